This design comes from an exercise in tuning for small area, a short achievable clock period and few clock cycles on the open sky130 flow, not from production work.
At most, simulation tests tie the RTL to the original design; equivalence was not proved.
The runs stand in the order in which they began. Some may have run side by side, so a run need not build on the results above it, and the first need not be the original design.
Some runs may be left out. An edit can pass the tests and still lose a function that they never use.
For runs 2 to 7, 10, 11, 14 to 16, 21, 25 and 29, only the layout was checked, not whether the RTL still works.
Power and IR drop assume default switching activity.

$ cat design/flow/config.mk
export PLATFORM = sky130hd
export DESIGN_NAME = gem_img_line_decoder
export DESIGN_NICKNAME = gem_img_line_decoder
export VERILOG_FILES = /design/flow/design.v
export SDC_FILE = /design/flow/constraint.sdc
export NUM_CORES = 4
export LEC_CHECK = 0
export CAP_MARGIN = 20
export CORE_MARGIN = 2
export CORE_UTILIZATION = 40
export PLACE_DENSITY = 0.6
export SLEW_MARGIN = 20
$ cat design/flow/constraint.sdc
create_clock -name core_clock -period 10.5 [get_ports {clk}]
set_input_delay 2.1000 -clock core_clock [delete_from_list [all_inputs] [get_ports {clk}]]
set_output_delay 2.1000 -clock core_clock [all_outputs]
set_load 0.01 [all_outputs]
$ cat design/flow/design.v
package gimg_pkg;
  localparam logic [1:0] CFG_PATTERN_BYTES = 2'd0;
  localparam logic [1:0] CFG_LINE_BYTES    = 2'd1;
  localparam logic [1:0] CFG_LINE_TOTAL    = 2'd2;
  localparam logic [3:0]  PATTERN_BYTES_RST = 4'd2;
  localparam logic [15:0] LINE_BYTES_RST    = 16'd80;
  localparam logic [15:0] LINE_TOTAL_RST    = 16'd400;
  localparam int PATTERN_MAX_DEF = 8;
  localparam logic [1:0] KIND_FILL    = 2'd0;
  localparam logic [1:0] KIND_LITERAL = 2'd1;
  localparam logic [1:0] KIND_PATTERN = 2'd2;
  localparam logic [7:0] TAG_PATTERN = 8'h00;
  localparam logic [7:0] TAG_BITSTR  = 8'h80;
  localparam logic [7:0] REP_MARK    = 8'hff;
  localparam logic [7:0] FILL_BLACK  = 8'hff;
  localparam logic [7:0] FILL_WHITE  = 8'h00;
  typedef struct packed {
    logic [1:0]  run_kind;
    logic [7:0]  fill_byte;
    logic [63:0] pattern_word;
    logic [15:0] byte_count;
    logic        end_of_line;
    logic [7:0]  line_repeats;
    logic        image_done;
  } gimg_run_t;
endpackage
import gimg_pkg::*;
module gimg_parse
#(
  parameter int PATTERN_MAX = gimg_pkg::PATTERN_MAX_DEF
) (
  input  logic        clk,
  input  logic        rst_n,
  input  logic        step,
  input  logic [7:0]  data_byte,
  input  logic        image_start,
  input  logic [3:0]  pattern_bytes,
  input  logic [15:0] line_bytes,
  input  logic [15:0] line_total,
  output logic        run_valid,
  output gimg_pkg::gimg_run_t run
);
  localparam int PW = 8 * PATTERN_MAX;
  localparam int IW = $clog2(PATTERN_MAX + 1);
  localparam logic [3:0] PMAX4 = 4'(PATTERN_MAX);
  typedef enum logic [3:0] {
    PH_LINE, PH_SAW0, PH_SAW00, PH_REPN, PH_TAG,
    PH_PCOUNT, PH_PATTERN, PH_LCOUNT, PH_LITERAL, PH_LSKIP
  } phase_t;
  phase_t          phase_r, phase_nxt, ph_e, em_next;
  logic [15:0]     bl_r, bl_nxt, bl_e, bl_after, em_cnt, clip_n;
  logic [15:0]     ll_r, ll_nxt, ll_e, rep16, reps16, ll_after;
  logic [7:0]      rep_r, rep_nxt, rep_e;
  logic [7:0]      tc_r, tc_nxt, tc_e;
  logic [PW-1:0]   store_r, store_nxt, store_e;
  logic [IW-1:0]   idx_r, idx_nxt, idx_e;
  logic [3:0]      plen;
  logic [PW-1:0]   pat_base_store, pat_store_w;
  logic [IW-1:0]   pat_base_idx, pat_idx_inc;
  logic [7:0]      pat_base_tc;
  logic            pat_full;
  logic [15:0]     pat_cnt;
  logic            em_en, tag_take, pat_take, lit_more, eol;
  logic [1:0]      em_kind;
  logic [7:0]      em_fill;
  logic [PW-1:0]   em_pat;
  always_comb begin
    plen = pattern_bytes;
    if (plen == 4'd0) begin
      plen = 4'd1;
    end
    if (plen > PMAX4) begin
      plen = PMAX4;
    end
  end
  always_comb begin
    ph_e    = image_start ? PH_LINE : phase_r;
    bl_e    = image_start ? 16'd0 : bl_r;
    ll_e    = image_start ? line_total : ll_r;
    rep_e   = image_start ? 8'd1 : rep_r;
    tc_e    = image_start ? 8'd0 : tc_r;
    store_e = image_start ? '0 : store_r;
    idx_e   = image_start ? '0 : idx_r;
  end
  assign pat_base_store = (ph_e == PH_SAW00) ? '0 : store_e;
  assign pat_base_idx   = (ph_e == PH_SAW00) ? '0 : idx_e;
  assign pat_base_tc    = (ph_e == PH_SAW00) ? 8'd0 : tc_e;
  assign pat_idx_inc    = pat_base_idx + IW'(1);
  assign pat_full       = (4'(pat_idx_inc) >= plen);
  assign pat_cnt        = {8'd0, pat_base_tc} * {12'd0, plen};
  always_comb begin
    for (int k = 0; k < PATTERN_MAX; k++) begin
      pat_store_w[8*k +: 8] = (pat_base_idx == IW'(k)) ? data_byte
                                                       : pat_base_store[8*k +: 8];
    end
  end
  always_comb begin
    phase_nxt = ph_e;
    bl_nxt    = bl_e;
    ll_nxt    = ll_e;
    rep_nxt   = rep_e;
    tc_nxt    = tc_e;
    store_nxt = store_e;
    idx_nxt   = idx_e;
    em_en     = 1'b0;
    em_kind   = KIND_FILL;
    em_fill   = 8'd0;
    em_pat    = '0;
    em_cnt    = 16'd0;
    em_next   = PH_TAG;
    tag_take  = 1'b0;
    pat_take  = 1'b0;
    lit_more  = 1'b0;
    clip_n    = 16'd0;
    bl_after  = 16'd0;
    eol       = 1'b0;
    rep16     = 16'd0;
    reps16    = 16'd0;
    ll_after  = 16'd0;
    if (ll_e != 16'd0) begin
      case (ph_e)
        PH_LINE: begin
          bl_nxt  = line_bytes;
          rep_nxt = 8'd1;
          if (data_byte == 8'd0) begin
            phase_nxt = PH_SAW0;
          end else begin
            tag_take = 1'b1;
          end
        end
        PH_SAW0: begin
          if (data_byte == 8'd0) begin
            phase_nxt = PH_SAW00;
          end else begin
            tc_nxt    = data_byte;
            store_nxt = '0;
            idx_nxt   = '0;
            phase_nxt = PH_PATTERN;
          end
        end
        PH_SAW00: begin
          if (data_byte == REP_MARK) begin
            phase_nxt = PH_REPN;
          end else begin
            tc_nxt   = 8'd0;
            pat_take = 1'b1;
          end
        end
        PH_REPN: begin
          rep_nxt   = (data_byte == 8'd0) ? 8'd1 : data_byte;
          phase_nxt = PH_TAG;
        end
        PH_TAG: begin
          tag_take = 1'b1;
        end
        PH_PCOUNT: begin
          tc_nxt    = data_byte;
          store_nxt = '0;
          idx_nxt   = '0;
          phase_nxt = PH_PATTERN;
        end
        PH_PATTERN: begin
          pat_take = 1'b1;
        end
        PH_LCOUNT: begin
          tc_nxt    = data_byte;
          phase_nxt = (data_byte == 8'd0) ? PH_TAG : PH_LITERAL;
        end
        PH_LITERAL: begin
          tc_nxt   = tc_e - 8'd1;
          em_en    = 1'b1;
          em_kind  = KIND_LITERAL;
          em_fill  = data_byte;
          em_cnt   = 16'd1;
          lit_more = (tc_nxt != 8'd0);
        end
        PH_LSKIP: begin
          tc_nxt = tc_e - 8'd1;
          if (tc_nxt == 8'd0) begin
            phase_nxt = PH_LINE;
          end
        end
        default: begin
          phase_nxt = PH_LINE;
        end
      endcase
    end
    if (tag_take) begin
      if (data_byte == TAG_PATTERN) begin
        phase_nxt = PH_PCOUNT;
      end else if (data_byte == TAG_BITSTR) begin
        phase_nxt = PH_LCOUNT;
      end else begin
        em_en   = 1'b1;
        em_kind = KIND_FILL;
        em_fill = data_byte[7] ? FILL_BLACK : FILL_WHITE;
        em_cnt  = {9'd0, data_byte[6:0]};
      end
    end
    if (pat_take) begin
      store_nxt = pat_store_w;
      idx_nxt   = pat_idx_inc;
      if (pat_full) begin
        em_en   = 1'b1;
        em_kind = KIND_PATTERN;
        em_pat  = pat_store_w;
        em_cnt  = pat_cnt;
      end else begin
        phase_nxt = PH_PATTERN;
      end
    end
    if (em_en) begin
      clip_n   = (em_cnt > bl_nxt) ? bl_nxt : em_cnt;
      bl_after = bl_nxt - clip_n;
      bl_nxt   = bl_after;
      eol      = (bl_after == 16'd0);
      if (eol) begin
        rep16     = {8'd0, (rep_nxt == 8'd0) ? 8'd1 : rep_nxt};
        reps16    = (rep16 > ll_nxt) ? ll_nxt : rep16;
        ll_after  = ll_nxt - reps16;
        ll_nxt    = ll_after;
        rep_nxt   = 8'd1;
        phase_nxt = PH_LINE;
      end else begin
        phase_nxt = em_next;
      end
    end
    if (lit_more) begin
      phase_nxt = (phase_nxt == PH_LINE) ? PH_LSKIP : PH_LITERAL;
    end
  end
  assign run_valid        = em_en;
  assign run.run_kind     = em_kind;
  assign run.fill_byte    = em_fill;
  assign run.pattern_word = 64'(em_pat);
  assign run.byte_count   = clip_n;
  assign run.end_of_line  = eol;
  assign run.line_repeats = reps16[7:0];
  assign run.image_done   = eol && (ll_after == 16'd0);
  always_ff @(posedge clk) begin
    if (!rst_n) begin
      phase_r <= PH_LINE;
      bl_r    <= 16'd0;
      ll_r    <= 16'd0;
      rep_r   <= 8'd1;
      tc_r    <= 8'd0;
      store_r <= '0;
      idx_r   <= '0;
    end else if (step) begin
      phase_r <= phase_nxt;
      bl_r    <= bl_nxt;
      ll_r    <= ll_nxt;
      rep_r   <= rep_nxt;
      tc_r    <= tc_nxt;
      store_r <= store_nxt;
      idx_r   <= idx_nxt;
    end
  end
endmodule
import gimg_pkg::*;
module gem_img_line_decoder
#(
  parameter int PATTERN_MAX = gimg_pkg::PATTERN_MAX_DEF
) (
  input  logic        clk,
  input  logic        rst_n,
  input  logic        in_valid,
  output logic        in_ready,
  input  logic [7:0]  in_data_byte,
  input  logic        in_image_start,
  output logic        out_valid,
  input  logic        out_ready,
  output logic [1:0]  out_run_kind,
  output logic [7:0]  out_fill_byte,
  output logic [63:0] out_pattern_word,
  output logic [15:0] out_byte_count,
  output logic        out_end_of_line,
  output logic [7:0]  out_line_repeats,
  output logic        out_image_done,
  input  logic        cfg_valid,
  output logic        cfg_ready,
  input  logic [1:0]  cfg_index,
  input  logic [15:0] cfg_data
);
  logic [3:0]  pattern_bytes_r;
  logic [15:0] line_bytes_r;
  logic [15:0] line_total_r;
  logic        in_vld_r, in_vld_nxt;
  logic [7:0]  data_r;
  logic        start_r;
  logic        out_vld_r, out_vld_nxt;
  gimg_pkg::gimg_run_t out_run_r;
  logic        in_take;
  logic        advance;
  logic        run_valid;
  gimg_pkg::gimg_run_t run;
  assign advance  = in_vld_r && (!out_vld_r || out_ready);
  assign in_ready = !in_vld_r || advance;
  assign in_take  = in_valid && in_ready;
  assign cfg_ready = 1'b1;
  always_comb begin
    in_vld_nxt = in_vld_r;
    if (in_take) begin
      in_vld_nxt = 1'b1;
    end else if (advance) begin
      in_vld_nxt = 1'b0;
    end
  end
  always_comb begin
    out_vld_nxt = out_vld_r;
    if (advance) begin
      out_vld_nxt = run_valid;
    end else if (out_ready) begin
      out_vld_nxt = 1'b0;
    end
  end
  gimg_parse #(
    .PATTERN_MAX (PATTERN_MAX)
  ) u_parse (
    .clk           (clk),
    .rst_n         (rst_n),
    .step          (advance),
    .data_byte     (data_r),
    .image_start   (start_r),
    .pattern_bytes (pattern_bytes_r),
    .line_bytes    (line_bytes_r),
    .line_total    (line_total_r),
    .run_valid     (run_valid),
    .run           (run)
  );
  always_ff @(posedge clk) begin
    if (!rst_n) begin
      in_vld_r        <= 1'b0;
      out_vld_r       <= 1'b0;
      pattern_bytes_r <= PATTERN_BYTES_RST;
      line_bytes_r    <= LINE_BYTES_RST;
      line_total_r    <= LINE_TOTAL_RST;
    end else begin
      in_vld_r  <= in_vld_nxt;
      out_vld_r <= out_vld_nxt;
      if (cfg_valid) begin
        case (cfg_index)
          CFG_PATTERN_BYTES: pattern_bytes_r <= cfg_data[3:0];
          CFG_LINE_BYTES:    line_bytes_r    <= cfg_data;
          CFG_LINE_TOTAL:    line_total_r    <= cfg_data;
          default: begin
          end
        endcase
      end
    end
  end
  always_ff @(posedge clk) begin
    if (in_take) begin
      data_r  <= in_data_byte;
      start_r <= in_image_start;
    end
    if (advance) begin
      out_run_r <= run;
    end
  end
  assign out_valid        = out_vld_r;
  assign out_run_kind     = out_run_r.run_kind;
  assign out_fill_byte    = out_run_r.fill_byte;
  assign out_pattern_word = out_run_r.pattern_word;
  assign out_byte_count   = out_run_r.byte_count;
  assign out_end_of_line  = out_run_r.end_of_line;
  assign out_line_repeats = out_run_r.line_repeats;
  assign out_image_done   = out_run_r.image_done;
endmodule
$ cat design/flow/run.sh
#!/bin/bash
# synth_recipe.tcl (not shown) runs the flow's synth.tcl, then flattens the netlist and writes it again
# the make line also repeats each setting of config.mk as NAME=value (left out here)
make -C /OpenROAD-flow-scripts/flow DESIGN_CONFIG=/design/flow/config.mk WORK_HOME=/design/flow/orfs CLKGATE_MAP_FILE= SYNTH_SCRIPT=/design/flow/synth_recipe.tcl finish
==> metrics.json, run 1 <==
{
  "status": {
    "status": "complete, no violations"
  },
  "die": {
    "die_w_um": 199,
    "die_height_um": 199,
    "standard_cell_core_area_sq_um": 37600,
    "io_pins": 135,
    "starting_utilization_of_the_core_area": 0.406,
    "row_count": 71,
    "die_area_sq_um": 39700
  },
  "place": {
    "hpwlAfterDp_um": 29900,
    "gpl.final_weighted_congestion": 0.908,
    "port_buffers": 133
  },
  "worst_setup_path": {
    "data_arrival_critical_path_ps": 10160,
    "worst_path_max_delay_cell": "or4_4",
    "crit_path_start_kind": "register",
    "critical_path.max_stage_delay_ps": 740,
    "r2r_start": "u_parse.phase_r[2]",
    "cp_data_required_time_ps": 10910,
    "critical_path.max_fanout": 63,
    "worst-setup-path-type": "reg -> reg",
    "worstReg2RegEnd": "out_run_r[0]",
    "setup.reg_to_reg.worst_slack_ps": 750,
    "cp-end-kind": "register",
    "worst_r2r_path_depth": 37
  },
  "routing": {
    "overall_routed_net_length_um": 44500,
    "number_of_iterations_in_the_first_detailed_routing_pass": 5,
    "drc": 0,
    "wire_per_inst_um": 18.6,
    "drt.antenna.violating_nets": 0,
    "post_drt_via_cell_ratio": 5.61,
    "number_of_vias_in_the_routed_layout": 13400,
    "initialDrtViolationCount": 1145
  },
  "run": {
    "cap_viol_max_count": 0
  },
  "clock_tree": {
    "htree_num_levels": 1,
    "clock_sinks": 267,
    "tritoncts_clock_tree": "built",
    "cts_post_setup_buffers_inserted": 0,
    "clock_insertion_delay_at_the_later_pin_of_the_skew_report_ps": 580,
    "clk_path_buf_depth": 3,
    "post_cts_hold_buffer_count": 0,
    "clk_root_buffer_cell": "clkbuf_16",
    "cts.clk_slew.worst_paths_ps": 60,
    "post_cts.resized_instances": 0,
    "cts_inserted_buffers": 30
  },
  "pwr": {
    "pwr_density_cell_nw_per_um2": 151,
    "post-layout-total-power_w": 0.00274,
    "p_leak_nw": 6.73,
    "worst_ir_drop_vdd_uv": 114
  },
  "yosys": {
    "post_synth_most_frequent_cells": "268 x nand2_1, 166 x nor2_1, 163 x a21oi_1, 158 x dfxtp_1, 109 x edfxtp_1",
    "netlist-cell-type-count": 80,
    "ys_warn_count": 2,
    "avgSynthCellArea_sq_um": 8.63,
    "synth-edff-count": 109,
    "synthArstFlopShare": 0,
    "synth_area_leaders": "edfxtp_1 21%, dfxtp_1 21%, nand2_1 6.6%",
    "synth_largest_area_cell": "edfxtp_1",
    "yosys.area.top_type_share": 0.215,
    "post_synthesis_cell_area_sq_um": 15300,
    "synth.most_common_cell": "nand2_1",
    "dominantRegCellSynth": "dfxtp_1",
    "syn-instance-count": 1768,
    "seq_area_frac_synth": 0.422,
    "synth-seq-cells": 267
  },
  "timing": {
    "finalSetupTns_ps": 0,
    "max_freq_mhz": 103,
    "final-hold-violation-count": 0,
    "worstMarginPinSlew_ps": 1090,
    "final_period_minus_worst_setup_slack_ps": 9750,
    "rsz0062_at_grt": "no",
    "slew_viol_final": 0,
    "timing.final.crit_share": 0.929,
    "timing.final.setup_violations": 0,
    "finalClockSkew_ps": 19.5,
    "slew_headroom": 0.276
  },
  "global_routing": {
    "groute.layer.met3.usage": 0.0214,
    "grt-ovfl-total": 0,
    "grt_first_pass_wirelength_um": 70300,
    "grt_util_met1": 0.309,
    "grt_pass1_vias": 12600,
    "grt_use_met2": 0.367,
    "grt_max_degree": 97,
    "busiest_layer": "met2",
    "antenna_found_initial": 0,
    "grtUsageTotal": 0.222
  },
  "final_layout": {
    "area_taken_by_multi_input_logic_gates_sq_um": 8140,
    "finalNetCount": 1966,
    "insertedDiodeCount": 0,
    "layout-area-overhead-vs-synth_pct": 18.7,
    "layout-drive-gt1-share": 0.0613,
    "fillerInstances": 3602,
    "seqCellArea_sq_um": 6440
  },
  "worst_hold_path": {
    "holdCritPathClass": "reg -> reg",
    "hold-path-cell-count": 2,
    "hold_start": "u_parse.rep_r[6]",
    "worst_hold_path.endpoint": "u_parse.rep_r[6]"
  }
}
kinds of logic after synthesis:
kind of cell             share of synthesized area
flip-flops                                   0.422
multiplexers                                0.0444
other                                     0.000492
buffers and inverters                       0.0481
XOR/XNOR                                    0.0195
adder cells (fa/ha/maj)                     0.0725
AO/OA/AOI/OAI                                0.188
AND/OR/NAND/NOR                              0.206
stage by stage:
| step | instance area (sq um) | worst slack [ps] | cells | hold WS, ps | util |
|---|---|---|---|---|---|
| after floorplan | 15300 | 926 | 1771 | 427 | - |
| after global placement | 17000 | 942 | 2332 | 439 | 0.453 |
| after detailed placement | 17000 | 692 | 2332 | 443 | 0.453 |
| after CTS | 18100 | 629 | 2387 | 453 | 0.481 |
| after global routing | 18100 | 62.2 | 2388 | 478 | 0.482 |
| final | 18100 | 749 | 2388 | 455 | 0.482 |
cells in the final DEF (no fill, tap or decap), types with 33 or more instances in the layout:
master / netlist / final
mux2i_1: 53 / 53
nand2_1: 268 / 268
inv_1: 73 / 72
dfxtp_1: 158 / 158
clkdlybuf4s50_1: 0 / 133
nor2_1: 166 / 166
o21ai_0: 46 / 46
a21oi_1: 163 / 162
ha_1: 66 / 66
nand3_1: 102 / 102
edfxtp_1: 109 / 109
a22oi_1: 75 / 75
clkbuf_16: 0 / 33
sequential cells by signal, summed over array words and instances (netlist names):
signal,cells
out_run_r,100
u_parse.store_r,64
line_bytes_r,16
line_total_r,16
u_parse.bl_r,16
u_parse.ll_r,16
data_r,8
u_parse.rep_r,8
u_parse.tc_r,8
pattern_bytes_r,4
u_parse.idx_r,4
u_parse.phase_r,4
in_vld_r,1
out_vld_r,1
start_r,1
final cells by class:
class,instances,area share
inverters,76,0.0162
clock buffers,44,0.0501
clock inverters,11,0.00760
well taps,511,0.0353
multi-input cells,1316,0.449
flip-flops and latches,267,0.355
repair buffers,163,0.0860
per-layer routing:
layer	vias up	part of all wire	wire (um)
li1	6506	-	-
met1	6374	0.45	20200
met2	459	0.47	20800
met3	65	0.055	2460
met4	0	0.023	1030
met5	-	0	0
worst max-delay path by stage:
stage	startpoint	endpoint	slack (ps)	cells after the start
2_1_floorplan	start_r	u_parse.ll_r[6]	930	42
4_1_cts	u_parse.phase_r[2]	out_run_r[0]	630	37
6_report	u_parse.phase_r[2]	out_run_r[0]	750	37
3_5_place_dp	u_parse.phase_r[2]	out_run_r[0]	690	37
5_1_grt	u_parse.phase_r[2]	out_run_r[0]	60	37
3_3_place_gp	u_parse.phase_r[2]	out_run_r[0]	940	36
worst max-delay path: cells and delay by family, from the launching register on:
kind | cells | cell delay, ps
simple gates | 10 | 2360
fa+ha+maj | 5 | 1560
buf+inv | 6 | 1500
xor+xnor | 2 | 360
compound gates | 12 | 2880
mux | 2 | 270
flops | 1 | 640
power breakdown:
| part | leakage (nW) | total, W | switching, W | internal, W |
|---|---|---|---|---|
| logic | 3.92 | 0.000510 | 0.000310 | 0.000200 |
| registers | 2.31 | 0.00114 | 0.0000226 | 0.00112 |
| clock network | 0.512 | 0.00109 | 0.000439 | 0.000650 |
| total | 6.73 | 0.00274 | 0.000771 | 0.00197 |
Testbench counts, summed over its fixed seeds: cycles 18,194.
==> inputs of run 2 (changes only) <==
==> design/flow/design.v (replaced) <==
package gimg_pkg;
  localparam logic [1:0] CFG_PATTERN_BYTES = 2'd0;
  localparam logic [1:0] CFG_LINE_BYTES    = 2'd1;
  localparam logic [1:0] CFG_LINE_TOTAL    = 2'd2;
  localparam logic [3:0]  PATTERN_BYTES_RST = 4'd2;
  localparam logic [15:0] LINE_BYTES_RST    = 16'd80;
  localparam logic [15:0] LINE_TOTAL_RST    = 16'd400;
  localparam logic [1:0] KIND_FILL    = 2'd0;
  localparam logic [1:0] KIND_LITERAL = 2'd1;
  localparam logic [1:0] KIND_PATTERN = 2'd2;
  localparam logic [7:0] TAG_PATTERN = 8'h00;
  localparam logic [7:0] TAG_BITSTR  = 8'h80;
  localparam logic [7:0] REP_MARK    = 8'hff;
  localparam logic [3:0] PH_LINE    = 4'd0;
  localparam logic [3:0] PH_SAW0    = 4'd1;
  localparam logic [3:0] PH_SAW00   = 4'd2;
  localparam logic [3:0] PH_REPN    = 4'd3;
  localparam logic [3:0] PH_TAG     = 4'd4;
  localparam logic [3:0] PH_PCOUNT  = 4'd5;
  localparam logic [3:0] PH_PATTERN = 4'd6;
  localparam logic [3:0] PH_LCOUNT  = 4'd7;
  localparam logic [3:0] PH_LITERAL = 4'd8;
  localparam logic [3:0] PH_LSKIP   = 4'd9;
endpackage
import gimg_pkg::*;
module gem_img_line_decoder (
  input  logic        clk,
  input  logic        rst_n,
  input  logic        in_valid,
  output logic        in_ready,
  input  logic [7:0]  in_data_byte,
  input  logic        in_image_start,
  output logic        out_valid,
  input  logic        out_ready,
  output logic [1:0]  out_run_kind,
  output logic [7:0]  out_fill_byte,
  output logic [63:0] out_pattern_word,
  output logic [15:0] out_byte_count,
  output logic        out_end_of_line,
  output logic [7:0]  out_line_repeats,
  output logic        out_image_done,
  input  logic        cfg_valid,
  output logic        cfg_ready,
  input  logic [1:0]  cfg_index,
  input  logic [15:0] cfg_data
);
  logic [3:0]  plen_r;
  logic [15:0] lb_r;
  logic [15:0] lt_r;
  logic        a_vld, b_vld;
  logic [7:0]  a_d, b_d;
  logic        a_s, b_s;
  logic [3:0]  ph_r;
  logic [15:0] bl_r;       
  logic [15:0] ll_r;       
  logic        act_r;      
  logic [7:0]  rep_r;      
  logic [10:0] tc_r;       
  logic [2:0]  idx_r;      
  logic        out_vld_r;
  logic [1:0]  kind_r;
  logic [7:0]  fill_r;
  logic [63:0] store_r;
  logic [15:0] cnt_r;
  logic        eol_r;
  logic [7:0]  reps_r;
  logic        done_r;
  logic in_take, step, a_free;
  assign in_ready  = !b_vld;
  assign in_take   = in_valid && !b_vld;
  assign step      = a_vld && (!out_vld_r || out_ready);
  assign a_free    = !a_vld || step;
  assign cfg_ready = 1'b1;
  always_ff @(posedge clk) begin
    if (!rst_n) begin
      a_vld <= 1'b0;
      b_vld <= 1'b0;
    end else if (a_free) begin
      a_vld <= b_vld || in_take;
      b_vld <= 1'b0;
    end else begin
      b_vld <= b_vld || in_take;
    end
  end
  always_ff @(posedge clk) begin
    if (a_free) begin
      a_d <= b_vld ? b_d : in_data_byte;
      a_s <= b_vld ? b_s : in_image_start;
    end
    if (!b_vld) begin
      b_d <= in_data_byte;
      b_s <= in_image_start;
    end
  end
  logic [7:0]  d;
  logic        s;
  logic [3:0]  ph_e;
  logic        act_e, line_start;
  logic [15:0] bl_e;
  logic        d_zero, d_80, d_ff;
  logic        tagph, solid, lit, patb, first, full, clip_now, emit;
  logic [15:0] cnt;
  logic [16:0] diff;
  logic        eol_c;
  logic [15:0] clip;
  logic [16:0] ll_sub;
  logic        done_n, done_s, done_c;
  logic [7:0]  reps_n, reps_c;
  logic [15:0] lldec_c;
  logic        eol_x, done_x;
  logic        more;
  logic [10:0] prod;
  logic [3:0]  ph_nxt;
  assign d = a_d;
  assign s = a_s;
  assign ph_e       = s ? PH_LINE : ph_r;
  assign act_e      = s ? (lt_r != 16'd0) : act_r;
  assign line_start = (ph_e == PH_LINE);
  assign bl_e       = line_start ? lb_r : bl_r;
  assign d_zero = (d == 8'h00);
  assign d_80   = (d == TAG_BITSTR);
  assign d_ff   = (d == REP_MARK);
  assign tagph = line_start || (ph_e == PH_TAG);
  assign solid = tagph && !d_zero && !d_80;
  assign lit   = (ph_e == PH_LITERAL);
  assign patb  = (ph_e == PH_PATTERN) || ((ph_e == PH_SAW00) && !d_ff);
  assign first = (idx_r == 3'd0);
  assign full  = (idx_r == 3'(plen_r - 4'd1));
  assign clip_now = act_e && (solid || lit || (patb && first));
  assign emit     = act_e && (solid || lit || (patb && full));
  always_comb begin
    if (solid)    cnt = {9'd0, d[6:0]};
    else if (lit) cnt = 16'd1;
    else          cnt = {5'd0, tc_r};
  end
  assign diff  = {1'b0, bl_e} - {1'b0, cnt};
  assign eol_c = diff[16] || (diff[15:0] == 16'd0);
  assign clip  = eol_c ? bl_e : cnt;
  assign ll_sub  = {1'b0, ll_r} - {9'd0, rep_r};
  assign done_n  = ll_sub[16] || (ll_sub[15:0] == 16'd0);
  assign reps_n  = done_n ? ll_r[7:0] : rep_r;
  assign done_s  = (lt_r == 16'd1);
  assign done_c  = s ? done_s : done_n;
  assign reps_c  = s ? 8'd1 : reps_n;
  assign lldec_c = s ? (lt_r - 16'd1) : ll_sub[15:0];
  assign eol_x  = (patb && !first) ? eol_r  : eol_c;
  assign done_x = (patb && !first) ? done_r : done_c;
  assign more = (tc_r[7:0] != 8'd1);
  assign prod = plen_r[3] ? {d, 3'd0} : ({3'd0, d} * {8'd0, plen_r[2:0]});
  always_comb begin
    ph_nxt = ph_e;
    case (ph_e)
      PH_LINE, PH_TAG: begin
        if (d_zero)    ph_nxt = line_start ? PH_SAW0 : PH_PCOUNT;
        else if (d_80) ph_nxt = PH_LCOUNT;
        else           ph_nxt = eol_c ? PH_LINE : PH_TAG;
      end
      PH_SAW0:    ph_nxt = d_zero ? PH_SAW00 : PH_PATTERN;
      PH_SAW00, PH_PATTERN: begin
        if (d_ff && ph_e == PH_SAW00) ph_nxt = PH_REPN;
        else if (full)                ph_nxt = eol_x ? PH_LINE : PH_TAG;
        else                          ph_nxt = PH_PATTERN;
      end
      PH_REPN:    ph_nxt = PH_TAG;
      PH_PCOUNT:  ph_nxt = PH_PATTERN;
      PH_LCOUNT:  ph_nxt = d_zero ? PH_TAG : PH_LITERAL;
      PH_LITERAL: begin
        if (more) ph_nxt = eol_c ? PH_LSKIP : PH_LITERAL;
        else      ph_nxt = eol_c ? PH_LINE : PH_TAG;
      end
      PH_LSKIP:   ph_nxt = more ? PH_LSKIP : PH_LINE;
      default:    ph_nxt = PH_LINE;
    endcase
  end
  always_ff @(posedge clk) begin
    if (!rst_n) begin
      act_r <= 1'b0;
    end else if (step) begin
      act_r <= act_e && !(emit && eol_x && done_x);
    end
  end
  always_ff @(posedge clk) begin
    if (step) begin
      ph_r <= ph_nxt;
      bl_r <= clip_now ? diff[15:0] : bl_e;
      if (clip_now && eol_c)  ll_r <= lldec_c;
      else if (s)             ll_r <= lt_r;
      if (s || (clip_now && eol_c)) rep_r <= 8'd1;
      else if (ph_e == PH_REPN)     rep_r <= d_zero ? 8'd1 : d;
      if (ph_e == PH_SAW0 || ph_e == PH_PCOUNT) tc_r <= prod;
      else if (ph_e == PH_LCOUNT)               tc_r <= {3'd0, d};
      else if (lit || ph_e == PH_LSKIP)         tc_r <= tc_r - 11'd1;
      idx_r <= patb ? idx_r + 3'd1 : 3'd0;
    end
  end
  always_ff @(posedge clk) begin
    if (!rst_n) begin
      out_vld_r <= 1'b0;
    end else if (step) begin
      out_vld_r <= emit;
    end else if (out_ready) begin
      out_vld_r <= 1'b0;
    end
  end
  always_ff @(posedge clk) begin
    if (step) begin
      kind_r <= patb ? KIND_PATTERN : (lit ? KIND_LITERAL : KIND_FILL);
      fill_r <= lit ? d : (patb ? 8'd0 : {8{d[7]}});
      for (int k = 0; k < 8; k++) begin
        if (patb && idx_r == 3'(k))      store_r[8*k +: 8] <= d;
        else if (!patb || idx_r == 3'd0) store_r[8*k +: 8] <= 8'd0;
      end
      if (clip_now) begin
        cnt_r  <= clip;
        eol_r  <= eol_c;
        reps_r <= eol_c ? reps_c : 8'd0;
        done_r <= eol_c && done_c;
      end
    end
  end
  assign out_valid        = out_vld_r;
  assign out_run_kind     = kind_r;
  assign out_fill_byte    = fill_r;
  assign out_pattern_word = store_r;
  assign out_byte_count   = cnt_r;
  assign out_end_of_line  = eol_r;
  assign out_line_repeats = reps_r;
  assign out_image_done   = done_r;
  always_ff @(posedge clk) begin
    if (!rst_n) begin
      plen_r <= PATTERN_BYTES_RST;
      lb_r   <= LINE_BYTES_RST;
      lt_r   <= LINE_TOTAL_RST;
    end else if (cfg_valid) begin
      case (cfg_index)
        CFG_PATTERN_BYTES: begin
          if (cfg_data[3:0] == 4'd0)     plen_r <= 4'd1;
          else if (cfg_data[3:0] > 4'd8) plen_r <= 4'd8;
          else                           plen_r <= cfg_data[3:0];
        end
        CFG_LINE_BYTES: lb_r <= cfg_data;
        CFG_LINE_TOTAL: lt_r <= cfg_data;
        default: begin
        end
      endcase
    end
  end
endmodule
==> run 2 against run 1 <==
Net effect: still clean on timing, DRC and antenna; setup slack gained 2900 ps; die area shrank 22%; flip-flop and latch count shrank 51; non-clock buffer count shrank 14; register-to-register slack gained 2900 ps; critical endpoint is now rep_r[4]; largest cell class is now sequential cells; highest routed layer unchanged.
==> metrics.json, run 2 <==
{
  "status": {
    "status": "complete, no violations"
  },
  "place": {
    "port_buffers": 133,
    "postPlaceCellArea_sq_um": 13500,
    "dpl_worst_slack_ps": 3790,
    "dp.cells": 1634,
    "gpl.final_weighted_congestion": 0.871,
    "hpwlAfterDp_um": 20700
  },
  "pwr": {
    "worst_ir_drop_vdd_uv": 106,
    "power.switching_fraction": 0.251,
    "share_seq_of_total_power": 0.442,
    "p_leak_nw": 5.52,
    "pwr_density_cell_nw_per_um2": 156,
    "net-switching-power_w": 0.000565,
    "combinationalPowerShare": 0.141,
    "internal_power_w": 0.00169,
    "clkPwrFrac": 0.417
  },
  "clock_tree": {
    "htree_num_levels": 1,
    "clk_path_buf_depth": 3,
    "tritoncts_clock_tree": "built",
    "clock_sinks": 216,
    "clk_root_buffer_cell": "clkbuf_16",
    "post_cts_hold_buffer_count": 0,
    "cts_post_setup_buffers_inserted": 0,
    "cts.clk_slew.worst_paths_ps": 60,
    "cts_inserted_buffers": 24,
    "post_cts.resized_instances": 0,
    "clock_insertion_delay_at_the_later_pin_of_the_skew_report_ps": 540
  },
  "yosys": {
    "simple_gate_area_share_of_the_yosys_netlist": 0.182,
    "avgSynthCellArea_sq_um": 10.2,
    "yosys-mux-area-fraction": 0.0336,
    "yosys.area.top_type_share": 0.423,
    "dominantRegCellSynth": "edfxtp_1",
    "post_synth_most_frequent_cells": "167 x edfxtp_1, 135 x nand2_1, 82 x a21oi_1, 72 x nor2_1, 62 x clkbuf_1",
    "synth.most_common_cell": "edfxtp_1",
    "post_synthesis_cell_area_sq_um": 11900,
    "post_synthesis_share_of_cell_area_spent_on_xor_and_xnor_gates": 0.0339,
    "synthArstFlopShare": 0,
    "synth-edff-count": 167,
    "seq_area_frac_synth": 0.505,
    "combinational_family_with_the_most_area_after_synthesis": "simple AND/OR/NAND/NOR gates",
    "ys_warn_count": 1,
    "synth_largest_area_cell": "edfxtp_1",
    "synth_fa_ha_area_frac": 0.0587,
    "fraction_of_the_mapped_netlist_area_in_compound_gates": 0.142,
    "synth_area_leaders": "edfxtp_1 42%, dfxtp_1 8.3%, nand2_1 4.3%",
    "synth-seq-cells": 216,
    "syn-instance-count": 1168,
    "netlist-cell-type-count": 77
  },
  "timing": {
    "slew_headroom": 0.414,
    "finalSetupTns_ps": 0,
    "hold_slack_ps": 472,
    "finalClockSkew_ps": 21.6,
    "slew_viol_final": 0,
    "final-hold-violation-count": 0,
    "timing.final.setup_violations": 0,
    "worstMarginPinSlew_ps": 879,
    "timing.final.crit_share": 0.653,
    "final_period_minus_worst_setup_slack_ps": 6850,
    "setup_ws_ps": 3650,
    "rsz0062_at_grt": "no",
    "max_freq_mhz": 146
  },
  "global_routing": {
    "grt_first_pass_wirelength_um": 46800,
    "grtUsageTotal": 0.188,
    "grt_max_degree": 54,
    "grt-ovfl-total": 0,
    "antenna_found_initial": 0,
    "grt_pass1_vias": 8566
  },
  "die": {
    "die_height_um": 176,
    "standard_cell_core_area_sq_um": 29400,
    "io_pins": 135,
    "die_area_sq_um": 31100,
    "die_w_um": 176,
    "row_count": 63,
    "starting_utilization_of_the_core_area": 0.403
  },
  "routing": {
    "number_of_vias_in_the_routed_layout": 8908,
    "drt.antenna.violating_nets": 0,
    "post_drt_via_cell_ratio": 5.31,
    "overall_routed_net_length_um": 29200,
    "wire_per_inst_um": 17.4,
    "initialDrtViolationCount": 596,
    "drc": 0,
    "number_of_iterations_in_the_first_detailed_routing_pass": 5
  },
  "worst_setup_path": {
    "cp-end-kind": "register",
    "r2r_start": "a_d[5]",
    "worst_r2r_path_depth": 14,
    "worstReg2RegEnd": "rep_r[4]",
    "setup.reg_to_reg.worst_slack_ps": 3650,
    "critical_path.max_stage_delay_ps": 760,
    "cp_data_required_time_ps": 10640,
    "crit_chain": "or4_4, o22ai_4, a31oi_1, ha_1, fa_1, maj3_1, a31oi_1, xor2_1, or4_1, or4_1, o31ai_4, buf_4, nand2_1, a21oi_1",
    "crit_path_start_kind": "register",
    "critical_path.startpoint": "a_d[5]",
    "worst_path_max_delay_cell": "edfxtp_1",
    "data_arrival_critical_path_ps": 7000,
    "cp_num_buf_inv": 1,
    "category_of_cells_accounting_for_the_largest_share_of_critical_path_delay": "simple AND/OR/NAND/NOR gates",
    "critical_path.max_fanout": 46,
    "worst-setup-path-type": "reg -> reg"
  },
  "final_layout": {
    "stdcell_area_sq_um": 14400,
    "layout_commonest_cell": "edfxtp_1",
    "fillerInstances": 2700,
    "number_of_flip_flops_in_the_largest_register": 64,
    "largest_register_by_flop_count": "store_r",
    "area_taken_by_multi_input_logic_gates_sq_um": 5380,
    "layout.cells.most_common_list": "167 x edfxtp_1, 135 x nand2_1, 133 x clkdlybuf4s50_1",
    "insertedDiodeCount": 0,
    "finalNetCount": 1349,
    "layout-drive-gt1-share": 0.0691,
    "seqCellArea_sq_um": 6000,
    "instances_no_fill": 1678,
    "layout-area-overhead-vs-synth_pct": 21.5
  },
  "run": {
    "cap_viol_max_count": 0
  },
  "worst_hold_path": {
    "hold_start": "b_d[7]",
    "worst_hold_path.endpoint": "b_d[7]",
    "hold-path-cell-count": 1,
    "holdCritPathClass": "reg -> reg"
  }
}
[run 2: worst register-to-register path, cell delays in order (launching register included)]
cell	delay, ps
edfxtp_1	760
or4_4	660
o22ai_4	250
a31oi_1	170
ha_1	240
fa_1	440
maj3_1	410
a31oi_1	650
xor2_1	120
or4_1	450
or4_1	580
o31ai_4	180
buf_4	440
nand2_1	380
a21oi_1	750
[run 2: how the worst max path moves through the flow]
stage	endpoint	slack [ps]	cells after the start
after floorplan	ll_r[0]	4350	17
after global placement	rep_r[2]	3990	14
after detailed placement	rep_r[5]	3790	14
after CTS	rep_r[4]	3760	14
after global routing	rep_r[4]	3370	14
final	rep_r[4]	3650	14
[run 2: power groups by stage]
stage	registers (W)	clock network, W	logic (W)
floorplan	0.00100	0	0.000216
global placement	0.00101	0	0.000314
detailed placement	0.00101	0	0.000315
CTS	0.000995	0.000957	0.000317
global route	0.000999	0.000989	0.000352
finish	0.000994	0.000939	0.000318
[run 2: cell families (layout without fill, tap and decap cells)]
family,Yosys count,count (layout)
other cells,2,5
xor+xnor,45,45
buf+inv,131,248
compound gates,257,257
mux,38,38
fa+ha+maj,51,51
flops,216,216
simple gates,428,428
[run 2: cell type report]
class / instances / share of cell area
Inverter: 55 / 0.0143
Timing Repair Buffer: 149 / 0.101
Clock inverter: 11 / 0.0139
Multi-Input combinational cell: 824 / 0.373
Sequential cell: 216 / 0.416
Clock buffer: 33 / 0.0482
Tap cell: 390 / 0.0339
[run 2: per-stage QoR]
| step | total power, W | util |
|---|---|---|
| after floorplan | 0.00122 | - |
| after global placement | 0.00133 | 0.460 |
| after detailed placement | 0.00133 | 0.460 |
| after CTS | 0.00227 | 0.490 |
| after global routing | 0.00234 | 0.490 |
| final | 0.00225 | 0.490 |
[run 2: routing by layer]
| metal | global-route usage | vias to the layer above | wire [um] |
|---|---|---|---|
| met5 | 0 | - | 0 |
| met4 | 0.0506 | 0 | 671 |
| met3 | 0.0282 | 47 | 1510 |
| met2 | 0.297 | 244 | 13200 |
| met1 | 0.271 | 4223 | 13800 |
| li1 | - | 4394 | - |
==> inputs of run 3 (changes only) <==
--- a/design/flow/config.mk
+++ b/design/flow/config.mk
@@ -5,8 +5,9 @@
 export SDC_FILE = /design/flow/constraint.sdc
 export NUM_CORES = 4
 export LEC_CHECK = 0
+export ABC_CLOCK_PERIOD_IN_PS = 2500
 export CAP_MARGIN = 20
 export CORE_MARGIN = 2
-export CORE_UTILIZATION = 40
-export PLACE_DENSITY = 0.6
+export CORE_UTILIZATION = 60
+export PLACE_DENSITY = 0.75
 export SLEW_MARGIN = 20
==> run 3 against run 2 <==
Net effect: flip-flop and latch count stayed put; sequential power about the same; via count grew 1.6%; critical path depth did not move; synthesized area is the same; total power down 5.7%; critical path type unchanged; largest cell class unchanged.
==> metrics.json, run 3 <==
{
  "yosys": {
    "synthArstFlopShare": 0,
    "dominantRegCellSynth": "edfxtp_1",
    "post_synthesis_cell_area_sq_um": 11900,
    "synth-seq-cells": 216,
    "post_synth_most_frequent_cells": "167 x edfxtp_1, 135 x nand2_1, 82 x a21oi_1, 72 x nor2_1, 62 x clkbuf_1",
    "ys_warn_count": 1,
    "avgSynthCellArea_sq_um": 10.2,
    "synth-edff-count": 167,
    "yosys.area.top_type_share": 0.423,
    "seq_area_frac_synth": 0.505,
    "syn-instance-count": 1168,
    "synth_largest_area_cell": "edfxtp_1",
    "synth_area_leaders": "edfxtp_1 42%, dfxtp_1 8.3%, nand2_1 4.3%",
    "synth.most_common_cell": "edfxtp_1",
    "netlist-cell-type-count": 77
  },
  "clock_tree": {
    "clk_root_buffer_cell": "clkbuf_16",
    "clock_sinks": 216,
    "clock_insertion_delay_at_the_later_pin_of_the_skew_report_ps": 510,
    "post_cts.resized_instances": 0,
    "cts_inserted_buffers": 24,
    "htree_num_levels": 1,
    "post_cts_hold_buffer_count": 0,
    "cts.clk_slew.worst_paths_ps": 60,
    "cts_post_setup_buffers_inserted": 0,
    "clk_path_buf_depth": 3,
    "tritoncts_clock_tree": "built"
  },
  "timing": {
    "finalClockSkew_ps": 14.4,
    "final_period_minus_worst_setup_slack_ps": 6810,
    "finalSetupTns_ps": 0,
    "max_freq_mhz": 147,
    "worstMarginPinSlew_ps": 1110,
    "slew_headroom": 0.255,
    "slew_viol_final": 0,
    "timing.final.crit_share": 0.649,
    "hold_slack_ps": 472,
    "timing.final.setup_violations": 0,
    "rsz0062_at_grt": "no",
    "final-hold-violation-count": 0
  },
  "global_routing": {
    "grtUsageTotal": 0.265,
    "busiest_layer": "met2",
    "grt_max_degree": 54,
    "grt_first_pass_wirelength_um": 43400,
    "grt-ovfl-total": 0,
    "grt_util_met1": 0.393,
    "antenna_found_initial": 0,
    "grt_use_met2": 0.413,
    "groute.layer.met3.usage": 0.0328,
    "grt_pass1_vias": 8266
  },
  "place": {
    "hpwlAfterDp_um": 19700,
    "port_buffers": 133,
    "gpl.final_weighted_congestion": 0.932
  },
  "run": {
    "cap_viol_max_count": 0
  },
  "final_layout": {
    "insertedDiodeCount": 0,
    "layout_commonest_cell": "edfxtp_1",
    "seqCellArea_sq_um": 6000,
    "largest_register_by_flop_count": "store_r",
    "layout-drive-gt1-share": 0.0615,
    "fillerInstances": 1432,
    "layout.cells.most_common_list": "167 x edfxtp_1, 135 x nand2_1, 133 x clkdlybuf4s50_1",
    "layout-area-overhead-vs-synth_pct": 19.0,
    "area_taken_by_multi_input_logic_gates_sq_um": 5380,
    "number_of_flip_flops_in_the_largest_register": 64,
    "finalNetCount": 1346
  },
  "worst_setup_path": {
    "critical_path.max_fanout": 39,
    "cp_data_required_time_ps": 10630,
    "crit_path_start_kind": "register",
    "cp-end-kind": "register",
    "worst-setup-path-type": "reg -> reg",
    "data_arrival_critical_path_ps": 6940
  },
  "die": {
    "standard_cell_core_area_sq_um": 19500,
    "die_w_um": 145,
    "row_count": 51,
    "starting_utilization_of_the_core_area": 0.610,
    "die_height_um": 145,
    "die_area_sq_um": 20900,
    "io_pins": 135
  },
  "pwr": {
    "p_leak_nw": 5.46,
    "pwr_density_cell_nw_per_um2": 150,
    "worst_ir_drop_vdd_uv": 136
  },
  "routing": {
    "wire_per_inst_um": 18.0,
    "overall_routed_net_length_um": 27900,
    "post_drt_via_cell_ratio": 5.84,
    "drt.antenna.violating_nets": 0,
    "initialDrtViolationCount": 910,
    "drc": 0,
    "number_of_vias_in_the_routed_layout": 9053,
    "number_of_iterations_in_the_first_detailed_routing_pass": 5
  },
  "worst_hold_path": {
    "holdCritPathClass": "reg -> reg"
  },
  "status": {
    "status": "complete, no violations"
  }
}
[run 3: worst max-delay path, cell delays in order, from the launching register on]
cell and delay [ps]:
edfxtp_1 730, or4_4 680, o22ai_4 250, a31oi_1 160
ha_1 240, fa_1 450, maj3_1 410, a31oi_1 590
xor2_1 120, or4_1 410, or4_1 570, o31ai_4 330
buf_4 440, nand2_1 330, a21oi_1 680
[run 3: path summary, 6_finish.rpt]
kind,slack (ps),depth (start not counted),to,from
hold / removal,470,1,b_d[5],b_d[5]
setup reg to reg,3690,14,rep_r[2],a_d[3]
hold reg to reg,470,1,b_d[5],b_d[5]
setup / recovery,3690,14,rep_r[2],a_d[3]
[run 3: kinds of logic (layout without fill, tap and decap cells)]
group | after synthesis | in the layout | synth area share
mux | 38 | 38 | 0.0336
flops | 216 | 216 | 0.505
fa+ha+maj | 51 | 51 | 0.0587
xor+xnor | 45 | 45 | 0.0339
buf+inv | 131 | 245 | 0.0436
compound gates | 257 | 257 | 0.142
other cells | 2 | 5 | 0.000633
simple gates | 428 | 428 | 0.182
[run 3: cell type report]
class,count,area share
flip-flops and latches,216,0.425
inverters,55,0.0146
clock buffers,43,0.0551
multi-input cells,824,0.381
repair buffers,146,0.101
well taps,265,0.0235
clock inverters,1,0.000354
[run 3: metrics by stage]
step	utilization	cells	power [W]	cell area (sq um)	setup WS, ps
after floorplan	-	1171	0.00122	11900	4350
after global placement	0.685	1506	0.00132	13300	3930
after detailed placement	0.685	1506	0.00132	13300	3740
after CTS	0.726	1550	0.00213	14100	3730
after global routing	0.726	1550	0.00220	14100	3290
final	0.726	1550	0.00212	14100	3690
[run 3: power breakdown]
group,internal (W),switching [W]
Clock,0.000497,0.000318
Combinational,0.000134,0.000178
Sequential,0.000965,0.0000309
Total,0.00160,0.000527
[run 3: routing by layer]
metal | vias to the layer above | share of wire
met5 | - | 0
met4 | 0 | 0.024
met3 | 46 | 0.071
met2 | 360 | 0.45
met1 | 4259 | 0.45
li1 | 4388 | -
==> inputs of run 4 (changes only) <==
--- a/design/flow/config.mk
+++ b/design/flow/config.mk
@@ -5,9 +5,9 @@
 export SDC_FILE = /design/flow/constraint.sdc
 export NUM_CORES = 4
 export LEC_CHECK = 0
-export ABC_CLOCK_PERIOD_IN_PS = 2500
 export CAP_MARGIN = 20
 export CORE_MARGIN = 2
 export CORE_UTILIZATION = 60
 export PLACE_DENSITY = 0.75
+export SETUP_SLACK_MARGIN = 5
 export SLEW_MARGIN = 20
==> run 4 against run 3 <==
Net effect: via count grew 2.6%; non-clock buffer count grew 17; synthesized area is the same; largest cell class unchanged; combinational power grew 8.3%; highest routed layer unchanged; largest power group unchanged; synthesized cell count is the same.
==> metrics.json, run 4 <==
{
  "status": {
    "status": "complete, no violations"
  },
  "global_routing": {
    "antenna_found_initial": 0,
    "grt_first_pass_wirelength_um": 44400,
    "grt_max_degree": 54,
    "grt_pass1_vias": 8478,
    "grt-ovfl-total": 0,
    "grtUsageTotal": 0.272
  },
  "clock_tree": {
    "htree_num_levels": 1,
    "clk_path_buf_depth": 3,
    "clock_sinks": 216,
    "tritoncts_clock_tree": "built",
    "cts.clk_slew.worst_paths_ps": 60,
    "clk_root_buffer_cell": "clkbuf_16",
    "cts_inserted_buffers": 24,
    "clock_insertion_delay_at_the_later_pin_of_the_skew_report_ps": 520
  },
  "yosys": {
    "netlist-cell-type-count": 77,
    "synth_largest_area_cell": "edfxtp_1",
    "synthArstFlopShare": 0,
    "ys_warn_count": 1,
    "synth-seq-cells": 216,
    "post_synthesis_cell_area_sq_um": 11900,
    "post_synth_most_frequent_cells": "167 x edfxtp_1, 135 x nand2_1, 82 x a21oi_1, 72 x nor2_1, 62 x clkbuf_1",
    "synth-edff-count": 167,
    "avgSynthCellArea_sq_um": 10.2,
    "synth.most_common_cell": "edfxtp_1",
    "synth_area_leaders": "edfxtp_1 42%, dfxtp_1 8.3%, nand2_1 4.3%",
    "syn-instance-count": 1168,
    "yosys.area.top_type_share": 0.423,
    "dominantRegCellSynth": "edfxtp_1",
    "seq_area_frac_synth": 0.505
  },
  "pwr": {
    "power.switching_fraction": 0.255,
    "internal_power_w": 0.00162,
    "pwr_density_cell_nw_per_um2": 151,
    "combinationalPowerShare": 0.156,
    "worst_ir_drop_vdd_uv": 122,
    "p_leak_nw": 5.60,
    "post-layout-total-power_w": 0.00217,
    "share_seq_of_total_power": 0.455,
    "net-switching-power_w": 0.000555,
    "clkPwrFrac": 0.389
  },
  "routing": {
    "overall_routed_net_length_um": 28900,
    "number_of_iterations_in_the_first_detailed_routing_pass": 8,
    "number_of_vias_in_the_routed_layout": 9286,
    "initialDrtViolationCount": 851,
    "drt.antenna.violating_nets": 0,
    "wire_per_inst_um": 18.5,
    "post_drt_via_cell_ratio": 5.93,
    "drc": 0
  },
  "final_layout": {
    "fillerInstances": 1402,
    "finalNetCount": 1363,
    "layout-drive-gt1-share": 0.0868,
    "layout-area-overhead-vs-synth_pct": 21.5,
    "number_of_flip_flops_in_the_largest_register": 64,
    "layout_commonest_cell": "edfxtp_1",
    "layout.cells.most_common_list": "167 x edfxtp_1, 133 x nand2_1, 133 x clkdlybuf4s50_1",
    "insertedDiodeCount": 0,
    "largest_register_by_flop_count": "store_r",
    "instances_no_fill": 1567
  },
  "die": {
    "die_w_um": 145,
    "starting_utilization_of_the_core_area": 0.610,
    "die_area_sq_um": 20900,
    "io_pins": 135,
    "row_count": 51,
    "die_height_um": 145,
    "standard_cell_core_area_sq_um": 19500
  },
  "timing": {
    "worstMarginPinSlew_ps": 993,
    "max_freq_mhz": 189,
    "timing.final.crit_share": 0.505,
    "rsz0062_at_grt": "no",
    "final-hold-violation-count": 0,
    "timing.final.setup_violations": 0,
    "final_period_minus_worst_setup_slack_ps": 5300,
    "finalClockSkew_ps": 16.4,
    "slew_viol_final": 0,
    "slew_headroom": 0.331,
    "finalSetupTns_ps": 0
  },
  "worst_setup_path": {
    "r2r_start": "a_d[5]",
    "critical_path.max_fanout": 43,
    "setup.reg_to_reg.worst_slack_ps": 5200,
    "cp-end-kind": "register",
    "worstReg2RegEnd": "ll_r[0]",
    "cp_data_required_time_ps": 10770,
    "worst-setup-path-type": "reg -> reg",
    "worst_r2r_path_depth": 15,
    "data_arrival_critical_path_ps": 5580,
    "crit_path_start_kind": "register"
  },
  "worst_hold_path": {
    "hold-path-cell-count": 2,
    "worst_hold_path.endpoint": "lb_r[0]",
    "holdCritPathClass": "reg -> reg",
    "hold_start": "lb_r[0]"
  },
  "place": {
    "gpl.final_weighted_congestion": 0.941,
    "hpwlAfterDp_um": 19600,
    "dp.cells": 1506,
    "port_buffers": 133
  },
  "run": {
    "cap_viol_max_count": 0
  }
}
## run 4: critical path, stage by stage (launching register included)
cell and delay, ps:
edfxtp_1 510, or4_4 550, o22ai_4 260, a31oi_1 180, ha_1 240, fa_1 440
maj3_1 440, a31oi_4 290, xor2_1 100, or4_1 410, or4_1 570, o31ai_4 300
buf_12 160, buf_12 220, o211ai_1 130, a22o_1 260
## run 4: worst max path at each step
stage          depth (start not counted)  slack [ps]     from        end
2_1_floorplan                         18        5050  ph_r[2]    ll_r[0]
4_1_cts                               17        5010      a_s  reps_r[1]
3_5_place_dp                          13        4350   a_d[3]   ll_r[11]
6_report                              15        5200   a_d[5]    ll_r[0]
5_1_grt                               15        5000   a_d[4]  reps_r[1]
3_3_place_gp                          13        4530   a_d[3]   ll_r[10]
## run 4: metrics by stage
stage               utilization  instance area [sq um]  setup slack, ps  hold slack (ps)
finish                    0.741                  14400             5200              471
CTS                       0.734                  14300             5010              474
detailed placement        0.686                  13400             4350              462
global route              0.741                  14400             5000              491
global placement          0.686                  13400             4530              455
floorplan                     -                  11900             5050              440
## run 4: area by class of cell
class	instances	area, sq um	share of cell area
multi-input combinational	824	5470	0.379
timing repair buffer	163	1600	0.111
clock inverter	5	31.3	0.00217
inverter	55	209	0.0145
sequential	216	6000	0.416
tap	265	332	0.0230
clock buffer	39	779	0.0541
## run 4: power by group through the flow
stage	Combinational (W)	Clock (W)	Sequential (W)
floorplan	0.000216	0	0.00100
global placement	0.000306	0	0.00101
detailed placement	0.000309	0	0.00101
CTS	0.000326	0.000854	0.000989
global route	0.000369	0.000888	0.000991
finish	0.000338	0.000846	0.000988
## run 4: logic make-up (layout without fill, tap and decap cells)
kind of cell    count (synthesis)  after routing  share of synthesized area
compound gates                257            257                      0.142
flops                         216            216                      0.505
fa+ha+maj                      51             51                     0.0587
mux                            38             38                     0.0336
simple gates                  428            428                      0.182
buf+inv                       131            262                     0.0436
other cells                     2              5                   0.000633
xor+xnor                       45             45                     0.0339
## run 4: timing repair
item / 4_1_cts / 5_1_grt
setup endpoints to repair: 72 / 70
pin swaps: 1 / 2
hold buffers: 0 / 0
setup buffers: 11 / 6
gates resized for setup: 7 / 15
## run 4: routing by layer
metal / track usage / vias up / share of wire
met1: 0.382 / 4426 / 0.45
met2: 0.434 / 379 / 0.45
li1: - / 4427 / -
met3: 0.0470 / 54 / 0.071
met4: 0.0838 / 0 / 0.029
met5: 0 / - / 0
==> inputs of run 5 (changes only) <==
==> design/flow/flow/run.sh (new file) <==
#!/bin/bash
set -euo pipefail
bash standard.sh SETUP_SLACK_MARGIN=7.3 finish > standard.log 2>&1
==> design/flow/standard.sh (new file) <==
#!/bin/bash
# synth_recipe.tcl (not shown) runs the flow's synth.tcl, then flattens the netlist and writes it again
# the make line also repeats each setting of config.mk as NAME=value (left out here)
make -C /OpenROAD-flow-scripts/flow DESIGN_CONFIG=/design/flow/config.mk WORK_HOME=/design/flow/orfs CLKGATE_MAP_FILE= SYNTH_SCRIPT=/design/flow/synth_recipe.tcl "${@:-finish}"
removed: design/flow/run.sh
==> run 5 against run 4 <==
Net effect: sequential share of layout area fell by 3.7 points; combinational power rose by 54%; maximum frequency rose by 8.6%; synthesized cell count did not move; design area rose by 9.9%; setup slack improved by 420 ps; non-clock buffer count rose by 109; total power rose by 8.8%; synthesized area did not move; flip-flop and latch count did not move; critical path depth rose by 5; clock-buffer cell count fell by 4; critical endpoint is now ll_r[7].
==> metrics.json, run 5 <==
{
  "status": {
    "status": "complete, no violations"
  },
  "clock_tree": {
    "tritoncts_clock_tree": "built",
    "htree_num_levels": 1,
    "clk_path_buf_depth": 3,
    "post_cts_hold_buffer_count": 0,
    "clock_sinks": 216,
    "clock_insertion_delay_at_the_later_pin_of_the_skew_report_ps": 520,
    "cts.clk_slew.worst_paths_ps": 60,
    "clk_root_buffer_cell": "clkbuf_16",
    "cts_inserted_buffers": 24
  },
  "global_routing": {
    "grt_max_degree": 54,
    "antenna_found_initial": 1,
    "grt_first_pass_wirelength_um": 51000,
    "grt-ovfl-total": 0,
    "grtUsageTotal": 0.314,
    "grt_pass1_vias": 9466
  },
  "worst_setup_path": {
    "crit_path_start_kind": "register",
    "critical_path.max_stage_delay_ps": 570,
    "setup.reg_to_reg.worst_slack_ps": 5620,
    "crit_chain": "or4_4, o22ai_4, buf_6, nor2_4, a31oi_4, ha_4, inv_2, a21o_1, maj3_2, buf_4, buf_6, a311oi_2, o31a_1, o32ai_1, or4_4, o31ai_4, buf_12, nand2_8, a21oi_4, clkbuf_16",
    "worst_path_max_delay_cell": "or4_4",
    "cp-end-kind": "register",
    "worst-setup-path-type": "reg -> reg",
    "cp_num_buf_inv": 6,
    "critical_path.max_fanout": 8,
    "cp_data_required_time_ps": 10730,
    "category_of_cells_accounting_for_the_largest_share_of_critical_path_delay": "compound AO/OA/AOI/OAI gates",
    "data_arrival_critical_path_ps": 5110
  },
  "yosys": {
    "synth_area_leaders": "edfxtp_1 42%, dfxtp_1 8.3%, nand2_1 4.3%",
    "synthArstFlopShare": 0,
    "seq_area_frac_synth": 0.505,
    "ys_warn_count": 1,
    "dominantRegCellSynth": "edfxtp_1",
    "synth_largest_area_cell": "edfxtp_1",
    "synth.most_common_cell": "edfxtp_1",
    "post_synth_most_frequent_cells": "167 x edfxtp_1, 135 x nand2_1, 82 x a21oi_1, 72 x nor2_1, 62 x clkbuf_1",
    "avgSynthCellArea_sq_um": 10.2,
    "yosys.area.top_type_share": 0.423,
    "synth-seq-cells": 216,
    "netlist-cell-type-count": 77,
    "syn-instance-count": 1168,
    "post_synthesis_cell_area_sq_um": 11900,
    "synth-edff-count": 167
  },
  "final_layout": {
    "layout_commonest_cell": "edfxtp_1",
    "layout.cells.most_common_list": "167 x edfxtp_1, 127 x nand2_1, 100 x buf_2",
    "stdcell_area_sq_um": 15800,
    "largest_register_by_flop_count": "store_r",
    "seqCellArea_sq_um": 6000,
    "finalNetCount": 1477,
    "layout-area-overhead-vs-synth_pct": 33.5,
    "layout-drive-gt1-share": 0.306,
    "number_of_flip_flops_in_the_largest_register": 64,
    "fillerInstances": 1143,
    "instances_no_fill": 1684,
    "area_taken_by_multi_input_logic_gates_sq_um": 6220
  },
  "pwr": {
    "worst_ir_drop_vdd_uv": 131,
    "p_leak_nw": 6.37,
    "pwr_density_cell_nw_per_um2": 149
  },
  "routing": {
    "overall_routed_net_length_um": 36500,
    "initialDrtViolationCount": 1380,
    "number_of_iterations_in_the_first_detailed_routing_pass": 8,
    "drc": 0,
    "wire_per_inst_um": 21.7,
    "number_of_vias_in_the_routed_layout": 10500,
    "drt.antenna.violating_nets": 0,
    "post_drt_via_cell_ratio": 6.22
  },
  "place": {
    "dp.cells": 1502,
    "port_buffers": 133,
    "postPlaceCellArea_sq_um": 13400,
    "gpl.final_weighted_congestion": 0.968,
    "hpwlAfterDp_um": 20200
  },
  "die": {
    "io_pins": 135,
    "die_w_um": 145,
    "starting_utilization_of_the_core_area": 0.610,
    "standard_cell_core_area_sq_um": 19500,
    "row_count": 51,
    "die_area_sq_um": 20900,
    "die_height_um": 145
  },
  "timing": {
    "max_freq_mhz": 205,
    "slew_headroom": 0.239,
    "worstMarginPinSlew_ps": 1140,
    "timing.final.crit_share": 0.465,
    "timing.final.setup_violations": 0,
    "final_period_minus_worst_setup_slack_ps": 4880,
    "hold_slack_ps": 472,
    "finalClockSkew_ps": 13.0,
    "final-hold-violation-count": 0,
    "rsz0062_at_grt": "yes",
    "slew_viol_final": 0,
    "finalSetupTns_ps": 0
  },
  "worst_hold_path": {
    "holdCritPathClass": "reg -> reg"
  },
  "run": {
    "cap_viol_max_count": 0
  }
}
-- run 5: cell families after synthesis --
family,synth area share
other,0.000633
AND/OR/NAND/NOR,0.182
flip-flops,0.505
AO/OA/AOI/OAI,0.142
adder cells (fa/ha/maj),0.0587
buffers and inverters,0.0436
XOR/XNOR,0.0339
multiplexers,0.0336
-- run 5: what timing repair did --
| item | CTS | global route |
|---|---|---|
| pin swaps | 51 | 33 |
| cloned | 6 | 5 |
| resized for setup | 498 | 128 |
| setup buffers | 100 | 24 |
| hold endpoints to repair | 0 | 0 |
| endpoints found under the setup margin | 322 | 181 |
-- run 5: routing by layer --
layer  wire length, um  global-route usage  up-vias
met2             16700               0.494      686
met4              1730               0.106        0
li1                  -                   -     4657
met1             14600               0.449     4977
met5                 0                   0        -
met3              3480              0.0487      154
-- run 5: worst register-to-register path: stages (launching register included) --
cell,delay (ps)
edfxtp_1,470
or4_4,570
o22ai_4,220
buf_6,160
nor2_4,30
a31oi_4,170
ha_4,180
inv_2,30
a21o_1,160
maj3_2,330
buf_4,140
buf_6,110
a311oi_2,280
o31a_1,250
o32ai_1,120
or4_4,460
o31ai_4,240
buf_12,170
nand2_8,70
a21oi_4,250
clkbuf_16,200
-- run 5: power breakdown --
part | switching, W | internal (W) | leakage (nW)
Sequential | 0.0000249 | 0.000964 | 1.99
Combinational | 0.000280 | 0.000242 | 3.98
Clock | 0.000338 | 0.000514 | 0.392
-- run 5: final timing paths --
kind	from	to	cells past startpoint
min reg2reg	b_d[6]	b_d[6]	1
max	a_d[3]	ll_r[7]	20
min	b_d[6]	b_d[6]	1
max reg2reg	a_d[3]	ll_r[7]	20
-- run 5: final cells by class --
class	instances	area share
Multi-Input combinational cell	828	0.393
Sequential cell	216	0.379
Timing Repair Buffer	272	0.141
Clock buffer	35	0.0444
Tap cell	265	0.0209
Inverter	55	0.0140
Clock inverter	9	0.00656
Timing Repair inverter	1	0.000474
Antenna cell	3	0.000474
-- run 5: metrics by stage --
step | power, W | setup WS [ps] | utilization
2_1_floorplan | 0.00123 | 5490 | -
3_3_place_gp | 0.00133 | 4250 | 0.689
3_5_place_dp | 0.00133 | 4080 | 0.689
4_1_cts | 0.00227 | 5720 | 0.776
5_1_grt | 0.00243 | 5550 | 0.814
6_report | 0.00236 | 5620 | 0.814
==> inputs of run 6 (changes only) <==
--- a/design/flow/design.v
+++ b/design/flow/design.v
@@ -61,7 +61,7 @@
   logic [1:0]  kind_r;
   logic [7:0]  fill_r;
   logic [63:0] store_r;
-  logic [15:0] cnt_r;
+  logic [10:0] cnt_r;      
   logic        eol_r;
   logic [7:0]  reps_r;
   logic        done_r;
@@ -102,10 +102,10 @@
   logic [15:0] cnt;
   logic [16:0] diff;
   logic        eol_c;
-  logic [15:0] clip;
+  logic [10:0] clip;
   logic [16:0] ll_sub;
-  logic        done_n, done_s, done_c;
-  logic [7:0]  reps_n, reps_c;
+  logic        done_c;
+  logic [7:0]  reps_c;
   logic [15:0] lldec_c;
   logic        eol_x, done_x;
   logic        more;
@@ -128,21 +128,27 @@
   assign full  = (idx_r == 3'(plen_r - 4'd1));
   assign clip_now = act_e && (solid || lit || (patb && first));
   assign emit     = act_e && (solid || lit || (patb && full));
+  logic        eol_s, eol_l, eol_p;
+  logic [15:0] ll_e;
+  logic [7:0]  rep_e;
   always_comb begin
-    if (solid)    cnt = {9'd0, d[6:0]};
+    if (tagph)    cnt = {9'd0, d[6:0]};
     else if (lit) cnt = 16'd1;
     else          cnt = {5'd0, tc_r};
   end
-  assign diff  = {1'b0, bl_e} - {1'b0, cnt};
-  assign eol_c = diff[16] || (diff[15:0] == 16'd0);
-  assign clip  = eol_c ? bl_e : cnt;
-  assign ll_sub  = {1'b0, ll_r} - {9'd0, rep_r};
-  assign done_n  = ll_sub[16] || (ll_sub[15:0] == 16'd0);
-  assign reps_n  = done_n ? ll_r[7:0] : rep_r;
-  assign done_s  = (lt_r == 16'd1);
-  assign done_c  = s ? done_s : done_n;
-  assign reps_c  = s ? 8'd1 : reps_n;
-  assign lldec_c = s ? (lt_r - 16'd1) : ll_sub[15:0];
+  assign eol_s  = (line_start ? (lb_r[15:7] == 9'd0) : (bl_r[15:7] == 9'd0))
+                  && (d[6:0] >= bl_e[6:0]);
+  assign eol_l  = (bl_r[15:1] == 15'd0);
+  assign eol_p  = (bl_r[15:11] == 5'd0) && (tc_r >= bl_r[10:0]);
+  assign eol_c  = tagph ? eol_s : (lit ? eol_l : eol_p);
+  assign diff   = {1'b0, bl_e} - {1'b0, cnt};
+  assign clip   = eol_c ? bl_e[10:0] : cnt[10:0];
+  assign ll_e    = s ? lt_r : ll_r;
+  assign rep_e   = s ? 8'd1 : rep_r;
+  assign ll_sub  = {1'b0, ll_e} - {9'd0, rep_e};
+  assign done_c  = (ll_e[15:8] == 8'd0) && (ll_e[7:0] <= rep_e);
+  assign reps_c  = done_c ? ll_e[7:0] : rep_e;
+  assign lldec_c = ll_sub[15:0];
   assign eol_x  = (patb && !first) ? eol_r  : eol_c;
   assign done_x = (patb && !first) ? done_r : done_c;
   assign more = (tc_r[7:0] != 8'd1);
@@ -189,7 +195,7 @@
       else if (ph_e == PH_REPN)     rep_r <= d_zero ? 8'd1 : d;
       if (ph_e == PH_SAW0 || ph_e == PH_PCOUNT) tc_r <= prod;
       else if (ph_e == PH_LCOUNT)               tc_r <= {3'd0, d};
-      else if (lit || ph_e == PH_LSKIP)         tc_r <= tc_r - 11'd1;
+      else if (lit || ph_e == PH_LSKIP)         tc_r <= {3'd0, tc_r[7:0] - 8'd1};
       idx_r <= patb ? idx_r + 3'd1 : 3'd0;
     end
   end
@@ -206,10 +212,6 @@
     if (step) begin
       kind_r <= patb ? KIND_PATTERN : (lit ? KIND_LITERAL : KIND_FILL);
       fill_r <= lit ? d : (patb ? 8'd0 : {8{d[7]}});
-      for (int k = 0; k < 8; k++) begin
-        if (patb && idx_r == 3'(k))      store_r[8*k +: 8] <= d;
-        else if (!patb || idx_r == 3'd0) store_r[8*k +: 8] <= 8'd0;
-      end
       if (clip_now) begin
         cnt_r  <= clip;
         eol_r  <= eol_c;
@@ -218,11 +220,23 @@
       end
     end
   end
+  logic [7:0] st_wr, st_hold;
+  always_comb begin
+    for (int k = 0; k < 8; k++) begin
+      st_wr[k]   = step && patb && (idx_r == 3'(k));
+      st_hold[k] = !step || (patb && (idx_r != 3'(k)) && (idx_r != 3'd0));
+    end
+  end
+  always_ff @(posedge clk) begin
+    for (int k = 0; k < 8; k++) begin
+      store_r[8*k +: 8] <= (d & {8{st_wr[k]}}) | (store_r[8*k +: 8] & {8{st_hold[k]}});
+    end
+  end
   assign out_valid        = out_vld_r;
   assign out_run_kind     = kind_r;
   assign out_fill_byte    = fill_r;
   assign out_pattern_word = store_r;
-  assign out_byte_count   = cnt_r;
+  assign out_byte_count   = {5'd0, cnt_r};
   assign out_end_of_line  = eol_r;
   assign out_line_repeats = reps_r;
   assign out_image_done   = done_r;
==> run 6 against run 5 <==
Net effect: non-clock buffer count fell by 12; first-iteration DRC count fell by 16%; synthesized area fell by 4.4%; combinational power fell by 17%; setup slack improved by 1200 ps; critical path depth fell by 7; critical path type unchanged.
==> metrics.json, run 6 <==
{
  "final_layout": {
    "layout-drive-gt1-share": 0.321,
    "area_taken_by_multi_input_logic_gates_sq_um": 6360,
    "number_of_flip_flops_in_the_largest_register": 64,
    "insertedDiodeCount": 0,
    "largest_register_by_flop_count": "store_r",
    "layout-area-overhead-vs-synth_pct": 34.1,
    "finalNetCount": 1480,
    "layout.cells.most_common_list": "155 x nand2_1, 98 x edfxtp_1, 88 x buf_4",
    "fillerInstances": 1106,
    "layout_commonest_cell": "nand2_1",
    "stdcell_area_sq_um": 15200,
    "seqCellArea_sq_um": 5260
  },
  "status": {
    "status": "complete, no violations"
  },
  "timing": {
    "final_period_minus_worst_setup_slack_ps": 3670,
    "timing.final.crit_share": 0.349,
    "slew_viol_final": 0,
    "max_freq_mhz": 273,
    "timing.final.setup_violations": 0,
    "finalSetupTns_ps": 0,
    "slew_headroom": 0.320,
    "rsz0062_at_grt": "yes",
    "final-hold-violation-count": 0,
    "finalClockSkew_ps": 17.9,
    "hold_slack_ps": 471,
    "worstMarginPinSlew_ps": 1020
  },
  "pwr": {
    "post-layout-total-power_w": 0.00219,
    "net-switching-power_w": 0.000610,
    "clkPwrFrac": 0.382,
    "pwr_density_cell_nw_per_um2": 144,
    "worst_ir_drop_vdd_uv": 107,
    "power.switching_fraction": 0.279,
    "internal_power_w": 0.00158,
    "share_seq_of_total_power": 0.420,
    "p_leak_nw": 6.16,
    "combinationalPowerShare": 0.198
  },
  "clock_tree": {
    "cts_inserted_buffers": 23,
    "clock_sinks": 211,
    "post_cts_hold_buffer_count": 0,
    "clock_insertion_delay_at_the_later_pin_of_the_skew_report_ps": 530,
    "tritoncts_clock_tree": "built",
    "clk_root_buffer_cell": "clkbuf_16",
    "clk_path_buf_depth": 3,
    "htree_num_levels": 1,
    "cts.clk_slew.worst_paths_ps": 70
  },
  "yosys": {
    "synth_area_leaders": "edfxtp_1 26%, dfxtp_1 20%, nand2_1 5.3%",
    "synth-seq-cells": 211,
    "post_synth_most_frequent_cells": "161 x nand2_1, 113 x dfxtp_1, 98 x edfxtp_1, 67 x nor2_1, 62 x a21oi_1",
    "avgSynthCellArea_sq_um": 9.64,
    "synth.most_common_cell": "nand2_1",
    "dominantRegCellSynth": "dfxtp_1",
    "yosys.area.top_type_share": 0.259,
    "synth_largest_area_cell": "edfxtp_1",
    "synth-edff-count": 98,
    "ys_warn_count": 1,
    "post_synthesis_cell_area_sq_um": 11300,
    "synthArstFlopShare": 0,
    "netlist-cell-type-count": 80,
    "syn-instance-count": 1177,
    "seq_area_frac_synth": 0.459
  },
  "routing": {
    "initialDrtViolationCount": 1157,
    "overall_routed_net_length_um": 37900,
    "number_of_iterations_in_the_first_detailed_routing_pass": 6,
    "drt.antenna.violating_nets": 0,
    "number_of_vias_in_the_routed_layout": 10400,
    "wire_per_inst_um": 23.1,
    "drc": 0,
    "post_drt_via_cell_ratio": 6.35
  },
  "worst_setup_path": {
    "crit_path_start_kind": "register",
    "data_arrival_critical_path_ps": 3950,
    "critical_path.startpoint": "tc_r[0]",
    "worst_path_max_delay_cell": "a211oi_1",
    "crit_chain": "inv_1, ha_1, nand2b_1, a21o_1, a21o_1, a211oi_1, o211a_1, o311a_1, or2_4, buf_12, nor2_4, o31a_1, buf_12",
    "critical_path.max_fanout": 8,
    "cp-endpoint": "rep_r[1]",
    "cp_num_buf_inv": 3,
    "cp-end-kind": "register",
    "worst_r2r_path_depth": 13,
    "setup.reg_to_reg.worst_slack_ps": 6830,
    "worstReg2RegEnd": "rep_r[1]",
    "worst-setup-path-type": "reg -> reg",
    "critical_path_cell_count": 13,
    "critical_path.max_stage_delay_ps": 450,
    "cp_data_required_time_ps": 10790,
    "category_of_cells_accounting_for_the_largest_share_of_critical_path_delay": "compound AO/OA/AOI/OAI gates",
    "r2r_start": "tc_r[0]"
  },
  "global_routing": {
    "grtUsageTotal": 0.330,
    "grt_first_pass_wirelength_um": 52000,
    "grt-ovfl-total": 0,
    "grt_pass1_vias": 9435,
    "antenna_found_initial": 0,
    "grt_max_degree": 42
  },
  "die": {
    "die_w_um": 141,
    "die_height_um": 141,
    "row_count": 50,
    "die_area_sq_um": 20000,
    "io_pins": 135,
    "starting_utilization_of_the_core_area": 0.608,
    "standard_cell_core_area_sq_um": 18600
  },
  "place": {
    "port_buffers": 128,
    "gpl.final_weighted_congestion": 0.875,
    "hpwlAfterDp_um": 20300,
    "postPlaceCellArea_sq_um": 12900
  },
  "worst_hold_path": {
    "hold_start": "store_r[33]",
    "holdCritPathClass": "reg -> reg",
    "hold-path-cell-count": 2
  },
  "run": {
    "cap_viol_max_count": 0
  }
}
-- run 6: changes by cell type in the layout (fill, tap and decap cells not counted), moves of 27 or more --
| cell | delta |
|---|---|
| edfxtp_1 | -69 |
| a22o_1 | +53 |
| dfxtp_1 | +35 |
| nand2_1 | +28 |
| buf_2 | -43 |
| dfxtp_2 | +27 |
| and3_1 | -44 |
-- run 6: per-layer routing --
layer / track usage / part of all wire
met2: 0.548 / 0.46
met4: 0.106 / 0.054
met3: 0.0584 / 0.10
met5: 0 / 0
met1: 0.443 / 0.38
-- run 6: repair_timing --
item | CTS | global route
setup buffers | 79 | 37
gates cloned | 4 | 2
pin swaps | 38 | 39
setup endpoints to repair | 335 | 168
resized for setup | 411 | 154
-- run 6: logic make-up (layout without fill, tap and decap cells) --
group | Yosys count | count (layout) | synth area share
flops | 211 | 211 | 0.459
compound gates | 282 | 282 | 0.174
fa+ha+maj | 58 | 58 | 0.0688
simple gates | 400 | 400 | 0.170
xor+xnor | 43 | 43 | 0.0332
mux | 49 | 49 | 0.0469
other cells | 2 | 6 | 0.000662
buf+inv | 132 | 360 | 0.0481
-- run 6: power groups by stage --
stage	registers, W	logic (W)	clock network, W
6_report	0.000919	0.000434	0.000835
5_1_grt	0.000920	0.000456	0.000866
4_1_cts	0.000917	0.000353	0.000830
3_5_place_dp	0.000939	0.000286	0
3_3_place_gp	0.000939	0.000281	0
2_1_floorplan	0.000927	0.000219	0
-- run 6: worst min-delay path by stage --
| stage | to |
|---|---|
| finish | store_r[33] |
| detailed placement | store_r[28] |
| global placement | b_d[1] |
| CTS | store_r[39] |
| floorplan | lb_r[1] |
| global route | store_r[39] |
-- run 6: worst min-delay path: stages (launching register included) --
cell and delay (ps):
dfxtp_2 340, nand2_1 50, o21ai_0 50
-- run 6: final cells by class --
class                           count  area share
Clock inverter                      7     0.00420
Clock buffer                       35      0.0469
Tap cell                          234      0.0193
Timing Repair Buffer              260       0.148
Multi-Input combinational cell    838       0.418
Sequential cell                   211       0.346
Inverter                           57      0.0165
Timing Repair inverter              1    0.000576
-- run 6: per-stage QoR --
step                      utilization  worst slack [ps]  instances
final                           0.816              6830       1643
after global routing            0.816              6730       1643
after CTS                       0.783              7070       1604
after detailed placement        0.690              5730       1479
after global placement          0.690              5790       1479
after floorplan                     -              7050       1181
==> inputs of run 7 (changes only) <==
==> design/flow/flow/run.sh (replaced) <==
#!/bin/bash
set -euo pipefail
bash standard.sh SETUP_SLACK_MARGIN=7.3 "BUFFER_PORTS_ARGS=-buffer_cell sky130_fd_sc_hd__buf_1" finish > standard.log 2>&1
==> run 7 against run 6 <==
Net effect: still clean; first-iteration DRC count rose by 11%; setup slack got worse by 84 ps; global-route usage fell by 0.67 points; critical path type unchanged.
==> metrics.json, run 7 <==
{
  "status": {
    "status": "complete, no violations"
  },
  "clock_tree": {
    "post_cts_hold_buffer_count": 0,
    "clk_path_buf_depth": 3,
    "htree_num_levels": 1,
    "cts.clk_slew.worst_paths_ps": 70,
    "cts_inserted_buffers": 24,
    "tritoncts_clock_tree": "built",
    "clock_sinks": 211,
    "clock_insertion_delay_at_the_later_pin_of_the_skew_report_ps": 560,
    "clk_root_buffer_cell": "clkbuf_16"
  },
  "worst_setup_path": {
    "crit_path_start_kind": "register",
    "cp_num_buf_inv": 2,
    "worst_path_max_delay_cell": "edfxtp_1",
    "setup.reg_to_reg.worst_slack_ps": 6750,
    "worst_r2r_path_depth": 11,
    "category_of_cells_accounting_for_the_largest_share_of_critical_path_delay": "simple AND/OR/NAND/NOR gates",
    "critical_path.max_fanout": 17,
    "critical_path.max_stage_delay_ps": 460,
    "data_arrival_critical_path_ps": 4060,
    "cp-end-kind": "register",
    "cp_data_required_time_ps": 10810,
    "crit_chain": "buf_6, nor4b_1, nand2b_1, clkinvlp_4, a21oi_1, o21ai_1, nand2_4, or3_1, nor4_2, mux2i_1, or3b_1",
    "critical_path_cell_count": 11,
    "worst-setup-path-type": "reg -> reg"
  },
  "final_layout": {
    "layout-area-overhead-vs-synth_pct": 30.8,
    "number_of_flip_flops_in_the_largest_register": 64,
    "finalNetCount": 1483,
    "layout.cells.most_common_list": "154 x nand2_1, 111 x buf_1, 107 x dfxtp_1",
    "layout_commonest_cell": "nand2_1",
    "largest_register_by_flop_count": "store_r",
    "fin_util": 0.796,
    "fillerInstances": 1105,
    "layout-drive-gt1-share": 0.243,
    "insertedDiodeCount": 0
  },
  "pwr": {
    "internal_power_w": 0.00158,
    "share_seq_of_total_power": 0.413,
    "p_leak_nw": 5.83,
    "net-switching-power_w": 0.000642,
    "worst_ir_drop_vdd_uv": 134,
    "clkPwrFrac": 0.390,
    "pwr_density_cell_nw_per_um2": 150,
    "combinationalPowerShare": 0.197,
    "power.switching_fraction": 0.288,
    "post-layout-total-power_w": 0.00223
  },
  "worst_hold_path": {
    "hold-path-cell-count": 1,
    "holdCritPathClass": "reg -> reg"
  },
  "routing": {
    "drc": 0,
    "wire_per_inst_um": 23.5,
    "overall_routed_net_length_um": 38700,
    "drt.antenna.violating_nets": 0,
    "number_of_iterations_in_the_first_detailed_routing_pass": 6,
    "initialDrtViolationCount": 1288,
    "number_of_vias_in_the_routed_layout": 10800,
    "post_drt_via_cell_ratio": 6.56
  },
  "timing": {
    "finalSetupTns_ps": 0,
    "slew_headroom": 0.339,
    "max_freq_mhz": 267,
    "final-hold-violation-count": 0,
    "final_period_minus_worst_setup_slack_ps": 3750,
    "rsz0062_at_grt": "yes",
    "timing.final.setup_violations": 0,
    "slew_viol_final": 0,
    "timing.final.crit_share": 0.357,
    "finalClockSkew_ps": 31.4,
    "worstMarginPinSlew_ps": 987
  },
  "yosys": {
    "dominantRegCellSynth": "dfxtp_1",
    "post_synthesis_cell_area_sq_um": 11300,
    "ys_warn_count": 1,
    "synthArstFlopShare": 0,
    "synth_area_leaders": "edfxtp_1 26%, dfxtp_1 20%, nand2_1 5.3%",
    "synth-edff-count": 98,
    "netlist-cell-type-count": 80,
    "yosys.area.top_type_share": 0.259,
    "seq_area_frac_synth": 0.459,
    "syn-instance-count": 1177,
    "avgSynthCellArea_sq_um": 9.64,
    "synth.most_common_cell": "nand2_1",
    "synth_largest_area_cell": "edfxtp_1",
    "post_synth_most_frequent_cells": "161 x nand2_1, 113 x dfxtp_1, 98 x edfxtp_1, 67 x nor2_1, 62 x a21oi_1",
    "synth-seq-cells": 211
  },
  "place": {
    "port_buffers": 128,
    "gpl.final_weighted_congestion": 0.894,
    "hpwlAfterDp_um": 20000
  },
  "global_routing": {
    "grt_max_degree": 61,
    "grt-ovfl-total": 0,
    "grt_first_pass_wirelength_um": 51400,
    "grtUsageTotal": 0.324,
    "antenna_found_initial": 0,
    "grt_pass1_vias": 9659
  },
  "die": {
    "row_count": 50,
    "die_area_sq_um": 20000,
    "die_w_um": 141,
    "standard_cell_core_area_sq_um": 18600,
    "starting_utilization_of_the_core_area": 0.608,
    "die_height_um": 141,
    "io_pins": 135
  },
  "run": {
    "cap_viol_max_count": 0
  }
}
run 7: area by class of cell:
type / instances / area (sq um) / area share
clock inverter: 13 / 155 / 0.0105
clock buffer: 31 / 662 / 0.0446
multi-input combinational: 839 / 6360 / 0.428
tap: 234 / 293 / 0.0197
inverter: 57 / 235 / 0.0159
timing repair buffer: 262 / 1920 / 0.129
sequential: 211 / 5220 / 0.351
run 7: kinds of logic after synthesis:
kind of cell,share of synthesized area
other cells,0.000662
simple gates,0.170
xor+xnor,0.0332
fa+ha+maj,0.0688
buf+inv,0.0481
flops,0.459
mux,0.0469
compound gates,0.174
run 7: per-stage QoR:
step / setup slack, ps / instance area (sq um) / cells / hold WS, ps
6_report: 6750 / 14800 / 1647 / 475
4_1_cts: 7020 / 13800 / 1584 / 477
2_1_floorplan: 7050 / 11700 / 1181 / 439
3_3_place_gp: 6000 / 12100 / 1479 / 452
3_5_place_dp: 5860 / 12100 / 1479 / 455
5_1_grt: 6600 / 14800 / 1647 / 486
run 7: worst register-to-register path, stage by stage, from the launching register on:
cell and delay, ps:
edfxtp_1 460, buf_6 190, nor4b_1 450, nand2b_1 320, clkinvlp_4 240, a21oi_1 90
o21ai_1 230, nand2_4 290, or3_1 450, nor4_2 260, mux2i_1 140, or3b_1 390
run 7: power groups by stage:
stage               clock network, W  registers (W)  logic [W]
floorplan                          0       0.000927   0.000219
global placement                   0       0.000936   0.000268
finish                      0.000867       0.000919   0.000439
global route                0.000902       0.000921   0.000460
CTS                         0.000868       0.000916   0.000335
detailed placement                 0       0.000937   0.000273
run 7: path summary, 6_finish.rpt:
kind	startpoint	end
hold / removal	b_d[0]	b_d[0]
setup reg to reg	ph_r[1]	ll_r[9]
hold reg to reg	b_d[0]	b_d[0]
setup / recovery	ph_r[1]	ll_r[9]
run 7: routing by layer:
| layer | vias to the layer above | share of wire | GRT usage | wire, um |
|---|---|---|---|---|
| met5 | - | 0 | 0 | 0 |
| met1 | 5077 | 0.36 | 0.423 | 13700 |
| met2 | 827 | 0.45 | 0.529 | 17600 |
| met3 | 259 | 0.12 | 0.0634 | 4530 |
| met4 | 0 | 0.073 | 0.137 | 2830 |
| li1 | 4642 | - | - | - |
run 7: repair_timing:
item,4_1_cts,5_1_grt
pin swaps,21,54
gates cloned,2,6
endpoints found under the setup margin,171,166
gates resized for setup,93,118
setup buffers,59,57
hold endpoints to repair,0,0
==> inputs of run 8 (changes only) <==
--- a/design/flow/design.v
+++ b/design/flow/design.v
@@ -47,9 +47,9 @@
   logic [3:0]  plen_r;
   logic [15:0] lb_r;
   logic [15:0] lt_r;
-  logic        a_vld, b_vld;
+  logic        a_vld, b_vld, ir_r;
   logic [7:0]  a_d, b_d;
-  logic        a_s, b_s;
+  logic        b_s;
   logic [3:0]  ph_r;
   logic [15:0] bl_r;       
   logic [15:0] ll_r;       
@@ -65,27 +65,31 @@
   logic        eol_r;
   logic [7:0]  reps_r;
   logic        done_r;
-  logic in_take, step, a_free;
-  assign in_ready  = !b_vld;
+  logic in_take, step, a_free, a_new_vld, a_new_s, init;
+  logic b_vld_nxt;
+  assign in_ready  = ir_r;
   assign in_take   = in_valid && !b_vld;
   assign step      = a_vld && (!out_vld_r || out_ready);
   assign a_free    = !a_vld || step;
+  assign a_new_vld = b_vld || in_take;
+  assign a_new_s   = b_vld ? b_s : in_image_start;
+  assign init      = a_free && a_new_vld && a_new_s;
+  assign b_vld_nxt = a_free ? 1'b0 : a_new_vld;
   assign cfg_ready = 1'b1;
   always_ff @(posedge clk) begin
     if (!rst_n) begin
       a_vld <= 1'b0;
       b_vld <= 1'b0;
-    end else if (a_free) begin
-      a_vld <= b_vld || in_take;
-      b_vld <= 1'b0;
+      ir_r  <= 1'b1;
     end else begin
-      b_vld <= b_vld || in_take;
+      if (a_free) a_vld <= a_new_vld;
+      b_vld <= b_vld_nxt;
+      ir_r  <= !b_vld_nxt;
     end
   end
   always_ff @(posedge clk) begin
     if (a_free) begin
       a_d <= b_vld ? b_d : in_data_byte;
-      a_s <= b_vld ? b_s : in_image_start;
     end
     if (!b_vld) begin
       b_d <= in_data_byte;
@@ -93,69 +97,59 @@
     end
   end
   logic [7:0]  d;
-  logic        s;
-  logic [3:0]  ph_e;
-  logic        act_e, line_start;
+  logic        line_start;
   logic [15:0] bl_e;
   logic        d_zero, d_80, d_ff;
   logic        tagph, solid, lit, patb, first, full, clip_now, emit;
   logic [15:0] cnt;
   logic [16:0] diff;
-  logic        eol_c;
+  logic        eol_s, eol_l, eol_p, eol_c;
   logic [10:0] clip;
   logic [16:0] ll_sub;
   logic        done_c;
   logic [7:0]  reps_c;
-  logic [15:0] lldec_c;
   logic        eol_x, done_x;
   logic        more;
   logic [10:0] prod;
   logic [3:0]  ph_nxt;
+  logic [15:0] lt_in;
   assign d = a_d;
-  assign s = a_s;
-  assign ph_e       = s ? PH_LINE : ph_r;
-  assign act_e      = s ? (lt_r != 16'd0) : act_r;
-  assign line_start = (ph_e == PH_LINE);
+  assign line_start = (ph_r == PH_LINE);
   assign bl_e       = line_start ? lb_r : bl_r;
   assign d_zero = (d == 8'h00);
   assign d_80   = (d == TAG_BITSTR);
   assign d_ff   = (d == REP_MARK);
-  assign tagph = line_start || (ph_e == PH_TAG);
+  assign tagph = line_start || (ph_r == PH_TAG);
   assign solid = tagph && !d_zero && !d_80;
-  assign lit   = (ph_e == PH_LITERAL);
-  assign patb  = (ph_e == PH_PATTERN) || ((ph_e == PH_SAW00) && !d_ff);
+  assign lit   = (ph_r == PH_LITERAL);
+  assign patb  = (ph_r == PH_PATTERN) || ((ph_r == PH_SAW00) && !d_ff);
   assign first = (idx_r == 3'd0);
   assign full  = (idx_r == 3'(plen_r - 4'd1));
-  assign clip_now = act_e && (solid || lit || (patb && first));
-  assign emit     = act_e && (solid || lit || (patb && full));
-  logic        eol_s, eol_l, eol_p;
-  logic [15:0] ll_e;
-  logic [7:0]  rep_e;
+  assign clip_now = act_r && (solid || lit || (patb && first));
+  assign emit     = act_r && (solid || lit || (patb && full));
   always_comb begin
     if (tagph)    cnt = {9'd0, d[6:0]};
     else if (lit) cnt = 16'd1;
     else          cnt = {5'd0, tc_r};
   end
-  assign eol_s  = (line_start ? (lb_r[15:7] == 9'd0) : (bl_r[15:7] == 9'd0))
-                  && (d[6:0] >= bl_e[6:0]);
-  assign eol_l  = (bl_r[15:1] == 15'd0);
-  assign eol_p  = (bl_r[15:11] == 5'd0) && (tc_r >= bl_r[10:0]);
-  assign eol_c  = tagph ? eol_s : (lit ? eol_l : eol_p);
-  assign diff   = {1'b0, bl_e} - {1'b0, cnt};
-  assign clip   = eol_c ? bl_e[10:0] : cnt[10:0];
-  assign ll_e    = s ? lt_r : ll_r;
-  assign rep_e   = s ? 8'd1 : rep_r;
-  assign ll_sub  = {1'b0, ll_e} - {9'd0, rep_e};
-  assign done_c  = (ll_e[15:8] == 8'd0) && (ll_e[7:0] <= rep_e);
-  assign reps_c  = done_c ? ll_e[7:0] : rep_e;
-  assign lldec_c = ll_sub[15:0];
+  assign eol_s = (line_start ? (lb_r[15:7] == 9'd0) : (bl_r[15:7] == 9'd0))
+                 && (d[6:0] >= bl_e[6:0]);
+  assign eol_l = (bl_r[15:1] == 15'd0);
+  assign eol_p = (bl_r[15:11] == 5'd0) && (tc_r >= bl_r[10:0]);
+  assign eol_c = tagph ? eol_s : (lit ? eol_l : eol_p);
+  assign diff  = {1'b0, bl_e} - {1'b0, cnt};
+  assign clip  = eol_c ? bl_e[10:0] : cnt[10:0];
+  assign ll_sub = {1'b0, ll_r} - {9'd0, rep_r};
+  assign done_c = (ll_r[15:8] == 8'd0) && (ll_r[7:0] <= rep_r);
+  assign reps_c = done_c ? ll_r[7:0] : rep_r;
   assign eol_x  = (patb && !first) ? eol_r  : eol_c;
   assign done_x = (patb && !first) ? done_r : done_c;
   assign more = (tc_r[7:0] != 8'd1);
   assign prod = plen_r[3] ? {d, 3'd0} : ({3'd0, d} * {8'd0, plen_r[2:0]});
+  assign lt_in = (cfg_valid && cfg_index == CFG_LINE_TOTAL) ? cfg_data : lt_r;
   always_comb begin
-    ph_nxt = ph_e;
-    case (ph_e)
+    ph_nxt = ph_r;
+    case (ph_r)
       PH_LINE, PH_TAG: begin
         if (d_zero)    ph_nxt = line_start ? PH_SAW0 : PH_PCOUNT;
         else if (d_80) ph_nxt = PH_LCOUNT;
@@ -163,7 +157,7 @@
       end
       PH_SAW0:    ph_nxt = d_zero ? PH_SAW00 : PH_PATTERN;
       PH_SAW00, PH_PATTERN: begin
-        if (d_ff && ph_e == PH_SAW00) ph_nxt = PH_REPN;
+        if (d_ff && ph_r == PH_SAW00) ph_nxt = PH_REPN;
         else if (full)                ph_nxt = eol_x ? PH_LINE : PH_TAG;
         else                          ph_nxt = PH_PATTERN;
       end
@@ -181,46 +175,53 @@
   always_ff @(posedge clk) begin
     if (!rst_n) begin
       act_r <= 1'b0;
+    end else if (init) begin
+      act_r <= (lt_in != 16'd0);
+    end else if (step && emit && eol_x && done_x) begin
+      act_r <= 1'b0;
+    end
+  end
+  always_ff @(posedge clk) begin
+    if (init) begin
+      ph_r  <= PH_LINE;
+      ll_r  <= lt_in;
+      rep_r <= 8'd1;
     end else if (step) begin
-      act_r <= act_e && !(emit && eol_x && done_x);
-    end
-  end
-  always_ff @(posedge clk) begin
+      ph_r <= ph_nxt;
+      if (clip_now && eol_c)     ll_r <= ll_sub[15:0];
+      if (clip_now && eol_c)     rep_r <= 8'd1;
+      else if (ph_r == PH_REPN)  rep_r <= d_zero ? 8'd1 : d;
+    end
     if (step) begin
-      ph_r <= ph_nxt;
       bl_r <= clip_now ? diff[15:0] : bl_e;
-      if (clip_now && eol_c)  ll_r <= lldec_c;
-      else if (s)             ll_r <= lt_r;
-      if (s || (clip_now && eol_c)) rep_r <= 8'd1;
-      else if (ph_e == PH_REPN)     rep_r <= d_zero ? 8'd1 : d;
-      if (ph_e == PH_SAW0 || ph_e == PH_PCOUNT) tc_r <= prod;
-      else if (ph_e == PH_LCOUNT)               tc_r <= {3'd0, d};
-      else if (lit || ph_e == PH_LSKIP)         tc_r <= {3'd0, tc_r[7:0] - 8'd1};
+      if (ph_r == PH_SAW0 || ph_r == PH_PCOUNT) tc_r <= prod;
+      else if (ph_r == PH_LCOUNT)               tc_r <= {3'd0, d};
+      else if (lit || ph_r == PH_LSKIP)         tc_r <= {3'd0, tc_r[7:0] - 8'd1};
       idx_r <= patb ? idx_r + 3'd1 : 3'd0;
     end
   end
+  logic       cl_en;
+  logic [1:0] kind_n;
+  logic [7:0] fill_n;
+  logic [7:0] st_wr, st_hold;
+  assign cl_en  = step && clip_now;
+  assign kind_n = patb ? KIND_PATTERN : (lit ? KIND_LITERAL : KIND_FILL);
+  assign fill_n = lit ? d : (patb ? 8'd0 : {8{d[7]}});
   always_ff @(posedge clk) begin
     if (!rst_n) begin
       out_vld_r <= 1'b0;
-    end else if (step) begin
-      out_vld_r <= emit;
-    end else if (out_ready) begin
-      out_vld_r <= 1'b0;
-    end
-  end
-  always_ff @(posedge clk) begin
-    if (step) begin
-      kind_r <= patb ? KIND_PATTERN : (lit ? KIND_LITERAL : KIND_FILL);
-      fill_r <= lit ? d : (patb ? 8'd0 : {8{d[7]}});
-      if (clip_now) begin
-        cnt_r  <= clip;
-        eol_r  <= eol_c;
-        reps_r <= eol_c ? reps_c : 8'd0;
-        done_r <= eol_c && done_c;
-      end
-    end
-  end
-  logic [7:0] st_wr, st_hold;
+    end else begin
+      out_vld_r <= (step && emit) || (!step && out_vld_r && !out_ready);
+    end
+  end
+  always_ff @(posedge clk) begin
+    kind_r <= (kind_n & {2{step}}) | (kind_r & {2{!step}});
+    fill_r <= (fill_n & {8{step}}) | (fill_r & {8{!step}});
+    cnt_r  <= (clip & {11{cl_en}}) | (cnt_r & {11{!cl_en}});
+    eol_r  <= (eol_c & cl_en) | (eol_r & !cl_en);
+    reps_r <= (reps_c & {8{cl_en && eol_c}}) | (reps_r & {8{!cl_en}});
+    done_r <= (done_c & eol_c & cl_en) | (done_r & !cl_en);
+  end
   always_comb begin
     for (int k = 0; k < 8; k++) begin
       st_wr[k]   = step && patb && (idx_r == 3'(k));
==> design/flow/flow/run.sh (replaced) <==
#!/bin/bash
set -euo pipefail
bash standard.sh SETUP_SLACK_MARGIN=7.0 "BUFFER_PORTS_ARGS=-buffer_cell sky130_fd_sc_hd__buf_1" finish > standard.log 2>&1
==> run 8 against run 7 <==
Net effect: synthesized cell count is 0.17% lower; first-iteration DRC count is 32% lower; sequential share of layout area is 3.4 points higher; cell count is 5.5% lower; hold slack worse by 7.2 ps; core utilization is 7.7 points lower; largest power group unchanged.
==> metrics.json, run 8 <==
{
  "status": {
    "status": "complete, no violations"
  },
  "final_layout": {
    "layout-area-overhead-vs-synth_pct": 16.8,
    "finalNetCount": 1398,
    "instances_no_fill": 1556,
    "fillerInstances": 1372,
    "layout_commonest_cell": "nand2_1",
    "layout.cells.most_common_list": "129 x nand2_1, 128 x buf_1, 127 x dfxtp_1",
    "layout-drive-gt1-share": 0.111,
    "insertedDiodeCount": 0
  },
  "clock_tree": {
    "clock_sinks": 211,
    "tritoncts_clock_tree": "built",
    "cts.clk_slew.worst_paths_ps": 60,
    "post_cts_hold_buffer_count": 0,
    "cts_inserted_buffers": 23,
    "clock_insertion_delay_at_the_later_pin_of_the_skew_report_ps": 520,
    "htree_num_levels": 1,
    "clk_path_buf_depth": 3,
    "clk_root_buffer_cell": "clkbuf_16"
  },
  "routing": {
    "number_of_iterations_in_the_first_detailed_routing_pass": 23,
    "drc": 0,
    "wire_per_inst_um": 18.9,
    "overall_routed_net_length_um": 29400,
    "post_drt_via_cell_ratio": 6.07,
    "number_of_vias_in_the_routed_layout": 9440,
    "initialDrtViolationCount": 881,
    "drt.antenna.violating_nets": 0
  },
  "run": {
    "cap_viol_max_count": 0
  },
  "timing": {
    "max_freq_mhz": 286,
    "final-hold-violation-count": 0,
    "timing.final.setup_violations": 0,
    "finalClockSkew_ps": 9.24,
    "rsz0062_at_grt": "yes",
    "finalSetupTns_ps": 0,
    "slew_viol_final": 0,
    "final_period_minus_worst_setup_slack_ps": 3490,
    "slew_headroom": 0.373,
    "worstMarginPinSlew_ps": 939,
    "timing.final.crit_share": 0.333
  },
  "worst_hold_path": {
    "hold_start": "store_r[4]",
    "holdCritPathClass": "reg -> reg",
    "hold-path-cell-count": 1
  },
  "yosys": {
    "post_synthesis_cell_area_sq_um": 11100,
    "seq_area_frac_synth": 0.449,
    "post_synth_most_frequent_cells": "134 x dfxtp_1, 130 x nand2_1, 78 x nor2_1, 77 x edfxtp_1, 64 x a21oi_1",
    "synth.most_common_cell": "dfxtp_1",
    "dominantRegCellSynth": "dfxtp_1",
    "netlist-cell-type-count": 69,
    "synth_area_leaders": "dfxtp_1 24%, edfxtp_1 21%, ha_1 5.4%",
    "ys_warn_count": 1,
    "yosys.area.top_type_share": 0.241,
    "synth_largest_area_cell": "dfxtp_1",
    "syn-instance-count": 1175,
    "synth-edff-count": 77,
    "synthArstFlopShare": 0,
    "avgSynthCellArea_sq_um": 9.47,
    "synth-seq-cells": 211
  },
  "pwr": {
    "combinationalPowerShare": 0.341,
    "clkPwrFrac": 0.291,
    "net-switching-power_w": 0.000952,
    "pwr_density_cell_nw_per_um2": 217,
    "worst_ir_drop_vdd_uv": 163,
    "power.switching_fraction": 0.337,
    "p_leak_nw": 5.16,
    "share_seq_of_total_power": 0.368,
    "internal_power_w": 0.00187
  },
  "worst_setup_path": {
    "setup.reg_to_reg.worst_slack_ps": 7010,
    "critical_path.max_fanout": 8,
    "data_arrival_critical_path_ps": 3730,
    "critical_path.startpoint": "ph_r[1]",
    "worst-setup-path-type": "reg -> reg",
    "cp-end-kind": "register",
    "r2r_start": "ph_r[1]",
    "crit_path_start_kind": "register",
    "cp-endpoint": "ll_r[3]",
    "worstReg2RegEnd": "ll_r[3]",
    "worst_r2r_path_depth": 16,
    "cp_data_required_time_ps": 10730
  },
  "die": {
    "die_height_um": 140,
    "standard_cell_core_area_sq_um": 18100,
    "io_pins": 135,
    "row_count": 49,
    "die_w_um": 140,
    "starting_utilization_of_the_core_area": 0.615,
    "die_area_sq_um": 19600
  },
  "global_routing": {
    "grt-ovfl-total": 0,
    "antenna_found_initial": 0,
    "grt_pass1_vias": 8695,
    "grtUsageTotal": 0.288,
    "grt_first_pass_wirelength_um": 45900,
    "grt_max_degree": 71
  },
  "place": {
    "dp.cells": 1474,
    "hpwlAfterDp_um": 19600,
    "port_buffers": 128,
    "gpl.final_weighted_congestion": 0.912
  }
}
==> run 8: cell count changes after synthesis, sizes merged, moves of 16 or more <==
cell,before,now
mux2i,26,42
dfxtp,113,134
a22o,59,35
edfxtp,98,77
a32o,1,24
nand2,161,130
o21ai,55,72
nor2b,17,34
==> run 8: final cells by class <==
type	count	area, sq um	area share
Sequential cell	211	5010	0.386
Timing Repair Buffer	182	1000	0.0772
Inverter	63	240	0.0185
Clock inverter	10	96.3	0.00741
Multi-Input combinational cell	829	5670	0.436
Clock buffer	32	683	0.0526
Tap cell	229	287	0.0220
==> run 8: routing by layer <==
layer	vias to the layer above	GRT usage	wire, um
met5	-	0	0
met4	0	0.0813	917
met3	66	0.0468	2230
met2	407	0.459	13500
met1	4477	0.408	12800
li1	4490	-	-
==> run 8: kinds of logic (layout without fill, tap and decap cells) <==
family                     Yosys count  after routing  synth area share
and+or+nand+nor                    368            368             0.160
AOI/OAI and AO/OA                  302            302             0.186
other                                2              6          0.000675
xor gates and xnor gates            39             39            0.0307
muxes                               55             55            0.0510
DFF                                211            211             0.449
buffers and inverters              139            287            0.0517
adders and majority gates           59             59            0.0713
==> run 8: worst min-delay path by stage <==
stage | to | slack, ps
final | store_r[4] | 470
after global routing | store_r[44] | 490
after CTS | store_r[35] | 470
after detailed placement | store_r[35] | 460
after global placement | store_r[46] | 450
after floorplan | lb_r[6] | 440
==> run 8: worst max-delay path, cell delays in order, from the launching register on <==
cell       delay [ps]
dfxtp_4           380
nor4_4            360
buf_12            160
mux2i_4           260
inv_2              80
ha_4              270
inv_2              40
a221oi_2          270
a2111oi_2          70
nor4_1            330
o21ai_1           110
nand3_2           120
a21oi_4            50
buf_12            170
buf_12            130
o21ai_4           200
clkbuf_16         190
==> run 8: repair_timing <==
item | 4_1_cts | 5_1_grt
endpoints found under the setup margin | 134 | 125
resized for setup | 17 | 21
pin swaps | 1 | 9
gates cloned | 0 | 2
setup buffers | 13 | 25
==> run 8: power groups by stage <==
stage / registers (W) / clock network (W) / logic, W
finish: 0.00104 / 0.000821 / 0.000963
global route: 0.00105 / 0.000859 / 0.00106
CTS: 0.00104 / 0.000827 / 0.000850
detailed placement: 0.00106 / 0 / 0.000820
global placement: 0.00106 / 0 / 0.000808
floorplan: 0.00103 / 0 / 0.000673
==> run 8: through the flow <==
stage / cell area, sq um / worst slack, ps / hold WS, ps / util / power (W)
2_1_floorplan: 11200 / 6900 / 441 / - / 0.00171
3_3_place_gp: 11700 / 6020 / 449 / 0.647 / 0.00187
3_5_place_dp: 11700 / 5970 / 455 / 0.647 / 0.00188
4_1_cts: 12700 / 7000 / 470 / 0.700 / 0.00272
5_1_grt: 13000 / 6840 / 486 / 0.719 / 0.00297
6_report: 13000 / 7010 / 468 / 0.719 / 0.00282
Testbench counts for the RTL of run 8, summed over its fixed seeds: cycles 18,194.
==> inputs of run 9 (changes only) <==
==> design/flow/flow/run.sh (replaced) <==
#!/bin/bash
set -euo pipefail
bash standard.sh SETUP_SLACK_MARGIN=7.4 "BUFFER_PORTS_ARGS=-buffer_cell sky130_fd_sc_hd__buf_1" finish > standard.log 2>&1
==> run 9 against run 8 <==
Net effect: flip-flop and latch count did not move; die area did not move; core utilization is 4.2 points higher; clock skew grew 17 ps; critical path type unchanged; largest power group is now combinational logic.
==> metrics.json, run 9 <==
{
  "die": {
    "die_height_um": 140,
    "row_count": 49,
    "io_pins": 135,
    "die_w_um": 140,
    "standard_cell_core_area_sq_um": 18100,
    "die_area_sq_um": 19600,
    "starting_utilization_of_the_core_area": 0.615
  },
  "timing": {
    "timing.final.crit_share": 0.307,
    "finalSetupTns_ps": 0,
    "finalClockSkew_ps": 26.7,
    "slew_viol_final": 0,
    "rsz0062_at_grt": "yes",
    "max_freq_mhz": 310,
    "setup_ws_ps": 7280,
    "timing.final.setup_violations": 0,
    "final_period_minus_worst_setup_slack_ps": 3220,
    "worstMarginPinSlew_ps": 820,
    "final-hold-violation-count": 0,
    "slew_headroom": 0.451
  },
  "global_routing": {
    "grt-ovfl-total": 0,
    "grt_first_pass_wirelength_um": 48800,
    "grt_max_degree": 41,
    "antenna_found_initial": 0,
    "grt_pass1_vias": 9246,
    "grtUsageTotal": 0.308
  },
  "yosys": {
    "post_synth_most_frequent_cells": "134 x dfxtp_1, 130 x nand2_1, 78 x nor2_1, 77 x edfxtp_1, 64 x a21oi_1",
    "synth.most_common_cell": "dfxtp_1",
    "dominantRegCellSynth": "dfxtp_1",
    "seq_area_frac_synth": 0.449,
    "synth-edff-count": 77,
    "yosys.area.top_type_share": 0.241,
    "avgSynthCellArea_sq_um": 9.47,
    "synthArstFlopShare": 0,
    "synth-seq-cells": 211,
    "post_synthesis_cell_area_sq_um": 11100,
    "syn-instance-count": 1175,
    "synth_largest_area_cell": "dfxtp_1",
    "netlist-cell-type-count": 69,
    "synth_area_leaders": "dfxtp_1 24%, edfxtp_1 21%, ha_1 5.4%",
    "ys_warn_count": 1
  },
  "worst_setup_path": {
    "cp_data_required_time_ps": 10720,
    "r2r_start": "ph_r[0]",
    "worstReg2RegEnd": "ll_r[8]",
    "cp-end-kind": "register",
    "data_arrival_critical_path_ps": 3440,
    "critical_path.max_fanout": 16,
    "setup.reg_to_reg.worst_slack_ps": 7280,
    "worst_r2r_path_depth": 15,
    "critical_path.startpoint": "ph_r[0]",
    "cp-endpoint": "ll_r[8]",
    "crit_path_start_kind": "register",
    "worst-setup-path-type": "reg -> reg"
  },
  "clock_tree": {
    "clock_sinks": 211,
    "htree_num_levels": 1,
    "tritoncts_clock_tree": "built",
    "post_cts_hold_buffer_count": 0,
    "clk_path_buf_depth": 3,
    "cts_inserted_buffers": 23,
    "cts.clk_slew.worst_paths_ps": 70,
    "clock_insertion_delay_at_the_later_pin_of_the_skew_report_ps": 530,
    "clk_root_buffer_cell": "clkbuf_16"
  },
  "place": {
    "dpl_worst_slack_ps": 6280,
    "port_buffers": 128,
    "gpl.final_weighted_congestion": 0.936,
    "hpwlAfterDp_um": 20000
  },
  "final_layout": {
    "layout_commonest_cell": "nand2_1",
    "fin_util": 0.760,
    "finalNetCount": 1420,
    "layout-area-overhead-vs-synth_pct": 23.6,
    "layout.cells.most_common_list": "128 x nand2_1, 77 x edfxtp_1, 73 x nor2_1",
    "layout-drive-gt1-share": 0.267
  },
  "routing": {
    "overall_routed_net_length_um": 31800,
    "number_of_vias_in_the_routed_layout": 9900,
    "post_drt_via_cell_ratio": 6.27,
    "drt.antenna.violating_nets": 0,
    "number_of_iterations_in_the_first_detailed_routing_pass": 22,
    "wire_per_inst_um": 20.2,
    "initialDrtViolationCount": 982,
    "drc": 0
  },
  "pwr": {
    "worst_ir_drop_vdd_uv": 136,
    "p_leak_nw": 5.76,
    "post-layout-total-power_w": 0.00295,
    "pwr_density_cell_nw_per_um2": 214
  },
  "run": {
    "cap_viol_max_count": 0
  },
  "worst_hold_path": {
    "holdCritPathClass": "reg -> reg",
    "hold_start": "reps_r[4]"
  },
  "status": {
    "status": "complete, no violations"
  }
}
-- run 9: cell count changes in the layout (fill, tap and decap cells not counted), sizes merged --
cell and delta:
diode +1, bufbuf +1, clkbuf +20, clkinvlp -1
bufinv +1, clkinv +2, buf -2, inv +1
-- run 9: worst min path at each step --
stage / cells after the start / slack (ps) / endpoint
2_1_floorplan: 2 / 440 / lb_r[6]
3_3_place_gp: 2 / 450 / store_r[37]
3_5_place_dp: 2 / 440 / reps_r[6]
4_1_cts: 2 / 460 / reps_r[4]
5_1_grt: 1 / 470 / store_r[42]
6_report: 2 / 450 / reps_r[4]
-- run 9: layout make-up --
type	instances	area, sq um
tap	229	287
clock buffer	30	664
timing repair buffer	203	1390
inverter	63	274
clock inverter	12	125
fill	1266	4340
multi-input combinational	829	5900
antenna	1	2.50
sequential	211	5100
timing repair inverter	1	8.76
-- run 9: where the power goes --
part	total (W)	internal (W)	switching, W
Sequential	0.00105	0.000971	0.0000765
Clock	0.000841	0.000499	0.000342
Combinational	0.00106	0.000473	0.000587
Total	0.00295	0.00194	0.00101
-- run 9: worst max-delay path, stage by stage (launching register included) --
cell and delay (ps):
dfxtp_4 370, nor4_4 360, buf_12 170, mux2i_4 250, inv_1 70, ha_1 280
inv_2 50, a221oi_2 300, a2111oi_2 60, nor4_1 210, o21ai_1 140, nand3_2 120
a21oi_4 50, buf_12 170, o21ai_4 140, buf_12 170
-- run 9: logic make-up (layout without fill, tap and decap cells) --
family	Yosys count	after routing	synth area share
simple gates	368	368	0.160
other cells	2	7	0.000675
mux	55	55	0.0510
compound gates	302	302	0.186
buf+inv	139	309	0.0517
xor+xnor	39	39	0.0307
fa+ha+maj	59	59	0.0713
flops	211	211	0.449
-- run 9: timing repair --
| item | CTS | global route |
|---|---|---|
| setup endpoints to repair | 268 | 162 |
| gates resized for setup | 156 | 114 |
| cloned | 2 | 1 |
| pin swaps | 12 | 14 |
| setup buffers | 43 | 18 |
-- run 9: metal layers --
metal	track usage	routed length, um	vias up
met5	0	0	-
met1	0.422	13200	4770
met2	0.493	14800	502
li1	-	-	4542
met3	0.0561	2630	86
met4	0.112	1210	0
-- run 9: per-stage QoR --
step	instances	instance area (sq um)	hold slack [ps]
2_1_floorplan	1179	11400	441
3_3_place_gp	1472	11800	450
3_5_place_dp	1472	11800	438
4_1_cts	1559	13300	459
5_1_grt	1578	13700	474
6_report	1579	13700	451
==> inputs of run 10 (changes only) <==
--- a/design/flow/design.v
+++ b/design/flow/design.v
@@ -100,17 +100,16 @@
   logic        line_start;
   logic [15:0] bl_e;
   logic        d_zero, d_80, d_ff;
-  logic        tagph, solid, lit, patb, first, full, clip_now, emit;
+  logic        tagph, solid, lit, patb, first, full, emit, cstep;
   logic [15:0] cnt;
   logic [16:0] diff;
-  logic        eol_s, eol_l, eol_p, eol_c;
+  logic        eol_sl, eol_sb, eol_l, eol_p, eol_c;
   logic [10:0] clip;
   logic [16:0] ll_sub;
   logic        done_c;
   logic [7:0]  reps_c;
-  logic        eol_x, done_x;
   logic        more;
-  logic [10:0] prod;
+  logic [10:0] tc_add, tc_sum;
   logic [3:0]  ph_nxt;
   logic [15:0] lt_in;
   assign d = a_d;
@@ -125,27 +124,26 @@
   assign patb  = (ph_r == PH_PATTERN) || ((ph_r == PH_SAW00) && !d_ff);
   assign first = (idx_r == 3'd0);
   assign full  = (idx_r == 3'(plen_r - 4'd1));
-  assign clip_now = act_r && (solid || lit || (patb && first));
-  assign emit     = act_r && (solid || lit || (patb && full));
+  assign emit  = act_r && (solid || lit || (patb && full));
+  assign cstep = (ph_r == PH_SAW0) || (ph_r == PH_PCOUNT);
   always_comb begin
     if (tagph)    cnt = {9'd0, d[6:0]};
     else if (lit) cnt = 16'd1;
     else          cnt = {5'd0, tc_r};
   end
-  assign eol_s = (line_start ? (lb_r[15:7] == 9'd0) : (bl_r[15:7] == 9'd0))
-                 && (d[6:0] >= bl_e[6:0]);
+  assign eol_sl = (lb_r[15:7] == 9'd0) && (d[6:0] >= lb_r[6:0]);
+  assign eol_sb = (bl_r[15:7] == 9'd0) && (d[6:0] >= bl_r[6:0]);
   assign eol_l = (bl_r[15:1] == 15'd0);
   assign eol_p = (bl_r[15:11] == 5'd0) && (tc_r >= bl_r[10:0]);
-  assign eol_c = tagph ? eol_s : (lit ? eol_l : eol_p);
+  assign eol_c = tagph ? (line_start ? eol_sl : eol_sb) : (lit ? eol_l : eol_p);
   assign diff  = {1'b0, bl_e} - {1'b0, cnt};
   assign clip  = eol_c ? bl_e[10:0] : cnt[10:0];
   assign ll_sub = {1'b0, ll_r} - {9'd0, rep_r};
   assign done_c = (ll_r[15:8] == 8'd0) && (ll_r[7:0] <= rep_r);
   assign reps_c = done_c ? ll_r[7:0] : rep_r;
-  assign eol_x  = (patb && !first) ? eol_r  : eol_c;
-  assign done_x = (patb && !first) ? done_r : done_c;
-  assign more = (tc_r[7:0] != 8'd1);
-  assign prod = plen_r[3] ? {d, 3'd0} : ({3'd0, d} * {8'd0, plen_r[2:0]});
+  assign more   = (tc_r[7:0] != 8'd1);
+  assign tc_add = patb ? {3'd0, store_r[63:56]} : 11'h7ff;
+  assign tc_sum = tc_r + tc_add;
   assign lt_in = (cfg_valid && cfg_index == CFG_LINE_TOTAL) ? cfg_data : lt_r;
   always_comb begin
     ph_nxt = ph_r;
@@ -158,7 +156,7 @@
       PH_SAW0:    ph_nxt = d_zero ? PH_SAW00 : PH_PATTERN;
       PH_SAW00, PH_PATTERN: begin
         if (d_ff && ph_r == PH_SAW00) ph_nxt = PH_REPN;
-        else if (full)                ph_nxt = eol_x ? PH_LINE : PH_TAG;
+        else if (full)                ph_nxt = eol_c ? PH_LINE : PH_TAG;
         else                          ph_nxt = PH_PATTERN;
       end
       PH_REPN:    ph_nxt = PH_TAG;
@@ -177,7 +175,7 @@
       act_r <= 1'b0;
     end else if (init) begin
       act_r <= (lt_in != 16'd0);
-    end else if (step && emit && eol_x && done_x) begin
+    end else if (step && emit && eol_c && done_c) begin
       act_r <= 1'b0;
     end
   end
@@ -188,15 +186,14 @@
       rep_r <= 8'd1;
     end else if (step) begin
       ph_r <= ph_nxt;
-      if (clip_now && eol_c)     ll_r <= ll_sub[15:0];
-      if (clip_now && eol_c)     rep_r <= 8'd1;
+      if (emit && eol_c)         ll_r <= ll_sub[15:0];
+      if (emit && eol_c)         rep_r <= 8'd1;
       else if (ph_r == PH_REPN)  rep_r <= d_zero ? 8'd1 : d;
     end
     if (step) begin
-      bl_r <= clip_now ? diff[15:0] : bl_e;
-      if (ph_r == PH_SAW0 || ph_r == PH_PCOUNT) tc_r <= prod;
-      else if (ph_r == PH_LCOUNT)               tc_r <= {3'd0, d};
-      else if (lit || ph_r == PH_LSKIP)         tc_r <= {3'd0, tc_r[7:0] - 8'd1};
+      bl_r <= emit ? diff[15:0] : bl_e;
+      if (cstep || ph_r == PH_LCOUNT)                  tc_r <= {3'd0, d};
+      else if ((patb && !full) || lit || ph_r == PH_LSKIP) tc_r <= tc_sum;
       idx_r <= patb ? idx_r + 3'd1 : 3'd0;
     end
   end
@@ -204,7 +201,7 @@
   logic [1:0] kind_n;
   logic [7:0] fill_n;
   logic [7:0] st_wr, st_hold;
-  assign cl_en  = step && clip_now;
+  assign cl_en  = step && emit;
   assign kind_n = patb ? KIND_PATTERN : (lit ? KIND_LITERAL : KIND_FILL);
   assign fill_n = lit ? d : (patb ? 8'd0 : {8{d[7]}});
   always_ff @(posedge clk) begin
@@ -223,10 +220,12 @@
     done_r <= (done_c & eol_c & cl_en) | (done_r & !cl_en);
   end
   always_comb begin
-    for (int k = 0; k < 8; k++) begin
+    for (int k = 0; k < 7; k++) begin
       st_wr[k]   = step && patb && (idx_r == 3'(k));
       st_hold[k] = !step || (patb && (idx_r != 3'(k)) && (idx_r != 3'd0));
     end
+    st_wr[7]   = step && ((patb && idx_r == 3'd7) || cstep);
+    st_hold[7] = !step || (patb && !full);
   end
   always_ff @(posedge clk) begin
     for (int k = 0; k < 8; k++) begin
==> run 10 against run 9 <==
Net effect: still clean; via count decreased by 3.0%; routed wire length decreased by 4.0%; clock-buffer cell count increased by 2; register-to-register slack improved by 50 ps; setup slack improved by 46 ps; sequential power decreased by 13%; sequential share of layout area decreased by 0.14 points; design area decreased by 0.72%; clock skew decreased by 8.2 ps; critical path depth unchanged; combinational power decreased by 48%; largest cell class unchanged.
==> metrics.json, run 10 <==
{
  "status": {
    "status": "complete, no violations"
  },
  "final_layout": {
    "insertedDiodeCount": 0,
    "layout.cells.most_common_list": "132 x nand2_1, 80 x dfxtp_1, 76 x edfxtp_1",
    "layout-drive-gt1-share": 0.269,
    "finalNetCount": 1428,
    "fin_util": 0.762,
    "seqCellArea_sq_um": 5040,
    "fillerInstances": 1225,
    "layout_commonest_cell": "nand2_1",
    "area_taken_by_multi_input_logic_gates_sq_um": 5960,
    "layout-area-overhead-vs-synth_pct": 25.3
  },
  "worst_setup_path": {
    "worstReg2RegEnd": "bl_r[12]",
    "cp_data_required_time_ps": 10750,
    "crit_chain": "nor2_4, nand3b_1, buf_4, clkinvlp_4, nor2_1, o21a_1, inv_1, ha_2, fa_2, nand2b_4, a21oi_4, o21a_1, a41oi_2, and3_1, xnor2_1",
    "worst_path_max_delay_cell": "dfxtp_4",
    "critical_path.max_fanout": 7,
    "data_arrival_critical_path_ps": 3430,
    "critical_path_cell_count": 15,
    "cp-end-kind": "register",
    "worst_r2r_path_depth": 15,
    "critical_path.max_stage_delay_ps": 410,
    "r2r_start": "ph_r[1]",
    "crit_path_start_kind": "register",
    "cp_num_buf_inv": 3,
    "setup.reg_to_reg.worst_slack_ps": 7320,
    "category_of_cells_accounting_for_the_largest_share_of_critical_path_delay": "simple AND/OR/NAND/NOR gates",
    "critical_path.startpoint": "ph_r[1]",
    "worst-setup-path-type": "reg -> reg",
    "crit_path_top_cell_by_count": "o21a_1"
  },
  "routing": {
    "post_drt_via_cell_ratio": 6.09,
    "initialDrtViolationCount": 759,
    "number_of_iterations_in_the_first_detailed_routing_pass": 6,
    "drt.antenna.violating_nets": 0,
    "drc": 0,
    "wire_per_inst_um": 19.4,
    "overall_routed_net_length_um": 30600,
    "number_of_vias_in_the_routed_layout": 9606
  },
  "die": {
    "starting_utilization_of_the_core_area": 0.609,
    "die_height_um": 139,
    "die_area_sq_um": 19300,
    "row_count": 49,
    "standard_cell_core_area_sq_um": 17900,
    "die_w_um": 139,
    "io_pins": 135
  },
  "yosys": {
    "simple_gate_area_share_of_the_yosys_netlist": 0.172,
    "dominantRegCellSynth": "dfxtp_1",
    "synth.most_common_cell": "nand2_1",
    "synth-seq-cells": 210,
    "synthArstFlopShare": 0,
    "post_synthesis_cell_area_sq_um": 10900,
    "netlist-cell-type-count": 70,
    "combinational_family_with_the_most_area_after_synthesis": "simple AND/OR/NAND/NOR gates",
    "synth-edff-count": 76,
    "avgSynthCellArea_sq_um": 9.44,
    "synth_area_leaders": "dfxtp_1 25%, edfxtp_1 21%, ha_1 7.0%",
    "yosys-mux-area-fraction": 0.0658,
    "synth_fa_ha_area_frac": 0.0756,
    "synth_largest_area_cell": "dfxtp_1",
    "post_synthesis_share_of_cell_area_spent_on_xor_and_xnor_gates": 0.0173,
    "ys_warn_count": 1,
    "fraction_of_the_mapped_netlist_area_in_compound_gates": 0.165,
    "yosys.area.top_type_share": 0.246,
    "seq_area_frac_synth": 0.456,
    "syn-instance-count": 1154,
    "post_synth_most_frequent_cells": "135 x nand2_1, 134 x dfxtp_1, 76 x edfxtp_1, 71 x a21oi_1, 71 x o21ai_0"
  },
  "timing": {
    "slew_headroom": 0.494,
    "worstMarginPinSlew_ps": 756,
    "finalSetupTns_ps": 0,
    "slew_viol_final": 0,
    "timing.final.setup_violations": 0,
    "rsz0062_at_grt": "yes",
    "timing.final.crit_share": 0.302,
    "final_period_minus_worst_setup_slack_ps": 3180,
    "max_freq_mhz": 315,
    "final-hold-violation-count": 0,
    "finalClockSkew_ps": 18.5
  },
  "clock_tree": {
    "cts.clk_slew.worst_paths_ps": 70,
    "cts_inserted_buffers": 22,
    "tritoncts_clock_tree": "built",
    "clock_insertion_delay_at_the_later_pin_of_the_skew_report_ps": 510,
    "htree_num_levels": 1,
    "clock_sinks": 210,
    "clk_path_buf_depth": 3,
    "post_cts_hold_buffer_count": 0,
    "clk_root_buffer_cell": "clkbuf_16"
  },
  "global_routing": {
    "grt-ovfl-total": 0,
    "grt_first_pass_wirelength_um": 46100,
    "grt_pass1_vias": 8827,
    "antenna_found_initial": 0,
    "grt_max_degree": 41,
    "grtUsageTotal": 0.294
  },
  "worst_hold_path": {
    "worst_hold_path.endpoint": "reps_r[0]",
    "hold-path-cell-count": 2,
    "hold_start": "reps_r[0]",
    "holdCritPathClass": "reg -> reg"
  },
  "place": {
    "hpwlAfterDp_um": 18900,
    "port_buffers": 128,
    "gpl.final_weighted_congestion": 0.889
  },
  "pwr": {
    "p_leak_nw": 5.67,
    "worst_ir_drop_vdd_uv": 133,
    "pwr_density_cell_nw_per_um2": 165
  },
  "run": {
    "cap_viol_max_count": 0
  }
}
[run 10: worst register-to-register path: stages, from the launching register on]
cell        delay, ps
dfxtp_4           410
nor2_4             60
nand3b_1          110
buf_4             150
clkinvlp_4        160
nor2_1            140
o21a_1            160
inv_1              50
ha_2              200
fa_2              350
nand2b_4          170
a21oi_4           170
o21a_1            210
a41oi_2           190
and3_1            250
xnor2_1           120
[run 10: kinds of logic after synthesis]
family,count (synthesis)
flip-flops,210
buffers and inverters,127
XOR/XNOR,20
adder cells (fa/ha/maj),64
AND/OR/NAND/NOR,382
other,2
AO/OA/AOI/OAI,279
multiplexers,70
[run 10: how the worst max path moves through the flow]
| stage | end | slack (ps) |
|---|---|---|
| 4_1_cts | bl_r[12] | 7330 |
| 3_3_place_gp | ll_r[2] | 6320 |
| 3_5_place_dp | ll_r[12] | 6280 |
| 2_1_floorplan | ll_r[0] | 6990 |
| 5_1_grt | bl_r[12] | 7230 |
| 6_report | bl_r[12] | 7320 |
[run 10: metrics by stage]
| step | setup slack [ps] | cells | area [sq um] | hold slack [ps] | power (W) |
|---|---|---|---|---|---|
| finish | 7320 | 1577 | 13600 | 451 | 0.00225 |
| global route | 7230 | 1577 | 13600 | 478 | 0.00233 |
| global placement | 6320 | 1457 | 11600 | 432 | 0.00131 |
| floorplan | 6990 | 1158 | 11200 | 424 | 0.00124 |
| detailed placement | 6280 | 1457 | 11600 | 445 | 0.00132 |
| CTS | 7330 | 1544 | 12900 | 459 | 0.00215 |
[run 10: layout make-up]
| cell class | instances | area share |
|---|---|---|
| sequential | 210 | 0.369 |
| multi-input combinational | 824 | 0.437 |
| timing repair inverter | 1 | 0.000642 |
| tap | 229 | 0.0210 |
| clock buffer | 32 | 0.0479 |
| timing repair buffer | 213 | 0.101 |
| clock inverter | 8 | 0.00468 |
| inverter | 60 | 0.0184 |
[run 10: routing by layer]
metal	wire length, um	vias to the layer above	track usage
li1	-	4503	-
met1	12700	4536	0.390
met2	14300	467	0.500
met3	2520	100	0.0480
met4	1040	0	0.0904
met5	0	-	0
[run 10: what timing repair did]
item                                   4_1_cts  5_1_grt
setup buffers                               41       33
cloned                                       6        0
resized for setup                          102      154
pin swaps                                   13       32
setup endpoints to repair                  244      163
endpoints found under the hold margin        0        0
[run 10: power by group]
group	leakage (nW)	total [W]	switching, W	internal (W)
logic	3.48	0.000556	0.000303	0.000253
registers	1.84	0.000916	0.0000278	0.000888
clock network	0.358	0.000776	0.000318	0.000457
==> inputs of run 11 (changes only) <==
--- a/design/flow/design.v
+++ b/design/flow/design.v
@@ -45,14 +45,16 @@
   input  logic [15:0] cfg_data
 );
   logic [3:0]  plen_r;
-  logic [15:0] lb_r;
-  logic [15:0] lt_r;
+  logic [15:0] lbm_r;
+  logic        lbz_r;
+  logic [15:0] ltm_r;
+  logic        ltz_r;
   logic        a_vld, b_vld, ir_r;
   logic [7:0]  a_d, b_d;
   logic        b_s;
   logic [3:0]  ph_r;
-  logic [15:0] bl_r;       
-  logic [15:0] ll_r;       
+  logic [15:0] bm_r;       
+  logic [15:0] lm_r;       
   logic        act_r;      
   logic [7:0]  rep_r;      
   logic [10:0] tc_r;       
@@ -98,23 +100,31 @@
   end
   logic [7:0]  d;
   logic        line_start;
-  logic [15:0] bl_e;
+  logic [15:0] bme;
   logic        d_zero, d_80, d_ff;
   logic        tagph, solid, lit, patb, first, full, emit, cstep;
-  logic [15:0] cnt;
-  logic [16:0] diff;
-  logic        eol_sl, eol_sb, eol_l, eol_p, eol_c;
+  logic [10:0] cnt;
+  logic [10:0] dlo;
+  logic        blo;
+  logic [15:0] bm_sub;
+  logic        eol_c;
   logic [10:0] clip;
-  logic [16:0] ll_sub;
+  logic [7:0]  llo;
+  logic        lbo;
+  logic [15:0] lm_sub;
   logic        done_c;
   logic [7:0]  reps_c;
   logic        more;
   logic [10:0] tc_add, tc_sum;
   logic [3:0]  ph_nxt;
-  logic [15:0] lt_in;
+  logic        ltw;
+  logic [15:0] cfg_dm;
+  logic        cfg_z;
+  logic [15:0] ltm_in;
+  logic        ltz_in;
   assign d = a_d;
   assign line_start = (ph_r == PH_LINE);
-  assign bl_e       = line_start ? lb_r : bl_r;
+  assign bme        = line_start ? lbm_r : bm_r;
   assign d_zero = (d == 8'h00);
   assign d_80   = (d == TAG_BITSTR);
   assign d_ff   = (d == REP_MARK);
@@ -127,24 +137,26 @@
   assign emit  = act_r && (solid || lit || (patb && full));
   assign cstep = (ph_r == PH_SAW0) || (ph_r == PH_PCOUNT);
   always_comb begin
-    if (tagph)    cnt = {9'd0, d[6:0]};
-    else if (lit) cnt = 16'd1;
-    else          cnt = {5'd0, tc_r};
-  end
-  assign eol_sl = (lb_r[15:7] == 9'd0) && (d[6:0] >= lb_r[6:0]);
-  assign eol_sb = (bl_r[15:7] == 9'd0) && (d[6:0] >= bl_r[6:0]);
-  assign eol_l = (bl_r[15:1] == 15'd0);
-  assign eol_p = (bl_r[15:11] == 5'd0) && (tc_r >= bl_r[10:0]);
-  assign eol_c = tagph ? (line_start ? eol_sl : eol_sb) : (lit ? eol_l : eol_p);
-  assign diff  = {1'b0, bl_e} - {1'b0, cnt};
-  assign clip  = eol_c ? bl_e[10:0] : cnt[10:0];
-  assign ll_sub = {1'b0, ll_r} - {9'd0, rep_r};
-  assign done_c = (ll_r[15:8] == 8'd0) && (ll_r[7:0] <= rep_r);
-  assign reps_c = done_c ? ll_r[7:0] : rep_r;
+    if (tagph)    cnt = {4'd0, d[6:0]};
+    else if (lit) cnt = 11'd1;
+    else          cnt = tc_r;
+  end
+  assign {blo, dlo} = {1'b0, bme[10:0]} - {1'b0, cnt};
+  assign bm_sub     = {bme[15:11] - {4'd0, blo}, dlo};
+  assign eol_c      = lbz_r || (blo && (bme[15:11] == 5'd0));
+  assign clip       = eol_c ? (lbz_r ? 11'd0 : bme[10:0] + 11'd1) : cnt;
+  assign {lbo, llo} = {1'b0, lm_r[7:0]} - {1'b0, rep_r};
+  assign lm_sub     = {lm_r[15:8] - {7'd0, lbo}, llo};
+  assign done_c     = lbo && (lm_r[15:8] == 8'd0);
+  assign reps_c     = done_c ? lm_r[7:0] + 8'd1 : rep_r;
   assign more   = (tc_r[7:0] != 8'd1);
   assign tc_add = patb ? {3'd0, store_r[63:56]} : 11'h7ff;
   assign tc_sum = tc_r + tc_add;
-  assign lt_in = (cfg_valid && cfg_index == CFG_LINE_TOTAL) ? cfg_data : lt_r;
+  assign cfg_dm = cfg_data - 16'd1;
+  assign cfg_z  = (cfg_data == 16'd0);
+  assign ltw    = cfg_valid && (cfg_index == CFG_LINE_TOTAL);
+  assign ltm_in = ltw ? cfg_dm : ltm_r;
+  assign ltz_in = ltw ? cfg_z : ltz_r;
   always_comb begin
     ph_nxt = ph_r;
     case (ph_r)
@@ -174,7 +186,7 @@
     if (!rst_n) begin
       act_r <= 1'b0;
     end else if (init) begin
-      act_r <= (lt_in != 16'd0);
+      act_r <= !ltz_in;
     end else if (step && emit && eol_c && done_c) begin
       act_r <= 1'b0;
     end
@@ -182,16 +194,16 @@
   always_ff @(posedge clk) begin
     if (init) begin
       ph_r  <= PH_LINE;
-      ll_r  <= lt_in;
+      lm_r  <= ltm_in;
       rep_r <= 8'd1;
     end else if (step) begin
       ph_r <= ph_nxt;
-      if (emit && eol_c)         ll_r <= ll_sub[15:0];
+      if (emit && eol_c)         lm_r <= lm_sub;
       if (emit && eol_c)         rep_r <= 8'd1;
       else if (ph_r == PH_REPN)  rep_r <= d_zero ? 8'd1 : d;
     end
     if (step) begin
-      bl_r <= emit ? diff[15:0] : bl_e;
+      bm_r <= emit ? bm_sub : bme;
       if (cstep || ph_r == PH_LCOUNT)                  tc_r <= {3'd0, d};
       else if ((patb && !full) || lit || ph_r == PH_LSKIP) tc_r <= tc_sum;
       idx_r <= patb ? idx_r + 3'd1 : 3'd0;
@@ -243,8 +255,10 @@
   always_ff @(posedge clk) begin
     if (!rst_n) begin
       plen_r <= PATTERN_BYTES_RST;
-      lb_r   <= LINE_BYTES_RST;
-      lt_r   <= LINE_TOTAL_RST;
+      lbm_r  <= LINE_BYTES_RST - 16'd1;
+      lbz_r  <= 1'b0;
+      ltm_r  <= LINE_TOTAL_RST - 16'd1;
+      ltz_r  <= 1'b0;
     end else if (cfg_valid) begin
       case (cfg_index)
         CFG_PATTERN_BYTES: begin
@@ -252,8 +266,14 @@
           else if (cfg_data[3:0] > 4'd8) plen_r <= 4'd8;
           else                           plen_r <= cfg_data[3:0];
         end
-        CFG_LINE_BYTES: lb_r <= cfg_data;
-        CFG_LINE_TOTAL: lt_r <= cfg_data;
+        CFG_LINE_BYTES: begin
+          lbm_r <= cfg_dm;
+          lbz_r <= cfg_z;
+        end
+        CFG_LINE_TOTAL: begin
+          ltm_r <= cfg_dm;
+          ltz_r <= cfg_z;
+        end
         default: begin
         end
       endcase
==> design/flow/flow/run.sh (replaced) <==
#!/bin/bash
set -euo pipefail
bash standard.sh SETUP_SLACK_MARGIN=7.4 \
  "BUFFER_PORTS_ARGS=-buffer_cell sky130_fd_sc_hd__buf_1" \
  "CTS_ARGS=-sink_clustering_enable -repair_clock_nets -dont_use_dummy_load" \
  finish > standard.log 2>&1
--- a/design/flow/config.mk
+++ b/design/flow/config.mk
@@ -5,6 +5,7 @@
 export SDC_FILE = /design/flow/constraint.sdc
 export NUM_CORES = 4
 export LEC_CHECK = 0
+export ABC_AREA = 1
 export CAP_MARGIN = 20
 export CORE_MARGIN = 2
 export CORE_UTILIZATION = 60
==> run 11 against run 10 <==
Net effect: setup slack worse by 66 ps; synthesized cell count grew 4.9%; sequential share of layout area is 1.2 points higher; critical path type is now in -> reg; largest power group unchanged.
==> metrics.json, run 11 <==
{
  "status": {
    "status": "complete, no violations"
  },
  "global_routing": {
    "grt_first_pass_wirelength_um": 42000,
    "antenna_found_initial": 0,
    "grt_util_met1": 0.406,
    "grt_max_degree": 49,
    "busiest_layer": "met2",
    "grt-ovfl-total": 0,
    "grtUsageTotal": 0.285,
    "grt_pass1_vias": 8402,
    "groute.layer.met3.usage": 0.0459,
    "grt_use_met2": 0.452
  },
  "worst_setup_path": {
    "worst_path_max_delay_cell": "nor4_4",
    "cp-end-kind": "register",
    "critical_path.max_stage_delay_ps": 280,
    "worst_r2r_path_depth": 19,
    "category_of_cells_accounting_for_the_largest_share_of_critical_path_delay": "simple AND/OR/NAND/NOR gates",
    "r2r_start": "a_d[1]",
    "crit_chain": "buf_8, nor2_4, inv_2, nor4_4, nand3_2, buf_4, nor3_4, xor2_2, mux2i_1, o21ai_1",
    "cp_data_required_time_ps": 10730,
    "data_arrival_critical_path_ps": 3470,
    "setup.reg_to_reg.worst_slack_ps": 7420,
    "cp_num_buf_inv": 3,
    "worst-setup-path-type": "in -> reg",
    "worstReg2RegEnd": "tc_r[9]",
    "critical_path.max_fanout": 3,
    "crit_path_start_kind": "input port"
  },
  "die": {
    "die_area_sq_um": 18700,
    "die_w_um": 137,
    "standard_cell_core_area_sq_um": 17300,
    "row_count": 48,
    "starting_utilization_of_the_core_area": 0.612,
    "io_pins": 135,
    "die_height_um": 137
  },
  "yosys": {
    "synthArstFlopShare": 0,
    "synth_largest_area_cell": "dfxtp_1",
    "seq_area_frac_synth": 0.474,
    "netlist-cell-type-count": 54,
    "synth-seq-cells": 212,
    "synth_area_leaders": "dfxtp_1 26%, edfxtp_1 22%, nand2_1 7.3%",
    "post_synth_most_frequent_cells": "205 x nand2_1, 135 x dfxtp_1, 128 x o21ai_0, 127 x inv_1, 94 x nand3_1",
    "synth.most_common_cell": "nand2_1",
    "post_synthesis_cell_area_sq_um": 10600,
    "dominantRegCellSynth": "dfxtp_1",
    "yosys.area.top_type_share": 0.255,
    "synth-edff-count": 77,
    "syn-instance-count": 1211,
    "avgSynthCellArea_sq_um": 8.74,
    "ys_warn_count": 1
  },
  "routing": {
    "post_drt_via_cell_ratio": 5.72,
    "initialDrtViolationCount": 794,
    "drc": 0,
    "drt.antenna.violating_nets": 0,
    "number_of_vias_in_the_routed_layout": 9330,
    "wire_per_inst_um": 17.4,
    "number_of_iterations_in_the_first_detailed_routing_pass": 5,
    "overall_routed_net_length_um": 28300
  },
  "worst_hold_path": {
    "hold-path-cell-count": 2,
    "hold_start": "store_r[6]",
    "holdCritPathClass": "reg -> reg",
    "worst_hold_path.endpoint": "store_r[6]"
  },
  "pwr": {
    "p_leak_nw": 5.60,
    "pwr_density_cell_nw_per_um2": 144,
    "worst_ir_drop_vdd_uv": 130
  },
  "timing": {
    "hold_slack_ps": 453,
    "slew_viol_final": 0,
    "worstMarginPinSlew_ps": 917,
    "finalSetupTns_ps": 0,
    "timing.final.crit_share": 0.309,
    "final_period_minus_worst_setup_slack_ps": 3240,
    "max_freq_mhz": 308,
    "finalClockSkew_ps": 41.8,
    "timing.final.setup_violations": 0,
    "rsz0062_at_grt": "yes",
    "slew_headroom": 0.386,
    "final-hold-violation-count": 0
  },
  "final_layout": {
    "layout-area-overhead-vs-synth_pct": 25.3,
    "instances_no_fill": 1630,
    "fin_util": 0.767,
    "finalNetCount": 1484,
    "layout-drive-gt1-share": 0.289,
    "fillerInstances": 1236,
    "insertedDiodeCount": 0,
    "layout_commonest_cell": "nand2_1",
    "layout.cells.most_common_list": "195 x nand2_1, 110 x inv_1, 110 x o21ai_0"
  },
  "clock_tree": {
    "cts.clk_slew.worst_paths_ps": 60,
    "htree_num_levels": 1,
    "post_cts_hold_buffer_count": 0,
    "clk_path_buf_depth": 3,
    "clock_insertion_delay_at_the_later_pin_of_the_skew_report_ps": 510,
    "clk_root_buffer_cell": "clkbuf_16",
    "clock_sinks": 212,
    "cts_inserted_buffers": 22,
    "tritoncts_clock_tree": "built"
  },
  "run": {
    "cap_viol_max_count": 0
  },
  "place": {
    "hpwlAfterDp_um": 18400,
    "dp.cells": 1528,
    "gpl.final_weighted_congestion": 0.884,
    "port_buffers": 128
  }
}
-- run 11: logic make-up (layout without fill, tap and decap cells) --
group / after synthesis / in the layout / share of synthesized area
simple gates: 452 / 454 / 0.208
compound gates: 259 / 259 / 0.140
flops: 212 / 212 / 0.474
buf+inv: 181 / 369 / 0.0704
fa+ha+maj: 45 / 45 / 0.0553
xor+xnor: 42 / 42 / 0.0347
mux: 18 / 18 / 0.0170
other cells: 2 / 6 / 0.000709
-- run 11: worst max-delay path by stage --
stage / from / to / slack, ps / cells after the start
after floorplan: cfg_data[4] / lm_r[15] / 7040 / 9
after global placement: out_ready / lm_r[10] / 6200 / 7
after detailed placement: out_ready / lm_r[1] / 6200 / 7
after CTS: cfg_data[2] / lm_r[15] / 7250 / 10
after global routing: cfg_data[5] / lm_r[15] / 7140 / 8
final: cfg_data[3] / lm_r[13] / 7260 / 10
-- run 11: metrics by stage --
step           worst slack (ps)  cell area [sq um]  power, W
4_1_cts                    7250              12500   0.00187
3_3_place_gp               6200              11400   0.00119
2_1_floorplan              7040              10900   0.00114
3_5_place_dp               6200              11400   0.00120
6_report                   7260              13300   0.00191
5_1_grt                    7140              13300   0.00197
-- run 11: where the power goes --
part	switching [W]	internal [W]
Sequential	0.0000187	0.000885
Clock	0.000293	0.000367
Combinational	0.000214	0.000131
Total	0.000525	0.00138
-- run 11: final cells by class --
class | instances | area [sq um] | share of cell area
Sequential cell | 212 | 5060 | 0.382
Clock buffer | 22 | 551 | 0.0415
Timing Repair Buffer | 207 | 1300 | 0.0981
Inverter | 140 | 638 | 0.0481
Tap cell | 225 | 282 | 0.0212
Multi-Input combinational cell | 824 | 5430 | 0.409
-- run 11: what timing repair did --
| item | CTS | global route |
|---|---|---|
| cloned | 1 | 1 |
| gates resized for setup | 109 | 148 |
| endpoints found under the setup margin | 234 | 167 |
| pin swaps | 22 | 30 |
| setup buffers | 37 | 41 |
-- run 11: layer usage --
layer  vias up  routed length, um
met5         -                  0
met4         0                703
met3        67               2160
met2       362              13300
met1      4399              12100
li1       4502                  -
-- run 11: worst register-to-register path, delay by kind of cell (launching register included) --
| kind | cells | cell delay [ps] |
|---|---|---|
| compound gates | 4 | 670 |
| buf+inv | 3 | 270 |
| simple gates | 11 | 1190 |
| flops | 1 | 430 |
| fa+ha+maj | 1 | 280 |
==> inputs of run 12 (changes only) <==
--- a/design/flow/design.v
+++ b/design/flow/design.v
@@ -22,6 +22,39 @@
   localparam logic [3:0] PH_LITERAL = 4'd8;
   localparam logic [3:0] PH_LSKIP   = 4'd9;
 endpackage
+module gimg_cmpsub #(
+  parameter int W = 8
+) (
+  input  logic [W-1:0] a,
+  input  logic [W-1:0] b,
+  output logic [W-1:0] d,
+  output logic         ge,
+  output logic         gt
+);
+  localparam int L = $clog2(W);
+  logic [W-1:0] gl [0:L];
+  logic [W-1:0] pl [0:L];
+  assign gl[0] = a & ~b;
+  assign pl[0] = ~(a ^ b);
+  for (genvar l = 0; l < L; l++) begin : g_lvl
+    for (genvar i = 0; i < W; i++) begin : g_bit
+      if (((i >> l) & 1) == 1) begin : g_join
+        localparam int J = ((i >> l) << l) - 1;
+        assign gl[l+1][i] = gl[l][i] | (pl[l][i] & gl[l][J]);
+        assign pl[l+1][i] = pl[l][i] & pl[l][J];
+      end else begin : g_pass
+        assign gl[l+1][i] = gl[l][i];
+        assign pl[l+1][i] = pl[l][i];
+      end
+    end
+  end
+  assign d[0] = ~pl[0][0];
+  for (genvar i = 1; i < W; i++) begin : g_sum
+    assign d[i] = pl[0][i] ^ (gl[L][i-1] | pl[L][i-1]);
+  end
+  assign ge = gl[L][W-1] | pl[L][W-1];
+  assign gt = gl[L][W-1];
+endmodule
 import gimg_pkg::*;
 module gem_img_line_decoder (
   input  logic        clk,
@@ -45,16 +78,14 @@
   input  logic [15:0] cfg_data
 );
   logic [3:0]  plen_r;
-  logic [15:0] lbm_r;
-  logic        lbz_r;
-  logic [15:0] ltm_r;
-  logic        ltz_r;
+  logic [15:0] lb_r;
+  logic [15:0] lt_r;
   logic        a_vld, b_vld, ir_r;
   logic [7:0]  a_d, b_d;
   logic        b_s;
   logic [3:0]  ph_r;
-  logic [15:0] bm_r;       
-  logic [15:0] lm_r;       
+  logic [15:0] bl_r;       
+  logic [15:0] ll_r;       
   logic        act_r;      
   logic [7:0]  rep_r;      
   logic [10:0] tc_r;       
@@ -100,31 +131,27 @@
   end
   logic [7:0]  d;
   logic        line_start;
-  logic [15:0] bme;
+  logic [15:0] bl_e;
   logic        d_zero, d_80, d_ff;
   logic        tagph, solid, lit, patb, first, full, emit, cstep;
   logic [10:0] cnt;
   logic [10:0] dlo;
-  logic        blo;
-  logic [15:0] bm_sub;
+  logic        bge, bgt;
+  logic [15:0] diff;
   logic        eol_c;
   logic [10:0] clip;
   logic [7:0]  llo;
-  logic        lbo;
-  logic [15:0] lm_sub;
+  logic        lge, lgt;
+  logic [15:0] ll_sub;
   logic        done_c;
   logic [7:0]  reps_c;
   logic        more;
   logic [10:0] tc_add, tc_sum;
   logic [3:0]  ph_nxt;
-  logic        ltw;
-  logic [15:0] cfg_dm;
-  logic        cfg_z;
-  logic [15:0] ltm_in;
-  logic        ltz_in;
+  logic [15:0] lt_in;
   assign d = a_d;
   assign line_start = (ph_r == PH_LINE);
-  assign bme        = line_start ? lbm_r : bm_r;
+  assign bl_e       = line_start ? lb_r : bl_r;
   assign d_zero = (d == 8'h00);
   assign d_80   = (d == TAG_BITSTR);
   assign d_ff   = (d == REP_MARK);
@@ -141,22 +168,18 @@
     else if (lit) cnt = 11'd1;
     else          cnt = tc_r;
   end
-  assign {blo, dlo} = {1'b0, bme[10:0]} - {1'b0, cnt};
-  assign bm_sub     = {bme[15:11] - {4'd0, blo}, dlo};
-  assign eol_c      = lbz_r || (blo && (bme[15:11] == 5'd0));
-  assign clip       = eol_c ? (lbz_r ? 11'd0 : bme[10:0] + 11'd1) : cnt;
-  assign {lbo, llo} = {1'b0, lm_r[7:0]} - {1'b0, rep_r};
-  assign lm_sub     = {lm_r[15:8] - {7'd0, lbo}, llo};
-  assign done_c     = lbo && (lm_r[15:8] == 8'd0);
-  assign reps_c     = done_c ? lm_r[7:0] + 8'd1 : rep_r;
+  gimg_cmpsub #(.W(11)) u_bl (.a(bl_e[10:0]), .b(cnt), .d(dlo), .ge(bge), .gt(bgt));
+  assign eol_c = (bl_e[15:11] == 5'd0) && !bgt;
+  assign diff  = {bge ? bl_e[15:11] : bl_e[15:11] - 5'd1, dlo};
+  assign clip  = eol_c ? bl_e[10:0] : cnt;
+  gimg_cmpsub #(.W(8)) u_ll (.a(ll_r[7:0]), .b(rep_r), .d(llo), .ge(lge), .gt(lgt));
+  assign done_c = (ll_r[15:8] == 8'd0) && !lgt;
+  assign ll_sub = {lge ? ll_r[15:8] : ll_r[15:8] - 8'd1, llo};
+  assign reps_c = done_c ? ll_r[7:0] : rep_r;
   assign more   = (tc_r[7:0] != 8'd1);
   assign tc_add = patb ? {3'd0, store_r[63:56]} : 11'h7ff;
   assign tc_sum = tc_r + tc_add;
-  assign cfg_dm = cfg_data - 16'd1;
-  assign cfg_z  = (cfg_data == 16'd0);
-  assign ltw    = cfg_valid && (cfg_index == CFG_LINE_TOTAL);
-  assign ltm_in = ltw ? cfg_dm : ltm_r;
-  assign ltz_in = ltw ? cfg_z : ltz_r;
+  assign lt_in = (cfg_valid && cfg_index == CFG_LINE_TOTAL) ? cfg_data : lt_r;
   always_comb begin
     ph_nxt = ph_r;
     case (ph_r)
@@ -186,7 +209,7 @@
     if (!rst_n) begin
       act_r <= 1'b0;
     end else if (init) begin
-      act_r <= !ltz_in;
+      act_r <= (lt_in != 16'd0);
     end else if (step && emit && eol_c && done_c) begin
       act_r <= 1'b0;
     end
@@ -194,16 +217,16 @@
   always_ff @(posedge clk) begin
     if (init) begin
       ph_r  <= PH_LINE;
-      lm_r  <= ltm_in;
+      ll_r  <= lt_in;
       rep_r <= 8'd1;
     end else if (step) begin
       ph_r <= ph_nxt;
-      if (emit && eol_c)         lm_r <= lm_sub;
+      if (emit && eol_c)         ll_r <= ll_sub;
       if (emit && eol_c)         rep_r <= 8'd1;
       else if (ph_r == PH_REPN)  rep_r <= d_zero ? 8'd1 : d;
     end
     if (step) begin
-      bm_r <= emit ? bm_sub : bme;
+      bl_r <= emit ? diff : bl_e;
       if (cstep || ph_r == PH_LCOUNT)                  tc_r <= {3'd0, d};
       else if ((patb && !full) || lit || ph_r == PH_LSKIP) tc_r <= tc_sum;
       idx_r <= patb ? idx_r + 3'd1 : 3'd0;
@@ -255,10 +278,8 @@
   always_ff @(posedge clk) begin
     if (!rst_n) begin
       plen_r <= PATTERN_BYTES_RST;
-      lbm_r  <= LINE_BYTES_RST - 16'd1;
-      lbz_r  <= 1'b0;
-      ltm_r  <= LINE_TOTAL_RST - 16'd1;
-      ltz_r  <= 1'b0;
+      lb_r   <= LINE_BYTES_RST;
+      lt_r   <= LINE_TOTAL_RST;
     end else if (cfg_valid) begin
       case (cfg_index)
         CFG_PATTERN_BYTES: begin
@@ -266,14 +287,8 @@
           else if (cfg_data[3:0] > 4'd8) plen_r <= 4'd8;
           else                           plen_r <= cfg_data[3:0];
         end
-        CFG_LINE_BYTES: begin
-          lbm_r <= cfg_dm;
-          lbz_r <= cfg_z;
-        end
-        CFG_LINE_TOTAL: begin
-          ltm_r <= cfg_dm;
-          ltz_r <= cfg_z;
-        end
+        CFG_LINE_BYTES: lb_r <= cfg_data;
+        CFG_LINE_TOTAL: lt_r <= cfg_data;
         default: begin
         end
       endcase
==> run 12 against run 11 <==
Net effect: non-clock buffer count decreased by 37; core utilization decreased by 0.55 points; synthesized cell count decreased by 2.1%; die area decreased by 6.4%; maximum frequency increased by 2.7%; sequential share of layout area increased by 3.0 points; register-to-register slack improved by 70 ps.
==> metrics.json, run 12 <==
{
  "status": {
    "status": "complete, no violations"
  },
  "timing": {
    "slew_viol_final": 0,
    "timing.final.crit_share": 0.300,
    "final-hold-violation-count": 0,
    "timing.final.setup_violations": 0,
    "finalSetupTns_ps": 0,
    "rsz0062_at_grt": "yes",
    "worstMarginPinSlew_ps": 684,
    "max_freq_mhz": 317,
    "final_period_minus_worst_setup_slack_ps": 3160,
    "finalClockSkew_ps": 34.0,
    "slew_headroom": 0.541
  },
  "die": {
    "die_height_um": 132,
    "die_area_sq_um": 17500,
    "io_pins": 135,
    "standard_cell_core_area_sq_um": 16000,
    "starting_utilization_of_the_core_area": 0.618,
    "row_count": 46,
    "die_w_um": 132
  },
  "worst_setup_path": {
    "worst-setup-path-type": "reg -> out",
    "crit_path_start_kind": "register",
    "setup.reg_to_reg.worst_slack_ps": 7490,
    "cp_data_required_time_ps": 8400,
    "cp_num_buf_inv": 1,
    "worst_r2r_path_depth": 16,
    "r2r_start": "ph_r[3]",
    "category_of_cells_accounting_for_the_largest_share_of_critical_path_delay": "flip-flops",
    "critical_path.max_stage_delay_ps": 410,
    "worst_path_max_delay_cell": "edfxtp_1",
    "crit_chain": "clkbuf_2",
    "critical_path.max_fanout": 1,
    "data_arrival_critical_path_ps": 1060,
    "worstReg2RegEnd": "tc_r[8]",
    "cp-end-kind": "output port"
  },
  "yosys": {
    "synth_largest_area_cell": "dfxtp_1",
    "avgSynthCellArea_sq_um": 8.35,
    "yosys.area.top_type_share": 0.269,
    "synth.most_common_cell": "nand2_1",
    "synth-edff-count": 77,
    "dominantRegCellSynth": "dfxtp_1",
    "synth_area_leaders": "dfxtp_1 27%, edfxtp_1 23%, nand2_1 10%",
    "post_synth_most_frequent_cells": "268 x nand2_1, 141 x o21ai_0, 133 x dfxtp_1, 124 x inv_1, 88 x nor2_1",
    "netlist-cell-type-count": 48,
    "post_synthesis_cell_area_sq_um": 9890,
    "ys_warn_count": 7,
    "synthArstFlopShare": 0,
    "syn-instance-count": 1185,
    "seq_area_frac_synth": 0.503,
    "synth-seq-cells": 210
  },
  "global_routing": {
    "grtUsageTotal": 0.277,
    "grt_max_degree": 42,
    "grt_first_pass_wirelength_um": 39900,
    "antenna_found_initial": 0,
    "grt_pass1_vias": 8077,
    "grt-ovfl-total": 0
  },
  "clock_tree": {
    "clock_insertion_delay_at_the_later_pin_of_the_skew_report_ps": 510,
    "clock_sinks": 210,
    "htree_num_levels": 1,
    "tritoncts_clock_tree": "built",
    "clk_root_buffer_cell": "clkbuf_16",
    "clk_path_buf_depth": 3,
    "cts_inserted_buffers": 22,
    "cts.clk_slew.worst_paths_ps": 60
  },
  "routing": {
    "post_drt_via_cell_ratio": 5.63,
    "wire_per_inst_um": 16.5,
    "drc": 0,
    "drt.antenna.violating_nets": 0,
    "initialDrtViolationCount": 689,
    "number_of_iterations_in_the_first_detailed_routing_pass": 8,
    "number_of_vias_in_the_routed_layout": 8748,
    "overall_routed_net_length_um": 25700
  },
  "place": {
    "postPlaceCellArea_sq_um": 10600,
    "port_buffers": 128,
    "dp.cells": 1488,
    "hpwlAfterDp_um": 16600,
    "gpl.final_weighted_congestion": 0.901
  },
  "pwr": {
    "p_leak_nw": 5.19,
    "pwr_density_cell_nw_per_um2": 149,
    "worst_ir_drop_vdd_uv": 106
  },
  "worst_hold_path": {
    "holdCritPathClass": "reg -> reg",
    "hold-path-cell-count": 2,
    "worst_hold_path.endpoint": "b_d[6]",
    "hold_start": "b_d[6]"
  },
  "final_layout": {
    "layout_commonest_cell": "nand2_1",
    "fillerInstances": 1158,
    "layout-area-overhead-vs-synth_pct": 23.1,
    "layout.cells.most_common_list": "259 x nand2_1, 131 x o21ai_0, 113 x inv_1",
    "insertedDiodeCount": 0,
    "stdcell_area_sq_um": 12200,
    "finalNetCount": 1413,
    "layout-drive-gt1-share": 0.207,
    "fin_util": 0.761,
    "instances_no_fill": 1554
  },
  "run": {
    "cap_viol_max_count": 0
  }
}
[run 12: final cells by class]
type	count	area, sq um	share of cell area
flip-flops and latches	210	5010	0.411
multi-input cells	797	4700	0.386
repair buffers	170	1040	0.0856
inverters	136	582	0.0478
clock buffers	22	551	0.0452
well taps	216	270	0.0222
repair inverters	3	25.0	0.00205
[run 12: metal layers]
metal / part of all wire / track usage / up-vias
met5: 0 / 0 / -
met4: 0.030 / 0.108 / 0
met3: 0.074 / 0.0533 / 71
met2: 0.48 / 0.458 / 359
met1: 0.41 / 0.363 / 4073
li1: - / - / 4245
[run 12: worst max path at each step]
stage / start / endpoint / slack [ps] / cells after the start
5_1_grt: ph_r[3] / tc_r[9] / 7270 / 18
2_1_floorplan: cfg_index[0] / act_r / 7270 / 9
4_1_cts: cfg_valid / lb_r[8] / 7280 / 6
3_5_place_dp: out_ready / ll_r[8] / 5950 / 7
3_3_place_gp: out_ready / ll_r[11] / 5990 / 7
6_report: register / out_fill_byte[5] / 7340 / 1
[run 12: what timing repair did]
item,CTS,global route
cloned,2,2
hold buffers,0,0
setup buffers,18,22
resized for setup,80,125
pin swaps,7,13
setup endpoints to repair,261,179
[run 12: kinds of logic after synthesis]
| kind of cell | after synthesis | share of synthesized area |
|---|---|---|
| buffers and inverters | 183 | 0.0747 |
| AO/OA/AOI/OAI | 244 | 0.135 |
| other | 2 | 0.000759 |
| flip-flops | 210 | 0.503 |
| adder cells (fa/ha/maj) | 41 | 0.0526 |
| XOR/XNOR | 19 | 0.0168 |
| multiplexers | 16 | 0.0162 |
| AND/OR/NAND/NOR | 470 | 0.201 |
[run 12: through the flow]
step                      setup slack, ps  hold slack, ps  total power [W]
final                                7340             445          0.00182
after global routing                 7270             474          0.00189
after CTS                            7280             452          0.00179
after detailed placement             5950             438          0.00113
after global placement               5990             430          0.00112
after floorplan                      7270             414          0.00108
[run 12: where the power goes]
part	internal (W)	switching [W]	total (W)
clock network	0.000367	0.000289	0.000656
logic	0.0000955	0.000171	0.000267
registers	0.000877	0.0000155	0.000892
Testbench counts for the RTL of run 12, summed over its fixed seeds: cycles 18,194.
==> inputs of run 13 (changes only) <==
--- a/design/flow/config.mk
+++ b/design/flow/config.mk
@@ -9,6 +9,7 @@
 export CAP_MARGIN = 20
 export CORE_MARGIN = 2
 export CORE_UTILIZATION = 60
+export CTS_BUF_LIST = sky130_fd_sc_hd__clkbuf_8
 export PLACE_DENSITY = 0.75
 export SETUP_SLACK_MARGIN = 5
 export SLEW_MARGIN = 20
==> run 13 against run 12 <==
Net effect: still clean; flip-flop and latch count did not move; largest power group unchanged; largest cell class unchanged; sequential power barely moved; setup slack did not move.
==> metrics.json, run 13 <==
{
  "final_layout": {
    "layout.cells.most_common_list": "259 x nand2_1, 131 x o21ai_0, 113 x inv_1",
    "finalNetCount": 1413,
    "fillerInstances": 1158,
    "insertedDiodeCount": 0,
    "layout_commonest_cell": "nand2_1",
    "layout-drive-gt1-share": 0.207,
    "layout-area-overhead-vs-synth_pct": 23.1
  },
  "timing": {
    "finalClockSkew_ps": 34.0,
    "slew_viol_final": 0,
    "finalSetupTns_ps": 0,
    "worstMarginPinSlew_ps": 684,
    "timing.final.setup_violations": 0,
    "timing.final.crit_share": 0.300,
    "slew_headroom": 0.541,
    "final_period_minus_worst_setup_slack_ps": 3160,
    "rsz0062_at_grt": "yes",
    "final-hold-violation-count": 0,
    "max_freq_mhz": 317
  },
  "yosys": {
    "ys_warn_count": 7,
    "synthArstFlopShare": 0,
    "synth.most_common_cell": "nand2_1",
    "yosys.area.top_type_share": 0.269,
    "seq_area_frac_synth": 0.503,
    "post_synthesis_cell_area_sq_um": 9890,
    "synth-seq-cells": 210,
    "synth_area_leaders": "dfxtp_1 27%, edfxtp_1 23%, nand2_1 10%",
    "netlist-cell-type-count": 48,
    "dominantRegCellSynth": "dfxtp_1",
    "post_synth_most_frequent_cells": "268 x nand2_1, 141 x o21ai_0, 133 x dfxtp_1, 124 x inv_1, 88 x nor2_1",
    "synth_largest_area_cell": "dfxtp_1",
    "syn-instance-count": 1185,
    "avgSynthCellArea_sq_um": 8.35,
    "synth-edff-count": 77
  },
  "routing": {
    "wire_per_inst_um": 16.5,
    "initialDrtViolationCount": 689,
    "drc": 0,
    "number_of_iterations_in_the_first_detailed_routing_pass": 8,
    "overall_routed_net_length_um": 25700,
    "number_of_vias_in_the_routed_layout": 8748,
    "post_drt_via_cell_ratio": 5.63,
    "drt.antenna.violating_nets": 0
  },
  "run": {
    "cap_viol_max_count": 0
  },
  "clock_tree": {
    "clock_sinks": 210,
    "cts.clk_slew.worst_paths_ps": 60,
    "clk_path_buf_depth": 3,
    "clock_insertion_delay_at_the_later_pin_of_the_skew_report_ps": 510,
    "post_cts_hold_buffer_count": 0,
    "clk_root_buffer_cell": "clkbuf_16",
    "htree_num_levels": 1,
    "tritoncts_clock_tree": "built",
    "cts_inserted_buffers": 22
  },
  "worst_setup_path": {
    "r2r_start": "ph_r[3]",
    "category_of_cells_accounting_for_the_largest_share_of_critical_path_delay": "flip-flops",
    "cp_data_required_time_ps": 8400,
    "setup.reg_to_reg.worst_slack_ps": 7490,
    "critical_path.max_stage_delay_ps": 410,
    "worst_path_max_delay_cell": "edfxtp_1",
    "worst_r2r_path_depth": 16,
    "critical_path.max_fanout": 1,
    "worst-setup-path-type": "reg -> out",
    "worstReg2RegEnd": "tc_r[8]",
    "cp-end-kind": "output port",
    "data_arrival_critical_path_ps": 1060,
    "crit_chain": "clkbuf_2",
    "crit_path_start_kind": "register",
    "cp_num_buf_inv": 1
  },
  "pwr": {
    "post-layout-total-power_w": 0.00182,
    "worst_ir_drop_vdd_uv": 106,
    "p_leak_nw": 5.19,
    "pwr_density_cell_nw_per_um2": 149
  },
  "global_routing": {
    "grt_max_degree": 42,
    "groute.layer.met3.usage": 0.0533,
    "busiest_layer": "met2",
    "grt_first_pass_wirelength_um": 39900,
    "grtUsageTotal": 0.277,
    "grt_use_met2": 0.458,
    "grt-ovfl-total": 0,
    "grt_util_met1": 0.363,
    "antenna_found_initial": 0,
    "grt_pass1_vias": 8077
  },
  "die": {
    "row_count": 46,
    "die_height_um": 132,
    "io_pins": 135,
    "die_area_sq_um": 17500,
    "standard_cell_core_area_sq_um": 16000,
    "die_w_um": 132,
    "starting_utilization_of_the_core_area": 0.618
  },
  "worst_hold_path": {
    "hold-path-cell-count": 2,
    "holdCritPathClass": "reg -> reg",
    "hold_start": "b_d[6]",
    "worst_hold_path.endpoint": "b_d[6]"
  },
  "place": {
    "hpwlAfterDp_um": 16600,
    "port_buffers": 128,
    "gpl.final_weighted_congestion": 0.901
  },
  "status": {
    "status": "complete, no violations"
  }
}
[run 13: cell counts after synthesis]
Identical to the previous run, type by type.
[run 13: what timing repair did]
action,4_1_cts,5_1_grt
setup buffers,18,22
cloned,2,2
resized for setup,80,125
pin swaps,7,13
endpoints found under the setup margin,261,179
[run 13: power by group]
group	total [W]	internal, W	leakage, nW	switching (W)
logic	0.000267	0.0000955	3.10	0.000171
clock network	0.000656	0.000367	0.271	0.000289
registers	0.000892	0.000877	1.82	0.0000155
[run 13: logic make-up after synthesis]
logic type               count (synthesis)  synth area share
multiplexers                            16            0.0162
buffers and inverters                  183            0.0747
AO/OA/AOI/OAI                          244             0.135
flip-flops                             210             0.503
XOR/XNOR                                19            0.0168
adder cells (fa/ha/maj)                 41            0.0526
AND/OR/NAND/NOR                        470             0.201
other                                    2          0.000759
[run 13: through the flow]
step                hold WS, ps  setup slack (ps)  instances   util  cell area (sq um)
finish                      445              7340       1554  0.761              12200
global route                474              7270       1554  0.761              12200
CTS                         452              7280       1530  0.726              11600
detailed placement          438              5950       1488  0.665              10600
global placement            430              5990       1488  0.665              10600
floorplan                   414              7270       1189      -              10200
[run 13: layout make-up]
cell class / instances / area [sq um] / share of cell area
clock buffers: 22 / 551 / 0.0452
multi-input cells: 797 / 4700 / 0.386
flip-flops and latches: 210 / 5010 / 0.411
repair buffers: 170 / 1040 / 0.0856
repair inverters: 3 / 25.0 / 0.00205
well taps: 216 / 270 / 0.0222
inverters: 136 / 582 / 0.0478
[run 13: worst max-delay path by stage]
stage / end / slack [ps] / depth (start not counted)
global placement: ll_r[11] / 5990 / 7
finish: out_fill_byte[5] / 7340 / 1
CTS: lb_r[8] / 7280 / 6
detailed placement: ll_r[8] / 5950 / 7
global route: tc_r[9] / 7270 / 18
floorplan: act_r / 7270 / 9
[run 13: metal layers]
metal / vias to the layer above / share of wire
met3: 71 / 0.074
met2: 359 / 0.48
met1: 4073 / 0.41
li1: 4245 / -
met5: - / 0
met4: 0 / 0.030
==> inputs of run 14 (changes only) <==
--- a/design/flow/design.v
+++ b/design/flow/design.v
@@ -77,7 +77,7 @@
   input  logic [1:0]  cfg_index,
   input  logic [15:0] cfg_data
 );
-  logic [3:0]  plen_r;
+  logic [2:0]  pm1_r;
   logic [15:0] lb_r;
   logic [15:0] lt_r;
   logic        a_vld, b_vld, ir_r;
@@ -160,7 +160,7 @@
   assign lit   = (ph_r == PH_LITERAL);
   assign patb  = (ph_r == PH_PATTERN) || ((ph_r == PH_SAW00) && !d_ff);
   assign first = (idx_r == 3'd0);
-  assign full  = (idx_r == 3'(plen_r - 4'd1));
+  assign full  = (idx_r == pm1_r);
   assign emit  = act_r && (solid || lit || (patb && full));
   assign cstep = (ph_r == PH_SAW0) || (ph_r == PH_PCOUNT);
   always_comb begin
@@ -277,15 +277,15 @@
   assign out_image_done   = done_r;
   always_ff @(posedge clk) begin
     if (!rst_n) begin
-      plen_r <= PATTERN_BYTES_RST;
+      pm1_r  <= 3'(PATTERN_BYTES_RST - 4'd1);
       lb_r   <= LINE_BYTES_RST;
       lt_r   <= LINE_TOTAL_RST;
     end else if (cfg_valid) begin
       case (cfg_index)
         CFG_PATTERN_BYTES: begin
-          if (cfg_data[3:0] == 4'd0)     plen_r <= 4'd1;
-          else if (cfg_data[3:0] > 4'd8) plen_r <= 4'd8;
-          else                           plen_r <= cfg_data[3:0];
+          if (cfg_data[3:0] == 4'd0)     pm1_r <= 3'd0;
+          else if (cfg_data[3:0] > 4'd8) pm1_r <= 3'd7;
+          else                           pm1_r <= 3'(cfg_data[3:0] - 4'd1);
         end
         CFG_LINE_BYTES: lb_r <= cfg_data;
         CFG_LINE_TOTAL: lt_r <= cfg_data;
--- a/design/flow/config.mk
+++ b/design/flow/config.mk
@@ -9,7 +9,6 @@
 export CAP_MARGIN = 20
 export CORE_MARGIN = 2
 export CORE_UTILIZATION = 60
-export CTS_BUF_LIST = sky130_fd_sc_hd__clkbuf_8
 export PLACE_DENSITY = 0.75
 export SETUP_SLACK_MARGIN = 5
 export SLEW_MARGIN = 20
==> run 14 against run 13 <==
Net effect: first-iteration DRC count up 9.1%; via count down 0.39%; core utilization up 0.77 points; clock power about the same; clock skew up 6.7 ps; critical path depth is the same; largest cell class unchanged.
==> metrics.json, run 14 <==
{
  "yosys": {
    "yosys-mux-area-fraction": 0.0194,
    "synth.most_common_cell": "nand2_1",
    "synth_fa_ha_area_frac": 0.0531,
    "post_synthesis_share_of_cell_area_spent_on_xor_and_xnor_gates": 0.0223,
    "synthArstFlopShare": 0,
    "yosys.area.top_type_share": 0.271,
    "post_synthesis_cell_area_sq_um": 9810,
    "post_synth_most_frequent_cells": "252 x nand2_1, 137 x o21ai_0, 133 x dfxtp_1, 110 x inv_1, 86 x nor2_1",
    "dominantRegCellSynth": "dfxtp_1",
    "simple_gate_area_share_of_the_yosys_netlist": 0.193,
    "ys_warn_count": 7,
    "combinational_family_with_the_most_area_after_synthesis": "simple AND/OR/NAND/NOR gates",
    "netlist-cell-type-count": 46,
    "synth_largest_area_cell": "dfxtp_1",
    "synth-seq-cells": 210,
    "avgSynthCellArea_sq_um": 8.46,
    "seq_area_frac_synth": 0.507,
    "synth-edff-count": 77,
    "fraction_of_the_mapped_netlist_area_in_compound_gates": 0.134,
    "synth_area_leaders": "dfxtp_1 27%, edfxtp_1 24%, nand2_1 9.6%",
    "syn-instance-count": 1160
  },
  "die": {
    "die_w_um": 132,
    "die_area_sq_um": 17400,
    "die_height_um": 132,
    "row_count": 46,
    "io_pins": 135,
    "standard_cell_core_area_sq_um": 15900,
    "starting_utilization_of_the_core_area": 0.615
  },
  "pwr": {
    "clkPwrFrac": 0.354,
    "combinationalPowerShare": 0.160,
    "pwr_density_cell_nw_per_um2": 150,
    "p_leak_nw": 5.15,
    "worst_ir_drop_vdd_uv": 112,
    "internal_power_w": 0.00135,
    "post-layout-total-power_w": 0.00184,
    "power.switching_fraction": 0.266,
    "net-switching-power_w": 0.000491,
    "share_seq_of_total_power": 0.486
  },
  "timing": {
    "slew_viol_final": 0,
    "timing.final.setup_violations": 0,
    "hold_slack_ps": 449,
    "rsz0062_at_grt": "yes",
    "final_period_minus_worst_setup_slack_ps": 3170,
    "final-hold-violation-count": 0,
    "max_freq_mhz": 316,
    "timing.final.crit_share": 0.302,
    "finalClockSkew_ps": 40.6,
    "worstMarginPinSlew_ps": 690,
    "finalSetupTns_ps": 0,
    "slew_headroom": 0.540
  },
  "global_routing": {
    "grt-ovfl-total": 0,
    "grt_pass1_vias": 7749,
    "grt_max_degree": 49,
    "grt_first_pass_wirelength_um": 38800,
    "antenna_found_initial": 0,
    "grtUsageTotal": 0.273
  },
  "worst_hold_path": {
    "holdCritPathClass": "reg -> reg",
    "hold_start": "reps_r[1]"
  },
  "routing": {
    "overall_routed_net_length_um": 26100,
    "initialDrtViolationCount": 752,
    "drt.antenna.violating_nets": 0,
    "drc": 0,
    "wire_per_inst_um": 16.9,
    "number_of_iterations_in_the_first_detailed_routing_pass": 5,
    "post_drt_via_cell_ratio": 5.63,
    "number_of_vias_in_the_routed_layout": 8714
  },
  "place": {
    "gpl.final_weighted_congestion": 0.916,
    "postPlaceCellArea_sq_um": 10500,
    "hpwlAfterDp_um": 16300,
    "port_buffers": 128
  },
  "clock_tree": {
    "clk_root_buffer_cell": "clkbuf_16",
    "post_cts_hold_buffer_count": 0,
    "cts.clk_slew.worst_paths_ps": 60,
    "clock_insertion_delay_at_the_later_pin_of_the_skew_report_ps": 510,
    "htree_num_levels": 1,
    "clock_sinks": 210,
    "tritoncts_clock_tree": "built",
    "cts_inserted_buffers": 22,
    "clk_path_buf_depth": 3
  },
  "final_layout": {
    "layout-drive-gt1-share": 0.223,
    "layout.cells.most_common_list": "244 x nand2_1, 131 x o21ai_0, 98 x dfxtp_1",
    "layout-area-overhead-vs-synth_pct": 25.0,
    "insertedDiodeCount": 0,
    "layout_commonest_cell": "nand2_1",
    "fillerInstances": 1146,
    "finalNetCount": 1407,
    "stdcell_area_sq_um": 12300
  },
  "worst_setup_path": {
    "critical_path_cell_count": 1,
    "critical_path.max_stage_delay_ps": 400,
    "setup.reg_to_reg.worst_slack_ps": 7500,
    "crit_chain": "clkbuf_2",
    "cp_data_required_time_ps": 8400,
    "r2r_start": "ph_r[1]",
    "worstReg2RegEnd": "bl_r[13]",
    "crit_path_start_kind": "register",
    "worst-setup-path-type": "reg -> out",
    "data_arrival_critical_path_ps": 1070,
    "cp_num_buf_inv": 1,
    "worst_r2r_path_depth": 16,
    "worst_path_max_delay_cell": "edfxtp_1",
    "category_of_cells_accounting_for_the_largest_share_of_critical_path_delay": "flip-flops",
    "cp-endpoint": "out_image_done",
    "critical_path.max_fanout": 1,
    "cp-end-kind": "output port"
  },
  "run": {
    "cap_viol_max_count": 0
  },
  "status": {
    "status": "complete, no violations"
  }
}
==> run 14: cell count changes in the layout (fill, tap and decap cells not counted), moves of 13 or more <==
cell	before	now
buf_4	31	53
inv_1	113	94
nand3_1	60	73
clkbuf_2	45	27
nand2_1	259	244
==> run 14: cell type report <==
| class | instances | area [sq um] | share of cell area |
|---|---|---|---|
| Multi-Input combinational cell | 788 | 4700 | 0.384 |
| Timing Repair inverter | 4 | 31.3 | 0.00255 |
| Clock buffer | 22 | 551 | 0.0449 |
| Timing Repair Buffer | 189 | 1150 | 0.0936 |
| Tap cell | 216 | 270 | 0.0220 |
| Sequential cell | 210 | 5020 | 0.410 |
| Inverter | 119 | 534 | 0.0436 |
==> run 14: cells by family after synthesis <==
| kind of cell | Yosys count |
|---|---|
| AND/OR/NAND/NOR | 451 |
| flip-flops | 210 |
| multiplexers | 19 |
| AO/OA/AOI/OAI | 244 |
| XOR/XNOR | 25 |
| adder cells (fa/ha/maj) | 41 |
| other | 2 |
| buffers and inverters | 168 |
==> run 14: power by group through the flow <==
stage                     Combinational (W)  Sequential [W]  Clock (W)
after CTS                          0.000248        0.000894   0.000658
final                              0.000294        0.000896   0.000653
after global placement             0.000224        0.000910          0
after detailed placement           0.000228        0.000911          0
after global routing               0.000326        0.000898   0.000685
after floorplan                    0.000180        0.000909          0
==> run 14: timing repair <==
action                     in CTS  in global routing
pin swaps                       8                 22
setup buffers                  24                 35
setup endpoints to repair     265                174
resized for setup             101                119
cloned                          3                  3
==> run 14: worst reg2reg max path: stages, from the launching register on <==
cell     delay, ps
dfxtp_4        370
nor2_4         110
buf_4          170
nand2_8        100
buf_4          150
nand2_1         80
o21ai_1        150
ha_1           380
a21o_1         160
a21oi_2         60
o31ai_2        290
nand2_1         90
nand2_1        130
nand2_1        100
nand2_2        150
nor2_1          80
xor2_1         140
==> run 14: layer usage <==
metal | global-route usage | wire length, um | vias up
met2 | 0.443 | 12400 | 359
met4 | 0.0700 | 663 | 0
li1 | - | - | 4240
met1 | 0.381 | 11200 | 4056
met5 | 0 | 0 | -
met3 | 0.0481 | 1890 | 59
==> run 14: through the flow <==
stage | cells | util | setup WS (ps)
final | 1548 | 0.769 | 7330
after global routing | 1548 | 0.769 | 7280
after CTS | 1510 | 0.727 | 7310
after detailed placement | 1461 | 0.661 | 5660
after global placement | 1461 | 0.661 | 5700
after floorplan | 1164 | - | 7250
==> run 14: how the worst min path moves through the flow <==
| stage | end | slack, ps | cells after the start |
|---|---|---|---|
| 3_5_place_dp | b_d[6] | 430 | 2 |
| 6_report | reps_r[1] | 450 | 2 |
| 2_1_floorplan | b_d[6] | 410 | 2 |
| 4_1_cts | b_d[6] | 450 | 2 |
| 5_1_grt | b_d[2] | 470 | 2 |
| 3_3_place_gp | b_d[6] | 430 | 2 |
==> inputs of run 15 (changes only) <==
==> design/flow/flow/run.sh (replaced) <==
#!/bin/bash
set -euo pipefail
bash standard.sh SETUP_SLACK_MARGIN=7.4 \
  "BUFFER_PORTS_ARGS=-buffer_cell sky130_fd_sc_hd__buf_1" \
  "CTS_ARGS=-sink_clustering_enable -repair_clock_nets -dont_use_dummy_load -buf_list sky130_fd_sc_hd__clkbuf_8" \
  finish > standard.log 2>&1
==> run 15 against run 14 <==
Net effect: still clean; flip-flop and latch count stayed put; clock-buffer cell count is 13 higher; die area stayed put; clock power is 11% lower; combinational power is 5% lower; design area is 0.63% lower; hold slack better by 5.6 ps; register-to-register slack better by 30 ps; first-iteration DRC count is 3.6% lower; synthesized cell count stayed put; critical endpoint unchanged.
==> metrics.json, run 15 <==
{
  "yosys": {
    "seq_area_frac_synth": 0.507,
    "post_synthesis_cell_area_sq_um": 9810,
    "synthArstFlopShare": 0,
    "post_synth_most_frequent_cells": "252 x nand2_1, 137 x o21ai_0, 133 x dfxtp_1, 110 x inv_1, 86 x nor2_1",
    "synth_largest_area_cell": "dfxtp_1",
    "netlist-cell-type-count": 46,
    "synth-seq-cells": 210,
    "synth_area_leaders": "dfxtp_1 27%, edfxtp_1 24%, nand2_1 9.6%",
    "synth-edff-count": 77,
    "avgSynthCellArea_sq_um": 8.46,
    "synth.most_common_cell": "nand2_1",
    "ys_warn_count": 7,
    "dominantRegCellSynth": "dfxtp_1",
    "yosys.area.top_type_share": 0.271,
    "syn-instance-count": 1160
  },
  "routing": {
    "drc": 0,
    "drt.antenna.violating_nets": 0,
    "post_drt_via_cell_ratio": 5.61,
    "number_of_iterations_in_the_first_detailed_routing_pass": 6,
    "overall_routed_net_length_um": 25600,
    "number_of_vias_in_the_routed_layout": 8763,
    "wire_per_inst_um": 16.4,
    "initialDrtViolationCount": 725
  },
  "timing": {
    "finalSetupTns_ps": 0,
    "slew_headroom": 0.507,
    "slew_viol_final": 0,
    "timing.final.setup_violations": 0,
    "final-hold-violation-count": 0,
    "worstMarginPinSlew_ps": 739,
    "finalClockSkew_ps": 28.6,
    "max_freq_mhz": 317,
    "rsz0062_at_grt": "yes",
    "final_period_minus_worst_setup_slack_ps": 3160,
    "timing.final.crit_share": 0.301
  },
  "status": {
    "status": "complete, no violations"
  },
  "clock_tree": {
    "htree_num_levels": 2,
    "clock_sinks": 210,
    "clk_path_buf_depth": 3,
    "clk_root_buffer_cell": "clkbuf_8",
    "tritoncts_clock_tree": "built",
    "post_cts_hold_buffer_count": 0,
    "cts.clk_slew.worst_paths_ps": 60,
    "cts_inserted_buffers": 35,
    "clock_insertion_delay_at_the_later_pin_of_the_skew_report_ps": 520
  },
  "final_layout": {
    "layout-area-overhead-vs-synth_pct": 24.2,
    "layout-drive-gt1-share": 0.250,
    "finalNetCount": 1421,
    "fin_util": 0.764,
    "layout_commonest_cell": "nand2_1",
    "layout.cells.most_common_list": "243 x nand2_1, 131 x o21ai_0, 96 x inv_1",
    "insertedDiodeCount": 0
  },
  "global_routing": {
    "grt-ovfl-total": 0,
    "grt_max_degree": 49,
    "grt_pass1_vias": 7830,
    "grt_first_pass_wirelength_um": 38600,
    "antenna_found_initial": 0,
    "grtUsageTotal": 0.272
  },
  "pwr": {
    "pwr_density_cell_nw_per_um2": 144,
    "worst_ir_drop_vdd_uv": 107,
    "p_leak_nw": 5.22
  },
  "worst_setup_path": {
    "worst_path_max_delay_cell": "edfxtp_1",
    "critical_path.max_stage_delay_ps": 410,
    "worst_r2r_path_depth": 16,
    "critical_path.max_fanout": 1,
    "cp_num_buf_inv": 1,
    "category_of_cells_accounting_for_the_largest_share_of_critical_path_delay": "flip-flops",
    "worst-setup-path-type": "reg -> out",
    "cp-end-kind": "output port",
    "critical_path_cell_count": 1,
    "crit_path_start_kind": "register",
    "crit_chain": "clkbuf_2",
    "cp_data_required_time_ps": 8400,
    "setup.reg_to_reg.worst_slack_ps": 7530,
    "cp-endpoint": "out_image_done",
    "r2r_start": "ph_r[1]",
    "data_arrival_critical_path_ps": 1060
  },
  "place": {
    "gpl.final_weighted_congestion": 0.916,
    "hpwlAfterDp_um": 16300,
    "port_buffers": 128
  },
  "die": {
    "standard_cell_core_area_sq_um": 15900,
    "die_height_um": 132,
    "die_w_um": 132,
    "row_count": 46,
    "die_area_sq_um": 17400,
    "starting_utilization_of_the_core_area": 0.615,
    "io_pins": 135
  },
  "run": {
    "cap_viol_max_count": 0
  },
  "worst_hold_path": {
    "holdCritPathClass": "reg -> reg"
  }
}
[run 15: area by class of cell]
| type | instances | area [sq um] |
|---|---|---|
| multi-input cells | 789 | 4610 |
| flip-flops and latches | 210 | 5040 |
| clock buffers | 35 | 482 |
| fillers | 1147 | 3760 |
| repair buffers | 190 | 1210 |
| inverters | 119 | 547 |
| repair inverters | 3 | 22.5 |
| well taps | 216 | 270 |
[run 15: kinds of logic (layout without fill, tap and decap cells)]
group	Yosys count	count (layout)	share of synthesized area
AO/OA/AOI/OAI	244	244	0.134
XOR/XNOR	25	25	0.0223
adder cells (fa/ha/maj)	41	41	0.0531
buffers and inverters	168	347	0.0703
flip-flops	210	210	0.507
multiplexers	19	19	0.0194
other	2	6	0.000765
AND/OR/NAND/NOR	451	454	0.193
[run 15: timing repair]
action / 4_1_cts / 5_1_grt
setup buffers: 22 / 38
setup endpoints to repair: 306 / 184
cloned: 3 / 3
gates resized for setup: 138 / 102
pin swaps: 8 / 20
[run 15: how the worst min path moves through the flow]
stage / startpoint / end / slack [ps] / cells past startpoint
CTS: b_d[6] / b_d[6] / 450 / 2
finish: b_d[6] / b_d[6] / 450 / 2
global placement: b_d[6] / b_d[6] / 430 / 2
global route: b_d[2] / b_d[2] / 470 / 2
detailed placement: b_d[6] / b_d[6] / 430 / 2
floorplan: b_d[6] / b_d[6] / 410 / 2
[run 15: metal layers]
layer	global-route usage	wire, um	vias up
li1	-	-	4260
met1	0.374	10900	4077
met2	0.437	12200	377
met3	0.0507	1980	49
met4	0.0857	515	0
met5	0	0	-
[run 15: report_power, final]
part           total [W]  internal (W)  switching (W)
Clock           0.000583      0.000295       0.000288
Sequential      0.000895      0.000880      0.0000153
Combinational   0.000280      0.000101       0.000178
Total            0.00176       0.00128       0.000482
[run 15: metrics by stage]
stage / power (W) / worst slack, ps / hold slack, ps / std cells / instance area (sq um)
final: 0.00176 / 7340 / 454 / 1562 / 12200
after global routing: 0.00183 / 7330 / 469 / 1562 / 12200
after CTS: 0.00173 / 7320 / 452 / 1521 / 11500
after floorplan: 0.00109 / 7250 / 414 / 1164 / 10100
after global placement: 0.00113 / 5700 / 430 / 1461 / 10500
after detailed placement: 0.00114 / 5660 / 435 / 1461 / 10500
==> inputs of run 16 (changes only) <==
==> design/flow/flow/run.sh (replaced) <==
#!/bin/bash
set -euo pipefail
bash standard.sh SETUP_SLACK_MARGIN=7.4 \
  "BUFFER_PORTS_ARGS=-buffer_cell sky130_fd_sc_hd__buf_1" \
  "CTS_ARGS=-sink_clustering_enable -repair_clock_nets -dont_use_dummy_load -buf_list sky130_fd_sc_hd__clkbuf_4" \
  finish > standard.log 2>&1
==> run 16 against run 15 <==
Net effect: still clean; total power down 5.0%; first-iteration DRC count down 7.9%; flip-flop and latch count unchanged; clock skew up 17 ps; synthesized area unchanged; hold slack better by 4.1 ps; core utilization up 0.93 points; setup slack worse by 110 ps; design area up 1.2%; routed wire length up 0.18%; clock-buffer cell count up 17; largest cell class unchanged; largest power group unchanged.
==> metrics.json, run 16 <==
{
  "yosys": {
    "synth.most_common_cell": "nand2_1",
    "dominantRegCellSynth": "dfxtp_1",
    "avgSynthCellArea_sq_um": 8.46,
    "post_synthesis_cell_area_sq_um": 9810,
    "synth_largest_area_cell": "dfxtp_1",
    "synthArstFlopShare": 0,
    "ys_warn_count": 7,
    "yosys.area.top_type_share": 0.271,
    "seq_area_frac_synth": 0.507,
    "synth-edff-count": 77,
    "synth_area_leaders": "dfxtp_1 27%, edfxtp_1 24%, nand2_1 9.6%",
    "netlist-cell-type-count": 46,
    "post_synth_most_frequent_cells": "252 x nand2_1, 137 x o21ai_0, 133 x dfxtp_1, 110 x inv_1, 86 x nor2_1",
    "synth-seq-cells": 210,
    "syn-instance-count": 1160
  },
  "die": {
    "starting_utilization_of_the_core_area": 0.615,
    "row_count": 46,
    "die_w_um": 132,
    "die_area_sq_um": 17400,
    "die_height_um": 132,
    "io_pins": 135,
    "standard_cell_core_area_sq_um": 15900
  },
  "worst_setup_path": {
    "r2r_start": "ph_r[0]",
    "crit_chain": "buf_1",
    "worstReg2RegEnd": "ll_r[8]",
    "worst-setup-path-type": "reg -> out",
    "critical_path.max_stage_delay_ps": 390,
    "cp-end-kind": "output port",
    "worst_path_max_delay_cell": "edfxtp_1",
    "cp_num_buf_inv": 1,
    "worst_r2r_path_depth": 14,
    "critical_path.max_fanout": 1,
    "category_of_cells_accounting_for_the_largest_share_of_critical_path_delay": "flip-flops",
    "setup.reg_to_reg.worst_slack_ps": 7590,
    "crit_path_start_kind": "register",
    "data_arrival_critical_path_ps": 1170,
    "cp_data_required_time_ps": 8400
  },
  "routing": {
    "overall_routed_net_length_um": 25700,
    "post_drt_via_cell_ratio": 5.59,
    "initialDrtViolationCount": 668,
    "number_of_iterations_in_the_first_detailed_routing_pass": 6,
    "wire_per_inst_um": 16.4,
    "number_of_vias_in_the_routed_layout": 8760,
    "drt.antenna.violating_nets": 0,
    "drc": 0
  },
  "global_routing": {
    "grt_first_pass_wirelength_um": 39400,
    "grt_max_degree": 49,
    "grt_pass1_vias": 8083,
    "antenna_found_initial": 0,
    "grt-ovfl-total": 0,
    "grtUsageTotal": 0.278
  },
  "timing": {
    "slew_headroom": 0.447,
    "max_freq_mhz": 306,
    "finalSetupTns_ps": 0,
    "final_period_minus_worst_setup_slack_ps": 3270,
    "timing.final.setup_violations": 0,
    "finalClockSkew_ps": 45.9,
    "rsz0062_at_grt": "yes",
    "slew_viol_final": 0,
    "hold_slack_ps": 459,
    "timing.final.crit_share": 0.311,
    "final-hold-violation-count": 0,
    "worstMarginPinSlew_ps": 829
  },
  "place": {
    "port_buffers": 128,
    "gpl.final_weighted_congestion": 0.916,
    "postPlaceCellArea_sq_um": 10500,
    "hpwlAfterDp_um": 16300
  },
  "clock_tree": {
    "clock_sinks": 210,
    "cts_inserted_buffers": 52,
    "clk_path_buf_depth": 3,
    "clock_insertion_delay_at_the_later_pin_of_the_skew_report_ps": 650,
    "tritoncts_clock_tree": "built",
    "clk_root_buffer_cell": "clkbuf_4",
    "htree_num_levels": 2,
    "cts.clk_slew.worst_paths_ps": 70
  },
  "status": {
    "status": "complete, no violations"
  },
  "final_layout": {
    "layout-drive-gt1-share": 0.275,
    "stdcell_area_sq_um": 12300,
    "layout_commonest_cell": "nand2_1",
    "layout.cells.most_common_list": "241 x nand2_1, 131 x o21ai_0, 96 x inv_1",
    "fillerInstances": 1154,
    "layout-area-overhead-vs-synth_pct": 25.7,
    "finalNetCount": 1426,
    "insertedDiodeCount": 0
  },
  "worst_hold_path": {
    "hold-path-cell-count": 2,
    "holdCritPathClass": "reg -> reg",
    "hold_start": "b_d[2]",
    "worst_hold_path.endpoint": "b_d[2]"
  },
  "pwr": {
    "worst_ir_drop_vdd_uv": 93.8,
    "pwr_density_cell_nw_per_um2": 135,
    "p_leak_nw": 5.19
  },
  "run": {
    "cap_viol_max_count": 0
  }
}
## run 16: cell counts after synthesis
No cell type changed its count.
## run 16: worst max path at each step
stage	to	from	depth (start not counted)	slack (ps)
after global routing	out_byte_count[3]	register	1	7180
after floorplan	ll_r[10]	out_ready	7	7250
after global placement	ll_r[8]	out_ready	7	5700
final	out_byte_count[3]	register	1	7230
after detailed placement	rep_r[1]	out_ready	10	5660
after CTS	out_image_done	register	1	7190
## run 16: cell type report
cell class	instances	area (sq um)	area share
clock buffer	52	390	0.0317
timing repair inverter	4	31.3	0.00254
tap	216	270	0.0219
timing repair buffer	178	1460	0.119
multi-input combinational	788	4570	0.370
sequential	210	5080	0.412
inverter	119	531	0.0430
## run 16: logic make-up after synthesis
logic type | after synthesis | share of synthesized area
AND/OR/NAND/NOR | 451 | 0.193
AO/OA/AOI/OAI | 244 | 0.134
flip-flops | 210 | 0.507
buffers and inverters | 168 | 0.0703
adder cells (fa/ha/maj) | 41 | 0.0531
XOR/XNOR | 25 | 0.0223
multiplexers | 19 | 0.0194
other | 2 | 0.000765
## run 16: worst reg2reg max path: cells and delay by family (launching register included)
kind / cells / cell delay (ps)
AOI/OAI and AO/OA: 2 / 700
adders and majority gates: 1 / 370
buffers and inverters: 2 / 220
DFF: 1 / 350
and+or+nand+nor: 9 / 920
## run 16: power by group
part	total [W]	leakage (nW)	internal, W	switching (W)
sequential	0.000894	1.85	0.000879	0.0000154
clock	0.000507	0.239	0.000224	0.000282
combinational	0.000269	3.10	0.0000941	0.000175
## run 16: routing by layer
layer / vias up / GRT usage / routed length [um]
li1: 4269 / - / -
met1: 4070 / 0.374 / 10700
met2: 370 / 0.453 / 12400
met3: 51 / 0.0519 / 2090
met4: 0 / 0.0984 / 473
met5: - / 0 / 0
## run 16: timing repair
action                     CTS  global route
hold buffers                 0             0
setup endpoints to repair  304           174
pin swaps                    5            12
setup buffers               20            28
cloned                       3             3
resized for setup          250            72
## run 16: stage by stage
step                      setup slack (ps)  utilization  total power (W)  std cells
final                                 7230        0.773          0.00167       1567
after global routing                  7180        0.773          0.00175       1567
after CTS                             7190        0.743          0.00165       1536
after detailed placement              5660        0.661          0.00114       1461
after global placement                5700        0.661          0.00113       1461
after floorplan                       7250            -          0.00109       1164
==> inputs of run 17 (changes only) <==
--- a/design/flow/design.v
+++ b/design/flow/design.v
@@ -77,7 +77,7 @@
   input  logic [1:0]  cfg_index,
   input  logic [15:0] cfg_data
 );
-  logic [2:0]  pm1_r;
+  logic [3:0]  plen_r;
   logic [15:0] lb_r;
   logic [15:0] lt_r;
   logic        a_vld, b_vld, ir_r;
@@ -160,7 +160,7 @@
   assign lit   = (ph_r == PH_LITERAL);
   assign patb  = (ph_r == PH_PATTERN) || ((ph_r == PH_SAW00) && !d_ff);
   assign first = (idx_r == 3'd0);
-  assign full  = (idx_r == pm1_r);
+  assign full  = (idx_r == 3'(plen_r - 4'd1));
   assign emit  = act_r && (solid || lit || (patb && full));
   assign cstep = (ph_r == PH_SAW0) || (ph_r == PH_PCOUNT);
   always_comb begin
@@ -277,15 +277,15 @@
   assign out_image_done   = done_r;
   always_ff @(posedge clk) begin
     if (!rst_n) begin
-      pm1_r  <= 3'(PATTERN_BYTES_RST - 4'd1);
+      plen_r <= PATTERN_BYTES_RST;
       lb_r   <= LINE_BYTES_RST;
       lt_r   <= LINE_TOTAL_RST;
     end else if (cfg_valid) begin
       case (cfg_index)
         CFG_PATTERN_BYTES: begin
-          if (cfg_data[3:0] == 4'd0)     pm1_r <= 3'd0;
-          else if (cfg_data[3:0] > 4'd8) pm1_r <= 3'd7;
-          else                           pm1_r <= 3'(cfg_data[3:0] - 4'd1);
+          if (cfg_data[3:0] == 4'd0)     plen_r <= 4'd1;
+          else if (cfg_data[3:0] > 4'd8) plen_r <= 4'd8;
+          else                           plen_r <= cfg_data[3:0];
         end
         CFG_LINE_BYTES: lb_r <= cfg_data;
         CFG_LINE_TOTAL: lt_r <= cfg_data;
==> design/flow/flow/run.sh (replaced) <==
#!/bin/bash
set -euo pipefail
bash standard.sh SETUP_SLACK_MARGIN=7.5 \
  "BUFFER_PORTS_ARGS=-buffer_cell sky130_fd_sc_hd__buf_1" \
  "CTS_ARGS=-sink_clustering_enable -repair_clock_nets -dont_use_dummy_load" \
  finish > standard.log 2>&1
==> run 17 against run 16 <==
Net effect: maximum frequency up 4.0%; global-route usage up 3.3 points; via count up 6.5%; combinational power up 16%; register-to-register slack worse by 40 ps; cell count up 2.4%; first-iteration DRC count up 25%; largest cell class unchanged.
==> metrics.json, run 17 <==
{
  "routing": {
    "number_of_iterations_in_the_first_detailed_routing_pass": 6,
    "post_drt_via_cell_ratio": 5.81,
    "overall_routed_net_length_um": 29800,
    "drt.antenna.violating_nets": 0,
    "wire_per_inst_um": 18.6,
    "number_of_vias_in_the_routed_layout": 9328,
    "drc": 0,
    "initialDrtViolationCount": 838
  },
  "worst_setup_path": {
    "critical_path.max_fanout": 1,
    "worst_path_max_delay_cell": "edfxtp_1",
    "cp-end-kind": "output port",
    "worst-setup-path-type": "reg -> out",
    "critical_path.max_stage_delay_ps": 390,
    "crit_path_start_kind": "register",
    "cp_data_required_time_ps": 8400,
    "cp_num_buf_inv": 1,
    "crit_chain": "clkbuf_2",
    "category_of_cells_accounting_for_the_largest_share_of_critical_path_delay": "flip-flops",
    "data_arrival_critical_path_ps": 1040
  },
  "place": {
    "dp.cells": 1487,
    "hpwlAfterDp_um": 16900,
    "gpl.final_weighted_congestion": 0.896,
    "port_buffers": 128
  },
  "final_layout": {
    "finalNetCount": 1464,
    "layout-drive-gt1-share": 0.299,
    "layout_commonest_cell": "nand2_1",
    "insertedDiodeCount": 0,
    "layout.cells.most_common_list": "253 x nand2_1, 124 x o21ai_0, 110 x inv_1",
    "instances_no_fill": 1605,
    "layout-area-overhead-vs-synth_pct": 34.2,
    "fin_util": 0.830
  },
  "die": {
    "io_pins": 135,
    "starting_utilization_of_the_core_area": 0.618,
    "die_w_um": 132,
    "row_count": 46,
    "die_area_sq_um": 17500,
    "die_height_um": 132,
    "standard_cell_core_area_sq_um": 16000
  },
  "yosys": {
    "seq_area_frac_synth": 0.503,
    "netlist-cell-type-count": 48,
    "syn-instance-count": 1185,
    "post_synth_most_frequent_cells": "268 x nand2_1, 141 x o21ai_0, 133 x dfxtp_1, 124 x inv_1, 88 x nor2_1",
    "post_synthesis_cell_area_sq_um": 9890,
    "synth.most_common_cell": "nand2_1",
    "yosys.area.top_type_share": 0.269,
    "dominantRegCellSynth": "dfxtp_1",
    "ys_warn_count": 7,
    "synth_area_leaders": "dfxtp_1 27%, edfxtp_1 23%, nand2_1 10%",
    "synth-seq-cells": 210,
    "synth-edff-count": 77,
    "avgSynthCellArea_sq_um": 8.35,
    "synthArstFlopShare": 0,
    "synth_largest_area_cell": "dfxtp_1"
  },
  "worst_hold_path": {
    "holdCritPathClass": "reg -> reg"
  },
  "timing": {
    "timing.final.crit_share": 0.299,
    "finalClockSkew_ps": 22.8,
    "timing.final.setup_violations": 0,
    "final-hold-violation-count": 0,
    "worstMarginPinSlew_ps": 609,
    "slew_viol_final": 0,
    "finalSetupTns_ps": 0,
    "max_freq_mhz": 318,
    "final_period_minus_worst_setup_slack_ps": 3140,
    "rsz0062_at_grt": "yes",
    "slew_headroom": 0.592,
    "hold_slack_ps": 457
  },
  "global_routing": {
    "grt_first_pass_wirelength_um": 44200,
    "grt-ovfl-total": 0,
    "grtUsageTotal": 0.311,
    "grt_pass1_vias": 8624,
    "antenna_found_initial": 0,
    "grt_max_degree": 42
  },
  "clock_tree": {
    "post_cts_hold_buffer_count": 0,
    "clock_sinks": 210,
    "tritoncts_clock_tree": "built",
    "clock_insertion_delay_at_the_later_pin_of_the_skew_report_ps": 510,
    "clk_root_buffer_cell": "clkbuf_16",
    "htree_num_levels": 1,
    "clk_path_buf_depth": 3,
    "cts.clk_slew.worst_paths_ps": 60,
    "cts_inserted_buffers": 23
  },
  "pwr": {
    "pwr_density_cell_nw_per_um2": 142,
    "p_leak_nw": 5.62,
    "worst_ir_drop_vdd_uv": 116
  },
  "status": {
    "status": "complete, no violations"
  },
  "run": {
    "cap_viol_max_count": 0
  }
}
run 17: cell types whose count changed in the layout (fill, tap and decap cells not counted), moves of 9 or more:
cell | before | now
nand3_1 | 74 | 55
nand2_1 | 241 | 253
o22ai_1 | 14 | 23
buf_4 | 47 | 74
a21oi_1 | 45 | 36
clkbuf_4 | 52 | 0
buf_6 | 76 | 85
clkbuf_16 | 0 | 23
inv_1 | 96 | 110
run 17: worst paths after layout:
check / startpoint / end / slack [ps] / cells past startpoint
max: register / out_fill_byte[2] / 7360 / 1
min: b_d[6] / b_d[6] / 460 / 2
max reg2reg: ph_r[0] / ll_r[15] / 7550 / 16
min reg2reg: b_d[6] / b_d[6] / 460 / 2
run 17: final cells by class:
class	instances	area (sq um)
flip-flops and latches	210	5080
clock buffers	23	576
multi-input cells	799	4840
repair inverters	3	23.8
well taps	216	270
inverters	136	592
fillers	943	2720
repair buffers	218	1890
run 17: logic make-up (layout without fill, tap and decap cells):
family	after synthesis	count (layout)	share of synthesized area
flip-flops	210	210	0.503
AO/OA/AOI/OAI	244	245	0.135
adder cells (fa/ha/maj)	41	41	0.0526
other	2	6	0.000759
multiplexers	16	16	0.0162
buffers and inverters	183	380	0.0747
AND/OR/NAND/NOR	470	472	0.201
XOR/XNOR	19	19	0.0168
run 17: repair_timing:
action                                  CTS  global route
setup buffers                            38            50
endpoints found under the setup margin  318           191
pin swaps                                17            29
gates resized for setup                 283            91
cloned                                    5             2
run 17: power breakdown:
group | switching (W) | internal [W]
registers | 0.0000155 | 0.000876
logic | 0.000194 | 0.000119
clock network | 0.000299 | 0.000383
run 17: metrics by stage:
step / total power, W / setup slack [ps] / cell area [sq um]
after global routing: 0.00195 / 7340 / 13300
after floorplan: 0.00108 / 7270 / 10300
final: 0.00189 / 7360 / 13300
after detailed placement: 0.00113 / 6280 / 10700
after global placement: 0.00113 / 6330 / 10700
after CTS: 0.00183 / 7350 / 12600
run 17: routing by layer:
| metal | GRT usage | routed length, um |
|---|---|---|
| met4 | 0.0956 | 1130 |
| met2 | 0.525 | 14500 |
| met3 | 0.0648 | 2780 |
| met1 | 0.405 | 11400 |
| met5 | 0 | 0 |
Testbench counts for the RTL of run 17, summed over its fixed seeds: cycles 18,194.
==> inputs of run 18 (changes only) <==
==> design/flow/flow/run.sh (replaced) <==
#!/bin/bash
set -euo pipefail
bash standard.sh SETUP_SLACK_MARGIN=7.1 \
  "BUFFER_PORTS_ARGS=-buffer_cell sky130_fd_sc_hd__buf_1" \
  "CTS_ARGS=-sink_clustering_enable -repair_clock_nets -dont_use_dummy_load" \
  finish > standard.log 2>&1
==> run 18 against run 17 <==
Net effect: still clean on timing, DRC and antenna; register-to-register slack lost 270 ps; sequential power barely moved; clock power decreased by 4.5%; routed wire length fell by 20%; core utilization shrank 13 points.
==> metrics.json, run 18 <==
{
  "pwr": {
    "post-layout-total-power_w": 0.00177,
    "internal_power_w": 0.00132,
    "p_leak_nw": 4.65,
    "power.switching_fraction": 0.255,
    "worst_ir_drop_vdd_uv": 109,
    "share_seq_of_total_power": 0.503,
    "combinationalPowerShare": 0.129,
    "clkPwrFrac": 0.368,
    "pwr_density_cell_nw_per_um2": 157,
    "net-switching-power_w": 0.000452
  },
  "timing": {
    "slew_headroom": 0.518,
    "finalSetupTns_ps": 0,
    "timing.final.setup_violations": 0,
    "final_period_minus_worst_setup_slack_ps": 3350,
    "max_freq_mhz": 298,
    "timing.final.crit_share": 0.319,
    "hold_slack_ps": 454,
    "finalClockSkew_ps": 21.4,
    "slew_viol_final": 0,
    "rsz0062_at_grt": "yes",
    "worstMarginPinSlew_ps": 721,
    "final-hold-violation-count": 0
  },
  "global_routing": {
    "antenna_found_initial": 0,
    "grtUsageTotal": 0.266,
    "grt_max_degree": 42,
    "grt_first_pass_wirelength_um": 38500,
    "grt_pass1_vias": 7931,
    "grt-ovfl-total": 0
  },
  "worst_setup_path": {
    "crit_path_start_kind": "input port",
    "worst_path_max_delay_cell": "mux2i_1",
    "critical_path_cell_count": 8,
    "cp-end-kind": "register",
    "crit_chain": "buf_1, nand3_4, mux2i_1, nand4_1, nor2_1, nand3_1, o31ai_1, a21oi_1",
    "worst-setup-path-type": "in -> reg",
    "worst_r2r_path_depth": 20,
    "critical_path.max_stage_delay_ps": 390,
    "category_of_cells_accounting_for_the_largest_share_of_critical_path_delay": "simple AND/OR/NAND/NOR gates",
    "data_arrival_critical_path_ps": 3720,
    "cp_num_buf_inv": 1,
    "cp_data_required_time_ps": 10860,
    "critical_path.max_fanout": 19
  },
  "final_layout": {
    "insertedDiodeCount": 0,
    "layout.cells.most_common_list": "264 x nand2_1, 138 x o21ai_0, 133 x dfxtp_1",
    "instances_no_fill": 1522,
    "area_taken_by_multi_input_logic_gates_sq_um": 4350,
    "seqCellArea_sq_um": 4970,
    "layout_commonest_cell": "nand2_1",
    "layout-area-overhead-vs-synth_pct": 13.9,
    "finalNetCount": 1381,
    "layout-drive-gt1-share": 0.0651,
    "stdcell_area_sq_um": 11300,
    "fillerInstances": 1335
  },
  "routing": {
    "post_drt_via_cell_ratio": 5.53,
    "overall_routed_net_length_um": 23900,
    "number_of_vias_in_the_routed_layout": 8415,
    "drt.antenna.violating_nets": 0,
    "initialDrtViolationCount": 536,
    "number_of_iterations_in_the_first_detailed_routing_pass": 5,
    "drc": 0,
    "wire_per_inst_um": 15.7
  },
  "die": {
    "row_count": 46,
    "starting_utilization_of_the_core_area": 0.618,
    "io_pins": 135,
    "die_w_um": 132,
    "die_height_um": 132,
    "standard_cell_core_area_sq_um": 16000,
    "die_area_sq_um": 17500
  },
  "yosys": {
    "post_synth_most_frequent_cells": "268 x nand2_1, 141 x o21ai_0, 133 x dfxtp_1, 124 x inv_1, 88 x nor2_1",
    "seq_area_frac_synth": 0.503,
    "synth.most_common_cell": "nand2_1",
    "synth-seq-cells": 210,
    "avgSynthCellArea_sq_um": 8.35,
    "synth-edff-count": 77,
    "synth_largest_area_cell": "dfxtp_1",
    "ys_warn_count": 7,
    "dominantRegCellSynth": "dfxtp_1",
    "syn-instance-count": 1185,
    "post_synthesis_cell_area_sq_um": 9890,
    "yosys.area.top_type_share": 0.269,
    "netlist-cell-type-count": 48,
    "synthArstFlopShare": 0,
    "synth_area_leaders": "dfxtp_1 27%, edfxtp_1 23%, nand2_1 10%"
  },
  "place": {
    "gpl.final_weighted_congestion": 0.960,
    "port_buffers": 128,
    "hpwlAfterDp_um": 16400,
    "postPlaceCellArea_sq_um": 10500,
    "dp.cells": 1490
  },
  "clock_tree": {
    "cts_inserted_buffers": 22,
    "cts.clk_slew.worst_paths_ps": 60,
    "htree_num_levels": 1,
    "clock_sinks": 210,
    "clk_path_buf_depth": 3,
    "clk_root_buffer_cell": "clkbuf_16",
    "tritoncts_clock_tree": "built",
    "clock_insertion_delay_at_the_later_pin_of_the_skew_report_ps": 500
  },
  "worst_hold_path": {
    "hold-path-cell-count": 2,
    "holdCritPathClass": "reg -> reg"
  },
  "status": {
    "status": "complete, no violations"
  },
  "run": {
    "cap_viol_max_count": 0
  }
}
==> run 18: cell counts after synthesis <==
No cell type changed its count.
==> run 18: metal layers <==
| layer | vias up | routed length, um | track usage | part of all wire |
|---|---|---|---|---|
| met2 | 282 | 11300 | 0.448 | 0.47 |
| met1 | 3908 | 10600 | 0.365 | 0.44 |
| met4 | 0 | 522 | 0.0765 | 0.022 |
| li1 | 4184 | - | - | - |
| met3 | 41 | 1590 | 0.0295 | 0.066 |
| met5 | - | 0 | 0 | 0 |
==> run 18: path summary, 6_finish.rpt <==
| check | start | endpoint | slack (ps) |
|---|---|---|---|
| worst min-delay path | reps_r[6] | reps_r[6] | 450 |
| worst min register to register | reps_r[6] | reps_r[6] | 450 |
| worst max-delay path | cfg_index[1] | act_r | 7150 |
| worst max register to register | ph_r[1] | rep_r[4] | 7280 |
==> run 18: timing repair <==
action | 4_1_cts | 5_1_grt
resized for setup | 13 | 18
pin swaps | 1 | 5
setup endpoints to repair | 159 | 65
gates cloned | 1 | 1
hold buffers | 0 | 0
setup buffers | 5 | 3
hold endpoints to repair | 0 | 0
==> run 18: logic make-up after synthesis <==
logic type,after synthesis,share of synthesized area
simple gates,470,0.201
flops,210,0.503
compound gates,244,0.135
fa+ha+maj,41,0.0526
mux,16,0.0162
buf+inv,183,0.0747
xor+xnor,19,0.0168
other cells,2,0.000759
==> run 18: area by class of cell <==
type	count	share of cell area
tap	216	0.0240
timing repair buffer	140	0.0521
inverter	136	0.0464
sequential	210	0.442
timing repair inverter	1	0.000666
clock buffer	22	0.0489
multi-input combinational	797	0.386
==> run 18: worst register-to-register path, cell delays in order, from the launching register on <==
cell and delay [ps]:
dfxtp_1 380, nor2_4 320, nand2_4 170, inv_2 170
nand2_1 70, o211ai_1 140, ha_1 310, nand2_1 90
a21oi_1 70, nor2_1 120, nor2_1 50, nor2_1 140
nand2_1 70, nand2_1 170, nand2_2 180, inv_6 200
nand2_2 140, nand2_1 110, nand2_1 60, nand2_1 90
nor2_1 50
==> run 18: power groups by stage <==
| stage | registers [W] | clock network [W] | logic (W) |
|---|---|---|---|
| 2_1_floorplan | 0.000905 | 0 | 0.000166 |
| 3_3_place_gp | 0.000906 | 0 | 0.000209 |
| 3_5_place_dp | 0.000907 | 0 | 0.000214 |
| 4_1_cts | 0.000890 | 0.000660 | 0.000220 |
| 5_1_grt | 0.000893 | 0.000685 | 0.000257 |
| 6_report | 0.000890 | 0.000651 | 0.000227 |
==> run 18: metrics by stage <==
step / setup slack [ps] / util
after floorplan: 7110 / -
after CTS: 6990 / 0.697
after global routing: 6970 / 0.704
final: 7150 / 0.704
after global placement: 5860 / 0.657
after detailed placement: 5770 / 0.657
==> inputs of run 19 (changes only) <==
==> design/flow/flow/run.sh (replaced) <==
#!/bin/bash
set -euo pipefail
bash standard.sh SETUP_SLACK_MARGIN=7.2 \
  "BUFFER_PORTS_ARGS=-buffer_cell sky130_fd_sc_hd__buf_1" \
  "CTS_ARGS=-sink_clustering_enable -repair_clock_nets -dont_use_dummy_load" \
  finish > standard.log 2>&1
==> run 19 against run 18 <==
Net effect: flip-flop and latch count did not move; total power rose by 1.4%; hold slack got worse by 0.63 ps; maximum frequency increased by 3.3%; sequential share of layout area down 1.4 points; clock-buffer cell count unchanged; combinational power increased by 7%; sequential power is essentially flat.
==> metrics.json, run 19 <==
{
  "global_routing": {
    "antenna_found_initial": 0,
    "grtUsageTotal": 0.274,
    "grt-ovfl-total": 0,
    "grt_max_degree": 31,
    "grt_first_pass_wirelength_um": 39300,
    "grt_pass1_vias": 8008
  },
  "place": {
    "hpwlAfterDp_um": 16700,
    "gpl.final_weighted_congestion": 0.921,
    "dp.cells": 1489,
    "postPlaceCellArea_sq_um": 10500,
    "port_buffers": 128
  },
  "worst_setup_path": {
    "cp-end-kind": "register",
    "cp_data_required_time_ps": 10880,
    "worst-setup-path-type": "in -> reg",
    "critical_path.max_fanout": 3,
    "worst_path_max_delay_cell": "mux2i_2",
    "crit_path_start_kind": "input port",
    "critical_path.max_stage_delay_ps": 290,
    "setup.reg_to_reg.worst_slack_ps": 7320,
    "crit_chain": "buf_1, inv_1, nand3_4, buf_4, mux2i_2, nand4_1, nor2_1, nand3_1, o31ai_2, a21oi_1",
    "data_arrival_critical_path_ps": 3620
  },
  "die": {
    "row_count": 46,
    "starting_utilization_of_the_core_area": 0.618,
    "die_area_sq_um": 17500,
    "io_pins": 135,
    "die_height_um": 132,
    "standard_cell_core_area_sq_um": 16000,
    "die_w_um": 132
  },
  "final_layout": {
    "layout-area-overhead-vs-synth_pct": 17.6,
    "finalNetCount": 1401,
    "fillerInstances": 1244,
    "instances_no_fill": 1542,
    "layout_commonest_cell": "nand2_1",
    "insertedDiodeCount": 0,
    "stdcell_area_sq_um": 11600,
    "layout.cells.most_common_list": "262 x nand2_1, 134 x o21ai_0, 132 x dfxtp_1",
    "fin_util": 0.727,
    "layout-drive-gt1-share": 0.0973
  },
  "timing": {
    "max_freq_mhz": 308,
    "finalClockSkew_ps": 16.4,
    "worstMarginPinSlew_ps": 678,
    "final-hold-violation-count": 0,
    "slew_viol_final": 0,
    "finalSetupTns_ps": 0,
    "final_period_minus_worst_setup_slack_ps": 3250,
    "timing.final.setup_violations": 0,
    "slew_headroom": 0.548,
    "timing.final.crit_share": 0.309,
    "rsz0062_at_grt": "yes"
  },
  "routing": {
    "overall_routed_net_length_um": 25000,
    "post_drt_via_cell_ratio": 5.59,
    "drc": 0,
    "number_of_iterations_in_the_first_detailed_routing_pass": 6,
    "drt.antenna.violating_nets": 0,
    "initialDrtViolationCount": 674,
    "number_of_vias_in_the_routed_layout": 8613,
    "wire_per_inst_um": 16.2
  },
  "status": {
    "status": "complete, no violations"
  },
  "pwr": {
    "clkPwrFrac": 0.367,
    "combinationalPowerShare": 0.136,
    "p_leak_nw": 4.74,
    "share_seq_of_total_power": 0.497,
    "power.switching_fraction": 0.261,
    "worst_ir_drop_vdd_uv": 144,
    "net-switching-power_w": 0.000467,
    "post-layout-total-power_w": 0.00179,
    "pwr_density_cell_nw_per_um2": 154,
    "internal_power_w": 0.00133
  },
  "yosys": {
    "netlist-cell-type-count": 48,
    "avgSynthCellArea_sq_um": 8.35,
    "ys_warn_count": 7,
    "syn-instance-count": 1185,
    "synth-seq-cells": 210,
    "synth_area_leaders": "dfxtp_1 27%, edfxtp_1 23%, nand2_1 10%",
    "synth.most_common_cell": "nand2_1",
    "post_synth_most_frequent_cells": "268 x nand2_1, 141 x o21ai_0, 133 x dfxtp_1, 124 x inv_1, 88 x nor2_1",
    "yosys.area.top_type_share": 0.269,
    "post_synthesis_cell_area_sq_um": 9890,
    "synthArstFlopShare": 0,
    "dominantRegCellSynth": "dfxtp_1",
    "synth_largest_area_cell": "dfxtp_1",
    "seq_area_frac_synth": 0.503,
    "synth-edff-count": 77
  },
  "clock_tree": {
    "tritoncts_clock_tree": "built",
    "cts.clk_slew.worst_paths_ps": 50,
    "htree_num_levels": 1,
    "clock_insertion_delay_at_the_later_pin_of_the_skew_report_ps": 500,
    "cts_inserted_buffers": 22,
    "clk_root_buffer_cell": "clkbuf_16",
    "clk_path_buf_depth": 3,
    "clock_sinks": 210
  },
  "worst_hold_path": {
    "holdCritPathClass": "reg -> reg"
  },
  "run": {
    "cap_viol_max_count": 0
  }
}
==> run 19: power by group through the flow <==
stage | combinational [W] | sequential (W) | clock, W
4_1_cts | 0.000226 | 0.000891 | 0.000663
2_1_floorplan | 0.000167 | 0.000905 | 0
6_report | 0.000244 | 0.000892 | 0.000658
3_3_place_gp | 0.000211 | 0.000907 | 0
5_1_grt | 0.000274 | 0.000894 | 0.000691
3_5_place_dp | 0.000216 | 0.000908 | 0
==> run 19: area by class of cell <==
type,count,area [sq um],share of cell area
Sequential cell,210,4980,0.428
Multi-Input combinational cell,797,4500,0.387
Timing Repair Buffer,159,786,0.0675
Clock buffer,22,551,0.0473
Inverter,136,533,0.0458
Tap cell,216,270,0.0232
Timing Repair inverter,2,15.0,0.00129
==> run 19: cells by family (layout without fill, tap and decap cells) <==
| group | count (synthesis) | after routing | share of synthesized area |
|---|---|---|---|
| flops | 210 | 210 | 0.503 |
| buf+inv | 183 | 319 | 0.0747 |
| fa+ha+maj | 41 | 41 | 0.0526 |
| compound gates | 244 | 245 | 0.135 |
| mux | 16 | 16 | 0.0162 |
| xor+xnor | 19 | 19 | 0.0168 |
| other cells | 2 | 6 | 0.000759 |
| simple gates | 470 | 470 | 0.201 |
==> run 19: worst max-delay path, delay by kind of cell <==
family,cells,cell delay (ps)
multiplexers,1,290
buffers and inverters,3,410
AO/OA/AOI/OAI,2,310
AND/OR/NAND/NOR,4,510
==> run 19: final timing paths <==
kind                 from        end  cells after the start
min             reps_r[6]  reps_r[6]                      2
max reg2reg       ph_r[2]   ll_r[15]                     14
min reg2reg     reps_r[6]  reps_r[6]                      2
max          cfg_index[0]      act_r                     10
==> run 19: metal layers <==
| metal | track usage | vias to the layer above | routed length (um) |
|---|---|---|---|
| met2 | 0.450 | 324 | 11900 |
| met3 | 0.0406 | 66 | 1720 |
| li1 | - | 4225 | - |
| met4 | 0.0902 | 0 | 748 |
| met5 | 0 | - | 0 |
| met1 | 0.373 | 3998 | 10700 |
==> run 19: metrics by stage <==
| stage | hold WS [ps] | setup WS (ps) |
|---|---|---|
| 5_1_grt | 477 | 7140 |
| 3_5_place_dp | 433 | 5660 |
| 4_1_cts | 456 | 7210 |
| 3_3_place_gp | 437 | 5700 |
| 2_1_floorplan | 414 | 7230 |
| 6_report | 453 | 7250 |
==> run 19: repair_timing <==
item,in CTS,in global routing
resized for setup,29,36
gates cloned,1,2
hold buffers,0,0
pin swaps,3,7
setup buffers,11,17
setup endpoints to repair,175,106
==> inputs of run 20 (changes only) <==
==> design/flow/flow/run.sh (replaced) <==
#!/bin/bash
set -euo pipefail
bash standard.sh SETUP_SLACK_MARGIN=7.3 \
  "BUFFER_PORTS_ARGS=-buffer_cell sky130_fd_sc_hd__buf_1" \
  "CTS_ARGS=-sink_clustering_enable -repair_clock_nets -dont_use_dummy_load" \
  finish > standard.log 2>&1
==> run 20 against run 19 <==
Net effect: still clean; synthesized area is the same; critical path depth fell by 9; sequential power about the same; register-to-register slack better by 120 ps; non-clock buffer count unchanged; critical path type is now reg -> out.
==> metrics.json, run 20 <==
{
  "status": {
    "status": "complete, no violations"
  },
  "pwr": {
    "power.switching_fraction": 0.258,
    "clkPwrFrac": 0.363,
    "internal_power_w": 0.00133,
    "p_leak_nw": 4.77,
    "pwr_density_cell_nw_per_um2": 153,
    "share_seq_of_total_power": 0.497,
    "net-switching-power_w": 0.000463,
    "worst_ir_drop_vdd_uv": 119,
    "combinationalPowerShare": 0.140
  },
  "final_layout": {
    "layout-drive-gt1-share": 0.104,
    "layout.cells.most_common_list": "263 x nand2_1, 133 x o21ai_0, 129 x dfxtp_1",
    "layout-area-overhead-vs-synth_pct": 18.8,
    "finalNetCount": 1399,
    "fin_util": 0.735,
    "fillerInstances": 1228,
    "insertedDiodeCount": 0,
    "seqCellArea_sq_um": 4980,
    "area_taken_by_multi_input_logic_gates_sq_um": 4590,
    "layout_commonest_cell": "nand2_1"
  },
  "worst_hold_path": {
    "hold-path-cell-count": 2,
    "holdCritPathClass": "reg -> reg",
    "hold_start": "lb_r[15]",
    "worst_hold_path.endpoint": "lb_r[15]"
  },
  "timing": {
    "timing.final.crit_share": 0.301,
    "timing.final.setup_violations": 0,
    "worstMarginPinSlew_ps": 723,
    "max_freq_mhz": 316,
    "final_period_minus_worst_setup_slack_ps": 3160,
    "setup_ws_ps": 7340,
    "rsz0062_at_grt": "yes",
    "slew_viol_final": 0,
    "finalSetupTns_ps": 0,
    "final-hold-violation-count": 0,
    "finalClockSkew_ps": 20.1,
    "slew_headroom": 0.515
  },
  "global_routing": {
    "grtUsageTotal": 0.263,
    "antenna_found_initial": 0,
    "grt_max_degree": 33,
    "grt_first_pass_wirelength_um": 38000,
    "grt_pass1_vias": 7689,
    "grt-ovfl-total": 0
  },
  "worst_setup_path": {
    "crit_path_start_kind": "register",
    "worst-setup-path-type": "reg -> out",
    "worst_path_max_delay_cell": "dfxtp_1",
    "cp-end-kind": "output port",
    "category_of_cells_accounting_for_the_largest_share_of_critical_path_delay": "flip-flops",
    "data_arrival_critical_path_ps": 1060,
    "critical_path.max_stage_delay_ps": 400,
    "worstReg2RegEnd": "ll_r[13]",
    "cp_data_required_time_ps": 8400,
    "critical_path.max_fanout": 3,
    "cp_num_buf_inv": 1,
    "crit_chain": "buf_1",
    "critical_path.startpoint": "out_vld_r",
    "worst_r2r_path_depth": 12,
    "setup.reg_to_reg.worst_slack_ps": 7440,
    "r2r_start": "ph_r[3]"
  },
  "yosys": {
    "synth_fa_ha_area_frac": 0.0526,
    "syn-instance-count": 1185,
    "avgSynthCellArea_sq_um": 8.35,
    "simple_gate_area_share_of_the_yosys_netlist": 0.201,
    "synth_largest_area_cell": "dfxtp_1",
    "synth-edff-count": 77,
    "combinational_family_with_the_most_area_after_synthesis": "simple AND/OR/NAND/NOR gates",
    "post_synthesis_share_of_cell_area_spent_on_xor_and_xnor_gates": 0.0168,
    "post_synthesis_cell_area_sq_um": 9890,
    "yosys-mux-area-fraction": 0.0162,
    "seq_area_frac_synth": 0.503,
    "synth-seq-cells": 210,
    "yosys.area.top_type_share": 0.269,
    "synth_area_leaders": "dfxtp_1 27%, edfxtp_1 23%, nand2_1 10%",
    "post_synth_most_frequent_cells": "268 x nand2_1, 141 x o21ai_0, 133 x dfxtp_1, 124 x inv_1, 88 x nor2_1",
    "fraction_of_the_mapped_netlist_area_in_compound_gates": 0.135,
    "synth.most_common_cell": "nand2_1",
    "dominantRegCellSynth": "dfxtp_1",
    "synthArstFlopShare": 0,
    "netlist-cell-type-count": 48,
    "ys_warn_count": 7
  },
  "die": {
    "row_count": 46,
    "starting_utilization_of_the_core_area": 0.618,
    "die_w_um": 132,
    "standard_cell_core_area_sq_um": 16000,
    "die_area_sq_um": 17500,
    "io_pins": 135,
    "die_height_um": 132
  },
  "place": {
    "hpwlAfterDp_um": 16400,
    "port_buffers": 128,
    "dpl_worst_slack_ps": 6050,
    "gpl.final_weighted_congestion": 0.890
  },
  "clock_tree": {
    "tritoncts_clock_tree": "built",
    "clk_path_buf_depth": 3,
    "clock_insertion_delay_at_the_later_pin_of_the_skew_report_ps": 500,
    "post_cts_hold_buffer_count": 0,
    "htree_num_levels": 1,
    "cts_inserted_buffers": 22,
    "cts.clk_slew.worst_paths_ps": 60,
    "clk_root_buffer_cell": "clkbuf_16",
    "clock_sinks": 210
  },
  "routing": {
    "post_drt_via_cell_ratio": 5.62,
    "drt.antenna.violating_nets": 0,
    "number_of_iterations_in_the_first_detailed_routing_pass": 5,
    "top_layer": "met4",
    "drc": 0,
    "wire_per_inst_um": 16.2,
    "initialDrtViolationCount": 618,
    "met3RoutedLength_um": 1860,
    "wl_met2_um": 12000,
    "number_of_vias_in_the_routed_layout": 8652,
    "wirelength_met1_um": 10800,
    "overall_routed_net_length_um": 25000
  },
  "run": {
    "cap_viol_max_count": 0
  }
}
[run 20: cell types whose count changed in the layout (fill, tap and decap cells not counted), sizes merged]
cell,previous run,this run
clkinvlp,5,1
buf,157,155
inv,130,132
bufbuf,0,1
clkbuf,24,25
nand2,274,275
o21ai,156,155
[run 20: metrics by stage]
stage / instance area [sq um] / cells / hold WS [ps] / power, W
3_3_place_gp: 10600 / 1490 / 434 / 0.00112
2_1_floorplan: 10100 / 1189 / 414 / 0.00108
5_1_grt: 11800 / 1540 / 477 / 0.00186
6_report: 11800 / 1540 / 453 / 0.00180
3_5_place_dp: 10600 / 1490 / 441 / 0.00113
4_1_cts: 11400 / 1527 / 452 / 0.00178
[run 20: power groups by stage]
stage          sequential, W  clock [W]  combinational (W)
6_report            0.000892   0.000652           0.000252
3_3_place_gp        0.000907          0           0.000215
4_1_cts             0.000891   0.000659           0.000230
5_1_grt             0.000894   0.000689           0.000280
3_5_place_dp        0.000908          0           0.000219
2_1_floorplan       0.000905          0           0.000171
[run 20: worst max-delay path by stage]
stage | slack, ps | to | cells after the start
floorplan | 7270 | act_r | 9
global placement | 6100 | store_r[54] | 10
detailed placement | 6050 | store_r[50] | 10
CTS | 7310 | rep_r[2] | 17
global route | 7270 | rep_r[2] | 18
finish | 7340 | out_valid | 1
[run 20: repair_timing]
action	4_1_cts	5_1_grt
gates resized for setup	25	42
cloned	1	2
pin swaps	5	8
setup buffers	14	11
setup endpoints to repair	191	86
[run 20: final cells by class]
class	instances	area share
clock buffer	22	0.0468
inverter	136	0.0462
tap	216	0.0230
sequential	210	0.423
multi-input combinational	797	0.390
timing repair buffer	159	0.0703
[run 20: worst min-delay path, stage by stage, from the launching register on]
cell     delay [ps]
dfxtp_1         290
inv_1            60
a21oi_1          50
[run 20: kinds of logic after synthesis]
logic type	after synthesis
compound gates	244
xor+xnor	19
fa+ha+maj	41
buf+inv	183
flops	210
mux	16
other cells	2
simple gates	470
[run 20: per-layer routing]
| layer | up-vias | track usage |
|---|---|---|
| li1 | 4207 | - |
| met1 | 4066 | 0.363 |
| met3 | 35 | 0.0448 |
| met4 | 0 | 0.0585 |
| met5 | - | 0 |
| met2 | 344 | 0.436 |
==> inputs of run 21 (changes only) <==
--- a/design/flow/design.v
+++ b/design/flow/design.v
@@ -77,7 +77,7 @@
   input  logic [1:0]  cfg_index,
   input  logic [15:0] cfg_data
 );
-  logic [3:0]  plen_r;
+  logic [2:0]  pm1_r;
   logic [15:0] lb_r;
   logic [15:0] lt_r;
   logic        a_vld, b_vld, ir_r;
@@ -160,7 +160,7 @@
   assign lit   = (ph_r == PH_LITERAL);
   assign patb  = (ph_r == PH_PATTERN) || ((ph_r == PH_SAW00) && !d_ff);
   assign first = (idx_r == 3'd0);
-  assign full  = (idx_r == 3'(plen_r - 4'd1));
+  assign full  = (idx_r == pm1_r);
   assign emit  = act_r && (solid || lit || (patb && full));
   assign cstep = (ph_r == PH_SAW0) || (ph_r == PH_PCOUNT);
   always_comb begin
@@ -277,15 +277,15 @@
   assign out_image_done   = done_r;
   always_ff @(posedge clk) begin
     if (!rst_n) begin
-      plen_r <= PATTERN_BYTES_RST;
+      pm1_r  <= 3'(PATTERN_BYTES_RST - 4'd1);
       lb_r   <= LINE_BYTES_RST;
       lt_r   <= LINE_TOTAL_RST;
     end else if (cfg_valid) begin
       case (cfg_index)
         CFG_PATTERN_BYTES: begin
-          if (cfg_data[3:0] == 4'd0)     plen_r <= 4'd1;
-          else if (cfg_data[3:0] > 4'd8) plen_r <= 4'd8;
-          else                           plen_r <= cfg_data[3:0];
+          if (cfg_data[3:0] == 4'd0)     pm1_r <= 3'd0;
+          else if (cfg_data[3:0] > 4'd8) pm1_r <= 3'd7;
+          else                           pm1_r <= 3'(cfg_data[3:0] - 4'd1);
         end
         CFG_LINE_BYTES: lb_r <= cfg_data;
         CFG_LINE_TOTAL: lt_r <= cfg_data;
==> run 21 against run 20 <==
Net effect: synthesized cell count fell by 2.1%; register-to-register slack got worse by 30 ps; largest cell class unchanged; total power rose by 1.0%; design area rose by 0.30%; combinational power rose by 5%; setup slack improved by 3.7 ps; global-route usage rose by 0.29 points.
==> metrics.json, run 21 <==
{
  "status": {
    "status": "complete, no violations"
  },
  "final_layout": {
    "seqCellArea_sq_um": 4980,
    "layout-area-overhead-vs-synth_pct": 20.2,
    "layout-drive-gt1-share": 0.116,
    "instances_no_fill": 1530,
    "fin_util": 0.740,
    "layout.cells.most_common_list": "244 x nand2_1, 131 x o21ai_0, 130 x dfxtp_1",
    "fillerInstances": 1211,
    "finalNetCount": 1389,
    "layout_commonest_cell": "nand2_1",
    "insertedDiodeCount": 0,
    "area_taken_by_multi_input_logic_gates_sq_um": 4550
  },
  "yosys": {
    "synth-seq-cells": 210,
    "post_synthesis_cell_area_sq_um": 9810,
    "ys_warn_count": 7,
    "syn-instance-count": 1160,
    "synth_area_leaders": "dfxtp_1 27%, edfxtp_1 24%, nand2_1 9.6%",
    "netlist-cell-type-count": 46,
    "synth_largest_area_cell": "dfxtp_1",
    "dominantRegCellSynth": "dfxtp_1",
    "avgSynthCellArea_sq_um": 8.46,
    "seq_area_frac_synth": 0.507,
    "synth.most_common_cell": "nand2_1",
    "synthArstFlopShare": 0,
    "yosys.area.top_type_share": 0.271,
    "post_synth_most_frequent_cells": "252 x nand2_1, 137 x o21ai_0, 133 x dfxtp_1, 110 x inv_1, 86 x nor2_1",
    "synth-edff-count": 77
  },
  "die": {
    "io_pins": 135,
    "standard_cell_core_area_sq_um": 15900,
    "die_area_sq_um": 17400,
    "starting_utilization_of_the_core_area": 0.615,
    "die_w_um": 132,
    "row_count": 46,
    "die_height_um": 132
  },
  "global_routing": {
    "grt_max_degree": 49,
    "grt_first_pass_wirelength_um": 38000,
    "grt-ovfl-total": 0,
    "grt_pass1_vias": 7696,
    "grtUsageTotal": 0.266,
    "antenna_found_initial": 0
  },
  "timing": {
    "max_freq_mhz": 317,
    "worstMarginPinSlew_ps": 681,
    "final_period_minus_worst_setup_slack_ps": 3160,
    "rsz0062_at_grt": "yes",
    "hold_slack_ps": 456,
    "finalClockSkew_ps": 26.7,
    "finalSetupTns_ps": 0,
    "timing.final.crit_share": 0.301,
    "slew_viol_final": 0,
    "final-hold-violation-count": 0,
    "slew_headroom": 0.546,
    "setup_ws_ps": 7340,
    "timing.final.setup_violations": 0
  },
  "clock_tree": {
    "clk_path_buf_depth": 3,
    "cts_inserted_buffers": 22,
    "post_cts_hold_buffer_count": 0,
    "clock_sinks": 210,
    "clock_insertion_delay_at_the_later_pin_of_the_skew_report_ps": 510,
    "htree_num_levels": 1,
    "clk_root_buffer_cell": "clkbuf_16",
    "tritoncts_clock_tree": "built",
    "cts.clk_slew.worst_paths_ps": 50
  },
  "place": {
    "dp.cells": 1460,
    "hpwlAfterDp_um": 16300,
    "gpl.final_weighted_congestion": 0.892,
    "port_buffers": 128,
    "dpl_worst_slack_ps": 5380
  },
  "routing": {
    "number_of_vias_in_the_routed_layout": 8412,
    "number_of_iterations_in_the_first_detailed_routing_pass": 5,
    "post_drt_via_cell_ratio": 5.50,
    "initialDrtViolationCount": 645,
    "drt.antenna.violating_nets": 0,
    "overall_routed_net_length_um": 24400,
    "drc": 0,
    "wire_per_inst_um": 16.0
  },
  "worst_setup_path": {
    "data_arrival_critical_path_ps": 3510,
    "cp_data_required_time_ps": 10850,
    "cp-end-kind": "register",
    "worst-setup-path-type": "in -> reg",
    "crit_path_start_kind": "input port",
    "critical_path.max_fanout": 5
  },
  "run": {
    "cap_viol_max_count": 0
  },
  "pwr": {
    "p_leak_nw": 4.73,
    "worst_ir_drop_vdd_uv": 107,
    "pwr_density_cell_nw_per_um2": 154
  },
  "worst_hold_path": {
    "holdCritPathClass": "reg -> reg"
  }
}
-- run 21: cell families after synthesis --
group	after synthesis	synth area share
multiplexers	19	0.0194
XOR/XNOR	25	0.0223
other	2	0.000765
AO/OA/AOI/OAI	244	0.134
AND/OR/NAND/NOR	451	0.193
buffers and inverters	168	0.0703
flip-flops	210	0.507
adder cells (fa/ha/maj)	41	0.0531
-- run 21: where the power goes --
group | internal [W] | switching, W
Combinational | 0.0000938 | 0.000172
Clock | 0.000367 | 0.000287
Sequential | 0.000879 | 0.0000153
-- run 21: cell type report --
type	instances	share of cell area
Multi-Input combinational cell	786	0.386
Timing Repair Buffer	175	0.0771
Sequential cell	210	0.422
Inverter	119	0.0438
Timing Repair inverter	2	0.00138
Clock buffer	22	0.0467
Tap cell	216	0.0229
-- run 21: metal layers --
metal	routed length, um	share of wire	global-route usage	vias to the layer above
met5	0	0	0.0194	-
met4	505	0.021	0.0743	0
met3	1800	0.074	0.0450	39
met2	11300	0.46	0.421	268
met1	10800	0.44	0.375	3920
li1	-	-	-	4185
-- run 21: worst max-delay path, stage by stage --
cell	delay, ps
buf_2	140
nand3_4	110
buf_12	150
mux2i_4	290
nand4_1	120
nor2_1	120
nand3_1	110
o31ai_2	300
a21oi_1	70
-- run 21: path summary, 6_finish.rpt --
path	endpoint	from	cells after the start	slack, ps
worst max-delay path	act_r	cfg_index[1]	9	7340
worst min-delay path	store_r[0]	store_r[0]	2	460
worst min register to register	store_r[0]	store_r[0]	2	460
worst max register to register	tc_r[10]	a_d[7]	19	7410
-- run 21: stage by stage --
| stage | total power (W) | instance area (sq um) |
|---|---|---|
| 3_3_place_gp | 0.00113 | 10500 |
| 6_report | 0.00181 | 11800 |
| 5_1_grt | 0.00188 | 11800 |
| 4_1_cts | 0.00180 | 11300 |
| 2_1_floorplan | 0.00109 | 10000 |
| 3_5_place_dp | 0.00114 | 10500 |
-- run 21: repair_timing --
item | in CTS | in global routing
pin swaps | 5 | 11
resized for setup | 40 | 38
cloned | 2 | 0
setup buffers | 16 | 30
setup endpoints to repair | 230 | 117
==> inputs of run 22 (changes only) <==
--- a/design/flow/design.v
+++ b/design/flow/design.v
@@ -77,7 +77,7 @@
   input  logic [1:0]  cfg_index,
   input  logic [15:0] cfg_data
 );
-  logic [2:0]  pm1_r;
+  logic [3:0]  plen_r;
   logic [15:0] lb_r;
   logic [15:0] lt_r;
   logic        a_vld, b_vld, ir_r;
@@ -160,7 +160,7 @@
   assign lit   = (ph_r == PH_LITERAL);
   assign patb  = (ph_r == PH_PATTERN) || ((ph_r == PH_SAW00) && !d_ff);
   assign first = (idx_r == 3'd0);
-  assign full  = (idx_r == pm1_r);
+  assign full  = (idx_r == 3'(plen_r - 4'd1));
   assign emit  = act_r && (solid || lit || (patb && full));
   assign cstep = (ph_r == PH_SAW0) || (ph_r == PH_PCOUNT);
   always_comb begin
@@ -277,15 +277,15 @@
   assign out_image_done   = done_r;
   always_ff @(posedge clk) begin
     if (!rst_n) begin
-      pm1_r  <= 3'(PATTERN_BYTES_RST - 4'd1);
+      plen_r <= PATTERN_BYTES_RST;
       lb_r   <= LINE_BYTES_RST;
       lt_r   <= LINE_TOTAL_RST;
     end else if (cfg_valid) begin
       case (cfg_index)
         CFG_PATTERN_BYTES: begin
-          if (cfg_data[3:0] == 4'd0)     pm1_r <= 3'd0;
-          else if (cfg_data[3:0] > 4'd8) pm1_r <= 3'd7;
-          else                           pm1_r <= 3'(cfg_data[3:0] - 4'd1);
+          if (cfg_data[3:0] == 4'd0)     plen_r <= 4'd1;
+          else if (cfg_data[3:0] > 4'd8) plen_r <= 4'd8;
+          else                           plen_r <= cfg_data[3:0];
         end
         CFG_LINE_BYTES: lb_r <= cfg_data;
         CFG_LINE_TOTAL: lt_r <= cfg_data;
==> design/flow/flow/run.sh (replaced) <==
#!/bin/bash
set -euo pipefail
bash standard.sh SETUP_SLACK_MARGIN=7.3 \
  "BUFFER_PORTS_ARGS=-buffer_cell sky130_fd_sc_hd__buf_1" \
  "CTS_ARGS=-sink_clustering_enable -repair_clock_nets -dont_use_dummy_load -sink_clustering_size 30 -sink_clustering_max_diameter 120" \
  finish > standard.log 2>&1
==> run 22 against run 21 <==
Net effect: critical path depth grew 2; combinational power shrank 2%; clock-buffer cell count shrank 12; critical path type unchanged; largest cell class unchanged.
==> metrics.json, run 22 <==
{
  "status": {
    "status": "complete, no violations"
  },
  "clock_tree": {
    "clock_insertion_delay_at_the_later_pin_of_the_skew_report_ps": 470,
    "htree_num_levels": 1,
    "cts.clk_slew.worst_paths_ps": 120,
    "clock_sinks": 210,
    "clk_root_buffer_cell": "clkbuf_16",
    "cts_inserted_buffers": 10,
    "post_cts_hold_buffer_count": 0,
    "clk_path_buf_depth": 3,
    "tritoncts_clock_tree": "built"
  },
  "yosys": {
    "post_synthesis_cell_area_sq_um": 9890,
    "seq_area_frac_synth": 0.503,
    "synth_area_leaders": "dfxtp_1 27%, edfxtp_1 23%, nand2_1 10%",
    "synth_largest_area_cell": "dfxtp_1",
    "syn-instance-count": 1185,
    "netlist-cell-type-count": 48,
    "synth-seq-cells": 210,
    "post_synth_most_frequent_cells": "268 x nand2_1, 141 x o21ai_0, 133 x dfxtp_1, 124 x inv_1, 88 x nor2_1",
    "synth-edff-count": 77,
    "dominantRegCellSynth": "dfxtp_1",
    "ys_warn_count": 7,
    "avgSynthCellArea_sq_um": 8.35,
    "synthArstFlopShare": 0,
    "yosys.area.top_type_share": 0.269,
    "synth.most_common_cell": "nand2_1"
  },
  "place": {
    "gpl.final_weighted_congestion": 0.890,
    "dp.cells": 1490,
    "port_buffers": 128,
    "postPlaceCellArea_sq_um": 10600,
    "hpwlAfterDp_um": 16400,
    "dpl_worst_slack_ps": 6050
  },
  "worst_setup_path": {
    "critical_path.max_fanout": 6,
    "worstReg2RegEnd": "ll_r[10]",
    "cp_data_required_time_ps": 10850,
    "data_arrival_critical_path_ps": 3520,
    "cp-end-kind": "register",
    "critical_path.startpoint": "cfg_index[0]",
    "setup.reg_to_reg.worst_slack_ps": 7440,
    "worst-setup-path-type": "in -> reg",
    "r2r_start": "ph_r[2]",
    "crit_path_start_kind": "input port",
    "worst_r2r_path_depth": 14
  },
  "routing": {
    "initialDrtViolationCount": 680,
    "overall_routed_net_length_um": 24700,
    "wire_per_inst_um": 16.0,
    "post_drt_via_cell_ratio": 5.59,
    "drc": 0,
    "drt.antenna.violating_nets": 0,
    "number_of_iterations_in_the_first_detailed_routing_pass": 5,
    "number_of_vias_in_the_routed_layout": 8613
  },
  "final_layout": {
    "layout-area-overhead-vs-synth_pct": 17.5,
    "insertedDiodeCount": 0,
    "finalNetCount": 1399,
    "layout.cells.most_common_list": "263 x nand2_1, 131 x o21ai_0, 130 x dfxtp_1",
    "layout_commonest_cell": "nand2_1",
    "fin_util": 0.727,
    "seqCellArea_sq_um": 4980,
    "layout-drive-gt1-share": 0.107,
    "fillerInstances": 1234,
    "instances_no_fill": 1540,
    "stdcell_area_sq_um": 11600,
    "area_taken_by_multi_input_logic_gates_sq_um": 4610
  },
  "worst_hold_path": {
    "holdCritPathClass": "reg -> reg",
    "worst_hold_path.endpoint": "lb_r[15]",
    "hold_start": "lb_r[15]",
    "hold-path-cell-count": 2
  },
  "timing": {
    "worstMarginPinSlew_ps": 691,
    "finalSetupTns_ps": 0,
    "rsz0062_at_grt": "yes",
    "setup_ws_ps": 7330,
    "slew_viol_final": 0,
    "slew_headroom": 0.539,
    "final-hold-violation-count": 0,
    "final_period_minus_worst_setup_slack_ps": 3170,
    "max_freq_mhz": 315,
    "timing.final.setup_violations": 0,
    "finalClockSkew_ps": 16.6,
    "timing.final.crit_share": 0.302
  },
  "die": {
    "standard_cell_core_area_sq_um": 16000,
    "row_count": 46,
    "starting_utilization_of_the_core_area": 0.618,
    "die_height_um": 132,
    "io_pins": 135,
    "die_area_sq_um": 17500,
    "die_w_um": 132
  },
  "global_routing": {
    "grt_first_pass_wirelength_um": 37600,
    "grt_max_degree": 33,
    "grt_pass1_vias": 7586,
    "grtUsageTotal": 0.260,
    "grt-ovfl-total": 0,
    "antenna_found_initial": 0
  },
  "pwr": {
    "pwr_density_cell_nw_per_um2": 135,
    "p_leak_nw": 4.68,
    "worst_ir_drop_vdd_uv": 116
  },
  "run": {
    "cap_viol_max_count": 0
  }
}
## run 22: changes by cell type after synthesis, moves of 4 or more
cell,delta
o21ai_1,-4
o22ai_1,+9
nand4_1,+5
buf_2,+4
nand3_1,-14
nand2_1,+16
a21oi_1,-5
o21ai_0,+4
inv_1,+14
## run 22: through the flow
step           total power (W)  hold WS, ps
2_1_floorplan          0.00108          414
3_3_place_gp           0.00112          434
6_report               0.00157          463
5_1_grt                0.00163          487
3_5_place_dp           0.00113          441
4_1_cts                0.00154          462
## run 22: cell type report
cell class	instances	area share
Clock buffer	10	0.0215
Inverter	136	0.0479
Multi-Input combinational cell	798	0.396
Sequential cell	210	0.428
Tap cell	216	0.0232
Timing Repair Buffer	170	0.0826
## run 22: what timing repair did
item,in CTS,in global routing
setup endpoints to repair,191,100
cloned,1,3
setup buffers,13,23
pin swaps,4,8
resized for setup,26,56
## run 22: cell families after synthesis
family          after synthesis  synth area share
compound gates              244             0.135
xor+xnor                     19            0.0168
fa+ha+maj                    41            0.0526
buf+inv                     183            0.0747
flops                       210             0.503
mux                          16            0.0162
other cells                   2          0.000759
simple gates                470             0.201
## run 22: worst max-delay path by stage
stage,end,slack [ps],cells after the start
2_1_floorplan,act_r,7270,9
3_3_place_gp,store_r[54],6100,10
3_5_place_dp,store_r[50],6050,10
4_1_cts,rep_r[5],7250,20
5_1_grt,act_r,7270,11
6_report,act_r,7330,11
## run 22: layer usage
layer,routed length [um],share of wire,vias to the layer above,GRT usage
met3,1770,0.072,48,0.0395
met1,10700,0.43,4022,0.362
met2,11700,0.47,333,0.434
met4,495,0.020,0,0.0556
met5,0,0,-,0
li1,-,-,4210,-
## run 22: power breakdown
group	total, W	internal (W)	switching (W)
clock network	0.000416	0.000173	0.000243
logic	0.000260	0.0000927	0.000167
registers	0.000890	0.000876	0.0000148
total	0.00157	0.00114	0.000425
## run 22: critical path: stages
cell and delay (ps):
buf_6 110, inv_12 30, nand3_4 80, buf_12 150, buf_8 140, mux2i_4 240
nand4_1 120, nor2_1 130, nand3_1 90, o31ai_2 260, a21oi_1 60
Testbench counts for the RTL of run 22, summed over its fixed seeds: cycles 18,194.
==> inputs of run 23 (changes only) <==
==> design/flow/flow/run.sh (replaced) <==
#!/bin/bash
set -euo pipefail
bash standard.sh SETUP_SLACK_MARGIN=7.3 \
  "BUFFER_PORTS_ARGS=-buffer_cell sky130_fd_sc_hd__buf_1" \
  "CTS_ARGS=-sink_clustering_enable -repair_clock_nets -dont_use_dummy_load" \
  finish > standard.log 2>&1
--- a/design/flow/config.mk
+++ b/design/flow/config.mk
@@ -8,7 +8,7 @@
 export ABC_AREA = 1
 export CAP_MARGIN = 20
 export CORE_MARGIN = 2
-export CORE_UTILIZATION = 60
-export PLACE_DENSITY = 0.75
+export CORE_UTILIZATION = 70
+export PLACE_DENSITY = 0.85
 export SETUP_SLACK_MARGIN = 5
 export SLEW_MARGIN = 20
==> run 23 against run 22 <==
Net effect: first-iteration DRC count is 65% higher; setup slack worse by 53 ps; synthesized cell count stayed put; critical path depth is 10 lower; clock-buffer cell count is 12 higher; sequential share of layout area is 0.82 points lower; cell count is 1.2% lower; sequential power is 0.4% higher; die area is 14% lower; core utilization is 13 points higher; combinational power is 4% higher; flip-flop and latch count stayed put.
==> metrics.json, run 23 <==
{
  "worst_hold_path": {
    "hold-path-cell-count": 2,
    "holdCritPathClass": "reg -> reg"
  },
  "timing": {
    "final-hold-violation-count": 0,
    "finalClockSkew_ps": 36.4,
    "max_freq_mhz": 310,
    "timing.final.crit_share": 0.307,
    "timing.final.setup_violations": 0,
    "rsz0062_at_grt": "yes",
    "final_period_minus_worst_setup_slack_ps": 3230,
    "slew_headroom": 0.504,
    "finalSetupTns_ps": 0,
    "slew_viol_final": 0,
    "worstMarginPinSlew_ps": 740
  },
  "clock_tree": {
    "clock_sinks": 210,
    "cts_inserted_buffers": 22,
    "clk_root_buffer_cell": "clkbuf_16",
    "tritoncts_clock_tree": "built",
    "clk_path_buf_depth": 3,
    "htree_num_levels": 1,
    "cts.clk_slew.worst_paths_ps": 60,
    "clock_insertion_delay_at_the_later_pin_of_the_skew_report_ps": 510
  },
  "die": {
    "starting_utilization_of_the_core_area": 0.716,
    "die_w_um": 123,
    "standard_cell_core_area_sq_um": 13800,
    "die_height_um": 123,
    "io_pins": 135,
    "row_count": 43,
    "die_area_sq_um": 15100
  },
  "pwr": {
    "clkPwrFrac": 0.360,
    "net-switching-power_w": 0.000484,
    "combinationalPowerShare": 0.149,
    "worst_ir_drop_vdd_uv": 123,
    "post-layout-total-power_w": 0.00182,
    "internal_power_w": 0.00133,
    "power.switching_fraction": 0.266,
    "share_seq_of_total_power": 0.492,
    "p_leak_nw": 4.83,
    "pwr_density_cell_nw_per_um2": 153
  },
  "worst_setup_path": {
    "critical_path.max_fanout": 1,
    "worst_path_max_delay_cell": "edfxtp_1",
    "cp_num_buf_inv": 1,
    "setup.reg_to_reg.worst_slack_ps": 7310,
    "critical_path.max_stage_delay_ps": 470,
    "data_arrival_critical_path_ps": 1130,
    "worst_r2r_path_depth": 12,
    "category_of_cells_accounting_for_the_largest_share_of_critical_path_delay": "flip-flops",
    "worst-setup-path-type": "reg -> out",
    "crit_path_start_kind": "register",
    "crit_chain": "buf_1",
    "critical_path_cell_count": 1,
    "cp-end-kind": "output port",
    "cp_data_required_time_ps": 8400
  },
  "final_layout": {
    "layout-area-overhead-vs-synth_pct": 19.8,
    "area_taken_by_multi_input_logic_gates_sq_um": 4590,
    "fillerInstances": 754,
    "layout_commonest_cell": "nand2_1",
    "insertedDiodeCount": 0,
    "finalNetCount": 1417,
    "layout-drive-gt1-share": 0.121,
    "seqCellArea_sq_um": 4980,
    "layout.cells.most_common_list": "261 x nand2_1, 133 x o21ai_0, 129 x dfxtp_1"
  },
  "yosys": {
    "synth_largest_area_cell": "dfxtp_1",
    "netlist-cell-type-count": 48,
    "synth.most_common_cell": "nand2_1",
    "syn-instance-count": 1185,
    "avgSynthCellArea_sq_um": 8.35,
    "post_synthesis_cell_area_sq_um": 9890,
    "yosys.area.top_type_share": 0.269,
    "synthArstFlopShare": 0,
    "synth-edff-count": 77,
    "dominantRegCellSynth": "dfxtp_1",
    "synth_area_leaders": "dfxtp_1 27%, edfxtp_1 23%, nand2_1 10%",
    "synth-seq-cells": 210,
    "seq_area_frac_synth": 0.503,
    "post_synth_most_frequent_cells": "268 x nand2_1, 141 x o21ai_0, 133 x dfxtp_1, 124 x inv_1, 88 x nor2_1",
    "ys_warn_count": 7
  },
  "global_routing": {
    "grt_pass1_vias": 8329,
    "grt-ovfl-total": 0,
    "grt_first_pass_wirelength_um": 40900,
    "antenna_found_initial": 0,
    "grt_max_degree": 33,
    "grtUsageTotal": 0.346
  },
  "routing": {
    "number_of_vias_in_the_routed_layout": 9443,
    "wire_per_inst_um": 18.9,
    "drc": 0,
    "initialDrtViolationCount": 1124,
    "overall_routed_net_length_um": 28800,
    "post_drt_via_cell_ratio": 6.20,
    "number_of_iterations_in_the_first_detailed_routing_pass": 6,
    "drt.antenna.violating_nets": 0
  },
  "place": {
    "gpl.final_weighted_congestion": 0.921,
    "port_buffers": 128,
    "hpwlAfterDp_um": 16900
  },
  "run": {
    "cap_viol_max_count": 0
  },
  "status": {
    "status": "complete, no violations"
  }
}
-- run 23: final timing paths --
check	startpoint	endpoint
max	register	out_image_done
min	store_r[0]	store_r[0]
max reg2reg	ph_r[2]	ll_r[11]
min reg2reg	store_r[0]	store_r[0]
-- run 23: kinds of logic (layout without fill, tap and decap cells) --
kind of cell	after synthesis	in the layout	share of synthesized area
buffers and inverters	183	335	0.0747
multiplexers	16	16	0.0162
adder cells (fa/ha/maj)	41	41	0.0526
AO/OA/AOI/OAI	244	244	0.135
other	2	6	0.000759
AND/OR/NAND/NOR	470	471	0.201
XOR/XNOR	19	19	0.0168
flip-flops	210	210	0.503
-- run 23: cell type report --
| type | count | share of cell area |
|---|---|---|
| clock buffers | 22 | 0.0465 |
| flip-flops and latches | 210 | 0.420 |
| well taps | 180 | 0.0190 |
| inverters | 136 | 0.0464 |
| repair buffers | 176 | 0.0796 |
| multi-input cells | 797 | 0.388 |
| repair inverters | 1 | 0.000634 |
-- run 23: power by group through the flow --
stage | Clock (W) | Sequential (W) | Combinational (W)
after floorplan | 0 | 0.000905 | 0.000171
after global placement | 0 | 0.000908 | 0.000212
after detailed placement | 0 | 0.000909 | 0.000219
after CTS | 0.000652 | 0.000892 | 0.000235
after global routing | 0.000681 | 0.000896 | 0.000294
final | 0.000654 | 0.000894 | 0.000270
-- run 23: per-layer routing --
layer | track usage | part of all wire
met2 | 0.578 | 0.48
met3 | 0.0447 | 0.097
met1 | 0.455 | 0.37
met4 | 0.144 | 0.054
met5 | 0 | 0
-- run 23: per-stage QoR --
step	hold slack, ps	instance area [sq um]	setup slack [ps]	instances	util
after CTS	457	11500	7270	1496	0.829
after global placement	435	10600	5910	1452	0.763
after floorplan	414	10100	7270	1189	-
after detailed placement	444	10600	5790	1452	0.763
after global routing	474	11800	7190	1522	0.857
final	451	11800	7270	1522	0.857
-- run 23: what timing repair did --
item / 4_1_cts / 5_1_grt
cloned: 2 / 1
setup buffers: 20 / 25
resized for setup: 33 / 42
hold buffers: 0 / 0
pin swaps: 7 / 12
endpoints found under the setup margin: 208 / 118
-- run 23: tightest hold or removal path, delay by kind of cell (launching register included) --
family,cells,cell delay [ps]
simple gates,1,50
flops,1,310
compound gates,1,60
==> inputs of run 24 (changes only) <==
==> design/flow/flow/run.sh (replaced) <==
#!/bin/bash
set -euo pipefail
bash standard.sh SETUP_SLACK_MARGIN=7.3 \
  "BUFFER_PORTS_ARGS=-buffer_cell sky130_fd_sc_hd__buf_1" \
  "CTS_ARGS=-sink_clustering_enable -repair_clock_nets -dont_use_dummy_load -sink_clustering_size 24 -sink_clustering_max_diameter 80 -buf_list sky130_fd_sc_hd__clkbuf_16" \
  finish > standard.log 2>&1
--- a/design/flow/config.mk
+++ b/design/flow/config.mk
@@ -8,7 +8,8 @@
 export ABC_AREA = 1
 export CAP_MARGIN = 20
 export CORE_MARGIN = 2
-export CORE_UTILIZATION = 70
-export PLACE_DENSITY = 0.85
+export CORE_UTILIZATION = 60
+export GPL_TIMING_DRIVEN = 1
+export PLACE_DENSITY = 0.75
 export SETUP_SLACK_MARGIN = 5
 export SLEW_MARGIN = 20
==> run 24 against run 23 <==
Net effect: still clean; critical path depth increased by 10; setup slack improved by 56 ps; design area decreased by 1.8%; via count decreased by 9.4%; global-route usage decreased by 8.7 points; clock skew decreased by 16 ps; synthesized cell count unchanged; largest power group unchanged.
==> metrics.json, run 24 <==
{
  "status": {
    "status": "complete, no violations"
  },
  "timing": {
    "finalClockSkew_ps": 20.6,
    "max_freq_mhz": 316,
    "finalSetupTns_ps": 0,
    "setup_ws_ps": 7330,
    "rsz0062_at_grt": "no",
    "worstMarginPinSlew_ps": 751,
    "final-hold-violation-count": 0,
    "slew_headroom": 0.499,
    "slew_viol_final": 0,
    "timing.final.crit_share": 0.302,
    "final_period_minus_worst_setup_slack_ps": 3170,
    "timing.final.setup_violations": 0
  },
  "yosys": {
    "synthArstFlopShare": 0,
    "synth-edff-count": 77,
    "synth_largest_area_cell": "dfxtp_1",
    "synth.most_common_cell": "nand2_1",
    "syn-instance-count": 1185,
    "synth_area_leaders": "dfxtp_1 27%, edfxtp_1 23%, nand2_1 10%",
    "synth-seq-cells": 210,
    "yosys.area.top_type_share": 0.269,
    "seq_area_frac_synth": 0.503,
    "avgSynthCellArea_sq_um": 8.35,
    "ys_warn_count": 7,
    "post_synth_most_frequent_cells": "268 x nand2_1, 141 x o21ai_0, 133 x dfxtp_1, 124 x inv_1, 88 x nor2_1",
    "netlist-cell-type-count": 48,
    "post_synthesis_cell_area_sq_um": 9890,
    "dominantRegCellSynth": "dfxtp_1"
  },
  "pwr": {
    "post-layout-total-power_w": 0.00160,
    "net-switching-power_w": 0.000429,
    "power.switching_fraction": 0.268,
    "pwr_density_cell_nw_per_um2": 138,
    "worst_ir_drop_vdd_uv": 111,
    "p_leak_nw": 4.73,
    "share_seq_of_total_power": 0.555,
    "internal_power_w": 0.00117,
    "combinationalPowerShare": 0.161,
    "clkPwrFrac": 0.284
  },
  "global_routing": {
    "grt_max_degree": 33,
    "grt_first_pass_wirelength_um": 37400,
    "grt_pass1_vias": 7626,
    "antenna_found_initial": 0,
    "grtUsageTotal": 0.259,
    "grt-ovfl-total": 0
  },
  "die": {
    "die_area_sq_um": 17500,
    "row_count": 46,
    "io_pins": 135,
    "standard_cell_core_area_sq_um": 16000,
    "die_w_um": 132,
    "die_height_um": 132,
    "starting_utilization_of_the_core_area": 0.618
  },
  "worst_setup_path": {
    "crit_path_start_kind": "input port",
    "r2r_start": "ph_r[0]",
    "critical_path.max_stage_delay_ps": 250,
    "critical_path.max_fanout": 6,
    "crit_chain": "buf_6, inv_12, nand3_4, buf_12, buf_8, mux2i_4, nand4_1, nor2_1, nand3_1, o31ai_2, a21oi_1",
    "worst_path_max_delay_cell": "mux2i_4",
    "worst-setup-path-type": "in -> reg",
    "cp-end-kind": "register",
    "cp_num_buf_inv": 4,
    "category_of_cells_accounting_for_the_largest_share_of_critical_path_delay": "simple AND/OR/NAND/NOR gates",
    "worst_r2r_path_depth": 11,
    "setup.reg_to_reg.worst_slack_ps": 7450,
    "worstReg2RegEnd": "ll_r[14]",
    "data_arrival_critical_path_ps": 3520,
    "cp_data_required_time_ps": 10850,
    "critical_path.startpoint": "cfg_index[0]"
  },
  "routing": {
    "top_layer": "met4",
    "wirelength_met1_um": 11000,
    "initialDrtViolationCount": 612,
    "wire_per_inst_um": 15.9,
    "post_drt_via_cell_ratio": 5.56,
    "number_of_iterations_in_the_first_detailed_routing_pass": 5,
    "overall_routed_net_length_um": 24500,
    "drt.antenna.violating_nets": 0,
    "number_of_vias_in_the_routed_layout": 8555,
    "met3RoutedLength_um": 1510,
    "drc": 0,
    "wl_met2_um": 11400
  },
  "clock_tree": {
    "clk_path_buf_depth": 3,
    "clock_insertion_delay_at_the_later_pin_of_the_skew_report_ps": 460,
    "cts_inserted_buffers": 12,
    "cts.clk_slew.worst_paths_ps": 90,
    "tritoncts_clock_tree": "built",
    "clock_sinks": 210,
    "clk_root_buffer_cell": "clkbuf_16",
    "post_cts_hold_buffer_count": 0,
    "htree_num_levels": 1
  },
  "worst_hold_path": {
    "holdCritPathClass": "reg -> reg",
    "hold-path-cell-count": 2,
    "worst_hold_path.endpoint": "lb_r[15]",
    "hold_start": "lb_r[15]"
  },
  "final_layout": {
    "layout_commonest_cell": "nand2_1",
    "layout-area-overhead-vs-synth_pct": 17.6,
    "insertedDiodeCount": 0,
    "layout-drive-gt1-share": 0.107,
    "finalNetCount": 1399,
    "layout.cells.most_common_list": "262 x nand2_1, 133 x o21ai_0, 129 x dfxtp_1"
  },
  "place": {
    "dpl_worst_slack_ps": 6050,
    "gpl.final_weighted_congestion": 0.890,
    "hpwlAfterDp_um": 16400,
    "port_buffers": 128
  },
  "run": {
    "cap_viol_max_count": 0
  }
}
## run 24: power by group through the flow
stage | clock network (W) | logic [W] | registers, W
6_report | 0.000455 | 0.000258 | 0.000890
5_1_grt | 0.000488 | 0.000288 | 0.000893
4_1_cts | 0.000461 | 0.000230 | 0.000889
3_5_place_dp | 0 | 0.000219 | 0.000908
3_3_place_gp | 0 | 0.000215 | 0.000907
2_1_floorplan | 0 | 0.000171 | 0.000905
## run 24: through the flow
step,util,cells,instance area [sq um],hold WS (ps)
after CTS,0.698,1518,11200,458
after floorplan,-,1189,10100,414
after global routing,0.727,1540,11600,485
after global placement,0.663,1490,10600,434
final,0.727,1540,11600,458
after detailed placement,0.663,1490,10600,441
## run 24: routing by layer
layer | GRT usage | vias up
met4 | 0.0568 | 0
li1 | - | 4220
met1 | 0.361 | 4017
met5 | 0 | -
met3 | 0.0387 | 46
met2 | 0.431 | 272
## run 24: cell families after synthesis
group | after synthesis | share of synthesized area
mux | 16 | 0.0162
flops | 210 | 0.503
buf+inv | 183 | 0.0747
compound gates | 244 | 0.135
fa+ha+maj | 41 | 0.0526
xor+xnor | 19 | 0.0168
simple gates | 470 | 0.201
other cells | 2 | 0.000759
## run 24: how the worst max path moves through the flow
stage,to,slack (ps),depth (start not counted)
2_1_floorplan,act_r,7270,9
3_3_place_gp,store_r[54],6100,10
3_5_place_dp,store_r[50],6050,10
4_1_cts,act_r,7300,10
5_1_grt,act_r,7270,11
6_report,act_r,7330,11
## run 24: timing repair
action / 4_1_cts / 5_1_grt
endpoints found under the setup margin: 195 / 84
cloned: 1 / 2
hold endpoints to repair: 0 / 0
pin swaps: 5 / 12
setup buffers: 15 / 20
resized for setup: 26 / 55
## run 24: area by class of cell
cell class,instances,area (sq um)
Fill cell,1234,4360
Multi-Input combinational cell,797,4600
Sequential cell,210,4980
Clock buffer,12,300
Tap cell,216,270
Inverter,136,551
Timing Repair Buffer,169,936
## run 24: worst min-delay path, stage by stage, from the launching register on
cell	delay (ps)
dfxtp_1	310
inv_1	60
a21oi_1	50
==> inputs of run 25 (changes only) <==
--- a/design/flow/design.v
+++ b/design/flow/design.v
@@ -77,7 +77,7 @@
   input  logic [1:0]  cfg_index,
   input  logic [15:0] cfg_data
 );
-  logic [3:0]  plen_r;
+  logic [2:0]  pm1_r;
   logic [15:0] lb_r;
   logic [15:0] lt_r;
   logic        a_vld, b_vld, ir_r;
@@ -160,7 +160,7 @@
   assign lit   = (ph_r == PH_LITERAL);
   assign patb  = (ph_r == PH_PATTERN) || ((ph_r == PH_SAW00) && !d_ff);
   assign first = (idx_r == 3'd0);
-  assign full  = (idx_r == 3'(plen_r - 4'd1));
+  assign full  = (idx_r == pm1_r);
   assign emit  = act_r && (solid || lit || (patb && full));
   assign cstep = (ph_r == PH_SAW0) || (ph_r == PH_PCOUNT);
   always_comb begin
@@ -277,15 +277,15 @@
   assign out_image_done   = done_r;
   always_ff @(posedge clk) begin
     if (!rst_n) begin
-      plen_r <= PATTERN_BYTES_RST;
+      pm1_r  <= 3'(PATTERN_BYTES_RST - 4'd1);
       lb_r   <= LINE_BYTES_RST;
       lt_r   <= LINE_TOTAL_RST;
     end else if (cfg_valid) begin
       case (cfg_index)
         CFG_PATTERN_BYTES: begin
-          if (cfg_data[3:0] == 4'd0)     plen_r <= 4'd1;
-          else if (cfg_data[3:0] > 4'd8) plen_r <= 4'd8;
-          else                           plen_r <= cfg_data[3:0];
+          if (cfg_data[3:0] == 4'd0)     pm1_r <= 3'd0;
+          else if (cfg_data[3:0] > 4'd8) pm1_r <= 3'd7;
+          else                           pm1_r <= 3'(cfg_data[3:0] - 4'd1);
         end
         CFG_LINE_BYTES: lb_r <= cfg_data;
         CFG_LINE_TOTAL: lt_r <= cfg_data;
--- a/design/flow/config.mk
+++ b/design/flow/config.mk
@@ -9,7 +9,6 @@
 export CAP_MARGIN = 20
 export CORE_MARGIN = 2
 export CORE_UTILIZATION = 60
-export GPL_TIMING_DRIVEN = 1
 export PLACE_DENSITY = 0.75
 export SETUP_SLACK_MARGIN = 5
 export SLEW_MARGIN = 20
==> run 25 against run 24 <==
Net effect: non-clock buffer count grew 14; via count shrank 1.2%; still clean; highest routed layer unchanged; largest power group unchanged; sequential power is essentially flat; clock skew grew 6.0 ps; register-to-register slack gained 20 ps; critical path type unchanged; cell count shrank 0.71%.
==> metrics.json, run 25 <==
{
  "worst_setup_path": {
    "r2r_start": "a_d[1]",
    "worst-setup-path-type": "in -> reg",
    "critical_path.max_fanout": 8,
    "critical_path.startpoint": "cfg_valid",
    "cp_data_required_time_ps": 10840,
    "worst_r2r_path_depth": 13,
    "cp-end-kind": "register",
    "setup.reg_to_reg.worst_slack_ps": 7470,
    "crit_path_start_kind": "input port",
    "data_arrival_critical_path_ps": 3550
  },
  "yosys": {
    "avgSynthCellArea_sq_um": 8.46,
    "post_synthesis_cell_area_sq_um": 9810,
    "synth_largest_area_cell": "dfxtp_1",
    "synth-seq-cells": 210,
    "synthArstFlopShare": 0,
    "synth.most_common_cell": "nand2_1",
    "yosys.area.top_type_share": 0.271,
    "seq_area_frac_synth": 0.507,
    "synth-edff-count": 77,
    "post_synth_most_frequent_cells": "252 x nand2_1, 137 x o21ai_0, 133 x dfxtp_1, 110 x inv_1, 86 x nor2_1",
    "syn-instance-count": 1160,
    "netlist-cell-type-count": 46,
    "synth_area_leaders": "dfxtp_1 27%, edfxtp_1 24%, nand2_1 9.6%",
    "ys_warn_count": 7,
    "dominantRegCellSynth": "dfxtp_1"
  },
  "routing": {
    "post_drt_via_cell_ratio": 5.53,
    "drt.antenna.violating_nets": 0,
    "drc": 0,
    "number_of_iterations_in_the_first_detailed_routing_pass": 7,
    "number_of_vias_in_the_routed_layout": 8453,
    "overall_routed_net_length_um": 24500,
    "wire_per_inst_um": 16.0,
    "initialDrtViolationCount": 602
  },
  "global_routing": {
    "groute.layer.met3.usage": 0.0454,
    "grtUsageTotal": 0.264,
    "grt_pass1_vias": 7657,
    "busiest_layer": "met2",
    "grt_first_pass_wirelength_um": 37900,
    "grt_util_met1": 0.380,
    "grt_use_met2": 0.420,
    "grt_max_degree": 49,
    "antenna_found_initial": 0,
    "grt-ovfl-total": 0
  },
  "timing": {
    "slew_headroom": 0.546,
    "max_freq_mhz": 312,
    "final-hold-violation-count": 0,
    "timing.final.crit_share": 0.305,
    "worstMarginPinSlew_ps": 681,
    "slew_viol_final": 0,
    "timing.final.setup_violations": 0,
    "hold_slack_ps": 465,
    "rsz0062_at_grt": "no",
    "final_period_minus_worst_setup_slack_ps": 3200,
    "finalClockSkew_ps": 26.6,
    "finalSetupTns_ps": 0
  },
  "die": {
    "io_pins": 135,
    "die_height_um": 132,
    "row_count": 46,
    "starting_utilization_of_the_core_area": 0.615,
    "die_area_sq_um": 17400,
    "standard_cell_core_area_sq_um": 15900,
    "die_w_um": 132
  },
  "place": {
    "dp.cells": 1460,
    "postPlaceCellArea_sq_um": 10500,
    "port_buffers": 128,
    "hpwlAfterDp_um": 16300,
    "gpl.final_weighted_congestion": 0.892
  },
  "final_layout": {
    "layout.cells.most_common_list": "244 x nand2_1, 131 x o21ai_0, 128 x dfxtp_1",
    "insertedDiodeCount": 0,
    "layout-area-overhead-vs-synth_pct": 18.9,
    "finalNetCount": 1388,
    "layout_commonest_cell": "nand2_1",
    "stdcell_area_sq_um": 11700,
    "instances_no_fill": 1529,
    "layout-drive-gt1-share": 0.123
  },
  "run": {
    "cap_viol_max_count": 0
  },
  "worst_hold_path": {
    "hold-path-cell-count": 2,
    "holdCritPathClass": "reg -> reg",
    "worst_hold_path.endpoint": "store_r[0]",
    "hold_start": "store_r[0]"
  },
  "pwr": {
    "pwr_density_cell_nw_per_um2": 139,
    "worst_ir_drop_vdd_uv": 108,
    "post-layout-total-power_w": 0.00163,
    "p_leak_nw": 4.67
  },
  "clock_tree": {
    "clk_path_buf_depth": 3,
    "htree_num_levels": 1,
    "cts_inserted_buffers": 12,
    "clock_insertion_delay_at_the_later_pin_of_the_skew_report_ps": 470,
    "post_cts_hold_buffer_count": 0,
    "cts.clk_slew.worst_paths_ps": 90,
    "clock_sinks": 210,
    "clk_root_buffer_cell": "clkbuf_16",
    "tritoncts_clock_tree": "built"
  },
  "status": {
    "status": "complete, no violations"
  }
}
run 25: cell count changes in the layout (fill, tap and decap cells not counted), sizes merged, moves of 9 or more:
cell   delta
buf      +17
inv      -20
nand2    -18
nand3    +14
o22ai     -9
run 25: where the power goes:
group,internal (W),switching (W),leakage [nW]
clock,0.000206,0.000251,0.148
sequential,0.000878,0.0000153,1.81
combinational,0.0000987,0.000178,2.71
total,0.00118,0.000444,4.67
run 25: metrics by stage:
step           setup WS, ps   util
2_1_floorplan          7240      -
3_3_place_gp           5470  0.658
3_5_place_dp           5380  0.658
4_1_cts                7290  0.698
5_1_grt                7250  0.732
6_report               7300  0.732
run 25: layout make-up:
| type | count | area, sq um |
|---|---|---|
| fillers | 1220 | 4280 |
| well taps | 216 | 270 |
| inverters | 119 | 519 |
| multi-input cells | 787 | 4610 |
| clock buffers | 12 | 300 |
| flip-flops and latches | 210 | 4980 |
| repair buffers | 183 | 968 |
| repair inverters | 2 | 16.3 |
run 25: repair_timing:
item | CTS | global route
pin swaps | 6 | 18
setup buffers | 16 | 38
endpoints found under the setup margin | 230 | 121
cloned | 2 | 1
resized for setup | 44 | 49
run 25: kinds of logic after synthesis:
logic type / Yosys count / synth area share
XOR/XNOR: 25 / 0.0223
AO/OA/AOI/OAI: 244 / 0.134
other: 2 / 0.000765
buffers and inverters: 168 / 0.0703
AND/OR/NAND/NOR: 451 / 0.193
adder cells (fa/ha/maj): 41 / 0.0531
flip-flops: 210 / 0.507
multiplexers: 19 / 0.0194
run 25: how the worst max path moves through the flow:
| stage | cells after the start | end | slack (ps) |
|---|---|---|---|
| after detailed placement | 10 | rep_r[1] | 5380 |
| final | 9 | act_r | 7300 |
| after CTS | 14 | ll_r[10] | 7290 |
| after floorplan | 7 | ll_r[10] | 7240 |
| after global placement | 7 | ll_r[10] | 5470 |
| after global routing | 9 | act_r | 7250 |
run 25: routing by layer:
metal,wire (um),part of all wire,vias to the layer above
li1,-,-,4178
met1,11100,0.45,3960
met2,11400,0.47,273
met3,1640,0.067,42
met4,365,0.015,0
met5,0,0,-
run 25: critical path: stages:
cell,delay [ps]
buf_1,110
nand3_4,120
buf_12,160
mux2i_4,310
nand4_1,140
nor2_1,120
nand3_1,100
o31ai_2,300
a21oi_1,70
==> inputs of run 26 (changes only) <==
--- a/design/flow/design.v
+++ b/design/flow/design.v
@@ -77,7 +77,7 @@
   input  logic [1:0]  cfg_index,
   input  logic [15:0] cfg_data
 );
-  logic [2:0]  pm1_r;
+  logic [3:0]  plen_r;
   logic [15:0] lb_r;
   logic [15:0] lt_r;
   logic        a_vld, b_vld, ir_r;
@@ -160,7 +160,7 @@
   assign lit   = (ph_r == PH_LITERAL);
   assign patb  = (ph_r == PH_PATTERN) || ((ph_r == PH_SAW00) && !d_ff);
   assign first = (idx_r == 3'd0);
-  assign full  = (idx_r == pm1_r);
+  assign full  = (idx_r == 3'(plen_r - 4'd1));
   assign emit  = act_r && (solid || lit || (patb && full));
   assign cstep = (ph_r == PH_SAW0) || (ph_r == PH_PCOUNT);
   always_comb begin
@@ -277,15 +277,15 @@
   assign out_image_done   = done_r;
   always_ff @(posedge clk) begin
     if (!rst_n) begin
-      pm1_r  <= 3'(PATTERN_BYTES_RST - 4'd1);
+      plen_r <= PATTERN_BYTES_RST;
       lb_r   <= LINE_BYTES_RST;
       lt_r   <= LINE_TOTAL_RST;
     end else if (cfg_valid) begin
       case (cfg_index)
         CFG_PATTERN_BYTES: begin
-          if (cfg_data[3:0] == 4'd0)     pm1_r <= 3'd0;
-          else if (cfg_data[3:0] > 4'd8) pm1_r <= 3'd7;
-          else                           pm1_r <= 3'(cfg_data[3:0] - 4'd1);
+          if (cfg_data[3:0] == 4'd0)     plen_r <= 4'd1;
+          else if (cfg_data[3:0] > 4'd8) plen_r <= 4'd8;
+          else                           plen_r <= cfg_data[3:0];
         end
         CFG_LINE_BYTES: lb_r <= cfg_data;
         CFG_LINE_TOTAL: lt_r <= cfg_data;
--- a/design/flow/config.mk
+++ b/design/flow/config.mk
@@ -8,7 +8,7 @@
 export ABC_AREA = 1
 export CAP_MARGIN = 20
 export CORE_MARGIN = 2
-export CORE_UTILIZATION = 60
-export PLACE_DENSITY = 0.75
+export CORE_UTILIZATION = 55
+export PLACE_DENSITY = 0.65
 export SETUP_SLACK_MARGIN = 5
 export SLEW_MARGIN = 20
==> run 26 against run 25 <==
Net effect: critical endpoint unchanged; flip-flop and latch count unchanged; via count down 2.0%; register-to-register slack worse by 20 ps; synthesized area up 0.85%.
==> metrics.json, run 26 <==
{
  "die": {
    "die_w_um": 138,
    "row_count": 49,
    "starting_utilization_of_the_core_area": 0.557,
    "io_pins": 135,
    "standard_cell_core_area_sq_um": 17800,
    "die_height_um": 138,
    "die_area_sq_um": 19100
  },
  "final_layout": {
    "layout-drive-gt1-share": 0.110,
    "insertedDiodeCount": 0,
    "finalNetCount": 1408,
    "layout-area-overhead-vs-synth_pct": 17.9,
    "layout_commonest_cell": "nand2_1",
    "layout.cells.most_common_list": "262 x nand2_1, 130 x o21ai_0, 130 x dfxtp_1"
  },
  "timing": {
    "final_period_minus_worst_setup_slack_ps": 3190,
    "slew_viol_final": 0,
    "max_freq_mhz": 313,
    "worstMarginPinSlew_ps": 722,
    "rsz0062_at_grt": "yes",
    "setup_ws_ps": 7310,
    "timing.final.setup_violations": 0,
    "finalClockSkew_ps": 55.3,
    "slew_headroom": 0.516,
    "final-hold-violation-count": 0,
    "timing.final.crit_share": 0.304,
    "finalSetupTns_ps": 0,
    "hold_slack_ps": 456
  },
  "routing": {
    "number_of_vias_in_the_routed_layout": 8281,
    "number_of_iterations_in_the_first_detailed_routing_pass": 5,
    "drt.antenna.violating_nets": 0,
    "wire_per_inst_um": 16.0,
    "post_drt_via_cell_ratio": 5.30,
    "drc": 0,
    "overall_routed_net_length_um": 25000,
    "initialDrtViolationCount": 457
  },
  "yosys": {
    "netlist-cell-type-count": 48,
    "syn-instance-count": 1185,
    "ys_warn_count": 7,
    "synth.most_common_cell": "nand2_1",
    "yosys.area.top_type_share": 0.269,
    "dominantRegCellSynth": "dfxtp_1",
    "synth-edff-count": 77,
    "post_synth_most_frequent_cells": "268 x nand2_1, 141 x o21ai_0, 133 x dfxtp_1, 124 x inv_1, 88 x nor2_1",
    "seq_area_frac_synth": 0.503,
    "post_synthesis_cell_area_sq_um": 9890,
    "synth_area_leaders": "dfxtp_1 27%, edfxtp_1 23%, nand2_1 10%",
    "synthArstFlopShare": 0,
    "synth_largest_area_cell": "dfxtp_1",
    "avgSynthCellArea_sq_um": 8.35,
    "synth-seq-cells": 210
  },
  "worst_hold_path": {
    "hold_start": "b_d[6]",
    "worst_hold_path.endpoint": "b_d[6]",
    "hold-path-cell-count": 2,
    "holdCritPathClass": "reg -> reg"
  },
  "place": {
    "hpwlAfterDp_um": 17100,
    "dpl_worst_slack_ps": 5970,
    "port_buffers": 128,
    "gpl.final_weighted_congestion": 0.868
  },
  "worst_setup_path": {
    "worst-setup-path-type": "in -> reg",
    "setup.reg_to_reg.worst_slack_ps": 7450,
    "cp-end-kind": "register",
    "worst_r2r_path_depth": 11,
    "data_arrival_critical_path_ps": 3540,
    "critical_path.max_fanout": 4,
    "crit_path_start_kind": "input port",
    "cp_data_required_time_ps": 10850,
    "r2r_start": "ph_r[3]",
    "worstReg2RegEnd": "ll_r[12]"
  },
  "global_routing": {
    "grtUsageTotal": 0.250,
    "antenna_found_initial": 0,
    "grt_pass1_vias": 7688,
    "grt-ovfl-total": 0,
    "grt_first_pass_wirelength_um": 39200,
    "grt_max_degree": 42
  },
  "clock_tree": {
    "cts_inserted_buffers": 14,
    "clock_insertion_delay_at_the_later_pin_of_the_skew_report_ps": 490,
    "clk_path_buf_depth": 3,
    "post_cts_hold_buffer_count": 0,
    "cts.clk_slew.worst_paths_ps": 90,
    "htree_num_levels": 1,
    "clock_sinks": 210,
    "tritoncts_clock_tree": "built",
    "clk_root_buffer_cell": "clkbuf_16"
  },
  "status": {
    "status": "complete, no violations"
  },
  "pwr": {
    "p_leak_nw": 4.76,
    "pwr_density_cell_nw_per_um2": 141,
    "worst_ir_drop_vdd_uv": 101,
    "post-layout-total-power_w": 0.00165
  },
  "run": {
    "cap_viol_max_count": 0
  }
}
[run 26: cell types whose count changed after synthesis, moves of 4 or more]
cell / change
a21oi_1: -5
buf_2: +4
inv_1: +14
nand2_1: +16
nand3_1: -14
nand4_1: +5
o21ai_0: +4
o21ai_1: -4
o22ai_1: +9
[run 26: what timing repair did]
action	CTS	global route
pin swaps	7	9
cloned	1	0
setup buffers	20	23
setup endpoints to repair	194	109
resized for setup	26	46
[run 26: power by group]
group          internal (W)  leakage (nW)  switching [W]
logic             0.0000892          2.77       0.000161
clock network      0.000239         0.173       0.000266
registers          0.000875          1.81      0.0000149
[run 26: area by class of cell]
type	instances	area [sq um]
Clock buffer	14	350
Fill cell	1557	6120
Inverter	136	548
Multi-Input combinational cell	796	4550
Sequential cell	210	4980
Tap cell	229	287
Timing Repair Buffer	177	946
[run 26: cell families (layout without fill, tap and decap cells)]
| logic type | Yosys count | count (layout) | share of synthesized area |
|---|---|---|---|
| muxes | 16 | 16 | 0.0162 |
| xor gates and xnor gates | 19 | 19 | 0.0168 |
| AOI/OAI and AO/OA | 244 | 244 | 0.135 |
| other | 2 | 6 | 0.000759 |
| and+or+nand+nor | 470 | 470 | 0.201 |
| adders and majority gates | 41 | 41 | 0.0526 |
| buffers and inverters | 183 | 327 | 0.0747 |
| DFF | 210 | 210 | 0.503 |
[run 26: critical path, cell delays in order]
cell      delay [ps]
clkbuf_4         160
inv_12            30
nand3_4          110
buf_6            150
mux2i_4          250
nand4_1          130
nor2_1           130
nand3_1          100
o31ai_2          290
a21oi_1           70
[run 26: worst max path at each step]
stage / from / endpoint / slack, ps / depth (start not counted)
after floorplan: cfg_index[0] / act_r / 7270 / 9
after global placement: out_ready / ll_r[14] / 6040 / 8
after detailed placement: out_ready / rep_r[6] / 5970 / 11
after CTS: ph_r[3] / rep_r[3] / 7260 / 19
after global routing: cfg_index[0] / lb_r[9] / 7240 / 7
final: cfg_index[0] / act_r / 7310 / 10
[run 26: per-layer routing]
layer / GRT usage / routed length (um)
met4: 0.0462 / 285
met1: 0.346 / 11500
met3: 0.0443 / 1420
met2: 0.418 / 11700
met5: 0 / 0
[run 26: metrics by stage]
stage / std cells / area [sq um] / utilization
floorplan: 1189 / 10100 / -
global placement: 1504 / 10600 / 0.598
detailed placement: 1504 / 10600 / 0.598
CTS: 1539 / 11300 / 0.635
global route: 1562 / 11700 / 0.656
finish: 1562 / 11700 / 0.656
Testbench counts for the RTL of run 26, summed over its fixed seeds: cycles 18,194.
==> inputs of run 27 (changes only) <==
--- a/design/flow/config.mk
+++ b/design/flow/config.mk
@@ -8,7 +8,7 @@
 export ABC_AREA = 1
 export CAP_MARGIN = 20
 export CORE_MARGIN = 2
-export CORE_UTILIZATION = 55
-export PLACE_DENSITY = 0.65
+export CORE_UTILIZATION = 60
+export PLACE_DENSITY = 0.75
 export SETUP_SLACK_MARGIN = 5
 export SLEW_MARGIN = 20
==> run 27 against run 26 <==
Net effect: critical path type unchanged; hold slack better by 2.8 ps; cell count down 1.4%; synthesized cell count unchanged; total power decreased by 2.6%; clock skew is 35 ps lower; die area fell by 8.1%; combinational power increased by 3%; setup slack gained 23 ps; sequential share of layout area up 0.093 points; first-iteration DRC count grew 34%; still clean; routed wire length decreased by 2.1%; critical path depth up 1.
==> metrics.json, run 27 <==
{
  "status": {
    "status": "complete, no violations"
  },
  "clock_tree": {
    "clk_root_buffer_cell": "clkbuf_16",
    "cts_inserted_buffers": 12,
    "clk_path_buf_depth": 3,
    "tritoncts_clock_tree": "built",
    "clock_sinks": 210,
    "cts.clk_slew.worst_paths_ps": 90,
    "htree_num_levels": 1,
    "clock_insertion_delay_at_the_later_pin_of_the_skew_report_ps": 460
  },
  "final_layout": {
    "layout-area-overhead-vs-synth_pct": 17.6,
    "layout-drive-gt1-share": 0.107,
    "layout.cells.most_common_list": "262 x nand2_1, 133 x o21ai_0, 129 x dfxtp_1",
    "insertedDiodeCount": 0,
    "layout_commonest_cell": "nand2_1",
    "stdcell_area_sq_um": 11600,
    "finalNetCount": 1399
  },
  "place": {
    "hpwlAfterDp_um": 16400,
    "port_buffers": 128,
    "postPlaceCellArea_sq_um": 10600,
    "gpl.final_weighted_congestion": 0.890
  },
  "global_routing": {
    "grt_pass1_vias": 7626,
    "grt_first_pass_wirelength_um": 37400,
    "antenna_found_initial": 0,
    "grt_max_degree": 33,
    "grtUsageTotal": 0.259,
    "grt-ovfl-total": 0
  },
  "yosys": {
    "yosys.area.top_type_share": 0.269,
    "ys_warn_count": 7,
    "netlist-cell-type-count": 48,
    "synth-edff-count": 77,
    "dominantRegCellSynth": "dfxtp_1",
    "synth_area_leaders": "dfxtp_1 27%, edfxtp_1 23%, nand2_1 10%",
    "synth-seq-cells": 210,
    "avgSynthCellArea_sq_um": 8.35,
    "seq_area_frac_synth": 0.503,
    "synthArstFlopShare": 0,
    "synth.most_common_cell": "nand2_1",
    "syn-instance-count": 1185,
    "synth_largest_area_cell": "dfxtp_1",
    "post_synth_most_frequent_cells": "268 x nand2_1, 141 x o21ai_0, 133 x dfxtp_1, 124 x inv_1, 88 x nor2_1",
    "post_synthesis_cell_area_sq_um": 9890
  },
  "timing": {
    "finalClockSkew_ps": 20.6,
    "max_freq_mhz": 316,
    "timing.final.setup_violations": 0,
    "slew_headroom": 0.499,
    "rsz0062_at_grt": "no",
    "final-hold-violation-count": 0,
    "final_period_minus_worst_setup_slack_ps": 3170,
    "timing.final.crit_share": 0.302,
    "finalSetupTns_ps": 0,
    "worstMarginPinSlew_ps": 751,
    "slew_viol_final": 0
  },
  "routing": {
    "post_drt_via_cell_ratio": 5.56,
    "initialDrtViolationCount": 612,
    "drc": 0,
    "number_of_iterations_in_the_first_detailed_routing_pass": 5,
    "number_of_vias_in_the_routed_layout": 8555,
    "overall_routed_net_length_um": 24500,
    "wire_per_inst_um": 15.9,
    "drt.antenna.violating_nets": 0
  },
  "worst_hold_path": {
    "holdCritPathClass": "reg -> reg"
  },
  "pwr": {
    "share_seq_of_total_power": 0.555,
    "p_leak_nw": 4.73,
    "power.switching_fraction": 0.268,
    "internal_power_w": 0.00117,
    "net-switching-power_w": 0.000429,
    "pwr_density_cell_nw_per_um2": 138,
    "combinationalPowerShare": 0.161,
    "worst_ir_drop_vdd_uv": 111,
    "clkPwrFrac": 0.284
  },
  "worst_setup_path": {
    "crit_path_start_kind": "input port",
    "critical_path.max_fanout": 6,
    "data_arrival_critical_path_ps": 3520,
    "cp-end-kind": "register",
    "worst-setup-path-type": "in -> reg",
    "cp_data_required_time_ps": 10850
  },
  "die": {
    "io_pins": 135,
    "standard_cell_core_area_sq_um": 16000,
    "die_height_um": 132,
    "row_count": 46,
    "die_area_sq_um": 17500,
    "starting_utilization_of_the_core_area": 0.618,
    "die_w_um": 132
  },
  "run": {
    "cap_viol_max_count": 0
  }
}
==> run 27: cell counts after synthesis <==
No cell type changed its count.
==> run 27: cell families after synthesis <==
group                    Yosys count  synth area share
flip-flops                       210             0.503
AND/OR/NAND/NOR                  470             0.201
other                              2          0.000759
buffers and inverters            183            0.0747
XOR/XNOR                          19            0.0168
adder cells (fa/ha/maj)           41            0.0526
multiplexers                      16            0.0162
AO/OA/AOI/OAI                    244             0.135
==> run 27: power groups by stage <==
stage | Combinational, W | Clock (W) | Sequential, W
floorplan | 0.000171 | 0 | 0.000905
global placement | 0.000215 | 0 | 0.000907
detailed placement | 0.000219 | 0 | 0.000908
CTS | 0.000230 | 0.000461 | 0.000889
global route | 0.000288 | 0.000488 | 0.000893
finish | 0.000258 | 0.000455 | 0.000890
==> run 27: area by class of cell <==
cell class / count / area, sq um
repair buffers: 169 / 936
multi-input cells: 797 / 4600
flip-flops and latches: 210 / 4980
well taps: 216 / 270
fillers: 1234 / 4360
clock buffers: 12 / 300
inverters: 136 / 551
==> run 27: worst paths after layout <==
kind / from / end / slack [ps] / depth (start not counted)
max: cfg_index[0] / act_r / 7330 / 11
min: lb_r[15] / lb_r[15] / 460 / 2
max reg2reg: ph_r[0] / ll_r[14] / 7450 / 11
min reg2reg: lb_r[15] / lb_r[15] / 460 / 2
==> run 27: worst max-delay path, cell delays in order <==
cell and delay (ps):
buf_6 110, inv_12 30, nand3_4 90, buf_12 150
buf_8 140, mux2i_4 250, nand4_1 120, nor2_1 140
nand3_1 90, o31ai_2 250, a21oi_1 60
==> run 27: through the flow <==
| step | utilization | std cells | worst slack [ps] | hold slack [ps] | total power [W] |
|---|---|---|---|---|---|
| 6_report | 0.727 | 1540 | 7330 | 458 | 0.00160 |
| 3_5_place_dp | 0.663 | 1490 | 6050 | 441 | 0.00113 |
| 2_1_floorplan | - | 1189 | 7270 | 414 | 0.00108 |
| 5_1_grt | 0.727 | 1540 | 7270 | 485 | 0.00167 |
| 3_3_place_gp | 0.663 | 1490 | 6100 | 434 | 0.00112 |
| 4_1_cts | 0.698 | 1518 | 7300 | 458 | 0.00158 |
==> run 27: metal layers <==
metal / vias up / part of all wire / track usage / routed length [um]
li1: 4220 / - / - / -
met1: 4017 / 0.45 / 0.361 / 11000
met2: 272 / 0.47 / 0.431 / 11400
met3: 46 / 0.062 / 0.0387 / 1510
met4: 0 / 0.020 / 0.0568 / 487
met5: - / 0 / 0 / 0
==> run 27: repair_timing <==
action / CTS / global route
setup buffers: 15 / 20
pin swaps: 5 / 12
gates resized for setup: 26 / 55
hold buffers: 0 / 0
gates cloned: 1 / 2
setup endpoints to repair: 195 / 84
==> inputs of run 28 (changes only) <==
--- a/design/flow/config.mk
+++ b/design/flow/config.mk
@@ -6,9 +6,9 @@
 export NUM_CORES = 4
 export LEC_CHECK = 0
 export ABC_AREA = 1
-export CAP_MARGIN = 20
+export CAP_MARGIN = 5
 export CORE_MARGIN = 2
 export CORE_UTILIZATION = 60
 export PLACE_DENSITY = 0.75
 export SETUP_SLACK_MARGIN = 5
-export SLEW_MARGIN = 20
+export SLEW_MARGIN = 5
==> run 28 against run 27 <==
Net effect: via count unchanged; non-clock buffer count unchanged; clock-buffer cell count unchanged; clock skew stayed put; synthesized cell count unchanged; total power stayed put.
==> metrics.json, run 28 <==
{
  "status": {
    "status": "complete, no violations"
  },
  "clock_tree": {
    "tritoncts_clock_tree": "built",
    "clk_root_buffer_cell": "clkbuf_16",
    "clock_insertion_delay_at_the_later_pin_of_the_skew_report_ps": 460,
    "clk_path_buf_depth": 3,
    "cts.clk_slew.worst_paths_ps": 90,
    "htree_num_levels": 1,
    "post_cts_hold_buffer_count": 0,
    "cts_inserted_buffers": 12,
    "clock_sinks": 210
  },
  "worst_setup_path": {
    "crit_chain": "buf_6, inv_12, nand3_4, buf_12, buf_8, mux2i_4, nand4_1, nor2_1, nand3_1, o31ai_2, a21oi_1",
    "worst_r2r_path_depth": 11,
    "critical_path.max_fanout": 6,
    "cp_num_buf_inv": 4,
    "critical_path.max_stage_delay_ps": 250,
    "crit_path_start_kind": "input port",
    "cp-endpoint": "act_r",
    "worst-setup-path-type": "in -> reg",
    "setup.reg_to_reg.worst_slack_ps": 7450,
    "cp-end-kind": "register",
    "category_of_cells_accounting_for_the_largest_share_of_critical_path_delay": "simple AND/OR/NAND/NOR gates",
    "worstReg2RegEnd": "ll_r[14]",
    "critical_path.startpoint": "cfg_index[0]",
    "worst_path_max_delay_cell": "mux2i_4",
    "data_arrival_critical_path_ps": 3520,
    "critical_path_cell_count": 11,
    "r2r_start": "ph_r[0]",
    "cp_data_required_time_ps": 10850
  },
  "final_layout": {
    "layout-drive-gt1-share": 0.107,
    "finalNetCount": 1399,
    "instances_no_fill": 1540,
    "layout-area-overhead-vs-synth_pct": 17.6,
    "layout.cells.most_common_list": "262 x nand2_1, 133 x o21ai_0, 129 x dfxtp_1",
    "layout_commonest_cell": "nand2_1",
    "insertedDiodeCount": 0
  },
  "routing": {
    "number_of_vias_in_the_routed_layout": 8555,
    "overall_routed_net_length_um": 24500,
    "drc": 0,
    "initialDrtViolationCount": 612,
    "wire_per_inst_um": 15.9,
    "number_of_iterations_in_the_first_detailed_routing_pass": 5,
    "drt.antenna.violating_nets": 0,
    "post_drt_via_cell_ratio": 5.56
  },
  "yosys": {
    "syn-instance-count": 1185,
    "synth-edff-count": 77,
    "synth-seq-cells": 210,
    "seq_area_frac_synth": 0.503,
    "yosys.area.top_type_share": 0.269,
    "synth_area_leaders": "dfxtp_1 27%, edfxtp_1 23%, nand2_1 10%",
    "synth_largest_area_cell": "dfxtp_1",
    "post_synth_most_frequent_cells": "268 x nand2_1, 141 x o21ai_0, 133 x dfxtp_1, 124 x inv_1, 88 x nor2_1",
    "synthArstFlopShare": 0,
    "synth.most_common_cell": "nand2_1",
    "netlist-cell-type-count": 48,
    "ys_warn_count": 7,
    "dominantRegCellSynth": "dfxtp_1",
    "post_synthesis_cell_area_sq_um": 9890,
    "avgSynthCellArea_sq_um": 8.35
  },
  "timing": {
    "rsz0062_at_grt": "no",
    "timing.final.setup_violations": 0,
    "hold_slack_ps": 458,
    "finalClockSkew_ps": 20.6,
    "max_freq_mhz": 316,
    "slew_viol_final": 0,
    "final_period_minus_worst_setup_slack_ps": 3170,
    "setup_ws_ps": 7330,
    "finalSetupTns_ps": 0,
    "timing.final.crit_share": 0.302,
    "slew_headroom": 0.499,
    "final-hold-violation-count": 0,
    "worstMarginPinSlew_ps": 751
  },
  "die": {
    "die_area_sq_um": 17500,
    "starting_utilization_of_the_core_area": 0.618,
    "standard_cell_core_area_sq_um": 16000,
    "io_pins": 135,
    "die_w_um": 132,
    "row_count": 46,
    "die_height_um": 132
  },
  "global_routing": {
    "antenna_found_initial": 0,
    "grt_first_pass_wirelength_um": 37400,
    "grt-ovfl-total": 0,
    "grt_pass1_vias": 7626,
    "grt_max_degree": 33,
    "grtUsageTotal": 0.259
  },
  "place": {
    "port_buffers": 128,
    "gpl.final_weighted_congestion": 0.890,
    "hpwlAfterDp_um": 16400,
    "dp.cells": 1490,
    "dpl_worst_slack_ps": 6050
  },
  "pwr": {
    "p_leak_nw": 4.73,
    "pwr_density_cell_nw_per_um2": 138,
    "worst_ir_drop_vdd_uv": 111
  },
  "worst_hold_path": {
    "holdCritPathClass": "reg -> reg"
  },
  "run": {
    "cap_viol_max_count": 0
  }
}
## run 28: layout make-up
type                            count  area [sq um]
Tap cell                          216           270
Timing Repair Buffer              169           936
Fill cell                        1234          4360
Clock buffer                       12           300
Multi-Input combinational cell    797          4600
Inverter                          136           551
Sequential cell                   210          4980
## run 28: cell families after synthesis
family	count (synthesis)	share of synthesized area
other	2	0.000759
AND/OR/NAND/NOR	470	0.201
XOR/XNOR	19	0.0168
AO/OA/AOI/OAI	244	0.135
buffers and inverters	183	0.0747
adder cells (fa/ha/maj)	41	0.0526
multiplexers	16	0.0162
flip-flops	210	0.503
## run 28: worst min-delay path by stage
stage,startpoint,end,slack (ps),cells after the start
2_1_floorplan,b_d[6],b_d[6],410,2
3_3_place_gp,b_d[6],b_d[6],430,2
3_5_place_dp,b_d[3],b_d[3],440,2
4_1_cts,lb_r[15],lb_r[15],460,2
5_1_grt,store_r[40],store_r[40],480,2
6_report,lb_r[15],lb_r[15],460,2
## run 28: metrics by stage
step                area (sq um)  total power [W]   util
global placement           10600          0.00112  0.663
detailed placement         10600          0.00113  0.663
CTS                        11200          0.00158  0.698
global route               11600          0.00167  0.727
finish                     11600          0.00160  0.727
floorplan                  10100          0.00108      -
## run 28: what timing repair did
| action | in CTS | in global routing |
|---|---|---|
| resized for setup | 26 | 55 |
| pin swaps | 5 | 12 |
| endpoints found under the setup margin | 195 | 84 |
| cloned | 1 | 2 |
| setup buffers | 15 | 20 |
## run 28: routing by layer
| layer | vias up | track usage | share of wire |
|---|---|---|---|
| met2 | 272 | 0.431 | 0.47 |
| met1 | 4017 | 0.361 | 0.45 |
| met3 | 46 | 0.0387 | 0.062 |
| li1 | 4220 | - | - |
| met4 | 0 | 0.0568 | 0.020 |
| met5 | - | 0 | 0 |
## run 28: worst register-to-register path: cells and delay by family, from the launching register on
kind / cells / cell delay [ps]
AOI/OAI and AO/OA: 2 / 520
DFF: 1 / 360
and+or+nand+nor: 7 / 1360
adders and majority gates: 1 / 280
buffers and inverters: 1 / 210
## run 28: power breakdown
group	switching [W]	leakage [nW]	internal [W]
sequential	0.0000149	1.81	0.000875
clock	0.000249	0.148	0.000206
combinational	0.000165	2.77	0.0000924
total	0.000429	4.73	0.00117
==> inputs of run 29 (changes only) <==
--- a/design/flow/design.v
+++ b/design/flow/design.v
@@ -136,7 +136,7 @@
   logic        tagph, solid, lit, patb, first, full, emit, cstep;
   logic [10:0] cnt;
   logic [10:0] dlo;
-  logic        bge, bgt;
+  logic        bge;
   logic [15:0] diff;
   logic        eol_c;
   logic [10:0] clip;
@@ -168,8 +168,12 @@
     else if (lit) cnt = 11'd1;
     else          cnt = tc_r;
   end
-  gimg_cmpsub #(.W(11)) u_bl (.a(bl_e[10:0]), .b(cnt), .d(dlo), .ge(bge), .gt(bgt));
-  assign eol_c = (bl_e[15:11] == 5'd0) && !bgt;
+  gimg_cmpsub #(.W(11)) u_bl (.a(bl_e[10:0]), .b(cnt), .d(dlo), .ge(bge), .gt());
+  logic lgt_ls, lgt_mid;
+  gimg_cmpsub #(.W(7))  u_ls  (.a(lb_r[6:0]), .b(d[6:0]), .d(), .ge(), .gt(lgt_ls));
+  gimg_cmpsub #(.W(11)) u_mid (.a(bl_r[10:0]), .b(cnt), .d(), .ge(), .gt(lgt_mid));
+  assign eol_c = line_start ? ((lb_r[15:7] == 9'd0) && !lgt_ls)
+                            : ((bl_r[15:11] == 5'd0) && !lgt_mid);
   assign diff  = {bge ? bl_e[15:11] : bl_e[15:11] - 5'd1, dlo};
   assign clip  = eol_c ? bl_e[10:0] : cnt;
   gimg_cmpsub #(.W(8)) u_ll (.a(ll_r[7:0]), .b(rep_r), .d(llo), .ge(lge), .gt(lgt));
--- a/design/flow/config.mk
+++ b/design/flow/config.mk
@@ -6,9 +6,9 @@
 export NUM_CORES = 4
 export LEC_CHECK = 0
 export ABC_AREA = 1
-export CAP_MARGIN = 5
+export CAP_MARGIN = 20
 export CORE_MARGIN = 2
 export CORE_UTILIZATION = 60
 export PLACE_DENSITY = 0.75
 export SETUP_SLACK_MARGIN = 5
-export SLEW_MARGIN = 5
+export SLEW_MARGIN = 20
==> run 29 against run 28 <==
Net effect: still clean; via count rose by 4.1%; global-route usage up 0.57 points; total power fell by 0.47%; synthesized area increased by 2.7%; flip-flop and latch count unchanged; hold slack worse by 4.1 ps; cell count grew 4.1%; clock-buffer cell count is the same; design area is 2.2% higher; critical endpoint is now store_r[46].
==> metrics.json, run 29 <==
{
  "status": {
    "status": "complete, no violations"
  },
  "routing": {
    "initialDrtViolationCount": 696,
    "overall_routed_net_length_um": 25600,
    "number_of_vias_in_the_routed_layout": 8904,
    "post_drt_via_cell_ratio": 5.55,
    "number_of_iterations_in_the_first_detailed_routing_pass": 5,
    "wire_per_inst_um": 16.0,
    "drc": 0,
    "drt.antenna.violating_nets": 0
  },
  "clock_tree": {
    "clock_insertion_delay_at_the_later_pin_of_the_skew_report_ps": 470,
    "htree_num_levels": 1,
    "clk_root_buffer_cell": "clkbuf_16",
    "clk_path_buf_depth": 3,
    "cts.clk_slew.worst_paths_ps": 90,
    "clock_sinks": 210,
    "post_cts_hold_buffer_count": 0,
    "cts_inserted_buffers": 12,
    "tritoncts_clock_tree": "built"
  },
  "yosys": {
    "synth.most_common_cell": "nand2_1",
    "yosys.area.top_type_share": 0.264,
    "dominantRegCellSynth": "dfxtp_1",
    "post_synthesis_cell_area_sq_um": 10200,
    "syn-instance-count": 1229,
    "seq_area_frac_synth": 0.489,
    "synthArstFlopShare": 0,
    "synth_largest_area_cell": "dfxtp_1",
    "synth-seq-cells": 210,
    "netlist-cell-type-count": 50,
    "avgSynthCellArea_sq_um": 8.27,
    "synth-edff-count": 76,
    "post_synth_most_frequent_cells": "286 x nand2_1, 161 x o21ai_0, 137 x inv_1, 134 x dfxtp_1, 77 x nor2_1",
    "synth_area_leaders": "dfxtp_1 26%, edfxtp_1 22%, nand2_1 11%",
    "ys_warn_count": 10
  },
  "place": {
    "dp.cells": 1534,
    "gpl.final_weighted_congestion": 0.905,
    "port_buffers": 128,
    "dpl_worst_slack_ps": 6190,
    "hpwlAfterDp_um": 17100
  },
  "die": {
    "die_w_um": 134,
    "die_area_sq_um": 18000,
    "standard_cell_core_area_sq_um": 16600,
    "die_height_um": 134,
    "row_count": 47,
    "io_pins": 135,
    "starting_utilization_of_the_core_area": 0.613
  },
  "timing": {
    "worstMarginPinSlew_ps": 709,
    "hold_slack_ps": 454,
    "final_period_minus_worst_setup_slack_ps": 3190,
    "setup_ws_ps": 7310,
    "finalClockSkew_ps": 31.1,
    "slew_viol_final": 0,
    "finalSetupTns_ps": 0,
    "rsz0062_at_grt": "yes",
    "max_freq_mhz": 314,
    "slew_headroom": 0.526,
    "timing.final.setup_violations": 0,
    "timing.final.crit_share": 0.303,
    "final-hold-violation-count": 0
  },
  "final_layout": {
    "instances_no_fill": 1603,
    "layout-drive-gt1-share": 0.121,
    "layout-area-overhead-vs-synth_pct": 17.1,
    "layout_commonest_cell": "nand2_1",
    "fillerInstances": 1305,
    "insertedDiodeCount": 0,
    "finalNetCount": 1475,
    "layout.cells.most_common_list": "276 x nand2_1, 147 x o21ai_0, 130 x dfxtp_1"
  },
  "pwr": {
    "worst_ir_drop_vdd_uv": 103,
    "clkPwrFrac": 0.286,
    "internal_power_w": 0.00117,
    "share_seq_of_total_power": 0.558,
    "net-switching-power_w": 0.000425,
    "pwr_density_cell_nw_per_um2": 134,
    "combinationalPowerShare": 0.156,
    "p_leak_nw": 4.85,
    "power.switching_fraction": 0.266
  },
  "worst_setup_path": {
    "worst-setup-path-type": "in -> reg",
    "critical_path.max_stage_delay_ps": 320,
    "crit_path_top_cell_by_count": "nand2_2",
    "worst_path_max_delay_cell": "nor3_1",
    "crit_path_start_kind": "input port",
    "cp_data_required_time_ps": 10870,
    "crit_chain": "buf_1, inv_4, nand2_2, nand2_8, buf_4, nor3_1, nand2_2, o22ai_1",
    "cp-end-kind": "register",
    "data_arrival_critical_path_ps": 3560,
    "critical_path.max_fanout": 8
  },
  "global_routing": {
    "antenna_found_initial": 0,
    "grt-ovfl-total": 0,
    "grt_pass1_vias": 7919,
    "grt_first_pass_wirelength_um": 39000,
    "grt_max_degree": 43,
    "grtUsageTotal": 0.265
  },
  "worst_hold_path": {
    "holdCritPathClass": "reg -> reg"
  },
  "run": {
    "cap_viol_max_count": 0
  }
}
-- run 29: cell count changes after synthesis, sizes merged, moves of 4 or more --
cell,change
xnor2,+4
nand3,-4
a21oi,+7
nor2,-15
nor3,+5
o21a,+4
o21ai,+8
nand2,+16
inv,+9
a31oi,-4
mux2i,-10
ha,+17
-- run 29: final timing paths --
path / startpoint / end / slack [ps] / cells past startpoint
worst max-delay path: out_ready / store_r[46] / 7310 / 8
worst min register to register: b_d[6] / b_d[6] / 450 / 2
worst min-delay path: b_d[6] / b_d[6] / 450 / 2
worst max register to register: ph_r[1] / bl_r[7] / 7420 / 19
-- run 29: worst max-delay path: cells and delay by family --
kind | cells | cell delay [ps]
AOI/OAI and AO/OA | 1 | 210
buffers and inverters | 3 | 380
and+or+nand+nor | 4 | 860
-- run 29: repair_timing --
item                                    in CTS  in global routing
setup buffers                               16                 34
resized for setup                           34                 65
pin swaps                                    5                 21
cloned                                       2                  5
hold endpoints to repair                     0                  0
endpoints found under the setup margin     151                 90
-- run 29: layout make-up --
cell class | count | area, sq um | area share
flip-flops and latches | 210 | 4970 | 0.418
multi-input cells | 833 | 4800 | 0.403
inverters | 145 | 612 | 0.0514
well taps | 220 | 275 | 0.0231
repair buffers | 181 | 925 | 0.0777
clock buffers | 12 | 300 | 0.0252
repair inverters | 2 | 12.5 | 0.00105
-- run 29: cells by family (layout without fill, tap and decap cells) --
group           count (synthesis)  after routing  synth area share
other cells                     2              6          0.000739
mux                             6              6           0.00591
simple gates                  474            478             0.196
buf+inv                       194            340            0.0768
flops                         210            210             0.489
fa+ha+maj                      58             58            0.0722
xor+xnor                       24             24            0.0207
compound gates                261            261             0.139
-- run 29: power groups by stage --
stage | Combinational [W] | Clock [W] | Sequential (W)
4_1_cts | 0.000219 | 0.000460 | 0.000890
2_1_floorplan | 0.000159 | 0 | 0.000905
3_3_place_gp | 0.000202 | 0 | 0.000907
5_1_grt | 0.000277 | 0.000490 | 0.000894
6_report | 0.000248 | 0.000456 | 0.000891
3_5_place_dp | 0.000208 | 0 | 0.000907
-- run 29: per-layer routing --
metal	up-vias	share of wire	routed length (um)	track usage
met5	-	0	0	0
met4	0	0.020	517	0.0579
met3	40	0.069	1780	0.0340
met2	348	0.47	12000	0.433
met1	4113	0.44	11300	0.380
li1	4403	-	-	-
-- run 29: through the flow --
step	util	area, sq um	total power, W
final	0.717	11900	0.00160
after global routing	0.717	11900	0.00166
after CTS	0.685	11400	0.00157
after detailed placement	0.652	10800	0.00111
after global placement	0.652	10800	0.00111
after floorplan	-	10300	0.00106
==> inputs of run 30 (changes only) <==
--- a/design/flow/design.v
+++ b/design/flow/design.v
@@ -136,7 +136,7 @@
   logic        tagph, solid, lit, patb, first, full, emit, cstep;
   logic [10:0] cnt;
   logic [10:0] dlo;
-  logic        bge;
+  logic        bge, bgt;
   logic [15:0] diff;
   logic        eol_c;
   logic [10:0] clip;
@@ -168,12 +168,8 @@
     else if (lit) cnt = 11'd1;
     else          cnt = tc_r;
   end
-  gimg_cmpsub #(.W(11)) u_bl (.a(bl_e[10:0]), .b(cnt), .d(dlo), .ge(bge), .gt());
-  logic lgt_ls, lgt_mid;
-  gimg_cmpsub #(.W(7))  u_ls  (.a(lb_r[6:0]), .b(d[6:0]), .d(), .ge(), .gt(lgt_ls));
-  gimg_cmpsub #(.W(11)) u_mid (.a(bl_r[10:0]), .b(cnt), .d(), .ge(), .gt(lgt_mid));
-  assign eol_c = line_start ? ((lb_r[15:7] == 9'd0) && !lgt_ls)
-                            : ((bl_r[15:11] == 5'd0) && !lgt_mid);
+  gimg_cmpsub #(.W(11)) u_bl (.a(bl_e[10:0]), .b(cnt), .d(dlo), .ge(bge), .gt(bgt));
+  assign eol_c = (bl_e[15:11] == 5'd0) && !bgt;
   assign diff  = {bge ? bl_e[15:11] : bl_e[15:11] - 5'd1, dlo};
   assign clip  = eol_c ? bl_e[10:0] : cnt;
   gimg_cmpsub #(.W(8)) u_ll (.a(ll_r[7:0]), .b(rep_r), .d(llo), .ge(lge), .gt(lgt));
--- a/design/flow/config.mk
+++ b/design/flow/config.mk
@@ -12,3 +12,4 @@
 export PLACE_DENSITY = 0.75
 export SETUP_SLACK_MARGIN = 5
 export SLEW_MARGIN = 20
+export TNS_END_PERCENT = 5
==> run 30 against run 29 <==
Net effect: still clean; clock power rose by 4.8%; design area fell by 4.5%; routed wire length fell by 3.8%; die area fell by 2.5%; total power rose by 1.0%; synthesized cell count fell by 3.6%; critical path depth rose by 1.
==> metrics.json, run 30 <==
{
  "clock_tree": {
    "clock_insertion_delay_at_the_later_pin_of_the_skew_report_ps": 480,
    "cts_inserted_buffers": 13,
    "tritoncts_clock_tree": "built",
    "post_cts_hold_buffer_count": 0,
    "clk_root_buffer_cell": "clkbuf_16",
    "clk_path_buf_depth": 3,
    "clock_sinks": 210,
    "htree_num_levels": 1,
    "cts.clk_slew.worst_paths_ps": 100
  },
  "yosys": {
    "synthArstFlopShare": 0,
    "post_synth_most_frequent_cells": "268 x nand2_1, 141 x o21ai_0, 133 x dfxtp_1, 124 x inv_1, 88 x nor2_1",
    "synth-seq-cells": 210,
    "avgSynthCellArea_sq_um": 8.35,
    "synth_area_leaders": "dfxtp_1 27%, edfxtp_1 23%, nand2_1 10%",
    "post_synthesis_cell_area_sq_um": 9890,
    "synth.most_common_cell": "nand2_1",
    "seq_area_frac_synth": 0.503,
    "synth-edff-count": 77,
    "yosys.area.top_type_share": 0.269,
    "ys_warn_count": 7,
    "dominantRegCellSynth": "dfxtp_1",
    "synth_largest_area_cell": "dfxtp_1",
    "syn-instance-count": 1185,
    "netlist-cell-type-count": 48
  },
  "die": {
    "die_height_um": 132,
    "die_w_um": 132,
    "die_area_sq_um": 17500,
    "starting_utilization_of_the_core_area": 0.618,
    "io_pins": 135,
    "standard_cell_core_area_sq_um": 16000,
    "row_count": 46
  },
  "global_routing": {
    "grt_max_degree": 42,
    "grt-ovfl-total": 0,
    "grt_pass1_vias": 7629,
    "grt_first_pass_wirelength_um": 37700,
    "grtUsageTotal": 0.260,
    "antenna_found_initial": 0
  },
  "timing": {
    "max_freq_mhz": 312,
    "slew_headroom": 0.483,
    "slew_viol_final": 0,
    "worstMarginPinSlew_ps": 772,
    "timing.final.crit_share": 0.306,
    "final-hold-violation-count": 0,
    "finalClockSkew_ps": 48.6,
    "timing.final.setup_violations": 0,
    "finalSetupTns_ps": 0,
    "rsz0062_at_grt": "yes",
    "final_period_minus_worst_setup_slack_ps": 3210
  },
  "place": {
    "dp.cells": 1488,
    "postPlaceCellArea_sq_um": 10500,
    "port_buffers": 128,
    "gpl.final_weighted_congestion": 0.879,
    "hpwlAfterDp_um": 16600
  },
  "final_layout": {
    "insertedDiodeCount": 0,
    "instances_no_fill": 1537,
    "layout-area-overhead-vs-synth_pct": 14.8,
    "layout_commonest_cell": "nand2_1",
    "layout.cells.most_common_list": "262 x nand2_1, 135 x o21ai_0, 129 x dfxtp_1",
    "stdcell_area_sq_um": 11400,
    "layout-drive-gt1-share": 0.0924,
    "fin_util": 0.710,
    "finalNetCount": 1396
  },
  "routing": {
    "drc": 0,
    "number_of_iterations_in_the_first_detailed_routing_pass": 7,
    "initialDrtViolationCount": 630,
    "post_drt_via_cell_ratio": 5.50,
    "drt.antenna.violating_nets": 0,
    "number_of_vias_in_the_routed_layout": 8452,
    "wire_per_inst_um": 16.0,
    "overall_routed_net_length_um": 24600
  },
  "worst_setup_path": {
    "worstReg2RegEnd": "ll_r[11]",
    "r2r_start": "ph_r[1]",
    "cp-endpoint": "act_r",
    "cp_data_required_time_ps": 10860,
    "worst-setup-path-type": "in -> reg",
    "cp-end-kind": "register",
    "critical_path.startpoint": "cfg_index[1]",
    "critical_path.max_fanout": 4,
    "setup.reg_to_reg.worst_slack_ps": 7420,
    "worst_r2r_path_depth": 13,
    "data_arrival_critical_path_ps": 3560,
    "crit_path_start_kind": "input port"
  },
  "worst_hold_path": {
    "hold_start": "reps_r[0]",
    "holdCritPathClass": "reg -> reg"
  },
  "pwr": {
    "post-layout-total-power_w": 0.00161,
    "worst_ir_drop_vdd_uv": 145,
    "pwr_density_cell_nw_per_um2": 142,
    "p_leak_nw": 4.65
  },
  "status": {
    "status": "complete, no violations"
  },
  "run": {
    "cap_viol_max_count": 0
  }
}
[run 30: cell count changes in the layout (fill, tap and decap cells not counted), moves of 8 or more]
cell     delta
o21ai_1     +8
nand2_1    -14
nor2_1     +17
ha_1       -15
buf_4      -18
o21ai_0    -12
mux2i_1     +8
[run 30: logic make-up after synthesis]
kind of cell	count (synthesis)	synth area share
buffers and inverters	183	0.0747
AOI/OAI and AO/OA	244	0.135
other	2	0.000759
xor gates and xnor gates	19	0.0168
muxes	16	0.0162
adders and majority gates	41	0.0526
and+or+nand+nor	470	0.201
DFF	210	0.503
[run 30: routing by layer]
layer | vias to the layer above | wire length [um] | global-route usage
li1 | 4205 | - | -
met3 | 36 | 1440 | 0.0352
met1 | 3935 | 10900 | 0.360
met4 | 0 | 493 | 0.0585
met2 | 276 | 11900 | 0.438
met5 | - | 0 | 0
[run 30: worst min-delay path by stage]
stage	endpoint	slack, ps	depth (start not counted)
floorplan	b_d[6]	410	2
global placement	b_d[2]	440	2
global route	store_r[38]	490	2
finish	reps_r[0]	460	2
detailed placement	b_d[7]	450	2
CTS	lb_r[0]	460	2
[run 30: area by class of cell]
type | instances | area (sq um)
Clock buffer | 13 | 325
Fill cell | 1322 | 4640
Inverter | 136 | 547
Multi-Input combinational cell | 797 | 4410
Sequential cell | 210 | 4980
Tap cell | 216 | 270
Timing Repair Buffer | 163 | 812
Timing Repair inverter | 2 | 15.0
[run 30: worst max-delay path, cell delays in order]
cell and delay (ps):
buf_1 240, nand3_4 140, buf_4 180, mux2i_2 250
nand4_1 170, nor2_1 130, nand3_1 70, o31ai_1 210
a21oi_1 60
[run 30: per-stage QoR]
stage,hold slack (ps),setup WS (ps)
detailed placement,445,6080
CTS,462,6880
global placement,438,6120
floorplan,414,7130
global route,487,7230
finish,460,7290
[run 30: what timing repair did]
item / 4_1_cts / 5_1_grt
pin swaps: 3 / 12
gates cloned: 1 / 3
endpoints found under the setup margin: 228 / 183
setup buffers: 4 / 28
resized for setup: 16 / 48
[run 30: where the power goes]
group / switching (W) / total [W] / internal, W
registers: 0.0000148 / 0.000890 / 0.000876
logic: 0.000161 / 0.000244 / 0.0000822
clock network: 0.000256 / 0.000478 / 0.000222
total: 0.000432 / 0.00161 / 0.00118
Testbench counts for the RTL of run 30, summed over its fixed seeds: cycles 18,194.
==> inputs of run 31 (changes only) <==
==> design/flow/flow/run.sh (replaced) <==
#!/bin/bash
set -euo pipefail
bash standard.sh SETUP_SLACK_MARGIN=7.5 \
  "BUFFER_PORTS_ARGS=-buffer_cell sky130_fd_sc_hd__buf_1" \
  "CTS_ARGS=-sink_clustering_enable -repair_clock_nets -dont_use_dummy_load -sink_clustering_size 24 -sink_clustering_max_diameter 80 -buf_list sky130_fd_sc_hd__clkbuf_16" \
  finish > standard.log 2>&1
==> run 31 against run 30 <==
Net effect: global-route usage up 0.90 points; synthesized area did not move; clock power is essentially flat; combinational power is 24% higher; via count up 5.3%.
==> metrics.json, run 31 <==
{
  "yosys": {
    "synth_area_leaders": "dfxtp_1 27%, edfxtp_1 23%, nand2_1 10%",
    "post_synthesis_share_of_cell_area_spent_on_xor_and_xnor_gates": 0.0168,
    "post_synthesis_cell_area_sq_um": 9890,
    "synth_fa_ha_area_frac": 0.0526,
    "post_synth_most_frequent_cells": "268 x nand2_1, 141 x o21ai_0, 133 x dfxtp_1, 124 x inv_1, 88 x nor2_1",
    "synthArstFlopShare": 0,
    "syn-instance-count": 1185,
    "combinational_family_with_the_most_area_after_synthesis": "simple AND/OR/NAND/NOR gates",
    "yosys.area.top_type_share": 0.269,
    "seq_area_frac_synth": 0.503,
    "synth-edff-count": 77,
    "ys_warn_count": 7,
    "yosys-mux-area-fraction": 0.0162,
    "dominantRegCellSynth": "dfxtp_1",
    "fraction_of_the_mapped_netlist_area_in_compound_gates": 0.135,
    "synth_largest_area_cell": "dfxtp_1",
    "avgSynthCellArea_sq_um": 8.35,
    "simple_gate_area_share_of_the_yosys_netlist": 0.201,
    "netlist-cell-type-count": 48,
    "synth-seq-cells": 210,
    "synth.most_common_cell": "nand2_1"
  },
  "timing": {
    "final-hold-violation-count": 0,
    "setup_ws_ps": 7370,
    "slew_viol_final": 0,
    "worstMarginPinSlew_ps": 711,
    "finalSetupTns_ps": 0,
    "rsz0062_at_grt": "yes",
    "max_freq_mhz": 320,
    "finalClockSkew_ps": 47.3,
    "slew_headroom": 0.523,
    "final_period_minus_worst_setup_slack_ps": 3130,
    "timing.final.setup_violations": 0,
    "timing.final.crit_share": 0.298
  },
  "worst_setup_path": {
    "worst_r2r_path_depth": 17,
    "category_of_cells_accounting_for_the_largest_share_of_critical_path_delay": "flip-flops",
    "critical_path_cell_count": 1,
    "crit_path_start_kind": "register",
    "cp_num_buf_inv": 1,
    "worst-setup-path-type": "reg -> out",
    "crit_chain": "clkbuf_2",
    "cp_data_required_time_ps": 8400,
    "critical_path.max_fanout": 1,
    "critical_path.max_stage_delay_ps": 410,
    "data_arrival_critical_path_ps": 1030,
    "setup.reg_to_reg.worst_slack_ps": 7520,
    "cp-end-kind": "output port",
    "worst_path_max_delay_cell": "edfxtp_1"
  },
  "final_layout": {
    "insertedDiodeCount": 0,
    "layout-area-overhead-vs-synth_pct": 23.6,
    "fin_util": 0.764,
    "layout-drive-gt1-share": 0.158,
    "finalNetCount": 1447,
    "layout_commonest_cell": "nand2_1",
    "layout.cells.most_common_list": "257 x nand2_1, 128 x o21ai_0, 128 x dfxtp_1"
  },
  "die": {
    "starting_utilization_of_the_core_area": 0.618,
    "io_pins": 135,
    "standard_cell_core_area_sq_um": 16000,
    "die_area_sq_um": 17500,
    "die_w_um": 132,
    "row_count": 46,
    "die_height_um": 132
  },
  "worst_hold_path": {
    "hold-path-cell-count": 2,
    "holdCritPathClass": "reg -> reg"
  },
  "routing": {
    "post_drt_via_cell_ratio": 5.60,
    "overall_routed_net_length_um": 26800,
    "number_of_iterations_in_the_first_detailed_routing_pass": 6,
    "wire_per_inst_um": 16.9,
    "number_of_vias_in_the_routed_layout": 8897,
    "drc": 0,
    "drt.antenna.violating_nets": 0,
    "initialDrtViolationCount": 825
  },
  "clock_tree": {
    "tritoncts_clock_tree": "built",
    "clock_insertion_delay_at_the_later_pin_of_the_skew_report_ps": 470,
    "clk_path_buf_depth": 3,
    "post_cts_hold_buffer_count": 0,
    "clk_root_buffer_cell": "clkbuf_16",
    "htree_num_levels": 1,
    "cts_inserted_buffers": 13,
    "cts.clk_slew.worst_paths_ps": 100,
    "clock_sinks": 210
  },
  "global_routing": {
    "grt_max_degree": 42,
    "grt_first_pass_wirelength_um": 38700,
    "grt_pass1_vias": 7697,
    "grt-ovfl-total": 0,
    "antenna_found_initial": 0,
    "grtUsageTotal": 0.269
  },
  "run": {
    "cap_viol_max_count": 0
  },
  "place": {
    "port_buffers": 128,
    "hpwlAfterDp_um": 16800,
    "gpl.final_weighted_congestion": 0.880,
    "dpl_worst_slack_ps": 6220
  },
  "pwr": {
    "p_leak_nw": 4.95,
    "pwr_density_cell_nw_per_um2": 137,
    "worst_ir_drop_vdd_uv": 99.4
  },
  "status": {
    "status": "complete, no violations"
  }
}
run 31: area by class of cell:
type                            instances  area, sq um
Timing Repair Buffer                  206         1200
Tap cell                              216          270
Fill cell                            1174         3770
Inverter                              136          577
Timing Repair inverter                  4         30.0
Sequential cell                       210         4990
Clock buffer                           13          325
Multi-Input combinational cell        803         4840
run 31: repair_timing:
action | in CTS | in global routing
hold endpoints to repair | 0 | 0
endpoints found under the setup margin | 314 | 234
resized for setup | 45 | 92
pin swaps | 10 | 28
cloned | 4 | 7
setup buffers | 14 | 63
run 31: final timing paths:
check                           startpoint              to
worst max-delay path              register  out_image_done
worst min-delay path                b_d[7]          b_d[7]
worst max register to register     ph_r[2]        ll_r[11]
worst min register to register      b_d[7]          b_d[7]
run 31: logic make-up after synthesis:
group / count (synthesis)
and+or+nand+nor: 470
muxes: 16
DFF: 210
buffers and inverters: 183
adders and majority gates: 41
other: 2
xor gates and xnor gates: 19
AOI/OAI and AO/OA: 244
run 31: stage by stage:
stage	area [sq um]	hold slack (ps)	total power [W]	instances
3_5_place_dp	10600	441	0.00113	1487
5_1_grt	12200	480	0.00174	1588
2_1_floorplan	10200	414	0.00108	1189
4_1_cts	11300	463	0.00160	1518
6_report	12200	461	0.00167	1588
3_3_place_gp	10600	437	0.00112	1487
run 31: where the power goes:
part           internal (W)  total, W  switching, W
combinational      0.000116  0.000302      0.000185
sequential         0.000876  0.000892     0.0000165
clock              0.000222  0.000477      0.000255
total               0.00121   0.00167      0.000457
run 31: routing by layer:
layer,GRT usage,vias to the layer above,share of wire
met5,0,-,0
met4,0.0633,0,0.023
met3,0.0406,50,0.074
met2,0.448,377,0.48
met1,0.373,4147,0.42
li1,-,4323,-
==> inputs of run 32 (changes only) <==
==> design/flow/flow/run.sh (replaced) <==
#!/bin/bash
set -euo pipefail
bash standard.sh SETUP_SLACK_MARGIN=7.4 \
  "BUFFER_PORTS_ARGS=-buffer_cell sky130_fd_sc_hd__buf_1" \
  "CTS_ARGS=-sink_clustering_enable -repair_clock_nets -dont_use_dummy_load -sink_clustering_size 24 -sink_clustering_max_diameter 80 -buf_list sky130_fd_sc_hd__clkbuf_16" \
  finish > standard.log 2>&1
==> run 32 against run 31 <==
Net effect: hold slack got worse by 1.1 ps; sequential power about the same; combinational power shrank 15%; sequential share of layout area increased by 2.1 points; core utilization fell by 3.8 points; routed wire length shrank 7.2%; global-route usage decreased by 1.0 points; register-to-register slack worse by 80 ps; synthesized area stayed put; flip-flop and latch count unchanged; critical path type unchanged; largest power group unchanged.
==> metrics.json, run 32 <==
{
  "yosys": {
    "netlist-cell-type-count": 48,
    "synthArstFlopShare": 0,
    "synth.most_common_cell": "nand2_1",
    "ys_warn_count": 7,
    "post_synthesis_cell_area_sq_um": 9890,
    "yosys.area.top_type_share": 0.269,
    "syn-instance-count": 1185,
    "dominantRegCellSynth": "dfxtp_1",
    "synth-edff-count": 77,
    "seq_area_frac_synth": 0.503,
    "post_synth_most_frequent_cells": "268 x nand2_1, 141 x o21ai_0, 133 x dfxtp_1, 124 x inv_1, 88 x nor2_1",
    "avgSynthCellArea_sq_um": 8.35,
    "synth_area_leaders": "dfxtp_1 27%, edfxtp_1 23%, nand2_1 10%",
    "synth_largest_area_cell": "dfxtp_1",
    "synth-seq-cells": 210
  },
  "clock_tree": {
    "clock_sinks": 210,
    "clk_path_buf_depth": 3,
    "cts_inserted_buffers": 12,
    "tritoncts_clock_tree": "built",
    "post_cts_hold_buffer_count": 0,
    "clock_insertion_delay_at_the_later_pin_of_the_skew_report_ps": 480,
    "clk_root_buffer_cell": "clkbuf_16",
    "cts.clk_slew.worst_paths_ps": 100,
    "htree_num_levels": 1
  },
  "final_layout": {
    "fillerInstances": 1274,
    "layout-drive-gt1-share": 0.113,
    "insertedDiodeCount": 0,
    "area_taken_by_multi_input_logic_gates_sq_um": 4660,
    "seqCellArea_sq_um": 4980,
    "layout.cells.most_common_list": "260 x nand2_1, 131 x o21ai_0, 128 x dfxtp_1",
    "layout-area-overhead-vs-synth_pct": 17.4,
    "stdcell_area_sq_um": 11600,
    "finalNetCount": 1401,
    "fin_util": 0.726,
    "layout_commonest_cell": "nand2_1"
  },
  "timing": {
    "timing.final.crit_share": 0.300,
    "finalClockSkew_ps": 37.8,
    "timing.final.setup_violations": 0,
    "rsz0062_at_grt": "yes",
    "slew_headroom": 0.500,
    "slew_viol_final": 0,
    "final_period_minus_worst_setup_slack_ps": 3150,
    "finalSetupTns_ps": 0,
    "max_freq_mhz": 318,
    "worstMarginPinSlew_ps": 746,
    "final-hold-violation-count": 0
  },
  "pwr": {
    "worst_ir_drop_vdd_uv": 107,
    "post-layout-total-power_w": 0.00161,
    "pwr_density_cell_nw_per_um2": 138,
    "p_leak_nw": 4.68
  },
  "place": {
    "postPlaceCellArea_sq_um": 10600,
    "hpwlAfterDp_um": 16500,
    "gpl.final_weighted_congestion": 0.918,
    "port_buffers": 128
  },
  "die": {
    "starting_utilization_of_the_core_area": 0.618,
    "standard_cell_core_area_sq_um": 16000,
    "die_height_um": 132,
    "die_w_um": 132,
    "io_pins": 135,
    "die_area_sq_um": 17500,
    "row_count": 46
  },
  "routing": {
    "drt.antenna.violating_nets": 0,
    "number_of_vias_in_the_routed_layout": 8562,
    "wire_per_inst_um": 16.1,
    "initialDrtViolationCount": 692,
    "drc": 0,
    "overall_routed_net_length_um": 24900,
    "number_of_iterations_in_the_first_detailed_routing_pass": 5,
    "post_drt_via_cell_ratio": 5.55
  },
  "worst_setup_path": {
    "critical_path.max_fanout": 1,
    "cp_data_required_time_ps": 8400,
    "worst_path_max_delay_cell": "edfxtp_1",
    "crit_chain": "buf_1",
    "setup.reg_to_reg.worst_slack_ps": 7440,
    "data_arrival_critical_path_ps": 1050,
    "cp_num_buf_inv": 1,
    "category_of_cells_accounting_for_the_largest_share_of_critical_path_delay": "flip-flops",
    "crit_path_start_kind": "register",
    "cp-end-kind": "output port",
    "critical_path.max_stage_delay_ps": 420,
    "worst-setup-path-type": "reg -> out"
  },
  "run": {
    "cap_viol_max_count": 0
  },
  "global_routing": {
    "grt_first_pass_wirelength_um": 37600,
    "antenna_found_initial": 0,
    "grt_pass1_vias": 7556,
    "grt_max_degree": 31,
    "grtUsageTotal": 0.259,
    "grt-ovfl-total": 0
  },
  "status": {
    "status": "complete, no violations"
  },
  "worst_hold_path": {
    "holdCritPathClass": "reg -> reg"
  }
}
-- run 32: report_power, final --
part / switching [W] / total, W / leakage [nW] / internal [W]
clock: 0.000255 / 0.000461 / 0.148 / 0.000206
sequential: 0.0000150 / 0.000890 / 1.81 / 0.000875
combinational: 0.000169 / 0.000256 / 2.72 / 0.0000874
-- run 32: kinds of logic (layout without fill, tap and decap cells) --
family	after synthesis	in the layout	synth area share
fa+ha+maj	41	41	0.0526
other cells	2	6	0.000759
simple gates	470	471	0.201
flops	210	210	0.503
xor+xnor	19	19	0.0168
mux	16	16	0.0162
buf+inv	183	317	0.0747
compound gates	244	246	0.135
-- run 32: stage by stage --
step	cells	hold slack [ps]	worst slack, ps
final	1542	460	7350
after global routing	1542	479	7240
after CTS	1512	461	7240
after detailed placement	1489	435	5600
after global placement	1489	429	5670
after floorplan	1189	414	7270
-- run 32: what timing repair did --
item	in CTS	in global routing
pin swaps	3	9
setup buffers	8	28
endpoints found under the setup margin	215	166
cloned	3	2
gates resized for setup	26	57
-- run 32: final timing paths --
| kind | from | to | cells past startpoint |
|---|---|---|---|
| worst min register to register | lb_r[15] | lb_r[15] | 2 |
| worst min-delay path | lb_r[15] | lb_r[15] | 2 |
| worst max-delay path | register | out_image_done | 1 |
| worst max register to register | ph_r[1] | ll_r[8] | 13 |
-- run 32: area by class of cell --
class / instances / share of cell area
clock buffers: 12 / 0.0258
multi-input cells: 799 / 0.401
well taps: 216 / 0.0233
flip-flops and latches: 210 / 0.429
repair buffers: 167 / 0.0705
repair inverters: 2 / 0.00140
inverters: 136 / 0.0493
-- run 32: routing by layer --
metal,vias to the layer above,routed length [um],GRT usage
li1,4222,-,-
met1,3981,10900,0.376
met2,318,11700,0.424
met3,41,1760,0.0299
met4,0,473,0.0508
met5,-,0,0
==> inputs of run 33 (changes only) <==
==> design/flow/flow/run.sh (replaced) <==
#!/bin/bash
set -euo pipefail
bash standard.sh SETUP_SLACK_MARGIN=7.35 \
  "BUFFER_PORTS_ARGS=-buffer_cell sky130_fd_sc_hd__buf_1" \
  "CTS_ARGS=-sink_clustering_enable -repair_clock_nets -dont_use_dummy_load -sink_clustering_size 24 -sink_clustering_max_diameter 80 -buf_list sky130_fd_sc_hd__clkbuf_16" \
  finish > standard.log 2>&1
--- a/design/flow/config.mk
+++ b/design/flow/config.mk
@@ -12,4 +12,3 @@
 export PLACE_DENSITY = 0.75
 export SETUP_SLACK_MARGIN = 5
 export SLEW_MARGIN = 20
-export TNS_END_PERCENT = 5
==> run 33 against run 32 <==
Net effect: critical path type unchanged; cell count grew 0.19%; die area unchanged; global-route usage increased by 1.3 points; routed wire length increased by 2.6%; sequential share of layout area down 0.18 points; clock-buffer cell count up 1; flip-flop and latch count stayed put; maximum frequency increased by 0.41%.
==> metrics.json, run 33 <==
{
  "status": {
    "status": "complete, no violations"
  },
  "timing": {
    "setup_ws_ps": 7360,
    "max_freq_mhz": 319,
    "worstMarginPinSlew_ps": 803,
    "timing.final.crit_share": 0.299,
    "final-hold-violation-count": 0,
    "slew_viol_final": 0,
    "finalClockSkew_ps": 42.8,
    "rsz0062_at_grt": "yes",
    "timing.final.setup_violations": 0,
    "finalSetupTns_ps": 0,
    "final_period_minus_worst_setup_slack_ps": 3140,
    "slew_headroom": 0.461
  },
  "routing": {
    "post_drt_via_cell_ratio": 5.61,
    "initialDrtViolationCount": 716,
    "wire_per_inst_um": 16.5,
    "overall_routed_net_length_um": 25500,
    "drc": 0,
    "number_of_iterations_in_the_first_detailed_routing_pass": 5,
    "number_of_vias_in_the_routed_layout": 8669,
    "drt.antenna.violating_nets": 0
  },
  "clock_tree": {
    "cts.clk_slew.worst_paths_ps": 90,
    "clk_path_buf_depth": 3,
    "tritoncts_clock_tree": "built",
    "clock_insertion_delay_at_the_later_pin_of_the_skew_report_ps": 480,
    "htree_num_levels": 1,
    "cts_inserted_buffers": 13,
    "clk_root_buffer_cell": "clkbuf_16",
    "clock_sinks": 210
  },
  "worst_setup_path": {
    "worst_r2r_path_depth": 13,
    "cp_data_required_time_ps": 8400,
    "critical_path_cell_count": 1,
    "category_of_cells_accounting_for_the_largest_share_of_critical_path_delay": "flip-flops",
    "data_arrival_critical_path_ps": 1040,
    "critical_path.max_fanout": 1,
    "crit_path_start_kind": "register",
    "worst_path_max_delay_cell": "edfxtp_1",
    "setup.reg_to_reg.worst_slack_ps": 7440,
    "cp_num_buf_inv": 1,
    "worst-setup-path-type": "reg -> out",
    "crit_chain": "buf_1",
    "r2r_start": "ph_r[2]",
    "critical_path.max_stage_delay_ps": 410,
    "cp-endpoint": "out_fill_byte[3]",
    "worstReg2RegEnd": "ll_r[9]",
    "cp-end-kind": "output port"
  },
  "global_routing": {
    "grt_max_degree": 41,
    "grt-ovfl-total": 0,
    "antenna_found_initial": 0,
    "grt_first_pass_wirelength_um": 39300,
    "grt_pass1_vias": 7845,
    "grtUsageTotal": 0.272
  },
  "yosys": {
    "netlist-cell-type-count": 48,
    "synth_area_leaders": "dfxtp_1 27%, edfxtp_1 23%, nand2_1 10%",
    "simple_gate_area_share_of_the_yosys_netlist": 0.201,
    "synthArstFlopShare": 0,
    "post_synthesis_share_of_cell_area_spent_on_xor_and_xnor_gates": 0.0168,
    "combinational_family_with_the_most_area_after_synthesis": "simple AND/OR/NAND/NOR gates",
    "seq_area_frac_synth": 0.503,
    "fraction_of_the_mapped_netlist_area_in_compound_gates": 0.135,
    "yosys.area.top_type_share": 0.269,
    "synth_largest_area_cell": "dfxtp_1",
    "yosys-mux-area-fraction": 0.0162,
    "ys_warn_count": 7,
    "synth.most_common_cell": "nand2_1",
    "syn-instance-count": 1185,
    "dominantRegCellSynth": "dfxtp_1",
    "avgSynthCellArea_sq_um": 8.35,
    "post_synth_most_frequent_cells": "268 x nand2_1, 141 x o21ai_0, 133 x dfxtp_1, 124 x inv_1, 88 x nor2_1",
    "synth_fa_ha_area_frac": 0.0526,
    "synth-edff-count": 77,
    "post_synthesis_cell_area_sq_um": 9890,
    "synth-seq-cells": 210
  },
  "place": {
    "dpl_worst_slack_ps": 6100,
    "port_buffers": 128,
    "gpl.final_weighted_congestion": 0.906,
    "hpwlAfterDp_um": 16700
  },
  "pwr": {
    "pwr_density_cell_nw_per_um2": 140,
    "p_leak_nw": 4.73,
    "worst_ir_drop_vdd_uv": 114
  },
  "die": {
    "standard_cell_core_area_sq_um": 16000,
    "die_height_um": 132,
    "die_w_um": 132,
    "io_pins": 135,
    "starting_utilization_of_the_core_area": 0.618,
    "row_count": 46,
    "die_area_sq_um": 17500
  },
  "worst_hold_path": {
    "hold_start": "b_d[6]",
    "holdCritPathClass": "reg -> reg"
  },
  "final_layout": {
    "finalNetCount": 1404,
    "layout_commonest_cell": "nand2_1",
    "insertedDiodeCount": 0,
    "layout-drive-gt1-share": 0.120,
    "layout-area-overhead-vs-synth_pct": 18.0,
    "layout.cells.most_common_list": "261 x nand2_1, 131 x o21ai_0, 127 x dfxtp_1"
  },
  "run": {
    "cap_viol_max_count": 0
  }
}
## run 33: metrics by stage
step	instance area, sq um	utilization	hold WS [ps]	power (W)	cells
after floorplan	10100	-	414	0.00108	1189
after global placement	10600	0.664	428	0.00112	1489
after detailed placement	10600	0.664	435	0.00113	1489
after CTS	11300	0.706	454	0.00161	1517
after global routing	11700	0.730	484	0.00170	1545
final	11700	0.730	455	0.00164	1545
## run 33: worst min-delay path by stage
stage,to,depth (start not counted),slack (ps)
4_1_cts,b_d[6],2,450
2_1_floorplan,b_d[6],2,410
3_3_place_gp,b_d[6],2,430
3_5_place_dp,b_d[6],2,440
6_report,b_d[6],2,450
5_1_grt,reps_r[7],2,480
## run 33: logic make-up after synthesis
kind of cell	count (synthesis)
compound gates	244
xor+xnor	19
fa+ha+maj	41
buf+inv	183
flops	210
mux	16
other cells	2
simple gates	470
## run 33: per-layer routing
layer	track usage	share of wire	up-vias
li1	-	-	4227
met1	0.379	0.44	4076
met2	0.460	0.48	317
met3	0.0356	0.059	49
met4	0.0544	0.022	0
met5	0	0	-
## run 33: what timing repair did
| item | CTS | global route |
|---|---|---|
| gates resized for setup | 45 | 45 |
| setup buffers | 13 | 26 |
| pin swaps | 6 | 14 |
| hold buffers | 0 | 0 |
| endpoints found under the setup margin | 187 | 114 |
| cloned | 2 | 2 |
## run 33: worst register-to-register path: stages (launching register included)
cell     delay, ps
dfxtp_2        390
nor2_4         180
buf_12         160
nand2_8        100
o21a_1         200
inv_1          120
ha_4           230
a21oi_2        170
or2_2          140
nand2_1        100
nor3_4         280
buf_6          160
nand4_4        130
o21ai_4        370
## run 33: where the power goes
group,internal [W],switching (W)
Sequential,0.000876,0.0000155
Clock,0.000222,0.000261
Combinational,0.0000919,0.000171
Total,0.00119,0.000448
## run 33: cell type report
cell class	count	area, sq um
multi-input cells	797	4610
inverters	136	567
repair buffers	170	890
well taps	216	270
clock buffers	13	325
flip-flops and latches	210	4980
repair inverters	3	25.0
fillers	1260	4330
==> inputs of run 34 (changes only) <==
--- a/design/flow/config.mk
+++ b/design/flow/config.mk
@@ -12,3 +12,4 @@
 export PLACE_DENSITY = 0.75
 export SETUP_SLACK_MARGIN = 5
 export SLEW_MARGIN = 20
+export TNS_END_PERCENT = 5
==> run 34 against run 33 <==
Net effect: combinational power shrank 5%; die area unchanged; clock power down 2%; clock-buffer cell count unchanged; design area shrank 1.2%; flip-flop and latch count unchanged; synthesized cell count did not move; first-iteration DRC count is 21% lower; core utilization fell by 0.88 points; clock skew fell by 5.7 ps; global-route usage is 0.66 points lower; critical endpoint is now act_r; largest cell class unchanged.
==> metrics.json, run 34 <==
{
  "timing": {
    "final-hold-violation-count": 0,
    "final_period_minus_worst_setup_slack_ps": 3260,
    "timing.final.setup_violations": 0,
    "finalClockSkew_ps": 37.1,
    "slew_headroom": 0.505,
    "slew_viol_final": 0,
    "finalSetupTns_ps": 0,
    "timing.final.crit_share": 0.310,
    "setup_ws_ps": 7240,
    "worstMarginPinSlew_ps": 743,
    "max_freq_mhz": 307,
    "rsz0062_at_grt": "yes"
  },
  "routing": {
    "initialDrtViolationCount": 564,
    "drc": 0,
    "overall_routed_net_length_um": 24800,
    "number_of_iterations_in_the_first_detailed_routing_pass": 6,
    "drt.antenna.violating_nets": 0,
    "post_drt_via_cell_ratio": 5.59,
    "wire_per_inst_um": 16.1,
    "number_of_vias_in_the_routed_layout": 8626
  },
  "worst_setup_path": {
    "crit_chain": "buf_1, nand3_4, buf_12, buf_4, mux2i_1, nand4_1, o31ai_1, a21oi_1",
    "critical_path.startpoint": "cfg_index[1]",
    "critical_path_cell_count": 8,
    "cp-end-kind": "register",
    "category_of_cells_accounting_for_the_largest_share_of_critical_path_delay": "buffers and inverters",
    "worst_r2r_path_depth": 12,
    "r2r_start": "a_d[1]",
    "cp_num_buf_inv": 3,
    "data_arrival_critical_path_ps": 3610,
    "crit_path_start_kind": "input port",
    "worst-setup-path-type": "in -> reg",
    "critical_path.max_stage_delay_ps": 320,
    "worst_path_max_delay_cell": "o31ai_1",
    "cp_data_required_time_ps": 10860,
    "critical_path.max_fanout": 16
  },
  "yosys": {
    "syn-instance-count": 1185,
    "synth_area_leaders": "dfxtp_1 27%, edfxtp_1 23%, nand2_1 10%",
    "seq_area_frac_synth": 0.503,
    "dominantRegCellSynth": "dfxtp_1",
    "synthArstFlopShare": 0,
    "synth.most_common_cell": "nand2_1",
    "post_synth_most_frequent_cells": "268 x nand2_1, 141 x o21ai_0, 133 x dfxtp_1, 124 x inv_1, 88 x nor2_1",
    "yosys.area.top_type_share": 0.269,
    "avgSynthCellArea_sq_um": 8.35,
    "synth_largest_area_cell": "dfxtp_1",
    "synth-seq-cells": 210,
    "synth-edff-count": 77,
    "ys_warn_count": 7,
    "post_synthesis_cell_area_sq_um": 9890,
    "netlist-cell-type-count": 48
  },
  "status": {
    "status": "complete, no violations"
  },
  "pwr": {
    "worst_ir_drop_vdd_uv": 124,
    "power.switching_fraction": 0.267,
    "internal_power_w": 0.00118,
    "combinationalPowerShare": 0.155,
    "net-switching-power_w": 0.000432,
    "share_seq_of_total_power": 0.551,
    "p_leak_nw": 4.70,
    "clkPwrFrac": 0.294,
    "pwr_density_cell_nw_per_um2": 140
  },
  "die": {
    "io_pins": 135,
    "die_height_um": 132,
    "row_count": 46,
    "die_w_um": 132,
    "die_area_sq_um": 17500,
    "standard_cell_core_area_sq_um": 16000,
    "starting_utilization_of_the_core_area": 0.618
  },
  "final_layout": {
    "fillerInstances": 1325,
    "layout-drive-gt1-share": 0.101,
    "finalNetCount": 1403,
    "seqCellArea_sq_um": 4980,
    "layout.cells.most_common_list": "262 x nand2_1, 135 x o21ai_0, 129 x dfxtp_1",
    "insertedDiodeCount": 0,
    "layout-area-overhead-vs-synth_pct": 16.6,
    "layout_commonest_cell": "nand2_1",
    "area_taken_by_multi_input_logic_gates_sq_um": 4540
  },
  "clock_tree": {
    "htree_num_levels": 1,
    "clk_path_buf_depth": 3,
    "clock_sinks": 210,
    "clk_root_buffer_cell": "clkbuf_16",
    "post_cts_hold_buffer_count": 0,
    "clock_insertion_delay_at_the_later_pin_of_the_skew_report_ps": 470,
    "cts.clk_slew.worst_paths_ps": 100,
    "cts_inserted_buffers": 13,
    "tritoncts_clock_tree": "built"
  },
  "run": {
    "cap_viol_max_count": 0
  },
  "place": {
    "hpwlAfterDp_um": 16700,
    "port_buffers": 128,
    "gpl.final_weighted_congestion": 0.907,
    "dpl_worst_slack_ps": 5470
  },
  "global_routing": {
    "grtUsageTotal": 0.266,
    "antenna_found_initial": 0,
    "grt_first_pass_wirelength_um": 38400,
    "grt_pass1_vias": 7537,
    "grt-ovfl-total": 0,
    "grt_max_degree": 31
  },
  "worst_hold_path": {
    "hold_start": "b_d[6]",
    "holdCritPathClass": "reg -> reg",
    "hold-path-cell-count": 2
  }
}
==> run 34: cell types whose count changed in the layout (fill, tap and decap cells not counted), sizes merged <==
cell | previous run | this run
clkinv | 4 | 2
clkbuf | 21 | 13
inv | 130 | 128
o21ai | 155 | 158
buf | 161 | 165
clkinvlp | 5 | 9
==> run 34: area by class of cell <==
| class | count | share of cell area |
|---|---|---|
| Sequential cell | 210 | 0.432 |
| Multi-Input combinational cell | 800 | 0.394 |
| Timing Repair inverter | 3 | 0.00174 |
| Inverter | 136 | 0.0469 |
| Timing Repair Buffer | 166 | 0.0743 |
| Tap cell | 216 | 0.0234 |
| Clock buffer | 13 | 0.0282 |
==> run 34: worst paths after layout <==
| path | end | slack [ps] |
|---|---|---|
| worst max-delay path | act_r | 7240 |
| worst min-delay path | b_d[6] | 450 |
| worst max register to register | ll_r[10] | 7510 |
| worst min register to register | b_d[6] | 450 |
==> run 34: cells by family (layout without fill, tap and decap cells) <==
family          Yosys count  after routing  synth area share
mux                      16             16            0.0162
compound gates          244            247             0.135
buf+inv                 183            318            0.0747
simple gates            470            471             0.201
flops                   210            210             0.503
fa+ha+maj                41             41            0.0526
xor+xnor                 19             19            0.0168
other cells               2              6          0.000759
==> run 34: metrics by stage <==
step	std cells	area (sq um)	utilization	total power, W	hold WS (ps)
4_1_cts	1510	11000	0.686	0.00159	456
6_report	1544	11500	0.721	0.00161	454
3_3_place_gp	1489	10500	0.658	0.00112	432
3_5_place_dp	1489	10500	0.658	0.00112	435
2_1_floorplan	1189	10000	-	0.00107	414
5_1_grt	1544	11500	0.721	0.00168	474
==> run 34: metal layers <==
metal  GRT usage  vias up  share of wire
met5           0        -              0
met4      0.0609        0          0.028
met3      0.0310       57          0.060
met2       0.445      287           0.47
met1       0.372     4042           0.44
li1            -     4240              -
==> run 34: what timing repair did <==
item / 4_1_cts / 5_1_grt
setup buffers: 5 / 30
endpoints found under the setup margin: 230 / 203
gates cloned: 3 / 4
resized for setup: 13 / 59
pin swaps: 2 / 14
==> run 34: worst reg2reg max path, stage by stage (launching register included) <==
cell	delay, ps
edfxtp_1	450
clkinvlp_4	310
nor2_1	280
a31oi_2	90
ha_1	370
a21o_1	210
nand4_1	90
nand2_1	70
nand2_1	60
nand2_1	80
nand2_4	110
nand4_4	180
o21ai_4	360
==> run 34: power groups by stage <==
| stage | registers (W) | logic (W) | clock network [W] |
|---|---|---|---|
| global route | 0.000893 | 0.000281 | 0.000506 |
| CTS | 0.000889 | 0.000221 | 0.000481 |
| global placement | 0.000907 | 0.000210 | 0 |
| finish | 0.000890 | 0.000250 | 0.000475 |
| detailed placement | 0.000908 | 0.000216 | 0 |
| floorplan | 0.000905 | 0.000167 | 0 |
==> inputs of run 35 (changes only) <==
--- a/design/flow/design.v
+++ b/design/flow/design.v
@@ -179,7 +179,10 @@
   assign more   = (tc_r[7:0] != 8'd1);
   assign tc_add = patb ? {3'd0, store_r[63:56]} : 11'h7ff;
   assign tc_sum = tc_r + tc_add;
-  assign lt_in = (cfg_valid && cfg_index == CFG_LINE_TOTAL) ? cfg_data : lt_r;
+  logic ltw, lt_nz;
+  assign ltw   = cfg_valid && (cfg_index == CFG_LINE_TOTAL);
+  assign lt_in = ltw ? cfg_data : lt_r;
+  assign lt_nz = ltw ? (cfg_data != 16'd0) : (lt_r != 16'd0);
   always_comb begin
     ph_nxt = ph_r;
     case (ph_r)
@@ -209,7 +212,7 @@
     if (!rst_n) begin
       act_r <= 1'b0;
     end else if (init) begin
-      act_r <= (lt_in != 16'd0);
+      act_r <= lt_nz;
     end else if (step && emit && eol_c && done_c) begin
       act_r <= 1'b0;
     end
--- a/design/flow/config.mk
+++ b/design/flow/config.mk
@@ -12,4 +12,3 @@
 export PLACE_DENSITY = 0.75
 export SETUP_SLACK_MARGIN = 5
 export SLEW_MARGIN = 20
-export TNS_END_PERCENT = 5
==> run 35 against run 34 <==
Net effect: maximum frequency is 3.9% higher; die area is 0.30% lower; setup slack better by 120 ps; critical endpoint is now out_image_done.
==> metrics.json, run 35 <==
{
  "yosys": {
    "synth.most_common_cell": "nand2_1",
    "yosys.area.top_type_share": 0.270,
    "post_synthesis_cell_area_sq_um": 9860,
    "avgSynthCellArea_sq_um": 8.34,
    "ys_warn_count": 7,
    "synth-seq-cells": 210,
    "netlist-cell-type-count": 49,
    "synthArstFlopShare": 0,
    "synth_area_leaders": "dfxtp_1 27%, edfxtp_1 23%, nand2_1 9.6%",
    "seq_area_frac_synth": 0.504,
    "post_synth_most_frequent_cells": "253 x nand2_1, 144 x o21ai_0, 133 x dfxtp_1, 126 x inv_1",
    "dominantRegCellSynth": "dfxtp_1",
    "syn-instance-count": 1182,
    "synth-edff-count": 77,
    "synth_largest_area_cell": "dfxtp_1"
  },
  "clock_tree": {
    "clk_path_buf_depth": 3,
    "clk_root_buffer_cell": "clkbuf_16",
    "htree_num_levels": 1,
    "tritoncts_clock_tree": "built",
    "clock_sinks": 210,
    "cts.clk_slew.worst_paths_ps": 90,
    "cts_inserted_buffers": 13,
    "clock_insertion_delay_at_the_later_pin_of_the_skew_report_ps": 470
  },
  "worst_setup_path": {
    "cp-endpoint": "out_image_done",
    "worst_r2r_path_depth": 19,
    "worst-setup-path-type": "reg -> out",
    "cp_data_required_time_ps": 8400,
    "critical_path.max_fanout": 1,
    "data_arrival_critical_path_ps": 1030,
    "cp-end-kind": "output port",
    "critical_path.max_stage_delay_ps": 430,
    "setup.reg_to_reg.worst_slack_ps": 7520,
    "crit_chain": "clkbuf_2",
    "worst_path_max_delay_cell": "edfxtp_1",
    "r2r_start": "a_d[3]",
    "worstReg2RegEnd": "tc_r[8]",
    "critical_path_cell_count": 1,
    "category_of_cells_accounting_for_the_largest_share_of_critical_path_delay": "flip-flops",
    "cp_num_buf_inv": 1,
    "crit_path_start_kind": "register"
  },
  "global_routing": {
    "grt_first_pass_wirelength_um": 38400,
    "grt_pass1_vias": 7836,
    "grt-ovfl-total": 0,
    "antenna_found_initial": 0,
    "grt_max_degree": 43,
    "grtUsageTotal": 0.267
  },
  "place": {
    "dp.cells": 1487,
    "dpl_worst_slack_ps": 6490,
    "gpl.final_weighted_congestion": 0.884,
    "port_buffers": 128,
    "hpwlAfterDp_um": 16700
  },
  "final_layout": {
    "area_taken_by_multi_input_logic_gates_sq_um": 4440,
    "insertedDiodeCount": 0,
    "instances_no_fill": 1539,
    "fillerInstances": 1315,
    "seqCellArea_sq_um": 4990,
    "layout-area-overhead-vs-synth_pct": 16.1,
    "layout_commonest_cell": "nand2_1",
    "layout.cells.most_common_list": "246 x nand2_1, 129 x o21ai_0, 128 x dfxtp_1",
    "finalNetCount": 1398,
    "layout-drive-gt1-share": 0.115
  },
  "pwr": {
    "pwr_density_cell_nw_per_um2": 143,
    "power.switching_fraction": 0.271,
    "worst_ir_drop_vdd_uv": 134,
    "share_seq_of_total_power": 0.548,
    "clkPwrFrac": 0.290,
    "internal_power_w": 0.00119,
    "p_leak_nw": 4.61,
    "net-switching-power_w": 0.000443,
    "combinationalPowerShare": 0.162
  },
  "timing": {
    "worstMarginPinSlew_ps": 713,
    "finalSetupTns_ps": 0,
    "hold_slack_ps": 457,
    "final-hold-violation-count": 0,
    "setup_ws_ps": 7370,
    "slew_headroom": 0.525,
    "max_freq_mhz": 319,
    "finalClockSkew_ps": 40.5,
    "slew_viol_final": 0,
    "final_period_minus_worst_setup_slack_ps": 3130,
    "timing.final.crit_share": 0.299,
    "rsz0062_at_grt": "yes",
    "timing.final.setup_violations": 0
  },
  "routing": {
    "number_of_vias_in_the_routed_layout": 8540,
    "post_drt_via_cell_ratio": 5.55,
    "initialDrtViolationCount": 665,
    "overall_routed_net_length_um": 24800,
    "drc": 0,
    "wire_per_inst_um": 16.1,
    "number_of_iterations_in_the_first_detailed_routing_pass": 5,
    "drt.antenna.violating_nets": 0
  },
  "die": {
    "io_pins": 135,
    "standard_cell_core_area_sq_um": 16000,
    "die_area_sq_um": 17500,
    "row_count": 46,
    "die_height_um": 132,
    "starting_utilization_of_the_core_area": 0.616,
    "die_w_um": 132
  },
  "run": {
    "cap_viol_max_count": 0
  },
  "worst_hold_path": {
    "hold_start": "lb_r[8]",
    "holdCritPathClass": "reg -> reg",
    "hold-path-cell-count": 2
  },
  "status": {
    "status": "complete, no violations"
  }
}
## run 35: worst min-delay path by stage
| stage | end | slack, ps |
|---|---|---|
| after global routing | lb_r[10] | 490 |
| after detailed placement | b_d[5] | 440 |
| after global placement | b_d[6] | 430 |
| final | lb_r[8] | 460 |
| after floorplan | b_d[6] | 410 |
| after CTS | b_d[6] | 460 |
## run 35: area by class of cell
cell class	instances	area share
repair inverters	1	0.000437
repair buffers	166	0.0729
multi-input cells	796	0.388
flip-flops and latches	210	0.435
well taps	216	0.0236
inverters	137	0.0517
clock buffers	13	0.0284
## run 35: power groups by stage
stage | Combinational (W) | Sequential [W] | Clock [W]
2_1_floorplan | 0.000179 | 0.000910 | 0
3_3_place_gp | 0.000228 | 0.000911 | 0
3_5_place_dp | 0.000233 | 0.000912 | 0
4_1_cts | 0.000246 | 0.000893 | 0.000479
5_1_grt | 0.000295 | 0.000897 | 0.000507
6_report | 0.000264 | 0.000894 | 0.000474
## run 35: through the flow
stage | power, W | util | cell area [sq um]
CTS | 0.00162 | 0.695 | 11100
global route | 0.00170 | 0.716 | 11500
detailed placement | 0.00114 | 0.660 | 10600
finish | 0.00163 | 0.716 | 11500
floorplan | 0.00109 | - | 10000
global placement | 0.00114 | 0.660 | 10600
## run 35: logic make-up after synthesis
logic type                 synth area share
and+or+nand+nor                       0.197
AOI/OAI and AO/OA                     0.144
xor gates and xnor gates             0.0169
other                              0.000761
adders and majority gates            0.0528
muxes                                0.0103
buffers and inverters                0.0733
DFF                                   0.504
## run 35: routing by layer
metal	share of wire	up-vias	global-route usage	wire length, um
li1	-	4238	-	-
met1	0.43	3985	0.346	10700
met2	0.48	276	0.459	11800
met3	0.065	41	0.0481	1610
met4	0.027	0	0.0806	662
met5	0	-	0	0
## run 35: timing repair
action | in CTS | in global routing
resized for setup | 28 | 54
endpoints found under the setup margin | 155 | 74
setup buffers | 19 | 17
hold buffers | 0 | 0
gates cloned | 1 | 2
pin swaps | 6 | 11
Testbench counts for the RTL of run 35, summed over its fixed seeds: cycles 18,194.
==> inputs of run 36 (changes only) <==
==> design/flow/flow/run.sh (replaced) <==
#!/bin/bash
set -euo pipefail
bash standard.sh SETUP_SLACK_MARGIN=7.42 \
  "BUFFER_PORTS_ARGS=-buffer_cell sky130_fd_sc_hd__buf_1" \
  "CTS_ARGS=-sink_clustering_enable -repair_clock_nets -dont_use_dummy_load -sink_clustering_size 24 -sink_clustering_max_diameter 80 -buf_list sky130_fd_sc_hd__clkbuf_16" \
  finish > standard.log 2>&1
--- a/design/flow/config.mk
+++ b/design/flow/config.mk
@@ -12,3 +12,4 @@
 export PLACE_DENSITY = 0.75
 export SETUP_SLACK_MARGIN = 5
 export SLEW_MARGIN = 20
+export TNS_END_PERCENT = 5
==> run 36 against run 35 <==
Net effect: clock power is 3% lower; critical path depth stayed put; cell count fell by 0.58%; critical endpoint is now out_valid; routed wire length shrank 2.6%; design area down 1.4%; total power decreased by 1.4%; still clean; first-iteration DRC count fell by 16%; largest power group unchanged.
==> metrics.json, run 36 <==
{
  "final_layout": {
    "finalNetCount": 1389,
    "layout-drive-gt1-share": 0.0974,
    "fillerInstances": 1331,
    "layout.cells.most_common_list": "246 x nand2_1, 131 x o21ai_0, 128 x dfxtp_1",
    "insertedDiodeCount": 0,
    "seqCellArea_sq_um": 4990,
    "layout-area-overhead-vs-synth_pct": 14.5,
    "area_taken_by_multi_input_logic_gates_sq_um": 4430,
    "stdcell_area_sq_um": 11300,
    "layout_commonest_cell": "nand2_1"
  },
  "worst_setup_path": {
    "critical_path.max_fanout": 3,
    "critical_path.max_stage_delay_ps": 430,
    "cp-endpoint": "out_valid",
    "critical_path.startpoint": "out_vld_r",
    "worst-setup-path-type": "reg -> out",
    "worstReg2RegEnd": "ll_r[11]",
    "crit_path_start_kind": "register",
    "crit_chain": "buf_1",
    "cp-end-kind": "output port",
    "r2r_start": "ph_r[3]",
    "cp_data_required_time_ps": 8400,
    "setup.reg_to_reg.worst_slack_ps": 7480,
    "worst_path_max_delay_cell": "dfxtp_2",
    "data_arrival_critical_path_ps": 1080,
    "cp_num_buf_inv": 1,
    "worst_r2r_path_depth": 13,
    "critical_path_cell_count": 1,
    "category_of_cells_accounting_for_the_largest_share_of_critical_path_delay": "flip-flops"
  },
  "yosys": {
    "avgSynthCellArea_sq_um": 8.34,
    "synth-edff-count": 77,
    "post_synthesis_cell_area_sq_um": 9860,
    "synth_area_leaders": "dfxtp_1 27%, edfxtp_1 23%, nand2_1 9.6%",
    "seq_area_frac_synth": 0.504,
    "post_synth_most_frequent_cells": "253 x nand2_1, 144 x o21ai_0, 133 x dfxtp_1, 126 x inv_1",
    "ys_warn_count": 7,
    "synth_largest_area_cell": "dfxtp_1",
    "syn-instance-count": 1182,
    "synthArstFlopShare": 0,
    "netlist-cell-type-count": 49,
    "yosys.area.top_type_share": 0.270,
    "synth-seq-cells": 210,
    "synth.most_common_cell": "nand2_1",
    "dominantRegCellSynth": "dfxtp_1"
  },
  "routing": {
    "number_of_iterations_in_the_first_detailed_routing_pass": 5,
    "drt.antenna.violating_nets": 0,
    "post_drt_via_cell_ratio": 5.47,
    "drc": 0,
    "number_of_vias_in_the_routed_layout": 8363,
    "initialDrtViolationCount": 560,
    "overall_routed_net_length_um": 24100,
    "wire_per_inst_um": 15.8
  },
  "place": {
    "postPlaceCellArea_sq_um": 10600,
    "hpwlAfterDp_um": 16500,
    "port_buffers": 128,
    "gpl.final_weighted_congestion": 0.922
  },
  "timing": {
    "timing.final.crit_share": 0.303,
    "slew_viol_final": 0,
    "final_period_minus_worst_setup_slack_ps": 3180,
    "rsz0062_at_grt": "yes",
    "finalClockSkew_ps": 23.3,
    "timing.final.setup_violations": 0,
    "finalSetupTns_ps": 0,
    "worstMarginPinSlew_ps": 711,
    "slew_headroom": 0.526,
    "final-hold-violation-count": 0,
    "hold_slack_ps": 456,
    "max_freq_mhz": 315
  },
  "global_routing": {
    "grtUsageTotal": 0.266,
    "antenna_found_initial": 0,
    "grt_pass1_vias": 7853,
    "grt-ovfl-total": 0,
    "grt_first_pass_wirelength_um": 38100,
    "grt_max_degree": 41
  },
  "clock_tree": {
    "tritoncts_clock_tree": "built",
    "cts_inserted_buffers": 12,
    "cts.clk_slew.worst_paths_ps": 90,
    "clk_path_buf_depth": 3,
    "clk_root_buffer_cell": "clkbuf_16",
    "clock_insertion_delay_at_the_later_pin_of_the_skew_report_ps": 470,
    "htree_num_levels": 1,
    "clock_sinks": 210,
    "post_cts_hold_buffer_count": 0
  },
  "die": {
    "io_pins": 135,
    "die_area_sq_um": 17500,
    "die_height_um": 132,
    "starting_utilization_of_the_core_area": 0.616,
    "die_w_um": 132,
    "standard_cell_core_area_sq_um": 16000,
    "row_count": 46
  },
  "worst_hold_path": {
    "holdCritPathClass": "reg -> reg"
  },
  "run": {
    "cap_viol_max_count": 0
  },
  "pwr": {
    "worst_ir_drop_vdd_uv": 111,
    "p_leak_nw": 4.49,
    "pwr_density_cell_nw_per_um2": 143,
    "post-layout-total-power_w": 0.00161
  },
  "status": {
    "status": "complete, no violations"
  }
}
## run 36: cell counts after synthesis
No cell type changed its count.
## run 36: through the flow
stage	worst slack, ps	cells	util
floorplan	7300	1186	-
global placement	6490	1487	0.660
detailed placement	6430	1487	0.660
CTS	7240	1510	0.689
global route	7210	1530	0.706
finish	7320	1530	0.706
## run 36: cell type report
class,count,area share
timing repair buffer,158,0.0630
tap,216,0.0239
inverter,137,0.0507
multi-input combinational,795,0.393
sequential,210,0.442
timing repair inverter,2,0.00122
clock buffer,12,0.0266
## run 36: what timing repair did
action / 4_1_cts / 5_1_grt
gates resized for setup: 26 / 36
gates cloned: 1 / 2
endpoints found under the hold margin: 0 / 0
endpoints found under the setup margin: 211 / 218
pin swaps: 5 / 8
setup buffers: 10 / 18
## run 36: worst min path at each step
stage / to / depth (start not counted) / startpoint
after global placement: b_d[6] / 2 / b_d[6]
final: b_d[6] / 2 / b_d[6]
after floorplan: b_d[6] / 2 / b_d[6]
after global routing: lb_r[8] / 2 / lb_r[8]
after CTS: b_d[6] / 2 / b_d[6]
after detailed placement: b_d[6] / 2 / b_d[6]
## run 36: power breakdown
part	switching, W	internal [W]	total, W
Sequential	0.0000157	0.000878	0.000894
Combinational	0.000172	0.0000860	0.000258
Clock	0.000253	0.000206	0.000459
Total	0.000440	0.00117	0.00161
## run 36: cells by family after synthesis
family                     after synthesis  share of synthesized area
xor gates and xnor gates                19                     0.0169
AOI/OAI and AO/OA                      261                      0.144
other                                    2                   0.000761
buffers and inverters                  182                     0.0733
DFF                                    210                      0.504
muxes                                   10                     0.0103
adders and majority gates               41                     0.0528
and+or+nand+nor                        457                      0.197
## run 36: per-layer routing
metal  up-vias  track usage  part of all wire  wire [um]
met4         0       0.0597             0.018        434
li1       4200            -                 -          -
met1      3858        0.349              0.43      10400
met3        38       0.0527             0.075       1800
met5         -            0                 0          0
met2       267        0.458              0.48      11500
## run 36: worst reg2reg max path: stages (launching register included)
cell and delay [ps]:
dfxtp_4 390, nor2_4 250, nand2_8 190, nand2_1 120
o21ai_2 80, ha_1 330, a21oi_1 190, inv_1 90
a21oi_1 140, inv_1 110, nor3_4 120, buf_4 180
nand4_4 180, o21ai_4 350
==> inputs of run 37 (changes only) <==
--- a/design/flow/config.mk
+++ b/design/flow/config.mk
@@ -12,4 +12,3 @@
 export PLACE_DENSITY = 0.75
 export SETUP_SLACK_MARGIN = 5
 export SLEW_MARGIN = 20
-export TNS_END_PERCENT = 5
==> run 37 against run 36 <==
Net effect: sequential power is essentially flat; routed wire length rose by 6.7%; synthesized cell count unchanged; register-to-register slack got worse by 90 ps; synthesized area did not move; non-clock buffer count grew 6; setup slack improved by 23 ps; clock skew grew 4.4 ps; design area increased by 3.8%; sequential share of layout area shrank 1.3 points; critical path depth unchanged; largest cell class unchanged; highest routed layer unchanged.
==> metrics.json, run 37 <==
{
  "routing": {
    "overall_routed_net_length_um": 25700,
    "number_of_vias_in_the_routed_layout": 8558,
    "number_of_iterations_in_the_first_detailed_routing_pass": 6,
    "post_drt_via_cell_ratio": 5.57,
    "initialDrtViolationCount": 740,
    "wire_per_inst_um": 16.8,
    "drc": 0,
    "drt.antenna.violating_nets": 0
  },
  "worst_setup_path": {
    "crit_chain": "clkbuf_2",
    "critical_path.max_stage_delay_ps": 430,
    "cp_num_buf_inv": 1,
    "category_of_cells_accounting_for_the_largest_share_of_critical_path_delay": "flip-flops",
    "data_arrival_critical_path_ps": 1050,
    "cp-end-kind": "output port",
    "worst-setup-path-type": "reg -> out",
    "critical_path.max_fanout": 1,
    "cp_data_required_time_ps": 8400,
    "crit_path_start_kind": "register",
    "worst_path_max_delay_cell": "edfxtp_1"
  },
  "global_routing": {
    "grt_first_pass_wirelength_um": 39200,
    "grtUsageTotal": 0.272,
    "grt_pass1_vias": 7758,
    "grt-ovfl-total": 0,
    "antenna_found_initial": 0,
    "grt_max_degree": 43
  },
  "timing": {
    "rsz0062_at_grt": "yes",
    "worstMarginPinSlew_ps": 726,
    "max_freq_mhz": 317,
    "final-hold-violation-count": 0,
    "final_period_minus_worst_setup_slack_ps": 3150,
    "slew_headroom": 0.514,
    "finalClockSkew_ps": 27.7,
    "timing.final.crit_share": 0.300,
    "slew_viol_final": 0,
    "finalSetupTns_ps": 0,
    "timing.final.setup_violations": 0
  },
  "final_layout": {
    "instances_no_fill": 1536,
    "layout_commonest_cell": "nand2_1",
    "layout-drive-gt1-share": 0.202,
    "insertedDiodeCount": 0,
    "finalNetCount": 1395,
    "layout-area-overhead-vs-synth_pct": 18.8,
    "stdcell_area_sq_um": 11700,
    "layout.cells.most_common_list": "248 x nand2_1, 117 x o21ai_0, 112 x inv_1"
  },
  "die": {
    "row_count": 46,
    "standard_cell_core_area_sq_um": 16000,
    "die_height_um": 132,
    "die_w_um": 132,
    "starting_utilization_of_the_core_area": 0.616,
    "io_pins": 135,
    "die_area_sq_um": 17500
  },
  "yosys": {
    "synth_area_leaders": "dfxtp_1 27%, edfxtp_1 23%, nand2_1 9.6%",
    "synthArstFlopShare": 0,
    "avgSynthCellArea_sq_um": 8.34,
    "dominantRegCellSynth": "dfxtp_1",
    "post_synthesis_cell_area_sq_um": 9860,
    "post_synth_most_frequent_cells": "253 x nand2_1, 144 x o21ai_0, 133 x dfxtp_1, 126 x inv_1",
    "yosys.area.top_type_share": 0.270,
    "synth-edff-count": 77,
    "syn-instance-count": 1182,
    "ys_warn_count": 7,
    "synth-seq-cells": 210,
    "seq_area_frac_synth": 0.504,
    "synth.most_common_cell": "nand2_1",
    "netlist-cell-type-count": 49,
    "synth_largest_area_cell": "dfxtp_1"
  },
  "place": {
    "gpl.final_weighted_congestion": 0.905,
    "dp.cells": 1487,
    "postPlaceCellArea_sq_um": 10600,
    "port_buffers": 128,
    "hpwlAfterDp_um": 16900
  },
  "pwr": {
    "p_leak_nw": 4.92,
    "worst_ir_drop_vdd_uv": 113,
    "post-layout-total-power_w": 0.00163,
    "pwr_density_cell_nw_per_um2": 139
  },
  "worst_hold_path": {
    "holdCritPathClass": "reg -> reg"
  },
  "clock_tree": {
    "cts_inserted_buffers": 12,
    "clk_path_buf_depth": 3,
    "clk_root_buffer_cell": "clkbuf_16",
    "htree_num_levels": 1,
    "clock_insertion_delay_at_the_later_pin_of_the_skew_report_ps": 480,
    "cts.clk_slew.worst_paths_ps": 90,
    "clock_sinks": 210,
    "post_cts_hold_buffer_count": 0,
    "tritoncts_clock_tree": "built"
  },
  "run": {
    "cap_viol_max_count": 0
  },
  "status": {
    "status": "complete, no violations"
  }
}
-- run 37: worst paths after layout --
check / endpoint / depth (start not counted) / from / slack [ps]
setup / recovery: out_run_kind[0] / 1 / register / 7350
hold / removal: lb_r[15] / 2 / lb_r[15] / 460
setup reg to reg: tc_r[8] / 20 / a_d[3] / 7390
hold reg to reg: lb_r[15] / 2 / lb_r[15] / 460
-- run 37: final cells by class --
cell class | instances | area, sq um
sequential | 210 | 5030
multi-input combinational | 796 | 4540
fill | 1259 | 4280
timing repair buffer | 164 | 975
inverter | 137 | 601
clock buffer | 12 | 300
tap | 216 | 270
timing repair inverter | 1 | 11.3
-- run 37: power breakdown --
group | switching, W | internal, W | total (W) | leakage, nW
Combinational | 0.000180 | 0.0000962 | 0.000276 | 2.94
Clock | 0.000257 | 0.000206 | 0.000463 | 0.148
Sequential | 0.0000168 | 0.000878 | 0.000895 | 1.83
-- run 37: per-stage QoR --
step           setup WS, ps   util  hold slack [ps]
2_1_floorplan          7300      -              414
3_5_place_dp           6340  0.662              444
4_1_cts                7250  0.697              462
3_3_place_gp           6390  0.662              436
6_report               7350  0.732              461
5_1_grt                7210  0.732              487
-- run 37: routing by layer --
metal / global-route usage / up-vias / wire (um)
met4: 0.0711 / 0 / 575
met5: 0 / - / 0
li1: - / 4222 / -
met1: 0.387 / 3976 / 11400
met2: 0.433 / 312 / 11800
met3: 0.0473 / 48 / 1980
-- run 37: logic make-up (layout without fill, tap and decap cells) --
family          count (synthesis)  count (layout)  share of synthesized area
fa+ha+maj                      41              41                     0.0528
buf+inv                       182             314                     0.0733
mux                            10              10                     0.0103
flops                         210             210                      0.504
compound gates                261             261                      0.144
other cells                     2               6                   0.000761
simple gates                  457             459                      0.197
xor+xnor                       19              19                     0.0169
-- run 37: repair_timing --
| item | CTS | global route |
|---|---|---|
| gates resized for setup | 64 | 140 |
| pin swaps | 8 | 12 |
| gates cloned | 0 | 4 |
| endpoints found under the setup margin | 228 | 178 |
| setup buffers | 15 | 18 |

-- afterwards: timing with drivers on the ports --
The flow's constraints put no driver on any port. The routed layouts listed below were extracted and timed again, unchanged, in two steps. Step 1 assumes that a clkbuf_16 drives the clock port and a buf_2 every other input. Step 2, shift: input delay + t, output delay - t, t = (earliest + latest rising clock arrival at the registers) / 2. This alone moves slack from input paths to output paths. Three values: ideal, step 1, step 2; two values: the first two.
| run | shift t [ns] | setup slack, ns | latest minus earliest clock arrival (ns) |
|---|---|---|---|
| run 1 | 0.627 | 0.749 / 0.749 / 0.749 | 0.020 / 0.021 |
| run 2 | 0.575 | 3.646 / 3.646 / 3.646 | 0.022 / 0.022 |
| run 3 | 0.552 | 3.688 / 3.688 / 3.688 | 0.014 / 0.014 |
| run 4 | 0.564 | 5.196 / 5.196 / 5.196 | 0.017 / 0.017 |
| run 5 | 0.556 | 5.617 / 5.617 / 5.617 | 0.013 / 0.014 |
| run 6 | 0.569 | 6.833 / 6.833 / 6.833 | 0.019 / 0.018 |
| run 7 | 0.591 | 6.749 / 6.749 / 6.749 | 0.032 / 0.032 |
| run 8 | 0.556 | 7.005 / 7.005 / 6.488 | 0.009 / 0.009 |
| run 9 | 0.559 | 7.278 / 7.237 / 6.783 | 0.026 / 0.027 |
| run 10 | 0.548 | 7.324 / 7.293 / 6.919 | 0.019 / 0.018 |
| run 11 | 0.538 | 7.258 / 7.261 / 6.723 | 0.046 / 0.046 |
| run 12 | 0.540 | 7.345 / 7.301 / 6.923 | 0.035 / 0.035 |
| run 13 | 0.540 | 7.345 / 7.301 / 6.923 | 0.035 / 0.035 |
| run 14 | 0.536 | 7.333 / 7.293 / 6.902 | 0.043 / 0.043 |
| run 15 | 0.543 | 7.341 / 7.303 / 6.836 | 0.032 / 0.032 |
| run 16 | 0.661 | 7.231 / 7.197 / 6.752 | 0.048 / 0.047 |
| run 17 | 0.544 | 7.357 / 7.310 / 6.873 | 0.023 / 0.023 |
| run 18 | 0.533 | 7.148 / 7.168 / 6.635 | 0.021 / 0.022 |
| run 19 | 0.541 | 7.254 / 7.270 / 6.736 | 0.016 / 0.016 |
| run 20 | 0.531 | 7.337 / 7.293 / 6.833 | 0.020 / 0.020 |
| run 21 | 0.540 | 7.341 / 7.303 / 6.810 | 0.027 / 0.027 |
| run 22 | 0.504 | 7.327 / 7.304 / 6.832 | 0.021 / 0.021 |
| run 23 | 0.540 | 7.275 / 7.229 / 6.786 | 0.037 / 0.036 |
| run 24 | 0.496 | 7.331 / 7.288 / 6.840 | 0.022 / 0.021 |
| run 25 | 0.500 | 7.298 / 7.318 / 6.817 | 0.027 / 0.027 |
| run 26 | 0.510 | 7.308 / 7.309 / 6.823 | 0.058 / 0.059 |
| run 27 | 0.496 | 7.331 / 7.288 / 6.840 | 0.022 / 0.021 |
| run 28 | 0.496 | 7.331 / 7.288 / 6.840 | 0.022 / 0.021 |
| run 29 | 0.502 | 7.314 / 7.304 / 6.835 | 0.031 / 0.031 |
| run 30 | 0.500 | 7.292 / 7.315 / 6.814 | 0.051 / 0.051 |
| run 31 | 0.490 | 7.375 / 7.329 / 7.018 | 0.048 / 0.048 |
| run 32 | 0.508 | 7.351 / 7.308 / 6.875 | 0.044 / 0.044 |
| run 33 | 0.504 | 7.364 / 7.320 / 6.898 | 0.043 / 0.043 |
| run 34 | 0.492 | 7.243 / 7.262 / 6.770 | 0.037 / 0.037 |
| run 35 | 0.496 | 7.365 / 7.322 / 6.916 | 0.040 / 0.041 |
| run 36 | 0.504 | 7.323 / 7.277 / 6.941 | 0.023 / 0.023 |
| run 37 | 0.512 | 7.347 / 7.298 / 6.973 | 0.029 / 0.029 |
After both steps setup and hold are still met in every run listed. For run 11, which loses most, drivers alone change the setup slack by +0.003 ns; drivers and shift together by -0.535 ns.
